Background: an optimization exercise with open tools, aiming at small area, a short achievable clock period and few clock cycles per item. Do not read the settings as production practice. Where RTL was checked, it was by simulation tests only, not by an equivalence proof against the original. Runs are listed by start time; runs that overlapped did not see each other's results, and the first one shown may already differ from the original design. The series may have gaps, and a smaller design here may also do less where the tests do not look. Only the layout flow was run in runs 2 to 10, 12, 13, 19, 20 and 22; the RTL was not checked for function there.

### config.mk
export PLATFORM = sky130hd
export DESIGN_NAME = speaker_tone_frequency_meter_top
export DESIGN_NICKNAME = speaker_tone_frequency_meter_top
export VERILOG_FILES = /design/flow/design.v
export SDC_FILE = /design/flow/constraint.sdc
export NUM_CORES = 4
export LEC_CHECK = 0
export CAP_MARGIN = 20
export CORE_MARGIN = 2
export CORE_UTILIZATION = 40
export SLEW_MARGIN = 20
### design.v
`timescale 1ns / 1ps
package stfm_pkg;
  localparam int FREQ_W   = 26;
  localparam int TIME_W   = 32;
  localparam int MODE_LSB = 3;
  localparam logic [FREQ_W-1:0] FREQ_MAX = {FREQ_W{1'b1}};
  typedef enum logic [1:0] {
    CMD_WRITE = 2'd0,
    CMD_SYNC  = 2'd1,
    CMD_RESET = 2'd2,
    CMD_NOP   = 2'd3
  } cmd_code_t;
  typedef struct packed {
    logic [1:0]        command;
    logic [7:0]        latch_data;
    logic [TIME_W-1:0] cycle_time;
  } cmd_t;
  typedef struct packed {
    logic [FREQ_W-1:0] tone_frequency;
    logic [7:0]        latch_value;
    logic [1:0]        video_mode;
  } res_t;
  typedef struct packed {
    logic done;
    logic saturated;
  } div_status_t;
endpackage
`timescale 1ns / 1ps
module stfm_div #(
  parameter int NUM_W = 58
) (
  input  logic                                clk,
  input  logic                                rst,
  input  logic                                start,
  input  logic [NUM_W-1:0]                    numerator,
  input  logic [stfm_pkg::TIME_W-1:0]         denominator,
  output logic [stfm_pkg::FREQ_W-1:0]         quotient,
  output stfm_pkg::div_status_t               status
);
  localparam int FW    = stfm_pkg::FREQ_W;
  localparam int TW    = stfm_pkg::TIME_W;
  localparam int CNT_W = $clog2(FW);
  logic [TW-1:0]    rem;
  logic [FW-1:0]    low;
  logic [CNT_W-1:0] cnt;
  logic             busy;
  logic [TW-1:0] init_rem;
  logic [TW:0]   shifted;
  logic          ge;
  logic [TW:0]   diff;
  assign init_rem = TW'(numerator >> FW);
  assign shifted  = {rem, low[FW-1]};
  assign ge       = shifted >= {1'b0, denominator};
  assign diff     = shifted - {1'b0, denominator};
  assign quotient = low;
  always_ff @(posedge clk) begin
    if (rst) begin
      busy   <= 1'b0;
      status <= '0;
      cnt    <= '0;
    end else begin
      status.done <= 1'b0;
      if (start) begin
        cnt <= '0;
        if (init_rem >= denominator) begin
          busy             <= 1'b0;
          status.done      <= 1'b1;
          status.saturated <= 1'b1;
        end else begin
          busy             <= 1'b1;
          status.saturated <= 1'b0;
        end
      end else if (busy) begin
        cnt <= cnt + CNT_W'(1);
        if (cnt == CNT_W'(FW - 1)) begin
          busy        <= 1'b0;
          status.done <= 1'b1;
        end
      end
    end
  end
  always_ff @(posedge clk) begin
    if (start) begin
      rem <= init_rem;
      if (init_rem >= denominator) begin
        low <= stfm_pkg::FREQ_MAX;
      end else begin
        low <= numerator[FW-1:0];
      end
    end else if (busy) begin
      rem <= ge ? diff[TW-1:0] : shifted[TW-1:0];
      low <= {low[FW-2:0], ge};
    end
  end
endmodule
`timescale 1ns / 1ps
module speaker_tone_frequency_meter_top #(
  parameter int CYCLES_PER_SECOND = 3546900
) (
  input  logic            clk,
  input  logic            rst,
  input  logic            cmd_valid,
  output logic            cmd_stall,
  input  logic [1:0]      cmd_command,
  input  logic [7:0]      cmd_latch_data,
  input  logic [31:0]     cmd_cycle_time,
  output logic            res_valid,
  input  logic            res_stall,
  output logic [25:0]     res_tone_frequency,
  output logic [7:0]      res_latch_value,
  output logic [1:0]      res_video_mode
);
  stfm_pkg::cmd_t cmd;
  stfm_pkg::res_t res;
  assign cmd.command    = cmd_command;
  assign cmd.latch_data = cmd_latch_data;
  assign cmd.cycle_time = cmd_cycle_time;
  assign res_tone_frequency = res.tone_frequency;
  assign res_latch_value    = res.latch_value;
  assign res_video_mode     = res.video_mode;
  localparam int FW     = stfm_pkg::FREQ_W;
  localparam int TW     = stfm_pkg::TIME_W;
  localparam int HALF_W = $clog2(CYCLES_PER_SECOND / 2 + 1);
  localparam int PROD_W = HALF_W + TW;
  localparam logic [HALF_W-1:0] HALF_RATE = HALF_W'(CYCLES_PER_SECOND / 2);
  typedef enum logic [4:0] {
    ST_IDLE = 5'b00001,
    ST_MUL  = 5'b00010,
    ST_DIVS = 5'b00100,
    ST_DIVW = 5'b01000,
    ST_FIN  = 5'b10000
  } state_t;
  state_t state;
  logic [7:0]     latch_byte;
  logic [TW-1:0]  last_toggle_time;
  logic [TW-1:0]  toggle_count;
  logic [TW-1:0]  gap_total;
  logic [FW-1:0]  frequency_reg;
  logic [PROD_W-1:0] product;
  logic               accept;
  logic               toggle;
  logic [TW-1:0]      gap;
  logic               eligible;
  logic               res_free;
  logic [FW-1:0]      quotient;
  stfm_pkg::div_status_t div_status;
  assign cmd_stall = (state != ST_IDLE);
  assign accept    = cmd_valid && (state == ST_IDLE);
  assign toggle    = cmd.latch_data[0] ^ latch_byte[0];
  assign gap       = (cmd.cycle_time >= last_toggle_time) ?
                     (cmd.cycle_time - last_toggle_time) :
                     (last_toggle_time - cmd.cycle_time);
  assign eligible  = (last_toggle_time != '0) && (toggle_count > TW'(1)) &&
                     (gap_total != '0);
  assign res_free  = !res_valid || !res_stall;
  stfm_div #(
    .NUM_W(PROD_W)
  ) u_div (
    .clk        (clk),
    .rst        (rst),
    .start      (state == ST_DIVS),
    .numerator  (product),
    .denominator(gap_total),
    .quotient   (quotient),
    .status     (div_status)
  );
  always_ff @(posedge clk) begin
    if (state == ST_MUL) begin
      product <= HALF_RATE * toggle_count;
    end
  end
  always_ff @(posedge clk) begin
    if (rst) begin
      state            <= ST_IDLE;
      latch_byte       <= '0;
      last_toggle_time <= '0;
      toggle_count     <= '0;
      gap_total        <= '0;
      frequency_reg    <= '0;
      res_valid        <= 1'b0;
    end else begin
      if (res_valid && !res_stall) begin
        res_valid <= 1'b0;
      end
      case (state)
        ST_IDLE: begin
          if (accept) begin
            state <= ST_FIN;
            case (cmd.command)
              stfm_pkg::CMD_WRITE: begin
                if (toggle) begin
                  if (last_toggle_time == '0) begin
                    toggle_count <= '0;
                    gap_total    <= '0;
                  end else begin
                    toggle_count <= toggle_count + TW'(1);
                    gap_total    <= gap_total + gap;
                  end
                  last_toggle_time <= cmd.cycle_time;
                end
                latch_byte <= cmd.latch_data;
              end
              stfm_pkg::CMD_SYNC: begin
                if (eligible) begin
                  state <= ST_MUL;
                end else begin
                  frequency_reg <= '0;
                end
                last_toggle_time <= '0;
              end
              stfm_pkg::CMD_RESET: begin
                latch_byte       <= '0;
                last_toggle_time <= '0;
                toggle_count     <= '0;
                gap_total        <= '0;
                frequency_reg    <= '0;
              end
              default: begin
              end
            endcase
          end
        end
        ST_MUL: begin
          state <= ST_DIVS;
        end
        ST_DIVS: begin
          state <= ST_DIVW;
        end
        ST_DIVW: begin
          if (div_status.done) begin
            frequency_reg <= div_status.saturated ? stfm_pkg::FREQ_MAX : quotient;
            state         <= ST_FIN;
          end
        end
        ST_FIN: begin
          if (res_free) begin
            res_valid <= 1'b1;
            state     <= ST_IDLE;
          end
        end
        default: begin
          state <= ST_IDLE;
        end
      endcase
    end
  end
  always_ff @(posedge clk) begin
    if (state == ST_FIN && res_free) begin
      res.tone_frequency <= frequency_reg;
      res.latch_value    <= latch_byte;
      res.video_mode     <= latch_byte[stfm_pkg::MODE_LSB +: 2];
    end
  end
endmodule
### constraint.sdc
create_clock -name core_clock -period 8.0 [get_ports {clk}]
set_input_delay 1.6000 -clock core_clock [delete_from_list [all_inputs] [get_ports {clk}]]
set_output_delay 1.6000 -clock core_clock [all_outputs]
set_load 0.01 [all_outputs]
### run.sh
#!/bin/bash
# synth_recipe.tcl (not shown) runs the flow's synth.tcl, then flattens the netlist and writes it again
# the make line also repeats each setting of config.mk as NAME=value (left out here)
make -C /OpenROAD-flow-scripts/flow DESIGN_CONFIG=/design/flow/config.mk WORK_HOME=/design/flow/orfs CLKGATE_MAP_FILE= SYNTH_SCRIPT=/design/flow/synth_recipe.tcl finish
==> metrics.sh, run 1 <==
FLOORPLAN.DIE.WIDTH_MICRONS=277
SYNTH_AREA_PER_CELL_SQ_UM=9.37
SYNTH.DISTINCT_CELLS=96
TIMING.HOLD.WORST_ENDPOINT='res[11]'
OUTCOME='no timing/DRC/antenna violations'
DETAILEDROUTE.FIRSTITERATIONVIOLATIONS=1468
HOLD_VIOL_FINAL=0
PATH_DEPTH_OF_THE_WORST_REG2REG_PATH=23
R2R_END='product[52]'
MAX-SLEW-MARGIN-REL_PCT=40.2
START_UTIL_PCT=40.2
DIODES=0
FINALCLOCKSKEW_NS=0.0416
REGMOSTFLOPS='product'
CTSRESIZECOUNT=0
IO_BUFFERS=83
GRT_ANTENNA_BEFORE_REPAIR=0
GRT_SETUP_UNREPAIRED='false'
DIE_AREA_SQ_UM=76900
H-TREE-DEPTH=2
DRC_ERRORS=0
SYNTH-EDFF-COUNT=139
DATA_REQUIRED_TIME_OF_THE_CRITICAL_PATH_NS=8.29
CAP_VIOLATIONS=0
PLACED_CELL_AREA_SQ_UM=31700
R2R_SETUP_SLACK_NS=0.66
HOLD_PATH_STARTPOINT='frequency_reg[1]'
WORST_EP_ARRIVAL_TIME_NS=7.62
WORSTHOLDPATHTYPE='flip-flop to flip-flop'
SYN_INST=3186
TIMING.FINAL.CRIT_SHARE_PCT=91.7
CTSLONGESTPATHBUFFERS=3
SYNTHESIS.AREA_SQ_UM=29900
WORST_SKEW_PAIR.LATE_LATENCY_NS=0.58
TIGHTEST_SLEW_NS=0.897
SETUP_VIOL_COUNT_FINAL=0
OVERFLOW=0
SYNTH-SEQ-AREA-SHARE_PCT=24.0
GRT_PASS1_WL_MM=125
DETAILEDPLACEMENTHPWL_MM=63.5
CLK_TRANSITION_REPORTED_PATHS_NS=0.06
POSTSYNTHNETCOUNT=3907
DRT_PRE_ANTENNA_ITERS=6
AREAGROWTHSYNTHTOFINISH_PCT=10.3
LARGEST_REGISTER_FFS=52
CRIT_PATH_MAX_FANOUT=7
POSTCTSSETUPBUFFERS=0
MAXCLOCKFREQUENCY_MHz=136
GRT_MAX_DEGREE=82
SEQ_CELLS_POST_SYNTH=288
DESIGN.FINAL.NETS=3956
FIN_CRIT_NS=7.34
ROUTED-VIA-COUNT=22576
CTS_ROOT_BUF='sky130_fd_sc_hd__clkbuf_16'
FIRST_GLOBAL_VIAS=22448
ROUTED_VIA_DENSITY=5.33
ROUTED_WIRELENGTH_MM=78.3
TRITONCTS_NUM_SINKS=288
CTSHOLDBUFFERS=0
GP_CONGESTION=0.921
SETUP-TNS-FINAL_NS=0
TOP_REGS='product (52), res (34)'
FINAL_NON_FILLER_CELL_AREA_SQ_UM=32900
WORSTSETUPENDPOINTTYPE='flip-flop'
NUMCTSBUFFERS=38
SETUP.WORST_PATH.CLASS='flip-flop to flip-flop'
START_KIND='flip-flop'
TIMING.HOLD.WORST_PATH_DEPTH=0
FLOORPLAN.CORE_AREA_SQ_UM=74200
SYNTHESIS.YOSYS.WARNINGS=2
REPORT.FINAL.SLEW_VIOL_COUNT=0
FP-ROW-COUNT=100
NUM_IO_PINS=84
TRITONCTS_CLOCK_TREE='built'
WIRE_PER_INST_MICRONS=18.5
WORSTREG2REGSTART='toggle_count[7]'
ASYNC_FLOP_SHARE_PCT=0
SYNTH_FLOP_CELL='sky130_fd_sc_hd__dfxtp_1'
GRT.TOTAL_USAGE_PCT=20.4
DRT.ANTENNA.VIOLATING_NETS=0
DIE_HEIGHT_MICRONS=277
LAYOUT-DRIVE-GT1-SHARE_PCT=4.26
[cell usage in the layout (no fill, tap or decap), drive strengths merged, types with 108 or more instances in the layout]
master,n
fa,235
xnor2,108
inv,473
nand2,153
nor2,225
o21ai,163
a21oi,238
dfxtp,149
ha,440
edfxtp,139
[per-layer routing]
metal	vias up	GRT usage, %	share of wire (%)
li1	11093	-	-
met1	10897	29.0	48
met2	503	32.9	45
met3	83	2.61	4.5
met4	0	4.95	2.3
met5	-	0	0
[worst max-delay path: stages, from the launching register on]
cell                        delay, ns
sky130_fd_sc_hd__dfxtp_1         0.58
sky130_fd_sc_hd__inv_1           0.27
sky130_fd_sc_hd__fa_1            0.58
sky130_fd_sc_hd__inv_1           0.04
sky130_fd_sc_hd__ha_1            0.31
sky130_fd_sc_hd__a21o_1          0.21
sky130_fd_sc_hd__ha_1            0.30
sky130_fd_sc_hd__fa_1            0.47
sky130_fd_sc_hd__fa_1            0.52
sky130_fd_sc_hd__fa_1            0.54
sky130_fd_sc_hd__inv_1           0.05
sky130_fd_sc_hd__fa_1            0.49
sky130_fd_sc_hd__inv_1           0.04
sky130_fd_sc_hd__ha_1            0.35
sky130_fd_sc_hd__a211oi_1        0.24
sky130_fd_sc_hd__nor2_1          0.10
sky130_fd_sc_hd__o41ai_1         0.45
sky130_fd_sc_hd__o22ai_1         0.23
sky130_fd_sc_hd__nand4bb_1       0.24
sky130_fd_sc_hd__o211ai_1        0.32
sky130_fd_sc_hd__a21oi_1         0.16
sky130_fd_sc_hd__a21oi_1         0.28
sky130_fd_sc_hd__o31ai_1         0.14
sky130_fd_sc_hd__xnor2_1         0.13
[per-stage QoR]
| step | worst slack, ns | hold WS (ns) | cells | utilization, % |
|---|---|---|---|---|
| 2_1_floorplan | 1.46 | 0.409 | 3186 | - |
| 3_3_place_gp | 0.636 | 0.411 | 4164 | 42.7 |
| 3_5_place_dp | 0.544 | 0.415 | 4164 | 42.7 |
| 4_1_cts | 0.650 | 0.423 | 4234 | 44.4 |
| 5_1_grt | 0.329 | 0.432 | 4234 | 44.4 |
| 6_report | 0.661 | 0.422 | 4234 | 44.4 |
[how the worst max path moves through the flow]
stage	from	to	slack, ns	depth (start not counted)
after floorplan	toggle_count[9]	product[45]	1.46	23
after global placement	cmd_cycle_time[0]	gap_total[31]	0.64	26
after detailed placement	cmd_cycle_time[0]	gap_total[31]	0.54	26
after CTS	toggle_count[10]	product[45]	0.65	21
after global routing	toggle_count[7]	product[52]	0.33	23
final	toggle_count[7]	product[52]	0.66	23
[area by class of cell]
type	count	area (sq um)
Fill cell	7299	41200
Clock buffer	48	1050
Sequential cell	288	7160
Clock inverter	22	204
Tap cell	969	1210
Multi-Input combinational cell	2324	20500
Inverter	471	1770
Timing Repair Buffer	112	1040
[kinds of logic (layout without fill, tap and decap cells)]
kind of cell / count (synthesis) / count (layout) / share of synthesized area (%)
buf+inv: 574 / 653 / 7.53
flops: 288 / 288 / 24.0
mux: 43 / 43 / 1.50
fa+ha+maj: 675 / 675 / 34.2
simple gates: 676 / 676 / 11.0
xor+xnor: 195 / 195 / 5.77
compound gates: 735 / 735 / 16.1
[synth_stat cells (25+ instances only)]
cell | count | area share [%]
sky130_fd_sc_hd__inv_1 | 471 | 5.9
sky130_fd_sc_hd__ha_1 | 440 | 18
sky130_fd_sc_hd__fa_1 | 235 | 16
sky130_fd_sc_hd__a21oi_1 | 230 | 3.9
sky130_fd_sc_hd__nor2_1 | 225 | 2.8
sky130_fd_sc_hd__nand2_1 | 152 | 1.9
sky130_fd_sc_hd__dfxtp_1 | 149 | 10
sky130_fd_sc_hd__edfxtp_1 | 139 | 14
sky130_fd_sc_hd__o21ai_0 | 136 | 2.3
sky130_fd_sc_hd__xnor2_1 | 108 | 3.2
sky130_fd_sc_hd__a21o_1 | 90 | 2.3
sky130_fd_sc_hd__xor2_1 | 86 | 2.5
sky130_fd_sc_hd__clkbuf_1 | 67 | 0.84
sky130_fd_sc_hd__nor3_1 | 57 | 0.96
sky130_fd_sc_hd__nand3_1 | 48 | 0.80
sky130_fd_sc_hd__mux2i_1 | 39 | 1.3
sky130_fd_sc_hd__nand4_1 | 34 | 0.71
sky130_fd_sc_hd__o2bb2ai_1 | 27 | 0.79
sky130_fd_sc_hd__nor4_1 | 26 | 0.54
sky130_fd_sc_hd__o22a_1 | 25 | 0.73
Testbench counts, summed over its fixed seeds: cycles 28,210, items 8,330.
Power of run 1 is not shown: the default activity estimate is doubtful for this run.
==> run 2: changes to the inputs <==
==> design.v (replaced) <==
`timescale 1ns / 1ps
package stfm_pkg;
  localparam int FREQ_W   = 26;
  localparam int TIME_W   = 32;
  localparam int MODE_LSB = 3;
  localparam logic [FREQ_W-1:0] FREQ_MAX = {FREQ_W{1'b1}};
  typedef enum logic [1:0] {
    CMD_WRITE = 2'd0,
    CMD_SYNC  = 2'd1,
    CMD_RESET = 2'd2,
    CMD_NOP   = 2'd3
  } cmd_code_t;
  typedef struct packed {
    logic [1:0]        command;
    logic [7:0]        latch_data;
    logic [TIME_W-1:0] cycle_time;
  } cmd_t;
  typedef struct packed {
    logic [FREQ_W-1:0] tone_frequency;
    logic [7:0]        latch_value;
    logic [1:0]        video_mode;
  } res_t;
  typedef struct packed {
    logic done;
    logic saturated;
  } div_status_t;
endpackage
`timescale 1ns / 1ps
`timescale 1ns / 1ps
module speaker_tone_frequency_meter_top #(
  parameter int CYCLES_PER_SECOND = 3546900
) (
  input  logic            clk,
  input  logic            rst,
  input  logic            cmd_valid,
  output logic            cmd_stall,
  input  logic [1:0]      cmd_command,
  input  logic [7:0]      cmd_latch_data,
  input  logic [31:0]     cmd_cycle_time,
  output logic            res_valid,
  input  logic            res_stall,
  output logic [25:0]     res_tone_frequency,
  output logic [7:0]      res_latch_value,
  output logic [1:0]      res_video_mode
);
  localparam int FW = stfm_pkg::FREQ_W;
  localparam int TW = stfm_pkg::TIME_W;
  localparam int PW = 58;
  localparam logic [PW-1:0] HALF_RATE = PW'(CYCLES_PER_SECOND / 2);
  localparam logic [PW-1:0] P_LAST    = PW'((64'(CYCLES_PER_SECOND / 2) << TW) -
                                            64'(CYCLES_PER_SECOND / 2));
  logic [7:0]     latch_byte;
  logic [TW-1:0]  last_toggle_time;
  logic           t_zero;
  logic [PW-1:0]  prod;
  logic [TW-1:0]  gap_total;
  logic [TW:0]    gap_diff;
  logic           gap_pend;
  logic [FW-1:0]  frequency_reg;
  logic           rv;
  logic           busy;
  logic           chk;
  logic           t_was;
  logic [4:0]     cnt;
  logic           accept;
  logic           toggle;
  logic [TW-1:0]  g_fold;
  logic [TW:0]    shifted;
  logic [TW:0]    sub;
  logic           ge;
  logic           eligible;
  logic           sat;
  assign cmd_stall          = busy | (rv & res_stall);
  assign accept             = cmd_valid & ~cmd_stall;
  assign toggle             = cmd_latch_data[0] ^ latch_byte[0];
  assign res_valid          = rv;
  assign res_tone_frequency = frequency_reg;
  assign res_latch_value    = latch_byte;
  assign res_video_mode     = latch_byte[stfm_pkg::MODE_LSB +: 2];
  assign g_fold   = gap_diff[TW] ? (gap_total - gap_diff[TW-1:0]) :
                                   (gap_total + gap_diff[TW-1:0]);
  assign shifted  = {prod[PW-1:FW], prod[FW-1]};
  assign sub      = shifted - {1'b0, gap_total};
  assign ge       = ~sub[TW];
  assign eligible = t_was && (prod >= 2 * HALF_RATE) && (gap_total != '0);
  assign sat      = prod[PW-1:FW] >= gap_total;
  always_ff @(posedge clk) begin
    if (rst) begin
      latch_byte       <= '0;
      last_toggle_time <= '0;
      t_zero           <= 1'b1;
      prod             <= '0;
      gap_total        <= '0;
      gap_pend         <= 1'b0;
      frequency_reg    <= '0;
      rv               <= 1'b0;
      busy             <= 1'b0;
      chk              <= 1'b0;
    end else begin
      if (rv && !res_stall) rv <= 1'b0;
      if (gap_pend) begin
        gap_total <= g_fold;
        gap_pend  <= 1'b0;
      end
      if (accept) begin
        case (cmd_command)
          2'd0: begin
            if (toggle) begin
              if (t_zero) begin
                prod      <= '0;
                gap_total <= '0;
                gap_pend  <= 1'b0;
              end else begin
                prod     <= (prod == P_LAST) ? '0 : prod + HALF_RATE;
                gap_pend <= 1'b1;
              end
              last_toggle_time <= cmd_cycle_time;
              t_zero           <= (cmd_cycle_time == '0);
            end
            latch_byte <= cmd_latch_data;
            rv         <= 1'b1;
          end
          2'd1: begin
            last_toggle_time <= '0;
            t_zero           <= 1'b1;
            busy             <= 1'b1;
            chk              <= 1'b1;
            rv               <= 1'b0;
          end
          2'd2: begin
            latch_byte       <= '0;
            last_toggle_time <= '0;
            t_zero           <= 1'b1;
            prod             <= '0;
            gap_total        <= '0;
            gap_pend         <= 1'b0;
            frequency_reg    <= '0;
            rv               <= 1'b1;
          end
          default: begin
            rv <= 1'b1;
          end
        endcase
      end
      if (chk) begin
        chk <= 1'b0;
        if (!eligible) begin
          frequency_reg <= '0;
          busy          <= 1'b0;
          rv            <= 1'b1;
        end else if (sat) begin
          frequency_reg <= stfm_pkg::FREQ_MAX;
          busy          <= 1'b0;
          rv            <= 1'b1;
        end
      end else if (busy) begin
        prod[PW-1:FW] <= ge ? sub[TW-1:0] : shifted[TW-1:0];
        prod[FW-1:0]  <= {prod[FW-2:0], ge};
        if (cnt == 5'(FW - 1)) begin
          frequency_reg <= {prod[FW-2:0], ge};
          busy          <= 1'b0;
          rv            <= 1'b1;
        end
      end
    end
  end
  always_ff @(posedge clk) begin
    if (accept) begin
      gap_diff <= {1'b0, cmd_cycle_time} - {1'b0, last_toggle_time};
      t_was    <= !t_zero;
    end
    if (chk) begin
      cnt <= '0;
    end else begin
      cnt <= cnt + 5'd1;
    end
  end
endmodule
==> run 2 against run 1 <==
  * Still clean
  * Critical path depth decreased by 12
  * Global-route usage increased by 3.4 points
  * Die area decreased by 45%
  * Setup slack improved by 2.5 ns
  * Via count decreased by 28%
  * Maximum frequency increased by 51%
  * Clock-buffer cell count decreased by 29
==> metrics.sh, run 2 <==
POSTCTSSETUPBUFFERS=0  # unchanged
WORST_EP_ARRIVAL_TIME_NS=5.22  # was 7.62 ns
DRT.ANTENNA.VIOLATING_NETS=0  # unchanged
DIE_AREA_SQ_UM=42400  # was 76900 sq um
SYN_INST=2127  # was 3186
PATH_BUF_INV=3  # was 4
FIN_CRIT_NS=4.85  # was 7.34 ns
REGMOSTFLOPS='prod'  # was product
DETAILEDROUTE.FIRSTITERATIONVIOLATIONS=1393  # was 1468
SYNTHESIS.YOSYS.WARNINGS=1  # was 2
GRT.TOTAL_USAGE_PCT=23.8  # was 20.4%
NUMCTSBUFFERS=17  # was 38
SYNTH_MOST_COMMON_CELL='sky130_fd_sc_hd__a21oi_1'  # was sky130_fd_sc_hd__inv_1
ROUTED_WIRELENGTH_MM=50.3  # was 78.3 mm
CTS_ROOT_BUF='sky130_fd_sc_hd__clkbuf_16'  # unchanged
OVERFLOW=0  # unchanged
GRT_PASS1_WL_MM=80.6  # was 125 mm
TIMING.FINAL.CRIT_SHARE_PCT=60.6  # was 91.7%
DESIGN.FINAL.NETS=2313  # was 3956
DRT_PRE_ANTENNA_ITERS=6  # unchanged
SYNTH.DISTINCT_CELLS=88  # was 96
LARGEST_AREA_CONTRIBUTOR_IN_THE_NETLIST='sky130_fd_sc_hd__dfxtp_1'  # was sky130_fd_sc_hd__ha_1
CTSLONGESTPATHBUFFERS=2  # was 3
FLOORPLAN.CORE_AREA_SQ_UM=40000  # was 74200 sq um
AREAGROWTHSYNTHTOFINISH_PCT=10.9  # was 10.3%
GP_CONGESTION=0.892  # was 0.921
TIGHTEST_SLEW_NS=0.976  # was 0.897 ns
CRIT_FAMILY='buffers and inverters'  # was adder cells
START_KIND='input pin'  # was flip-flop
H-TREE-DEPTH=4  # was 2
MET2WIRELENGTH_MM=22.7  # was 35.4 mm
MOST_USED_CELLS_IN_THE_LAYOUT_EXCLUDING_FILL_AND_TAP_CELLS='sky130_fd_sc_hd__a21oi_1 (236), sky130_fd_sc_hd__nor2_1 (210), sky130_fd_sc_hd__dfxtp_1 (166), sky130_fd_sc_hd__nand2_1 (146), sky130_fd_sc_hd__ha_1 (134)'  # was sky130_fd_sc_hd__inv_1 (470), sky130_fd_sc_hd__ha_1 (440), sky130_fd_sc_hd__fa_1 (235), sky130_fd_sc_hd__a21oi_1 (227), sky130_fd_sc_hd__nor2_1 (224)
REPORT.FINAL.SLEW_VIOL_COUNT=0  # unchanged
CAP_VIOLATIONS=0  # unchanged
SYNTH_COMMONEST_CELLS='sky130_fd_sc_hd__a21oi_1 (236), sky130_fd_sc_hd__nor2_1 (211), sky130_fd_sc_hd__dfxtp_1 (166)'  # was sky130_fd_sc_hd__inv_1 (471), sky130_fd_sc_hd__ha_1 (440), sky130_fd_sc_hd__fa_1 (235)
ASYNC_FLOP_SHARE_PCT=0  # unchanged
POST-SYNTH-TOP-AREA-FRACTION_PCT=20.4  # was 18.4%
CTSRESIZECOUNT=0  # unchanged
CTSHOLDBUFFERS=0  # unchanged
TOP_REGS='prod (58), gap_diff (33)'  # was product (52), res (34)
CLK_TRANSITION_REPORTED_PATHS_NS=0.08  # was 0.06 ns
DATA_REQUIRED_TIME_OF_THE_CRITICAL_PATH_NS=8.37  # was 8.29 ns
SYNTH-SEQ-AREA-SHARE_PCT=26.7  # was 24.0%
CRIT_PATH_CELL_TRACE='clkdlybuf4s50_1 > xor2_2 > buf_4 > nand3_1 > nor4_2 > a211o_1 > buf_4 > nor2_1 > a31oi_1 > a311oi_1 > a221o_1'  # was inv_1 > fa_1 > inv_1 > ha_1 > a21o_1 > ha_1 > fa_1 > fa_1 > fa_1 > inv_1 > fa_1 > inv_1 > ha_1 > a211oi_1 > nor2_1 > o41ai_1 > o22ai_1 > nand4bb_1 > o211ai_1 > a21oi_1 > a21oi_1 > o31ai_1 > xnor2_1
GRT_SETUP_UNREPAIRED='false'  # unchanged
WIRE_PER_INST_MICRONS=18.8  # was 18.5 microns
LARGEST_REGISTER_FFS=58  # was 52
SLOWEST_LIBRARY_CELL_ON_THE_WORST_PATH='sky130_fd_sc_hd__a211o_1'  # was sky130_fd_sc_hd__dfxtp_1
FLOORPLAN.DIE.WIDTH_MICRONS=206  # was 277 microns
MOST_COMMON_LIBRARY_CELL_IN_THE_LAYOUT_IGNORING_FILL_AND_TAPS='sky130_fd_sc_hd__a21oi_1'  # was sky130_fd_sc_hd__inv_1
GRT_ANTENNA_BEFORE_REPAIR=0  # unchanged
IO_BUFFERS=83  # unchanged
FIRST_GLOBAL_VIAS=14847  # was 22.4k
CRITICAL_PATH.MAX_STAGE_DELAY_NS=0.57  # was 0.58 ns
FP-ROW-COUNT=73  # was 100
START_UTIL_PCT=40.7  # was 40.2%
TRITONCTS_CLOCK_TREE='built'  # unchanged
HIGHEST-SIGNAL-LAYER='met4'  # unchanged
ROUTED_VIA_DENSITY=6.08  # was 5.33
DIE_HEIGHT_MICRONS=206  # was 277 microns
WORSTSETUPENDPOINTTYPE='flip-flop'  # unchanged
POST_SYNTH_MAIN_AREA_CONTRIBUTORS='sky130_fd_sc_hd__dfxtp_1 (20%), sky130_fd_sc_hd__ha_1 (10%), sky130_fd_sc_hd__a21oi_1 (7.2%)'  # was sky130_fd_sc_hd__ha_1 (18%), sky130_fd_sc_hd__fa_1 (16%), sky130_fd_sc_hd__edfxtp_1 (14%)
TRITONCTS_NUM_SINKS=200  # was 288
DRC_ERRORS=0  # unchanged
WL_MET3_MM=2.28  # was 3.50 mm
WORSTHOLDPATHTYPE='flip-flop to flip-flop'  # unchanged
DIODES=0  # unchanged
ROUTED-VIA-COUNT=16227  # was 22.6k
SYNTHESIS.AREA_SQ_UM=16300  # was 29900 sq um
FILLCELLCOUNT=4078  # was 7299
LAYOUT-DRIVE-GT1-SHARE_PCT=4.57  # was 4.26%
FINALCLOCKSKEW_NS=0.0164  # was 0.0416 ns
NUM_IO_PINS=84  # unchanged
POSTSYNTHNETCOUNT=2310  # was 3907
DETAILEDPLACEMENTHPWL_MM=37.0  # was 63.5 mm
GRT_MAX_DEGREE=67  # was 82
WORST_SKEW_PAIR.LATE_LATENCY_NS=0.48  # was 0.58 ns
CRIT_TOP_CELL='sky130_fd_sc_hd__buf_4'  # was sky130_fd_sc_hd__fa_1
SYNTH-EDFF-COUNT=34  # was 139
CRIT_PATH_MAX_FANOUT=38  # was 7
SEQ_CELLS_POST_SYNTH=200  # was 288
SETUP_VIOL_COUNT_FINAL=0  # unchanged
SYNTH_AREA_PER_CELL_SQ_UM=7.66  # was 9.37 sq um
MAXCLOCKFREQUENCY_MHz=206  # was 136 MHz
MAX-SLEW-MARGIN-REL_PCT=34.3  # was 40.2%
WL_MET1_MM=23.9  # was 37.6 mm
OUTCOME='no timing/DRC/antenna violations'  # unchanged
SETUP.WORST_PATH.CLASS='input pin to flip-flop'  # was flip-flop to flip-flop
FINALCOREUTILIZATION_PCT=45.2  # was 44.4%
SYNTH_FLOP_CELL='sky130_fd_sc_hd__dfxtp_1'  # unchanged
HOLD_VIOL_FINAL=0  # unchanged
SETUP-TNS-FINAL_NS=0  # unchanged
-- run 2: routing by layer --
metal,vias up,GRT usage (%)
li1,7873,-
met1,7801,33.1
met5,-,0
met4,0,8.06
met3,75,2.31
met2,478,38.6
-- run 2: kinds of logic after synthesis --
group	count (synthesis)	synth area share, %
simple gates	777	24.1
compound gates	649	25.3
buf+inv	231	5.61
flops	200	26.7
fa+ha+maj	137	10.7
xor+xnor	109	6.13
mux	24	1.49
-- run 2: stage by stage --
| step | setup WS [ns] | cell area [sq um] | hold slack (ns) | instances |
|---|---|---|---|---|
| finish | 3.15 | 18100 | 0.473 | 2668 |
| global route | 2.91 | 18100 | 0.503 | 2668 |
| floorplan | 3.91 | 16300 | 0.433 | 2127 |
| detailed placement | 2.71 | 17500 | 0.463 | 2636 |
| CTS | 3.22 | 18100 | 0.484 | 2668 |
| global placement | 2.80 | 17500 | 0.447 | 2635 |
-- run 2: layout make-up --
cell class | count | area [sq um] | area share [%]
multi-input combinational | 1696 | 11100 | 61.2
clock inverter | 13 | 134 | 0.741
timing repair buffer | 106 | 1000 | 5.56
tap | 525 | 657 | 3.64
inverter | 109 | 409 | 2.26
clock buffer | 19 | 453 | 2.51
sequential | 200 | 4340 | 24.0
-- run 2: final timing paths --
path,startpoint,to,slack [ns],cells after the start
max,cmd_latch_data[0],prod[47],3.15,11
max reg2reg,gap_diff[4],gap_total[29],3.23,16
min reg2reg,cnt[0],cnt[0],0.47,1
min,cnt[0],cnt[0],0.47,1
Power of run 2 is not shown: the default activity estimate is doubtful for this run.
==> run 3: changes to the inputs <==
--- a/design.v
+++ b/design.v
@@ -46,7 +46,10 @@
   localparam int FW = stfm_pkg::FREQ_W;
   localparam int TW = stfm_pkg::TIME_W;
-  localparam int PW = 58;
-  localparam logic [PW-1:0] HALF_RATE = PW'(CYCLES_PER_SECOND / 2);
-  localparam logic [PW-1:0] P_LAST    = PW'((64'(CYCLES_PER_SECOND / 2) << TW) -
+  localparam int PW = 59;
+  localparam int LW = FW + 1;
+  localparam int NW = 53;
+  localparam int SK = 8;
+  localparam logic [NW-1:0] HALF_RATE = NW'(CYCLES_PER_SECOND / 2);
+  localparam logic [NW-1:0] P_LAST    = NW'((64'(CYCLES_PER_SECOND / 2) << TW) -
                                             64'(CYCLES_PER_SECOND / 2));
   logic [7:0]     latch_byte;
@@ -65,10 +68,11 @@
   logic           accept;
   logic           toggle;
-  logic [TW-1:0]  g_fold;
   logic [TW:0]    shifted;
-  logic [TW:0]    sub;
+  logic [TW:0]    add_b;
+  logic [TW+1:0]  add_s;
   logic           ge;
+  logic [TW-1:0]  rem_next;
+  logic           skip;
   logic           eligible;
-  logic           sat;
   assign cmd_stall          = busy | (rv & res_stall);
   assign accept             = cmd_valid & ~cmd_stall;
@@ -78,11 +82,12 @@
   assign res_latch_value    = latch_byte;
   assign res_video_mode     = latch_byte[stfm_pkg::MODE_LSB +: 2];
-  assign g_fold   = gap_diff[TW] ? (gap_total - gap_diff[TW-1:0]) :
-                                   (gap_total + gap_diff[TW-1:0]);
-  assign shifted  = {prod[PW-1:FW], prod[FW-1]};
-  assign sub      = shifted - {1'b0, gap_total};
-  assign ge       = ~sub[TW];
-  assign eligible = t_was && (prod >= 2 * HALF_RATE) && (gap_total != '0);
-  assign sat      = prod[PW-1:FW] >= gap_total;
+  assign shifted  = prod[PW-1:LW-1];
+  assign add_b    = busy ? ~shifted : {1'b0, gap_diff[TW-1:0] ^ {TW{gap_diff[TW]}}};
+  assign add_s    = {2'b0, gap_total} + {1'b0, add_b} + (TW+2)'(!busy && gap_diff[TW]);
+  assign ge       = ~add_s[TW+1];
+  assign rem_next = ge ? ~add_s[TW-1:0] : shifted[TW-1:0];
+  assign skip     = (cnt > 5'(SK)) && (prod[PW-1:PW-SK] == '0) &&
+                    (prod[PW-SK-1:LW-SK] < gap_total);
+  assign eligible = t_was && (prod >= PW'(2 * HALF_RATE)) && (gap_total != '0);
   always_ff @(posedge clk) begin
     if (rst) begin
@@ -100,5 +105,5 @@
       if (rv && !res_stall) rv <= 1'b0;
       if (gap_pend) begin
-        gap_total <= g_fold;
+        gap_total <= add_s[TW-1:0];
         gap_pend  <= 1'b0;
       end
@@ -112,6 +117,6 @@
                 gap_pend  <= 1'b0;
               end else begin
-                prod     <= (prod == P_LAST) ? '0 : prod + HALF_RATE;
-                gap_pend <= 1'b1;
+                prod[NW-1:0] <= (prod[NW-1:0] == P_LAST) ? '0 : prod[NW-1:0] + HALF_RATE;
+                gap_pend     <= 1'b1;
               end
               last_toggle_time <= cmd_cycle_time;
@@ -143,19 +148,20 @@
         endcase
       end
-      if (chk) begin
+      if (busy) begin
         chk <= 1'b0;
-        if (!eligible) begin
+        if (skip) begin
+          prod <= {prod[PW-SK-1:0], SK'(0)};
+        end else begin
+          prod <= {rem_next, prod[LW-2:0], ge};
+        end
+        if (chk && !eligible) begin
           frequency_reg <= '0;
           busy          <= 1'b0;
           rv            <= 1'b1;
-        end else if (sat) begin
+        end else if (chk && ge) begin
           frequency_reg <= stfm_pkg::FREQ_MAX;
           busy          <= 1'b0;
           rv            <= 1'b1;
-        end
-      end else if (busy) begin
-        prod[PW-1:FW] <= ge ? sub[TW-1:0] : shifted[TW-1:0];
-        prod[FW-1:0]  <= {prod[FW-2:0], ge};
-        if (cnt == 5'(FW - 1)) begin
+        end else if (cnt == 5'd1) begin
           frequency_reg <= {prod[FW-2:0], ge};
           busy          <= 1'b0;
@@ -166,12 +172,12 @@
   end
   always_ff @(posedge clk) begin
-    if (accept) begin
-      gap_diff <= {1'b0, cmd_cycle_time} - {1'b0, last_toggle_time};
-      t_was    <= !t_zero;
-    end
-    if (chk) begin
-      cnt <= '0;
+    gap_diff <= {1'b0, cmd_cycle_time} - {1'b0, last_toggle_time};
+    t_was    <= !t_zero;
+    if (!busy) begin
+      cnt <= 5'(LW);
+    end else if (skip) begin
+      cnt <= cnt - 5'(SK);
     end else begin
-      cnt <= cnt + 5'd1;
+      cnt <= cnt - 5'd1;
     end
   end
==> run 3 against run 2 <==
  * Maximum frequency is 1.6% higher
  * Die area is 11% lower
  * Global-route usage shrank 0.77 points
  * Critical path type is now flip-flop to flip-flop
  * Largest cell class unchanged
==> metrics.sh, run 3 <==
SYNTHESIS.YOSYS.WARNINGS=1  # unchanged
SYN_INST=1853  # was 2127
MAXCLOCKFREQUENCY_MHz=209  # was 206 MHz
MOST_COMMON_LIBRARY_CELL_IN_THE_LAYOUT_IGNORING_FILL_AND_TAPS='sky130_fd_sc_hd__dfxtp_1'  # was sky130_fd_sc_hd__a21oi_1
ASYNC_FLOP_SHARE_PCT=0  # unchanged
LAYOUT_SETUP_WS_NS=3.23  # was 3.15 ns
SETUP_VIOL_COUNT_FINAL=0  # unchanged
CAP_VIOLATIONS=0  # unchanged
SETUP-TNS-FINAL_NS=0  # unchanged
START_KIND='flip-flop'  # was input pin
SYNTH_MOST_COMMON_CELL='sky130_fd_sc_hd__dfxtp_1'  # was sky130_fd_sc_hd__a21oi_1
OVERFLOW=0  # unchanged
WORSTREG2REGSTART='gap_diff[32]'  # was gap_diff[4]
TIMING.FINAL.CRIT_SHARE_PCT=59.7  # was 60.6%
WORSTSETUPENDPOINTTYPE='flip-flop'  # unchanged
DETAILEDPLACEMENTHPWL_MM=31.8  # was 37.0 mm
TRITONCTS_NUM_SINKS=201  # was 200
AREAGROWTHSYNTHTOFINISH_PCT=12.7  # was 10.9%
CTSRESIZECOUNT=0  # unchanged
GRT.TOTAL_USAGE_PCT=23.0  # was 23.8%
DATA_REQUIRED_TIME_OF_THE_CRITICAL_PATH_NS=8.48  # was 8.37 ns
MOST_USED_CELLS_IN_THE_LAYOUT_EXCLUDING_FILL_AND_TAP_CELLS='sky130_fd_sc_hd__dfxtp_1 (199), sky130_fd_sc_hd__nor2_1 (157), sky130_fd_sc_hd__a21oi_1 (157), sky130_fd_sc_hd__nand2_1 (156), sky130_fd_sc_hd__o21ai_0 (138)'  # was sky130_fd_sc_hd__a21oi_1 (236), sky130_fd_sc_hd__nor2_1 (210), sky130_fd_sc_hd__dfxtp_1 (166), sky130_fd_sc_hd__nand2_1 (146), sky130_fd_sc_hd__ha_1 (134)
GRT_MOST_USED_LAYER='met2'  # unchanged
SYNTH-SEQ-AREA-SHARE_PCT=27.9  # was 26.7%
MAX-SLEW-MARGIN-REL_PCT=33.1  # was 34.3%
GRT_PASS1_WL_MM=71.5  # was 80.6 mm
SYNTH_COMMONEST_CELLS='sky130_fd_sc_hd__dfxtp_1 (201), sky130_fd_sc_hd__nor2_1 (159), sky130_fd_sc_hd__a21oi_1 (157)'  # was sky130_fd_sc_hd__a21oi_1 (236), sky130_fd_sc_hd__nor2_1 (211), sky130_fd_sc_hd__dfxtp_1 (166)
SYNTH-SIMPLE-AREA-SHARE_PCT=21.6  # was 24.1%
DIE_HEIGHT_MICRONS=194  # was 206 microns
SYNTH.AREA.MUX_SHARE_PCT=2.14  # was 1.49%
POSTCTSSETUPBUFFERS=0  # unchanged
LARGEST_REGISTER_FFS=59  # was 58
SYNTHESIS.AREA_SQ_UM=14400  # was 16300 sq um
SYNTH_FLOP_CELL='sky130_fd_sc_hd__dfxtp_1'  # unchanged
DRT_PRE_ANTENNA_ITERS=5  # was 6
SEQ_CELLS_POST_SYNTH=201  # was 200
FIRST_GLOBAL_VIAS=13140  # was 14.8k
TRITONCTS_CLOCK_TREE='built'  # unchanged
TIMING.HOLD.WORST_ENDPOINT='frequency_reg[0]'  # was cnt[0]
GRT_MAX_DEGREE=67  # unchanged
PLACEDCELLCOUNT=2280  # was 2636
CTS_ROOT_BUF='sky130_fd_sc_hd__clkbuf_16'  # unchanged
DRT.ANTENNA.VIOLATING_NETS=0  # unchanged
CTSLONGESTPATHBUFFERS=3  # was 2
CLK_TRANSITION_REPORTED_PATHS_NS=0.06  # was 0.08 ns
FINALCLOCKSKEW_NS=0.0193  # was 0.0164 ns
START_UTIL_PCT=40.6  # was 40.7%
DIE_AREA_SQ_UM=37600  # was 42400 sq um
FP-ROW-COUNT=69  # was 73
CRIT_PATH_MAX_FANOUT=33  # was 38
HOLD_PATH_STARTPOINT='frequency_reg[0]'  # was cnt[0]
FINALCOREUTILIZATION_PCT=45.8  # was 45.2%
POST_LAYOUT_NONFILLER_INSTANCES=2328  # was 2668
SYNTHXORXNORAREAFRAC_PCT=5.71  # was 6.13%
SYNTH_COMPOUND_GATE_AREA_SHARE_PCT=26.7  # was 25.3%
SYNTH_AREA_PER_CELL_SQ_UM=7.78  # was 7.66 sq um
NUM_IO_PINS=84  # unchanged
POSTSYNTHNETCOUNT=2004  # was 2310
OUTCOME='no timing/DRC/antenna violations'  # unchanged
FLOORPLAN.CORE_AREA_SQ_UM=35500  # was 40000 sq um
GR-USAGE-MET3_PCT=2.66  # was 2.31%
IO_BUFFERS=83  # unchanged
R2R_END='frequency_reg[16]'  # was gap_total[29]
WORST_SKEW_PAIR.LATE_LATENCY_NS=0.56  # was 0.48 ns
TIGHTEST_SLEW_NS=1.00  # was 0.976 ns
TIMING.HOLD.WORST_PATH_DEPTH=2  # was 1
GRT_SETUP_UNREPAIRED='false'  # unchanged
WORSTHOLDPATHTYPE='flip-flop to flip-flop'  # unchanged
GROUTE.LAYER.MET1.USAGE_PCT=31.1  # was 33.1%
R2R_SETUP_SLACK_NS=3.23  # about the same
TOP_REGS='prod (59), gap_diff (33)'  # was prod (58), gap_diff (33)
REPORT.FINAL.SLEW_VIOL_COUNT=0  # unchanged
SYNTH-EDFF-COUNT=0  # was 34
WORST_EP_ARRIVAL_TIME_NS=5.26  # was 5.22 ns
PLACEMENT.SETUP.WORST_SLACK_NS=3.02  # was 2.71 ns
POST-SYNTH-TOP-AREA-FRACTION_PCT=27.9  # was 20.4%
FLOORPLAN.DIE.WIDTH_MICRONS=194  # was 206 microns
PATH_DEPTH_OF_THE_WORST_REG2REG_PATH=14  # was 16
DIODES=0  # unchanged
FIN_CRIT_NS=4.77  # was 4.85 ns
DRC_ERRORS=0  # unchanged
GRT_ANTENNA_BEFORE_REPAIR=0  # unchanged
H-TREE-DEPTH=1  # was 4
ROUTED_WIRELENGTH_MM=44.7  # was 50.3 mm
SETUP.WORST_PATH.CLASS='flip-flop to flip-flop'  # was input pin to flip-flop
SYNTH.DISTINCT_CELLS=90  # was 88
DETAILEDROUTE.FIRSTITERATIONVIOLATIONS=1086  # was 1393
CTSHOLDBUFFERS=0  # unchanged
REGMOSTFLOPS='prod'  # unchanged
WIRE_PER_INST_MICRONS=19.2  # was 18.8 microns
ROUTED_VIA_DENSITY=5.97  # was 6.08
POST_SYNTH_MAIN_AREA_CONTRIBUTORS='sky130_fd_sc_hd__dfxtp_1 (28%), sky130_fd_sc_hd__ha_1 (8.9%), sky130_fd_sc_hd__a21oi_1 (5.5%)'  # was sky130_fd_sc_hd__dfxtp_1 (20%), sky130_fd_sc_hd__ha_1 (10%), sky130_fd_sc_hd__a21oi_1 (7.2%)
GP_CONGESTION=0.924  # was 0.892
LAYOUT-DRIVE-GT1-SHARE_PCT=5.84  # was 4.57%
DESIGN.FINAL.NETS=1998  # was 2313
MAIN_COMBINATIONAL_CELL_FAMILY_BY_AREA_AFTER_SYNTHESIS='compound AO/OA/AOI/OAI gates'  # unchanged
HOLD_VIOL_FINAL=0  # unchanged
SYNTH-ADDER-AREA-SHARE_PCT=9.27  # was 10.7%
ROUTED-VIA-COUNT=13888  # was 16.2k
GROUTE.LAYER.MET2.USAGE_PCT=38.0  # was 38.6%
NUMCTSBUFFERS=26  # was 17
LARGEST_AREA_CONTRIBUTOR_IN_THE_NETLIST='sky130_fd_sc_hd__dfxtp_1'  # unchanged
[run 3: metal layers]
metal | wire length (microns) | part of all wire (%)
met5 | 0 | 0
met4 | 1470 | 3.3
met2 | 20400 | 46
met1 | 19600 | 44
met3 | 3250 | 7.3
[run 3: layout make-up]
| cell class | count | area [sq um] |
|---|---|---|
| Sequential cell | 201 | 4030 |
| Timing Repair Buffer | 97 | 933 |
| Fill cell | 3621 | 19200 |
| Inverter | 95 | 357 |
| Clock buffer | 32 | 703 |
| Multi-Input combinational cell | 1426 | 9460 |
| Clock inverter | 16 | 189 |
| Tap cell | 461 | 577 |
[run 3: how the worst max path moves through the flow]
| stage | slack, ns | end | cells after the start | start |
|---|---|---|---|---|
| global route | 2.83 | frequency_reg[5] | 14 | gap_diff[32] |
| global placement | 3.08 | gap_diff[28] | 13 | cmd_cycle_time[0] |
| detailed placement | 3.02 | gap_diff[28] | 13 | cmd_cycle_time[0] |
| floorplan | 3.90 | gap_diff[28] | 12 | cmd_cycle_time[0] |
| CTS | 3.25 | frequency_reg[23] | 14 | gap_diff[32] |
| finish | 3.23 | frequency_reg[16] | 14 | gap_diff[32] |
[run 3: cell families (layout without fill, tap and decap cells)]
| kind of cell | Yosys count | after routing |
|---|---|---|
| adders and majority gates | 105 | 105 |
| xor gates and xnor gates | 94 | 94 |
| DFF | 201 | 201 |
| buffers and inverters | 226 | 240 |
| muxes | 30 | 30 |
| AOI/OAI and AO/OA | 581 | 581 |
| and+or+nand+nor | 616 | 616 |
[run 3: worst max-delay path: stages, from the launching register on]
cell and delay (ns):
sky130_fd_sc_hd__dfxtp_2 0.31, sky130_fd_sc_hd__buf_4 0.40, sky130_fd_sc_hd__xor2_1 0.12, sky130_fd_sc_hd__nand2_1 0.17, sky130_fd_sc_hd__o21ai_0 0.15, sky130_fd_sc_hd__fa_1 0.49
sky130_fd_sc_hd__a211oi_1 0.34, sky130_fd_sc_hd__o31ai_2 0.15, sky130_fd_sc_hd__nand2_1 0.27, sky130_fd_sc_hd__o211ai_2 0.15, sky130_fd_sc_hd__o21ai_1 0.15, sky130_fd_sc_hd__o211a_1 0.64
sky130_fd_sc_hd__buf_4 0.33, sky130_fd_sc_hd__and3_1 0.78, sky130_fd_sc_hd__a221o_1 0.21
[run 3: metrics by stage]
step / instance area (sq um) / hold WS [ns]
final: 16200 / 0.433
after global routing: 16200 / 0.477
after CTS: 16200 / 0.437
after detailed placement: 15400 / 0.429
after global placement: 15400 / 0.423
after floorplan: 14400 / 0.398
Power of run 3 is not shown: the default activity estimate is doubtful for this run.
==> run 4: changes to the inputs <==
--- a/design.v
+++ b/design.v
@@ -55,27 +55,32 @@
   logic [7:0]     latch_byte;
   logic [TW-1:0]  last_toggle_time;
-  logic           t_zero;
   logic [PW-1:0]  prod;
-  logic [TW-1:0]  gap_total;
-  logic [TW:0]    gap_diff;
-  logic           gap_pend;
+  logic [TW-1:0]  gap_acc;
   logic [FW-1:0]  frequency_reg;
   logic           rv;
   logic           busy;
-  logic           chk;
+  logic           fix;
+  logic           chk1;
+  logic           chk2;
   logic           t_was;
   logic [4:0]     cnt;
   logic           accept;
   logic           toggle;
+  logic           t_nz;
+  logic           back;
   logic [TW:0]    shifted;
   logic [TW:0]    add_b;
+  logic           add_c;
   logic [TW+1:0]  add_s;
   logic           ge;
   logic [TW-1:0]  rem_next;
+  logic [TW+SK:0] g_or;
   logic           skip;
   logic           eligible;
-  assign cmd_stall          = busy | (rv & res_stall);
+  assign cmd_stall          = busy | fix | (rv & res_stall);
   assign accept             = cmd_valid & ~cmd_stall;
   assign toggle             = cmd_latch_data[0] ^ latch_byte[0];
+  assign t_nz               = (last_toggle_time != '0);
+  assign back               = cmd_cycle_time < last_toggle_time;
   assign res_valid          = rv;
   assign res_tone_frequency = frequency_reg;
@@ -83,28 +88,45 @@
   assign res_video_mode     = latch_byte[stfm_pkg::MODE_LSB +: 2];
   assign shifted  = prod[PW-1:LW-1];
-  assign add_b    = busy ? ~shifted : {1'b0, gap_diff[TW-1:0] ^ {TW{gap_diff[TW]}}};
-  assign add_s    = {2'b0, gap_total} + {1'b0, add_b} + (TW+2)'(!busy && gap_diff[TW]);
+  always_comb begin
+    if (busy && !chk1) begin
+      add_b = ~shifted;
+      add_c = 1'b0;
+    end else if (chk1) begin
+      add_b = {1'b0, last_toggle_time};
+      add_c = 1'b1;
+    end else if (fix) begin
+      add_b = ~{last_toggle_time, 1'b0};
+      add_c = 1'b1;
+    end else begin
+      add_b = {last_toggle_time, 1'b0};
+      add_c = 1'b0;
+    end
+  end
+  assign add_s    = {2'b0, gap_acc} + {1'b0, add_b} + (TW+2)'(add_c);
   assign ge       = ~add_s[TW+1];
   assign rem_next = ge ? ~add_s[TW-1:0] : shifted[TW-1:0];
-  assign skip     = (cnt > 5'(SK)) && (prod[PW-1:PW-SK] == '0) &&
-                    (prod[PW-SK-1:LW-SK] < gap_total);
-  assign eligible = t_was && (prod >= PW'(2 * HALF_RATE)) && (gap_total != '0);
+  always_comb begin
+    g_or = '0;
+    for (int i = TW - 1; i >= 0; i--) g_or[i] = g_or[i+1] | gap_acc[i];
+  end
+  assign skip     = (cnt > 5'(SK)) && g_or[SK] && ((prod[PW-1:LW] & ~g_or[TW+SK:SK+1]) == '0);
+  assign eligible = t_was && (prod >= PW'(2 * HALF_RATE)) && (gap_acc != '0);
   always_ff @(posedge clk) begin
     if (rst) begin
       latch_byte       <= '0;
       last_toggle_time <= '0;
-      t_zero           <= 1'b1;
       prod             <= '0;
-      gap_total        <= '0;
-      gap_pend         <= 1'b0;
+      gap_acc          <= '0;
       frequency_reg    <= '0;
       rv               <= 1'b0;
       busy             <= 1'b0;
-      chk              <= 1'b0;
+      fix              <= 1'b0;
+      chk1             <= 1'b0;
+      chk2             <= 1'b0;
     end else begin
       if (rv && !res_stall) rv <= 1'b0;
-      if (gap_pend) begin
-        gap_total <= add_s[TW-1:0];
-        gap_pend  <= 1'b0;
+      if (fix) begin
+        gap_acc <= add_s[TW-1:0];
+        fix     <= 1'b0;
       end
       if (accept) begin
@@ -112,14 +134,15 @@
           2'd0: begin
             if (toggle) begin
-              if (t_zero) begin
-                prod      <= '0;
-                gap_total <= '0;
-                gap_pend  <= 1'b0;
+              if (!t_nz) begin
+                prod    <= '0;
+                gap_acc <= ~cmd_cycle_time;
               end else begin
                 prod[NW-1:0] <= (prod[NW-1:0] == P_LAST) ? '0 : prod[NW-1:0] + HALF_RATE;
-                gap_pend     <= 1'b1;
+                if (back) begin
+                  gap_acc <= add_s[TW-1:0];
+                  fix     <= 1'b1;
+                end
               end
               last_toggle_time <= cmd_cycle_time;
-              t_zero           <= (cmd_cycle_time == '0);
             end
             latch_byte <= cmd_latch_data;
@@ -127,17 +150,13 @@
           end
           2'd1: begin
-            last_toggle_time <= '0;
-            t_zero           <= 1'b1;
-            busy             <= 1'b1;
-            chk              <= 1'b1;
-            rv               <= 1'b0;
+            busy <= 1'b1;
+            chk1 <= 1'b1;
+            rv   <= 1'b0;
           end
           2'd2: begin
             latch_byte       <= '0;
             last_toggle_time <= '0;
-            t_zero           <= 1'b1;
             prod             <= '0;
-            gap_total        <= '0;
-            gap_pend         <= 1'b0;
+            gap_acc          <= '0;
             frequency_reg    <= '0;
             rv               <= 1'b1;
@@ -148,6 +167,11 @@
         endcase
       end
-      if (busy) begin
-        chk <= 1'b0;
+      if (chk1) begin
+        gap_acc          <= add_s[TW-1:0];
+        last_toggle_time <= '0;
+        chk1             <= 1'b0;
+        chk2             <= 1'b1;
+      end else if (busy) begin
+        chk2 <= 1'b0;
         if (skip) begin
           prod <= {prod[PW-SK-1:0], SK'(0)};
@@ -155,9 +179,9 @@
           prod <= {rem_next, prod[LW-2:0], ge};
         end
-        if (chk && !eligible) begin
+        if (chk2 && !eligible) begin
           frequency_reg <= '0;
           busy          <= 1'b0;
           rv            <= 1'b1;
-        end else if (chk && ge) begin
+        end else if (chk2 && ge) begin
           frequency_reg <= stfm_pkg::FREQ_MAX;
           busy          <= 1'b0;
@@ -172,7 +196,6 @@
   end
   always_ff @(posedge clk) begin
-    gap_diff <= {1'b0, cmd_cycle_time} - {1'b0, last_toggle_time};
-    t_was    <= !t_zero;
-    if (!busy) begin
+    t_was <= t_nz;
+    if (!busy || chk1) begin
       cnt <= 5'(LW);
     end else if (skip) begin
--- a/config.mk
+++ b/config.mk
@@ -9,3 +9,4 @@
 export CORE_MARGIN = 2
 export CORE_UTILIZATION = 40
+export SETUP_SLACK_MARGIN = 3.5
 export SLEW_MARGIN = 20
==> run 4 against run 3 <==
  * Still clean
  * Sequential cell count down 33
  * Sequential share of layout area is 3.4 points lower
  * Clock-buffer cell count decreased by 12
  * Global-route usage grew 6.9 points
  * Design area fell by 2.8%
  * Via count grew 10%
  * Critical endpoint is now gap_acc[26]
  * Highest routed layer unchanged
==> metrics.sh, run 4 <==
GRT_SETUP_UNREPAIRED='false'  # unchanged
MOST_COMMON_LIBRARY_CELL_IN_THE_LAYOUT_IGNORING_FILL_AND_TAPS='sky130_fd_sc_hd__nand2_1'  # was sky130_fd_sc_hd__dfxtp_1
FLOORPLAN.CORE_AREA_SQ_UM=34300  # was 35500 sq um
NUM_IO_PINS=84  # unchanged
TRITONCTS_CLOCK_TREE='built'  # unchanged
SYNTH_MOST_COMMON_CELL='sky130_fd_sc_hd__nand2_1'  # was sky130_fd_sc_hd__dfxtp_1
HOLD_VIOL_FINAL=0  # unchanged
ROUTED_WIRELENGTH_MM=55.3  # was 44.7 mm
PATH_DEPTH_OF_THE_WORST_REG2REG_PATH=15  # was 14
SEQ_CELLS_POST_SYNTH=168  # was 201
H-TREE-DEPTH=4  # was 1
GRT_ANTENNA_BEFORE_REPAIR=0  # unchanged
CAP_VIOLATIONS=0  # unchanged
GRT_PASS1_WL_MM=84.1  # was 71.5 mm
FILLCELLCOUNT=3524  # was 3621
DETAILEDPLACEMENTHPWL_MM=38.4  # was 31.8 mm
TRITONCTS_NUM_SINKS=168  # was 201
FP-ROW-COUNT=68  # was 69
WORSTREG2REGSTART='chk1'  # was gap_diff[32]
LAYOUT-DRIVE-GT1-SHARE_PCT=8.51  # was 5.84%
SYNTH_FLOP_CELL='sky130_fd_sc_hd__dfxtp_1'  # unchanged
TIMING.CRITICAL_PATH.FROM='cmd_cycle_time[7]'  # was gap_diff[32]
SYNTH-EDFF-COUNT=0  # unchanged
DRT.ANTENNA.VIOLATING_NETS=0  # unchanged
START_UTIL_PCT=40.3  # was 40.6%
CTSLONGESTPATHBUFFERS=2  # was 3
TIGHTEST_SLEW_NS=1.17  # was 1.00 ns
SETUP_VIOL_COUNT_FINAL=0  # unchanged
SYNTHESIS.YOSYS.WARNINGS=1  # unchanged
CTS_ROOT_BUF='sky130_fd_sc_hd__clkbuf_16'  # unchanged
DIE_AREA_SQ_UM=36000  # was 37600 sq um
DATA_REQUIRED_TIME_OF_THE_CRITICAL_PATH_NS=8.33  # was 8.48 ns
IO_BUFFERS=83  # unchanged
FINALCLOCKSKEW_NS=0.0148  # was 0.0193 ns
WORSTSETUPENDPOINTTYPE='flip-flop'  # unchanged
SYNTH_AREA_PER_CELL_SQ_UM=7.26  # was 7.78 sq um
FIN_CRIT_NS=4.46  # was 4.77 ns
PLACED_CELL_AREA_SQ_UM=14800  # was 15400 sq um
WORST_EP_ARRIVAL_TIME_NS=4.79  # was 5.26 ns
WORSTHOLDPATHTYPE='flip-flop to flip-flop'  # unchanged
CLK_TRANSITION_REPORTED_PATHS_NS=0.07  # was 0.06 ns
START_KIND='input pin'  # was flip-flop
AREAGROWTHSYNTHTOFINISH_PCT=14.2  # was 12.7%
GRT_MAX_DEGREE=65  # was 67
NUMCTSBUFFERS=17  # was 26
CRIT_PATH_MAX_FANOUT=11  # was 33
REGMOSTFLOPS='prod'  # unchanged
ROUTED-VIA-COUNT=15272  # was 13.9k
LARGEST_AREA_CONTRIBUTOR_IN_THE_NETLIST='sky130_fd_sc_hd__dfxtp_1'  # unchanged
FINALCOREUTILIZATION_PCT=46.0  # was 45.8%
POSTSYNTHNETCOUNT=2018  # was 2004
MAXCLOCKFREQUENCY_MHz=224  # was 209 MHz
SYNTHESIS.AREA_SQ_UM=13800  # was 14400 sq um
FINAL.HOLD.WORST_SLACK_NS=0.448  # was 0.433 ns
SETUP.WORST_PATH.CLASS='input pin to flip-flop'  # was flip-flop to flip-flop
SYNTH_COMMONEST_CELLS='sky130_fd_sc_hd__nand2_1 (224), sky130_fd_sc_hd__a21oi_1 (182), sky130_fd_sc_hd__dfxtp_1 (168)'  # was sky130_fd_sc_hd__dfxtp_1 (201), sky130_fd_sc_hd__nor2_1 (159), sky130_fd_sc_hd__a21oi_1 (157)
DIE_HEIGHT_MICRONS=190  # was 194 microns
GRT.TOTAL_USAGE_PCT=30.0  # was 23.0%
WORST_SKEW_PAIR.LATE_LATENCY_NS=0.46  # was 0.56 ns
HOLD_PATH_STARTPOINT='frequency_reg[18]'  # was frequency_reg[0]
LARGEST_REGISTER_FFS=59  # unchanged
MAX-SLEW-MARGIN-REL_PCT=21.6  # was 33.1%
DRC_ERRORS=0  # unchanged
TIMING.HOLD.WORST_PATH_DEPTH=2  # unchanged
WIRE_PER_INST_MICRONS=23.3  # was 19.2 microns
FLOORPLAN.DIE.WIDTH_MICRONS=190  # was 194 microns
OVERFLOW=0  # unchanged
OUTCOME='no timing/DRC/antenna violations'  # unchanged
DRT_PRE_ANTENNA_ITERS=7  # was 5
SYNTH-SEQ-AREA-SHARE_PCT=24.3  # was 27.9%
SYNTH.DISTINCT_CELLS=93  # was 90
REPORT.FINAL.SLEW_VIOL_COUNT=0  # unchanged
DESIGN.FINAL.NETS=2018  # was 1998
DIODES=0  # unchanged
MOST_USED_CELLS_IN_THE_LAYOUT_EXCLUDING_FILL_AND_TAP_CELLS='sky130_fd_sc_hd__nand2_1 (223), sky130_fd_sc_hd__a21oi_1 (181), sky130_fd_sc_hd__dfxtp_1 (166), sky130_fd_sc_hd__o21ai_0 (164), sky130_fd_sc_hd__nor2_1 (122)'  # was sky130_fd_sc_hd__dfxtp_1 (199), sky130_fd_sc_hd__nor2_1 (157), sky130_fd_sc_hd__a21oi_1 (157), sky130_fd_sc_hd__nand2_1 (156), sky130_fd_sc_hd__o21ai_0 (138)
CTSHOLDBUFFERS=0  # unchanged
POST_SYNTH_MAIN_AREA_CONTRIBUTORS='sky130_fd_sc_hd__dfxtp_1 (24%), sky130_fd_sc_hd__a21oi_1 (6.6%), sky130_fd_sc_hd__nand2_1 (6.1%)'  # was sky130_fd_sc_hd__dfxtp_1 (28%), sky130_fd_sc_hd__ha_1 (8.9%), sky130_fd_sc_hd__a21oi_1 (5.5%)
DETAILEDROUTE.FIRSTITERATIONVIOLATIONS=1894  # was 1086
FINAL_NON_FILLER_CELL_AREA_SQ_UM=15800  # was 16200 sq um
ASYNC_FLOP_SHARE_PCT=0  # unchanged
FIRST_GLOBAL_VIAS=14088  # was 13.1k
ROUTED_VIA_DENSITY=6.44  # was 5.97
TIMING.FINAL.CRIT_SHARE_PCT=55.7  # was 59.7%
TOP_REGS='prod (59), gap_acc (32), last_toggle_time (32)'  # was prod (59), gap_diff (33)
GP_CONGESTION=0.955  # was 0.924
SETUP-TNS-FINAL_NS=0  # unchanged
POST-SYNTH-TOP-AREA-FRACTION_PCT=24.3  # was 27.9%
SYN_INST=1903  # was 1853
run 4: changes by cell type after synthesis, sizes merged, moves of 32 or more:
cell    change
a22oi      +32
nor2       -34
ha         -35
nand2      +69
clkbuf     +32
dfxtp      -33
run 4: timing repair:
item	in CTS	in global routing
endpoints found under the setup margin	91	80
setup buffers	3	21
gates cloned	3	1
pin swaps	2	8
resized for setup	12	22
run 4: worst paths after layout:
path,end,slack [ns]
hold reg to reg,frequency_reg[18],0.45
setup / recovery,gap_acc[26],3.54
hold / removal,frequency_reg[18],0.45
setup reg to reg,busy,3.73
run 4: layer usage:
layer  GRT usage, %  vias to the layer above  part of all wire, %
met4           12.2                        0                  3.7
met3           4.89                      128                  9.6
li1               -                     7032                    -
met2           45.9                      876                   44
met5              0                        -                    0
met1           41.8                     7236                   42
run 4: cell families after synthesis:
kind of cell | share of synthesized area (%)
AOI/OAI and AO/OA | 31.8
and+or+nand+nor | 21.5
buffers and inverters | 7.25
DFF | 24.3
xor gates and xnor gates | 4.56
adders and majority gates | 6.36
muxes | 4.17
run 4: final cells by class:
class,instances,area [sq um],share of cell area [%]
clock buffers,20,458,2.90
repair buffers,144,1350,8.58
multi-input cells,1498,9630,61.0
clock inverters,12,115,0.729
flip-flops and latches,168,3370,21.4
inverters,74,285,1.81
well taps,455,569,3.61
run 4: per-stage QoR:
stage / setup slack [ns] / instances
2_1_floorplan: 3.59 / 1903
3_3_place_gp: 2.13 / 2311
3_5_place_dp: 2.40 / 2311
4_1_cts: 3.43 / 2349
5_1_grt: 3.50 / 2371
6_report: 3.54 / 2371
run 4: critical path, stage by stage:
cell and delay [ns]:
sky130_fd_sc_hd__clkdlybuf4s50_1 0.49, sky130_fd_sc_hd__ha_1 0.25, sky130_fd_sc_hd__or3_1 0.41, sky130_fd_sc_hd__a211o_1 0.25, sky130_fd_sc_hd__a31oi_2 0.22, sky130_fd_sc_hd__a2111oi_4 0.11, sky130_fd_sc_hd__o22ai_1 0.17, sky130_fd_sc_hd__buf_6 0.19
sky130_fd_sc_hd__a21oi_1 0.17, sky130_fd_sc_hd__or4b_2 0.66, sky130_fd_sc_hd__o311ai_0 0.14, sky130_fd_sc_hd__a21oi_1 0.11
Power of run 4 is not shown: the default activity estimate is doubtful for this run.
==> run 5: changes to the inputs <==
--- a/config.mk
+++ b/config.mk
@@ -9,4 +9,4 @@
 export CORE_MARGIN = 2
 export CORE_UTILIZATION = 40
-export SETUP_SLACK_MARGIN = 3.5
+export SETUP_SLACK_MARGIN = 5.0
 export SLEW_MARGIN = 20
==> run 5 against run 4 <==
  * Still clean on timing, DRC and antenna
  * Setup slack better by 0.62 ns
  * Core utilization increased by 10 points
  * Sequential cell count did not move
  * Design area is 22% higher
  * Wire length grew 13%
  * Non-clock buffer count is 135 higher
  * Area after synthesis is the same
  * Critical endpoint is now prod[48]
  * Largest cell class unchanged
==> metrics.sh, run 5 <==
MAXCLOCKFREQUENCY_MHz=261  # was 224 MHz
START_KIND='flip-flop'  # was input pin
ROUTED_WIRELENGTH_MM=62.7  # was 55.3 mm
H-TREE-DEPTH=4  # unchanged
POSTSYNTHNETCOUNT=2018  # unchanged
WORST_EP_ARRIVAL_TIME_NS=4.18  # was 4.79 ns
TIGHTEST_SLEW_NS=1.12  # was 1.17 ns
DIE_AREA_SQ_UM=36000  # unchanged
FINALCLOCKSKEW_NS=0.0167  # was 0.0148 ns
LARGEST_REGISTER_FFS=59  # unchanged
MOST_COMMON_LIBRARY_CELL_IN_THE_LAYOUT_IGNORING_FILL_AND_TAPS='sky130_fd_sc_hd__nand2_1'  # unchanged
TRITONCTS_NUM_SINKS=168  # unchanged
SETUP-TNS-FINAL_NS=0  # unchanged
FIN_CRIT_NS=3.84  # was 4.46 ns
ASYNC_FLOP_SHARE_PCT=0  # unchanged
TOP_REGS='prod (59), gap_acc (32), last_toggle_time (32)'  # unchanged
NUM_IO_PINS=84  # unchanged
LAYOUT-DRIVE-GT1-SHARE_PCT=27.9  # was 8.51%
SETUP.WORST_PATH.CLASS='flip-flop to flip-flop'  # was input pin to flip-flop
GRT_PASS1_WL_MM=93.2  # was 84.1 mm
PLACEMENT.SETUP.WORST_SLACK_NS=2.55  # was 2.40 ns
CTSLONGESTPATHBUFFERS=2  # unchanged
NUMCTSBUFFERS=17  # unchanged
GRT_ANTENNA_BEFORE_REPAIR=0  # unchanged
DETAILEDROUTE.FIRSTITERATIONVIOLATIONS=2205  # was 1894
FIRST_GLOBAL_VIAS=15586  # was 14.1k
TRITONCTS_CLOCK_TREE='built'  # unchanged
GRT_SETUP_UNREPAIRED='true'  # was false
DRT_PRE_ANTENNA_ITERS=6  # was 7
CAP_VIOLATIONS=0  # unchanged
LARGEST_AREA_CONTRIBUTOR_IN_THE_NETLIST='sky130_fd_sc_hd__dfxtp_1'  # unchanged
SYN_INST=1903  # unchanged
ROUTED_VIA_DENSITY=6.64  # was 6.44
SYNTH_AREA_PER_CELL_SQ_UM=7.26  # unchanged
AREAGROWTHSYNTHTOFINISH_PCT=39.5  # was 14.2%
HOLD_VIOL_FINAL=0  # unchanged
DIE_HEIGHT_MICRONS=190  # unchanged
SYNTH_COMMONEST_CELLS='sky130_fd_sc_hd__nand2_1 (224), sky130_fd_sc_hd__a21oi_1 (182), sky130_fd_sc_hd__dfxtp_1 (168)'  # unchanged
WORSTHOLDPATHTYPE='flip-flop to flip-flop'  # unchanged
DESIGN.FINAL.NETS=2161  # was 2018
CTS_ROOT_BUF='sky130_fd_sc_hd__clkbuf_16'  # unchanged
GP_CONGESTION=0.987  # was 0.955
ROUTED-VIA-COUNT=16661  # was 15.3k
GRT.TOTAL_USAGE_PCT=33.6  # was 30.0%
REPORT.FINAL.SLEW_VIOL_COUNT=0  # unchanged
SYNTHESIS.AREA_SQ_UM=13800  # unchanged
SYNTH_MOST_COMMON_CELL='sky130_fd_sc_hd__nand2_1'  # unchanged
WORSTSETUPENDPOINTTYPE='flip-flop'  # unchanged
CLK_TRANSITION_REPORTED_PATHS_NS=0.07  # about the same
SEQ_CELLS_POST_SYNTH=168  # unchanged
DRT.ANTENNA.VIOLATING_NETS=0  # unchanged
DRC_ERRORS=0  # unchanged
FLOORPLAN.DIE.WIDTH_MICRONS=190  # unchanged
FP-ROW-COUNT=68  # unchanged
START_UTIL_PCT=40.3  # unchanged
SYNTHESIS.YOSYS.WARNINGS=1  # unchanged
SYNTH.DISTINCT_CELLS=93  # unchanged
FLOORPLAN.CORE_AREA_SQ_UM=34300  # unchanged
DATA_REQUIRED_TIME_OF_THE_CRITICAL_PATH_NS=8.35  # was 8.33 ns
IO_BUFFERS=83  # unchanged
GRT_MAX_DEGREE=53  # was 65
REGMOSTFLOPS='prod'  # unchanged
CRIT_PATH_MAX_FANOUT=6  # was 11
LAYOUT_SETUP_WS_NS=4.16  # was 3.54 ns
TIMING.FINAL.CRIT_SHARE_PCT=48.0  # was 55.7%
SYNTH-SEQ-AREA-SHARE_PCT=24.3  # unchanged
WIRE_PER_INST_MICRONS=25.0  # was 23.3 microns
SETUP_VIOL_COUNT_FINAL=0  # unchanged
MOST_USED_CELLS_IN_THE_LAYOUT_EXCLUDING_FILL_AND_TAP_CELLS='sky130_fd_sc_hd__nand2_1 (206), sky130_fd_sc_hd__dfxtp_1 (154), sky130_fd_sc_hd__a21oi_1 (148), sky130_fd_sc_hd__nor2_1 (114), sky130_fd_sc_hd__buf_4 (112)'  # was sky130_fd_sc_hd__nand2_1 (223), sky130_fd_sc_hd__a21oi_1 (181), sky130_fd_sc_hd__dfxtp_1 (166), sky130_fd_sc_hd__o21ai_0 (164), sky130_fd_sc_hd__nor2_1 (122)
DETAILEDPLACEMENTHPWL_MM=37.7  # was 38.4 mm
WORST_SKEW_PAIR.LATE_LATENCY_NS=0.46  # about the same
DIODES=0  # unchanged
POST_SYNTH_MAIN_AREA_CONTRIBUTORS='sky130_fd_sc_hd__dfxtp_1 (24%), sky130_fd_sc_hd__a21oi_1 (6.6%), sky130_fd_sc_hd__nand2_1 (6.1%)'  # unchanged
SYNTH-EDFF-COUNT=0  # unchanged
POST-SYNTH-TOP-AREA-FRACTION_PCT=24.3  # unchanged
SYNTH_FLOP_CELL='sky130_fd_sc_hd__dfxtp_1'  # unchanged
MAX-SLEW-MARGIN-REL_PCT=25.3  # was 21.6%
OVERFLOW=0  # unchanged
OUTCOME='no timing/DRC/antenna violations'  # unchanged
run 5: cell count changes in the layout (fill, tap and decap cells not counted), sizes merged:
cell and change:
a21oi -1, and2 +5, buf +151, bufbuf +7
bufinv +1, clkbuf +6, clkdlybuf4s15 +3, clkdlybuf4s50 -40
clkinv +4, clkinvlp -4, dlygate4sd2 +7, inv -1
nor2 +2
run 5: through the flow:
step	util (%)	hold slack (ns)	area (sq um)	instances
3_5_place_dp	44.4	0.439	15200	2306
6_report	56.2	0.444	19300	2511
2_1_floorplan	-	0.453	14500	1903
4_1_cts	53.3	0.449	18300	2466
5_1_grt	56.2	0.462	19300	2511
3_3_place_gp	44.4	0.436	15200	2306
run 5: cells by family after synthesis:
logic type      Yosys count  synth area share, %
xor+xnor                 72                 4.56
simple gates            628                 21.5
buf+inv                 240                 7.25
mux                      56                 4.17
flops                   168                 24.3
fa+ha+maj                69                 6.36
compound gates          670                 31.8
run 5: layer usage:
layer	part of all wire [%]	wire (microns)	GRT usage [%]	vias up
li1	-	-	-	7316
met3	10	6500	7.49	315
met4	7.4	4660	21.0	0
met2	43	27200	52.1	1175
met5	0	0	0	-
met1	39	24300	42.4	7855
run 5: worst paths after layout:
check,from,end,slack (ns),depth (start not counted)
setup / recovery,fix,prod[48],4.16,14
setup reg to reg,fix,prod[48],4.16,14
hold / removal,frequency_reg[8],frequency_reg[8],0.44,2
hold reg to reg,frequency_reg[8],frequency_reg[8],0.44,2
run 5: cell type report:
type | count | area, sq um
flip-flops and latches | 168 | 3390
fillers | 3080 | 15000
clock buffers | 19 | 453
multi-input cells | 1504 | 11300
inverters | 74 | 298
repair inverters | 2 | 13.8
clock inverters | 10 | 119
well taps | 455 | 569
repair buffers | 279 | 3100
run 5: what timing repair did:
item / CTS / global route
resized for setup: 411 / 177
hold buffers: 0 / 0
pin swaps: 140 / 102
endpoints found under the setup margin: 155 / 156
setup buffers: 107 / 45
gates cloned: 24 / 0
run 5: worst max-delay path, stage by stage (launching register included):
cell and delay [ns]:
sky130_fd_sc_hd__dfxtp_4 0.42, sky130_fd_sc_hd__buf_16 0.17, sky130_fd_sc_hd__buf_6 0.12, sky130_fd_sc_hd__xor2_2 0.14, sky130_fd_sc_hd__o211ai_1 0.17, sky130_fd_sc_hd__o21ai_1 0.11, sky130_fd_sc_hd__ha_2 0.37, sky130_fd_sc_hd__nand4b_4 0.16
sky130_fd_sc_hd__a2111oi_4 0.55, sky130_fd_sc_hd__o21ai_4 0.16, sky130_fd_sc_hd__a211oi_4 0.29, sky130_fd_sc_hd__o211ai_4 0.16, sky130_fd_sc_hd__and2_4 0.27, sky130_fd_sc_hd__mux2_4 0.31, sky130_fd_sc_hd__a221o_1 0.32
Power of run 5 is not shown: the default activity estimate is doubtful for this run.
==> run 6: changes to the inputs <==
--- a/design.v
+++ b/design.v
@@ -116,6 +116,4 @@
       latch_byte       <= '0;
       last_toggle_time <= '0;
-      prod             <= '0;
-      gap_acc          <= '0;
       frequency_reg    <= '0;
       rv               <= 1'b0;
@@ -157,6 +155,4 @@
             latch_byte       <= '0;
             last_toggle_time <= '0;
-            prod             <= '0;
-            gap_acc          <= '0;
             frequency_reg    <= '0;
             rv               <= 1'b1;
--- a/config.mk
+++ b/config.mk
@@ -9,4 +9,4 @@
 export CORE_MARGIN = 2
 export CORE_UTILIZATION = 40
-export SETUP_SLACK_MARGIN = 5.0
+export SETUP_SLACK_MARGIN = 4.0
 export SLEW_MARGIN = 20
==> run 6 against run 5 <==
  * Clock skew fell by 0.0010 ns
  * Wire length fell by 12%
  * Area after synthesis fell by 2.6%
  * Die area fell by 2.6%
  * Sequential cell count did not move
  * Maximum frequency fell by 4.9%
  * Setup slack got worse by 0.20 ns
  * Critical path depth did not move
  * Design area fell by 14%
  * Critical path type unchanged
==> metrics.sh, run 6 <==
DIODES=0  # unchanged
SYN_INST=1620  # was 1903
PATH_BUF_INV=2  # unchanged
POST_SYNTH_MAIN_AREA_CONTRIBUTORS='sky130_fd_sc_hd__edfxtp_1 (20%), sky130_fd_sc_hd__dfxtp_1 (11%), sky130_fd_sc_hd__ha_1 (6.2%)'  # was sky130_fd_sc_hd__dfxtp_1 (24%), sky130_fd_sc_hd__a21oi_1 (6.6%), sky130_fd_sc_hd__nand2_1 (6.1%)
DIE_AREA_SQ_UM=35100  # was 36000 sq um
ROUTED_WIRELENGTH_MM=54.9  # was 62.7 mm
START_UTIL_PCT=40.4  # was 40.3%
DATA_REQUIRED_TIME_OF_THE_CRITICAL_PATH_NS=8.21  # was 8.35 ns
REPORT.FINAL.SLEW_VIOL_COUNT=0  # unchanged
DETAILEDROUTE.FIRSTITERATIONVIOLATIONS=1717  # was 2205
WORSTREG2REGSTART='prod[32]'  # was fix
FINALCLOCKSKEW_NS=0.0156  # was 0.0167 ns
CRIT_PATH_MAX_FANOUT=11  # was 6
DIE_HEIGHT_MICRONS=187  # was 190 microns
DETAILEDPLACEMENTHPWL_MM=37.2  # was 37.7 mm
PATH_DEPTH_OF_THE_WORST_REG2REG_PATH=14  # unchanged
DRC_ERRORS=0  # unchanged
TRITONCTS_CLOCK_TREE='built'  # unchanged
GRT_ANTENNA_BEFORE_REPAIR=1  # was 0
CTSLONGESTPATHBUFFERS=2  # unchanged
SYNTHESIS.YOSYS.WARNINGS=1  # unchanged
R2R_END='prod[51]'  # was prod[48]
ASYNC_FLOP_SHARE_PCT=0  # unchanged
MAXCLOCKFREQUENCY_MHz=248  # was 261 MHz
WIRE_PER_INST_MICRONS=25.3  # was 25.0 microns
CLK_TRANSITION_REPORTED_PATHS_NS=0.07  # about the same
WORST_EP_ARRIVAL_TIME_NS=4.25  # was 4.18 ns
POSTSYNTHNETCOUNT=1735  # was 2018
DRT_PRE_ANTENNA_ITERS=8  # was 6
FLOORPLAN.CORE_AREA_SQ_UM=33300  # was 34300 sq um
OVERFLOW=0  # unchanged
SYNTH_FLOP_CELL='sky130_fd_sc_hd__edfxtp_1'  # was sky130_fd_sc_hd__dfxtp_1
IO_BUFFERS=83  # unchanged
MOST_COMMON_LIBRARY_CELL_IN_THE_LAYOUT_IGNORING_FILL_AND_TAPS='sky130_fd_sc_hd__nand2_1'  # unchanged
WORST_SKEW_PAIR.LATE_LATENCY_NS=0.47  # was 0.46 ns
START_KIND='flip-flop'  # unchanged
FIN_CRIT_NS=4.03  # was 3.84 ns
TIMING.HOLD.WORST_ENDPOINT='frequency_reg[25]'  # was frequency_reg[8]
CRIT_PATH_CELL_TRACE='nand2_1 > o211ai_1 > o21ai_1 > ha_1 > a21oi_1 > nand3b_1 > nor3b_2 > a21o_4 > o41a_1 > a31oi_4 > buf_12 > nor3_2 > buf_4 > a221o_1'  # was buf_16 > buf_6 > xor2_2 > o211ai_1 > o21ai_1 > ha_2 > nand4b_4 > a2111oi_4 > o21ai_4 > a211oi_4 > o211ai_4 > and2_4 > mux2_4 > a221o_1
WORSTSETUPENDPOINTTYPE='flip-flop'  # unchanged
ROUTED-VIA-COUNT=13990  # was 16.7k
DRT.ANTENNA.VIOLATING_NETS=0  # unchanged
HOLD_PATH_STARTPOINT='frequency_reg[25]'  # was frequency_reg[8]
TIMING.FINAL.CRIT_SHARE_PCT=50.4  # was 48.0%
GRT.TOTAL_USAGE_PCT=29.6  # was 33.6%
WORSTHOLDPATHTYPE='flip-flop to flip-flop'  # unchanged
OUTCOME='no timing/DRC/antenna violations'  # unchanged
CRIT_FAMILY='compound AO/OA/AOI/OAI gates'  # unchanged
SETUP_VIOL_COUNT_FINAL=0  # unchanged
SYNTH_MOST_COMMON_CELL='sky130_fd_sc_hd__nand2_1'  # unchanged
SYNTHESIS.AREA_SQ_UM=13500  # was 13800 sq um
SYNTH.DISTINCT_CELLS=97  # was 93
AREAGROWTHSYNTHTOFINISH_PCT=23.7  # was 39.5%
CTS_ROOT_BUF='sky130_fd_sc_hd__clkbuf_16'  # unchanged
LARGEST_REGISTER_FFS=59  # unchanged
SYNTH_AREA_PER_CELL_SQ_UM=8.30  # was 7.26 sq um
POST-SYNTH-TOP-AREA-FRACTION_PCT=20.3  # was 24.3%
R2R_SETUP_SLACK_NS=3.97  # was 4.16 ns
TIMING.HOLD.WORST_PATH_DEPTH=1  # was 2
FP-ROW-COUNT=67  # was 68
SETUP-TNS-FINAL_NS=0  # unchanged
SLOWEST_LIBRARY_CELL_ON_THE_WORST_PATH='sky130_fd_sc_hd__edfxtp_1'  # was sky130_fd_sc_hd__a2111oi_4
SYNTH-EDFF-COUNT=91  # was 0
CRITICAL_PATH.MAX_STAGE_DELAY_NS=0.76  # was 0.55 ns
FIRST_GLOBAL_VIAS=12796  # was 15.6k
FLOORPLAN.DIE.WIDTH_MICRONS=187  # was 190 microns
GRT_PASS1_WL_MM=79.8  # was 93.2 mm
TOP_REGS='prod (59), gap_acc (32), last_toggle_time (32)'  # unchanged
TRITONCTS_NUM_SINKS=168  # unchanged
SYNTH_COMMONEST_CELLS='sky130_fd_sc_hd__nand2_1 (175), sky130_fd_sc_hd__a21oi_1 (113), sky130_fd_sc_hd__o21ai_0 (109)'  # was sky130_fd_sc_hd__nand2_1 (224), sky130_fd_sc_hd__a21oi_1 (182), sky130_fd_sc_hd__dfxtp_1 (168)
SYNTH-SEQ-AREA-SHARE_PCT=31.8  # was 24.3%
DESIGN.FINAL.NETS=1823  # was 2161
SEQ_CELLS_POST_SYNTH=168  # unchanged
TIGHTEST_SLEW_NS=1.13  # was 1.12 ns
GP_CONGESTION=1.01  # was 0.987
H-TREE-DEPTH=4  # unchanged
LARGEST_AREA_CONTRIBUTOR_IN_THE_NETLIST='sky130_fd_sc_hd__edfxtp_1'  # was sky130_fd_sc_hd__dfxtp_1
LAYOUT-DRIVE-GT1-SHARE_PCT=15.3  # was 27.9%
NUM_IO_PINS=84  # unchanged
GRT_SETUP_UNREPAIRED='true'  # unchanged
NUMCTSBUFFERS=17  # unchanged
ROUTED_VIA_DENSITY=6.45  # was 6.64
MOST_USED_CELLS_IN_THE_LAYOUT_EXCLUDING_FILL_AND_TAP_CELLS='sky130_fd_sc_hd__nand2_1 (170), sky130_fd_sc_hd__a21oi_1 (107), sky130_fd_sc_hd__nor2_1 (99), sky130_fd_sc_hd__o21ai_0 (94), sky130_fd_sc_hd__edfxtp_1 (91)'  # was sky130_fd_sc_hd__nand2_1 (206), sky130_fd_sc_hd__dfxtp_1 (154), sky130_fd_sc_hd__a21oi_1 (148), sky130_fd_sc_hd__nor2_1 (114), sky130_fd_sc_hd__buf_4 (112)
GRT_MAX_DEGREE=54  # was 53
CAP_VIOLATIONS=0  # unchanged
MAX-SLEW-MARGIN-REL_PCT=24.3  # was 25.3%
HOLD_VIOL_FINAL=0  # unchanged
REGMOSTFLOPS='prod'  # unchanged
SETUP.WORST_PATH.CLASS='flip-flop to flip-flop'  # unchanged
## run 6: what timing repair did
action | in CTS | in global routing
setup buffers | 34 | 42
gates resized for setup | 77 | 104
pin swaps | 28 | 46
cloned | 5 | 8
hold buffers | 0 | 0
endpoints found under the setup margin | 111 | 115
## run 6: kinds of logic (layout without fill, tap and decap cells)
logic type / count (synthesis) / count (layout) / synth area share [%]
compound gates: 536 / 536 / 27.9
simple gates: 516 / 520 / 18.9
buf+inv: 202 / 299 / 6.22
flops: 168 / 168 / 31.8
xor+xnor: 104 / 104 / 6.83
fa+ha+maj: 69 / 69 / 6.53
mux: 25 / 25 / 1.89
## run 6: how the worst max path moves through the flow
stage	from	to	slack [ns]	depth (start not counted)
6_report	prod[32]	prod[51]	3.97	14
5_1_grt	prod[32]	prod[51]	3.93	14
4_1_cts	cmd_latch_data[0]	prod[48]	3.98	8
3_5_place_dp	cmd_cycle_time[31]	gap_acc[23]	2.47	8
3_3_place_gp	cmd_cycle_time[31]	gap_acc[23]	2.60	8
2_1_floorplan	cmd_cycle_time[31]	gap_acc[2]	4.02	9
## run 6: through the flow
| step | setup WS (ns) | utilization (%) | hold WS, ns | area (sq um) | instances |
|---|---|---|---|---|---|
| after floorplan | 4.02 | - | 0.468 | 13500 | 1620 |
| after global placement | 2.60 | 43.6 | 0.470 | 14500 | 2048 |
| after detailed placement | 2.47 | 43.6 | 0.470 | 14500 | 2048 |
| after CTS | 3.98 | 47.4 | 0.489 | 15800 | 2119 |
| after global routing | 3.93 | 50.0 | 0.503 | 16600 | 2169 |
| final | 3.97 | 50.0 | 0.485 | 16600 | 2169 |
## run 6: worst register-to-register path, cell delays in order (launching register included)
cell and delay, ns:
sky130_fd_sc_hd__edfxtp_1 0.76, sky130_fd_sc_hd__nand2_1 0.12, sky130_fd_sc_hd__o211ai_1 0.11, sky130_fd_sc_hd__o21ai_1 0.12, sky130_fd_sc_hd__ha_1 0.36, sky130_fd_sc_hd__a21oi_1 0.11, sky130_fd_sc_hd__nand3b_1 0.22, sky130_fd_sc_hd__nor3b_2 0.20
sky130_fd_sc_hd__a21o_4 0.26, sky130_fd_sc_hd__o41a_1 0.53, sky130_fd_sc_hd__a31oi_4 0.25, sky130_fd_sc_hd__buf_12 0.15, sky130_fd_sc_hd__nor3_2 0.06, sky130_fd_sc_hd__buf_4 0.20, sky130_fd_sc_hd__a221o_1 0.33
## run 6: layout make-up
| type | instances | area (sq um) |
|---|---|---|
| clock buffer | 19 | 443 |
| clock inverter | 13 | 191 |
| fill | 3205 | 16600 |
| inverter | 74 | 290 |
| multi-input combinational | 1254 | 8880 |
| sequential | 168 | 4290 |
| tap | 448 | 561 |
| timing repair buffer | 193 | 1990 |
## run 6: routing by layer
| layer | vias up | routed length, microns | GRT usage [%] |
|---|---|---|---|
| met2 | 789 | 25200 | 46.8 |
| met1 | 6794 | 22600 | 40.6 |
| li1 | 6281 | - | - |
| met3 | 124 | 5020 | 4.73 |
| met5 | - | 12 | 0 |
| met4 | 2 | 2100 | 11.4 |
Power of run 6 is not shown: the default activity estimate is doubtful for this run.
==> run 7: changes to the inputs <==
--- a/design.v
+++ b/design.v
@@ -61,9 +61,12 @@
   logic           busy;
   logic           fix;
-  logic           chk1;
-  logic           chk2;
-  logic           t_was;
+  logic           hold;
+  logic           chk;
   logic [4:0]     cnt;
   logic           accept;
+  logic           acc_w;
+  logic           acc_s;
+  logic           acc_r;
+  logic           tog;
   logic           toggle;
   logic           t_nz;
@@ -78,5 +81,5 @@
   logic           skip;
   logic           eligible;
-  assign cmd_stall          = busy | fix | (rv & res_stall);
+  assign cmd_stall          = hold | (rv & res_stall);
   assign accept             = cmd_valid & ~cmd_stall;
   assign toggle             = cmd_latch_data[0] ^ latch_byte[0];
@@ -89,12 +92,12 @@
   assign shifted  = prod[PW-1:LW-1];
   always_comb begin
-    if (busy && !chk1) begin
+    if (busy) begin
       add_b = ~shifted;
       add_c = 1'b0;
-    end else if (chk1) begin
-      add_b = {1'b0, last_toggle_time};
-      add_c = 1'b1;
     end else if (fix) begin
       add_b = ~{last_toggle_time, 1'b0};
+      add_c = 1'b1;
+    end else if (cmd_command[0]) begin
+      add_b = {1'b0, last_toggle_time};
       add_c = 1'b1;
     end else begin
@@ -111,5 +114,9 @@
   end
   assign skip     = (cnt > 5'(SK)) && g_or[SK] && ((prod[PW-1:LW] & ~g_or[TW+SK:SK+1]) == '0);
-  assign eligible = t_was && (prod >= PW'(2 * HALF_RATE)) && (gap_acc != '0);
+  assign eligible = t_nz && (prod >= PW'(2 * HALF_RATE));
+  assign acc_w = accept && (cmd_command == 2'd0);
+  assign acc_s = accept && (cmd_command == 2'd1);
+  assign acc_r = accept && (cmd_command == 2'd2);
+  assign tog   = acc_w && toggle;
   always_ff @(posedge clk) begin
     if (rst) begin
@@ -120,54 +127,70 @@
       busy             <= 1'b0;
       fix              <= 1'b0;
-      chk1             <= 1'b0;
-      chk2             <= 1'b0;
+      hold             <= 1'b0;
+      chk              <= 1'b0;
     end else begin
       if (rv && !res_stall) rv <= 1'b0;
       if (fix) begin
-        gap_acc <= add_s[TW-1:0];
-        fix     <= 1'b0;
+        fix  <= 1'b0;
+        hold <= 1'b0;
       end
       if (accept) begin
-        case (cmd_command)
-          2'd0: begin
-            if (toggle) begin
-              if (!t_nz) begin
-                prod    <= '0;
-                gap_acc <= ~cmd_cycle_time;
-              end else begin
-                prod[NW-1:0] <= (prod[NW-1:0] == P_LAST) ? '0 : prod[NW-1:0] + HALF_RATE;
-                if (back) begin
-                  gap_acc <= add_s[TW-1:0];
-                  fix     <= 1'b1;
-                end
-              end
-              last_toggle_time <= cmd_cycle_time;
-            end
-            latch_byte <= cmd_latch_data;
-            rv         <= 1'b1;
-          end
-          2'd1: begin
-            busy <= 1'b1;
-            chk1 <= 1'b1;
-            rv   <= 1'b0;
-          end
-          2'd2: begin
-            latch_byte       <= '0;
-            last_toggle_time <= '0;
-            frequency_reg    <= '0;
-            rv               <= 1'b1;
-          end
-          default: begin
-            rv <= 1'b1;
-          end
-        endcase
-      end
-      if (chk1) begin
-        gap_acc          <= add_s[TW-1:0];
+        rv <= 1'b1;
+      end
+      if (acc_w) begin
+        latch_byte <= cmd_latch_data;
+      end
+      if (tog) begin
+        last_toggle_time <= cmd_cycle_time;
+        if (t_nz && back) begin
+          fix  <= 1'b1;
+          hold <= 1'b1;
+        end
+      end
+      if (acc_s) begin
         last_toggle_time <= '0;
-        chk1             <= 1'b0;
-        chk2             <= 1'b1;
+        if (eligible) begin
+          busy <= 1'b1;
+          hold <= 1'b1;
+          chk  <= 1'b1;
+          rv   <= 1'b0;
+        end else begin
+          frequency_reg <= '0;
+        end
+      end
+      if (acc_r) begin
+        latch_byte       <= '0;
+        last_toggle_time <= '0;
+        frequency_reg    <= '0;
+      end
+      if (busy) begin
+        chk <= 1'b0;
+        if (chk && gap_acc == '0) begin
+          frequency_reg <= '0;
+          busy          <= 1'b0;
+          hold          <= 1'b0;
+          rv            <= 1'b1;
+        end else if (chk && ge) begin
+          frequency_reg <= stfm_pkg::FREQ_MAX;
+          busy          <= 1'b0;
+          hold          <= 1'b0;
+          rv            <= 1'b1;
+        end else if (cnt == 5'd1) begin
+          frequency_reg <= {prod[FW-2:0], ge};
+          busy          <= 1'b0;
+          hold          <= 1'b0;
+          rv            <= 1'b1;
+        end
+      end
+    end
+  end
+  always_ff @(posedge clk) begin
+    if (tog && !t_nz) begin
+      prod    <= '0;
+      gap_acc <= ~cmd_cycle_time;
+    end else begin
+      if (tog) begin
+        prod[NW-1:0] <= (prod[NW-1:0] == P_LAST) ? '0 : prod[NW-1:0] + HALF_RATE;
       end else if (busy) begin
-        chk2 <= 1'b0;
         if (skip) begin
           prod <= {prod[PW-SK-1:0], SK'(0)};
@@ -175,23 +198,10 @@
           prod <= {rem_next, prod[LW-2:0], ge};
         end
-        if (chk2 && !eligible) begin
-          frequency_reg <= '0;
-          busy          <= 1'b0;
-          rv            <= 1'b1;
-        end else if (chk2 && ge) begin
-          frequency_reg <= stfm_pkg::FREQ_MAX;
-          busy          <= 1'b0;
-          rv            <= 1'b1;
-        end else if (cnt == 5'd1) begin
-          frequency_reg <= {prod[FW-2:0], ge};
-          busy          <= 1'b0;
-          rv            <= 1'b1;
-        end
-      end
-    end
-  end
-  always_ff @(posedge clk) begin
-    t_was <= t_nz;
-    if (!busy || chk1) begin
+      end
+      if ((tog && back) || fix || acc_s) begin
+        gap_acc <= add_s[TW-1:0];
+      end
+    end
+    if (!busy) begin
       cnt <= 5'(LW);
     end else if (skip) begin
--- a/config.mk
+++ b/config.mk
@@ -9,4 +9,4 @@
 export CORE_MARGIN = 2
 export CORE_UTILIZATION = 40
-export SETUP_SLACK_MARGIN = 4.0
+export SETUP_SLACK_MARGIN = 3.0
 export SLEW_MARGIN = 20
==> run 7 against run 6 <==
  * Still clean on timing, DRC and antenna
  * Via count down 9.3%
  * Sequential cell count decreased by 1
  * Final cell count down 5.9%
  * Register-to-register slack worse by 0.52 ns
  * Clock skew increased by 0.00073 ns
  * Die area fell by 6.5%
  * First-iteration DRC count down 23%
  * Design area is 15% lower
  * Setup slack got worse by 0.83 ns
  * Worst hold slack worse by 0.033 ns
==> metrics.sh, run 7 <==
OUTCOME='no timing/DRC/antenna violations'  # unchanged
SLOWEST_LIBRARY_CELL_ON_THE_WORST_PATH='sky130_fd_sc_hd__o311a_1'  # was sky130_fd_sc_hd__edfxtp_1
CRIT_FAMILY='compound AO/OA/AOI/OAI gates'  # unchanged
REGMOSTFLOPS='prod'  # unchanged
TRITONCTS_NUM_SINKS=167  # was 168
IO_BUFFERS=83  # unchanged
WORST_SETUP_PATH_ENDPOINT='prod[49]'  # was prod[51]
WIRE_PER_INST_MICRONS=21.4  # was 25.3 microns
SYNTH.AREA.MUX_SHARE_PCT=5.61  # was 1.89%
PLACEDCELLCOUNT=2006  # was 2048
LARGEST_AREA_CONTRIBUTOR_IN_THE_NETLIST='sky130_fd_sc_hd__dfxtp_1'  # was sky130_fd_sc_hd__edfxtp_1
CTS_ROOT_BUF='sky130_fd_sc_hd__clkbuf_16'  # unchanged
WORSTSETUPENDPOINTTYPE='flip-flop'  # unchanged
DRT_PRE_ANTENNA_ITERS=7  # was 8
SETUP_VIOL_COUNT_FINAL=0  # unchanged
ROUTED_WIRELENGTH_MM=43.7  # was 54.9 mm
DATA_REQUIRED_TIME_OF_THE_CRITICAL_PATH_NS=8.32  # was 8.21 ns
HOLD_VIOL_FINAL=0  # unchanged
DETAILEDROUTE.FIRSTITERATIONVIOLATIONS=1330  # was 1717
SYNTH_FLOP_CELL='sky130_fd_sc_hd__dfxtp_1'  # was sky130_fd_sc_hd__edfxtp_1
POST_LAYOUT_NONFILLER_INSTANCES=2042  # was 2169
MAX-SLEW-MARGIN-REL_PCT=29.2  # was 24.3%
ASYNC_FLOP_SHARE_PCT=0  # unchanged
SYNTH_COMPOUND_GATE_AREA_SHARE_PCT=27.4  # was 27.9%
FP-ROW-COUNT=64  # was 67
R2R_END='prod[49]'  # was prod[51]
GRT_MAX_DEGREE=61  # was 54
SYNTHESIS.YOSYS.WARNINGS=1  # unchanged
SYN_INST=1645  # was 1620
SYNTHESIS.AREA_SQ_UM=12600  # was 13500 sq um
START_UTIL_PCT=40.8  # was 40.4%
FIN_CRIT_NS=4.87  # was 4.03 ns
SYNTH-EDFF-COUNT=32  # was 91
TRITONCTS_CLOCK_TREE='built'  # unchanged
SETUP.WORST_PATH.CLASS='input pin to flip-flop'  # was flip-flop to flip-flop
GRT_ANTENNA_BEFORE_REPAIR=0  # was 1
WORSTHOLDPATHTYPE='flip-flop to flip-flop'  # unchanged
REPORT.FINAL.SLEW_VIOL_COUNT=0  # unchanged
SYNTH_COMMONEST_CELLS='sky130_fd_sc_hd__a21oi_1 (222), sky130_fd_sc_hd__nand2_1 (216), sky130_fd_sc_hd__dfxtp_1 (135)'  # was sky130_fd_sc_hd__nand2_1 (175), sky130_fd_sc_hd__a21oi_1 (113), sky130_fd_sc_hd__o21ai_0 (109)
FIRST_GLOBAL_VIAS=11659  # was 12.8k
ROUTED-VIA-COUNT=12685  # was 14.0k
R2R_SETUP_SLACK_NS=3.45  # was 3.97 ns
CRIT_PATH_MAX_FANOUT=49  # was 11
POST_SYNTH_MAIN_AREA_CONTRIBUTORS='sky130_fd_sc_hd__dfxtp_1 (22%), sky130_fd_sc_hd__a21oi_1 (8.8%), sky130_fd_sc_hd__edfxtp_1 (7.7%)'  # was sky130_fd_sc_hd__edfxtp_1 (20%), sky130_fd_sc_hd__dfxtp_1 (11%), sky130_fd_sc_hd__ha_1 (6.2%)
DRC_ERRORS=0  # unchanged
MOST_COMMON_LIBRARY_CELL_IN_THE_LAYOUT_IGNORING_FILL_AND_TAPS='sky130_fd_sc_hd__a21oi_1'  # was sky130_fd_sc_hd__nand2_1
WORSTREG2REGSTART='busy'  # was prod[32]
MOST_USED_CELLS_IN_THE_LAYOUT_EXCLUDING_FILL_AND_TAP_CELLS='sky130_fd_sc_hd__a21oi_1 (220), sky130_fd_sc_hd__nand2_1 (215), sky130_fd_sc_hd__dfxtp_1 (134), sky130_fd_sc_hd__o21ai_0 (106), sky130_fd_sc_hd__nor2_1 (100)'  # was sky130_fd_sc_hd__nand2_1 (170), sky130_fd_sc_hd__a21oi_1 (107), sky130_fd_sc_hd__nor2_1 (99), sky130_fd_sc_hd__o21ai_0 (94), sky130_fd_sc_hd__edfxtp_1 (91)
NUM_IO_PINS=84  # unchanged
SETUP-TNS-FINAL_NS=0  # unchanged
START_KIND='input pin'  # was flip-flop
FINALCLOCKSKEW_NS=0.0164  # was 0.0156 ns
SYNTH-ADDER-AREA-SHARE_PCT=6.99  # was 6.53%
CRIT_PATH_CELL_TRACE='buf_2 > buf_12 > a211oi_1 > a21o_1 > fa_1 > fa_1 > nor2b_1 > o211a_1 > o311ai_2 > and2_1 > o311a_1 > or3_1 > o211ai_1 > a31oi_1'  # was nand2_1 > o211ai_1 > o21ai_1 > ha_1 > a21oi_1 > nand3b_1 > nor3b_2 > a21o_4 > o41a_1 > a31oi_4 > buf_12 > nor3_2 > buf_4 > a221o_1
WORST_SKEW_PAIR.LATE_LATENCY_NS=0.46  # was 0.47 ns
TIMING.CRITICAL_PATH.FROM='cmd_command[0]'  # was prod[32]
H-TREE-DEPTH=4  # unchanged
WORST_EP_ARRIVAL_TIME_NS=5.19  # was 4.25 ns
GRT_PASS1_WL_MM=68.6  # was 79.8 mm
PATH_BUF_INV=2  # unchanged
SYNTH_MOST_COMMON_CELL='sky130_fd_sc_hd__a21oi_1'  # was sky130_fd_sc_hd__nand2_1
CLK_TRANSITION_REPORTED_PATHS_NS=0.08  # was 0.07 ns
POST-SYNTH-TOP-AREA-FRACTION_PCT=21.5  # was 20.3%
GRT_SETUP_UNREPAIRED='false'  # was true
TIGHTEST_SLEW_NS=1.06  # was 1.13 ns
CRIT_CELLS=14  # unchanged
AREAGROWTHSYNTHTOFINISH_PCT=12.9  # was 23.7%
CTSLONGESTPATHBUFFERS=2  # unchanged
FLOORPLAN.CORE_AREA_SQ_UM=30700  # was 33300 sq um
SEQUENTIAL_CELL_AREA_SQ_UM=3660  # was 4290 sq um
DIE_AREA_SQ_UM=32800  # was 35100 sq um
DRT.ANTENNA.VIOLATING_NETS=0  # unchanged
DETAILEDPLACEMENTHPWL_MM=30.9  # was 37.2 mm
SYNTH-SEQ-AREA-SHARE_PCT=29.2  # was 31.8%
DIE_HEIGHT_MICRONS=181  # was 187 microns
NUMCTSBUFFERS=17  # unchanged
CAP_VIOLATIONS=0  # unchanged
SYNTH_AREA_PER_CELL_SQ_UM=7.63  # was 8.30 sq um
GRT.TOTAL_USAGE_PCT=26.4  # was 29.6%
CRIT_TOP_CELL='sky130_fd_sc_hd__fa_1'
GP_CONGESTION=0.946  # was 1.01
FLOORPLAN.DIE.WIDTH_MICRONS=181  # was 187 microns
POSTSYNTHNETCOUNT=1760  # was 1735
OVERFLOW=0  # unchanged
MAXCLOCKFREQUENCY_MHz=205  # was 248 MHz
DESIGN.FINAL.NETS=1748  # was 1823
CRITICAL_PATH.MAX_STAGE_DELAY_NS=0.44  # was 0.76 ns
SYNTHXORXNORAREAFRAC_PCT=2.51  # was 6.83%
LAYOUT-DRIVE-GT1-SHARE_PCT=6.50  # was 15.3%
MAIN_COMBINATIONAL_CELL_FAMILY_BY_AREA_AFTER_SYNTHESIS='compound AO/OA/AOI/OAI gates'  # unchanged
SEQ_CELLS_POST_SYNTH=167  # was 168
CTSHOLDBUFFERS=0  # unchanged
TIMING.FINAL.CRIT_SHARE_PCT=60.9  # was 50.4%
FILLCELLCOUNT=3126  # was 3205
SYNTH-SIMPLE-AREA-SHARE_PCT=21.8  # was 18.9%
PATH_DEPTH_OF_THE_WORST_REG2REG_PATH=13  # was 14
SYNTH.DISTINCT_CELLS=88  # was 97
DIODES=0  # unchanged
LARGEST_REGISTER_FFS=59  # unchanged
ROUTED_VIA_DENSITY=6.21  # was 6.45
TOP_REGS='prod (59), gap_acc (32), last_toggle_time (32)'  # unchanged
AREA_OF_THE_MULTI_INPUT_GATES_SQ_UM=8180  # was 8880 sq um
==> run 7: tightest hold or removal path, delay by kind of cell (launching register included) <==
| kind | cells | cell delay [ns] |
|---|---|---|
| AO/OA/AOI/OAI | 1 | 0.05 |
| AND/OR/NAND/NOR | 1 | 0.05 |
| flip-flops | 1 | 0.32 |
==> run 7: layout make-up <==
cell class	count	share of cell area (%)
multi-input combinational	1283	57.7
sequential	167	25.8
timing repair buffer	100	6.95
tap	396	3.49
clock buffer	18	3.10
inverter	64	1.69
clock inverter	14	1.22
==> run 7: what timing repair did <==
item | CTS | global route
resized for setup | 5 | 11
pin swaps | 2 | 1
setup endpoints to repair | 60 | 65
setup buffers | 3 | 0
==> run 7: cells by family (layout without fill, tap and decap cells) <==
| logic type | count (synthesis) | in the layout |
|---|---|---|
| compound gates | 547 | 547 |
| xor+xnor | 36 | 36 |
| fa+ha+maj | 69 | 69 |
| buf+inv | 195 | 196 |
| flops | 167 | 167 |
| mux | 68 | 68 |
| simple gates | 563 | 563 |
==> run 7: worst min path at each step <==
| stage | startpoint | end | slack (ns) | cells after the start |
|---|---|---|---|---|
| 2_1_floorplan | prod[58] | prod[58] | 0.46 | 2 |
| 3_3_place_gp | frequency_reg[7] | frequency_reg[7] | 0.44 | 2 |
| 3_5_place_dp | frequency_reg[7] | frequency_reg[7] | 0.44 | 2 |
| 4_1_cts | frequency_reg[11] | frequency_reg[11] | 0.46 | 2 |
| 5_1_grt | frequency_reg[11] | frequency_reg[11] | 0.49 | 2 |
| 6_report | frequency_reg[11] | frequency_reg[11] | 0.45 | 2 |
==> run 7: through the flow <==
stage          hold slack [ns]  instance area, sq um  util, %  worst slack, ns
6_report                 0.452                 14200     46.1             3.13
5_1_grt                  0.486                 14200     46.1             2.99
4_1_cts                  0.459                 14100     45.9             3.01
3_5_place_dp             0.442                 13500     43.7             1.94
3_3_place_gp             0.436                 13500     43.7             2.03
2_1_floorplan            0.463                 12600        -             3.11
==> run 7: metal layers <==
| metal | vias to the layer above | wire, microns | share of wire (%) | GRT usage, % |
|---|---|---|---|---|
| met5 | - | 0 | 0 | 0 |
| met4 | 0 | 1270 | 2.9 | 9.79 |
| met3 | 66 | 2890 | 6.6 | 3.83 |
| met2 | 477 | 19300 | 44 | 40.5 |
| met1 | 6110 | 20300 | 46 | 37.4 |
| li1 | 6032 | - | - | - |
Power of run 7 is not shown: the default activity estimate is doubtful for this run.
==> run 8: changes to the inputs <==
--- a/config.mk
+++ b/config.mk
@@ -9,4 +9,4 @@
 export CORE_MARGIN = 2
 export CORE_UTILIZATION = 40
-export SETUP_SLACK_MARGIN = 3.0
+export SETUP_SLACK_MARGIN = 4.0
 export SLEW_MARGIN = 20
==> run 8 against run 7 <==
  * Area after synthesis is the same
  * Maximum frequency grew 13%
  * Design area grew 16%
  * Register-to-register slack gained 0.51 ns
  * Clock-buffer cell count is the same
==> metrics.sh, run 8 <==
ROUTED_VIA_DENSITY=6.39  # was 6.21
PATH_DEPTH_OF_THE_WORST_REG2REG_PATH=12  # was 13
FIN_CRIT_NS=4.32  # was 4.87 ns
DIE_HEIGHT_MICRONS=181  # unchanged
LARGEST_REGISTER_FFS=59  # unchanged
OUTCOME='no timing/DRC/antenna violations'  # unchanged
FLOORPLAN.DIE.WIDTH_MICRONS=181  # unchanged
DETAILEDROUTE.FIRSTITERATIONVIOLATIONS=1724  # was 1330
ROUTED_WIRELENGTH_MM=48.0  # was 43.7 mm
POST_SYNTH_MAIN_AREA_CONTRIBUTORS='sky130_fd_sc_hd__dfxtp_1 (22%), sky130_fd_sc_hd__a21oi_1 (8.8%), sky130_fd_sc_hd__edfxtp_1 (7.7%)'  # unchanged
HOLD_PATH_STARTPOINT='frequency_reg[8]'  # was frequency_reg[11]
NUM_IO_PINS=84  # unchanged
SYNTH_COMMONEST_CELLS='sky130_fd_sc_hd__a21oi_1 (222), sky130_fd_sc_hd__nand2_1 (216), sky130_fd_sc_hd__dfxtp_1 (135)'  # unchanged
MAXCLOCKFREQUENCY_MHz=231  # was 205 MHz
CRIT_PATH_CELL_TRACE='bufbuf_16 > nand2_1 > o211ai_1 > a21oi_2 > a21oi_1 > ha_1 > buf_4 > a21oi_1 > o221ai_4 > or2_4 > o211a_4 > buf_4 > buf_8 > or3_1 > o211ai_1 > a31oi_1'  # was buf_2 > buf_12 > a211oi_1 > a21o_1 > fa_1 > fa_1 > nor2b_1 > o211a_1 > o311ai_2 > and2_1 > o311a_1 > or3_1 > o211ai_1 > a31oi_1
H-TREE-DEPTH=4  # unchanged
GRT_PASS1_WL_MM=71.9  # was 68.6 mm
ROUTED-VIA-COUNT=13730  # was 12.7k
CTSLONGESTPATHBUFFERS=2  # unchanged
AREAGROWTHSYNTHTOFINISH_PCT=31.5  # was 12.9%
SYNTH.DISTINCT_CELLS=88  # unchanged
PATH_BUF_INV=4  # was 2
START_UTIL_PCT=40.8  # unchanged
START_KIND='input pin'  # unchanged
FIRST_GLOBAL_VIAS=12563  # was 11.7k
R2R_SETUP_SLACK_NS=3.96  # was 3.45 ns
DESIGN.FINAL.NETS=1855  # was 1748
SEQUENTIAL_CELL_AREA_SQ_UM=3670  # was 3660 sq um
TIMING.FINAL.CRIT_SHARE_PCT=54.0  # was 60.9%
SYNTHESIS.AREA_SQ_UM=12600  # unchanged
MOST_USED_CELLS_IN_THE_LAYOUT_EXCLUDING_FILL_AND_TAP_CELLS='sky130_fd_sc_hd__nand2_1 (206), sky130_fd_sc_hd__a21oi_1 (180), sky130_fd_sc_hd__dfxtp_1 (134), sky130_fd_sc_hd__nor2_1 (96), sky130_fd_sc_hd__clkdlybuf4s50_1 (80)'  # was sky130_fd_sc_hd__a21oi_1 (220), sky130_fd_sc_hd__nand2_1 (215), sky130_fd_sc_hd__dfxtp_1 (134), sky130_fd_sc_hd__o21ai_0 (106), sky130_fd_sc_hd__nor2_1 (100)
TIMING.HOLD.WORST_PATH_DEPTH=2  # unchanged
SYNTH-SEQ-AREA-SHARE_PCT=29.2  # unchanged
DIE_AREA_SQ_UM=32800  # unchanged
GRT_ANTENNA_BEFORE_REPAIR=0  # unchanged
REPORT.FINAL.SLEW_VIOL_COUNT=0  # unchanged
TOP_REGS='prod (59), gap_acc (32), last_toggle_time (32)'  # unchanged
FILLCELLCOUNT=2849  # was 3126
CAP_VIOLATIONS=0  # unchanged
SETUP_VIOL_COUNT_FINAL=0  # unchanged
DRT.ANTENNA.VIOLATING_NETS=0  # unchanged
CRIT_FAMILY='compound AO/OA/AOI/OAI gates'  # unchanged
DRC_ERRORS=0  # unchanged
GP_CONGESTION=0.929  # was 0.946
SYNTH_AREA_PER_CELL_SQ_UM=7.63  # unchanged
DATA_REQUIRED_TIME_OF_THE_CRITICAL_PATH_NS=8.33  # was 8.32 ns
SETUP-TNS-FINAL_NS=0  # unchanged
R2R_END='prod[39]'  # was prod[49]
WORSTREG2REGSTART='busy'  # unchanged
CRIT_PATH_MAX_FANOUT=12  # was 49
AREA_OF_THE_MULTI_INPUT_GATES_SQ_UM=9410  # was 8180 sq um
SYNTH_FLOP_CELL='sky130_fd_sc_hd__dfxtp_1'  # unchanged
ASYNC_FLOP_SHARE_PCT=0  # unchanged
LARGEST_AREA_CONTRIBUTOR_IN_THE_NETLIST='sky130_fd_sc_hd__dfxtp_1'  # unchanged
WORSTSETUPENDPOINTTYPE='flip-flop'  # unchanged
CLK_TRANSITION_REPORTED_PATHS_NS=0.08  # about the same
DETAILEDPLACEMENTHPWL_MM=30.7  # was 30.9 mm
TRITONCTS_NUM_SINKS=167  # unchanged
TIGHTEST_SLEW_NS=1.39  # was 1.06 ns
CTSHOLDBUFFERS=0  # unchanged
CRITICAL_PATH.MAX_STAGE_DELAY_NS=0.37  # was 0.44 ns
MAX-SLEW-MARGIN-REL_PCT=7.25  # was 29.2%
SYNTH_MOST_COMMON_CELL='sky130_fd_sc_hd__a21oi_1'  # unchanged
WORST_SKEW_PAIR.LATE_LATENCY_NS=0.47  # was 0.46 ns
DIODES=0  # unchanged
TRITONCTS_CLOCK_TREE='built'  # unchanged
WIRE_PER_INST_MICRONS=22.3  # was 21.4 microns
LAYOUT-DRIVE-GT1-SHARE_PCT=21.3  # was 6.50%
GRT_MAX_DEGREE=61  # unchanged
TIMING.HOLD.WORST_ENDPOINT='frequency_reg[8]'  # was frequency_reg[11]
POSTSYNTHNETCOUNT=1760  # unchanged
SEQ_CELLS_POST_SYNTH=167  # unchanged
GRT.TOTAL_USAGE_PCT=27.8  # was 26.4%
FLOORPLAN.CORE_AREA_SQ_UM=30700  # unchanged
HOLD_VIOL_FINAL=0  # unchanged
GRT_SETUP_UNREPAIRED='true'  # was false
SYN_INST=1645  # unchanged
WORSTHOLDPATHTYPE='flip-flop to flip-flop'  # unchanged
SETUP.WORST_PATH.CLASS='input pin to flip-flop'  # unchanged
IO_BUFFERS=83  # unchanged
FP-ROW-COUNT=64  # unchanged
MOST_COMMON_LIBRARY_CELL_IN_THE_LAYOUT_IGNORING_FILL_AND_TAPS='sky130_fd_sc_hd__nand2_1'  # was sky130_fd_sc_hd__a21oi_1
POST-SYNTH-TOP-AREA-FRACTION_PCT=21.5  # unchanged
DRT_PRE_ANTENNA_ITERS=5  # was 7
NUMCTSBUFFERS=17  # unchanged
SLOWEST_LIBRARY_CELL_ON_THE_WORST_PATH='sky130_fd_sc_hd__or3_1'  # was sky130_fd_sc_hd__o311a_1
SYNTHESIS.YOSYS.WARNINGS=1  # unchanged
OVERFLOW=0  # unchanged
SYNTH-EDFF-COUNT=32  # unchanged
REGMOSTFLOPS='prod'  # unchanged
CTS_ROOT_BUF='sky130_fd_sc_hd__clkbuf_16'  # unchanged
WORST_EP_ARRIVAL_TIME_NS=4.65  # was 5.19 ns
FINALCLOCKSKEW_NS=0.0176  # was 0.0164 ns
run 8: cells by family (layout without fill, tap and decap cells):
| kind of cell | after synthesis | after routing | synth area share (%) |
|---|---|---|---|
| adders and majority gates | 69 | 69 | 6.99 |
| xor gates and xnor gates | 36 | 36 | 2.51 |
| DFF | 167 | 167 | 29.2 |
| muxes | 68 | 68 | 5.61 |
| buffers and inverters | 195 | 298 | 6.47 |
| and+or+nand+nor | 563 | 567 | 21.8 |
| AOI/OAI and AO/OA | 547 | 548 | 27.4 |
run 8: area by class of cell:
class	count	share of cell area [%]
flip-flops and latches	167	22.2
multi-input cells	1288	57.0
clock buffers	18	2.66
repair inverters	1	0.0455
clock inverters	14	0.887
well taps	396	3.00
repair buffers	201	12.7
inverters	64	1.48
run 8: worst min-delay path: stages (launching register included):
cell and delay, ns:
sky130_fd_sc_hd__dfxtp_1 0.31, sky130_fd_sc_hd__nand2_1 0.05, sky130_fd_sc_hd__o21ai_1 0.05
run 8: worst max-delay path by stage:
stage / from / end / slack (ns) / cells past startpoint
after floorplan: cmd_command[0] / prod[33] / 3.47 / 15
after global placement: cmd_command[0] / hold / 1.83 / 14
after detailed placement: cmd_command[0] / hold / 1.73 / 15
after CTS: cmd_command[0] / gap_acc[16] / 3.82 / 15
after global routing: cmd_command[0] / prod[39] / 3.55 / 14
final: cmd_command[0] / prod[49] / 3.68 / 16
run 8: through the flow:
step / setup WS (ns) / hold WS, ns / area [sq um] / util (%) / std cells
after floorplan: 3.47 / 0.463 / 12900 / - / 1645
after global placement: 1.83 / 0.436 / 13700 / 44.7 / 2008
after detailed placement: 1.73 / 0.443 / 13700 / 44.7 / 2008
after CTS: 3.82 / 0.454 / 15600 / 50.6 / 2116
after global routing: 3.55 / 0.472 / 16500 / 53.7 / 2149
final: 3.68 / 0.447 / 16500 / 53.7 / 2149
run 8: per-layer routing:
| layer | GRT usage [%] | vias to the layer above | share of wire (%) |
|---|---|---|---|
| met1 | 37.2 | 6596 | 42 |
| li1 | - | 6263 | - |
| met3 | 4.92 | 138 | 8.5 |
| met2 | 44.5 | 733 | 46 |
| met5 | 0 | - | 0 |
| met4 | 10.7 | 0 | 3.8 |
run 8: repair_timing:
| item | 4_1_cts | 5_1_grt |
|---|---|---|
| gates resized for setup | 123 | 132 |
| setup endpoints to repair | 135 | 124 |
| gates cloned | 10 | 4 |
| setup buffers | 66 | 28 |
| pin swaps | 65 | 81 |
Power of run 8 is not shown: the default activity estimate is doubtful for this run.
==> run 9: changes to the inputs <==
--- a/design.v
+++ b/design.v
@@ -63,4 +63,5 @@
   logic           hold;
   logic           chk;
+  logic           sat;
   logic [4:0]     cnt;
   logic           accept;
@@ -129,4 +130,5 @@
       hold             <= 1'b0;
       chk              <= 1'b0;
+      sat              <= 1'b0;
     end else begin
       if (rv && !res_stall) rv <= 1'b0;
@@ -164,6 +166,8 @@
         frequency_reg    <= '0;
       end
+      sat <= 1'b0;
       if (busy) begin
         chk <= 1'b0;
+        sat <= chk && ge;
         if (chk && gap_acc == '0) begin
           frequency_reg <= '0;
@@ -171,5 +175,5 @@
           hold          <= 1'b0;
           rv            <= 1'b1;
-        end else if (chk && ge) begin
+        end else if (sat) begin
           frequency_reg <= stfm_pkg::FREQ_MAX;
           busy          <= 1'b0;
--- a/config.mk
+++ b/config.mk
@@ -9,4 +9,4 @@
 export CORE_MARGIN = 2
 export CORE_UTILIZATION = 40
-export SETUP_SLACK_MARGIN = 4.0
+export SETUP_SLACK_MARGIN = 5.0
 export SLEW_MARGIN = 20
==> run 9 against run 8 <==
  * Highest routed layer unchanged
  * Sequential share of layout area fell by 1.5 points
  * Register-to-register slack worse by 0.26 ns
  * Sequential cell count is 1 higher
  * Setup slack got worse by 0.16 ns
  * Via count grew 2.5%
  * First-iteration DRC count down 0.87%
  * Area after synthesis barely moved
  * Core utilization grew 4.2 points
  * Still clean
  * Clock-buffer cell count did not move
  * Global-route usage up 1.2 points
  * Final cell count rose by 3.4%
==> metrics.sh, run 9 <==
CRIT_TOP_CELL='sky130_fd_sc_hd__buf_4'
CTSLONGESTPATHBUFFERS=2  # unchanged
FIRST_GLOBAL_VIAS=12914  # was 12.6k
TIGHTEST_SLEW_NS=0.892  # was 1.39 ns
SYNTH-SEQ-AREA-SHARE_PCT=29.3  # was 29.2%
SYNTH-EDFF-COUNT=32  # unchanged
HOLD_PATH_STARTPOINT='frequency_reg[8]'  # unchanged
CRIT_PATH_MAX_FANOUT=6  # was 12
MAXCLOCKFREQUENCY_MHz=223  # was 231 MHz
CAP_VIOLATIONS=0  # unchanged
FINALCLOCKSKEW_NS=0.0152  # was 0.0176 ns
MOST_USED_CELLS_IN_THE_LAYOUT_EXCLUDING_FILL_AND_TAP_CELLS='sky130_fd_sc_hd__a21oi_1 (173), sky130_fd_sc_hd__nand2_1 (150), sky130_fd_sc_hd__buf_4 (141), sky130_fd_sc_hd__nor2_1 (139), sky130_fd_sc_hd__dfxtp_1 (134)'  # was sky130_fd_sc_hd__nand2_1 (206), sky130_fd_sc_hd__a21oi_1 (180), sky130_fd_sc_hd__dfxtp_1 (134), sky130_fd_sc_hd__nor2_1 (96), sky130_fd_sc_hd__clkdlybuf4s50_1 (80)
CRIT_PATH_CELL_TRACE='buf_16 > nor2_1 > or2_4 > fa_2 > fa_2 > nor2b_4 > o31a_1 > nor4_4 > buf_4 > o211ai_1 > buf_4 > a31oi_4 > o21ai_2 > a21oi_2 > xor2_2 > buf_4 > o221a_2'  # was bufbuf_16 > nand2_1 > o211ai_1 > a21oi_2 > a21oi_1 > ha_1 > buf_4 > a21oi_1 > o221ai_4 > or2_4 > o211a_4 > buf_4 > buf_8 > or3_1 > o211ai_1 > a31oi_1
MAX-SLEW-MARGIN-REL_PCT=40.4  # was 7.25%
FP-ROW-COUNT=64  # unchanged
SETUP.WORST_PATH.CLASS='input pin to flip-flop'  # unchanged
REGMOSTFLOPS='prod'  # unchanged
SYNTHESIS.AREA_SQ_UM=12600  # about the same
TRITONCTS_CLOCK_TREE='built'  # unchanged
FIN_CRIT_NS=4.48  # was 4.32 ns
SYN_INST=1624  # was 1645
SYNTH_MOST_COMMON_CELL='sky130_fd_sc_hd__a21oi_1'  # unchanged
NUM_IO_PINS=84  # unchanged
GRT_MAX_DEGREE=70  # was 61
POSTSYNTHNETCOUNT=1739  # was 1760
SEQ_CELLS_POST_SYNTH=168  # was 167
GRT_PASS1_WL_MM=74.7  # was 71.9 mm
DATA_REQUIRED_TIME_OF_THE_CRITICAL_PATH_NS=8.38  # was 8.33 ns
DESIGN.FINAL.NETS=1928  # was 1855
AREAGROWTHSYNTHTOFINISH_PCT=41.9  # was 31.5%
ROUTED_WIRELENGTH_MM=51.0  # was 48.0 mm
HOLD_VIOL_FINAL=0  # unchanged
CTS_ROOT_BUF='sky130_fd_sc_hd__clkbuf_16'  # unchanged
SYNTH_FLOP_CELL='sky130_fd_sc_hd__dfxtp_1'  # unchanged
DRT_PRE_ANTENNA_ITERS=6  # was 5
DETAILEDPLACEMENTHPWL_MM=29.9  # was 30.7 mm
TIMING.HOLD.WORST_PATH_DEPTH=1  # was 2
OUTCOME='no timing/DRC/antenna violations'  # unchanged
ROUTED_VIA_DENSITY=6.34  # was 6.39
CRITICAL_PATH.MAX_STAGE_DELAY_NS=0.40  # was 0.37 ns
DRC_ERRORS=0  # unchanged
WORSTREG2REGSTART='fix'  # was busy
GRT_SETUP_UNREPAIRED='true'  # unchanged
DETAILEDROUTE.FIRSTITERATIONVIOLATIONS=1709  # was 1724
ROUTED-VIA-COUNT=14078  # was 13.7k
SYNTHXORXNORAREAFRAC_PCT=2.86  # was 2.51%
SYNTH_COMMONEST_CELLS='sky130_fd_sc_hd__a21oi_1 (203), sky130_fd_sc_hd__nand2_1 (159), sky130_fd_sc_hd__nor2_1 (158)'  # was sky130_fd_sc_hd__a21oi_1 (222), sky130_fd_sc_hd__nand2_1 (216), sky130_fd_sc_hd__dfxtp_1 (135)
DIODES=0  # unchanged
MOST_COMMON_LIBRARY_CELL_IN_THE_LAYOUT_IGNORING_FILL_AND_TAPS='sky130_fd_sc_hd__a21oi_1'  # was sky130_fd_sc_hd__nand2_1
SYNTH_AREA_PER_CELL_SQ_UM=7.73  # was 7.63 sq um
WORST_SKEW_PAIR.LATE_LATENCY_NS=0.48  # was 0.47 ns
WIRE_PER_INST_MICRONS=22.9  # was 22.3 microns
SYNTH-SIMPLE-AREA-SHARE_PCT=20.2  # was 21.8%
SYNTH_COMPOUND_GATE_AREA_SHARE_PCT=28.3  # was 27.4%
TOP_REGS='prod (59), gap_acc (32), last_toggle_time (32)'  # unchanged
DRT.ANTENNA.VIOLATING_NETS=0  # unchanged
H-TREE-DEPTH=4  # unchanged
WORSTSETUPENDPOINTTYPE='flip-flop'  # unchanged
POST_SYNTH_MAIN_AREA_CONTRIBUTORS='sky130_fd_sc_hd__dfxtp_1 (22%), sky130_fd_sc_hd__a21oi_1 (8.1%), sky130_fd_sc_hd__edfxtp_1 (7.7%)'  # was sky130_fd_sc_hd__dfxtp_1 (22%), sky130_fd_sc_hd__a21oi_1 (8.8%), sky130_fd_sc_hd__edfxtp_1 (7.7%)
START_UTIL_PCT=40.8  # about the same
GRT_ANTENNA_BEFORE_REPAIR=0  # unchanged
FLOORPLAN.CORE_AREA_SQ_UM=30700  # unchanged
NUMCTSBUFFERS=17  # unchanged
GRT.TOTAL_USAGE_PCT=28.9  # was 27.8%
WORST_EP_ARRIVAL_TIME_NS=4.86  # was 4.65 ns
IO_BUFFERS=83  # unchanged
SYNTH.DISTINCT_CELLS=97  # was 88
DIE_HEIGHT_MICRONS=181  # about the same
SYNTHESIS.YOSYS.WARNINGS=1  # unchanged
DIE_AREA_SQ_UM=32800  # about the same
GP_CONGESTION=0.933  # was 0.929
SETUP_VIOL_COUNT_FINAL=0  # unchanged
OVERFLOW=0  # unchanged
MAIN_COMBINATIONAL_CELL_FAMILY_BY_AREA_AFTER_SYNTHESIS='compound AO/OA/AOI/OAI gates'  # unchanged
SYNTH-ADDER-AREA-SHARE_PCT=7.00  # was 6.99%
CTSHOLDBUFFERS=0  # unchanged
REPORT.FINAL.SLEW_VIOL_COUNT=0  # unchanged
FLOORPLAN.DIE.WIDTH_MICRONS=181  # about the same
SYNTH.AREA.MUX_SHARE_PCT=5.41  # was 5.61%
TIMING.CRITICAL_PATH.FROM='cmd_command[0]'  # unchanged
SLOWEST_LIBRARY_CELL_ON_THE_WORST_PATH='sky130_fd_sc_hd__fa_2'  # was sky130_fd_sc_hd__or3_1
LARGEST_REGISTER_FFS=59  # unchanged
TIMING.FINAL.CRIT_SHARE_PCT=56.0  # was 54.0%
LARGEST_AREA_CONTRIBUTOR_IN_THE_NETLIST='sky130_fd_sc_hd__dfxtp_1'  # unchanged
PATH_DEPTH_OF_THE_WORST_REG2REG_PATH=17  # was 12
WORSTHOLDPATHTYPE='flip-flop to flip-flop'  # unchanged
ASYNC_FLOP_SHARE_PCT=0  # unchanged
LAYOUT-DRIVE-GT1-SHARE_PCT=30.3  # was 21.3%
CLK_TRANSITION_REPORTED_PATHS_NS=0.08  # about the same
TRITONCTS_NUM_SINKS=168  # was 167
POST-SYNTH-TOP-AREA-FRACTION_PCT=21.7  # was 21.5%
SETUP-TNS-FINAL_NS=0  # unchanged
START_KIND='input pin'  # unchanged
[run 9: cell type report]
cell class	count	area (sq um)
Tap cell	396	495
Clock buffer	18	439
Timing Repair Buffer	297	3040
Clock inverter	14	139
Multi-Input combinational cell	1263	9770
Sequential cell	168	3690
Inverter	66	248
Fill cell	2629	12900
[run 9: path summary, 6_finish.rpt]
kind / to / slack (ns)
worst min-delay path: frequency_reg[8] / 0.46
worst max-delay path: prod[53] / 3.52
worst max register to register: prod[53] / 3.70
worst min register to register: frequency_reg[8] / 0.46
[run 9: routing by layer]
metal	up-vias	track usage [%]	share of wire [%]
met5	-	0	0
li1	6357	-	-
met3	147	5.95	8.9
met4	0	10.0	3.6
met1	6815	38.0	41
met2	759	47.2	47
[run 9: logic make-up (layout without fill, tap and decap cells)]
family | count (synthesis) | count (layout)
flip-flops | 168 | 168
adder cells (fa/ha/maj) | 69 | 69
AO/OA/AOI/OAI | 545 | 550
AND/OR/NAND/NOR | 535 | 539
buffers and inverters | 202 | 395
XOR/XNOR | 41 | 41
multiplexers | 64 | 64
[run 9: timing repair]
| item | in CTS | in global routing |
|---|---|---|
| pin swaps | 101 | 72 |
| setup buffers | 126 | 56 |
| endpoints found under the setup margin | 166 | 160 |
| gates cloned | 14 | 8 |
| gates resized for setup | 358 | 146 |
| hold endpoints to repair | 0 | 0 |
[run 9: worst max-delay path, delay by kind of cell]
kind	cells	cell delay [ns]
adder cells (fa/ha/maj)	2	0.76
AO/OA/AOI/OAI	6	1.13
XOR/XNOR	1	0.17
AND/OR/NAND/NOR	4	0.61
buffers and inverters	4	0.58
[run 9: per-stage QoR]
step / hold slack (ns) / util [%] / cells / worst slack, ns / cell area (sq um)
detailed placement: 0.447 / 44.5 / 1985 / 1.88 / 13700
floorplan: 0.462 / - / 1624 / 3.49 / 13000
global route: 0.480 / 57.9 / 2222 / 3.47 / 17800
CTS: 0.467 / 54.1 / 2157 / 3.67 / 16600
global placement: 0.446 / 44.5 / 1985 / 1.97 / 13700
finish: 0.462 / 57.9 / 2222 / 3.52 / 17800
Power of run 9 is not shown: the default activity estimate is doubtful for this run.
==> run 10: changes to the inputs <==
--- a/design.v
+++ b/design.v
@@ -51,4 +51,5 @@
   localparam int SK = 8;
   localparam logic [NW-1:0] HALF_RATE = NW'(CYCLES_PER_SECOND / 2);
+  localparam int KB = $clog2(CYCLES_PER_SECOND / 2 + 1);
   localparam logic [NW-1:0] P_LAST    = NW'((64'(CYCLES_PER_SECOND / 2) << TW) -
                                             64'(CYCLES_PER_SECOND / 2));
@@ -62,4 +63,5 @@
   logic           fix;
   logic           hold;
+  logic           gcalc;
   logic           chk;
   logic           sat;
@@ -76,4 +78,5 @@
   logic [TW:0]    add_b;
   logic           add_c;
+  logic [TW+2:0]  add_w;
   logic [TW+1:0]  add_s;
   logic           ge;
@@ -93,5 +96,8 @@
   assign shifted  = prod[PW-1:LW-1];
   always_comb begin
-    if (busy) begin
+    if (gcalc) begin
+      add_b = {1'b0, last_toggle_time};
+      add_c = 1'b1;
+    end else if (busy) begin
       add_b = ~shifted;
       add_c = 1'b0;
@@ -99,7 +105,4 @@
       add_b = ~{last_toggle_time, 1'b0};
       add_c = 1'b1;
-    end else if (cmd_command[0]) begin
-      add_b = {1'b0, last_toggle_time};
-      add_c = 1'b1;
     end else begin
       add_b = {last_toggle_time, 1'b0};
@@ -107,5 +110,6 @@
     end
   end
-  assign add_s    = {2'b0, gap_acc} + {1'b0, add_b} + (TW+2)'(add_c);
+  assign add_w    = {2'b0, gap_acc, 1'b1} + {1'b0, add_b, add_c};
+  assign add_s    = add_w[TW+2:1];
   assign ge       = ~add_s[TW+1];
   assign rem_next = ge ? ~add_s[TW-1:0] : shifted[TW-1:0];
@@ -115,5 +119,5 @@
   end
   assign skip     = (cnt > 5'(SK)) && g_or[SK] && ((prod[PW-1:LW] & ~g_or[TW+SK:SK+1]) == '0);
-  assign eligible = t_nz && (prod >= PW'(2 * HALF_RATE));
+  assign eligible = t_nz && (prod[PW-1:KB] != '0);
   assign acc_w = accept && (cmd_command == 2'd0);
   assign acc_s = accept && (cmd_command == 2'd1);
@@ -129,4 +133,5 @@
       fix              <= 1'b0;
       hold             <= 1'b0;
+      gcalc            <= 1'b0;
       chk              <= 1'b0;
       sat              <= 1'b0;
@@ -151,13 +156,18 @@
       end
       if (acc_s) begin
+        if (eligible) begin
+          busy  <= 1'b1;
+          hold  <= 1'b1;
+          gcalc <= 1'b1;
+          rv    <= 1'b0;
+        end else begin
+          last_toggle_time <= '0;
+          frequency_reg    <= '0;
+        end
+      end
+      if (gcalc) begin
         last_toggle_time <= '0;
-        if (eligible) begin
-          busy <= 1'b1;
-          hold <= 1'b1;
-          chk  <= 1'b1;
-          rv   <= 1'b0;
-        end else begin
-          frequency_reg <= '0;
-        end
+        gcalc            <= 1'b0;
+        chk              <= 1'b1;
       end
       if (acc_r) begin
@@ -167,5 +177,5 @@
       end
       sat <= 1'b0;
-      if (busy) begin
+      if (busy && !gcalc) begin
         chk <= 1'b0;
         sat <= chk && ge;
@@ -196,5 +206,5 @@
       if (tog) begin
         prod[NW-1:0] <= (prod[NW-1:0] == P_LAST) ? '0 : prod[NW-1:0] + HALF_RATE;
-      end else if (busy) begin
+      end else if (busy && !gcalc) begin
         if (skip) begin
           prod <= {prod[PW-SK-1:0], SK'(0)};
@@ -203,9 +213,9 @@
         end
       end
-      if ((tog && back) || fix || acc_s) begin
+      if ((tog && back) || fix || gcalc) begin
         gap_acc <= add_s[TW-1:0];
       end
     end
-    if (!busy) begin
+    if (!busy || gcalc) begin
       cnt <= 5'(LW);
     end else if (skip) begin
--- a/config.mk
+++ b/config.mk
@@ -8,5 +8,5 @@
 export CAP_MARGIN = 20
 export CORE_MARGIN = 2
-export CORE_UTILIZATION = 40
-export SETUP_SLACK_MARGIN = 5.0
+export CORE_UTILIZATION = 55
+export SETUP_SLACK_MARGIN = 4.5
 export SLEW_MARGIN = 20
==> run 10 against run 9 <==
  * Final cell count shrank 9.5%
  * Sequential share of layout area grew 3.1 points
  * Clock skew is 0.0016 ns lower
  * Area after synthesis down 0.48%
  * Maximum frequency increased by 18%
  * Sequential cell count grew 1
  * Design area down 12%
  * Worst hold slack improved by 0.034 ns
  * Via count fell by 4.3%
  * Wire length decreased by 8.0%
  * Setup slack better by 0.68 ns
==> metrics.sh, run 10 <==
FIN_CRIT_NS=3.81  # was 4.48 ns
SYNTH_MOST_COMMON_CELL='sky130_fd_sc_hd__nand2_1'  # was sky130_fd_sc_hd__a21oi_1
POSTSYNTHNETCOUNT=1744  # was 1739
REPORT.FINAL.SLEW_VIOL_COUNT=0  # unchanged
ROUTED_WIRELENGTH_MM=46.9  # was 51.0 mm
SLOWEST_LIBRARY_CELL_ON_THE_WORST_PATH='sky130_fd_sc_hd__dfxtp_1'  # was sky130_fd_sc_hd__fa_2
FINALCOREUTILIZATION_PCT=69.5  # was 57.9%
SYNTH_AREA_PER_CELL_SQ_UM=7.67  # was 7.73 sq um
SYNTH_FLOP_CELL='sky130_fd_sc_hd__dfxtp_1'  # unchanged
SYNTH_COMMONEST_CELLS='sky130_fd_sc_hd__nand2_1 (195), sky130_fd_sc_hd__o21ai_0 (167), sky130_fd_sc_hd__a21oi_1 (161)'  # was sky130_fd_sc_hd__a21oi_1 (203), sky130_fd_sc_hd__nand2_1 (159), sky130_fd_sc_hd__nor2_1 (158)
TRITONCTS_NUM_SINKS=169  # was 168
FP-ROW-COUNT=55  # was 64
POST-SYNTH-TOP-AREA-FRACTION_PCT=21.9  # was 21.7%
GP_CONGESTION=0.925  # was 0.933
WORSTSETUPENDPOINTTYPE='flip-flop'  # unchanged
TOP_REGS='prod (59), gap_acc (32), last_toggle_time (32)'  # unchanged
DIE_AREA_SQ_UM=23900  # was 32800 sq um
DRT.ANTENNA.VIOLATING_NETS=0  # unchanged
GRT_SETUP_UNREPAIRED='true'  # unchanged
OVERFLOW=0  # unchanged
FLOORPLAN.CORE_AREA_SQ_UM=22500  # was 30700 sq um
MOST_COMMON_LIBRARY_CELL_IN_THE_LAYOUT_IGNORING_FILL_AND_TAPS='sky130_fd_sc_hd__nand2_1'  # was sky130_fd_sc_hd__a21oi_1
DETAILEDPLACEMENTHPWL_MM=26.9  # was 29.9 mm
CRITICAL_PATH.MAX_STAGE_DELAY_NS=0.63  # was 0.40 ns
AREAGROWTHSYNTHTOFINISH_PCT=25.1  # was 41.9%
GRT_ANTENNA_BEFORE_REPAIR=2  # was 0
ASYNC_FLOP_SHARE_PCT=0  # unchanged
DESIGN.FINAL.NETS=1827  # was 1928
TIMING.FINAL.CRIT_SHARE_PCT=47.6  # was 56.0%
SETUP-TNS-FINAL_NS=0  # unchanged
NUMCTSBUFFERS=17  # unchanged
NUM_IO_PINS=84  # unchanged
IO_BUFFERS=83  # unchanged
SETUP.WORST_PATH.CLASS='flip-flop to flip-flop'  # was input pin to flip-flop
SYNTHESIS.YOSYS.WARNINGS=1  # unchanged
PATH_BUF_INV=2  # was 4
SYNTH-SEQ-AREA-SHARE_PCT=29.6  # was 29.3%
START_KIND='flip-flop'  # was input pin
H-TREE-DEPTH=4  # unchanged
WIRE_PER_INST_MICRONS=23.3  # was 22.9 microns
START_UTIL_PCT=55.5  # was 40.8%
WORST_SKEW_PAIR.LATE_LATENCY_NS=0.46  # was 0.48 ns
CRIT_PATH_MAX_FANOUT=9  # was 6
CAP_VIOLATIONS=0  # unchanged
GRT_MAX_DEGREE=45  # was 70
DATA_REQUIRED_TIME_OF_THE_CRITICAL_PATH_NS=8.31  # was 8.38 ns
ROUTED_VIA_DENSITY=6.69  # was 6.34
FLOORPLAN.DIE.WIDTH_MICRONS=155  # was 181 microns
SYNTH-EDFF-COUNT=32  # unchanged
MOST_USED_CELLS_IN_THE_LAYOUT_EXCLUDING_FILL_AND_TAP_CELLS='sky130_fd_sc_hd__nand2_1 (191), sky130_fd_sc_hd__a21oi_1 (148), sky130_fd_sc_hd__o21ai_0 (145), sky130_fd_sc_hd__dfxtp_1 (127), sky130_fd_sc_hd__nor2_1 (106)'  # was sky130_fd_sc_hd__a21oi_1 (173), sky130_fd_sc_hd__nand2_1 (150), sky130_fd_sc_hd__buf_4 (141), sky130_fd_sc_hd__nor2_1 (139), sky130_fd_sc_hd__dfxtp_1 (134)
REGMOSTFLOPS='prod'  # unchanged
DIE_HEIGHT_MICRONS=155  # was 181 microns
HOLD_VIOL_FINAL=0  # unchanged
ROUTED-VIA-COUNT=13470  # was 14.1k
SETUP_VIOL_COUNT_FINAL=0  # unchanged
SYNTHESIS.AREA_SQ_UM=12500  # was 12600 sq um
LARGEST_REGISTER_FFS=59  # unchanged
GRT.TOTAL_USAGE_PCT=36.0  # was 28.9%
WORSTHOLDPATHTYPE='flip-flop to flip-flop'  # unchanged
FINALCLOCKSKEW_NS=0.0136  # was 0.0152 ns
SYNTH.DISTINCT_CELLS=80  # was 97
CTSHOLDBUFFERS=0  # unchanged
CTSLONGESTPATHBUFFERS=2  # unchanged
DRC_ERRORS=0  # unchanged
DETAILEDROUTE.FIRSTITERATIONVIOLATIONS=2046  # was 1709
CLK_TRANSITION_REPORTED_PATHS_NS=0.08  # about the same
POST_SYNTH_MAIN_AREA_CONTRIBUTORS='sky130_fd_sc_hd__dfxtp_1 (22%), sky130_fd_sc_hd__edfxtp_1 (7.7%), sky130_fd_sc_hd__ha_1 (6.8%)'  # was sky130_fd_sc_hd__dfxtp_1 (22%), sky130_fd_sc_hd__a21oi_1 (8.1%), sky130_fd_sc_hd__edfxtp_1 (7.7%)
DRT_PRE_ANTENNA_ITERS=8  # was 6
CRIT_FAMILY='compound AO/OA/AOI/OAI gates'  # unchanged
SYN_INST=1629  # was 1624
LARGEST_AREA_CONTRIBUTOR_IN_THE_NETLIST='sky130_fd_sc_hd__dfxtp_1'  # unchanged
OUTCOME='no timing/DRC/antenna violations'  # unchanged
TIGHTEST_SLEW_NS=1.10  # was 0.892 ns
TRITONCTS_CLOCK_TREE='built'  # unchanged
CTS_ROOT_BUF='sky130_fd_sc_hd__clkbuf_16'  # unchanged
GRT_PASS1_WL_MM=67.4  # was 74.7 mm
LAYOUT-DRIVE-GT1-SHARE_PCT=16.9  # was 30.3%
MAXCLOCKFREQUENCY_MHz=263  # was 223 MHz
SEQ_CELLS_POST_SYNTH=169  # was 168
MAX-SLEW-MARGIN-REL_PCT=26.0  # was 40.4%
WORST_EP_ARRIVAL_TIME_NS=4.12  # was 4.86 ns
FIRST_GLOBAL_VIAS=11812  # was 12.9k
CRIT_PATH_CELL_TRACE='nand2_1 > o211ai_1 > o21ai_1 > ha_2 > nand4_1 > buf_4 > nor3_4 > o2111ai_2 > a21oi_2 > nor3b_4 > buf_4 > o311ai_2 > xor2_1 > nand2_1 > o21ai_1'  # was buf_16 > nor2_1 > or2_4 > fa_2 > fa_2 > nor2b_4 > o31a_1 > nor4_4 > buf_4 > o211ai_1 > buf_4 > a31oi_4 > o21ai_2 > a21oi_2 > xor2_2 > buf_4 > o221a_2
run 10: cell types whose count changed after synthesis, sizes merged, moves of 25 or more:
cell     before  now
xor2         16   47
o2bb2ai      26    1
mux2i        42   15
a21oi       204  164
o211ai       13   38
nand2       160  195
nor2        159  115
a211oi       42   16
o21ai        93  175
run 10: cells by family (layout without fill, tap and decap cells):
family / after synthesis / in the layout / synth area share (%)
flops: 169 / 169 / 29.6
buf+inv: 190 / 280 / 6.40
mux: 35 / 35 / 3.00
other cells: 0 / 2 / 0
xor+xnor: 71 / 71 / 4.98
simple gates: 532 / 534 / 20.8
fa+ha+maj: 69 / 69 / 6.97
compound gates: 563 / 567 / 28.3
run 10: final cells by class:
type | instances | area (sq um)
diodes | 2 | 5.00
clock buffers | 18 | 439
clock inverters | 14 | 150
fillers | 1835 | 6870
inverters | 59 | 221
multi-input cells | 1276 | 8710
flip-flops and latches | 169 | 3720
well taps | 285 | 357
repair buffers | 189 | 2030
run 10: metal layers:
layer | share of wire (%) | GRT usage (%) | vias to the layer above
li1 | - | - | 6144
met1 | 40 | 47.9 | 6313
met2 | 44 | 55.3 | 839
met3 | 11 | 8.32 | 174
met4 | 5.1 | 17.5 | 0
met5 | 0 | 0 | -
run 10: final timing paths:
| path | startpoint | end | slack (ns) | depth (start not counted) |
|---|---|---|---|---|
| min reg2reg | latch_byte[7] | latch_byte[7] | 0.50 | 2 |
| max | prod[42] | gap_acc[30] | 4.19 | 15 |
| min | latch_byte[7] | latch_byte[7] | 0.50 | 2 |
| max reg2reg | prod[42] | gap_acc[30] | 4.19 | 15 |
run 10: repair_timing:
| action | CTS | global route |
|---|---|---|
| cloned | 11 | 7 |
| endpoints found under the setup margin | 160 | 98 |
| setup buffers | 38 | 41 |
| pin swaps | 38 | 74 |
| gates resized for setup | 123 | 105 |
run 10: metrics by stage:
step | cell area [sq um] | hold WS, ns | cells | setup WS [ns]
6_report | 15600 | 0.496 | 2012 | 4.19
4_1_cts | 14800 | 0.499 | 1962 | 4.36
3_3_place_gp | 13300 | 0.475 | 1881 | 2.46
3_5_place_dp | 13300 | 0.480 | 1881 | 2.39
5_1_grt | 15600 | 0.520 | 2010 | 4.15
2_1_floorplan | 12600 | 0.446 | 1629 | 3.92
run 10: worst reg2reg max path: cells and delay by family, from the launching register on:
family | cells | cell delay [ns]
compound gates | 6 | 1.14
simple gates | 5 | 0.79
flops | 1 | 0.63
fa+ha+maj | 1 | 0.39
buf+inv | 2 | 0.39
xor+xnor | 1 | 0.32
Power of run 10 is not shown: the default activity estimate is doubtful for this run.
==> run 11: changes to the inputs <==
--- a/design.v
+++ b/design.v
@@ -51,5 +51,4 @@
   localparam int SK = 8;
   localparam logic [NW-1:0] HALF_RATE = NW'(CYCLES_PER_SECOND / 2);
-  localparam int KB = $clog2(CYCLES_PER_SECOND / 2 + 1);
   localparam logic [NW-1:0] P_LAST    = NW'((64'(CYCLES_PER_SECOND / 2) << TW) -
                                             64'(CYCLES_PER_SECOND / 2));
@@ -119,5 +118,5 @@
   end
   assign skip     = (cnt > 5'(SK)) && g_or[SK] && ((prod[PW-1:LW] & ~g_or[TW+SK:SK+1]) == '0);
-  assign eligible = t_nz && (prod[PW-1:KB] != '0);
+  assign eligible = t_nz && (prod >= PW'(2 * HALF_RATE));
   assign acc_w = accept && (cmd_command == 2'd0);
   assign acc_s = accept && (cmd_command == 2'd1);
--- a/config.mk
+++ b/config.mk
@@ -8,5 +8,5 @@
 export CAP_MARGIN = 20
 export CORE_MARGIN = 2
-export CORE_UTILIZATION = 55
+export CORE_UTILIZATION = 40
 export SETUP_SLACK_MARGIN = 4.5
 export SLEW_MARGIN = 20
==> run 11 against run 10 <==
  * First-iteration DRC count shrank 22%
  * Clock-buffer cell count down 1
  * Core utilization fell by 20 points
  * Via count rose by 1.2%
  * Global-route usage shrank 7.7 points
  * Sequential cell count unchanged
  * Critical path depth stayed put
==> metrics.sh, run 11 <==
WORST_EP_ARRIVAL_TIME_NS=4.02  # was 4.12 ns
FP-ROW-COUNT=65  # was 55
GRT_PASS1_WL_MM=73.7  # was 67.4 mm
TOP_REGS='prod (59), gap_acc (32), last_toggle_time (32)'  # unchanged
ROUTED-VIA-COUNT=13634  # was 13.5k
DATA_REQUIRED_TIME_OF_THE_CRITICAL_PATH_NS=8.38  # was 8.31 ns
FINAL.HOLD.WORST_SLACK_NS=0.463  # was 0.496 ns
DRC_ERRORS=0  # unchanged
MOST_USED_CELLS_IN_THE_LAYOUT_EXCLUDING_FILL_AND_TAP_CELLS='sky130_fd_sc_hd__nand2_1 (249), sky130_fd_sc_hd__o21ai_0 (186), sky130_fd_sc_hd__a21oi_1 (143), sky130_fd_sc_hd__dfxtp_1 (132), sky130_fd_sc_hd__nor2_1 (129)'  # was sky130_fd_sc_hd__nand2_1 (191), sky130_fd_sc_hd__a21oi_1 (148), sky130_fd_sc_hd__o21ai_0 (145), sky130_fd_sc_hd__dfxtp_1 (127), sky130_fd_sc_hd__nor2_1 (106)
OVERFLOW=0  # unchanged
FINALCLOCKSKEW_NS=0.0179  # was 0.0136 ns
SYNTH_FLOP_CELL='sky130_fd_sc_hd__dfxtp_1'  # unchanged
DIE_AREA_SQ_UM=33400  # was 23900 sq um
DIE_HEIGHT_MICRONS=183  # was 155 microns
SETUP-TNS-FINAL_NS=0  # unchanged
SYNTH_MOST_COMMON_CELL='sky130_fd_sc_hd__nand2_1'  # unchanged
SYNTH-EDFF-COUNT=32  # unchanged
SYNTH-SEQ-AREA-SHARE_PCT=28.9  # was 29.6%
NUM_IO_PINS=84  # unchanged
POSTSYNTHNETCOUNT=1868  # was 1744
DIODES=0  # was 2
MAXCLOCKFREQUENCY_MHz=275  # was 263 MHz
CTSLONGESTPATHBUFFERS=2  # unchanged
WORSTSETUPENDPOINTTYPE='flip-flop'  # unchanged
WIRE_PER_INST_MICRONS=21.7  # was 23.3 microns
LAYOUT-DRIVE-GT1-SHARE_PCT=14.8  # was 16.9%
FLOORPLAN.CORE_AREA_SQ_UM=31600  # was 22500 sq um
LARGEST_REGISTER_FFS=59  # unchanged
DRT_PRE_ANTENNA_ITERS=8  # unchanged
WORSTHOLDPATHTYPE='flip-flop to flip-flop'  # unchanged
DETAILEDROUTE.FIRSTITERATIONVIOLATIONS=1594  # was 2046
H-TREE-DEPTH=4  # unchanged
NUMCTSBUFFERS=17  # unchanged
ROUTED_WIRELENGTH_MM=48.1  # was 46.9 mm
TIMING.FINAL.CRIT_SHARE_PCT=45.4  # was 47.6%
GRT_SETUP_UNREPAIRED='true'  # unchanged
SYNTHESIS.YOSYS.WARNINGS=1  # unchanged
DESIGN.FINAL.NETS=1918  # was 1827
OUTCOME='no timing/DRC/antenna violations'  # unchanged
SYNTH.DISTINCT_CELLS=81  # was 80
DETAILEDPLACEMENTHPWL_MM=30.3  # was 26.9 mm
GP_CONGESTION=0.935  # was 0.925
FIN_CRIT_NS=3.63  # was 3.81 ns
MOST_COMMON_LIBRARY_CELL_IN_THE_LAYOUT_IGNORING_FILL_AND_TAPS='sky130_fd_sc_hd__nand2_1'  # unchanged
SYNTHESIS.AREA_SQ_UM=12800  # was 12500 sq um
SYNTH_AREA_PER_CELL_SQ_UM=7.30  # was 7.67 sq um
TRITONCTS_CLOCK_TREE='built'  # unchanged
CRIT_PATH_MAX_FANOUT=10  # was 9
AREAGROWTHSYNTHTOFINISH_PCT=22.7  # was 25.1%
MAX-SLEW-MARGIN-REL_PCT=33.1  # was 26.0%
DRT.ANTENNA.VIOLATING_NETS=0  # unchanged
FLOORPLAN.DIE.WIDTH_MICRONS=183  # was 155 microns
CAP_VIOLATIONS=0  # unchanged
SYN_INST=1753  # was 1629
REGMOSTFLOPS='prod'  # unchanged
GRT_ANTENNA_BEFORE_REPAIR=0  # was 2
POST-SYNTH-TOP-AREA-FRACTION_PCT=21.4  # was 21.9%
SETUP.WORST_PATH.CLASS='flip-flop to flip-flop'  # unchanged
HOLD_VIOL_FINAL=0  # unchanged
START_UTIL_PCT=40.6  # was 55.5%
REPORT.FINAL.SLEW_VIOL_COUNT=0  # unchanged
CLK_TRANSITION_REPORTED_PATHS_NS=0.09  # was 0.08 ns
START_KIND='flip-flop'  # unchanged
SETUP_VIOL_COUNT_FINAL=0  # unchanged
POST_SYNTH_MAIN_AREA_CONTRIBUTORS='sky130_fd_sc_hd__dfxtp_1 (21%), sky130_fd_sc_hd__o21ai_0 (8.3%), sky130_fd_sc_hd__edfxtp_1 (7.5%)'  # was sky130_fd_sc_hd__dfxtp_1 (22%), sky130_fd_sc_hd__edfxtp_1 (7.7%), sky130_fd_sc_hd__ha_1 (6.8%)
FILLCELLCOUNT=3113  # was 1835
ASYNC_FLOP_SHARE_PCT=0  # unchanged
AREA_OF_THE_MULTI_INPUT_GATES_SQ_UM=8900  # was 8710 sq um
FIRST_GLOBAL_VIAS=12374  # was 11.8k
TIGHTEST_SLEW_NS=0.995  # was 1.10 ns
SEQUENTIAL_CELL_AREA_SQ_UM=3720  # about the same
LARGEST_AREA_CONTRIBUTOR_IN_THE_NETLIST='sky130_fd_sc_hd__dfxtp_1'  # unchanged
ROUTED_VIA_DENSITY=6.15  # was 6.69
CTS_ROOT_BUF='sky130_fd_sc_hd__clkbuf_16'  # unchanged
GRT.TOTAL_USAGE_PCT=28.4  # was 36.0%
SEQ_CELLS_POST_SYNTH=169  # unchanged
GRT_MAX_DEGREE=70  # was 45
SYNTH_COMMONEST_CELLS='sky130_fd_sc_hd__nand2_1 (255), sky130_fd_sc_hd__o21ai_0 (211), sky130_fd_sc_hd__a21oi_1 (158)'  # was sky130_fd_sc_hd__nand2_1 (195), sky130_fd_sc_hd__o21ai_0 (167), sky130_fd_sc_hd__a21oi_1 (161)
WORST_SKEW_PAIR.LATE_LATENCY_NS=0.47  # was 0.46 ns
IO_BUFFERS=83  # unchanged
TRITONCTS_NUM_SINKS=169  # unchanged
## run 11: changes by cell type after synthesis, sizes merged, moves of 9 or more
cell	before	now
a211oi	16	7
a21o	32	22
a2bb2oi	22	0
buf	33	42
clkbuf	98	115
mux2i	15	28
nand2	195	256
nand3	40	65
nor2	115	135
nor2b	18	7
nor3	32	42
o211ai	38	10
o21ai	175	217
## run 11: timing repair
action / CTS / global route
gates cloned: 10 / 2
hold buffers: 0 / 0
resized for setup: 141 / 76
setup endpoints to repair: 128 / 118
pin swaps: 51 / 43
setup buffers: 49 / 24
## run 11: through the flow
stage,setup WS (ns),instance area (sq um),utilization (%),std cells
after floorplan,4.42,12900,-,1753
after global placement,2.65,13700,43.4,2101
after detailed placement,2.55,13700,43.4,2101
after CTS,4.41,15200,48.3,2191
after global routing,4.32,15700,49.8,2217
final,4.37,15700,49.8,2217
## run 11: cell families (layout without fill, tap and decap cells)
kind of cell | Yosys count | count (layout) | share of synthesized area, %
adders and majority gates | 69 | 69 | 6.81
DFF | 169 | 169 | 28.9
and+or+nand+nor | 644 | 650 | 23.5
xor gates and xnor gates | 72 | 72 | 4.93
buffers and inverters | 216 | 271 | 6.78
muxes | 46 | 46 | 3.89
AOI/OAI and AO/OA | 537 | 538 | 25.2
## run 11: worst max-delay path: stages (launching register included)
cell	delay (ns)
sky130_fd_sc_hd__dfxtp_4	0.40
sky130_fd_sc_hd__clkbuf_16	0.19
sky130_fd_sc_hd__nand2b_4	0.08
sky130_fd_sc_hd__o21ai_0	0.10
sky130_fd_sc_hd__mux2_4	0.32
sky130_fd_sc_hd__fa_2	0.41
sky130_fd_sc_hd__a21oi_4	0.16
sky130_fd_sc_hd__o21ai_2	0.10
sky130_fd_sc_hd__a211oi_4	0.21
sky130_fd_sc_hd__buf_6	0.17
sky130_fd_sc_hd__o22ai_4	0.09
sky130_fd_sc_hd__o41a_1	0.39
sky130_fd_sc_hd__xor2_1	0.19
sky130_fd_sc_hd__mux2_4	0.31
sky130_fd_sc_hd__o211a_1	0.21
sky130_fd_sc_hd__a311oi_1	0.19
## run 11: area by class of cell
type                    count  share of cell area, %
well taps                 402                   3.20
inverters                  59                   1.47
multi-input cells        1375                   56.7
flip-flops and latches    169                   23.7
repair buffers            181                   11.4
clock inverters            14                  0.924
clock buffers              17                   2.71
## run 11: worst paths after layout
check | slack, ns | to | startpoint | cells past startpoint
setup / recovery | 4.37 | prod[46] | fix | 15
hold / removal | 0.46 | frequency_reg[16] | frequency_reg[16] | 2
setup reg to reg | 4.37 | prod[46] | fix | 15
hold reg to reg | 0.46 | frequency_reg[16] | frequency_reg[16] | 2
## run 11: routing by layer
layer | vias to the layer above | track usage (%) | share of wire, %
met5 | - | 0 | 0
met4 | 0 | 11.4 | 4.0
li1 | 6390 | - | -
met1 | 6474 | 38.1 | 42
met3 | 116 | 4.17 | 7.8
met2 | 654 | 45.9 | 46
Testbench counts for the RTL of run 11, summed over its fixed seeds: cycles 14,295, items 8,330.
Power of run 11 is not shown: the default activity estimate is doubtful for this run.
==> run 12: changes to the inputs <==
--- a/design.v
+++ b/design.v
@@ -51,4 +51,5 @@
   localparam int SK = 8;
   localparam logic [NW-1:0] HALF_RATE = NW'(CYCLES_PER_SECOND / 2);
+  localparam int KB = $clog2(CYCLES_PER_SECOND / 2 + 1);
   localparam logic [NW-1:0] P_LAST    = NW'((64'(CYCLES_PER_SECOND / 2) << TW) -
                                             64'(CYCLES_PER_SECOND / 2));
@@ -118,5 +119,5 @@
   end
   assign skip     = (cnt > 5'(SK)) && g_or[SK] && ((prod[PW-1:LW] & ~g_or[TW+SK:SK+1]) == '0);
-  assign eligible = t_nz && (prod >= PW'(2 * HALF_RATE));
+  assign eligible = t_nz && (prod[PW-1:KB] != '0);
   assign acc_w = accept && (cmd_command == 2'd0);
   assign acc_s = accept && (cmd_command == 2'd1);
==> run 12 against run 11 <==
  * Still clean
  * Register-to-register slack lost 0.04 ns
  * Sequential share of layout area decreased by 0.19 points
  * Final cell count is 4.3% lower
  * Clock skew barely moved
  * Critical path depth is the same
  * Sequential cell count stayed put
  * Die area decreased by 2.3%
  * Design area is 0.85% higher
==> metrics.sh, run 12 <==
OUTCOME='no timing/DRC/antenna violations'  # unchanged
DESIGN.FINAL.NETS=1828  # was 1918
GP_CONGESTION=0.921  # was 0.935
GRT_PASS1_WL_MM=70.6  # was 73.7 mm
AREAGROWTHSYNTHTOFINISH_PCT=26.7  # was 22.7%
DRC_ERRORS=0  # unchanged
POSTSYNTHNETCOUNT=1744  # was 1868
SYNTHESIS.AREA_SQ_UM=12500  # was 12800 sq um
FINAL.HOLD.WORST_SLACK_NS=0.496  # was 0.463 ns
WORST_SKEW_PAIR.LATE_LATENCY_NS=0.46  # was 0.47 ns
LARGEST_REGISTER_FFS=59  # unchanged
FLOORPLAN.DIE.WIDTH_MICRONS=181  # was 183 microns
SYNTHESIS.YOSYS.WARNINGS=1  # unchanged
IO_BUFFERS=83  # unchanged
ASYNC_FLOP_SHARE_PCT=0  # unchanged
SYNTH.DISTINCT_CELLS=80  # was 81
CAP_VIOLATIONS=0  # unchanged
SETUP-TNS-FINAL_NS=0  # unchanged
TIGHTEST_SLEW_NS=0.876  # was 0.995 ns
SYNTH_FLOP_CELL='sky130_fd_sc_hd__dfxtp_1'  # unchanged
REGMOSTFLOPS='prod'  # unchanged
CTS_ROOT_BUF='sky130_fd_sc_hd__clkbuf_16'  # unchanged
WORSTHOLDPATHTYPE='flip-flop to flip-flop'  # unchanged
SETUP.WORST_PATH.CLASS='flip-flop to flip-flop'  # unchanged
POST_SYNTH_MAIN_AREA_CONTRIBUTORS='sky130_fd_sc_hd__dfxtp_1 (22%), sky130_fd_sc_hd__edfxtp_1 (7.7%), sky130_fd_sc_hd__ha_1 (6.8%)'  # was sky130_fd_sc_hd__dfxtp_1 (21%), sky130_fd_sc_hd__o21ai_0 (8.3%), sky130_fd_sc_hd__edfxtp_1 (7.5%)
NUM_IO_PINS=84  # unchanged
SYNTH_MOST_COMMON_CELL='sky130_fd_sc_hd__nand2_1'  # unchanged
POST-SYNTH-TOP-AREA-FRACTION_PCT=21.9  # was 21.4%
SYNTH-EDFF-COUNT=32  # unchanged
DETAILEDROUTE.FIRSTITERATIONVIOLATIONS=1583  # was 1594
SETUP_VIOL_COUNT_FINAL=0  # unchanged
DIE_AREA_SQ_UM=32700  # was 33400 sq um
CRIT_PATH_MAX_FANOUT=7  # was 10
CLK_TRANSITION_REPORTED_PATHS_NS=0.08  # was 0.09 ns
START_UTIL_PCT=40.7  # was 40.6%
GRT.TOTAL_USAGE_PCT=27.0  # was 28.4%
HOLD_VIOL_FINAL=0  # unchanged
SYN_INST=1629  # was 1753
TRITONCTS_CLOCK_TREE='built'  # unchanged
DETAILEDPLACEMENTHPWL_MM=28.2  # was 30.3 mm
DIODES=0  # unchanged
TRITONCTS_NUM_SINKS=169  # unchanged
MAXCLOCKFREQUENCY_MHz=272  # was 275 MHz
FINALCLOCKSKEW_NS=0.0175  # was 0.0179 ns
ROUTED_VIA_DENSITY=6.20  # was 6.15
NUMCTSBUFFERS=17  # unchanged
GRT_SETUP_UNREPAIRED='true'  # unchanged
OVERFLOW=0  # unchanged
TOP_REGS='prod (59), gap_acc (32), last_toggle_time (32)'  # unchanged
MAX-SLEW-MARGIN-REL_PCT=41.2  # was 33.1%
CTSHOLDBUFFERS=0  # unchanged
FIN_CRIT_NS=3.67  # was 3.63 ns
SYNTH_AREA_PER_CELL_SQ_UM=7.67  # was 7.30 sq um
SYNTH_COMMONEST_CELLS='sky130_fd_sc_hd__nand2_1 (195), sky130_fd_sc_hd__o21ai_0 (167), sky130_fd_sc_hd__a21oi_1 (161)'  # was sky130_fd_sc_hd__nand2_1 (255), sky130_fd_sc_hd__o21ai_0 (211), sky130_fd_sc_hd__a21oi_1 (158)
SYNTH-SEQ-AREA-SHARE_PCT=29.6  # was 28.9%
DRT_PRE_ANTENNA_ITERS=7  # was 8
DRT.ANTENNA.VIOLATING_NETS=0  # unchanged
TIMING.FINAL.CRIT_SHARE_PCT=45.9  # was 45.4%
GRT_ANTENNA_BEFORE_REPAIR=2  # was 0
FLOORPLAN.CORE_AREA_SQ_UM=30700  # was 31600 sq um
ROUTED_WIRELENGTH_MM=46.4  # was 48.1 mm
REPORT.FINAL.SLEW_VIOL_COUNT=0  # unchanged
ROUTED-VIA-COUNT=13154  # was 13.6k
WORST_EP_ARRIVAL_TIME_NS=4.02  # about the same
H-TREE-DEPTH=4  # unchanged
DIE_HEIGHT_MICRONS=181  # was 183 microns
FILLCELLCOUNT=2915  # was 3113
DATA_REQUIRED_TIME_OF_THE_CRITICAL_PATH_NS=8.34  # was 8.38 ns
LAYOUT-DRIVE-GT1-SHARE_PCT=18.0  # was 14.8%
WIRE_PER_INST_MICRONS=21.9  # was 21.7 microns
GRT_MAX_DEGREE=71  # was 70
WORSTSETUPENDPOINTTYPE='flip-flop'  # unchanged
START_KIND='flip-flop'  # unchanged
FP-ROW-COUNT=64  # was 65
MOST_USED_CELLS_IN_THE_LAYOUT_EXCLUDING_FILL_AND_TAP_CELLS='sky130_fd_sc_hd__nand2_1 (186), sky130_fd_sc_hd__a21oi_1 (143), sky130_fd_sc_hd__o21ai_0 (138), sky130_fd_sc_hd__dfxtp_1 (131), sky130_fd_sc_hd__nor2_1 (106)'  # was sky130_fd_sc_hd__nand2_1 (249), sky130_fd_sc_hd__o21ai_0 (186), sky130_fd_sc_hd__a21oi_1 (143), sky130_fd_sc_hd__dfxtp_1 (132), sky130_fd_sc_hd__nor2_1 (129)
MOST_COMMON_LIBRARY_CELL_IN_THE_LAYOUT_IGNORING_FILL_AND_TAPS='sky130_fd_sc_hd__nand2_1'  # unchanged
SEQ_CELLS_POST_SYNTH=169  # unchanged
FIRST_GLOBAL_VIAS=12101  # was 12.4k
CTSLONGESTPATHBUFFERS=2  # unchanged
LARGEST_AREA_CONTRIBUTOR_IN_THE_NETLIST='sky130_fd_sc_hd__dfxtp_1'  # unchanged
[run 12: cell types whose count changed in the layout (fill, tap and decap cells not counted), sizes merged, moves of 11 or more]
cell / before / now
nand2: 259 / 195
o21ai: 217 / 175
o211ai: 10 / 38
nand3: 65 / 40
a2bb2oi: 0 / 22
dlygate4sd2: 26 / 6
nor2: 135 / 115
clkdlybuf4s50: 47 / 60
mux2i: 28 / 15
nor2b: 7 / 18
nor3: 43 / 32
[run 12: cells by family (layout without fill, tap and decap cells)]
group           after synthesis  count (layout)  synth area share [%]
compound gates              563             572                  28.3
xor+xnor                     71              71                  4.98
fa+ha+maj                    69              69                  6.97
buf+inv                     190             275                  6.40
flops                       169             169                  29.6
mux                          35              35                  3.00
simple gates                532             535                  20.8
[run 12: worst paths after layout]
| kind | from | endpoint | slack, ns | depth (start not counted) |
|---|---|---|---|---|
| max | fix | prod[56] | 4.33 | 15 |
| min | latch_byte[7] | latch_byte[7] | 0.50 | 2 |
| max reg2reg | fix | prod[56] | 4.33 | 15 |
| min reg2reg | latch_byte[7] | latch_byte[7] | 0.50 | 2 |
[run 12: final cells by class]
class,count,area [sq um],share of cell area (%)
clock buffer,19,464,2.93
clock inverter,13,153,0.964
inverter,59,226,1.43
multi-input combinational,1282,8830,55.8
sequential,169,3720,23.5
tap,396,495,3.13
timing repair buffer,184,1950,12.3
[run 12: timing repair]
action	in CTS	in global routing
endpoints found under the setup margin	128	121
pin swaps	59	72
setup buffers	53	25
gates resized for setup	159	106
cloned	15	5
[run 12: per-stage QoR]
| step | area [sq um] | setup slack, ns | cells | utilization (%) |
|---|---|---|---|---|
| 2_1_floorplan | 12600 | 3.92 | 1629 | - |
| 3_3_place_gp | 13500 | 2.39 | 1992 | 43.9 |
| 3_5_place_dp | 13500 | 2.29 | 1992 | 43.9 |
| 4_1_cts | 15300 | 4.33 | 2092 | 49.7 |
| 5_1_grt | 15800 | 4.22 | 2122 | 51.6 |
| 6_report | 15800 | 4.33 | 2122 | 51.6 |
[run 12: metal layers]
| layer | global-route usage (%) | vias up | routed length (microns) |
|---|---|---|---|
| met5 | 0 | - | 10 |
| met2 | 41.6 | 662 | 20500 |
| met3 | 5.06 | 124 | 3990 |
| li1 | - | 6153 | - |
| met1 | 36.9 | 6213 | 19900 |
| met4 | 11.5 | 2 | 1970 |
[run 12: critical path, cell delays in order, from the launching register on]
cell and delay, ns:
sky130_fd_sc_hd__dfxtp_4 0.50, sky130_fd_sc_hd__buf_8 0.18, sky130_fd_sc_hd__xor2_1 0.15, sky130_fd_sc_hd__o211ai_1 0.09, sky130_fd_sc_hd__o21ai_0 0.11, sky130_fd_sc_hd__ha_2 0.36, sky130_fd_sc_hd__a21oi_4 0.22, sky130_fd_sc_hd__o21ai_2 0.10
sky130_fd_sc_hd__a221oi_4 0.37, sky130_fd_sc_hd__a211oi_4 0.14, sky130_fd_sc_hd__o32ai_4 0.34, sky130_fd_sc_hd__o21ba_4 0.33, sky130_fd_sc_hd__buf_6 0.19, sky130_fd_sc_hd__nand4_1 0.21, sky130_fd_sc_hd__o21ai_1 0.19, sky130_fd_sc_hd__a211oi_1 0.09
Power of run 12 is not shown: the default activity estimate is doubtful for this run.
==> run 13: changes to the inputs <==
--- a/design.v
+++ b/design.v
@@ -46,5 +46,5 @@
   localparam int FW = stfm_pkg::FREQ_W;
   localparam int TW = stfm_pkg::TIME_W;
-  localparam int PW = 59;
+  localparam int PW = 60;
   localparam int LW = FW + 1;
   localparam int NW = 53;
@@ -75,11 +75,12 @@
   logic           t_nz;
   logic           back;
-  logic [TW:0]    shifted;
-  logic [TW:0]    add_b;
+  logic           neg;
+  logic [TW+1:0]  shifted;
+  logic [TW+1:0]  add_b;
   logic           add_c;
   logic [TW+2:0]  add_w;
   logic [TW+1:0]  add_s;
   logic           ge;
-  logic [TW-1:0]  rem_next;
+  logic [TW:0]    rem_next;
   logic [TW+SK:0] g_or;
   logic           skip;
@@ -94,29 +95,31 @@
   assign res_latch_value    = latch_byte;
   assign res_video_mode     = latch_byte[stfm_pkg::MODE_LSB +: 2];
+  assign neg      = prod[PW-1];
   assign shifted  = prod[PW-1:LW-1];
   always_comb begin
     if (gcalc) begin
-      add_b = {1'b0, last_toggle_time};
+      add_b = {2'b0, last_toggle_time};
       add_c = 1'b1;
     end else if (busy) begin
-      add_b = ~shifted;
+      add_b = shifted ^ {(TW+2){!neg}};
       add_c = 1'b0;
     end else if (fix) begin
-      add_b = ~{last_toggle_time, 1'b0};
+      add_b = ~{1'b0, last_toggle_time, 1'b0};
       add_c = 1'b1;
     end else begin
-      add_b = {last_toggle_time, 1'b0};
+      add_b = {1'b0, last_toggle_time, 1'b0};
       add_c = 1'b0;
     end
   end
-  assign add_w    = {2'b0, gap_acc, 1'b1} + {1'b0, add_b, add_c};
+  assign add_w    = {2'b0, gap_acc, 1'b1} + {add_b, add_c};
   assign add_s    = add_w[TW+2:1];
-  assign ge       = ~add_s[TW+1];
-  assign rem_next = ge ? ~add_s[TW-1:0] : shifted[TW-1:0];
+  assign rem_next = add_s[TW:0] ^ {(TW+1){!neg}};
+  assign ge       = !rem_next[TW];
   always_comb begin
     g_or = '0;
     for (int i = TW - 1; i >= 0; i--) g_or[i] = g_or[i+1] | gap_acc[i];
   end
-  assign skip     = (cnt > 5'(SK)) && g_or[SK] && ((prod[PW-1:LW] & ~g_or[TW+SK:SK+1]) == '0);
+  assign skip     = (cnt > 5'(SK)) && g_or[SK] && !neg &&
+                    ((prod[PW-2:LW] & ~g_or[TW+SK:SK+1]) == '0);
   assign eligible = t_nz && (prod[PW-1:KB] != '0);
   assign acc_w = accept && (cmd_command == 2'd0);
==> run 13 against run 12 <==
  * Still clean on timing, DRC and antenna
  * Register-to-register slack barely moved
  * First-iteration DRC count rose by 20%
  * Design area rose by 7.3%
  * Die area rose by 5.8%
  * Core utilization rose by 0.60 points
  * Area after synthesis rose by 6.0%
  * Clock skew rose by 0.0046 ns
  * Maximum frequency fell by 2.8%
  * Global-route usage rose by 2.3 points
  * Synthesized cell count rose by 11%
  * Sequential cell count rose by 1
  * Clock-buffer cell count fell by 1
==> metrics.sh, run 13 <==
OUTCOME='no timing/DRC/antenna violations'  # unchanged
SYNTH-EDFF-COUNT=32  # unchanged
FIRST_GLOBAL_VIAS=13191  # was 12.1k
TIMING.FINAL.CRIT_SHARE_PCT=47.2  # was 45.9%
POST-SYNTH-TOP-AREA-FRACTION_PCT=20.9  # was 21.9%
START_UTIL_PCT=40.7  # about the same
SEQUENTIAL_CELL_AREA_SQ_UM=3750  # was 3720 sq um
GP_CONGESTION=0.927  # was 0.921
FIN_CRIT_NS=3.78  # was 3.67 ns
WORSTHOLDPATHTYPE='flip-flop to flip-flop'  # unchanged
SYN_INST=1805  # was 1629
CTSHOLDBUFFERS=0  # unchanged
POSTSYNTHNETCOUNT=1920  # was 1744
START_KIND='input pin'  # was flip-flop
WORST_EP_ARRIVAL_TIME_NS=3.96  # was 4.02 ns
DRT.ANTENNA.VIOLATING_NETS=0  # unchanged
SYNTH-SEQ-AREA-SHARE_PCT=28.1  # was 29.6%
WORSTREG2REGSTART='prod[59]'  # was fix
SEQ_CELLS_POST_SYNTH=170  # was 169
AREA_OF_THE_MULTI_INPUT_GATES_SQ_UM=9740  # was 8830 sq um
REPORT.FINAL.SLEW_VIOL_COUNT=0  # unchanged
ROUTED_WIRELENGTH_MM=51.3  # was 46.4 mm
FINALCLOCKSKEW_NS=0.0221  # was 0.0175 ns
SYNTH_COMMONEST_CELLS='sky130_fd_sc_hd__nand2_1 (225), sky130_fd_sc_hd__nor2_1 (209), sky130_fd_sc_hd__a21oi_1 (186)'  # was sky130_fd_sc_hd__nand2_1 (195), sky130_fd_sc_hd__o21ai_0 (167), sky130_fd_sc_hd__a21oi_1 (161)
DETAILEDROUTE.FIRSTITERATIONVIOLATIONS=1900  # was 1583
ROUTED-VIA-COUNT=14247  # was 13.2k
DETAILEDPLACEMENTHPWL_MM=30.6  # was 28.2 mm
HOLD_VIOL_FINAL=0  # unchanged
IO_BUFFERS=83  # unchanged
SETUP-TNS-FINAL_NS=0  # unchanged
FLOORPLAN.DIE.WIDTH_MICRONS=186  # was 181 microns
SYNTH.DISTINCT_CELLS=76  # was 80
SYNTHESIS.AREA_SQ_UM=13200  # was 12500 sq um
MOST_USED_CELLS_IN_THE_LAYOUT_EXCLUDING_FILL_AND_TAP_CELLS='sky130_fd_sc_hd__nand2_1 (213), sky130_fd_sc_hd__nor2_1 (202), sky130_fd_sc_hd__a21oi_1 (173), sky130_fd_sc_hd__dfxtp_1 (124), sky130_fd_sc_hd__o21ai_0 (115)'  # was sky130_fd_sc_hd__nand2_1 (186), sky130_fd_sc_hd__a21oi_1 (143), sky130_fd_sc_hd__o21ai_0 (138), sky130_fd_sc_hd__dfxtp_1 (131), sky130_fd_sc_hd__nor2_1 (106)
SLOWEST_LIBRARY_CELL_ON_THE_WORST_PATH='sky130_fd_sc_hd__a2111oi_4'  # was sky130_fd_sc_hd__dfxtp_4
SYNTHESIS.YOSYS.WARNINGS=1  # unchanged
PATH_BUF_INV=3  # was 2
MAXCLOCKFREQUENCY_MHz=265  # was 272 MHz
SYNTH_AREA_PER_CELL_SQ_UM=7.34  # was 7.67 sq um
CAP_VIOLATIONS=0  # unchanged
MAX-SLEW-MARGIN-REL_PCT=29.2  # was 41.2%
CRIT_PATH_MAX_FANOUT=6  # was 7
LARGEST_AREA_CONTRIBUTOR_IN_THE_NETLIST='sky130_fd_sc_hd__dfxtp_1'  # unchanged
GRT_ANTENNA_BEFORE_REPAIR=2  # unchanged
OVERFLOW=0  # unchanged
MOST_COMMON_LIBRARY_CELL_IN_THE_LAYOUT_IGNORING_FILL_AND_TAPS='sky130_fd_sc_hd__nand2_1'  # unchanged
POST_SYNTH_MAIN_AREA_CONTRIBUTORS='sky130_fd_sc_hd__dfxtp_1 (21%), sky130_fd_sc_hd__edfxtp_1 (7.3%), sky130_fd_sc_hd__a21oi_1 (7.0%)'  # was sky130_fd_sc_hd__dfxtp_1 (22%), sky130_fd_sc_hd__edfxtp_1 (7.7%), sky130_fd_sc_hd__ha_1 (6.8%)
CRIT_FAMILY='compound AO/OA/AOI/OAI gates'  # unchanged
AREAGROWTHSYNTHTOFINISH_PCT=28.4  # was 26.7%
FILLCELLCOUNT=3132  # was 2915
FP-ROW-COUNT=66  # was 64
WORSTSETUPENDPOINTTYPE='flip-flop'  # unchanged
NUM_IO_PINS=84  # unchanged
TIMING.CRITICAL_PATH.FROM='cmd_cycle_time[1]'  # was fix
ASYNC_FLOP_SHARE_PCT=0  # unchanged
CLK_TRANSITION_REPORTED_PATHS_NS=0.08  # about the same
SETUP.WORST_PATH.CLASS='input pin to flip-flop'  # was flip-flop to flip-flop
GRT_MAX_DEGREE=41  # was 71
TOP_REGS='prod (60), gap_acc (32), last_toggle_time (32)'  # was prod (59), gap_acc (32), last_toggle_time (32)
DRT_PRE_ANTENNA_ITERS=7  # unchanged
HOLD_PATH_STARTPOINT='prod[58]'  # was latch_byte[7]
WORST_SKEW_PAIR.LATE_LATENCY_NS=0.47  # was 0.46 ns
SETUP_VIOL_COUNT_FINAL=0  # unchanged
REGMOSTFLOPS='prod'  # unchanged
CRITICAL_PATH.MAX_STAGE_DELAY_NS=0.46  # was 0.50 ns
H-TREE-DEPTH=4  # unchanged
GRT_SETUP_UNREPAIRED='true'  # unchanged
SYNTH_MOST_COMMON_CELL='sky130_fd_sc_hd__nand2_1'  # unchanged
TRITONCTS_NUM_SINKS=170  # was 169
CTSLONGESTPATHBUFFERS=2  # unchanged
DATA_REQUIRED_TIME_OF_THE_CRITICAL_PATH_NS=8.18  # was 8.34 ns
FLOORPLAN.CORE_AREA_SQ_UM=32500  # was 30700 sq um
SYNTH_FLOP_CELL='sky130_fd_sc_hd__dfxtp_1'  # unchanged
WIRE_PER_INST_MICRONS=21.9  # about the same
LARGEST_REGISTER_FFS=60  # was 59
CTS_ROOT_BUF='sky130_fd_sc_hd__clkbuf_16'  # unchanged
DESIGN.FINAL.NETS=1998  # was 1828
GRT_PASS1_WL_MM=77.3  # was 70.6 mm
DIE_AREA_SQ_UM=34600  # was 32700 sq um
LAYOUT-DRIVE-GT1-SHARE_PCT=18.9  # was 18.0%
GRT.TOTAL_USAGE_PCT=29.3  # was 27.0%
NUMCTSBUFFERS=17  # unchanged
DIE_HEIGHT_MICRONS=186  # was 181 microns
TRITONCTS_CLOCK_TREE='built'  # unchanged
TIGHTEST_SLEW_NS=1.06  # was 0.876 ns
ROUTED_VIA_DENSITY=6.09  # was 6.20
CRIT_TOP_CELL='sky130_fd_sc_hd__a21o_1'
DRC_ERRORS=0  # unchanged
CRIT_PATH_CELL_TRACE='clkdlybuf4s15_2 > ha_4 > a21o_1 > a21o_1 > a21o_1 > a21o_1 > a2111oi_4 > o21ai_2 > a21oi_2 > buf_4 > or4_4 > buf_16'  # was buf_8 > xor2_1 > o211ai_1 > o21ai_0 > ha_2 > a21oi_4 > o21ai_2 > a221oi_4 > a211oi_4 > o32ai_4 > o21ba_4 > buf_6 > nand4_1 > o21ai_1 > a211oi_1
## run 13: cell count changes after synthesis, moves of 24 or more
cell	before	now
sky130_fd_sc_hd__o211ai_1	38	4
sky130_fd_sc_hd__a21oi_1	161	186
sky130_fd_sc_hd__nand2_1	195	225
sky130_fd_sc_hd__xor2_1	47	85
sky130_fd_sc_hd__o21ai_0	167	143
sky130_fd_sc_hd__nor2_1	113	209
## run 13: per-stage QoR
stage,instances,worst slack [ns],hold slack [ns],cell area (sq um),utilization [%]
CTS,2296,4.29,0.489,16100,49.5
detailed placement,2193,2.81,0.479,14200,43.7
finish,2339,4.22,0.491,17000,52.2
global route,2337,4.18,0.517,17000,52.2
floorplan,1805,4.18,0.447,13400,-
global placement,2192,2.87,0.472,14200,43.7
## run 13: final timing paths
kind	endpoint	slack, ns	cells past startpoint
hold reg to reg	prod[58]	0.49	2
setup reg to reg	gap_acc[18]	4.34	19
setup / recovery	gap_acc[24]	4.22	12
hold / removal	prod[58]	0.49	2
## run 13: cells by family after synthesis
kind of cell / share of synthesized area (%)
compound gates: 23.9
xor+xnor: 8.73
mux: 3.00
simple gates: 23.4
flops: 28.1
fa+ha+maj: 6.58
buf+inv: 6.24
## run 13: worst min-delay path, stage by stage, from the launching register on
cell	delay [ns]
sky130_fd_sc_hd__dfxtp_1	0.33
sky130_fd_sc_hd__nand3_1	0.07
sky130_fd_sc_hd__nand2_1	0.05
## run 13: cell type report
| type | count | area share (%) |
|---|---|---|
| multi-input cells | 1438 | 57.3 |
| flip-flops and latches | 170 | 22.1 |
| repair buffers | 204 | 12.9 |
| well taps | 442 | 3.25 |
| clock buffers | 18 | 2.58 |
| inverters | 52 | 1.16 |
| clock inverters | 13 | 0.729 |
| diodes | 2 | 0.0294 |
## run 13: routing by layer
| metal | wire length [microns] | global-route usage [%] | up-vias |
|---|---|---|---|
| met5 | 0 | 0 | - |
| met4 | 2740 | 15.8 | 0 |
| met3 | 4080 | 5.20 | 161 |
| met2 | 22900 | 45.4 | 714 |
| met1 | 21600 | 38.6 | 6792 |
| li1 | - | - | 6580 |
## run 13: repair_timing
item,CTS,global route
pin swaps,68,75
setup buffers,53,40
setup endpoints to repair,154,156
gates resized for setup,180,127
cloned,19,1
Power of run 13 is not shown: the default activity estimate is doubtful for this run.
==> run 14: changes to the inputs <==
--- a/design.v
+++ b/design.v
@@ -46,5 +46,5 @@
   localparam int FW = stfm_pkg::FREQ_W;
   localparam int TW = stfm_pkg::TIME_W;
-  localparam int PW = 60;
+  localparam int PW = 59;
   localparam int LW = FW + 1;
   localparam int NW = 53;
@@ -74,13 +74,13 @@
   logic           toggle;
   logic           t_nz;
+  logic           t_nz_d;
   logic           back;
-  logic           neg;
-  logic [TW+1:0]  shifted;
-  logic [TW+1:0]  add_b;
+  logic [TW:0]    shifted;
+  logic [TW:0]    add_b;
   logic           add_c;
   logic [TW+2:0]  add_w;
   logic [TW+1:0]  add_s;
   logic           ge;
-  logic [TW:0]    rem_next;
+  logic [TW-1:0]  rem_next;
   logic [TW+SK:0] g_or;
   logic           skip;
@@ -89,5 +89,5 @@
   assign accept             = cmd_valid & ~cmd_stall;
   assign toggle             = cmd_latch_data[0] ^ latch_byte[0];
-  assign t_nz               = (last_toggle_time != '0);
+  assign t_nz               = t_nz_d;
   assign back               = cmd_cycle_time < last_toggle_time;
   assign res_valid          = rv;
@@ -95,31 +95,29 @@
   assign res_latch_value    = latch_byte;
   assign res_video_mode     = latch_byte[stfm_pkg::MODE_LSB +: 2];
-  assign neg      = prod[PW-1];
   assign shifted  = prod[PW-1:LW-1];
   always_comb begin
     if (gcalc) begin
-      add_b = {2'b0, last_toggle_time};
+      add_b = {1'b0, last_toggle_time};
       add_c = 1'b1;
     end else if (busy) begin
-      add_b = shifted ^ {(TW+2){!neg}};
+      add_b = ~shifted;
       add_c = 1'b0;
     end else if (fix) begin
-      add_b = ~{1'b0, last_toggle_time, 1'b0};
+      add_b = ~{last_toggle_time, 1'b0};
       add_c = 1'b1;
     end else begin
-      add_b = {1'b0, last_toggle_time, 1'b0};
+      add_b = {last_toggle_time, 1'b0};
       add_c = 1'b0;
     end
   end
-  assign add_w    = {2'b0, gap_acc, 1'b1} + {add_b, add_c};
+  assign add_w    = {2'b0, gap_acc, 1'b1} + {1'b0, add_b, add_c};
   assign add_s    = add_w[TW+2:1];
-  assign rem_next = add_s[TW:0] ^ {(TW+1){!neg}};
-  assign ge       = !rem_next[TW];
+  assign ge       = ~add_s[TW+1];
+  assign rem_next = ge ? ~add_s[TW-1:0] : shifted[TW-1:0];
   always_comb begin
     g_or = '0;
     for (int i = TW - 1; i >= 0; i--) g_or[i] = g_or[i+1] | gap_acc[i];
   end
-  assign skip     = (cnt > 5'(SK)) && g_or[SK] && !neg &&
-                    ((prod[PW-2:LW] & ~g_or[TW+SK:SK+1]) == '0);
+  assign skip     = (cnt > 5'(SK)) && g_or[SK] && ((prod[PW-1:LW] & ~g_or[TW+SK:SK+1]) == '0);
   assign eligible = t_nz && (prod[PW-1:KB] != '0);
   assign acc_w = accept && (cmd_command == 2'd0);
@@ -130,5 +128,5 @@
     if (rst) begin
       latch_byte       <= '0;
-      last_toggle_time <= '0;
+      t_nz_d           <= 1'b0;
       frequency_reg    <= '0;
       rv               <= 1'b0;
@@ -152,5 +150,5 @@
       end
       if (tog) begin
-        last_toggle_time <= cmd_cycle_time;
+        t_nz_d           <= (cmd_cycle_time != '0);
         if (t_nz && back) begin
           fix  <= 1'b1;
@@ -165,10 +163,10 @@
           rv    <= 1'b0;
         end else begin
-          last_toggle_time <= '0;
+          t_nz_d           <= 1'b0;
           frequency_reg    <= '0;
         end
       end
       if (gcalc) begin
-        last_toggle_time <= '0;
+        t_nz_d           <= 1'b0;
         gcalc            <= 1'b0;
         chk              <= 1'b1;
@@ -176,5 +174,5 @@
       if (acc_r) begin
         latch_byte       <= '0;
-        last_toggle_time <= '0;
+        t_nz_d           <= 1'b0;
         frequency_reg    <= '0;
       end
@@ -203,4 +201,7 @@
   end
   always_ff @(posedge clk) begin
+    if (tog) begin
+      last_toggle_time <= cmd_cycle_time;
+    end
     if (tog && !t_nz) begin
       prod    <= '0;
--- a/config.mk
+++ b/config.mk
@@ -9,4 +9,7 @@
 export CORE_MARGIN = 2
 export CORE_UTILIZATION = 40
+export CTS_BUF_LIST = sky130_fd_sc_hd__clkbuf_4 sky130_fd_sc_hd__clkbuf_8
+export CTS_CLUSTER_DIAMETER = 60
+export CTS_CLUSTER_SIZE = 30
 export SETUP_SLACK_MARGIN = 4.5
 export SLEW_MARGIN = 20
==> run 14 against run 13 <==
  * Setup slack better by 0.18 ns
  * Critical path depth shrank 8
  * Clock skew is 0.0017 ns lower
  * Clock-buffer cell count down 1
  * Non-clock buffer count shrank 27
  * Core utilization fell by 1.8 points
  * Highest routed layer unchanged
  * Die area is 6.6% lower
  * Wire length is 15% lower
  * Still clean
==> metrics.sh, run 14 <==
OUTCOME='no timing/DRC/antenna violations'  # unchanged
PLACEDCELLCOUNT=1932  # was 2193
DATA_REQUIRED_TIME_OF_THE_CRITICAL_PATH_NS=6.40  # was 8.18 ns
SETUP_VIOL_COUNT_FINAL=0  # unchanged
LAYOUT-DRIVE-GT1-SHARE_PCT=16.7  # was 18.9%
DRT.ANTENNA.VIOLATING_NETS=0  # unchanged
HOLD_VIOL_FINAL=0  # unchanged
FINALCOREUTILIZATION_PCT=50.4  # was 52.2%
NUMCTSBUFFERS=17  # unchanged
DESIGN.FINAL.NETS=1755  # was 1998
DETAILEDPLACEMENTHPWL_MM=27.8  # was 30.6 mm
POSTSYNTHNETCOUNT=1670  # was 1920
FIRST_GLOBAL_VIAS=11493  # was 13.2k
WORST_SKEW_PAIR.LATE_LATENCY_NS=0.50  # was 0.47 ns
ASYNC_FLOP_SHARE_PCT=0  # unchanged
TIMING.HOLD.WORST_PATH_DEPTH=2  # unchanged
ROUTED-VIA-COUNT=12654  # was 14.2k
TRITONCTS_NUM_SINKS=170  # unchanged
SYNTH_COMMONEST_CELLS='sky130_fd_sc_hd__nand2_1 (199), sky130_fd_sc_hd__o21ai_0 (194), sky130_fd_sc_hd__dfxtp_1 (106)'  # was sky130_fd_sc_hd__nand2_1 (225), sky130_fd_sc_hd__nor2_1 (209), sky130_fd_sc_hd__a21oi_1 (186)
SYNTHESIS.AREA_SQ_UM=12300  # was 13200 sq um
FIN_CRIT_NS=3.60  # was 3.78 ns
CLK_TRANSITION_REPORTED_PATHS_NS=0.10  # was 0.08 ns
START_KIND='input pin'  # unchanged
AREAGROWTHSYNTHTOFINISH_PCT=24.5  # was 28.4%
GRT_PASS1_WL_MM=65.5  # was 77.3 mm
R2R_SETUP_SLACK_NS=4.47  # was 4.34 ns
REPORT.FINAL.SLEW_VIOL_COUNT=0  # unchanged
FP-ROW-COUNT=64  # was 66
CRITICAL_PATH.MAX_STAGE_DELAY_NS=0.13  # was 0.46 ns
HOLD_PATH_STARTPOINT='frequency_reg[12]'  # was prod[58]
SYNTH_MOST_COMMON_CELL='sky130_fd_sc_hd__nand2_1'  # unchanged
WIRE_PER_INST_MICRONS=21.3  # was 21.9 microns
MAX-SLEW-MARGIN-REL_PCT=26.5  # was 29.2%
LARGEST_REGISTER_FFS=59  # was 60
DIE_AREA_SQ_UM=32300  # was 34600 sq um
SETUP.WORST_PATH.CLASS='input pin to output port'  # was input pin to flip-flop
FLOORPLAN.CORE_AREA_SQ_UM=30500  # was 32500 sq um
H-TREE-DEPTH=4  # unchanged
PATH_BUF_INV=3  # unchanged
POST_LAYOUT_NONFILLER_INSTANCES=2049  # was 2339
ROUTED_WIRELENGTH_MM=43.6  # was 51.3 mm
IO_BUFFERS=83  # unchanged
TRITONCTS_CLOCK_TREE='built'  # unchanged
CRIT_FAMILY='buffers and inverters'  # was compound AO/OA/AOI/OAI gates
DRC_ERRORS=0  # unchanged
GP_CONGESTION=0.902  # was 0.927
POST-SYNTH-TOP-AREA-FRACTION_PCT=17.2  # was 20.9%
SYNTH_FLOP_CELL='sky130_fd_sc_hd__dfxtp_1'  # unchanged
GRT_MAX_DEGREE=74  # was 41
SYNTH-SEQ-AREA-SHARE_PCT=32.7  # was 28.1%
PLACEMENT.SETUP.WORST_SLACK_NS=2.77  # was 2.81 ns
TIGHTEST_SLEW_NS=1.09  # was 1.06 ns
SLOWEST_LIBRARY_CELL_ON_THE_WORST_PATH='sky130_fd_sc_hd__buf_2'  # was sky130_fd_sc_hd__a2111oi_4
CTS_ROOT_BUF='sky130_fd_sc_hd__clkbuf_8'  # was sky130_fd_sc_hd__clkbuf_16
FINALCLOCKSKEW_NS=0.0203  # was 0.0221 ns
GRT.TOTAL_USAGE_PCT=25.3  # was 29.3%
OVERFLOW=0  # unchanged
CTSLONGESTPATHBUFFERS=2  # unchanged
PATH_DEPTH_OF_THE_WORST_REG2REG_PATH=15  # was 19
FLOORPLAN.DIE.WIDTH_MICRONS=180  # was 186 microns
SEQ_CELLS_POST_SYNTH=170  # unchanged
CRIT_PATH_MAX_FANOUT=2  # was 6
WORSTSETUPENDPOINTTYPE='output port'  # was flip-flop
SYNTH.DISTINCT_CELLS=82  # was 76
WORST_EP_ARRIVAL_TIME_NS=2.00  # was 3.96 ns
MAXCLOCKFREQUENCY_MHz=278  # was 265 MHz
TOP_REGS='prod (59), gap_acc (32), last_toggle_time (32)'  # was prod (60), gap_acc (32), last_toggle_time (32)
DRT_PRE_ANTENNA_ITERS=8  # was 7
NUM_IO_PINS=84  # unchanged
WORSTREG2REGSTART='fix'  # was prod[59]
SYNTH-EDFF-COUNT=64  # was 32
CRIT_PATH_CELL_TRACE='buf_8 > a21oi_4 > inv_1 > buf_2'  # was clkdlybuf4s15_2 > ha_4 > a21o_1 > a21o_1 > a21o_1 > a21o_1 > a2111oi_4 > o21ai_2 > a21oi_2 > buf_4 > or4_4 > buf_16
SYNTH_AREA_PER_CELL_SQ_UM=7.94  # was 7.34 sq um
DIODES=0  # was 2
START_UTIL_PCT=40.5  # was 40.7%
ROUTED_VIA_DENSITY=6.18  # was 6.09
GRT_SETUP_UNREPAIRED='true'  # unchanged
SYN_INST=1555  # was 1805
GRT_ANTENNA_BEFORE_REPAIR=0  # was 2
SETUP-TNS-FINAL_NS=0  # unchanged
TIMING.HOLD.WORST_ENDPOINT='frequency_reg[12]'  # was prod[58]
MOST_COMMON_LIBRARY_CELL_IN_THE_LAYOUT_IGNORING_FILL_AND_TAPS='sky130_fd_sc_hd__nand2_1'  # unchanged
REGMOSTFLOPS='prod'  # unchanged
TIMING.FINAL.CRIT_SHARE_PCT=45.0  # was 47.2%
R2R_END='prod[43]'  # was gap_acc[18]
MOST_USED_CELLS_IN_THE_LAYOUT_EXCLUDING_FILL_AND_TAP_CELLS='sky130_fd_sc_hd__nand2_1 (196), sky130_fd_sc_hd__o21ai_0 (162), sky130_fd_sc_hd__dfxtp_1 (103), sky130_fd_sc_hd__nor2_1 (91), sky130_fd_sc_hd__a21oi_1 (88)'  # was sky130_fd_sc_hd__nand2_1 (213), sky130_fd_sc_hd__nor2_1 (202), sky130_fd_sc_hd__a21oi_1 (173), sky130_fd_sc_hd__dfxtp_1 (124), sky130_fd_sc_hd__o21ai_0 (115)
POST_SYNTH_MAIN_AREA_CONTRIBUTORS='sky130_fd_sc_hd__dfxtp_1 (17%), sky130_fd_sc_hd__edfxtp_1 (16%), sky130_fd_sc_hd__o21ai_0 (7.9%)'  # was sky130_fd_sc_hd__dfxtp_1 (21%), sky130_fd_sc_hd__edfxtp_1 (7.3%), sky130_fd_sc_hd__a21oi_1 (7.0%)
SYNTHESIS.YOSYS.WARNINGS=1  # unchanged
DIE_HEIGHT_MICRONS=180  # was 186 microns
LARGEST_AREA_CONTRIBUTOR_IN_THE_NETLIST='sky130_fd_sc_hd__dfxtp_1'  # unchanged
DETAILEDROUTE.FIRSTITERATIONVIOLATIONS=1371  # was 1900
WORSTHOLDPATHTYPE='flip-flop to flip-flop'  # unchanged
CAP_VIOLATIONS=0  # unchanged
LAYOUT_SETUP_WS_NS=4.40  # was 4.22 ns
run 14: cell types whose count changed in the layout (fill, tap and decap cells not counted), sizes merged, moves of 21 or more:
cell	delta
o21ai	+55
edfxtp	+32
o22ai	+22
a21oi	-85
nor2	-113
xor2	-40
dfxtp	-32
a31oi	-21
nand2	-23
buf	-27
run 14: logic make-up after synthesis:
family,Yosys count,share of synthesized area (%)
compound gates,522,26.5
xor+xnor,72,5.11
mux,44,3.68
buf+inv,184,6.02
flops,170,32.7
simple gates,494,18.9
fa+ha+maj,69,7.05
run 14: layout make-up:
type                       count  area [sq um]
tap                          396           495
sequential                   170          4060
clock inverter                15           200
clock buffer                  17           234
inverter                      64           256
timing repair buffer         177          1680
multi-input combinational   1209          8450
timing repair inverter         1          8.76
fill                        2860         15100
run 14: worst register-to-register path, cell delays in order, from the launching register on:
cell                        delay (ns)
sky130_fd_sc_hd__dfxtp_4          0.42
sky130_fd_sc_hd__buf_12           0.17
sky130_fd_sc_hd__xor2_1           0.16
sky130_fd_sc_hd__o21ai_0          0.13
sky130_fd_sc_hd__o21ai_0          0.10
sky130_fd_sc_hd__ha_2             0.36
sky130_fd_sc_hd__and3_2           0.24
sky130_fd_sc_hd__nor4bb_4         0.32
sky130_fd_sc_hd__a211oi_2         0.07
sky130_fd_sc_hd__buf_4            0.16
sky130_fd_sc_hd__a21oi_4          0.21
sky130_fd_sc_hd__o21ai_4          0.13
sky130_fd_sc_hd__buf_4            0.18
sky130_fd_sc_hd__a31o_2           0.28
sky130_fd_sc_hd__a2111oi_4        0.32
sky130_fd_sc_hd__o221a_1          0.22
run 14: repair_timing:
action / 4_1_cts / 5_1_grt
pin swaps: 39 / 63
hold buffers: 0 / 0
endpoints found under the setup margin: 161 / 112
setup buffers: 41 / 30
gates cloned: 8 / 6
resized for setup: 113 / 128
run 14: worst max path at each step:
stage          depth (start not counted)         end                from
3_3_place_gp                          12    prod[33]           res_stall
3_5_place_dp                           9  gap_acc[1]           res_stall
2_1_floorplan                         10  gap_acc[0]  cmd_cycle_time[17]
5_1_grt                               15    prod[43]                 fix
4_1_cts                                4   cmd_stall           res_stall
6_report                               4   cmd_stall           res_stall
run 14: per-stage QoR:
step,hold WS (ns),area (sq um)
floorplan,0.447,12500
global placement,0.466,13400
detailed placement,0.471,13400
CTS,0.486,14700
global route,0.491,15400
finish,0.480,15400
run 14: layer usage:
| layer | track usage, % | vias to the layer above | wire [microns] |
|---|---|---|---|
| met4 | 8.07 | 0 | 1180 |
| met5 | 0 | - | 0 |
| met2 | 40.4 | 629 | 19900 |
| met3 | 4.23 | 99 | 3680 |
| met1 | 35.0 | 6007 | 18800 |
| li1 | - | 5919 | - |
Testbench counts for the RTL of run 14, summed over its fixed seeds: cycles 14,295, items 8,330.
Power of run 14 is not shown: the default activity estimate is doubtful for this run.
==> run 15: changes to the inputs <==
==> flow/run.sh (new file) <==
#!/bin/bash
# The standard layout, with plain buffers (buf_2) as the port buffers that
# global placement inserts. Make's full output goes to make.log here; each
# ORFS step keeps its own log under orfs/logs/.
set -euo pipefail
bash standard.sh "BUFFER_PORTS_ARGS=-buffer_cell sky130_fd_sc_hd__buf_2" finish > make.log 2>&1
==> standard.sh (new file) <==
#!/bin/bash
# synth_recipe.tcl (not shown) runs the flow's synth.tcl, then flattens the netlist and writes it again
# the make line also repeats each setting of config.mk as NAME=value (left out here)
make -C /OpenROAD-flow-scripts/flow DESIGN_CONFIG=/design/flow/config.mk WORK_HOME=/design/flow/orfs CLKGATE_MAP_FILE= SYNTH_SCRIPT=/design/flow/synth_recipe.tcl "${@:-finish}"
removed: run.sh
==> run 15 against run 14 <==
  * Die area stayed put
  * Critical path depth did not move
  * Register-to-register slack lost 0.05 ns
  * Global-route usage down 0.90 points
  * Maximum frequency fell by 1.1%
  * Worst hold slack got worse by 0.0013 ns
==> metrics.sh, run 15 <==
OUTCOME='no timing/DRC/antenna violations'  # unchanged
SEQ_CELLS_POST_SYNTH=170  # unchanged
DATA_REQUIRED_TIME_OF_THE_CRITICAL_PATH_NS=6.40  # about the same
IO_BUFFERS=83  # unchanged
TIGHTEST_SLEW_NS=1.03  # was 1.09 ns
MET2WIRELENGTH_MM=19.1  # was 19.9 mm
FLOORPLAN.DIE.WIDTH_MICRONS=180  # unchanged
WL_MET1_MM=18.9  # was 18.8 mm
DIE_AREA_SQ_UM=32300  # unchanged
WORST_SKEW_PAIR.LATE_LATENCY_NS=0.50  # about the same
HIGHEST-SIGNAL-LAYER='met5'  # was met4
SYNTHESIS.YOSYS.WARNINGS=1  # unchanged
LARGEST_AREA_CONTRIBUTOR_IN_THE_NETLIST='sky130_fd_sc_hd__dfxtp_1'  # unchanged
AREAGROWTHSYNTHTOFINISH_PCT=19.2  # was 24.5%
GRT.TOTAL_USAGE_PCT=24.4  # was 25.3%
GRT_ANTENNA_BEFORE_REPAIR=1  # was 0
GRT_MAX_DEGREE=74  # unchanged
TRITONCTS_CLOCK_TREE='built'  # unchanged
SEQUENTIAL_CELL_AREA_SQ_UM=4050  # was 4060 sq um
DESIGN.FINAL.NETS=1733  # was 1755
FIN_CRIT_NS=3.64  # was 3.60 ns
SYNTH_COMMONEST_CELLS='sky130_fd_sc_hd__nand2_1 (199), sky130_fd_sc_hd__o21ai_0 (194), sky130_fd_sc_hd__dfxtp_1 (106)'  # unchanged
SYNTH_AREA_PER_CELL_SQ_UM=7.94  # unchanged
CRITICAL_PATH.MAX_STAGE_DELAY_NS=0.14  # was 0.13 ns
GP_CONGESTION=0.909  # was 0.902
SETUP.WORST_PATH.CLASS='input pin to output port'  # unchanged
POST-SYNTH-TOP-AREA-FRACTION_PCT=17.2  # unchanged
FILLCELLCOUNT=2941  # was 2860
ROUTED-VIA-COUNT=12407  # was 12.7k
WIRE_PER_INST_MICRONS=20.8  # was 21.3 microns
WORST_EP_ARRIVAL_TIME_NS=2.04  # was 2.00 ns
SYNTHESIS.AREA_SQ_UM=12300  # unchanged
REGMOSTFLOPS='prod'  # unchanged
OVERFLOW=0  # unchanged
CLK_TRANSITION_REPORTED_PATHS_NS=0.10  # about the same
SYNTH.DISTINCT_CELLS=82  # unchanged
POSTSYNTHNETCOUNT=1670  # unchanged
ASYNC_FLOP_SHARE_PCT=0  # unchanged
SETUP-TNS-FINAL_NS=0  # unchanged
TOP_REGS='prod (59), gap_acc (32), last_toggle_time (32)'  # unchanged
SYNTH_MOST_COMMON_CELL='sky130_fd_sc_hd__nand2_1'  # unchanged
CRIT_PATH_MAX_FANOUT=3  # was 2
H-TREE-DEPTH=4  # unchanged
DRC_ERRORS=0  # unchanged
MOST_USED_CELLS_IN_THE_LAYOUT_EXCLUDING_FILL_AND_TAP_CELLS='sky130_fd_sc_hd__nand2_1 (191), sky130_fd_sc_hd__o21ai_0 (159), sky130_fd_sc_hd__dfxtp_1 (102), sky130_fd_sc_hd__a21oi_1 (91), sky130_fd_sc_hd__nor2_1 (88)'  # was sky130_fd_sc_hd__nand2_1 (196), sky130_fd_sc_hd__o21ai_0 (162), sky130_fd_sc_hd__dfxtp_1 (103), sky130_fd_sc_hd__nor2_1 (91), sky130_fd_sc_hd__a21oi_1 (88)
START_KIND='input pin'  # unchanged
FP-ROW-COUNT=64  # unchanged
DIODES=0  # unchanged
NUMCTSBUFFERS=17  # unchanged
SYNTH-EDFF-COUNT=64  # unchanged
CTSLONGESTPATHBUFFERS=2  # unchanged
CTSHOLDBUFFERS=0  # unchanged
SYN_INST=1555  # unchanged
MOST_COMMON_LIBRARY_CELL_IN_THE_LAYOUT_IGNORING_FILL_AND_TAPS='sky130_fd_sc_hd__nand2_1'  # unchanged
DRT.ANTENNA.VIOLATING_NETS=0  # unchanged
DRT_PRE_ANTENNA_ITERS=6  # was 8
AREA_OF_THE_MULTI_INPUT_GATES_SQ_UM=8290  # was 8450 sq um
PATH_BUF_INV=3  # unchanged
CTS_ROOT_BUF='sky130_fd_sc_hd__clkbuf_8'  # unchanged
SETUP_VIOL_COUNT_FINAL=0  # unchanged
LAYOUT-DRIVE-GT1-SHARE_PCT=19.9  # was 16.7%
MAX-SLEW-MARGIN-REL_PCT=30.4  # was 26.5%
TRITONCTS_NUM_SINKS=170  # unchanged
HOLD_VIOL_FINAL=0  # unchanged
FLOORPLAN.CORE_AREA_SQ_UM=30500  # unchanged
CRIT_PATH_CELL_TRACE='buf_8 > a21oi_4 > inv_1 > buf_2'  # unchanged
START_UTIL_PCT=40.5  # unchanged
LARGEST_REGISTER_FFS=59  # unchanged
DETAILEDPLACEMENTHPWL_MM=27.9  # was 27.8 mm
SYNTH-SEQ-AREA-SHARE_PCT=32.7  # unchanged
DETAILEDROUTE.FIRSTITERATIONVIOLATIONS=1548  # was 1371
DIE_HEIGHT_MICRONS=180  # unchanged
GRT_PASS1_WL_MM=63.9  # was 65.5 mm
WL_MET3_MM=3.30  # was 3.68 mm
TIMING.FINAL.CRIT_SHARE_PCT=45.5  # was 45.0%
SYNTH_FLOP_CELL='sky130_fd_sc_hd__dfxtp_1'  # unchanged
NUM_IO_PINS=84  # unchanged
FINALCLOCKSKEW_NS=0.0262  # was 0.0203 ns
ROUTED_VIA_DENSITY=6.12  # was 6.18
CAP_VIOLATIONS=0  # unchanged
POST_SYNTH_MAIN_AREA_CONTRIBUTORS='sky130_fd_sc_hd__dfxtp_1 (17%), sky130_fd_sc_hd__edfxtp_1 (16%), sky130_fd_sc_hd__o21ai_0 (7.9%)'  # unchanged
REPORT.FINAL.SLEW_VIOL_COUNT=0  # unchanged
SLOWEST_LIBRARY_CELL_ON_THE_WORST_PATH='sky130_fd_sc_hd__a21oi_4'  # was sky130_fd_sc_hd__buf_2
CRIT_FAMILY='buffers and inverters'  # unchanged
ROUTED_WIRELENGTH_MM=42.2  # was 43.6 mm
WORSTSETUPENDPOINTTYPE='output port'  # unchanged
GRT_SETUP_UNREPAIRED='true'  # unchanged
MAXCLOCKFREQUENCY_MHz=275  # was 278 MHz
WORSTHOLDPATHTYPE='flip-flop to flip-flop'  # unchanged
FIRST_GLOBAL_VIAS=11346  # was 11.5k
==> run 15: kinds of logic (layout without fill, tap and decap cells) <==
family / count (synthesis) / count (layout) / share of synthesized area, %
adders and majority gates: 69 / 69 / 7.05
DFF: 170 / 170 / 32.7
xor gates and xnor gates: 72 / 72 / 5.11
muxes: 44 / 44 / 3.68
buffers and inverters: 184 / 255 / 6.02
AOI/OAI and AO/OA: 522 / 526 / 26.5
and+or+nand+nor: 494 / 495 / 18.9
==> run 15: final cells by class <==
type,instances,area share [%]
multi-input combinational,1206,56.3
sequential,170,27.5
timing repair buffer,159,8.41
tap,396,3.36
inverter,64,1.81
clock buffer,17,1.59
clock inverter,15,0.986
==> run 15: path summary, 6_finish.rpt <==
kind / start / cells past startpoint / endpoint / slack [ns]
setup / recovery: res_stall / 4 / cmd_stall / 4.36
hold / removal: frequency_reg[13] / 2 / frequency_reg[13] / 0.48
setup reg to reg: fix / 16 / prod[36] / 4.42
hold reg to reg: frequency_reg[13] / 2 / frequency_reg[13] / 0.48
==> run 15: tightest hold or removal path: cells and delay by family (launching register included) <==
| kind | cells | cell delay, ns |
|---|---|---|
| AOI/OAI and AO/OA | 1 | 0.06 |
| DFF | 1 | 0.32 |
| and+or+nand+nor | 1 | 0.05 |
==> run 15: repair_timing <==
item / 4_1_cts / 5_1_grt
hold endpoints to repair: 0 / 0
setup endpoints to repair: 117 / 106
gates cloned: 3 / 5
pin swaps: 18 / 70
setup buffers: 27 / 29
gates resized for setup: 67 / 132
==> run 15: through the flow <==
step | std cells | cell area (sq um) | setup slack (ns) | hold WS [ns] | utilization, %
after global placement | 1931 | 13000 | 3.14 | 0.462 | 42.6
after global routing | 2027 | 14700 | 4.33 | 0.503 | 48.3
after floorplan | 1555 | 12500 | 4.44 | 0.447 | -
after CTS | 1993 | 13900 | 4.37 | 0.484 | 45.6
after detailed placement | 1931 | 13000 | 3.04 | 0.468 | 42.6
final | 2027 | 14700 | 4.36 | 0.479 | 48.3
==> run 15: metal layers <==
| layer | GRT usage [%] | vias up |
|---|---|---|
| li1 | - | 5868 |
| met1 | 35.2 | 5899 |
| met2 | 38.2 | 573 |
| met3 | 3.83 | 65 |
| met4 | 5.89 | 2 |
| met5 | 0 | - |
Power of run 15 is not shown: the default activity estimate is doubtful for this run.
==> run 16: changes to the inputs <==
--- a/config.mk
+++ b/config.mk
@@ -12,4 +12,4 @@
 export CTS_CLUSTER_DIAMETER = 60
 export CTS_CLUSTER_SIZE = 30
-export SETUP_SLACK_MARGIN = 4.5
+export SETUP_SLACK_MARGIN = 5.0
 export SLEW_MARGIN = 20
==> run 16 against run 15 <==
  * Setup slack got worse by 0.14 ns
  * First-iteration DRC count grew 11%
  * Area after synthesis unchanged
  * Critical path depth up 14
  * Sequential cell count unchanged
  * Maximum frequency fell by 3.6%
  * Clock skew is 0.00080 ns lower
  * Critical path type is now flip-flop to flip-flop
  * Core utilization grew 6.4 points
  * Design area grew 13%
  * Critical endpoint is now gap_acc[29]
  * Final cell count increased by 3.8%
==> metrics.sh, run 16 <==
OUTCOME='no timing/DRC/antenna violations'  # unchanged
CTSLONGESTPATHBUFFERS=2  # unchanged
SETUP.WORST_PATH.CLASS='flip-flop to flip-flop'  # was input pin to output port
WORSTHOLDPATHTYPE='flip-flop to flip-flop'  # unchanged
PATH_DEPTH_OF_THE_WORST_REG2REG_PATH=18  # was 16
FIRST_GLOBAL_VIAS=12185  # was 11.3k
MOST_COMMON_LIBRARY_CELL_IN_THE_LAYOUT_IGNORING_FILL_AND_TAPS='sky130_fd_sc_hd__nand2_1'  # unchanged
TIGHTEST_SLEW_NS=0.945  # was 1.03 ns
START_UTIL_PCT=40.5  # unchanged
PLACEMENT.SETUP.WORST_SLACK_NS=3.21  # was 3.04 ns
FLOORPLAN.CORE_AREA_SQ_UM=30500  # unchanged
FILLCELLCOUNT=2647  # was 2941
DRC_ERRORS=0  # unchanged
SYNTH.DISTINCT_CELLS=82  # unchanged
MOST_USED_CELLS_IN_THE_LAYOUT_EXCLUDING_FILL_AND_TAP_CELLS='sky130_fd_sc_hd__nand2_1 (183), sky130_fd_sc_hd__dfxtp_1 (99), sky130_fd_sc_hd__o21ai_1 (92), sky130_fd_sc_hd__o21ai_0 (92), sky130_fd_sc_hd__buf_4 (88)'  # was sky130_fd_sc_hd__nand2_1 (191), sky130_fd_sc_hd__o21ai_0 (159), sky130_fd_sc_hd__dfxtp_1 (102), sky130_fd_sc_hd__a21oi_1 (91), sky130_fd_sc_hd__nor2_1 (88)
DIODES=0  # unchanged
CRITICAL_PATH.MAX_STAGE_DELAY_NS=0.47  # was 0.14 ns
H-TREE-DEPTH=4  # unchanged
REGMOSTFLOPS='prod'  # unchanged
LARGEST_AREA_CONTRIBUTOR_IN_THE_NETLIST='sky130_fd_sc_hd__dfxtp_1'  # unchanged
FINAL.HOLD.WORST_SLACK_NS=0.482  # was 0.479 ns
TRITONCTS_NUM_SINKS=170  # unchanged
R2R_SETUP_SLACK_NS=4.22  # was 4.42 ns
LAYOUT_SETUP_WS_NS=4.22  # was 4.36 ns
CAP_VIOLATIONS=0  # unchanged
DRT.ANTENNA.VIOLATING_NETS=0  # unchanged
CLK_TRANSITION_REPORTED_PATHS_NS=0.10  # about the same
SEQ_CELLS_POST_SYNTH=170  # unchanged
TRITONCTS_CLOCK_TREE='built'  # unchanged
REPORT.FINAL.SLEW_VIOL_COUNT=0  # unchanged
AREAGROWTHSYNTHTOFINISH_PCT=35.1  # was 19.2%
SYNTH_FLOP_CELL='sky130_fd_sc_hd__dfxtp_1'  # unchanged
GRT_SETUP_UNREPAIRED='true'  # unchanged
POST_SYNTH_MAIN_AREA_CONTRIBUTORS='sky130_fd_sc_hd__dfxtp_1 (17%), sky130_fd_sc_hd__edfxtp_1 (16%), sky130_fd_sc_hd__o21ai_0 (7.9%)'  # unchanged
GRT_MAX_DEGREE=74  # unchanged
DRT_PRE_ANTENNA_ITERS=8  # was 6
DETAILEDROUTE.FIRSTITERATIONVIOLATIONS=1714  # was 1548
CRIT_PATH_CELL_TRACE='buf_12 > buf_16 > xor2_1 > o21ai_1 > o21ai_1 > ha_1 > a21oi_1 > o21ai_1 > a211oi_4 > a21oi_4 > buf_6 > buf_6 > buf_6 > o311ai_4 > a21oi_2 > o21a_1 > nor3_2 > o21bai_1'  # was buf_8 > a21oi_4 > inv_1 > buf_2
SYNTH_COMMONEST_CELLS='sky130_fd_sc_hd__nand2_1 (199), sky130_fd_sc_hd__o21ai_0 (194), sky130_fd_sc_hd__dfxtp_1 (106)'  # unchanged
WORST_EP_ARRIVAL_TIME_NS=4.13  # was 2.04 ns
HOLD_VIOL_FINAL=0  # unchanged
LARGEST_REGISTER_FFS=59  # unchanged
DIE_HEIGHT_MICRONS=180  # unchanged
ROUTED_VIA_DENSITY=6.22  # was 6.12
FINALCLOCKSKEW_NS=0.0254  # was 0.0262 ns
FP-ROW-COUNT=64  # unchanged
DATA_REQUIRED_TIME_OF_THE_CRITICAL_PATH_NS=8.35  # was 6.40 ns
MAX-SLEW-MARGIN-REL_PCT=37.0  # was 30.4%
ROUTED-VIA-COUNT=13089  # was 12.4k
TIMING.FINAL.CRIT_SHARE_PCT=47.2  # was 45.5%
NUM_IO_PINS=84  # unchanged
GRT.TOTAL_USAGE_PCT=27.1  # was 24.4%
SETUP-TNS-FINAL_NS=0  # unchanged
START_KIND='flip-flop'  # was input pin
CTS_ROOT_BUF='sky130_fd_sc_hd__clkbuf_8'  # unchanged
GP_CONGESTION=0.907  # was 0.909
SYNTH_AREA_PER_CELL_SQ_UM=7.94  # unchanged
SYNTH_MOST_COMMON_CELL='sky130_fd_sc_hd__nand2_1'  # unchanged
IO_BUFFERS=83  # unchanged
POSTSYNTHNETCOUNT=1670  # unchanged
DETAILEDPLACEMENTHPWL_MM=28.2  # was 27.9 mm
FLOORPLAN.DIE.WIDTH_MICRONS=180  # unchanged
GRT_PASS1_WL_MM=70.0  # was 63.9 mm
TOP_REGS='prod (59), gap_acc (32), last_toggle_time (32)'  # unchanged
CRIT_PATH_MAX_FANOUT=6  # was 3
SYNTHESIS.AREA_SQ_UM=12300  # unchanged
ROUTED_WIRELENGTH_MM=46.8  # was 42.2 mm
NUMCTSBUFFERS=17  # unchanged
GRT_ANTENNA_BEFORE_REPAIR=0  # was 1
SETUP_VIOL_COUNT_FINAL=0  # unchanged
POST-SYNTH-TOP-AREA-FRACTION_PCT=17.2  # unchanged
SYNTHESIS.YOSYS.WARNINGS=1  # unchanged
LAYOUT-DRIVE-GT1-SHARE_PCT=30.7  # was 19.9%
SYN_INST=1555  # unchanged
WORSTSETUPENDPOINTTYPE='flip-flop'  # was output port
FIN_CRIT_NS=3.78  # was 3.64 ns
WORST_SKEW_PAIR.LATE_LATENCY_NS=0.51  # was 0.50 ns
SYNTH-SEQ-AREA-SHARE_PCT=32.7  # unchanged
DIE_AREA_SQ_UM=32300  # unchanged
ASYNC_FLOP_SHARE_PCT=0  # unchanged
TIMING.HOLD.WORST_PATH_DEPTH=2  # unchanged
SYNTH-EDFF-COUNT=64  # unchanged
SLOWEST_LIBRARY_CELL_ON_THE_WORST_PATH='sky130_fd_sc_hd__dfxtp_4'  # was sky130_fd_sc_hd__a21oi_4
OVERFLOW=0  # unchanged
WIRE_PER_INST_MICRONS=22.2  # was 20.8 microns
MAXCLOCKFREQUENCY_MHz=265  # was 275 MHz
DESIGN.FINAL.NETS=1813  # was 1733
-- run 16: cell counts after synthesis --
No cell type changed its count.
-- run 16: critical path: cells and delay by family, from the launching register on --
kind / cells / cell delay (ns)
compound gates: 10 / 1.83
simple gates: 1 / 0.20
fa+ha+maj: 1 / 0.30
buf+inv: 5 / 0.62
flops: 1 / 0.47
xor+xnor: 1 / 0.19
-- run 16: final cells by class --
type	instances	area [sq um]	share of cell area (%)
Sequential cell	170	4060	24.3
Clock inverter	13	211	1.27
Inverter	64	267	1.60
Multi-Input combinational cell	1208	9270	55.5
Clock buffer	17	234	1.40
Timing Repair Buffer	237	2150	12.9
Tap cell	396	495	2.97
-- run 16: per-layer routing --
metal  vias to the layer above  track usage, %  part of all wire (%)
li1                       6029               -                     -
met1                      6250            37.8                    43
met4                         0            9.07                   3.7
met5                         -               0                     0
met3                       134            4.09                   8.0
met2                       676            42.9                    46
-- run 16: per-stage QoR --
step,area [sq um],instances,utilization [%]
after floorplan,13100,1555,-
after global placement,13300,1927,43.5
after detailed placement,13300,1927,43.5
after CTS,15600,2063,51.0
after global routing,16700,2105,54.7
final,16700,2105,54.7
-- run 16: final timing paths --
path | from | endpoint
setup / recovery | fix | gap_acc[29]
hold / removal | frequency_reg[20] | frequency_reg[20]
setup reg to reg | fix | gap_acc[29]
hold reg to reg | frequency_reg[20] | frequency_reg[20]
-- run 16: what timing repair did --
item                       4_1_cts  5_1_grt
setup endpoints to repair      155      140
setup buffers                   93       42
hold buffers                     0        0
resized for setup              174      177
pin swaps                       63       81
gates cloned                    13        0
-- run 16: logic make-up after synthesis --
kind of cell	count (synthesis)	synth area share, %
AO/OA/AOI/OAI	522	26.5
AND/OR/NAND/NOR	494	18.9
XOR/XNOR	72	5.11
flip-flops	170	32.7
adder cells (fa/ha/maj)	69	7.05
buffers and inverters	184	6.02
multiplexers	44	3.68
Power of run 16 is not shown: the default activity estimate is doubtful for this run.
==> run 17: changes to the inputs <==
--- a/config.mk
+++ b/config.mk
@@ -9,7 +9,4 @@
 export CORE_MARGIN = 2
 export CORE_UTILIZATION = 40
-export CTS_BUF_LIST = sky130_fd_sc_hd__clkbuf_4 sky130_fd_sc_hd__clkbuf_8
-export CTS_CLUSTER_DIAMETER = 60
-export CTS_CLUSTER_SIZE = 30
-export SETUP_SLACK_MARGIN = 5.0
+export SETUP_SLACK_MARGIN = 4.5
 export SLEW_MARGIN = 20
==> run 17 against run 16 <==
  * Still clean on timing, DRC and antenna
  * Maximum frequency is 3.6% higher
  * Sequential cell count stayed put
  * Register-to-register slack better by 0.22 ns
  * Largest cell class unchanged
==> metrics.sh, run 17 <==
DRT_PRE_ANTENNA_ITERS=8  # unchanged
ROUTED_WIRELENGTH_MM=42.6  # was 46.8 mm
FP-ROW-COUNT=64  # unchanged
POSTSYNTHNETCOUNT=1670  # unchanged
MOST_USED_CELLS_IN_THE_LAYOUT_EXCLUDING_FILL_AND_TAP_CELLS='sky130_fd_sc_hd__nand2_1 (193), sky130_fd_sc_hd__o21ai_0 (165), sky130_fd_sc_hd__dfxtp_1 (102), sky130_fd_sc_hd__nor2_1 (90), sky130_fd_sc_hd__a21oi_1 (90)'  # was sky130_fd_sc_hd__nand2_1 (183), sky130_fd_sc_hd__dfxtp_1 (99), sky130_fd_sc_hd__o21ai_1 (92), sky130_fd_sc_hd__o21ai_0 (92), sky130_fd_sc_hd__buf_4 (88)
CTS_ROOT_BUF='sky130_fd_sc_hd__clkbuf_16'  # was sky130_fd_sc_hd__clkbuf_8
AREA_OF_THE_MULTI_INPUT_GATES_SQ_UM=8290  # was 9270 sq um
SEQUENTIAL_CELL_AREA_SQ_UM=4050  # was 4060 sq um
R2R_END='prod[43]'  # was gap_acc[29]
MAXCLOCKFREQUENCY_MHz=274  # was 265 MHz
NUMCTSBUFFERS=17  # unchanged
TIMING.HOLD.WORST_ENDPOINT='frequency_reg[14]'  # was frequency_reg[20]
REGMOSTFLOPS='prod'  # unchanged
LAYOUT-DRIVE-GT1-SHARE_PCT=19.9  # was 30.7%
OVERFLOW=0  # unchanged
SYNTH-SEQ-AREA-SHARE_PCT=32.7  # unchanged
FLOORPLAN.CORE_AREA_SQ_UM=30500  # unchanged
WORSTHOLDPATHTYPE='flip-flop to flip-flop'  # unchanged
WORSTSETUPENDPOINTTYPE='output port'  # was flip-flop
GRT_SETUP_UNREPAIRED='true'  # unchanged
HOLD_PATH_STARTPOINT='frequency_reg[14]'  # was frequency_reg[20]
DIE_AREA_SQ_UM=32300  # unchanged
SYNTH_AREA_PER_CELL_SQ_UM=7.94  # unchanged
WORST_EP_ARRIVAL_TIME_NS=2.05  # was 4.13 ns
GRT_MAX_DEGREE=74  # unchanged
SYNTH_MOST_COMMON_CELL='sky130_fd_sc_hd__nand2_1'  # unchanged
NUM_IO_PINS=84  # unchanged
OUTCOME='no timing/DRC/antenna violations'  # unchanged
SETUP_VIOL_COUNT_FINAL=0  # unchanged
FIRST_GLOBAL_VIAS=11436  # was 12.2k
DIE_HEIGHT_MICRONS=180  # unchanged
IO_BUFFERS=83  # unchanged
START_UTIL_PCT=40.5  # unchanged
DETAILEDROUTE.FIRSTITERATIONVIOLATIONS=1434  # was 1714
WORST_SKEW_PAIR.LATE_LATENCY_NS=0.46  # was 0.51 ns
TIGHTEST_SLEW_NS=1.03  # was 0.945 ns
GP_CONGESTION=0.909  # was 0.907
SYNTH.DISTINCT_CELLS=82  # unchanged
START_KIND='input pin'  # was flip-flop
SYN_INST=1555  # unchanged
TOP_REGS='prod (59), gap_acc (32), last_toggle_time (32)'  # unchanged
MAX-SLEW-MARGIN-REL_PCT=30.6  # was 37.0%
LARGEST_REGISTER_FFS=59  # unchanged
FIN_CRIT_NS=3.65  # was 3.78 ns
WORSTREG2REGSTART='fix'  # unchanged
SETUP-TNS-FINAL_NS=0  # unchanged
SYNTH-EDFF-COUNT=64  # unchanged
CTSLONGESTPATHBUFFERS=2  # unchanged
TIMING.FINAL.CRIT_SHARE_PCT=45.6  # was 47.2%
CRIT_PATH_MAX_FANOUT=3  # was 6
SYNTH_FLOP_CELL='sky130_fd_sc_hd__dfxtp_1'  # unchanged
POST_SYNTH_MAIN_AREA_CONTRIBUTORS='sky130_fd_sc_hd__dfxtp_1 (17%), sky130_fd_sc_hd__edfxtp_1 (16%), sky130_fd_sc_hd__o21ai_0 (7.9%)'  # unchanged
CAP_VIOLATIONS=0  # unchanged
LARGEST_AREA_CONTRIBUTOR_IN_THE_NETLIST='sky130_fd_sc_hd__dfxtp_1'  # unchanged
DATA_REQUIRED_TIME_OF_THE_CRITICAL_PATH_NS=6.40  # was 8.35 ns
H-TREE-DEPTH=4  # unchanged
PATH_DEPTH_OF_THE_WORST_REG2REG_PATH=16  # was 18
DESIGN.FINAL.NETS=1742  # was 1813
TRITONCTS_CLOCK_TREE='built'  # unchanged
FLOORPLAN.DIE.WIDTH_MICRONS=180  # unchanged
DIODES=0  # unchanged
AREAGROWTHSYNTHTOFINISH_PCT=20.8  # was 35.1%
TRITONCTS_NUM_SINKS=170  # unchanged
SYNTHESIS.AREA_SQ_UM=12300  # unchanged
GRT_ANTENNA_BEFORE_REPAIR=0  # unchanged
FILLCELLCOUNT=2899  # was 2647
CLK_TRANSITION_REPORTED_PATHS_NS=0.07  # was 0.10 ns
SYNTHESIS.YOSYS.WARNINGS=1  # unchanged
WIRE_PER_INST_MICRONS=20.9  # was 22.2 microns
GRT.TOTAL_USAGE_PCT=24.7  # was 27.1%
ASYNC_FLOP_SHARE_PCT=0  # unchanged
SEQ_CELLS_POST_SYNTH=170  # unchanged
ROUTED_VIA_DENSITY=6.17  # was 6.22
SYNTH_COMMONEST_CELLS='sky130_fd_sc_hd__nand2_1 (199), sky130_fd_sc_hd__o21ai_0 (194), sky130_fd_sc_hd__dfxtp_1 (106)'  # unchanged
TIMING.HOLD.WORST_PATH_DEPTH=2  # unchanged
REPORT.FINAL.SLEW_VIOL_COUNT=0  # unchanged
HOLD_VIOL_FINAL=0  # unchanged
DRC_ERRORS=0  # unchanged
DETAILEDPLACEMENTHPWL_MM=27.9  # was 28.2 mm
MOST_COMMON_LIBRARY_CELL_IN_THE_LAYOUT_IGNORING_FILL_AND_TAPS='sky130_fd_sc_hd__nand2_1'  # unchanged
ROUTED-VIA-COUNT=12568  # was 13.1k
R2R_SETUP_SLACK_NS=4.44  # was 4.22 ns
SETUP.WORST_PATH.CLASS='input pin to output port'  # was flip-flop to flip-flop
POST-SYNTH-TOP-AREA-FRACTION_PCT=17.2  # unchanged
DRT.ANTENNA.VIOLATING_NETS=0  # unchanged
GRT_PASS1_WL_MM=64.6  # was 70.0 mm
FINALCLOCKSKEW_NS=0.0172  # was 0.0254 ns
-- run 17: cell counts after synthesis --
Identical to the previous run, type by type.
-- run 17: cell type report --
| cell class | instances | share of cell area [%] |
|---|---|---|
| clock buffer | 17 | 2.85 |
| clock inverter | 15 | 0.973 |
| inverter | 64 | 1.79 |
| multi-input combinational | 1207 | 55.5 |
| sequential | 170 | 27.2 |
| tap | 396 | 3.32 |
| timing repair buffer | 167 | 8.36 |
-- run 17: stage by stage --
stage	util, %	worst slack [ns]	hold WS (ns)	std cells	area [sq um]
global placement	42.6	3.14	0.462	1931	13000
finish	48.9	4.35	0.475	2036	14900
floorplan	-	4.44	0.447	1555	12500
global route	48.9	4.31	0.499	2036	14900
detailed placement	42.6	3.04	0.468	1931	13000
CTS	46.5	4.35	0.479	1997	14200
-- run 17: how the worst max path moves through the flow --
stage                       start    endpoint  slack, ns
2_1_floorplan  cmd_cycle_time[17]  gap_acc[0]       4.44
4_1_cts                 res_stall   cmd_stall       4.35
3_3_place_gp            res_stall    prod[30]       3.14
5_1_grt                       fix    prod[43]       4.31
6_report                res_stall   cmd_stall       4.35
3_5_place_dp            res_stall    prod[33]       3.04
-- run 17: routing by layer --
metal	routed length, microns	part of all wire, %	track usage [%]
met3	3500	8.2	4.23
met4	1270	3.0	6.41
met1	18800	44	34.9
met2	19000	45	38.9
met5	0	0	0
-- run 17: repair_timing --
item	CTS	global route
setup endpoints to repair	117	102
hold buffers	0	0
cloned	4	6
setup buffers	30	33
pin swaps	23	60
resized for setup	72	104
-- run 17: cell families after synthesis --
group,count (synthesis),share of synthesized area [%]
AO/OA/AOI/OAI,522,26.5
XOR/XNOR,72,5.11
adder cells (fa/ha/maj),69,7.05
buffers and inverters,184,6.02
flip-flops,170,32.7
multiplexers,44,3.68
AND/OR/NAND/NOR,494,18.9
-- run 17: critical path, stage by stage --
cell	delay [ns]
sky130_fd_sc_hd__buf_8	0.10
sky130_fd_sc_hd__a21oi_4	0.16
sky130_fd_sc_hd__inv_1	0.05
sky130_fd_sc_hd__buf_2	0.14
Power of run 17 is not shown: the default activity estimate is doubtful for this run.
==> run 18: changes to the inputs <==
--- a/config.mk
+++ b/config.mk
@@ -9,4 +9,4 @@
 export CORE_MARGIN = 2
 export CORE_UTILIZATION = 40
-export SETUP_SLACK_MARGIN = 4.5
+export SETUP_SLACK_MARGIN = 3.5
 export SLEW_MARGIN = 20
==> run 18 against run 17 <==
  * Critical path depth increased by 9
  * Synthesized cell count unchanged
  * Setup slack got worse by 0.62 ns
  * Critical endpoint is now prod[43]
  * Largest cell class unchanged
==> metrics.sh, run 18 <==
CAP_VIOLATIONS=0  # unchanged
TIMING.FINAL.CRIT_SHARE_PCT=53.4  # was 45.6%
DIODES=0  # unchanged
LARGEST_REGISTER_FFS=59  # unchanged
FIN_CRIT_NS=4.27  # was 3.65 ns
FLOORPLAN.CORE_AREA_SQ_UM=30500  # unchanged
OUTCOME='no timing/DRC/antenna violations'  # unchanged
POSTSYNTHNETCOUNT=1670  # unchanged
MAX-SLEW-MARGIN-REL_PCT=28.7  # was 30.6%
SYNTH_FLOP_CELL='sky130_fd_sc_hd__dfxtp_1'  # unchanged
GRT_ANTENNA_BEFORE_REPAIR=0  # unchanged
WIRE_PER_INST_MICRONS=20.3  # was 20.9 microns
FILLCELLCOUNT=3068  # was 2899
GRT.TOTAL_USAGE_PCT=24.2  # was 24.7%
SYNTH.DISTINCT_CELLS=82  # unchanged
WORSTSETUPENDPOINTTYPE='flip-flop'  # was output port
CLK_TRANSITION_REPORTED_PATHS_NS=0.08  # was 0.07 ns
OVERFLOW=0  # unchanged
TOP_REGS='prod (59), gap_acc (32), last_toggle_time (32)'  # unchanged
LAYOUT-DRIVE-GT1-SHARE_PCT=11.1  # was 19.9%
NUM_IO_PINS=84  # unchanged
SYNTH-EDFF-COUNT=64  # unchanged
SETUP.WORST_PATH.CLASS='flip-flop to flip-flop'  # was input pin to output port
DRT_PRE_ANTENNA_ITERS=7  # was 8
DRT.ANTENNA.VIOLATING_NETS=0  # unchanged
DESIGN.FINAL.NETS=1671  # was 1742
DETAILEDROUTE.FIRSTITERATIONVIOLATIONS=1402  # was 1434
IO_BUFFERS=83  # unchanged
REPORT.FINAL.SLEW_VIOL_COUNT=0  # unchanged
DIE_AREA_SQ_UM=32300  # unchanged
MOST_COMMON_LIBRARY_CELL_IN_THE_LAYOUT_IGNORING_FILL_AND_TAPS='sky130_fd_sc_hd__nand2_1'  # unchanged
CTSLONGESTPATHBUFFERS=2  # unchanged
SETUP_VIOL_COUNT_FINAL=0  # unchanged
TRITONCTS_CLOCK_TREE='built'  # unchanged
START_KIND='flip-flop'  # was input pin
GRT_SETUP_UNREPAIRED='false'  # was true
ROUTED-VIA-COUNT=11946  # was 12.6k
GRT_PASS1_WL_MM=63.1  # was 64.6 mm
WORST_EP_ARRIVAL_TIME_NS=4.67  # was 2.05 ns
SYNTH_COMMONEST_CELLS='sky130_fd_sc_hd__nand2_1 (199), sky130_fd_sc_hd__o21ai_0 (194), sky130_fd_sc_hd__dfxtp_1 (106)'  # unchanged
SYNTHESIS.YOSYS.WARNINGS=1  # unchanged
START_UTIL_PCT=40.5  # unchanged
WORSTHOLDPATHTYPE='flip-flop to flip-flop'  # unchanged
FINALCLOCKSKEW_NS=0.0173  # was 0.0172 ns
REGMOSTFLOPS='prod'  # unchanged
SYNTHESIS.AREA_SQ_UM=12300  # unchanged
MOST_USED_CELLS_IN_THE_LAYOUT_EXCLUDING_FILL_AND_TAP_CELLS='sky130_fd_sc_hd__nand2_1 (199), sky130_fd_sc_hd__o21ai_0 (193), sky130_fd_sc_hd__dfxtp_1 (103), sky130_fd_sc_hd__a21oi_1 (100), sky130_fd_sc_hd__nor2_1 (95)'  # was sky130_fd_sc_hd__nand2_1 (193), sky130_fd_sc_hd__o21ai_0 (165), sky130_fd_sc_hd__dfxtp_1 (102), sky130_fd_sc_hd__nor2_1 (90), sky130_fd_sc_hd__a21oi_1 (90)
FLOORPLAN.DIE.WIDTH_MICRONS=180  # unchanged
CTSHOLDBUFFERS=0  # unchanged
TRITONCTS_NUM_SINKS=170  # unchanged
TIGHTEST_SLEW_NS=1.07  # was 1.03 ns
FIRST_GLOBAL_VIAS=11088  # was 11.4k
NUMCTSBUFFERS=17  # unchanged
DATA_REQUIRED_TIME_OF_THE_CRITICAL_PATH_NS=8.40  # was 6.40 ns
ROUTED_WIRELENGTH_MM=39.9  # was 42.6 mm
DRC_ERRORS=0  # unchanged
SYN_INST=1555  # unchanged
POST-SYNTH-TOP-AREA-FRACTION_PCT=17.2  # unchanged
SYNTH_AREA_PER_CELL_SQ_UM=7.94  # unchanged
ROUTED_VIA_DENSITY=6.08  # was 6.17
ASYNC_FLOP_SHARE_PCT=0  # unchanged
WORST_SKEW_PAIR.LATE_LATENCY_NS=0.46  # about the same
GP_CONGESTION=0.912  # was 0.909
AREAGROWTHSYNTHTOFINISH_PCT=10.1  # was 20.8%
H-TREE-DEPTH=4  # unchanged
FP-ROW-COUNT=64  # unchanged
LARGEST_AREA_CONTRIBUTOR_IN_THE_NETLIST='sky130_fd_sc_hd__dfxtp_1'  # unchanged
SEQ_CELLS_POST_SYNTH=170  # unchanged
GRT_MAX_DEGREE=74  # unchanged
HOLD_VIOL_FINAL=0  # unchanged
SYNTH-SEQ-AREA-SHARE_PCT=32.7  # unchanged
CRIT_PATH_MAX_FANOUT=40  # was 3
POST_SYNTH_MAIN_AREA_CONTRIBUTORS='sky130_fd_sc_hd__dfxtp_1 (17%), sky130_fd_sc_hd__edfxtp_1 (16%), sky130_fd_sc_hd__o21ai_0 (7.9%)'  # unchanged
MAXCLOCKFREQUENCY_MHz=234  # was 274 MHz
DIE_HEIGHT_MICRONS=180  # unchanged
SYNTH_MOST_COMMON_CELL='sky130_fd_sc_hd__nand2_1'  # unchanged
DETAILEDPLACEMENTHPWL_MM=28.3  # was 27.9 mm
SETUP-TNS-FINAL_NS=0  # unchanged
CTS_ROOT_BUF='sky130_fd_sc_hd__clkbuf_16'  # unchanged
-- run 18: layout make-up --
cell class,instances,area (sq um),share of cell area (%)
Multi-Input combinational cell,1202,7640,56.2
Sequential cell,170,4050,29.8
Timing Repair Buffer,101,562,4.13
Tap cell,396,495,3.64
Clock buffer,18,439,3.23
Inverter,64,245,1.80
Clock inverter,14,159,1.17
-- run 18: what timing repair did --
item                       CTS  global route
gates resized for setup      4            11
pin swaps                    0             1
setup endpoints to repair   50            50
setup buffers                0             0
cloned                       0             1
-- run 18: logic make-up after synthesis --
group | Yosys count | share of synthesized area, %
AO/OA/AOI/OAI | 522 | 26.5
flip-flops | 170 | 32.7
AND/OR/NAND/NOR | 494 | 18.9
multiplexers | 44 | 3.68
adder cells (fa/ha/maj) | 69 | 7.05
XOR/XNOR | 72 | 5.11
buffers and inverters | 184 | 6.02
-- run 18: per-stage QoR --
stage                     cell area (sq um)  util (%)  cells  setup WS, ns  hold slack (ns)
after floorplan                       12400         -   1555          3.62            0.447
after global placement                12900      42.4   1932          2.87            0.463
after detailed placement              12900      42.4   1932          2.70            0.463
after CTS                             13500      44.4   1964          3.59            0.473
after global routing                  13600      44.6   1965          3.50            0.497
final                                 13600      44.6   1965          3.73            0.472
-- run 18: worst paths after layout --
check                                  startpoint                 to  slack [ns]  cells past startpoint
worst max-delay path                         busy           prod[43]        3.73                     13
worst min-delay path            frequency_reg[14]  frequency_reg[14]        0.47                      2
worst max register to register               busy           prod[43]        3.73                     13
worst min register to register  frequency_reg[14]  frequency_reg[14]        0.47                      2
-- run 18: metal layers --
metal	vias up	global-route usage, %	wire length, microns	part of all wire [%]
met5	-	0	0	0
met4	0	6.47	724	1.8
met3	61	4.23	3140	7.9
met2	562	37.2	17800	45
met1	5591	34.9	18200	46
li1	5732	-	-	-
-- run 18: critical path, stage by stage (launching register included) --
cell and delay, ns:
sky130_fd_sc_hd__dfxtp_4 0.56, sky130_fd_sc_hd__buf_6 0.33, sky130_fd_sc_hd__nand2_1 0.13, sky130_fd_sc_hd__o21ai_0 0.11, sky130_fd_sc_hd__o21ai_0 0.12, sky130_fd_sc_hd__ha_1 0.40
sky130_fd_sc_hd__o21ai_0 0.15, sky130_fd_sc_hd__a211oi_1 0.35, sky130_fd_sc_hd__o2111ai_1 0.23, sky130_fd_sc_hd__a21oi_1 0.34, sky130_fd_sc_hd__o21ai_2 0.18, sky130_fd_sc_hd__a31o_4 0.36
sky130_fd_sc_hd__a2111oi_0 0.62, sky130_fd_sc_hd__o221a_1 0.29
Power of run 18 is not shown: the default activity estimate is doubtful for this run.
==> run 19: changes to the inputs <==
--- a/design.v
+++ b/design.v
@@ -61,4 +61,5 @@
   logic           rv;
   logic           busy;
+  logic           div;
   logic           fix;
   logic           hold;
@@ -100,5 +101,5 @@
       add_b = {1'b0, last_toggle_time};
       add_c = 1'b1;
-    end else if (busy) begin
+    end else if (div) begin
       add_b = ~shifted;
       add_c = 1'b0;
@@ -132,4 +133,5 @@
       rv               <= 1'b0;
       busy             <= 1'b0;
+      div              <= 1'b0;
       fix              <= 1'b0;
       hold             <= 1'b0;
@@ -170,4 +172,5 @@
         t_nz_d           <= 1'b0;
         gcalc            <= 1'b0;
+        div              <= 1'b1;
         chk              <= 1'b1;
       end
@@ -178,5 +181,5 @@
       end
       sat <= 1'b0;
-      if (busy && !gcalc) begin
+      if (div) begin
         chk <= 1'b0;
         sat <= chk && ge;
@@ -184,4 +187,5 @@
           frequency_reg <= '0;
           busy          <= 1'b0;
+          div           <= 1'b0;
           hold          <= 1'b0;
           rv            <= 1'b1;
@@ -189,4 +193,5 @@
           frequency_reg <= stfm_pkg::FREQ_MAX;
           busy          <= 1'b0;
+          div           <= 1'b0;
           hold          <= 1'b0;
           rv            <= 1'b1;
@@ -194,4 +199,5 @@
           frequency_reg <= {prod[FW-2:0], ge};
           busy          <= 1'b0;
+          div           <= 1'b0;
           hold          <= 1'b0;
           rv            <= 1'b1;
@@ -210,5 +216,5 @@
       if (tog) begin
         prod[NW-1:0] <= (prod[NW-1:0] == P_LAST) ? '0 : prod[NW-1:0] + HALF_RATE;
-      end else if (busy && !gcalc) begin
+      end else if (div) begin
         if (skip) begin
           prod <= {prod[PW-SK-1:0], SK'(0)};
@@ -221,5 +227,5 @@
       end
     end
-    if (!busy || gcalc) begin
+    if (!div) begin
       cnt <= 5'(LW);
     end else if (skip) begin
--- a/config.mk
+++ b/config.mk
@@ -9,4 +9,4 @@
 export CORE_MARGIN = 2
 export CORE_UTILIZATION = 40
-export SETUP_SLACK_MARGIN = 3.5
+export SETUP_SLACK_MARGIN = 4.0
 export SLEW_MARGIN = 20
==> run 19 against run 18 <==
  * Still clean
  * Wire length rose by 3.8%
  * Area after synthesis rose by 0.20%
  * Sequential share of layout area fell by 0.47 points
  * Clock skew fell by 0.0043 ns
  * Synthesized cell count did not move
  * Non-clock buffer count rose by 9
  * Critical path type is now input pin to flip-flop
==> metrics.sh, run 19 <==
OUTCOME='no timing/DRC/antenna violations'  # unchanged
GRT.TOTAL_USAGE_PCT=25.2  # was 24.2%
SYNTH-SEQ-AREA-SHARE_PCT=32.7  # about the same
MOST_USED_CELLS_IN_THE_LAYOUT_EXCLUDING_FILL_AND_TAP_CELLS='sky130_fd_sc_hd__o21ai_0 (172), sky130_fd_sc_hd__nand2_1 (156), sky130_fd_sc_hd__a21oi_1 (143), sky130_fd_sc_hd__nor2_1 (128), sky130_fd_sc_hd__dfxtp_1 (102)'  # was sky130_fd_sc_hd__nand2_1 (199), sky130_fd_sc_hd__o21ai_0 (193), sky130_fd_sc_hd__dfxtp_1 (103), sky130_fd_sc_hd__a21oi_1 (100), sky130_fd_sc_hd__nor2_1 (95)
CRIT_PATH_MAX_FANOUT=16  # was 40
MAX-SLEW-MARGIN-REL_PCT=32.5  # was 28.7%
FILLCELLCOUNT=3032  # was 3068
TOP_REGS='prod (59), gap_acc (32), last_toggle_time (32)'  # unchanged
HOLD_PATH_STARTPOINT='frequency_reg[0]'  # was frequency_reg[14]
ROUTED_WIRELENGTH_MM=41.4  # was 39.9 mm
LAYOUT-DRIVE-GT1-SHARE_PCT=12.3  # was 11.1%
POST-SYNTH-TOP-AREA-FRACTION_PCT=17.1  # was 17.2%
GRT_ANTENNA_BEFORE_REPAIR=0  # unchanged
SYNTH_MOST_COMMON_CELL='sky130_fd_sc_hd__o21ai_0'  # was sky130_fd_sc_hd__nand2_1
TIGHTEST_SLEW_NS=1.01  # was 1.07 ns
CLK_TRANSITION_REPORTED_PATHS_NS=0.08  # about the same
TIMING.HOLD.WORST_ENDPOINT='frequency_reg[0]'  # was frequency_reg[14]
SETUP_VIOL_COUNT_FINAL=0  # unchanged
DIE_AREA_SQ_UM=32400  # was 32300 sq um
POSTSYNTHNETCOUNT=1670  # unchanged
SYNTHESIS.AREA_SQ_UM=12400  # was 12300 sq um
FP-ROW-COUNT=64  # unchanged
CRIT_TOP_CELL='sky130_fd_sc_hd__nor3_1'  # was sky130_fd_sc_hd__o21ai_0
TIMING.CRITICAL_PATH.FROM='cmd_cycle_time[31]'  # was busy
PATH_DEPTH_OF_THE_WORST_REG2REG_PATH=13  # unchanged
HOLD_VIOL_FINAL=0  # unchanged
CRITICAL_PATH.MAX_STAGE_DELAY_NS=0.65  # was 0.62 ns
GRT_PASS1_WL_MM=65.1  # was 63.1 mm
MOST_COMMON_LIBRARY_CELL_IN_THE_LAYOUT_IGNORING_FILL_AND_TAPS='sky130_fd_sc_hd__o21ai_0'  # was sky130_fd_sc_hd__nand2_1
START_KIND='input pin'  # was flip-flop
SYNTHESIS.YOSYS.WARNINGS=1  # unchanged
DRT_PRE_ANTENNA_ITERS=6  # was 7
SYNTH-EDFF-COUNT=64  # unchanged
DETAILEDROUTE.FIRSTITERATIONVIOLATIONS=1492  # was 1402
WORST_SKEW_PAIR.LATE_LATENCY_NS=0.46  # about the same
CTSLONGESTPATHBUFFERS=2  # unchanged
NUM_IO_PINS=84  # unchanged
NUMCTSBUFFERS=17  # unchanged
ROUTED_VIA_DENSITY=6.04  # was 6.08
REGMOSTFLOPS='prod'  # unchanged
POST_SYNTH_MAIN_AREA_CONTRIBUTORS='sky130_fd_sc_hd__dfxtp_1 (17%), sky130_fd_sc_hd__edfxtp_1 (16%), sky130_fd_sc_hd__o21ai_0 (7.0%)'  # was sky130_fd_sc_hd__dfxtp_1 (17%), sky130_fd_sc_hd__edfxtp_1 (16%), sky130_fd_sc_hd__o21ai_0 (7.9%)
DIODES=0  # unchanged
AREAGROWTHSYNTHTOFINISH_PCT=11.8  # was 10.1%
FLOORPLAN.DIE.WIDTH_MICRONS=180  # about the same
LARGEST_AREA_CONTRIBUTOR_IN_THE_NETLIST='sky130_fd_sc_hd__dfxtp_1'  # unchanged
SYNTH_COMMONEST_CELLS='sky130_fd_sc_hd__o21ai_0 (173), sky130_fd_sc_hd__nand2_1 (157), sky130_fd_sc_hd__a21oi_1 (145)'  # was sky130_fd_sc_hd__nand2_1 (199), sky130_fd_sc_hd__o21ai_0 (194), sky130_fd_sc_hd__dfxtp_1 (106)
MAXCLOCKFREQUENCY_MHz=256  # was 234 MHz
ASYNC_FLOP_SHARE_PCT=0  # unchanged
WORSTREG2REGSTART='gcalc'  # was busy
WIRE_PER_INST_MICRONS=20.9  # was 20.3 microns
WORSTHOLDPATHTYPE='flip-flop to flip-flop'  # unchanged
DRT.ANTENNA.VIOLATING_NETS=0  # unchanged
DESIGN.FINAL.NETS=1685  # was 1671
TRITONCTS_NUM_SINKS=170  # unchanged
SETUP-TNS-FINAL_NS=0  # unchanged
WORST_EP_ARRIVAL_TIME_NS=4.08  # was 4.67 ns
SYN_INST=1555  # unchanged
CTSHOLDBUFFERS=0  # unchanged
FIN_CRIT_NS=3.91  # was 4.27 ns
CTS_ROOT_BUF='sky130_fd_sc_hd__clkbuf_16'  # unchanged
GP_CONGESTION=0.910  # was 0.912
DRC_ERRORS=0  # unchanged
DETAILEDPLACEMENTHPWL_MM=28.6  # was 28.3 mm
GRT_SETUP_UNREPAIRED='true'  # was false
R2R_SETUP_SLACK_NS=4.15  # was 3.73 ns
REPORT.FINAL.SLEW_VIOL_COUNT=0  # unchanged
WORSTSETUPENDPOINTTYPE='flip-flop'  # unchanged
OVERFLOW=0  # unchanged
R2R_END='prod[48]'  # was prod[43]
ROUTED-VIA-COUNT=11960  # was 11.9k
SETUP.WORST_PATH.CLASS='input pin to flip-flop'  # was flip-flop to flip-flop
CAP_VIOLATIONS=0  # unchanged
FINALCLOCKSKEW_NS=0.0130  # was 0.0173 ns
TIMING.HOLD.WORST_PATH_DEPTH=2  # unchanged
SLOWEST_LIBRARY_CELL_ON_THE_WORST_PATH='sky130_fd_sc_hd__or4_4'  # was sky130_fd_sc_hd__a2111oi_0
CRIT_PATH_CELL_TRACE='buf_2 > ha_1 > nand3_1 > nor3_1 > nand2_1 > nor3_1 > o21ai_0 > o2111ai_1 > a31oi_2 > or4_4'  # was buf_6 > nand2_1 > o21ai_0 > o21ai_0 > ha_1 > o21ai_0 > a211oi_1 > o2111ai_1 > a21oi_1 > o21ai_2 > a31o_4 > a2111oi_0 > o221a_1
FIRST_GLOBAL_VIAS=11270  # was 11.1k
DATA_REQUIRED_TIME_OF_THE_CRITICAL_PATH_NS=8.16  # was 8.40 ns
GRT_MAX_DEGREE=60  # was 74
LARGEST_REGISTER_FFS=59  # unchanged
SYNTH.DISTINCT_CELLS=78  # was 82
SYNTH_AREA_PER_CELL_SQ_UM=7.96  # was 7.94 sq um
SYNTH_FLOP_CELL='sky130_fd_sc_hd__dfxtp_1'  # unchanged
TIMING.FINAL.CRIT_SHARE_PCT=48.9  # was 53.4%
SEQ_CELLS_POST_SYNTH=170  # unchanged
IO_BUFFERS=83  # unchanged
TRITONCTS_CLOCK_TREE='built'  # unchanged
DIE_HEIGHT_MICRONS=180  # about the same
H-TREE-DEPTH=4  # unchanged
FLOORPLAN.CORE_AREA_SQ_UM=30500  # unchanged
START_UTIL_PCT=40.6  # was 40.5%
-- run 19: cell count changes after synthesis, sizes merged, moves of 11 or more --
| cell | before | now |
|---|---|---|
| a21oi | 101 | 145 |
| nand2 | 200 | 157 |
| nor2 | 99 | 131 |
| o22ai | 30 | 5 |
| o21ai | 202 | 181 |
| buf | 39 | 27 |
| mux2i | 33 | 45 |
| nor4 | 30 | 18 |
| a221oi | 18 | 7 |
-- run 19: layer usage --
layer / vias to the layer above / wire [microns] / track usage, %
li1: 5697 / - / -
met1: 5671 / 18800 / 35.8
met2: 512 / 18100 / 38.6
met3: 80 / 3140 / 4.32
met4: 0 / 1330 / 8.46
met5: - / 0 / 0
-- run 19: cell families (layout without fill, tap and decap cells) --
family	count (synthesis)	after routing	share of synthesized area, %
compound gates	506	506	25.1
xor+xnor	72	72	5.10
fa+ha+maj	69	69	7.04
buf+inv	179	206	5.87
flops	170	170	32.7
mux	63	63	5.28
simple gates	496	497	18.9
-- run 19: how the worst max path moves through the flow --
| stage | endpoint | slack [ns] |
|---|---|---|
| after detailed placement | prod[40] | 2.87 |
| final | gap_acc[21] | 4.09 |
| after floorplan | prod[47] | 4.01 |
| after global placement | prod[55] | 2.92 |
| after CTS | prod[48] | 4.01 |
| after global routing | prod[48] | 3.95 |
-- run 19: final cells by class --
cell class	instances	area (sq um)	share of cell area, %
tap	396	495	3.58
inverter	63	240	1.74
multi-input combinational	1207	7770	56.2
clock inverter	14	124	0.896
timing repair inverter	1	5.00	0.0362
clock buffer	18	429	3.10
sequential	170	4060	29.3
timing repair buffer	110	709	5.13
-- run 19: through the flow --
stage	area [sq um]	hold slack, ns	utilization (%)	setup WS [ns]	instances
6_report	13800	0.489	45.3	4.09	1979
5_1_grt	13800	0.519	45.3	3.95	1979
4_1_cts	13600	0.493	44.5	4.01	1963
3_5_place_dp	12900	0.483	42.3	2.87	1926
3_3_place_gp	12900	0.474	42.3	2.92	1926
2_1_floorplan	12400	0.447	-	4.01	1555
-- run 19: worst max-delay path, delay by kind of cell --
kind | cells | cell delay, ns
simple gates | 5 | 1.57
compound gates | 3 | 0.43
fa+ha+maj | 1 | 0.30
buf+inv | 1 | 0.17
-- run 19: what timing repair did --
| action | 4_1_cts | 5_1_grt |
|---|---|---|
| pin swaps | 2 | 5 |
| gates cloned | 2 | 1 |
| setup buffers | 3 | 15 |
| resized for setup | 21 | 14 |
| endpoints found under the setup margin | 107 | 76 |
Power of run 19 is not shown: the default activity estimate is doubtful for this run.
==> run 20: changes to the inputs <==
--- a/config.mk
+++ b/config.mk
@@ -9,4 +9,5 @@
 export CORE_MARGIN = 2
 export CORE_UTILIZATION = 40
-export SETUP_SLACK_MARGIN = 4.0
+export SETUP_SLACK_MARGIN = 4.5
 export SLEW_MARGIN = 20
+export TNS_END_PERCENT = 30
==> run 20 against run 19 <==
  * Critical endpoint is now cmd_stall
  * Setup slack better by 0.25 ns
  * Sequential cell count unchanged
  * Final cell count up 3.3%
  * Critical path type is now input pin to output port
  * Largest cell class unchanged
  * Register-to-register slack better by 0.20 ns
  * Core utilization up 3.8 points
  * First-iteration DRC count up 6.0%
  * Maximum frequency up 6.7%
  * Design area up 8.4%
  * Area after synthesis unchanged
  * Critical path depth down 6
==> metrics.sh, run 20 <==
OUTCOME='no timing/DRC/antenna violations'  # unchanged
ASYNC_FLOP_SHARE_PCT=0  # unchanged
SYNTHESIS.AREA_SQ_UM=12400  # unchanged
OVERFLOW=0  # unchanged
DRT_PRE_ANTENNA_ITERS=8  # was 6
GRT_MAX_DEGREE=75  # was 60
REGMOSTFLOPS='prod'  # unchanged
MAXCLOCKFREQUENCY_MHz=273  # was 256 MHz
START_KIND='input pin'  # unchanged
CRIT_PATH_MAX_FANOUT=3  # was 16
DETAILEDPLACEMENTHPWL_MM=28.3  # was 28.6 mm
SLOWEST_LIBRARY_CELL_ON_THE_WORST_PATH='sky130_fd_sc_hd__a21oi_4'  # was sky130_fd_sc_hd__or4_4
MOST_USED_CELLS_IN_THE_LAYOUT_EXCLUDING_FILL_AND_TAP_CELLS='sky130_fd_sc_hd__nand2_1 (154), sky130_fd_sc_hd__o21ai_0 (145), sky130_fd_sc_hd__a21oi_1 (134), sky130_fd_sc_hd__nor2_1 (127), sky130_fd_sc_hd__dfxtp_1 (101)'  # was sky130_fd_sc_hd__o21ai_0 (172), sky130_fd_sc_hd__nand2_1 (156), sky130_fd_sc_hd__a21oi_1 (143), sky130_fd_sc_hd__nor2_1 (128), sky130_fd_sc_hd__dfxtp_1 (102)
CAP_VIOLATIONS=0  # unchanged
DESIGN.FINAL.NETS=1750  # was 1685
LARGEST_AREA_CONTRIBUTOR_IN_THE_NETLIST='sky130_fd_sc_hd__dfxtp_1'  # unchanged
POST-SYNTH-TOP-AREA-FRACTION_PCT=17.1  # unchanged
SETUP_VIOL_COUNT_FINAL=0  # unchanged
DATA_REQUIRED_TIME_OF_THE_CRITICAL_PATH_NS=6.40  # was 8.16 ns
MOST_COMMON_LIBRARY_CELL_IN_THE_LAYOUT_IGNORING_FILL_AND_TAPS='sky130_fd_sc_hd__nand2_1'  # was sky130_fd_sc_hd__o21ai_0
ROUTED_WIRELENGTH_MM=44.0  # was 41.4 mm
SETUP-TNS-FINAL_NS=0  # unchanged
TIMING.FINAL.CRIT_SHARE_PCT=45.8  # was 48.9%
SYNTH-SEQ-AREA-SHARE_PCT=32.7  # unchanged
WORSTHOLDPATHTYPE='flip-flop to flip-flop'  # unchanged
DIE_AREA_SQ_UM=32400  # unchanged
POST_LAYOUT_NONFILLER_INSTANCES=2044  # was 1979
WORST_EP_ARRIVAL_TIME_NS=2.06  # was 4.08 ns
LAYOUT-DRIVE-GT1-SHARE_PCT=19.5  # was 12.3%
GRT_PASS1_WL_MM=67.3  # was 65.1 mm
ROUTED-VIA-COUNT=12488  # was 12.0k
POSTSYNTHNETCOUNT=1670  # unchanged
FLOORPLAN.DIE.WIDTH_MICRONS=180  # unchanged
LARGEST_REGISTER_FFS=59  # unchanged
GRT_SETUP_UNREPAIRED='true'  # unchanged
PLACEDCELLCOUNT=1927  # was 1926
NUM_IO_PINS=84  # unchanged
TIMING.HOLD.WORST_PATH_DEPTH=2  # unchanged
GRT.TOTAL_USAGE_PCT=26.2  # was 25.2%
MAX-SLEW-MARGIN-REL_PCT=46.6  # was 32.5%
FIN_CRIT_NS=3.66  # was 3.91 ns
FINALCLOCKSKEW_NS=0.0229  # was 0.0130 ns
SYNTH_COMMONEST_CELLS='sky130_fd_sc_hd__o21ai_0 (173), sky130_fd_sc_hd__nand2_1 (157), sky130_fd_sc_hd__a21oi_1 (145)'  # unchanged
FILLCELLCOUNT=2887  # was 3032
PATH_DEPTH_OF_THE_WORST_REG2REG_PATH=15  # was 13
CTS_ROOT_BUF='sky130_fd_sc_hd__clkbuf_16'  # unchanged
FP-ROW-COUNT=64  # unchanged
NUMCTSBUFFERS=17  # unchanged
FIRST_GLOBAL_VIAS=11538  # was 11.3k
TIGHTEST_SLEW_NS=0.796  # was 1.01 ns
DIE_HEIGHT_MICRONS=180  # unchanged
AREA_OF_THE_MULTI_INPUT_GATES_SQ_UM=8210  # was 7770 sq um
CRIT_FAMILY='buffers and inverters'  # was simple AND/OR/NAND/NOR gates
FLOORPLAN.CORE_AREA_SQ_UM=30500  # unchanged
DETAILEDROUTE.FIRSTITERATIONVIOLATIONS=1582  # was 1492
PATH_BUF_INV=3  # was 1
CRIT_PATH_CELL_TRACE='buf_6 > a21oi_4 > inv_1 > buf_2'  # was buf_2 > ha_1 > nand3_1 > nor3_1 > nand2_1 > nor3_1 > o21ai_0 > o2111ai_1 > a31oi_2 > or4_4
SEQUENTIAL_CELL_AREA_SQ_UM=4060  # about the same
TRITONCTS_NUM_SINKS=170  # unchanged
CLK_TRANSITION_REPORTED_PATHS_NS=0.09  # was 0.08 ns
WORSTSETUPENDPOINTTYPE='output port'  # was flip-flop
TOP_REGS='prod (59), gap_acc (32), last_toggle_time (32)'  # unchanged
SYNTH_MOST_COMMON_CELL='sky130_fd_sc_hd__o21ai_0'  # unchanged
SYNTH.DISTINCT_CELLS=78  # unchanged
HOLD_VIOL_FINAL=0  # unchanged
DRC_ERRORS=0  # unchanged
SYNTH_FLOP_CELL='sky130_fd_sc_hd__dfxtp_1'  # unchanged
DRT.ANTENNA.VIOLATING_NETS=0  # unchanged
CTSLONGESTPATHBUFFERS=2  # unchanged
ROUTED_VIA_DENSITY=6.11  # was 6.04
SYNTHESIS.YOSYS.WARNINGS=1  # unchanged
POST_SYNTH_MAIN_AREA_CONTRIBUTORS='sky130_fd_sc_hd__dfxtp_1 (17%), sky130_fd_sc_hd__edfxtp_1 (16%), sky130_fd_sc_hd__o21ai_0 (7.0%)'  # unchanged
REPORT.FINAL.SLEW_VIOL_COUNT=0  # unchanged
SYN_INST=1555  # unchanged
SETUP.WORST_PATH.CLASS='input pin to output port'  # was input pin to flip-flop
DIODES=0  # unchanged
GRT_ANTENNA_BEFORE_REPAIR=0  # unchanged
AREAGROWTHSYNTHTOFINISH_PCT=21.1  # was 11.8%
TRITONCTS_CLOCK_TREE='built'  # unchanged
GP_CONGESTION=0.941  # was 0.910
SYNTH-EDFF-COUNT=64  # unchanged
SEQ_CELLS_POST_SYNTH=170  # unchanged
SYNTH_AREA_PER_CELL_SQ_UM=7.96  # unchanged
START_UTIL_PCT=40.6  # unchanged
H-TREE-DEPTH=4  # unchanged
CRITICAL_PATH.MAX_STAGE_DELAY_NS=0.17  # was 0.65 ns
CRIT_CELLS=4  # was 10
IO_BUFFERS=83  # unchanged
WORST_SKEW_PAIR.LATE_LATENCY_NS=0.48  # was 0.46 ns
WIRE_PER_INST_MICRONS=21.5  # was 20.9 microns
==> run 20: cell counts after synthesis <==
No cell type changed its count.
==> run 20: routing by layer <==
| layer | wire [microns] | vias to the layer above | global-route usage [%] |
|---|---|---|---|
| met5 | 0 | - | 0 |
| met4 | 1310 | 0 | 8.75 |
| met3 | 3590 | 91 | 4.46 |
| met2 | 20000 | 604 | 41.5 |
| met1 | 19100 | 5937 | 36.2 |
| li1 | - | 5856 | - |
==> run 20: worst register-to-register path, delay by kind of cell (launching register included) <==
kind	cells	cell delay [ns]
buf+inv	3	0.39
compound gates	8	1.78
simple gates	2	0.48
flops	1	0.44
fa+ha+maj	1	0.37
mux	1	0.09
==> run 20: area by class of cell <==
type,instances,share of cell area [%]
clock buffers,17,2.84
clock inverters,15,1.42
inverters,63,1.60
multi-input cells,1212,54.8
flip-flops and latches,170,27.1
well taps,396,3.31
repair buffers,170,8.95
repair inverters,1,0.0334
==> run 20: path summary, 6_finish.rpt <==
kind               startpoint  slack, ns                to
min reg2reg  frequency_reg[0]       0.49  frequency_reg[0]
min          frequency_reg[0]       0.49  frequency_reg[0]
max                 res_stall       4.34         cmd_stall
max reg2reg               div       4.35          prod[32]
==> run 20: repair_timing <==
item,4_1_cts,5_1_grt
setup endpoints to repair,117,101
hold buffers,0,0
gates resized for setup,60,67
pin swaps,36,35
cloned,11,2
setup buffers,51,21
==> run 20: per-stage QoR <==
stage | hold slack (ns) | setup WS (ns) | util (%) | cell area, sq um
2_1_floorplan | 0.447 | 4.38 | - | 12500
3_3_place_gp | 0.471 | 3.38 | 42.6 | 13000
3_5_place_dp | 0.481 | 3.25 | 42.6 | 13000
4_1_cts | 0.495 | 4.38 | 47.7 | 14500
5_1_grt | 0.531 | 4.22 | 49.1 | 15000
6_report | 0.490 | 4.34 | 49.1 | 15000
==> run 20: cells by family after synthesis <==
logic type      count (synthesis)  share of synthesized area, %
compound gates                506                          25.1
xor+xnor                       72                          5.10
fa+ha+maj                      69                          7.04
buf+inv                       179                          5.87
flops                         170                          32.7
mux                            63                          5.28
simple gates                  496                          18.9
Power of run 20 is not shown: the default activity estimate is doubtful for this run.
==> run 21: changes to the inputs <==
--- a/design.v
+++ b/design.v
@@ -61,5 +61,4 @@
   logic           rv;
   logic           busy;
-  logic           div;
   logic           fix;
   logic           hold;
@@ -101,5 +100,5 @@
       add_b = {1'b0, last_toggle_time};
       add_c = 1'b1;
-    end else if (div) begin
+    end else if (busy) begin
       add_b = ~shifted;
       add_c = 1'b0;
@@ -133,5 +132,4 @@
       rv               <= 1'b0;
       busy             <= 1'b0;
-      div              <= 1'b0;
       fix              <= 1'b0;
       hold             <= 1'b0;
@@ -172,5 +170,4 @@
         t_nz_d           <= 1'b0;
         gcalc            <= 1'b0;
-        div              <= 1'b1;
         chk              <= 1'b1;
       end
@@ -181,5 +178,5 @@
       end
       sat <= 1'b0;
-      if (div) begin
+      if (busy && !gcalc) begin
         chk <= 1'b0;
         sat <= chk && ge;
@@ -187,5 +184,4 @@
           frequency_reg <= '0;
           busy          <= 1'b0;
-          div           <= 1'b0;
           hold          <= 1'b0;
           rv            <= 1'b1;
@@ -193,5 +189,4 @@
           frequency_reg <= stfm_pkg::FREQ_MAX;
           busy          <= 1'b0;
-          div           <= 1'b0;
           hold          <= 1'b0;
           rv            <= 1'b1;
@@ -199,5 +194,4 @@
           frequency_reg <= {prod[FW-2:0], ge};
           busy          <= 1'b0;
-          div           <= 1'b0;
           hold          <= 1'b0;
           rv            <= 1'b1;
@@ -216,5 +210,5 @@
       if (tog) begin
         prod[NW-1:0] <= (prod[NW-1:0] == P_LAST) ? '0 : prod[NW-1:0] + HALF_RATE;
-      end else if (div) begin
+      end else if (busy && !gcalc) begin
         if (skip) begin
           prod <= {prod[PW-SK-1:0], SK'(0)};
@@ -227,5 +221,5 @@
       end
     end
-    if (!div) begin
+    if (!busy || gcalc) begin
       cnt <= 5'(LW);
     end else if (skip) begin
--- a/config.mk
+++ b/config.mk
@@ -9,5 +9,4 @@
 export CORE_MARGIN = 2
 export CORE_UTILIZATION = 40
-export SETUP_SLACK_MARGIN = 4.5
+export SETUP_SLACK_MARGIN = 4.0
 export SLEW_MARGIN = 20
-export TNS_END_PERCENT = 30
==> run 21 against run 20 <==
  * Design area down 8.3%
  * Final cell count decreased by 3.4%
  * Area after synthesis decreased by 0.20%
  * Still clean on timing, DRC and antenna
  * Global-route usage decreased by 2.1 points
  * Sequential share of layout area grew 2.4 points
  * Via count shrank 3.6%
  * Critical endpoint is now gap_acc[29]
  * Clock skew is 0.0064 ns lower
  * Register-to-register slack got worse by 0.17 ns
  * Die area is 0.19% lower
  * Synthesized cell count is the same
==> metrics.sh, run 21 <==
OUTCOME='no timing/DRC/antenna violations'  # unchanged
DRT_PRE_ANTENNA_ITERS=6  # was 8
SYN_INST=1555  # unchanged
FLOORPLAN.CORE_AREA_SQ_UM=30500  # unchanged
POST_SYNTH_MAIN_AREA_CONTRIBUTORS='sky130_fd_sc_hd__dfxtp_1 (17%), sky130_fd_sc_hd__edfxtp_1 (16%), sky130_fd_sc_hd__o21ai_0 (7.9%)'  # was sky130_fd_sc_hd__dfxtp_1 (17%), sky130_fd_sc_hd__edfxtp_1 (16%), sky130_fd_sc_hd__o21ai_0 (7.0%)
IO_BUFFERS=83  # unchanged
POSTSYNTHNETCOUNT=1670  # unchanged
WORSTSETUPENDPOINTTYPE='flip-flop'  # was output port
LAYOUT-DRIVE-GT1-SHARE_PCT=12.2  # was 19.5%
GRT_SETUP_UNREPAIRED='true'  # unchanged
SYNTH_FLOP_CELL='sky130_fd_sc_hd__dfxtp_1'  # unchanged
DIE_HEIGHT_MICRONS=180  # about the same
CAP_VIOLATIONS=0  # unchanged
POST-SYNTH-TOP-AREA-FRACTION_PCT=17.2  # was 17.1%
CRIT_PATH_MAX_FANOUT=44  # was 3
ROUTED_VIA_DENSITY=6.10  # was 6.11
SYNTH-SEQ-AREA-SHARE_PCT=32.7  # about the same
REPORT.FINAL.SLEW_VIOL_COUNT=0  # unchanged
WORST_EP_ARRIVAL_TIME_NS=4.01  # was 2.06 ns
H-TREE-DEPTH=4  # unchanged
DESIGN.FINAL.NETS=1681  # was 1750
SYNTHESIS.YOSYS.WARNINGS=1  # unchanged
DATA_REQUIRED_TIME_OF_THE_CRITICAL_PATH_NS=8.19  # was 6.40 ns
FINALCLOCKSKEW_NS=0.0165  # was 0.0229 ns
FLOORPLAN.DIE.WIDTH_MICRONS=180  # about the same
FP-ROW-COUNT=64  # unchanged
CTSLONGESTPATHBUFFERS=2  # unchanged
GP_CONGESTION=0.928  # was 0.941
SYNTH_COMMONEST_CELLS='sky130_fd_sc_hd__nand2_1 (199), sky130_fd_sc_hd__o21ai_0 (194), sky130_fd_sc_hd__dfxtp_1 (106)'  # was sky130_fd_sc_hd__o21ai_0 (173), sky130_fd_sc_hd__nand2_1 (157), sky130_fd_sc_hd__a21oi_1 (145)
SETUP_VIOL_COUNT_FINAL=0  # unchanged
TIGHTEST_SLEW_NS=1.18  # was 0.796 ns
MAX-SLEW-MARGIN-REL_PCT=20.9  # was 46.6%
REGMOSTFLOPS='prod'  # unchanged
FILLCELLCOUNT=3020  # was 2887
TIMING.FINAL.CRIT_SHARE_PCT=47.7  # was 45.8%
START_UTIL_PCT=40.5  # was 40.6%
SYNTHESIS.AREA_SQ_UM=12300  # was 12400 sq um
NUM_IO_PINS=84  # unchanged
DIE_AREA_SQ_UM=32300  # was 32400 sq um
GRT.TOTAL_USAGE_PCT=24.1  # was 26.2%
START_KIND='flip-flop'  # was input pin
SEQ_CELLS_POST_SYNTH=170  # unchanged
SYNTH.DISTINCT_CELLS=82  # was 78
SYNTH_MOST_COMMON_CELL='sky130_fd_sc_hd__nand2_1'  # was sky130_fd_sc_hd__o21ai_0
MOST_USED_CELLS_IN_THE_LAYOUT_EXCLUDING_FILL_AND_TAP_CELLS='sky130_fd_sc_hd__nand2_1 (198), sky130_fd_sc_hd__o21ai_0 (191), sky130_fd_sc_hd__dfxtp_1 (103), sky130_fd_sc_hd__a21oi_1 (98), sky130_fd_sc_hd__nor2_1 (96)'  # was sky130_fd_sc_hd__nand2_1 (154), sky130_fd_sc_hd__o21ai_0 (145), sky130_fd_sc_hd__a21oi_1 (134), sky130_fd_sc_hd__nor2_1 (127), sky130_fd_sc_hd__dfxtp_1 (101)
SETUP.WORST_PATH.CLASS='flip-flop to flip-flop'  # was input pin to output port
FIRST_GLOBAL_VIAS=10968  # was 11.5k
WIRE_PER_INST_MICRONS=20.2  # was 21.5 microns
SYNTH_AREA_PER_CELL_SQ_UM=7.94  # was 7.96 sq um
LARGEST_REGISTER_FFS=59  # unchanged
OVERFLOW=0  # unchanged
NUMCTSBUFFERS=17  # unchanged
GRT_MAX_DEGREE=74  # was 75
MAXCLOCKFREQUENCY_MHz=262  # was 273 MHz
SETUP-TNS-FINAL_NS=0  # unchanged
HOLD_VIOL_FINAL=0  # unchanged
SYNTH-EDFF-COUNT=64  # unchanged
DETAILEDROUTE.FIRSTITERATIONVIOLATIONS=1441  # was 1582
MOST_COMMON_LIBRARY_CELL_IN_THE_LAYOUT_IGNORING_FILL_AND_TAPS='sky130_fd_sc_hd__nand2_1'  # unchanged
ROUTED-VIA-COUNT=12039  # was 12.5k
DRC_ERRORS=0  # unchanged
DRT.ANTENNA.VIOLATING_NETS=0  # unchanged
ASYNC_FLOP_SHARE_PCT=0  # unchanged
GRT_ANTENNA_BEFORE_REPAIR=0  # unchanged
TRITONCTS_CLOCK_TREE='built'  # unchanged
CTS_ROOT_BUF='sky130_fd_sc_hd__clkbuf_16'  # unchanged
DIODES=0  # unchanged
CLK_TRANSITION_REPORTED_PATHS_NS=0.08  # was 0.09 ns
WORST_SKEW_PAIR.LATE_LATENCY_NS=0.46  # was 0.48 ns
TOP_REGS='prod (59), gap_acc (32), last_toggle_time (32)'  # unchanged
GRT_PASS1_WL_MM=62.7  # was 67.3 mm
WORSTHOLDPATHTYPE='flip-flop to flip-flop'  # unchanged
LARGEST_AREA_CONTRIBUTOR_IN_THE_NETLIST='sky130_fd_sc_hd__dfxtp_1'  # unchanged
ROUTED_WIRELENGTH_MM=39.8  # was 44.0 mm
FIN_CRIT_NS=3.82  # was 3.66 ns
DETAILEDPLACEMENTHPWL_MM=28.0  # was 28.3 mm
AREAGROWTHSYNTHTOFINISH_PCT=11.3  # was 21.1%
TRITONCTS_NUM_SINKS=170  # unchanged
CTSHOLDBUFFERS=0  # unchanged
[run 21: cell count changes in the layout (fill, tap and decap cells not counted), sizes merged, moves of 8 or more]
cell / delta
a21oi: -44
a221oi: +11
and3: -9
buf: -56
mux2i: -12
nand2: +45
nand3: -8
nor2: -33
nor4: +12
o21ai: +21
o22ai: +25
[run 21: layout make-up]
class | instances | area, sq um | area share [%]
flip-flops and latches | 170 | 4050 | 29.5
clock inverters | 15 | 153 | 1.11
inverters | 64 | 245 | 1.78
well taps | 396 | 495 | 3.60
clock buffers | 17 | 425 | 3.09
repair buffers | 108 | 644 | 4.69
multi-input cells | 1205 | 7730 | 56.2
[run 21: cells by family after synthesis]
| logic type | synth area share [%] |
|---|---|
| fa+ha+maj | 7.05 |
| simple gates | 18.9 |
| mux | 3.68 |
| flops | 32.7 |
| compound gates | 26.5 |
| xor+xnor | 5.11 |
| buf+inv | 6.02 |
[run 21: timing repair]
action,CTS,global route
pin swaps,4,3
setup endpoints to repair,94,68
setup buffers,4,3
resized for setup,26,12
cloned,3,1
[run 21: worst paths after layout]
path,from,cells after the start,endpoint,slack (ns)
worst max-delay path,busy,14,gap_acc[29],4.18
worst min register to register,frequency_reg[13],2,frequency_reg[13],0.47
worst min-delay path,frequency_reg[13],2,frequency_reg[13],0.47
worst max register to register,busy,14,gap_acc[29],4.18
[run 21: critical path, stage by stage, from the launching register on]
cell and delay, ns:
sky130_fd_sc_hd__dfxtp_4 0.46, sky130_fd_sc_hd__buf_12 0.23, sky130_fd_sc_hd__nor2b_1 0.10, sky130_fd_sc_hd__a21oi_1 0.11
sky130_fd_sc_hd__o21ai_0 0.15, sky130_fd_sc_hd__fa_1 0.48, sky130_fd_sc_hd__a211oi_1 0.30, sky130_fd_sc_hd__o21ai_2 0.16
sky130_fd_sc_hd__o2111ai_2 0.27, sky130_fd_sc_hd__a21oi_2 0.12, sky130_fd_sc_hd__o311ai_1 0.41, sky130_fd_sc_hd__a21oi_1 0.16
sky130_fd_sc_hd__nor3_1 0.28, sky130_fd_sc_hd__nor3_1 0.10, sky130_fd_sc_hd__o21bai_1 0.19
[run 21: per-layer routing]
metal  wire (microns)  track usage (%)  share of wire, %  up-vias
li1                 -                -                 -     5765
met1            18600             35.1                47     5663
met2            17300             36.2                44      542
met3             3020             3.85               7.6       69
met4              909             7.90               2.3        0
met5                0                0                 0        -
[run 21: through the flow]
stage / instances / setup WS (ns) / utilization (%) / hold slack (ns) / cell area (sq um)
2_1_floorplan: 1555 / 4.05 / - / 0.447 / 12400
3_5_place_dp: 1932 / 2.69 / 42.4 / 0.469 / 12900
6_report: 1975 / 4.18 / 45.1 / 0.472 / 13700
4_1_cts: 1971 / 4.02 / 44.8 / 0.480 / 13700
3_3_place_gp: 1932 / 2.80 / 42.4 / 0.462 / 12900
5_1_grt: 1975 / 3.95 / 45.1 / 0.486 / 13700
Testbench counts for the RTL of run 21, summed over its fixed seeds: cycles 14,295, items 8,330.
Power of run 21 is not shown: the default activity estimate is doubtful for this run.
==> run 22: changes to the inputs <==
--- a/design.v
+++ b/design.v
@@ -61,4 +61,5 @@
   logic           rv;
   logic           busy;
+  logic           div;
   logic           fix;
   logic           hold;
@@ -83,6 +84,7 @@
   logic           ge;
   logic [TW-1:0]  rem_next;
-  logic [TW+SK:0] g_or;
+  logic [TW+SK:0] g_or;   
   logic           skip;
+  logic           skip2;
   logic           eligible;
   assign cmd_stall          = hold | (rv & res_stall);
@@ -100,5 +102,5 @@
       add_b = {1'b0, last_toggle_time};
       add_c = 1'b1;
-    end else if (busy) begin
+    end else if (div) begin
       add_b = ~shifted;
       add_c = 1'b0;
@@ -120,4 +122,5 @@
   end
   assign skip     = (cnt > 5'(SK)) && g_or[SK] && ((prod[PW-1:LW] & ~g_or[TW+SK:SK+1]) == '0);
+  assign skip2    = (cnt > 5'd2) && g_or[2] && ((prod[PW-1:LW] & ~g_or[TW+2:3]) == '0);
   assign eligible = t_nz && (prod[PW-1:KB] != '0);
   assign acc_w = accept && (cmd_command == 2'd0);
@@ -132,4 +135,5 @@
       rv               <= 1'b0;
       busy             <= 1'b0;
+      div              <= 1'b0;
       fix              <= 1'b0;
       hold             <= 1'b0;
@@ -170,4 +174,5 @@
         t_nz_d           <= 1'b0;
         gcalc            <= 1'b0;
+        div              <= 1'b1;
         chk              <= 1'b1;
       end
@@ -178,5 +183,5 @@
       end
       sat <= 1'b0;
-      if (busy && !gcalc) begin
+      if (div) begin
         chk <= 1'b0;
         sat <= chk && ge;
@@ -184,4 +189,5 @@
           frequency_reg <= '0;
           busy          <= 1'b0;
+          div           <= 1'b0;
           hold          <= 1'b0;
           rv            <= 1'b1;
@@ -189,4 +195,5 @@
           frequency_reg <= stfm_pkg::FREQ_MAX;
           busy          <= 1'b0;
+          div           <= 1'b0;
           hold          <= 1'b0;
           rv            <= 1'b1;
@@ -194,4 +201,5 @@
           frequency_reg <= {prod[FW-2:0], ge};
           busy          <= 1'b0;
+          div           <= 1'b0;
           hold          <= 1'b0;
           rv            <= 1'b1;
@@ -210,7 +218,9 @@
       if (tog) begin
         prod[NW-1:0] <= (prod[NW-1:0] == P_LAST) ? '0 : prod[NW-1:0] + HALF_RATE;
-      end else if (busy && !gcalc) begin
+      end else if (div) begin
         if (skip) begin
           prod <= {prod[PW-SK-1:0], SK'(0)};
+        end else if (skip2) begin
+          prod <= {prod[PW-3:0], 2'b0};
         end else begin
           prod <= {rem_next, prod[LW-2:0], ge};
@@ -221,8 +231,10 @@
       end
     end
-    if (!busy || gcalc) begin
+    if (!div) begin
       cnt <= 5'(LW);
     end else if (skip) begin
       cnt <= cnt - 5'(SK);
+    end else if (skip2) begin
+      cnt <= cnt - 5'd2;
     end else begin
       cnt <= cnt - 5'd1;
==> run 22 against run 21 <==
  * Still clean
  * Final cell count grew 8.1%
  * Clock-buffer cell count is 3 higher
  * First-iteration DRC count up 3.5%
  * Sequential share of layout area decreased by 2.0 points
  * Largest cell class unchanged
==> metrics.sh, run 22 <==
WORST_SKEW_PAIR.LATE_LATENCY_NS=0.46  # about the same
DATA_REQUIRED_TIME_OF_THE_CRITICAL_PATH_NS=8.40  # was 8.19 ns
SYNTHESIS.AREA_SQ_UM=13200  # was 12300 sq um
TIMING.HOLD.WORST_PATH_DEPTH=2  # unchanged
DIE_AREA_SQ_UM=34400  # was 32300 sq um
ROUTED-VIA-COUNT=12872  # was 12.0k
CAP_VIOLATIONS=0  # unchanged
DETAILEDPLACEMENTHPWL_MM=28.6  # was 28.0 mm
CLK_TRANSITION_REPORTED_PATHS_NS=0.08  # about the same
SYNTHESIS.YOSYS.WARNINGS=1  # unchanged
MOST_COMMON_LIBRARY_CELL_IN_THE_LAYOUT_IGNORING_FILL_AND_TAPS='sky130_fd_sc_hd__o21ai_0'  # was sky130_fd_sc_hd__nand2_1
SYNTH_FLOP_CELL='sky130_fd_sc_hd__dfxtp_1'  # unchanged
OUTCOME='no timing/DRC/antenna violations'  # unchanged
AREAGROWTHSYNTHTOFINISH_PCT=12.3  # was 11.3%
MAXCLOCKFREQUENCY_MHz=257  # was 262 MHz
R2R_SETUP_SLACK_NS=4.10  # was 4.18 ns
DRT.ANTENNA.VIOLATING_NETS=0  # unchanged
HIGHEST-SIGNAL-LAYER='met5'  # was met4
HOLD_PATH_STARTPOINT='frequency_reg[2]'  # was frequency_reg[13]
MAX-SLEW-MARGIN-REL_PCT=43.2  # was 20.9%
FINALCLOCKSKEW_NS=0.0145  # was 0.0165 ns
CTS_ROOT_BUF='sky130_fd_sc_hd__clkbuf_16'  # unchanged
LAYOUT-DRIVE-GT1-SHARE_PCT=15.0  # was 12.2%
FIN_CRIT_NS=3.90  # was 3.82 ns
POST_LAYOUT_NONFILLER_INSTANCES=2135  # was 1975
CRIT_FAMILY='compound AO/OA/AOI/OAI gates'  # unchanged
GRT.TOTAL_USAGE_PCT=24.3  # was 24.1%
H-TREE-DEPTH=4  # unchanged
LARGEST_REGISTER_FFS=59  # unchanged
PATH_DEPTH_OF_THE_WORST_REG2REG_PATH=16  # was 14
WL_MET3_MM=2.84  # was 3.02 mm
WORST_EP_ARRIVAL_TIME_NS=4.30  # was 4.01 ns
FLOORPLAN.DIE.WIDTH_MICRONS=186  # was 180 microns
R2R_END='prod[30]'  # was gap_acc[29]
DRC_ERRORS=0  # unchanged
SETUP_VIOL_COUNT_FINAL=0  # unchanged
HOLD_VIOL_FINAL=0  # unchanged
POST_SYNTH_MAIN_AREA_CONTRIBUTORS='sky130_fd_sc_hd__dfxtp_1 (16%), sky130_fd_sc_hd__edfxtp_1 (15%), sky130_fd_sc_hd__o21ai_0 (8.9%)'  # was sky130_fd_sc_hd__dfxtp_1 (17%), sky130_fd_sc_hd__edfxtp_1 (16%), sky130_fd_sc_hd__o21ai_0 (7.9%)
DRT_PRE_ANTENNA_ITERS=6  # unchanged
FLOORPLAN.CORE_AREA_SQ_UM=32500  # was 30500 sq um
PLACEDCELLCOUNT=2076  # was 1932
SYNTH_AREA_PER_CELL_SQ_UM=7.88  # was 7.94 sq um
REGMOSTFLOPS='prod'  # unchanged
FINALCOREUTILIZATION_PCT=45.6  # was 45.1%
FIRST_GLOBAL_VIAS=11722  # was 11.0k
GRT_PASS1_WL_MM=65.8  # was 62.7 mm
START_UTIL_PCT=40.6  # was 40.5%
SETUP-TNS-FINAL_NS=0  # unchanged
PATH_BUF_INV=3  # was 1
POST-SYNTH-TOP-AREA-FRACTION_PCT=16.1  # was 17.2%
DETAILEDROUTE.FIRSTITERATIONVIOLATIONS=1491  # was 1441
SYNTH_COMMONEST_CELLS='sky130_fd_sc_hd__o21ai_0 (235), sky130_fd_sc_hd__nand2_1 (173), sky130_fd_sc_hd__a21oi_1 (134)'  # was sky130_fd_sc_hd__nand2_1 (199), sky130_fd_sc_hd__o21ai_0 (194), sky130_fd_sc_hd__dfxtp_1 (106)
SYNTH-SEQ-AREA-SHARE_PCT=30.7  # was 32.7%
SEQUENTIAL_CELL_AREA_SQ_UM=4060  # was 4050 sq um
ROUTED_WIRELENGTH_MM=42.8  # was 39.8 mm
TIGHTEST_SLEW_NS=0.831  # was 1.18 ns
OVERFLOW=0  # unchanged
SYNTH_MOST_COMMON_CELL='sky130_fd_sc_hd__o21ai_0'  # was sky130_fd_sc_hd__nand2_1
TIMING.FINAL.CRIT_SHARE_PCT=48.7  # was 47.7%
SETUP.WORST_PATH.CLASS='flip-flop to flip-flop'  # unchanged
FILLCELLCOUNT=3232  # was 3020
MOST_USED_CELLS_IN_THE_LAYOUT_EXCLUDING_FILL_AND_TAP_CELLS='sky130_fd_sc_hd__o21ai_0 (231), sky130_fd_sc_hd__nand2_1 (170), sky130_fd_sc_hd__a21oi_1 (129), sky130_fd_sc_hd__nor2_1 (109), sky130_fd_sc_hd__dfxtp_1 (100)'  # was sky130_fd_sc_hd__nand2_1 (198), sky130_fd_sc_hd__o21ai_0 (191), sky130_fd_sc_hd__dfxtp_1 (103), sky130_fd_sc_hd__a21oi_1 (98), sky130_fd_sc_hd__nor2_1 (96)
WORSTREG2REGSTART='fix'  # was busy
REPORT.FINAL.SLEW_VIOL_COUNT=0  # unchanged
START_KIND='flip-flop'  # unchanged
NUMCTSBUFFERS=17  # unchanged
TRITONCTS_CLOCK_TREE='built'  # unchanged
DESIGN.FINAL.NETS=1798  # was 1681
SYNTH-EDFF-COUNT=64  # unchanged
CRIT_PATH_CELL_TRACE='clkbuf_16 > nand2b_4 > o21ai_0 > mux2_2 > fa_2 > a211oi_2 > o21ai_1 > a21oi_2 > a211o_1 > a211oi_4 > o31ai_4 > buf_4 > bufbuf_16 > nor2_1 > a211oi_1 > a221o_1'  # was buf_12 > nor2b_1 > a21oi_1 > o21ai_0 > fa_1 > a211oi_1 > o21ai_2 > o2111ai_2 > a21oi_2 > o311ai_1 > a21oi_1 > nor3_1 > nor3_1 > o21bai_1
DIE_HEIGHT_MICRONS=186  # was 180 microns
FINAL.HOLD.WORST_SLACK_NS=0.490  # was 0.472 ns
CRIT_CELLS=16  # was 14
WORSTHOLDPATHTYPE='flip-flop to flip-flop'  # unchanged
WL_MET1_MM=20.0  # was 18.6 mm
MET2WIRELENGTH_MM=18.8  # was 17.3 mm
CTSLONGESTPATHBUFFERS=2  # unchanged
AREA_OF_THE_MULTI_INPUT_GATES_SQ_UM=8450  # was 7730 sq um
TRITONCTS_NUM_SINKS=170  # unchanged
TIMING.HOLD.WORST_ENDPOINT='frequency_reg[2]'  # was frequency_reg[13]
GRT_ANTENNA_BEFORE_REPAIR=1  # was 0
FP-ROW-COUNT=66  # was 64
TOP_REGS='prod (59), gap_acc (32), last_toggle_time (32)'  # unchanged
CRIT_PATH_MAX_FANOUT=28  # was 44
DIODES=0  # unchanged
ASYNC_FLOP_SHARE_PCT=0  # unchanged
ROUTED_VIA_DENSITY=6.03  # was 6.10
SYNTH.DISTINCT_CELLS=82  # unchanged
IO_BUFFERS=83  # unchanged
NUM_IO_PINS=84  # unchanged
CRITICAL_PATH.MAX_STAGE_DELAY_NS=0.41  # was 0.48 ns
GRT_SETUP_UNREPAIRED='false'  # was true
WIRE_PER_INST_MICRONS=20.0  # was 20.2 microns
POSTSYNTHNETCOUNT=1791  # was 1670
SEQ_CELLS_POST_SYNTH=170  # unchanged
GP_CONGESTION=0.924  # was 0.928
SYN_INST=1673  # was 1555
WORSTSETUPENDPOINTTYPE='flip-flop'  # unchanged
SLOWEST_LIBRARY_CELL_ON_THE_WORST_PATH='sky130_fd_sc_hd__fa_2'  # was sky130_fd_sc_hd__fa_1
LARGEST_AREA_CONTRIBUTOR_IN_THE_NETLIST='sky130_fd_sc_hd__dfxtp_1'  # unchanged
GRT_MAX_DEGREE=61  # was 74
## run 22: routing by layer
layer	track usage, %	vias up
li1	-	6153
met1	34.7	6143
met2	38.0	506
met3	3.25	68
met4	7.21	2
met5	0	-
## run 22: kinds of logic (layout without fill, tap and decap cells)
logic type | after synthesis | after routing | synth area share, %
mux | 55 | 55 | 4.43
compound gates | 621 | 621 | 29.2
fa+ha+maj | 72 | 72 | 6.89
buf+inv | 207 | 227 | 6.86
xor+xnor | 65 | 65 | 4.32
flops | 170 | 170 | 30.7
simple gates | 483 | 483 | 17.6
## run 22: final cells by class
| class | count | area share (%) |
|---|---|---|
| Multi-Input combinational cell | 1296 | 57.1 |
| Sequential cell | 170 | 27.4 |
| Timing Repair Buffer | 128 | 6.02 |
| Tap cell | 442 | 3.74 |
| Clock buffer | 20 | 3.15 |
| Inverter | 67 | 1.75 |
| Clock inverter | 12 | 0.829 |
## run 22: how the worst max path moves through the flow
stage                         start  slack, ns  endpoint
after floorplan                 div       4.02  prod[28]
after CTS                       fix       3.96  prod[32]
final                           fix       4.10  prod[30]
after detailed placement  res_stall       2.92  prod[50]
after global routing          gcalc       4.00  prod[45]
after global placement    res_stall       2.99  prod[50]
## run 22: worst register-to-register path: cells and delay by family, from the launching register on
kind	cells	cell delay (ns)
compound gates	9	1.82
buf+inv	3	0.72
fa+ha+maj	1	0.41
flops	1	0.38
mux	1	0.31
simple gates	2	0.21
## run 22: per-stage QoR
stage               instance area [sq um]  worst slack (ns)
floorplan                           13200              4.02
global placement                    13700              2.99
detailed placement                  13700              2.92
CTS                                 14400              3.96
global route                        14800              4.00
finish                              14800              4.10
## run 22: repair_timing
action / 4_1_cts / 5_1_grt
gates cloned: 1 / 3
setup buffers: 2 / 21
hold buffers: 0 / 0
pin swaps: 1 / 9
gates resized for setup: 25 / 32
setup endpoints to repair: 97 / 69
Power of run 22 is not shown: the default activity estimate is doubtful for this run.
==> run 23: changes to the inputs <==
==> design.v: back to that of run 14 <==
--- a/config.mk
+++ b/config.mk
@@ -9,4 +9,7 @@
 export CORE_MARGIN = 2
 export CORE_UTILIZATION = 40
+export CTS_BUF_LIST = sky130_fd_sc_hd__clkbuf_4 sky130_fd_sc_hd__clkbuf_8
+export CTS_CLUSTER_DIAMETER = 60
+export CTS_CLUSTER_SIZE = 24
 export SETUP_SLACK_MARGIN = 4.0
 export SLEW_MARGIN = 20
==> run 23 against run 22 <==
  * First-iteration DRC count fell by 13%
  * Synthesized cell count fell by 7.1%
  * Worst hold slack got worse by 0.014 ns
  * Setup slack improved by 0.093 ns
  * Largest cell class unchanged
  * Clock skew rose by 0.0089 ns
  * Critical path type is now input pin to output port
  * Sequential share of layout area rose by 2.5 points
==> metrics.sh, run 23 <==
SYNTH-SEQ-AREA-SHARE_PCT=32.7  # was 30.7%
GRT_MAX_DEGREE=74  # was 61
DIE_HEIGHT_MICRONS=180  # was 186 microns
DRT.ANTENNA.VIOLATING_NETS=0  # unchanged
OUTCOME='no timing/DRC/antenna violations'  # unchanged
REGMOSTFLOPS='prod'  # unchanged
GRT_SETUP_UNREPAIRED='true'  # was false
SETUP_VIOL_COUNT_FINAL=0  # unchanged
WL_MET1_MM=18.3  # was 20.0 mm
GP_CONGESTION=0.928  # was 0.924
ROUTED_WIRELENGTH_MM=39.6  # was 42.8 mm
DIODES=0  # unchanged
WORST_SKEW_PAIR.LATE_LATENCY_NS=0.51  # was 0.46 ns
MOST_USED_CELLS_IN_THE_LAYOUT_EXCLUDING_FILL_AND_TAP_CELLS='sky130_fd_sc_hd__nand2_1 (198), sky130_fd_sc_hd__o21ai_0 (190), sky130_fd_sc_hd__dfxtp_1 (103), sky130_fd_sc_hd__a21oi_1 (98), sky130_fd_sc_hd__nor2_1 (96)'  # was sky130_fd_sc_hd__o21ai_0 (231), sky130_fd_sc_hd__nand2_1 (170), sky130_fd_sc_hd__a21oi_1 (129), sky130_fd_sc_hd__nor2_1 (109), sky130_fd_sc_hd__dfxtp_1 (100)
NUMCTSBUFFERS=17  # unchanged
WORSTREG2REGSTART='fix'  # unchanged
ROUTED_VIA_DENSITY=6.02  # was 6.03
WORST_EP_ARRIVAL_TIME_NS=2.20  # was 4.30 ns
OVERFLOW=0  # unchanged
SYNTH-EDFF-COUNT=64  # unchanged
SYNTH_MOST_COMMON_CELL='sky130_fd_sc_hd__nand2_1'  # was sky130_fd_sc_hd__o21ai_0
START_UTIL_PCT=40.5  # was 40.6%
DETAILEDROUTE.FIRSTITERATIONVIOLATIONS=1291  # was 1491
MAX-SLEW-MARGIN-REL_PCT=22.7  # was 43.2%
CTSLONGESTPATHBUFFERS=2  # unchanged
TRITONCTS_NUM_SINKS=170  # unchanged
FLOORPLAN.DIE.WIDTH_MICRONS=180  # was 186 microns
MET2WIRELENGTH_MM=17.4  # was 18.8 mm
CTSHOLDBUFFERS=0  # unchanged
HIGHEST-SIGNAL-LAYER='met4'  # was met5
FIRST_GLOBAL_VIAS=10942  # was 11.7k
LARGEST_REGISTER_FFS=59  # unchanged
SEQ_CELLS_POST_SYNTH=170  # unchanged
WORST_SETUP_PATH_ENDPOINT='cmd_stall'  # was prod[30]
POSTSYNTHNETCOUNT=1670  # was 1791
GRT_ANTENNA_BEFORE_REPAIR=0  # was 1
FLOORPLAN.CORE_AREA_SQ_UM=30500  # was 32500 sq um
WIRE_PER_INST_MICRONS=20.1  # was 20.0 microns
POST_SYNTH_MAIN_AREA_CONTRIBUTORS='sky130_fd_sc_hd__dfxtp_1 (17%), sky130_fd_sc_hd__edfxtp_1 (16%), sky130_fd_sc_hd__o21ai_0 (7.9%)'  # was sky130_fd_sc_hd__dfxtp_1 (16%), sky130_fd_sc_hd__edfxtp_1 (15%), sky130_fd_sc_hd__o21ai_0 (8.9%)
CRIT_TOP_CELL='sky130_fd_sc_hd__buf_2'
TIGHTEST_SLEW_NS=1.15  # was 0.831 ns
PATH_DEPTH_OF_THE_WORST_REG2REG_PATH=14  # was 16
DATA_REQUIRED_TIME_OF_THE_CRITICAL_PATH_NS=6.40  # was 8.40 ns
R2R_END='prod[43]'  # was prod[30]
SYNTH_COMMONEST_CELLS='sky130_fd_sc_hd__nand2_1 (199), sky130_fd_sc_hd__o21ai_0 (194), sky130_fd_sc_hd__dfxtp_1 (106)'  # was sky130_fd_sc_hd__o21ai_0 (235), sky130_fd_sc_hd__nand2_1 (173), sky130_fd_sc_hd__a21oi_1 (134)
DIE_AREA_SQ_UM=32300  # was 34400 sq um
CRIT_PATH_MAX_FANOUT=5  # was 28
SYNTHESIS.AREA_SQ_UM=12300  # was 13200 sq um
WL_MET3_MM=3.07  # was 2.84 mm
SLOWEST_LIBRARY_CELL_ON_THE_WORST_PATH='sky130_fd_sc_hd__a21oi_2'  # was sky130_fd_sc_hd__fa_2
MAXCLOCKFREQUENCY_MHz=263  # was 257 MHz
MOST_COMMON_LIBRARY_CELL_IN_THE_LAYOUT_IGNORING_FILL_AND_TAPS='sky130_fd_sc_hd__nand2_1'  # was sky130_fd_sc_hd__o21ai_0
H-TREE-DEPTH=4  # unchanged
REPORT.FINAL.SLEW_VIOL_COUNT=0  # unchanged
FINALCLOCKSKEW_NS=0.0233  # was 0.0145 ns
CTS_ROOT_BUF='sky130_fd_sc_hd__clkbuf_8'  # was sky130_fd_sc_hd__clkbuf_16
GRT.TOTAL_USAGE_PCT=24.0  # was 24.3%
WORSTSETUPENDPOINTTYPE='output port'  # was flip-flop
FILLCELLCOUNT=3050  # was 3232
TOP_REGS='prod (59), gap_acc (32), last_toggle_time (32)'  # unchanged
R2R_SETUP_SLACK_NS=4.21  # was 4.10 ns
DRC_ERRORS=0  # unchanged
SYNTH.DISTINCT_CELLS=82  # unchanged
NUM_IO_PINS=84  # unchanged
CAP_VIOLATIONS=0  # unchanged
SETUP.WORST_PATH.CLASS='input pin to output port'  # was flip-flop to flip-flop
CRITICAL_PATH.MAX_STAGE_DELAY_NS=0.27  # was 0.41 ns
START_KIND='input pin'  # was flip-flop
FP-ROW-COUNT=64  # was 66
TRITONCTS_CLOCK_TREE='built'  # unchanged
SYN_INST=1555  # was 1673
ROUTED-VIA-COUNT=11893  # was 12.9k
CLK_TRANSITION_REPORTED_PATHS_NS=0.10  # was 0.08 ns
SYNTH_AREA_PER_CELL_SQ_UM=7.94  # was 7.88 sq um
SYNTHESIS.YOSYS.WARNINGS=1  # unchanged
LAYOUT-DRIVE-GT1-SHARE_PCT=12.1  # was 15.0%
POST-SYNTH-TOP-AREA-FRACTION_PCT=17.2  # was 16.1%
CRIT_PATH_CELL_TRACE='buf_2 > a21oi_2 > inv_1 > buf_2'  # was clkbuf_16 > nand2b_4 > o21ai_0 > mux2_2 > fa_2 > a211oi_2 > o21ai_1 > a21oi_2 > a211o_1 > a211oi_4 > o31ai_4 > buf_4 > bufbuf_16 > nor2_1 > a211oi_1 > a221o_1
WORSTHOLDPATHTYPE='flip-flop to flip-flop'  # unchanged
ASYNC_FLOP_SHARE_PCT=0  # unchanged
FIN_CRIT_NS=3.80  # was 3.90 ns
SYNTH_FLOP_CELL='sky130_fd_sc_hd__dfxtp_1'  # unchanged
DESIGN.FINAL.NETS=1681  # was 1798
GRT_PASS1_WL_MM=62.4  # was 65.8 mm
LARGEST_AREA_CONTRIBUTOR_IN_THE_NETLIST='sky130_fd_sc_hd__dfxtp_1'  # unchanged
HOLD_VIOL_FINAL=0  # unchanged
TIMING.FINAL.CRIT_SHARE_PCT=47.5  # was 48.7%
IO_BUFFERS=83  # unchanged
AREAGROWTHSYNTHTOFINISH_PCT=9.73  # was 12.3%
DETAILEDPLACEMENTHPWL_MM=28.0  # was 28.6 mm
TIMING.CRITICAL_PATH.FROM='res_stall'  # was fix
SETUP-TNS-FINAL_NS=0  # unchanged
DRT_PRE_ANTENNA_ITERS=6  # unchanged
-- run 23: cell types whose count changed in the layout (fill, tap and decap cells not counted), sizes merged, moves of 8 or more --
cell / delta
o21ai: -37
nor2: -17
o211ai: -29
a21o: +8
o22ai: +23
buf: -15
o31ai: +8
nand2: +26
o21a: -21
mux2: -16
nor3: +9
a21oi: -35
-- run 23: what timing repair did --
action / in CTS / in global routing
setup buffers: 4 / 3
setup endpoints to repair: 89 / 68
resized for setup: 24 / 14
pin swaps: 4 / 2
gates cloned: 3 / 1
-- run 23: how the worst min path moves through the flow --
stage | from | to | slack (ns) | cells after the start
floorplan | chk | chk | 0.45 | 2
global placement | frequency_reg[7] | frequency_reg[7] | 0.46 | 2
detailed placement | frequency_reg[3] | frequency_reg[3] | 0.47 | 2
CTS | frequency_reg[13] | frequency_reg[13] | 0.48 | 2
global route | frequency_reg[25] | frequency_reg[25] | 0.49 | 2
finish | frequency_reg[13] | frequency_reg[13] | 0.48 | 2
-- run 23: stage by stage --
step / setup slack (ns) / instance area, sq um / utilization [%] / hold slack [ns] / instances
detailed placement: 2.69 / 12900 / 42.4 / 0.469 / 1932
CTS: 4.00 / 13500 / 44.1 / 0.484 / 1971
floorplan: 4.05 / 12400 / - / 0.447 / 1555
finish: 4.20 / 13600 / 44.4 / 0.476 / 1975
global route: 3.98 / 13600 / 44.4 / 0.491 / 1975
global placement: 2.80 / 12900 / 42.4 / 0.462 / 1932
-- run 23: routing by layer --
layer  global-route usage (%)  vias to the layer above
li1                         -                     5757
met1                     34.4                     5565
met2                     36.3                      494
met3                     4.66                       77
met4                     7.54                        0
met5                        0                        -
-- run 23: cells by family after synthesis --
kind of cell | Yosys count | share of synthesized area, %
AO/OA/AOI/OAI | 522 | 26.5
AND/OR/NAND/NOR | 494 | 18.9
buffers and inverters | 184 | 6.02
flip-flops | 170 | 32.7
XOR/XNOR | 72 | 5.11
adder cells (fa/ha/maj) | 69 | 7.05
multiplexers | 44 | 3.68
-- run 23: final cells by class --
class	count	area, sq um	share of cell area (%)
flip-flops and latches	170	4050	29.9
well taps	396	495	3.66
inverters	64	245	1.81
clock buffers	17	234	1.73
clock inverters	15	153	1.13
multi-input cells	1205	7730	57.0
repair buffers	108	644	4.76
-- run 23: worst max-delay path, delay by kind of cell --
kind                   cells  cell delay (ns)
AOI/OAI and AO/OA          1             0.27
buffers and inverters      3             0.33
Testbench counts for the RTL of run 23, summed over its fixed seeds: cycles 14,295, items 8,330.
Power of run 23 is not shown: the default activity estimate is doubtful for this run.

==> what the ideal ports hide <==
How much do the figures lean on ideal ports? The routed layouts below were timed once more, with nothing changed but the port constraints.
Step 1: set_driving_cell puts a clkbuf_16 on clk and a buf_2 on each other input, an assumption about the parent block.
Step 2 moves the port delays by t, midway between the first and last clock arrival at a register: inputs arrive t later, outputs are due t later. That takes back most of the time a late clock gives input paths.
Slacks: ideal ports / drivers / drivers and shift; pairs: ideal ports / drivers.
| run | shift t [ns] | setup WS [ns] | latest minus earliest clock arrival (ns) |
|---|---|---|---|
| run 1 | 0.617 | 0.661 / 0.661 / 0.550 | 0.042 / 0.042 |
| run 2 | 0.529 | 3.148 / 3.182 / 2.653 | 0.016 / 0.016 |
| run 3 | 0.601 | 3.225 / 3.225 / 2.982 | 0.019 / 0.019 |
| run 4 | 0.509 | 3.544 / 3.547 / 3.067 | 0.015 / 0.014 |
| run 5 | 0.510 | 4.163 / 4.163 / 3.703 | 0.017 / 0.017 |
| run 6 | 0.510 | 3.965 / 3.965 / 3.565 | 0.016 / 0.015 |
| run 7 | 0.506 | 3.131 / 3.154 / 2.648 | 0.016 / 0.016 |
| run 8 | 0.514 | 3.678 / 3.521 / 3.007 | 0.018 / 0.017 |
| run 9 | 0.525 | 3.516 / 3.304 / 2.779 | 0.016 / 0.016 |
| run 10 | 0.506 | 4.193 / 4.193 / 3.878 | 0.014 / 0.015 |
| run 11 | 0.513 | 4.367 / 4.367 / 4.088 | 0.018 / 0.018 |
| run 12 | 0.498 | 4.326 / 4.326 / 3.893 | 0.017 / 0.017 |
| run 13 | 0.511 | 4.221 / 4.244 / 3.733 | 0.022 / 0.022 |
| run 14 | 0.540 | 4.398 / 4.358 / 4.004 | 0.020 / 0.021 |
| run 15 | 0.538 | 4.359 / 4.321 / 4.017 | 0.026 / 0.026 |
| run 16 | 0.540 | 4.221 / 4.221 / 4.102 | 0.025 / 0.025 |
| run 17 | 0.497 | 4.351 / 4.314 / 4.047 | 0.017 / 0.017 |
| run 18 | 0.504 | 3.728 / 3.728 / 3.333 | 0.017 / 0.017 |
| run 19 | 0.508 | 4.088 / 4.107 / 3.599 | 0.013 / 0.013 |
| run 20 | 0.516 | 4.335 / 4.301 / 3.881 | 0.023 / 0.023 |
| run 21 | 0.496 | 4.182 / 4.178 / 3.724 | 0.016 / 0.017 |
| run 22 | 0.497 | 4.104 / 4.104 / 3.683 | 0.014 / 0.015 |
| run 23 | 0.550 | 4.197 / 4.178 / 3.741 | 0.024 / 0.023 |
After both steps every run listed still meets setup and hold. For run 9, which loses most, drivers alone change the setup slack by -0.212 ns; drivers and shift together by -0.737 ns.
